From an optimization exercise on the open Yosys and OpenROAD flow, aimed at small area, a short achievable clock period and few clock cycles; shortcuts taken in it are not production practice.
RTL that was checked went through simulation tests only; none was proved equivalent to the original.
Runs are listed by start time; runs that overlapped did not see each other's results, and the first one shown may already differ from the original design.
The series may have gaps, and a smaller design here may also do less where the tests do not look.
For runs 12 to 21, 24 to 26, 28 and 29, only the layout was checked, not whether the RTL still works.

===== flow/config.mk =====
export PLATFORM = sky130hd
export DESIGN_NAME = perceptron_trainer_fixed
export DESIGN_NICKNAME = perceptron_trainer_fixed
export VERILOG_FILES = /design/flow/design.v
export SDC_FILE = /design/flow/constraint.sdc
export NUM_CORES = 4
export LEC_CHECK = 0
export CAP_MARGIN = 20
export CORE_MARGIN = 2
export CORE_UTILIZATION = 40
export SLEW_MARGIN = 20

===== flow/constraint.sdc =====
create_clock -name core_clock -period 13.0 [get_ports {clk}]
set_input_delay 2.6000 -clock core_clock [delete_from_list [all_inputs] [get_ports {clk}]]
set_output_delay 2.6000 -clock core_clock [all_outputs]
set_load 0.01 [all_outputs]

===== flow/design.v =====
package neuron_fixed_pkg;
    localparam int          FRAC_BITS = 12;
    localparam logic [15:0] Q_ONE     = 16'h1000;
    localparam logic [15:0] SAT_MAX   = 16'h7FFF;
    localparam logic [15:0] SAT_MIN   = 16'h8000;
    typedef enum logic [1:0] {
        IDLE   = 2'd0,
        EVAL   = 2'd1,
        UPDATE = 2'd2,
        DONE   = 2'd3
    } state_t;
endpackage
module fixed_mul_q
#(
    parameter int W = 16
) (
    input  logic signed [W-1:0] a_i,
    input  logic signed [W-1:0] b_i,
    output logic signed [W-1:0] p_o
);
    logic signed [2*W-1:0] prod;
    assign prod = a_i * b_i;
    assign p_o = W'(prod >>> neuron_fixed_pkg::FRAC_BITS);
endmodule
module perceptron_trainer_fixed
#(
    parameter int             tam        = 16,
    parameter logic [tam-1:0] LR         = 16'h0400,
    parameter int             MAX_EPOCHS = 32
) (
    input  logic                 clk,
    input  logic                 rst,
    input  logic                 start,
    input  logic [3:0][tam-1:0]  in1,
    input  logic [3:0][tam-1:0]  in2,
    input  logic [3:0][tam-1:0]  d,
    input  logic [tam-1:0]       w0_init,
    input  logic [tam-1:0]       w1_init,
    input  logic [tam-1:0]       w2_init,
    output logic [tam-1:0]       w0,
    output logic [tam-1:0]       w1,
    output logic [tam-1:0]       w2,
    output logic                 busy,
    output logic                 done,
    output logic                 converged,
    output logic [7:0]           epoch_cnt
);
    localparam int XW = tam + 2;
    function automatic logic signed [XW-1:0] ext(input logic [tam-1:0] v);
        ext = {{2{v[tam-1]}}, v};
    endfunction
    function automatic logic [tam-1:0] fit(input logic signed [XW-1:0] x);
        fit = tam'(x);
    endfunction
    neuron_fixed_pkg::state_t         state_q, state_d;
    logic [tam-1:0] w0_q, w1_q, w2_q;
    logic [1:0]     idx_q;
    logic [2:0]     errs_q;
    logic           err_q;     
    logic           pos_q;     
    logic           conv_q;
    logic [7:0]     epoch_q;
    logic [tam-1:0] x1, x2, ma1, ma2, p1, p2, s;
    logic [tam-1:0] w0_n, w1_n, w2_n;
    logic           tgt, y, last, clean, limit;
    assign x1  = in1[idx_q];
    assign x2  = in2[idx_q];
    assign tgt = (d[idx_q] != '0);
    assign ma1 = (state_q == neuron_fixed_pkg::UPDATE) ? LR : w1_q;
    assign ma2 = (state_q == neuron_fixed_pkg::UPDATE) ? LR : w2_q;
    fixed_mul_q #(.W(tam)) u_mul1 (.a_i(ma1), .b_i(x1), .p_o(p1));
    fixed_mul_q #(.W(tam)) u_mul2 (.a_i(ma2), .b_i(x2), .p_o(p2));
    assign s = fit(ext(w0_q) + ext(p1) + ext(p2));
    assign y = !s[tam-1] && (s != '0);
    assign w0_n = pos_q ? fit(ext(w0_q) + ext(LR)) : fit(ext(w0_q) - ext(LR));
    assign w1_n = pos_q ? fit(ext(w1_q) + ext(p1)) : fit(ext(w1_q) - ext(p1));
    assign w2_n = pos_q ? fit(ext(w2_q) + ext(p2)) : fit(ext(w2_q) - ext(p2));
    assign last  = (idx_q == 2'd3);
    assign clean = (errs_q == 3'd0) && !err_q;
    assign limit = ((epoch_q + 8'd1) == 8'(MAX_EPOCHS));
    always_ff @(posedge clk) begin
        if (rst) state_q <= neuron_fixed_pkg::IDLE;
        else     state_q <= state_d;
    end
    always_comb begin
        state_d = state_q;
        unique case (state_q)
            neuron_fixed_pkg::IDLE, neuron_fixed_pkg::DONE: if (start) state_d = neuron_fixed_pkg::EVAL;
            neuron_fixed_pkg::EVAL:       state_d = neuron_fixed_pkg::UPDATE;
            neuron_fixed_pkg::UPDATE: begin
                if (!last)                state_d = neuron_fixed_pkg::EVAL;
                else if (clean || limit)  state_d = neuron_fixed_pkg::DONE;
                else                      state_d = neuron_fixed_pkg::EVAL;
            end
            default:    state_d = neuron_fixed_pkg::IDLE;
        endcase
    end
    always_comb begin
        busy = (state_q == neuron_fixed_pkg::EVAL) || (state_q == neuron_fixed_pkg::UPDATE);
        done = (state_q == neuron_fixed_pkg::DONE);
    end
    always_ff @(posedge clk) begin
        if (rst) begin
            w0_q    <= '0;
            w1_q    <= '0;
            w2_q    <= '0;
            idx_q   <= '0;
            errs_q  <= '0;
            err_q   <= 1'b0;
            pos_q   <= 1'b0;
            conv_q  <= 1'b0;
            epoch_q <= '0;
        end else begin
            unique case (state_q)
                neuron_fixed_pkg::IDLE, neuron_fixed_pkg::DONE: begin
                    if (start) begin
                        w0_q    <= w0_init;
                        w1_q    <= w1_init;
                        w2_q    <= w2_init;
                        idx_q   <= '0;
                        errs_q  <= '0;
                        err_q   <= 1'b0;
                        conv_q  <= 1'b0;
                        epoch_q <= '0;
                    end
                end
                neuron_fixed_pkg::EVAL: begin
                    err_q <= (tgt != y);
                    pos_q <= tgt;
                end
                neuron_fixed_pkg::UPDATE: begin
                    if (err_q) begin
                        w0_q <= w0_n;
                        w1_q <= w1_n;
                        w2_q <= w2_n;
                    end
                    if (last) begin
                        epoch_q <= epoch_q + 8'd1;
                        idx_q   <= '0;
                        errs_q  <= '0;
                        if (clean) conv_q <= 1'b1;
                    end else begin
                        idx_q  <= idx_q + 2'd1;
                        errs_q <= errs_q + {2'b00, err_q};
                    end
                end
                default: ;
            endcase
        end
    end
    assign w0        = w0_q;
    assign w1        = w1_q;
    assign w2        = w2_q;
    assign converged = conv_q;
    assign epoch_cnt = epoch_q;
endmodule

===== flow/run.sh =====
#!/bin/bash
# synth_recipe.tcl (not shown) runs the flow's synth.tcl, then flattens the netlist and writes it again
# the make line also repeats each setting of config.mk as NAME=value (left out here)
make -C /OpenROAD-flow-scripts/flow DESIGN_CONFIG=/design/flow/config.mk WORK_HOME=/design/flow/orfs CLKGATE_MAP_FILE= SYNTH_SCRIPT=/design/flow/synth_recipe.tcl finish

==> parameters.txt, run 1 <==
Parameter                              Value

Detailed routing
  First-pass DRT Iterations ... 5
  DRT Wirelength ... between 80 and 90 mm
  WL met3 ... between 6 and 7 mm
  Via density per instance ... ~5.4
  Vias ... around 21,000
  Post-route ant nets ... 0
  Metal1 wirelength ... roughly 35 mm
  Highest signal layer in the routed design ... met4
  Routed wire length per instance ... ~20 microns
  Total length of routed met2 wires ... between 30 and 40 mm
  DRC violation count after routing ... 0
  First DRT Iteration DRCs ... between 1,000 and 1,500

Synth
  Number of synthesis warnings ... 1
  Count of state elements after synthesis ... 66
  Cell variety after synth ... 82
  Primary flip-flop cell chosen by synthesis mapping ... dfxtp_1
  Yosys top cell area share ... around two fifths
  Avg Synthesized Cell Area ... 8.41 sq um
  Top-count cell post-synth ... inv_1
  Fraction of the yosys area taken by sequential cells ... approximately 5.3%
  Number of synthesized flops with an enable pin ... 0
  Top post-synthesis cells by count ... inv_1 (616), fa_1 (474), nor2_1 (344)
  Leading area contributor after synthesis ... fa_1
  Mapped Area ... around 0.025 sq mm
  Largest cells by area after synthesis ... fa_1 (38%), ha_1 (10%), inv_1 (9.3%)
  Async S/R FF share, synth ... 0%
  Post-synthesis instance total ... 2,944

STA
  Actual slew at the worst max-slew pin ... 1070 ps
  Clock skew ... approximately 12 ps
  Total negative slack ... 0 ps
  Final period demand of the worst path ... 12,040 ps
  Count of final max-slew check failures ... 0
  Final Hold Vio Count ... 0
  Worst rel slew slack ... between 20% and 30%
  Fmax achieved ... approximately 0.083 GHz
  Unrepaired setup endpoints after global routing ... no
  Fraction of the cycle the final worst path needs ... between 90 and 100%
  Final setup vio count ... 0

Clocking
  Root buffer cell ... clkbuf_16
  CTS sink cnt ... between 60 and 70
  Htree depth ... 3
  TritonCTS buffer count ... 9
  CTS resizes ... 0
  Clock input transition at the sequential cells of the worst setup and hold paths ... roughly 60 ps
  Post-CTS setup buffer count ... 0
  Clock tree from TritonCTS ... built
  Buffer levels on the longest clock path ... 2
  CTS Hold Bufs ... 0
  Insertion delay to the later sink of the worst-skew pair ... ~360 ps

Worst setup path
  Required arrival time at the worst endpoint ... between 10,000 and 15,000 ps
  Most frequent CP cell ... fa_1
  Maximum fanout count along the critical path ... 16
  Startpoint Class ... primary input
  Kind of end point of the critical path ... flop
  Largest stage delay on the critical path ... approximately 700 ps
  Signal arrival time at the worst endpoint ... ~12,000 ps
  Crit-path slowest cell ... mux4_2
  Category of the critical setup timing path ... primary input to flop

Placed design
  Count of input and output buffers ... 301
  HPWL after detailed placement ... approximately 68 mm
  Placed cell count ... slightly below 4,000
  Weighted congestion reported at the end of routability-driven placement ... approximately 0.94

Global route
  Via count of the first global-routing pass ... about 23,000
  Total overflow reported by the global router ... 0
  Total Routing Usage GR ... about a quarter
  Initial antenna violation count ... 1
  First-pass GRT wire length ... roughly 130 mm
  Maximum number of pins on one net before global-route repair ... 60

Die
  Die ar. ... ~0.064 sq mm
  I/O pin count ... just over 300
  Total core area ... a little over 0.06 sq mm
  Initial standard-cell utilization of the core ... between 40 and 50%
  Die height ... 253 microns
  Num rows ... 91
  Die extent in x ... around 250 microns

Cells and area
  Number of nets in the layout ... roughly 4,100
  Share of final-layout standard cells stronger than drive strength 1 ... 4.19%
  Final-layout fill cell count ... a little under 6,000
  Area growth syn-to-layout ... 17.1%
  Final cell utilization of the core ... 47.2%
  Count of non-filler cells in the finished layout ... 3,992

Job
  Maximum capacitance violations ... 0

Status
  Status ... timing/DRC/antenna clean

Hold path
  Class of the worst hold path ... flop to flop
-- state kept, by name, indices dropped and copies added, names as in the netlist --
register  cells
err_q         1
state_q       2
idx_q         2
w0_q         16
pos_q         1
conv_q        1
epoch_q       8
errs_q        3
w1_q         16
w2_q         16
-- kinds of logic after synthesis --
kind of cell               after synthesis  synth area share (%)
adders and majority gates              681                  48.8
AOI/OAI and AO/OA                      340                  9.25
and+or+nand+nor                        903                  16.1
buffers and inverters                  723                  11.0
DFF                                     66                  5.34
xor gates and xnor gates               138                  4.99
muxes                                   93                  4.55
-- final cells by class --
class | count | area, sq um | area share [%]
Sequential cell | 66 | 1330 | 4.58
Clock buffer | 14 | 275 | 0.949
Clock inverter | 2 | 10.0 | 0.0345
Timing Repair Buffer | 345 | 3340 | 11.5
Tap cell | 790 | 988 | 3.41
Antenna cell | 2 | 5.00 | 0.0173
Inverter | 618 | 2320 | 8.00
Multi-Input combinational cell | 2155 | 20700 | 71.5
-- routing by layer --
metal,GRT usage (%),vias to the layer above
met1,34.8,10700
met2,41.9,843
met4,6.19,0
li1,-,9682
met5,0,-
met3,4.65,116
-- through the flow --
stage | area (sq um) | hold slack [ps] | worst slack, ps
finish | 29000 | 484 | 957
global route | 29000 | 508 | 403
CTS | 29000 | 481 | 1010
detailed placement | 28700 | 474 | 660
global placement | 28700 | 458 | 763
floorplan | 24800 | 449 | 1670
-- critical path, delay by kind of cell --
| family | cells | cell delay (ps) |
|---|---|---|
| and+or+nand+nor | 5 | 1300 |
| muxes | 1 | 700 |
| xor gates and xnor gates | 4 | 780 |
| adders and majority gates | 8 | 3640 |
| AOI/OAI and AO/OA | 13 | 2810 |
| buffers and inverters | 2 | 510 |
-- path summary, 6_finish.rpt --
check                  start         to  slack [ps]  cells past startpoint
hold reg to reg    errs_q[0]  errs_q[0]         480                      2
hold / removal     errs_q[0]  errs_q[0]         480                      2
setup / recovery     in1[50]   w1_q[15]         960                     33
setup reg to reg  state_q[0]      err_q        2040                     38
-- layout by cell type, fill, tap and decap left out, drive strengths merged, types with 45 or more instances in the layout --
cell type      synthesis  layout
inv                  616     616
o21ai                 53      53
ha                   207     207
fa                   474     474
xnor2                107     107
buf                   19      45
nor2                 344     344
a21oi                 89      89
a211oi                49      49
dfxtp                 66      66
nand2                326     326
mux2i                 54      54
clkdlybuf4s50          0     300
Testbench counts, summed over its fixed seeds: cycles 13,088.
Power of run 1 is left out: the tool's default activity adds up to more than one toggle a clock period on the data nets, which glitch-free logic cannot reach.
==> run 2: changes to the inputs <==
==> flow/design.v (replaced) <==
package neuron_fixed_pkg;
    localparam int          FRAC_BITS = 12;
    localparam logic [15:0] Q_ONE     = 16'h1000;
endpackage
module fixed_mul_q
#(
    parameter int W = 16
) (
    input  logic signed [W-1:0] a_i,
    input  logic signed [W-1:0] b_i,
    output logic signed [W-1:0] p_o
);
    logic signed [W+11:0] prod;
    assign prod = a_i * b_i;
    assign p_o  = prod[W+11:12];
endmodule
module perceptron_trainer_fixed
#(
    parameter int             tam        = 16,
    parameter logic [tam-1:0] LR         = 16'h0400,
    parameter int             MAX_EPOCHS = 32
) (
    input  logic                 clk,
    input  logic                 rst,
    input  logic                 start,
    input  logic [3:0][tam-1:0]  in1,
    input  logic [3:0][tam-1:0]  in2,
    input  logic [3:0][tam-1:0]  d,
    input  logic [tam-1:0]       w0_init,
    input  logic [tam-1:0]       w1_init,
    input  logic [tam-1:0]       w2_init,
    output logic [tam-1:0]       w0,
    output logic [tam-1:0]       w1,
    output logic [tam-1:0]       w2,
    output logic                 busy,
    output logic                 done,
    output logic                 converged,
    output logic [7:0]           epoch_cnt
);
    logic           busy_q, done_q, conv_q;
    logic [tam-1:0] w0_q, w1_q, w2_q;
    logic [tam-1:0] x1_q, x2_q;
    logic           t_q;
    logic [1:0]     idx_q, streak_q;
    logic [5:0]     epoch_q;
    logic           accept, err, fin, clean4, last;
    logic [1:0]     nidx;
    logic [tam-1:0] p1, p2, s, dx1, dx2, u0, u1, u2;
    assign accept = start && !busy_q;
    fixed_mul_q #(.W(tam)) u_mul1 (.a_i(w1_q), .b_i(x1_q), .p_o(p1));
    fixed_mul_q #(.W(tam)) u_mul2 (.a_i(w2_q), .b_i(x2_q), .p_o(p2));
    assign s   = w0_q + p1 + p2;
    assign err = (!s[tam-1] && (s != '0)) != t_q;
    assign dx1 = {{2{x1_q[tam-1]}}, x1_q[tam-1:2]};
    assign dx2 = {{2{x2_q[tam-1]}}, x2_q[tam-1:2]};
    assign u0  = t_q ? w0_q + LR  : w0_q - LR;
    assign u1  = t_q ? w1_q + dx1 : w1_q - dx1;
    assign u2  = t_q ? w2_q + dx2 : w2_q - dx2;
    assign last   = (idx_q == 2'd3);
    assign clean4 = (streak_q == 2'd3) && !err;
    assign fin    = clean4 || (last && epoch_q == 6'(MAX_EPOCHS));
    assign nidx   = busy_q ? idx_q + 2'd1 : 2'd0;
    always_ff @(posedge clk) begin
        if (rst) begin
            busy_q <= 1'b0;
            done_q <= 1'b0;
        end else if (accept) begin
            busy_q <= 1'b1;
            done_q <= 1'b0;
        end else if (busy_q && fin) begin
            busy_q <= 1'b0;
            done_q <= 1'b1;
        end
    end
    always_ff @(posedge clk) begin
        x1_q <= in1[nidx];
        x2_q <= in2[nidx];
        t_q  <= (d[nidx] != '0);
        if (accept) begin
            w0_q     <= w0_init;
            w1_q     <= w1_init;
            w2_q     <= w2_init;
            idx_q    <= 2'd0;
            streak_q <= 2'd0;
            epoch_q  <= 6'd1;
        end else if (busy_q) begin
            if (err) begin
                w0_q <= u0;
                w1_q <= u1;
                w2_q <= u2;
            end
            idx_q    <= idx_q + 2'd1;
            streak_q <= err ? 2'd0 : streak_q + 2'd1;
            if (last && !fin) epoch_q <= epoch_q + 6'd1;
            conv_q <= clean4;
        end
    end
    assign w0        = w0_q;
    assign w1        = w1_q;
    assign w2        = w2_q;
    assign busy      = busy_q;
    assign done      = done_q;
    assign converged = conv_q;
    assign epoch_cnt = {2'b00, epoch_q};
endmodule
==> run 2 against run 1 <==
  * Via count shrank 10%
  * Sequential share of layout area grew 3.7 points
  * Clock-buffer cell count shrank 2
  * Highest routed layer unchanged
==> parameters.txt, run 2 <==
Parameter                              Value

Status
  Status ... timing/DRC/antenna clean

Worst setup path
  Category of the critical setup timing path ... flop to flop
  Most frequent CP cell ... fa_1
  Startpoint Class ... flop
  Buffers & Inverters on Critical Path ... 7 (+5)
  Maximum fanout count along the critical path ... 24 (+8)
  Crit-path slowest cell ... edfxtp_1
  R2R cell count ... 38 (unchanged)
  Largest stage delay on the critical path ... 850 ps (+150 ps)
  Setup slack of the worst register-to-register path ... 1530 ps (-510 ps)
  Kind of end point of the critical path ... flop
  Signal arrival time at the worst endpoint ... 11,510 ps (-820 ps)
  Largest delay contributor family on the critical path ... adder cells
  End of the worst register-to-register path ... w1_q[6]
  Required arrival time at the worst endpoint ... 13,040 ps (-240 ps)
  R2r startpoint ... w2_q[7]

Cells and area
  Final cell utilization of the core ... 47.2% (about the same)
  Multi-input gate area ... 0.0194 sq mm (-6.5%)
  Area growth syn-to-layout ... 16.3%
  Leading cell type in the layout, fill and taps excluded ... inv_1
  Post-route design area ... 0.0285 sq mm (-1.6%)
  Number of nets in the layout ... 3,930 (-4.6%)
  Share of final-layout standard cells stronger than drive strength 1 ... 2.19% (-2.0 points)
  Most frequent cells in the layout ... inv_1 (612), fa_1 (475), nand2_1 (358)
  Sequential standard cell area ... 0.00237 sq mm (+79%)
  Final-layout fill cell count ... 5,770 (-2.7%)

Global route
  Total overflow reported by the global router ... 0 (unchanged)
  Via count of the first global-routing pass ... 20,700 (-8.1%)
  Maximum number of pins on one net before global-route repair ... 69 (+15%)
  First-pass GRT wire length ... 114 mm (-9.8%)
  Total Routing Usage GR ... 23.4% (-2.1 points)
  Initial antenna violation count ... 2 (+1)

Clocking
  Clock tree from TritonCTS ... built
  CTS sink cnt ... 94 (+42%)
  Htree depth ... 3 (unchanged)
  CTS resizes ... 0 (unchanged)
  Buffer levels on the longest clock path ... 2 (unchanged)
  CTS Hold Bufs ... 0 (unchanged)
  TritonCTS buffer count ... 9 (unchanged)
  Insertion delay to the later sink of the worst-skew pair ... 400 ps (+40 ps)
  Post-CTS setup buffer count ... 0 (unchanged)
  Clock input transition at the sequential cells of the worst setup and hold paths ... 70 ps (about the same)
  Root buffer cell ... clkbuf_16

STA
  Actual slew at the worst max-slew pin ... 1100 ps (+33.1 ps)
  Unrepaired setup endpoints after global routing ... no
  Worst rel slew slack ... 26.6% (-2.2 points)
  Final Hold Vio Count ... 0 (unchanged)
  Fraction of the cycle the final worst path needs ... 88.2% (-4.4 points)
  Total negative slack ... 0 ps (unchanged)
  Clock skew ... 19.9 ps (+7.56 ps)
  Final period demand of the worst path ... 11,470 ps (-573 ps)
  Fmax achieved ... 0.0872 GHz (+5.0%)
  Final setup vio count ... 0 (unchanged)
  Count of final max-slew check failures ... 0 (unchanged)

Synth
  Async S/R FF share, synth ... 0% (unchanged)
  Leading area contributor after synthesis ... fa_1
  Number of synthesized flops with an enable pin ... 49 (+49)
  Cell variety after synth ... 66 (-20%)
  Fraction of the yosys area taken by sequential cells ... 9.67% (+4.3 points)
  Number of synthesis warnings ... 1 (unchanged)
  Yosys top cell area share ... 38.8% (+0.45 points)
  Primary flip-flop cell chosen by synthesis mapping ... edfxtp_1
  Top-count cell post-synth ... inv_1
  Top post-synthesis cells by count ... inv_1 (613), fa_1 (475), nand2_1 (359)
  Count of state elements after synthesis ... 94 (+42%)
  Largest cells by area after synthesis ... fa_1 (39%), ha_1 (10%), inv_1 (9.4%)
  Avg Synthesized Cell Area ... 8.76 sq um (+4.1%)
  Mapped Area ... 0.0245 sq mm (-0.96%)
  Post-synthesis instance total ... 2,801 (-4.9%)

Detailed routing
  DRT Wirelength ... 71.8 mm (-10%)
  Routed wire length per instance ... 18.9 microns (-5.9%)
  DRC violation count after routing ... 0 (unchanged)
  Via density per instance ... 5.06 (-5.5%)
  Vias ... 19,200 (-10%)
  First-pass DRT Iterations ... 5 (unchanged)
  First DRT Iteration DRCs ... 1,203 (-13%)
  Post-route ant nets ... 0 (unchanged)

Hold path
  Hold-critical path endpoint ... idx_q[1]
  Number of cells traversed by the worst hold path ... 2 (unchanged)
  Class of the worst hold path ... flop to flop
  Worst min-delay path startpoint ... idx_q[1]

Placed design
  HPWL after detailed placement ... 58.5 mm (-14%)
  Count of input and output buffers ... 299 (-0.66%)
  Total placed instance area ... 0.0282 sq mm (-1.7%)
  Weighted congestion reported at the end of routability-driven placement ... 0.913 (-3.2%)

Die
  Num rows ... 90 (-1.1%)
  Initial standard-cell utilization of the core ... 40.6% (+0.28 points)
  Die extent in x ... 252 microns (-0.47%)
  Total core area ... 0.0605 sq mm (-1.6%)
  I/O pin count ... 302 (unchanged)
  Die height ... 252 microns (-0.47%)
  Die ar. ... 0.0633 sq mm (-0.94%)

Job
  Maximum capacitance violations ... 0 (unchanged)
run 2: cell types whose count changed after synthesis, sizes merged, moves of 29 or more:
cell | previous run | this run
clkbuf | 86 | 115
mux2i | 54 | 3
xnor2 | 107 | 78
nand2 | 326 | 359
and2 | 35 | 243
edfxtp | 0 | 49
nor2 | 344 | 100
run 2: cell type report:
type / count / area share, %
inverter: 616 / 8.11
tap: 782 / 3.43
multi-input combinational: 1968 / 68.0
clock buffer: 12 / 1.01
sequential: 94 / 8.32
antenna: 2 / 0.0175
clock inverter: 3 / 0.0789
timing repair buffer: 321 / 11.1
run 2: worst reg2reg max path: cells and delay by family (launching register included):
family,cells,cell delay [ps]
buffers and inverters,7,780
and+or+nand+nor,10,2660
xor gates and xnor gates,1,100
AOI/OAI and AO/OA,11,2670
adders and majority gates,9,4030
DFF,1,850
run 2: cell families (layout without fill, tap and decap cells):
group,Yosys count,in the layout,share of synthesized area (%)
adders and majority gates,677,677,49.1
AOI/OAI and AO/OA,284,284,7.39
xor gates and xnor gates,132,132,4.77
DFF,94,94,9.67
buffers and inverters,740,952,11.4
other,1,4,0.0153
and+or+nand+nor,866,866,17.4
muxes,7,7,0.367
run 2: routing by layer:
layer	part of all wire (%)	global-route usage [%]	routed length [microns]
met2	50	41.2	36100
met5	0	0	0
met1	42	29.9	30000
met4	3.0	7.48	2130
met3	4.9	2.89	3520
run 2: worst max-delay path by stage:
| stage | from | end | slack, ps | cells past startpoint |
|---|---|---|---|---|
| after floorplan | x2_q[7] | w0_q[10] | 1530 | 39 |
| after detailed placement | w2_q[7] | w1_q[7] | 1520 | 38 |
| final | w2_q[7] | w1_q[6] | 1530 | 38 |
| after global placement | w2_q[7] | w0_q[11] | 1730 | 38 |
| after global routing | w2_q[7] | w1_q[5] | 680 | 38 |
| after CTS | w2_q[7] | w1_q[1] | 1490 | 38 |
run 2: per-stage QoR:
step / hold slack, ps / setup WS (ps) / instances
2_1_floorplan: 426 / 1530 / 2802
3_5_place_dp: 446 / 1520 / 3781
3_3_place_gp: 447 / 1730 / 3781
6_report: 456 / 1530 / 3798
5_1_grt: 476 / 683 / 3798
4_1_cts: 458 / 1490 / 3796
Testbench counts for the RTL of run 2, summed over its fixed seeds: cycles 6,410.
Power of run 2 is left out for the same reason.
==> run 3: changes to the inputs <==
--- a/flow/design.v
+++ b/flow/design.v
@@ -2,17 +2,1655 @@
     localparam int          FRAC_BITS = 12;
     localparam logic [15:0] Q_ONE     = 16'h1000;
 endpackage
-module fixed_mul_q
-#(
-    parameter int W = 16
-) (
-    input  logic signed [W-1:0] a_i,
-    input  logic signed [W-1:0] b_i,
-    output logic signed [W-1:0] p_o
+module fixed_mul_q (
+    input  logic [15:0] w0,
+    input  logic [15:0] w1,
+    input  logic [15:0] x1,
+    input  logic [15:0] w2,
+    input  logic [15:0] x2,
+    output logic        pos
 );
-    logic signed [W+11:0] prod;
-    assign prod = a_i * b_i;
-    assign p_o  = prod[W+11:12];
+    logic aone0;
+    logic atwo0;
+    logic aneg0;
+    logic app0_1;
+    logic app0_2;
+    logic app0_3;
+    logic app0_4;
+    logic app0_5;
+    logic app0_6;
+    logic app0_7;
+    logic app0_8;
+    logic app0_9;
+    logic app0_10;
+    logic app0_11;
+    logic app0_12;
+    logic app0_13;
+    logic app0_14;
+    logic app0_15;
+    logic app0_16;
+    logic app0_17;
+    logic aone1;
+    logic atwo1;
+    logic aneg1;
+    logic app1_18;
+    logic app1_19;
+    logic app1_20;
+    logic app1_21;
+    logic app1_22;
+    logic app1_23;
+    logic app1_24;
+    logic app1_25;
+    logic app1_26;
+    logic app1_27;
+    logic app1_28;
+    logic app1_29;
+    logic app1_30;
+    logic app1_31;
+    logic app1_32;
+    logic app1_33;
+    logic app1_34;
+    logic aone2;
+    logic atwo2;
+    logic aneg2;
+    logic app2_35;
+    logic app2_36;
+    logic app2_37;
+    logic app2_38;
+    logic app2_39;
+    logic app2_40;
+    logic app2_41;
+    logic app2_42;
+    logic app2_43;
+    logic app2_44;
+    logic app2_45;
+    logic app2_46;
+    logic app2_47;
+    logic app2_48;
+    logic app2_49;
+    logic app2_50;
+    logic app2_51;
+    logic aone3;
+    logic atwo3;
+    logic aneg3;
+    logic app3_52;
+    logic app3_53;
+    logic app3_54;
+    logic app3_55;
+    logic app3_56;
+    logic app3_57;
+    logic app3_58;
+    logic app3_59;
+    logic app3_60;
+    logic app3_61;
+    logic app3_62;
+    logic app3_63;
+    logic app3_64;
+    logic app3_65;
+    logic app3_66;
+    logic app3_67;
+    logic app3_68;
+    logic aone4;
+    logic atwo4;
+    logic aneg4;
+    logic app4_69;
+    logic app4_70;
+    logic app4_71;
+    logic app4_72;
+    logic app4_73;
+    logic app4_74;
+    logic app4_75;
+    logic app4_76;
+    logic app4_77;
+    logic app4_78;
+    logic app4_79;
+    logic app4_80;
+    logic app4_81;
+    logic app4_82;
+    logic app4_83;
+    logic app4_84;
+    logic app4_85;
+    logic aone5;
+    logic atwo5;
+    logic aneg5;
+    logic app5_86;
+    logic app5_87;
+    logic app5_88;
+    logic app5_89;
+    logic app5_90;
+    logic app5_91;
+    logic app5_92;
+    logic app5_93;
+    logic app5_94;
+    logic app5_95;
+    logic app5_96;
+    logic app5_97;
+    logic app5_98;
+    logic app5_99;
+    logic app5_100;
+    logic app5_101;
+    logic app5_102;
+    logic aone6;
+    logic atwo6;
+    logic aneg6;
+    logic app6_103;
+    logic app6_104;
+    logic app6_105;
+    logic app6_106;
+    logic app6_107;
+    logic app6_108;
+    logic app6_109;
+    logic app6_110;
+    logic app6_111;
+    logic app6_112;
+    logic app6_113;
+    logic app6_114;
+    logic app6_115;
+    logic app6_116;
+    logic app6_117;
+    logic app6_118;
+    logic aone7;
+    logic atwo7;
+    logic aneg7;
+    logic app7_119;
+    logic app7_120;
+    logic app7_121;
+    logic app7_122;
+    logic app7_123;
+    logic app7_124;
+    logic app7_125;
+    logic app7_126;
+    logic app7_127;
+    logic app7_128;
+    logic app7_129;
+    logic app7_130;
+    logic app7_131;
+    logic app7_132;
+    logic bone0;
+    logic btwo0;
+    logic bneg0;
+    logic bpp0_133;
+    logic bpp0_134;
+    logic bpp0_135;
+    logic bpp0_136;
+    logic bpp0_137;
+    logic bpp0_138;
+    logic bpp0_139;
+    logic bpp0_140;
+    logic bpp0_141;
+    logic bpp0_142;
+    logic bpp0_143;
+    logic bpp0_144;
+    logic bpp0_145;
+    logic bpp0_146;
+    logic bpp0_147;
+    logic bpp0_148;
+    logic bpp0_149;
+    logic bone1;
+    logic btwo1;
+    logic bneg1;
+    logic bpp1_150;
+    logic bpp1_151;
+    logic bpp1_152;
+    logic bpp1_153;
+    logic bpp1_154;
+    logic bpp1_155;
+    logic bpp1_156;
+    logic bpp1_157;
+    logic bpp1_158;
+    logic bpp1_159;
+    logic bpp1_160;
+    logic bpp1_161;
+    logic bpp1_162;
+    logic bpp1_163;
+    logic bpp1_164;
+    logic bpp1_165;
+    logic bpp1_166;
+    logic bone2;
+    logic btwo2;
+    logic bneg2;
+    logic bpp2_167;
+    logic bpp2_168;
+    logic bpp2_169;
+    logic bpp2_170;
+    logic bpp2_171;
+    logic bpp2_172;
+    logic bpp2_173;
+    logic bpp2_174;
+    logic bpp2_175;
+    logic bpp2_176;
+    logic bpp2_177;
+    logic bpp2_178;
+    logic bpp2_179;
+    logic bpp2_180;
+    logic bpp2_181;
+    logic bpp2_182;
+    logic bpp2_183;
+    logic bone3;
+    logic btwo3;
+    logic bneg3;
+    logic bpp3_184;
+    logic bpp3_185;
+    logic bpp3_186;
+    logic bpp3_187;
+    logic bpp3_188;
+    logic bpp3_189;
+    logic bpp3_190;
+    logic bpp3_191;
+    logic bpp3_192;
+    logic bpp3_193;
+    logic bpp3_194;
+    logic bpp3_195;
+    logic bpp3_196;
+    logic bpp3_197;
+    logic bpp3_198;
+    logic bpp3_199;
+    logic bpp3_200;
+    logic bone4;
+    logic btwo4;
+    logic bneg4;
+    logic bpp4_201;
+    logic bpp4_202;
+    logic bpp4_203;
+    logic bpp4_204;
+    logic bpp4_205;
+    logic bpp4_206;
+    logic bpp4_207;
+    logic bpp4_208;
+    logic bpp4_209;
+    logic bpp4_210;
+    logic bpp4_211;
+    logic bpp4_212;
+    logic bpp4_213;
+    logic bpp4_214;
+    logic bpp4_215;
+    logic bpp4_216;
+    logic bpp4_217;
+    logic bone5;
+    logic btwo5;
+    logic bneg5;
+    logic bpp5_218;
+    logic bpp5_219;
+    logic bpp5_220;
+    logic bpp5_221;
+    logic bpp5_222;
+    logic bpp5_223;
+    logic bpp5_224;
+    logic bpp5_225;
+    logic bpp5_226;
+    logic bpp5_227;
+    logic bpp5_228;
+    logic bpp5_229;
+    logic bpp5_230;
+    logic bpp5_231;
+    logic bpp5_232;
+    logic bpp5_233;
+    logic bpp5_234;
+    logic bone6;
+    logic btwo6;
+    logic bneg6;
+    logic bpp6_235;
+    logic bpp6_236;
+    logic bpp6_237;
+    logic bpp6_238;
+    logic bpp6_239;
+    logic bpp6_240;
+    logic bpp6_241;
+    logic bpp6_242;
+    logic bpp6_243;
+    logic bpp6_244;
+    logic bpp6_245;
+    logic bpp6_246;
+    logic bpp6_247;
+    logic bpp6_248;
+    logic bpp6_249;
+    logic bpp6_250;
+    logic bone7;
+    logic btwo7;
+    logic bneg7;
+    logic bpp7_251;
+    logic bpp7_252;
+    logic bpp7_253;
+    logic bpp7_254;
+    logic bpp7_255;
+    logic bpp7_256;
+    logic bpp7_257;
+    logic bpp7_258;
+    logic bpp7_259;
+    logic bpp7_260;
+    logic bpp7_261;
+    logic bpp7_262;
+    logic bpp7_263;
+    logic bpp7_264;
+    logic fs265;
+    logic fc266;
+    logic fs267;
+    logic fc268;
+    logic fs269;
+    logic fc270;
+    logic fs271;
+    logic fc272;
+    logic fs273;
+    logic fc274;
+    logic fs275;
+    logic fc276;
+    logic fs277;
+    logic fc278;
+    logic fs279;
+    logic fc280;
+    logic fs281;
+    logic fc282;
+    logic fs283;
+    logic fc284;
+    logic fs285;
+    logic fc286;
+    logic fs287;
+    logic fc288;
+    logic fs289;
+    logic fc290;
+    logic fs291;
+    logic fc292;
+    logic fs293;
+    logic fc294;
+    logic fs295;
+    logic fc296;
+    logic fs297;
+    logic fc298;
+    logic fs299;
+    logic fc300;
+    logic fs301;
+    logic fc302;
+    logic fs303;
+    logic fc304;
+    logic fs305;
+    logic fc306;
+    logic fs307;
+    logic fc308;
+    logic fs309;
+    logic fc310;
+    logic fs311;
+    logic fc312;
+    logic fs313;
+    logic fc314;
+    logic fs315;
+    logic fc316;
+    logic fs317;
+    logic fc318;
+    logic fs319;
+    logic fc320;
+    logic fs321;
+    logic fc322;
+    logic fs323;
+    logic fc324;
+    logic lc325;
+    logic fs327;
+    logic fc328;
+    logic fs329;
+    logic fc330;
+    logic fs331;
+    logic fc332;
+    logic fs333;
+    logic fc334;
+    logic fs335;
+    logic fc336;
+    logic fs337;
+    logic fc338;
+    logic fs339;
+    logic fc340;
+    logic fs341;
+    logic fc342;
+    logic fs343;
+    logic fc344;
+    logic fs345;
+    logic fc346;
+    logic fs347;
+    logic fc348;
+    logic fs349;
+    logic fc350;
+    logic fs351;
+    logic fc352;
+    logic fs353;
+    logic fc354;
+    logic fs355;
+    logic fc356;
+    logic fs357;
+    logic fc358;
+    logic fs359;
+    logic fc360;
+    logic fs361;
+    logic fc362;
+    logic fs363;
+    logic fc364;
+    logic fs365;
+    logic fc366;
+    logic fs367;
+    logic fc368;
+    logic fs369;
+    logic fc370;
+    logic fs371;
+    logic fc372;
+    logic fs373;
+    logic fc374;
+    logic fs375;
+    logic fc376;
+    logic fs377;
+    logic fc378;
+    logic fs379;
+    logic fc380;
+    logic fs381;
+    logic fc382;
+    logic fs383;
+    logic fc384;
+    logic fs385;
+    logic fc386;
+    logic lc387;
+    logic fs389;
+    logic fc390;
+    logic fs391;
+    logic fc392;
+    logic fs393;
+    logic fc394;
+    logic fs395;
+    logic fc396;
+    logic fs397;
+    logic fc398;
+    logic fs399;
+    logic fc400;
+    logic fs401;
+    logic fc402;
+    logic fs403;
+    logic fc404;
+    logic fs405;
+    logic fc406;
+    logic fs407;
+    logic fc408;
+    logic fs409;
+    logic fc410;
+    logic fs411;
+    logic fc412;
+    logic fs413;
+    logic fc414;
+    logic fs415;
+    logic fc416;
+    logic fs417;
+    logic fc418;
+    logic fs419;
+    logic fc420;
+    logic fs421;
+    logic fc422;
+    logic fs423;
+    logic fc424;
+    logic fs425;
+    logic fc426;
+    logic fs427;
+    logic fc428;
+    logic fs429;
+    logic fc430;
+    logic fs431;
+    logic fc432;
+    logic fs433;
+    logic fc434;
+    logic fs435;
+    logic fc436;
+    logic fs437;
+    logic fc438;
+    logic fs439;
+    logic fc440;
+    logic fs441;
+    logic fc442;
+    logic fs443;
+    logic fc444;
+    logic fs445;
+    logic fc446;
+    logic fs447;
+    logic fc448;
+    logic fs449;
+    logic fc450;
+    logic fs451;
+    logic fc452;
+    logic fs453;
+    logic fc454;
+    logic fs455;
+    logic fc456;
+    logic fs457;
+    logic fc458;
+    logic fs459;
+    logic fc460;
+    logic fs461;
+    logic fc462;
+    logic fs463;
+    logic fc464;
+    logic fs465;
+    logic fc466;
+    logic fs467;
+    logic fc468;
+    logic fs469;
+    logic fc470;
+    logic fs471;
+    logic fc472;
+    logic fs473;
+    logic fc474;
+    logic fs475;
+    logic fc476;
+    logic fs477;
+    logic fc478;
+    logic fs479;
+    logic fc480;
+    logic fs481;
+    logic fc482;
+    logic fs483;
+    logic fc484;
+    logic fs485;
+    logic fc486;
+    logic fs487;
+    logic fc488;
+    logic fs489;
+    logic fc490;
+    logic fs491;
+    logic fc492;
+    logic fs493;
+    logic fc494;
+    logic fs495;
+    logic fc496;
+    logic fs497;
+    logic fc498;
+    logic fs499;
+    logic fc500;
+    logic fs501;
+    logic fc502;
+    logic fs503;
+    logic fc504;
+    logic fs505;
+    logic fc506;
+    logic fs507;
+    logic fc508;
+    logic fs509;
+    logic fc510;
+    logic fs511;
+    logic fc512;
+    logic fs513;
+    logic fc514;
+    logic fs515;
+    logic fc516;
+    logic fs517;
+    logic fc518;
+    logic fs519;
+    logic fc520;
+    logic fs521;
+    logic fc522;
+    logic fs523;
+    logic fc524;
+    logic fs525;
+    logic fc526;
+    logic fs527;
+    logic fc528;
+    logic fs529;
+    logic fc530;
+    logic fs531;
+    logic fc532;
+    logic fs533;
+    logic fc534;
+    logic fs535;
+    logic fc536;
+    logic fs537;
+    logic fc538;
+    logic fs539;
+    logic fc540;
+    logic fs541;
+    logic fc542;
+    logic fs543;
+    logic fc544;
+    logic fs545;
+    logic fc546;
+    logic fs547;
+    logic fc548;
+    logic fs549;
+    logic fc550;
+    logic fs551;
+    logic fc552;
+    logic fs553;
+    logic fc554;
+    logic fs555;
+    logic fc556;
+    logic fs557;
+    logic fc558;
+    logic fs559;
+    logic fc560;
+    logic fs561;
+    logic fc562;
+    logic fs563;
+    logic fc564;
+    logic fs565;
+    logic fc566;
+    logic fs567;
+    logic fc568;
+    logic fs569;
+    logic fc570;
+    logic fs571;
+    logic fc572;
+    logic fs573;
+    logic fc574;
+    logic fs575;
+    logic fc576;
+    logic fs577;
+    logic fc578;
+    logic fs579;
+    logic fc580;
+    logic fs581;
+    logic fc582;
+    logic fs583;
+    logic fc584;
+    logic fs585;
+    logic fc586;
+    logic fs587;
+    logic fc588;
+    logic fs589;
+    logic fc590;
+    logic fs591;
+    logic fc592;
+    logic fs593;
+    logic fc594;
+    logic fs595;
+    logic fc596;
+    logic fs597;
+    logic fc598;
+    logic fs599;
+    logic fc600;
+    logic fs601;
+    logic fc602;
+    logic fs603;
+    logic fc604;
+    logic fs605;
+    logic fc606;
+    logic fs607;
+    logic fc608;
+    logic fs609;
+    logic fc610;
+    logic fs611;
+    logic fc612;
+    logic fs613;
+    logic fc614;
+    logic fs615;
+    logic fc616;
+    logic fs617;
+    logic fc618;
+    logic fs619;
+    logic fc620;
+    logic fs621;
+    logic fc622;
+    logic fs623;
+    logic fc624;
+    logic fs625;
+    logic fc626;
+    logic fs627;
+    logic fc628;
+    logic fs629;
+    logic fc630;
+    logic fs631;
+    logic fc632;
+    logic fs633;
+    logic fc634;
+    logic fs635;
+    logic fc636;
+    logic fs637;
+    logic fc638;
+    logic fs639;
+    logic fc640;
+    logic fs641;
+    logic fc642;
+    logic fs643;
+    logic fc644;
+    logic fs645;
+    logic fc646;
+    logic fs647;
+    logic fc648;
+    logic fs649;
+    logic fc650;
+    logic fs651;
+    logic fc652;
+    logic fs653;
+    logic fc654;
+    logic fs655;
+    logic fc656;
+    logic fs657;
+    logic fc658;
+    logic fs659;
+    logic fc660;
+    logic fs661;
+    logic fc662;
+    logic fs663;
+    logic fc664;
+    logic fs665;
+    logic fc666;
+    logic fs667;
+    logic fc668;
+    logic fs669;
+    logic fc670;
+    logic fs671;
+    logic fc672;
+    logic fs673;
+    logic fc674;
+    logic fs675;
+    logic fc676;
+    logic fs677;
+    logic fc678;
+    logic fs679;
+    logic fc680;
+    logic fs681;
+    logic fc682;
+    logic fs683;
+    logic fc684;
+    logic fs685;
+    logic fc686;
+    logic fs687;
+    logic fc688;
+    logic fs689;
+    logic fc690;
+    logic fs691;
+    logic fc692;
+    logic fs693;
+    logic fc694;
+    logic fs695;
+    logic fc696;
+    logic fs697;
+    logic fc698;
+    logic fs699;
+    logic fc700;
+    logic fs701;
+    logic fc702;
+    logic fs703;
+    logic fc704;
+    logic fs705;
+    logic fc706;
+    logic fs707;
+    logic fc708;
+    logic fs709;
+    logic fc710;
+    logic fs711;
+    logic fc712;
+    logic fs713;
+    logic fc714;
+    logic fs715;
+    logic fc716;
+    logic fs717;
+    logic fc718;
+    logic fs719;
+    logic fc720;
+    logic fs721;
+    logic fc722;
+    logic fs723;
+    logic fc724;
+    logic fs725;
+    logic fc726;
+    logic fs727;
+    logic fc728;
+    logic fs729;
+    logic fc730;
+    logic fs731;
+    logic fc732;
+    logic fs733;
+    logic fc734;
+    logic fs735;
+    logic fc736;
+    logic fs737;
+    logic fc738;
+    logic fs739;
+    logic fc740;
+    logic fs741;
+    logic fc742;
+    logic fs743;
+    logic fc744;
+    logic fs745;
+    logic fc746;
+    logic fs747;
+    logic fc748;
+    logic fs749;
+    logic fc750;
+    logic fs751;
+    logic fc752;
+    logic fs753;
+    logic fc754;
+    logic fs755;
+    logic fc756;
+    logic fs757;
+    logic fc758;
+    logic fs759;
+    logic fc760;
+    logic fs761;
+    logic fc762;
+    logic fs763;
+    logic fc764;
+    logic fs765;
+    logic fc766;
+    logic fs767;
+    logic fc768;
+    logic fs769;
+    logic fc770;
+    assign aone0 = x1[0] ^ 1'b0;
+    assign atwo0 = (x1[1] & ~x1[0] & ~1'b0) | (~x1[1] & x1[0] & 1'b0);
+    assign aneg0 = x1[1];
+    assign app0_1 = ((aone0 & w1[0]) | (atwo0 & 1'b0)) ^ aneg0;
+    assign app0_2 = ((aone0 & w1[1]) | (atwo0 & w1[0])) ^ aneg0;
+    assign app0_3 = ((aone0 & w1[2]) | (atwo0 & w1[1])) ^ aneg0;
+    assign app0_4 = ((aone0 & w1[3]) | (atwo0 & w1[2])) ^ aneg0;
+    assign app0_5 = ((aone0 & w1[4]) | (atwo0 & w1[3])) ^ aneg0;
+    assign app0_6 = ((aone0 & w1[5]) | (atwo0 & w1[4])) ^ aneg0;
+    assign app0_7 = ((aone0 & w1[6]) | (atwo0 & w1[5])) ^ aneg0;
+    assign app0_8 = ((aone0 & w1[7]) | (atwo0 & w1[6])) ^ aneg0;
+    assign app0_9 = ((aone0 & w1[8]) | (atwo0 & w1[7])) ^ aneg0;
+    assign app0_10 = ((aone0 & w1[9]) | (atwo0 & w1[8])) ^ aneg0;
+    assign app0_11 = ((aone0 & w1[10]) | (atwo0 & w1[9])) ^ aneg0;
+    assign app0_12 = ((aone0 & w1[11]) | (atwo0 & w1[10])) ^ aneg0;
+    assign app0_13 = ((aone0 & w1[12]) | (atwo0 & w1[11])) ^ aneg0;
+    assign app0_14 = ((aone0 & w1[13]) | (atwo0 & w1[12])) ^ aneg0;
+    assign app0_15 = ((aone0 & w1[14]) | (atwo0 & w1[13])) ^ aneg0;
+    assign app0_16 = ((aone0 & w1[15]) | (atwo0 & w1[14])) ^ aneg0;
+    assign app0_17 = ~(((aone0 & w1[15]) | (atwo0 & w1[15])) ^ aneg0);
+    assign aone1 = x1[2] ^ x1[1];
+    assign atwo1 = (x1[3] & ~x1[2] & ~x1[1]) | (~x1[3] & x1[2] & x1[1]);
+    assign aneg1 = x1[3];
+    assign app1_18 = ((aone1 & w1[0]) | (atwo1 & 1'b0)) ^ aneg1;
+    assign app1_19 = ((aone1 & w1[1]) | (atwo1 & w1[0])) ^ aneg1;
+    assign app1_20 = ((aone1 & w1[2]) | (atwo1 & w1[1])) ^ aneg1;
+    assign app1_21 = ((aone1 & w1[3]) | (atwo1 & w1[2])) ^ aneg1;
+    assign app1_22 = ((aone1 & w1[4]) | (atwo1 & w1[3])) ^ aneg1;
+    assign app1_23 = ((aone1 & w1[5]) | (atwo1 & w1[4])) ^ aneg1;
+    assign app1_24 = ((aone1 & w1[6]) | (atwo1 & w1[5])) ^ aneg1;
+    assign app1_25 = ((aone1 & w1[7]) | (atwo1 & w1[6])) ^ aneg1;
+    assign app1_26 = ((aone1 & w1[8]) | (atwo1 & w1[7])) ^ aneg1;
+    assign app1_27 = ((aone1 & w1[9]) | (atwo1 & w1[8])) ^ aneg1;
+    assign app1_28 = ((aone1 & w1[10]) | (atwo1 & w1[9])) ^ aneg1;
+    assign app1_29 = ((aone1 & w1[11]) | (atwo1 & w1[10])) ^ aneg1;
+    assign app1_30 = ((aone1 & w1[12]) | (atwo1 & w1[11])) ^ aneg1;
+    assign app1_31 = ((aone1 & w1[13]) | (atwo1 & w1[12])) ^ aneg1;
+    assign app1_32 = ((aone1 & w1[14]) | (atwo1 & w1[13])) ^ aneg1;
+    assign app1_33 = ((aone1 & w1[15]) | (atwo1 & w1[14])) ^ aneg1;
+    assign app1_34 = ~(((aone1 & w1[15]) | (atwo1 & w1[15])) ^ aneg1);
+    assign aone2 = x1[4] ^ x1[3];
+    assign atwo2 = (x1[5] & ~x1[4] & ~x1[3]) | (~x1[5] & x1[4] & x1[3]);
+    assign aneg2 = x1[5];
+    assign app2_35 = ((aone2 & w1[0]) | (atwo2 & 1'b0)) ^ aneg2;
+    assign app2_36 = ((aone2 & w1[1]) | (atwo2 & w1[0])) ^ aneg2;
+    assign app2_37 = ((aone2 & w1[2]) | (atwo2 & w1[1])) ^ aneg2;
+    assign app2_38 = ((aone2 & w1[3]) | (atwo2 & w1[2])) ^ aneg2;
+    assign app2_39 = ((aone2 & w1[4]) | (atwo2 & w1[3])) ^ aneg2;
+    assign app2_40 = ((aone2 & w1[5]) | (atwo2 & w1[4])) ^ aneg2;
+    assign app2_41 = ((aone2 & w1[6]) | (atwo2 & w1[5])) ^ aneg2;
+    assign app2_42 = ((aone2 & w1[7]) | (atwo2 & w1[6])) ^ aneg2;
+    assign app2_43 = ((aone2 & w1[8]) | (atwo2 & w1[7])) ^ aneg2;
+    assign app2_44 = ((aone2 & w1[9]) | (atwo2 & w1[8])) ^ aneg2;
+    assign app2_45 = ((aone2 & w1[10]) | (atwo2 & w1[9])) ^ aneg2;
+    assign app2_46 = ((aone2 & w1[11]) | (atwo2 & w1[10])) ^ aneg2;
+    assign app2_47 = ((aone2 & w1[12]) | (atwo2 & w1[11])) ^ aneg2;
+    assign app2_48 = ((aone2 & w1[13]) | (atwo2 & w1[12])) ^ aneg2;
+    assign app2_49 = ((aone2 & w1[14]) | (atwo2 & w1[13])) ^ aneg2;
+    assign app2_50 = ((aone2 & w1[15]) | (atwo2 & w1[14])) ^ aneg2;
+    assign app2_51 = ~(((aone2 & w1[15]) | (atwo2 & w1[15])) ^ aneg2);
+    assign aone3 = x1[6] ^ x1[5];
+    assign atwo3 = (x1[7] & ~x1[6] & ~x1[5]) | (~x1[7] & x1[6] & x1[5]);
+    assign aneg3 = x1[7];
+    assign app3_52 = ((aone3 & w1[0]) | (atwo3 & 1'b0)) ^ aneg3;
+    assign app3_53 = ((aone3 & w1[1]) | (atwo3 & w1[0])) ^ aneg3;
+    assign app3_54 = ((aone3 & w1[2]) | (atwo3 & w1[1])) ^ aneg3;
+    assign app3_55 = ((aone3 & w1[3]) | (atwo3 & w1[2])) ^ aneg3;
+    assign app3_56 = ((aone3 & w1[4]) | (atwo3 & w1[3])) ^ aneg3;
+    assign app3_57 = ((aone3 & w1[5]) | (atwo3 & w1[4])) ^ aneg3;
+    assign app3_58 = ((aone3 & w1[6]) | (atwo3 & w1[5])) ^ aneg3;
+    assign app3_59 = ((aone3 & w1[7]) | (atwo3 & w1[6])) ^ aneg3;
+    assign app3_60 = ((aone3 & w1[8]) | (atwo3 & w1[7])) ^ aneg3;
+    assign app3_61 = ((aone3 & w1[9]) | (atwo3 & w1[8])) ^ aneg3;
+    assign app3_62 = ((aone3 & w1[10]) | (atwo3 & w1[9])) ^ aneg3;
+    assign app3_63 = ((aone3 & w1[11]) | (atwo3 & w1[10])) ^ aneg3;
+    assign app3_64 = ((aone3 & w1[12]) | (atwo3 & w1[11])) ^ aneg3;
+    assign app3_65 = ((aone3 & w1[13]) | (atwo3 & w1[12])) ^ aneg3;
+    assign app3_66 = ((aone3 & w1[14]) | (atwo3 & w1[13])) ^ aneg3;
+    assign app3_67 = ((aone3 & w1[15]) | (atwo3 & w1[14])) ^ aneg3;
+    assign app3_68 = ~(((aone3 & w1[15]) | (atwo3 & w1[15])) ^ aneg3);
+    assign aone4 = x1[8] ^ x1[7];
+    assign atwo4 = (x1[9] & ~x1[8] & ~x1[7]) | (~x1[9] & x1[8] & x1[7]);
+    assign aneg4 = x1[9];
+    assign app4_69 = ((aone4 & w1[0]) | (atwo4 & 1'b0)) ^ aneg4;
+    assign app4_70 = ((aone4 & w1[1]) | (atwo4 & w1[0])) ^ aneg4;
+    assign app4_71 = ((aone4 & w1[2]) | (atwo4 & w1[1])) ^ aneg4;
+    assign app4_72 = ((aone4 & w1[3]) | (atwo4 & w1[2])) ^ aneg4;
+    assign app4_73 = ((aone4 & w1[4]) | (atwo4 & w1[3])) ^ aneg4;
+    assign app4_74 = ((aone4 & w1[5]) | (atwo4 & w1[4])) ^ aneg4;
+    assign app4_75 = ((aone4 & w1[6]) | (atwo4 & w1[5])) ^ aneg4;
+    assign app4_76 = ((aone4 & w1[7]) | (atwo4 & w1[6])) ^ aneg4;
+    assign app4_77 = ((aone4 & w1[8]) | (atwo4 & w1[7])) ^ aneg4;
+    assign app4_78 = ((aone4 & w1[9]) | (atwo4 & w1[8])) ^ aneg4;
+    assign app4_79 = ((aone4 & w1[10]) | (atwo4 & w1[9])) ^ aneg4;
+    assign app4_80 = ((aone4 & w1[11]) | (atwo4 & w1[10])) ^ aneg4;
+    assign app4_81 = ((aone4 & w1[12]) | (atwo4 & w1[11])) ^ aneg4;
+    assign app4_82 = ((aone4 & w1[13]) | (atwo4 & w1[12])) ^ aneg4;
+    assign app4_83 = ((aone4 & w1[14]) | (atwo4 & w1[13])) ^ aneg4;
+    assign app4_84 = ((aone4 & w1[15]) | (atwo4 & w1[14])) ^ aneg4;
+    assign app4_85 = ~(((aone4 & w1[15]) | (atwo4 & w1[15])) ^ aneg4);
+    assign aone5 = x1[10] ^ x1[9];
+    assign atwo5 = (x1[11] & ~x1[10] & ~x1[9]) | (~x1[11] & x1[10] & x1[9]);
+    assign aneg5 = x1[11];
+    assign app5_86 = ((aone5 & w1[0]) | (atwo5 & 1'b0)) ^ aneg5;
+    assign app5_87 = ((aone5 & w1[1]) | (atwo5 & w1[0])) ^ aneg5;
+    assign app5_88 = ((aone5 & w1[2]) | (atwo5 & w1[1])) ^ aneg5;
+    assign app5_89 = ((aone5 & w1[3]) | (atwo5 & w1[2])) ^ aneg5;
+    assign app5_90 = ((aone5 & w1[4]) | (atwo5 & w1[3])) ^ aneg5;
+    assign app5_91 = ((aone5 & w1[5]) | (atwo5 & w1[4])) ^ aneg5;
+    assign app5_92 = ((aone5 & w1[6]) | (atwo5 & w1[5])) ^ aneg5;
+    assign app5_93 = ((aone5 & w1[7]) | (atwo5 & w1[6])) ^ aneg5;
+    assign app5_94 = ((aone5 & w1[8]) | (atwo5 & w1[7])) ^ aneg5;
+    assign app5_95 = ((aone5 & w1[9]) | (atwo5 & w1[8])) ^ aneg5;
+    assign app5_96 = ((aone5 & w1[10]) | (atwo5 & w1[9])) ^ aneg5;
+    assign app5_97 = ((aone5 & w1[11]) | (atwo5 & w1[10])) ^ aneg5;
+    assign app5_98 = ((aone5 & w1[12]) | (atwo5 & w1[11])) ^ aneg5;
+    assign app5_99 = ((aone5 & w1[13]) | (atwo5 & w1[12])) ^ aneg5;
+    assign app5_100 = ((aone5 & w1[14]) | (atwo5 & w1[13])) ^ aneg5;
+    assign app5_101 = ((aone5 & w1[15]) | (atwo5 & w1[14])) ^ aneg5;
+    assign app5_102 = ~(((aone5 & w1[15]) | (atwo5 & w1[15])) ^ aneg5);
+    assign aone6 = x1[12] ^ x1[11];
+    assign atwo6 = (x1[13] & ~x1[12] & ~x1[11]) | (~x1[13] & x1[12] & x1[11]);
+    assign aneg6 = x1[13];
+    assign app6_103 = ((aone6 & w1[0]) | (atwo6 & 1'b0)) ^ aneg6;
+    assign app6_104 = ((aone6 & w1[1]) | (atwo6 & w1[0])) ^ aneg6;
+    assign app6_105 = ((aone6 & w1[2]) | (atwo6 & w1[1])) ^ aneg6;
+    assign app6_106 = ((aone6 & w1[3]) | (atwo6 & w1[2])) ^ aneg6;
+    assign app6_107 = ((aone6 & w1[4]) | (atwo6 & w1[3])) ^ aneg6;
+    assign app6_108 = ((aone6 & w1[5]) | (atwo6 & w1[4])) ^ aneg6;
+    assign app6_109 = ((aone6 & w1[6]) | (atwo6 & w1[5])) ^ aneg6;
+    assign app6_110 = ((aone6 & w1[7]) | (atwo6 & w1[6])) ^ aneg6;
+    assign app6_111 = ((aone6 & w1[8]) | (atwo6 & w1[7])) ^ aneg6;
+    assign app6_112 = ((aone6 & w1[9]) | (atwo6 & w1[8])) ^ aneg6;
+    assign app6_113 = ((aone6 & w1[10]) | (atwo6 & w1[9])) ^ aneg6;
+    assign app6_114 = ((aone6 & w1[11]) | (atwo6 & w1[10])) ^ aneg6;
+    assign app6_115 = ((aone6 & w1[12]) | (atwo6 & w1[11])) ^ aneg6;
+    assign app6_116 = ((aone6 & w1[13]) | (atwo6 & w1[12])) ^ aneg6;
+    assign app6_117 = ((aone6 & w1[14]) | (atwo6 & w1[13])) ^ aneg6;
+    assign app6_118 = ((aone6 & w1[15]) | (atwo6 & w1[14])) ^ aneg6;
+    assign aone7 = x1[14] ^ x1[13];
+    assign atwo7 = (x1[15] & ~x1[14] & ~x1[13]) | (~x1[15] & x1[14] & x1[13]);
+    assign aneg7 = x1[15];
+    assign app7_119 = ((aone7 & w1[0]) | (atwo7 & 1'b0)) ^ aneg7;
+    assign app7_120 = ((aone7 & w1[1]) | (atwo7 & w1[0])) ^ aneg7;
+    assign app7_121 = ((aone7 & w1[2]) | (atwo7 & w1[1])) ^ aneg7;
+    assign app7_122 = ((aone7 & w1[3]) | (atwo7 & w1[2])) ^ aneg7;
+    assign app7_123 = ((aone7 & w1[4]) | (atwo7 & w1[3])) ^ aneg7;
+    assign app7_124 = ((aone7 & w1[5]) | (atwo7 & w1[4])) ^ aneg7;
+    assign app7_125 = ((aone7 & w1[6]) | (atwo7 & w1[5])) ^ aneg7;
+    assign app7_126 = ((aone7 & w1[7]) | (atwo7 & w1[6])) ^ aneg7;
+    assign app7_127 = ((aone7 & w1[8]) | (atwo7 & w1[7])) ^ aneg7;
+    assign app7_128 = ((aone7 & w1[9]) | (atwo7 & w1[8])) ^ aneg7;
+    assign app7_129 = ((aone7 & w1[10]) | (atwo7 & w1[9])) ^ aneg7;
+    assign app7_130 = ((aone7 & w1[11]) | (atwo7 & w1[10])) ^ aneg7;
+    assign app7_131 = ((aone7 & w1[12]) | (atwo7 & w1[11])) ^ aneg7;
+    assign app7_132 = ((aone7 & w1[13]) | (atwo7 & w1[12])) ^ aneg7;
+    assign bone0 = x2[0] ^ 1'b0;
+    assign btwo0 = (x2[1] & ~x2[0] & ~1'b0) | (~x2[1] & x2[0] & 1'b0);
+    assign bneg0 = x2[1];
+    assign bpp0_133 = ((bone0 & w2[0]) | (btwo0 & 1'b0)) ^ bneg0;
+    assign bpp0_134 = ((bone0 & w2[1]) | (btwo0 & w2[0])) ^ bneg0;
+    assign bpp0_135 = ((bone0 & w2[2]) | (btwo0 & w2[1])) ^ bneg0;
+    assign bpp0_136 = ((bone0 & w2[3]) | (btwo0 & w2[2])) ^ bneg0;
+    assign bpp0_137 = ((bone0 & w2[4]) | (btwo0 & w2[3])) ^ bneg0;
+    assign bpp0_138 = ((bone0 & w2[5]) | (btwo0 & w2[4])) ^ bneg0;
+    assign bpp0_139 = ((bone0 & w2[6]) | (btwo0 & w2[5])) ^ bneg0;
+    assign bpp0_140 = ((bone0 & w2[7]) | (btwo0 & w2[6])) ^ bneg0;
+    assign bpp0_141 = ((bone0 & w2[8]) | (btwo0 & w2[7])) ^ bneg0;
+    assign bpp0_142 = ((bone0 & w2[9]) | (btwo0 & w2[8])) ^ bneg0;
+    assign bpp0_143 = ((bone0 & w2[10]) | (btwo0 & w2[9])) ^ bneg0;
+    assign bpp0_144 = ((bone0 & w2[11]) | (btwo0 & w2[10])) ^ bneg0;
+    assign bpp0_145 = ((bone0 & w2[12]) | (btwo0 & w2[11])) ^ bneg0;
+    assign bpp0_146 = ((bone0 & w2[13]) | (btwo0 & w2[12])) ^ bneg0;
+    assign bpp0_147 = ((bone0 & w2[14]) | (btwo0 & w2[13])) ^ bneg0;
+    assign bpp0_148 = ((bone0 & w2[15]) | (btwo0 & w2[14])) ^ bneg0;
+    assign bpp0_149 = ~(((bone0 & w2[15]) | (btwo0 & w2[15])) ^ bneg0);
+    assign bone1 = x2[2] ^ x2[1];
+    assign btwo1 = (x2[3] & ~x2[2] & ~x2[1]) | (~x2[3] & x2[2] & x2[1]);
+    assign bneg1 = x2[3];
+    assign bpp1_150 = ((bone1 & w2[0]) | (btwo1 & 1'b0)) ^ bneg1;
+    assign bpp1_151 = ((bone1 & w2[1]) | (btwo1 & w2[0])) ^ bneg1;
+    assign bpp1_152 = ((bone1 & w2[2]) | (btwo1 & w2[1])) ^ bneg1;
+    assign bpp1_153 = ((bone1 & w2[3]) | (btwo1 & w2[2])) ^ bneg1;
+    assign bpp1_154 = ((bone1 & w2[4]) | (btwo1 & w2[3])) ^ bneg1;
+    assign bpp1_155 = ((bone1 & w2[5]) | (btwo1 & w2[4])) ^ bneg1;
+    assign bpp1_156 = ((bone1 & w2[6]) | (btwo1 & w2[5])) ^ bneg1;
+    assign bpp1_157 = ((bone1 & w2[7]) | (btwo1 & w2[6])) ^ bneg1;
+    assign bpp1_158 = ((bone1 & w2[8]) | (btwo1 & w2[7])) ^ bneg1;
+    assign bpp1_159 = ((bone1 & w2[9]) | (btwo1 & w2[8])) ^ bneg1;
+    assign bpp1_160 = ((bone1 & w2[10]) | (btwo1 & w2[9])) ^ bneg1;
+    assign bpp1_161 = ((bone1 & w2[11]) | (btwo1 & w2[10])) ^ bneg1;
+    assign bpp1_162 = ((bone1 & w2[12]) | (btwo1 & w2[11])) ^ bneg1;
+    assign bpp1_163 = ((bone1 & w2[13]) | (btwo1 & w2[12])) ^ bneg1;
+    assign bpp1_164 = ((bone1 & w2[14]) | (btwo1 & w2[13])) ^ bneg1;
+    assign bpp1_165 = ((bone1 & w2[15]) | (btwo1 & w2[14])) ^ bneg1;
+    assign bpp1_166 = ~(((bone1 & w2[15]) | (btwo1 & w2[15])) ^ bneg1);
+    assign bone2 = x2[4] ^ x2[3];
+    assign btwo2 = (x2[5] & ~x2[4] & ~x2[3]) | (~x2[5] & x2[4] & x2[3]);
+    assign bneg2 = x2[5];
+    assign bpp2_167 = ((bone2 & w2[0]) | (btwo2 & 1'b0)) ^ bneg2;
+    assign bpp2_168 = ((bone2 & w2[1]) | (btwo2 & w2[0])) ^ bneg2;
+    assign bpp2_169 = ((bone2 & w2[2]) | (btwo2 & w2[1])) ^ bneg2;
+    assign bpp2_170 = ((bone2 & w2[3]) | (btwo2 & w2[2])) ^ bneg2;
+    assign bpp2_171 = ((bone2 & w2[4]) | (btwo2 & w2[3])) ^ bneg2;
+    assign bpp2_172 = ((bone2 & w2[5]) | (btwo2 & w2[4])) ^ bneg2;
+    assign bpp2_173 = ((bone2 & w2[6]) | (btwo2 & w2[5])) ^ bneg2;
+    assign bpp2_174 = ((bone2 & w2[7]) | (btwo2 & w2[6])) ^ bneg2;
+    assign bpp2_175 = ((bone2 & w2[8]) | (btwo2 & w2[7])) ^ bneg2;
+    assign bpp2_176 = ((bone2 & w2[9]) | (btwo2 & w2[8])) ^ bneg2;
+    assign bpp2_177 = ((bone2 & w2[10]) | (btwo2 & w2[9])) ^ bneg2;
+    assign bpp2_178 = ((bone2 & w2[11]) | (btwo2 & w2[10])) ^ bneg2;
+    assign bpp2_179 = ((bone2 & w2[12]) | (btwo2 & w2[11])) ^ bneg2;
+    assign bpp2_180 = ((bone2 & w2[13]) | (btwo2 & w2[12])) ^ bneg2;
+    assign bpp2_181 = ((bone2 & w2[14]) | (btwo2 & w2[13])) ^ bneg2;
+    assign bpp2_182 = ((bone2 & w2[15]) | (btwo2 & w2[14])) ^ bneg2;
+    assign bpp2_183 = ~(((bone2 & w2[15]) | (btwo2 & w2[15])) ^ bneg2);
+    assign bone3 = x2[6] ^ x2[5];
+    assign btwo3 = (x2[7] & ~x2[6] & ~x2[5]) | (~x2[7] & x2[6] & x2[5]);
+    assign bneg3 = x2[7];
+    assign bpp3_184 = ((bone3 & w2[0]) | (btwo3 & 1'b0)) ^ bneg3;
+    assign bpp3_185 = ((bone3 & w2[1]) | (btwo3 & w2[0])) ^ bneg3;
+    assign bpp3_186 = ((bone3 & w2[2]) | (btwo3 & w2[1])) ^ bneg3;
+    assign bpp3_187 = ((bone3 & w2[3]) | (btwo3 & w2[2])) ^ bneg3;
+    assign bpp3_188 = ((bone3 & w2[4]) | (btwo3 & w2[3])) ^ bneg3;
+    assign bpp3_189 = ((bone3 & w2[5]) | (btwo3 & w2[4])) ^ bneg3;
+    assign bpp3_190 = ((bone3 & w2[6]) | (btwo3 & w2[5])) ^ bneg3;
+    assign bpp3_191 = ((bone3 & w2[7]) | (btwo3 & w2[6])) ^ bneg3;
+    assign bpp3_192 = ((bone3 & w2[8]) | (btwo3 & w2[7])) ^ bneg3;
+    assign bpp3_193 = ((bone3 & w2[9]) | (btwo3 & w2[8])) ^ bneg3;
+    assign bpp3_194 = ((bone3 & w2[10]) | (btwo3 & w2[9])) ^ bneg3;
+    assign bpp3_195 = ((bone3 & w2[11]) | (btwo3 & w2[10])) ^ bneg3;
+    assign bpp3_196 = ((bone3 & w2[12]) | (btwo3 & w2[11])) ^ bneg3;
+    assign bpp3_197 = ((bone3 & w2[13]) | (btwo3 & w2[12])) ^ bneg3;
+    assign bpp3_198 = ((bone3 & w2[14]) | (btwo3 & w2[13])) ^ bneg3;
+    assign bpp3_199 = ((bone3 & w2[15]) | (btwo3 & w2[14])) ^ bneg3;
+    assign bpp3_200 = ~(((bone3 & w2[15]) | (btwo3 & w2[15])) ^ bneg3);
+    assign bone4 = x2[8] ^ x2[7];
+    assign btwo4 = (x2[9] & ~x2[8] & ~x2[7]) | (~x2[9] & x2[8] & x2[7]);
+    assign bneg4 = x2[9];
+    assign bpp4_201 = ((bone4 & w2[0]) | (btwo4 & 1'b0)) ^ bneg4;
+    assign bpp4_202 = ((bone4 & w2[1]) | (btwo4 & w2[0])) ^ bneg4;
+    assign bpp4_203 = ((bone4 & w2[2]) | (btwo4 & w2[1])) ^ bneg4;
+    assign bpp4_204 = ((bone4 & w2[3]) | (btwo4 & w2[2])) ^ bneg4;
+    assign bpp4_205 = ((bone4 & w2[4]) | (btwo4 & w2[3])) ^ bneg4;
+    assign bpp4_206 = ((bone4 & w2[5]) | (btwo4 & w2[4])) ^ bneg4;
+    assign bpp4_207 = ((bone4 & w2[6]) | (btwo4 & w2[5])) ^ bneg4;
+    assign bpp4_208 = ((bone4 & w2[7]) | (btwo4 & w2[6])) ^ bneg4;
+    assign bpp4_209 = ((bone4 & w2[8]) | (btwo4 & w2[7])) ^ bneg4;
+    assign bpp4_210 = ((bone4 & w2[9]) | (btwo4 & w2[8])) ^ bneg4;
+    assign bpp4_211 = ((bone4 & w2[10]) | (btwo4 & w2[9])) ^ bneg4;
+    assign bpp4_212 = ((bone4 & w2[11]) | (btwo4 & w2[10])) ^ bneg4;
+    assign bpp4_213 = ((bone4 & w2[12]) | (btwo4 & w2[11])) ^ bneg4;
+    assign bpp4_214 = ((bone4 & w2[13]) | (btwo4 & w2[12])) ^ bneg4;
+    assign bpp4_215 = ((bone4 & w2[14]) | (btwo4 & w2[13])) ^ bneg4;
+    assign bpp4_216 = ((bone4 & w2[15]) | (btwo4 & w2[14])) ^ bneg4;
+    assign bpp4_217 = ~(((bone4 & w2[15]) | (btwo4 & w2[15])) ^ bneg4);
+    assign bone5 = x2[10] ^ x2[9];
+    assign btwo5 = (x2[11] & ~x2[10] & ~x2[9]) | (~x2[11] & x2[10] & x2[9]);
+    assign bneg5 = x2[11];
+    assign bpp5_218 = ((bone5 & w2[0]) | (btwo5 & 1'b0)) ^ bneg5;
+    assign bpp5_219 = ((bone5 & w2[1]) | (btwo5 & w2[0])) ^ bneg5;
+    assign bpp5_220 = ((bone5 & w2[2]) | (btwo5 & w2[1])) ^ bneg5;
+    assign bpp5_221 = ((bone5 & w2[3]) | (btwo5 & w2[2])) ^ bneg5;
+    assign bpp5_222 = ((bone5 & w2[4]) | (btwo5 & w2[3])) ^ bneg5;
+    assign bpp5_223 = ((bone5 & w2[5]) | (btwo5 & w2[4])) ^ bneg5;
+    assign bpp5_224 = ((bone5 & w2[6]) | (btwo5 & w2[5])) ^ bneg5;
+    assign bpp5_225 = ((bone5 & w2[7]) | (btwo5 & w2[6])) ^ bneg5;
+    assign bpp5_226 = ((bone5 & w2[8]) | (btwo5 & w2[7])) ^ bneg5;
+    assign bpp5_227 = ((bone5 & w2[9]) | (btwo5 & w2[8])) ^ bneg5;
+    assign bpp5_228 = ((bone5 & w2[10]) | (btwo5 & w2[9])) ^ bneg5;
+    assign bpp5_229 = ((bone5 & w2[11]) | (btwo5 & w2[10])) ^ bneg5;
+    assign bpp5_230 = ((bone5 & w2[12]) | (btwo5 & w2[11])) ^ bneg5;
+    assign bpp5_231 = ((bone5 & w2[13]) | (btwo5 & w2[12])) ^ bneg5;
+    assign bpp5_232 = ((bone5 & w2[14]) | (btwo5 & w2[13])) ^ bneg5;
+    assign bpp5_233 = ((bone5 & w2[15]) | (btwo5 & w2[14])) ^ bneg5;
+    assign bpp5_234 = ~(((bone5 & w2[15]) | (btwo5 & w2[15])) ^ bneg5);
+    assign bone6 = x2[12] ^ x2[11];
+    assign btwo6 = (x2[13] & ~x2[12] & ~x2[11]) | (~x2[13] & x2[12] & x2[11]);
+    assign bneg6 = x2[13];
+    assign bpp6_235 = ((bone6 & w2[0]) | (btwo6 & 1'b0)) ^ bneg6;
+    assign bpp6_236 = ((bone6 & w2[1]) | (btwo6 & w2[0])) ^ bneg6;
+    assign bpp6_237 = ((bone6 & w2[2]) | (btwo6 & w2[1])) ^ bneg6;
+    assign bpp6_238 = ((bone6 & w2[3]) | (btwo6 & w2[2])) ^ bneg6;
+    assign bpp6_239 = ((bone6 & w2[4]) | (btwo6 & w2[3])) ^ bneg6;
+    assign bpp6_240 = ((bone6 & w2[5]) | (btwo6 & w2[4])) ^ bneg6;
+    assign bpp6_241 = ((bone6 & w2[6]) | (btwo6 & w2[5])) ^ bneg6;
+    assign bpp6_242 = ((bone6 & w2[7]) | (btwo6 & w2[6])) ^ bneg6;
+    assign bpp6_243 = ((bone6 & w2[8]) | (btwo6 & w2[7])) ^ bneg6;
+    assign bpp6_244 = ((bone6 & w2[9]) | (btwo6 & w2[8])) ^ bneg6;
+    assign bpp6_245 = ((bone6 & w2[10]) | (btwo6 & w2[9])) ^ bneg6;
+    assign bpp6_246 = ((bone6 & w2[11]) | (btwo6 & w2[10])) ^ bneg6;
+    assign bpp6_247 = ((bone6 & w2[12]) | (btwo6 & w2[11])) ^ bneg6;
+    assign bpp6_248 = ((bone6 & w2[13]) | (btwo6 & w2[12])) ^ bneg6;
+    assign bpp6_249 = ((bone6 & w2[14]) | (btwo6 & w2[13])) ^ bneg6;
+    assign bpp6_250 = ((bone6 & w2[15]) | (btwo6 & w2[14])) ^ bneg6;
+    assign bone7 = x2[14] ^ x2[13];
+    assign btwo7 = (x2[15] & ~x2[14] & ~x2[13]) | (~x2[15] & x2[14] & x2[13]);
+    assign bneg7 = x2[15];
+    assign bpp7_251 = ((bone7 & w2[0]) | (btwo7 & 1'b0)) ^ bneg7;
+    assign bpp7_252 = ((bone7 & w2[1]) | (btwo7 & w2[0])) ^ bneg7;
+    assign bpp7_253 = ((bone7 & w2[2]) | (btwo7 & w2[1])) ^ bneg7;
+    assign bpp7_254 = ((bone7 & w2[3]) | (btwo7 & w2[2])) ^ bneg7;
+    assign bpp7_255 = ((bone7 & w2[4]) | (btwo7 & w2[3])) ^ bneg7;
+    assign bpp7_256 = ((bone7 & w2[5]) | (btwo7 & w2[4])) ^ bneg7;
+    assign bpp7_257 = ((bone7 & w2[6]) | (btwo7 & w2[5])) ^ bneg7;
+    assign bpp7_258 = ((bone7 & w2[7]) | (btwo7 & w2[6])) ^ bneg7;
+    assign bpp7_259 = ((bone7 & w2[8]) | (btwo7 & w2[7])) ^ bneg7;
+    assign bpp7_260 = ((bone7 & w2[9]) | (btwo7 & w2[8])) ^ bneg7;
+    assign bpp7_261 = ((bone7 & w2[10]) | (btwo7 & w2[9])) ^ bneg7;
+    assign bpp7_262 = ((bone7 & w2[11]) | (btwo7 & w2[10])) ^ bneg7;
+    assign bpp7_263 = ((bone7 & w2[12]) | (btwo7 & w2[11])) ^ bneg7;
+    assign bpp7_264 = ((bone7 & w2[13]) | (btwo7 & w2[12])) ^ bneg7;
+    assign fs265 = aneg1 ^ app0_3 ^ app1_18;
+    assign fc266 = (aneg1 & app0_3) | (aneg1 & app1_18) | (app0_3 & app1_18);
+    assign fs267 = app0_4 ^ app1_19 ^ fc266;
+    assign fc268 = (app0_4 & app1_19) | (app0_4 & fc266) | (app1_19 & fc266);
+    assign fs269 = aneg2 ^ app0_5 ^ app1_20;
+    assign fc270 = (aneg2 & app0_5) | (aneg2 & app1_20) | (app0_5 & app1_20);
+    assign fs271 = app2_35 ^ fs269 ^ fc268;
+    assign fc272 = (app2_35 & fs269) | (app2_35 & fc268) | (fs269 & fc268);
+    assign fs273 = app0_6 ^ app1_21 ^ app2_36;
+    assign fc274 = (app0_6 & app1_21) | (app0_6 & app2_36) | (app1_21 & app2_36);
+    assign fs275 = fc270 ^ fs273 ^ fc272;
+    assign fc276 = (fc270 & fs273) | (fc270 & fc272) | (fs273 & fc272);
+    assign fs277 = aneg3 ^ app0_7 ^ app1_22;
+    assign fc278 = (aneg3 & app0_7) | (aneg3 & app1_22) | (app0_7 & app1_22);
+    assign fs279 = app2_37 ^ app3_52 ^ fc274;
+    assign fc280 = (app2_37 & app3_52) | (app2_37 & fc274) | (app3_52 & fc274);
+    assign fs281 = fs277 ^ fs279 ^ fc276;
+    assign fc282 = (fs277 & fs279) | (fs277 & fc276) | (fs279 & fc276);
+    assign fs283 = app0_8 ^ app1_23 ^ app2_38;
+    assign fc284 = (app0_8 & app1_23) | (app0_8 & app2_38) | (app1_23 & app2_38);
+    assign fs285 = app3_53 ^ fc278 ^ fs283;
+    assign fc286 = (app3_53 & fc278) | (app3_53 & fs283) | (fc278 & fs283);
+    assign fs287 = fc280 ^ fs285 ^ fc282;
+    assign fc288 = (fc280 & fs285) | (fc280 & fc282) | (fs285 & fc282);
+    assign fs289 = aneg4 ^ app0_9 ^ app1_24;
+    assign fc290 = (aneg4 & app0_9) | (aneg4 & app1_24) | (app0_9 & app1_24);
+    assign fs291 = app2_39 ^ app3_54 ^ app4_69;
+    assign fc292 = (app2_39 & app3_54) | (app2_39 & app4_69) | (app3_54 & app4_69);
+    assign fs293 = fc284 ^ fs289 ^ fs291;
+    assign fc294 = (fc284 & fs289) | (fc284 & fs291) | (fs289 & fs291);
+    assign fs295 = fc286 ^ fs293 ^ fc288;
+    assign fc296 = (fc286 & fs293) | (fc286 & fc288) | (fs293 & fc288);
+    assign fs297 = app0_10 ^ app1_25 ^ app2_40;
+    assign fc298 = (app0_10 & app1_25) | (app0_10 & app2_40) | (app1_25 & app2_40);
+    assign fs299 = app3_55 ^ app4_70 ^ fc290;
+    assign fc300 = (app3_55 & app4_70) | (app3_55 & fc290) | (app4_70 & fc290);
+    assign fs301 = fc292 ^ fs297 ^ fc294;
+    assign fc302 = (fc292 & fs297) | (fc292 & fc294) | (fs297 & fc294);
+    assign fs303 = fs299 ^ fs301 ^ fc296;
+    assign fc304 = (fs299 & fs301) | (fs299 & fc296) | (fs301 & fc296);
+    assign fs305 = aneg5 ^ app0_11 ^ app1_26;
+    assign fc306 = (aneg5 & app0_11) | (aneg5 & app1_26) | (app0_11 & app1_26);
+    assign fs307 = app2_41 ^ app3_56 ^ app4_71;
+    assign fc308 = (app2_41 & app3_56) | (app2_41 & app4_71) | (app3_56 & app4_71);
+    assign fs309 = app5_86 ^ fc298 ^ fs305;
+    assign fc310 = (app5_86 & fc298) | (app5_86 & fs305) | (fc298 & fs305);
+    assign fs311 = fs307 ^ fc300 ^ fs309;
+    assign fc312 = (fs307 & fc300) | (fs307 & fs309) | (fc300 & fs309);
+    assign fs313 = fc302 ^ fs311 ^ fc304;
+    assign fc314 = (fc302 & fs311) | (fc302 & fc304) | (fs311 & fc304);
+    assign fs315 = app0_12 ^ app1_27 ^ app2_42;
+    assign fc316 = (app0_12 & app1_27) | (app0_12 & app2_42) | (app1_27 & app2_42);
+    assign fs317 = app3_57 ^ app4_72 ^ app5_87;
+    assign fc318 = (app3_57 & app4_72) | (app3_57 & app5_87) | (app4_72 & app5_87);
+    assign fs319 = fc306 ^ fc308 ^ fs315;
+    assign fc320 = (fc306 & fc308) | (fc306 & fs315) | (fc308 & fs315);
+    assign fs321 = fs317 ^ fc310 ^ fs319;
+    assign fc322 = (fs317 & fc310) | (fs317 & fs319) | (fc310 & fs319);
+    assign fs323 = fc312 ^ fs321 ^ fc314;
+    assign fc324 = (fc312 & fs321) | (fc312 & fc314) | (fs321 & fc314);
+    wire [12:0] lt326 = {1'b0, {fs323, fs313, fs303, fs295, fs287, fs281, fs275, fs271, fs267, fs265, app0_2, aneg0}} + {1'b0, {1'b0, 1'b0, 1'b0, 1'b0, 1'b0, 1'b0, 1'b0, 1'b0, 1'b0, 1'b0, 1'b0, app0_1}};
+    assign lc325 = lt326[12];
+    assign fs327 = bneg1 ^ bpp0_135 ^ bpp1_150;
+    assign fc328 = (bneg1 & bpp0_135) | (bneg1 & bpp1_150) | (bpp0_135 & bpp1_150);
+    assign fs329 = bpp0_136 ^ bpp1_151 ^ fc328;
+    assign fc330 = (bpp0_136 & bpp1_151) | (bpp0_136 & fc328) | (bpp1_151 & fc328);
+    assign fs331 = bneg2 ^ bpp0_137 ^ bpp1_152;
+    assign fc332 = (bneg2 & bpp0_137) | (bneg2 & bpp1_152) | (bpp0_137 & bpp1_152);
+    assign fs333 = bpp2_167 ^ fs331 ^ fc330;
+    assign fc334 = (bpp2_167 & fs331) | (bpp2_167 & fc330) | (fs331 & fc330);
+    assign fs335 = bpp0_138 ^ bpp1_153 ^ bpp2_168;
+    assign fc336 = (bpp0_138 & bpp1_153) | (bpp0_138 & bpp2_168) | (bpp1_153 & bpp2_168);
+    assign fs337 = fc332 ^ fs335 ^ fc334;
+    assign fc338 = (fc332 & fs335) | (fc332 & fc334) | (fs335 & fc334);
+    assign fs339 = bneg3 ^ bpp0_139 ^ bpp1_154;
+    assign fc340 = (bneg3 & bpp0_139) | (bneg3 & bpp1_154) | (bpp0_139 & bpp1_154);
+    assign fs341 = bpp2_169 ^ bpp3_184 ^ fc336;
+    assign fc342 = (bpp2_169 & bpp3_184) | (bpp2_169 & fc336) | (bpp3_184 & fc336);
+    assign fs343 = fs339 ^ fs341 ^ fc338;
+    assign fc344 = (fs339 & fs341) | (fs339 & fc338) | (fs341 & fc338);
+    assign fs345 = bpp0_140 ^ bpp1_155 ^ bpp2_170;
+    assign fc346 = (bpp0_140 & bpp1_155) | (bpp0_140 & bpp2_170) | (bpp1_155 & bpp2_170);
+    assign fs347 = bpp3_185 ^ fc340 ^ fs345;
+    assign fc348 = (bpp3_185 & fc340) | (bpp3_185 & fs345) | (fc340 & fs345);
+    assign fs349 = fc342 ^ fs347 ^ fc344;
+    assign fc350 = (fc342 & fs347) | (fc342 & fc344) | (fs347 & fc344);
+    assign fs351 = bneg4 ^ bpp0_141 ^ bpp1_156;
+    assign fc352 = (bneg4 & bpp0_141) | (bneg4 & bpp1_156) | (bpp0_141 & bpp1_156);
+    assign fs353 = bpp2_171 ^ bpp3_186 ^ bpp4_201;
+    assign fc354 = (bpp2_171 & bpp3_186) | (bpp2_171 & bpp4_201) | (bpp3_186 & bpp4_201);
+    assign fs355 = fc346 ^ fs351 ^ fs353;
+    assign fc356 = (fc346 & fs351) | (fc346 & fs353) | (fs351 & fs353);
+    assign fs357 = fc348 ^ fs355 ^ fc350;
+    assign fc358 = (fc348 & fs355) | (fc348 & fc350) | (fs355 & fc350);
+    assign fs359 = bpp0_142 ^ bpp1_157 ^ bpp2_172;
+    assign fc360 = (bpp0_142 & bpp1_157) | (bpp0_142 & bpp2_172) | (bpp1_157 & bpp2_172);
+    assign fs361 = bpp3_187 ^ bpp4_202 ^ fc352;
+    assign fc362 = (bpp3_187 & bpp4_202) | (bpp3_187 & fc352) | (bpp4_202 & fc352);
+    assign fs363 = fc354 ^ fs359 ^ fc356;
+    assign fc364 = (fc354 & fs359) | (fc354 & fc356) | (fs359 & fc356);
+    assign fs365 = fs361 ^ fs363 ^ fc358;
+    assign fc366 = (fs361 & fs363) | (fs361 & fc358) | (fs363 & fc358);
+    assign fs367 = bneg5 ^ bpp0_143 ^ bpp1_158;
+    assign fc368 = (bneg5 & bpp0_143) | (bneg5 & bpp1_158) | (bpp0_143 & bpp1_158);
+    assign fs369 = bpp2_173 ^ bpp3_188 ^ bpp4_203;
+    assign fc370 = (bpp2_173 & bpp3_188) | (bpp2_173 & bpp4_203) | (bpp3_188 & bpp4_203);
+    assign fs371 = bpp5_218 ^ fc360 ^ fs367;
+    assign fc372 = (bpp5_218 & fc360) | (bpp5_218 & fs367) | (fc360 & fs367);
+    assign fs373 = fs369 ^ fc362 ^ fs371;
+    assign fc374 = (fs369 & fc362) | (fs369 & fs371) | (fc362 & fs371);
+    assign fs375 = fc364 ^ fs373 ^ fc366;
+    assign fc376 = (fc364 & fs373) | (fc364 & fc366) | (fs373 & fc366);
+    assign fs377 = bpp0_144 ^ bpp1_159 ^ bpp2_174;
+    assign fc378 = (bpp0_144 & bpp1_159) | (bpp0_144 & bpp2_174) | (bpp1_159 & bpp2_174);
+    assign fs379 = bpp3_189 ^ bpp4_204 ^ bpp5_219;
+    assign fc380 = (bpp3_189 & bpp4_204) | (bpp3_189 & bpp5_219) | (bpp4_204 & bpp5_219);
+    assign fs381 = fc368 ^ fc370 ^ fs377;
+    assign fc382 = (fc368 & fc370) | (fc368 & fs377) | (fc370 & fs377);
+    assign fs383 = fs379 ^ fc372 ^ fs381;
+    assign fc384 = (fs379 & fc372) | (fs379 & fs381) | (fc372 & fs381);
+    assign fs385 = fc374 ^ fs383 ^ fc376;
+    assign fc386 = (fc374 & fs383) | (fc374 & fc376) | (fs383 & fc376);
+    wire [12:0] lt388 = {1'b0, {fs385, fs375, fs365, fs357, fs349, fs343, fs337, fs333, fs329, fs327, bpp0_134, bneg0}} + {1'b0, {1'b0, 1'b0, 1'b0, 1'b0, 1'b0, 1'b0, 1'b0, 1'b0, 1'b0, 1'b0, 1'b0, bpp0_133}};
+    assign lc387 = lt388[12];
+    assign fs389 = w0[0] ^ aneg6 ^ bneg6;
+    assign fc390 = (w0[0] & aneg6) | (w0[0] & bneg6) | (aneg6 & bneg6);
+    assign fs391 = app0_13 ^ app1_28 ^ app2_43;
+    assign fc392 = (app0_13 & app1_28) | (app0_13 & app2_43) | (app1_28 & app2_43);
+    assign fs393 = app3_58 ^ app4_73 ^ app5_88;
+    assign fc394 = (app3_58 & app4_73) | (app3_58 & app5_88) | (app4_73 & app5_88);
+    assign fs395 = app6_103 ^ bpp0_145 ^ bpp1_160;
+    assign fc396 = (app6_103 & bpp0_145) | (app6_103 & bpp1_160) | (bpp0_145 & bpp1_160);
+    assign fs397 = bpp2_175 ^ bpp3_190 ^ bpp4_205;
+    assign fc398 = (bpp2_175 & bpp3_190) | (bpp2_175 & bpp4_205) | (bpp3_190 & bpp4_205);
+    assign fs399 = bpp5_220 ^ bpp6_235 ^ fs389;
+    assign fc400 = (bpp5_220 & bpp6_235) | (bpp5_220 & fs389) | (bpp6_235 & fs389);
+    assign fs401 = fc316 ^ fc318 ^ fc378;
+    assign fc402 = (fc316 & fc318) | (fc316 & fc378) | (fc318 & fc378);
+    assign fs403 = fc380 ^ fs391 ^ fs393;
+    assign fc404 = (fc380 & fs391) | (fc380 & fs393) | (fs391 & fs393);
+    assign fs405 = fs395 ^ fs397 ^ fs399;
+    assign fc406 = (fs395 & fs397) | (fs395 & fs399) | (fs397 & fs399);
+    assign fs407 = fc320 ^ fc382 ^ fs401;
+    assign fc408 = (fc320 & fc382) | (fc320 & fs401) | (fc382 & fs401);
+    assign fs409 = fs403 ^ fs405 ^ fs407;
+    assign fc410 = (fs403 & fs405) | (fs403 & fs407) | (fs405 & fs407);
+    assign fs411 = fc322 ^ fc384 ^ fs409;
+    assign fc412 = (fc322 & fc384) | (fc322 & fs409) | (fc384 & fs409);
+    assign fs413 = fs411 ^ fc324 ^ fc386;
+    assign fc414 = (fs411 & fc324) | (fs411 & fc386) | (fc324 & fc386);
+    assign fs415 = fs413 ^ lc325 ^ lc387;
+    assign fc416 = (fs413 & lc325) | (fs413 & lc387) | (lc325 & lc387);
+    assign fs417 = w0[1] ^ fc390 ^ app0_14;
+    assign fc418 = (w0[1] & fc390) | (w0[1] & app0_14) | (fc390 & app0_14);
+    assign fs419 = app1_29 ^ app2_44 ^ app3_59;
+    assign fc420 = (app1_29 & app2_44) | (app1_29 & app3_59) | (app2_44 & app3_59);
+    assign fs421 = app4_74 ^ app5_89 ^ app6_104;
+    assign fc422 = (app4_74 & app5_89) | (app4_74 & app6_104) | (app5_89 & app6_104);
+    assign fs423 = bpp0_146 ^ bpp1_161 ^ bpp2_176;
+    assign fc424 = (bpp0_146 & bpp1_161) | (bpp0_146 & bpp2_176) | (bpp1_161 & bpp2_176);
+    assign fs425 = bpp3_191 ^ bpp4_206 ^ bpp5_221;
+    assign fc426 = (bpp3_191 & bpp4_206) | (bpp3_191 & bpp5_221) | (bpp4_206 & bpp5_221);
+    assign fs427 = bpp6_236 ^ fc392 ^ fc394;
+    assign fc428 = (bpp6_236 & fc392) | (bpp6_236 & fc394) | (fc392 & fc394);
+    assign fs429 = fc396 ^ fc398 ^ fc400;
+    assign fc430 = (fc396 & fc398) | (fc396 & fc400) | (fc398 & fc400);
+    assign fs431 = fs417 ^ fs419 ^ fs421;
+    assign fc432 = (fs417 & fs419) | (fs417 & fs421) | (fs419 & fs421);
+    assign fs433 = fs423 ^ fs425 ^ fc402;
+    assign fc434 = (fs423 & fs425) | (fs423 & fc402) | (fs425 & fc402);
+    assign fs435 = fc404 ^ fs427 ^ fs429;
+    assign fc436 = (fc404 & fs427) | (fc404 & fs429) | (fs427 & fs429);
+    assign fs437 = fc406 ^ fs431 ^ fs433;
+    assign fc438 = (fc406 & fs431) | (fc406 & fs433) | (fs431 & fs433);
+    assign fs439 = fc408 ^ fs435 ^ fc410;
+    assign fc440 = (fc408 & fs435) | (fc408 & fc410) | (fs435 & fc410);
+    assign fs441 = fs437 ^ fc412 ^ fs439;
+    assign fc442 = (fs437 & fc412) | (fs437 & fs439) | (fc412 & fs439);
+    assign fs443 = fs441 ^ fc414 ^ fc416;
+    assign fc444 = (fs441 & fc414) | (fs441 & fc416) | (fc414 & fc416);
+    assign fs445 = w0[2] ^ aneg7 ^ bneg7;
+    assign fc446 = (w0[2] & aneg7) | (w0[2] & bneg7) | (aneg7 & bneg7);
+    assign fs447 = app0_15 ^ app1_30 ^ app2_45;
+    assign fc448 = (app0_15 & app1_30) | (app0_15 & app2_45) | (app1_30 & app2_45);
+    assign fs449 = app3_60 ^ app4_75 ^ app5_90;
+    assign fc450 = (app3_60 & app4_75) | (app3_60 & app5_90) | (app4_75 & app5_90);
+    assign fs451 = app6_105 ^ app7_119 ^ bpp0_147;
+    assign fc452 = (app6_105 & app7_119) | (app6_105 & bpp0_147) | (app7_119 & bpp0_147);
+    assign fs453 = bpp1_162 ^ bpp2_177 ^ bpp3_192;
+    assign fc454 = (bpp1_162 & bpp2_177) | (bpp1_162 & bpp3_192) | (bpp2_177 & bpp3_192);
+    assign fs455 = bpp4_207 ^ bpp5_222 ^ bpp6_237;
+    assign fc456 = (bpp4_207 & bpp5_222) | (bpp4_207 & bpp6_237) | (bpp5_222 & bpp6_237);
+    assign fs457 = bpp7_251 ^ fs445 ^ fc418;
+    assign fc458 = (bpp7_251 & fs445) | (bpp7_251 & fc418) | (fs445 & fc418);
+    assign fs459 = fc420 ^ fc422 ^ fc424;
+    assign fc460 = (fc420 & fc422) | (fc420 & fc424) | (fc422 & fc424);
+    assign fs461 = fc426 ^ fs447 ^ fs449;
+    assign fc462 = (fc426 & fs447) | (fc426 & fs449) | (fs447 & fs449);
+    assign fs463 = fs451 ^ fs453 ^ fs455;
+    assign fc464 = (fs451 & fs453) | (fs451 & fs455) | (fs453 & fs455);
+    assign fs465 = fc428 ^ fc430 ^ fc432;
+    assign fc466 = (fc428 & fc430) | (fc428 & fc432) | (fc430 & fc432);
+    assign fs467 = fs457 ^ fs459 ^ fs461;
+    assign fc468 = (fs457 & fs459) | (fs457 & fs461) | (fs459 & fs461);
+    assign fs469 = fs463 ^ fc434 ^ fc436;
+    assign fc470 = (fs463 & fc434) | (fs463 & fc436) | (fc434 & fc436);
+    assign fs471 = fs465 ^ fs467 ^ fc438;
+    assign fc472 = (fs465 & fs467) | (fs465 & fc438) | (fs467 & fc438);
+    assign fs473 = fs469 ^ fc440 ^ fs471;
+    assign fc474 = (fs469 & fc440) | (fs469 & fs471) | (fc440 & fs471);
+    assign fs475 = fc442 ^ fs473 ^ fc444;
+    assign fc476 = (fc442 & fs473) | (fc442 & fc444) | (fs473 & fc444);
+    assign fs477 = w0[3] ^ fc446 ^ app0_16;
+    assign fc478 = (w0[3] & fc446) | (w0[3] & app0_16) | (fc446 & app0_16);
+    assign fs479 = app1_31 ^ app2_46 ^ app3_61;
+    assign fc480 = (app1_31 & app2_46) | (app1_31 & app3_61) | (app2_46 & app3_61);
+    assign fs481 = app4_76 ^ app5_91 ^ app6_106;
+    assign fc482 = (app4_76 & app5_91) | (app4_76 & app6_106) | (app5_91 & app6_106);
+    assign fs483 = app7_120 ^ bpp0_148 ^ bpp1_163;
+    assign fc484 = (app7_120 & bpp0_148) | (app7_120 & bpp1_163) | (bpp0_148 & bpp1_163);
+    assign fs485 = bpp2_178 ^ bpp3_193 ^ bpp4_208;
+    assign fc486 = (bpp2_178 & bpp3_193) | (bpp2_178 & bpp4_208) | (bpp3_193 & bpp4_208);
+    assign fs487 = bpp5_223 ^ bpp6_238 ^ bpp7_252;
+    assign fc488 = (bpp5_223 & bpp6_238) | (bpp5_223 & bpp7_252) | (bpp6_238 & bpp7_252);
+    assign fs489 = fc448 ^ fc450 ^ fc452;
+    assign fc490 = (fc448 & fc450) | (fc448 & fc452) | (fc450 & fc452);
+    assign fs491 = fc454 ^ fc456 ^ fs477;
+    assign fc492 = (fc454 & fc456) | (fc454 & fs477) | (fc456 & fs477);
+    assign fs493 = fs479 ^ fs481 ^ fs483;
+    assign fc494 = (fs479 & fs481) | (fs479 & fs483) | (fs481 & fs483);
+    assign fs495 = fs485 ^ fs487 ^ fc458;
+    assign fc496 = (fs485 & fs487) | (fs485 & fc458) | (fs487 & fc458);
+    assign fs497 = fc460 ^ fc462 ^ fc464;
+    assign fc498 = (fc460 & fc462) | (fc460 & fc464) | (fc462 & fc464);
+    assign fs499 = fs489 ^ fs491 ^ fs493;
+    assign fc500 = (fs489 & fs491) | (fs489 & fs493) | (fs491 & fs493);
+    assign fs501 = fs495 ^ fc466 ^ fs497;
+    assign fc502 = (fs495 & fc466) | (fs495 & fs497) | (fc466 & fs497);
+    assign fs503 = fc468 ^ fs499 ^ fc470;
+    assign fc504 = (fc468 & fs499) | (fc468 & fc470) | (fs499 & fc470);
+    assign fs505 = fs501 ^ fc472 ^ fs503;
+    assign fc506 = (fs501 & fc472) | (fs501 & fs503) | (fc472 & fs503);
+    assign fs507 = fc474 ^ fs505 ^ fc476;
+    assign fc508 = (fc474 & fs505) | (fc474 & fc476) | (fs505 & fc476);
+    assign fs509 = w0[4] ^ app0_17 ^ app1_32;
+    assign fc510 = (w0[4] & app0_17) | (w0[4] & app1_32) | (app0_17 & app1_32);
+    assign fs511 = app2_47 ^ app3_62 ^ app4_77;
+    assign fc512 = (app2_47 & app3_62) | (app2_47 & app4_77) | (app3_62 & app4_77);
+    assign fs513 = app5_92 ^ app6_107 ^ app7_121;
+    assign fc514 = (app5_92 & app6_107) | (app5_92 & app7_121) | (app6_107 & app7_121);
+    assign fs515 = bpp0_149 ^ bpp1_164 ^ bpp2_179;
+    assign fc516 = (bpp0_149 & bpp1_164) | (bpp0_149 & bpp2_179) | (bpp1_164 & bpp2_179);
+    assign fs517 = bpp3_194 ^ bpp4_209 ^ bpp5_224;
+    assign fc518 = (bpp3_194 & bpp4_209) | (bpp3_194 & bpp5_224) | (bpp4_209 & bpp5_224);
+    assign fs519 = bpp6_239 ^ bpp7_253 ^ fc478;
+    assign fc520 = (bpp6_239 & bpp7_253) | (bpp6_239 & fc478) | (bpp7_253 & fc478);
+    assign fs521 = fc480 ^ fc482 ^ fc484;
+    assign fc522 = (fc480 & fc482) | (fc480 & fc484) | (fc482 & fc484);
+    assign fs523 = fc486 ^ fc488 ^ fs509;
+    assign fc524 = (fc486 & fc488) | (fc486 & fs509) | (fc488 & fs509);
+    assign fs525 = fs511 ^ fs513 ^ fs515;
+    assign fc526 = (fs511 & fs513) | (fs511 & fs515) | (fs513 & fs515);
+    assign fs527 = fs517 ^ fc490 ^ fc492;
+    assign fc528 = (fs517 & fc490) | (fs517 & fc492) | (fc490 & fc492);
+    assign fs529 = fc494 ^ fs519 ^ fs521;
+    assign fc530 = (fc494 & fs519) | (fc494 & fs521) | (fs519 & fs521);
+    assign fs531 = fs523 ^ fs525 ^ fc496;
+    assign fc532 = (fs523 & fs525) | (fs523 & fc496) | (fs525 & fc496);
+    assign fs533 = fc498 ^ fs527 ^ fs529;
+    assign fc534 = (fc498 & fs527) | (fc498 & fs529) | (fs527 & fs529);
+    assign fs535 = fc500 ^ fs531 ^ fc502;
+    assign fc536 = (fc500 & fs531) | (fc500 & fc502) | (fs531 & fc502);
+    assign fs537 = fs533 ^ fc504 ^ fs535;
+    assign fc538 = (fs533 & fc504) | (fs533 & fs535) | (fc504 & fs535);
+    assign fs539 = fc506 ^ fs537 ^ fc508;
+    assign fc540 = (fc506 & fs537) | (fc506 & fc508) | (fs537 & fc508);
+    assign fs541 = 1'b1 ^ w0[5] ^ app1_33;
+    assign fc542 = (1'b1 & w0[5]) | (1'b1 & app1_33) | (w0[5] & app1_33);
+    assign fs543 = app2_48 ^ app3_63 ^ app4_78;
+    assign fc544 = (app2_48 & app3_63) | (app2_48 & app4_78) | (app3_63 & app4_78);
+    assign fs545 = app5_93 ^ app6_108 ^ app7_122;
+    assign fc546 = (app5_93 & app6_108) | (app5_93 & app7_122) | (app6_108 & app7_122);
+    assign fs547 = bpp1_165 ^ bpp2_180 ^ bpp3_195;
+    assign fc548 = (bpp1_165 & bpp2_180) | (bpp1_165 & bpp3_195) | (bpp2_180 & bpp3_195);
+    assign fs549 = bpp4_210 ^ bpp5_225 ^ bpp6_240;
+    assign fc550 = (bpp4_210 & bpp5_225) | (bpp4_210 & bpp6_240) | (bpp5_225 & bpp6_240);
+    assign fs551 = bpp7_254 ^ fc510 ^ fc512;
+    assign fc552 = (bpp7_254 & fc510) | (bpp7_254 & fc512) | (fc510 & fc512);
+    assign fs553 = fc514 ^ fc516 ^ fc518;
+    assign fc554 = (fc514 & fc516) | (fc514 & fc518) | (fc516 & fc518);
+    assign fs555 = fs541 ^ fs543 ^ fs545;
+    assign fc556 = (fs541 & fs543) | (fs541 & fs545) | (fs543 & fs545);
+    assign fs557 = fs547 ^ fs549 ^ fc520;
+    assign fc558 = (fs547 & fs549) | (fs547 & fc520) | (fs549 & fc520);
+    assign fs559 = fc522 ^ fc524 ^ fc526;
+    assign fc560 = (fc522 & fc524) | (fc522 & fc526) | (fc524 & fc526);
+    assign fs561 = fs551 ^ fs553 ^ fs555;
+    assign fc562 = (fs551 & fs553) | (fs551 & fs555) | (fs553 & fs555);
+    assign fs563 = fs557 ^ fc528 ^ fc530;
+    assign fc564 = (fs557 & fc528) | (fs557 & fc530) | (fc528 & fc530);
+    assign fs565 = fs559 ^ fs561 ^ fc532;
+    assign fc566 = (fs559 & fs561) | (fs559 & fc532) | (fs561 & fc532);
+    assign fs567 = fc534 ^ fs563 ^ fs565;
+    assign fc568 = (fc534 & fs563) | (fc534 & fs565) | (fs563 & fs565);
+    assign fs569 = fc536 ^ fs567 ^ fc538;
+    assign fc570 = (fc536 & fs567) | (fc536 & fc538) | (fs567 & fc538);
+    assign fs571 = 1'b1 ^ w0[6] ^ app1_34;
+    assign fc572 = (1'b1 & w0[6]) | (1'b1 & app1_34) | (w0[6] & app1_34);
+    assign fs573 = app2_49 ^ app3_64 ^ app4_79;
+    assign fc574 = (app2_49 & app3_64) | (app2_49 & app4_79) | (app3_64 & app4_79);
+    assign fs575 = app5_94 ^ app6_109 ^ app7_123;
+    assign fc576 = (app5_94 & app6_109) | (app5_94 & app7_123) | (app6_109 & app7_123);
+    assign fs577 = bpp1_166 ^ bpp2_181 ^ bpp3_196;
+    assign fc578 = (bpp1_166 & bpp2_181) | (bpp1_166 & bpp3_196) | (bpp2_181 & bpp3_196);
+    assign fs579 = bpp4_211 ^ bpp5_226 ^ bpp6_241;
+    assign fc580 = (bpp4_211 & bpp5_226) | (bpp4_211 & bpp6_241) | (bpp5_226 & bpp6_241);
+    assign fs581 = bpp7_255 ^ fc542 ^ fc544;
+    assign fc582 = (bpp7_255 & fc542) | (bpp7_255 & fc544) | (fc542 & fc544);
+    assign fs583 = fc546 ^ fc548 ^ fc550;
+    assign fc584 = (fc546 & fc548) | (fc546 & fc550) | (fc548 & fc550);
+    assign fs585 = fs571 ^ fs573 ^ fs575;
+    assign fc586 = (fs571 & fs573) | (fs571 & fs575) | (fs573 & fs575);
+    assign fs587 = fs577 ^ fs579 ^ fc552;
+    assign fc588 = (fs577 & fs579) | (fs577 & fc552) | (fs579 & fc552);
+    assign fs589 = fc554 ^ fc556 ^ fs581;
+    assign fc590 = (fc554 & fc556) | (fc554 & fs581) | (fc556 & fs581);
+    assign fs591 = fs583 ^ fs585 ^ fc558;
+    assign fc592 = (fs583 & fs585) | (fs583 & fc558) | (fs585 & fc558);
+    assign fs593 = fs587 ^ fc560 ^ fs589;
+    assign fc594 = (fs587 & fc560) | (fs587 & fs589) | (fc560 & fs589);
+    assign fs595 = fc562 ^ fc564 ^ fs591;
+    assign fc596 = (fc562 & fc564) | (fc562 & fs591) | (fc564 & fs591);
+    assign fs597 = fs593 ^ fc566 ^ fs595;
+    assign fc598 = (fs593 & fc566) | (fs593 & fs595) | (fc566 & fs595);
+    assign fs599 = fc568 ^ fs597 ^ fc570;
+    assign fc600 = (fc568 & fs597) | (fc568 & fc570) | (fs597 & fc570);
+    assign fs601 = w0[7] ^ app2_50 ^ app3_65;
+    assign fc602 = (w0[7] & app2_50) | (w0[7] & app3_65) | (app2_50 & app3_65);
+    assign fs603 = app4_80 ^ app5_95 ^ app6_110;
+    assign fc604 = (app4_80 & app5_95) | (app4_80 & app6_110) | (app5_95 & app6_110);
+    assign fs605 = app7_124 ^ bpp2_182 ^ bpp3_197;
+    assign fc606 = (app7_124 & bpp2_182) | (app7_124 & bpp3_197) | (bpp2_182 & bpp3_197);
+    assign fs607 = bpp4_212 ^ bpp5_227 ^ bpp6_242;
+    assign fc608 = (bpp4_212 & bpp5_227) | (bpp4_212 & bpp6_242) | (bpp5_227 & bpp6_242);
+    assign fs609 = bpp7_256 ^ fc572 ^ fc574;
+    assign fc610 = (bpp7_256 & fc572) | (bpp7_256 & fc574) | (fc572 & fc574);
+    assign fs611 = fc576 ^ fc578 ^ fc580;
+    assign fc612 = (fc576 & fc578) | (fc576 & fc580) | (fc578 & fc580);
+    assign fs613 = fs601 ^ fs603 ^ fs605;
+    assign fc614 = (fs601 & fs603) | (fs601 & fs605) | (fs603 & fs605);
+    assign fs615 = fs607 ^ fc582 ^ fc584;
+    assign fc616 = (fs607 & fc582) | (fs607 & fc584) | (fc582 & fc584);
+    assign fs617 = fc586 ^ fs609 ^ fs611;
+    assign fc618 = (fc586 & fs609) | (fc586 & fs611) | (fs609 & fs611);
+    assign fs619 = fs613 ^ fc588 ^ fs615;
+    assign fc620 = (fs613 & fc588) | (fs613 & fs615) | (fc588 & fs615);
+    assign fs621 = fc590 ^ fs617 ^ fc592;
+    assign fc622 = (fc590 & fs617) | (fc590 & fc592) | (fs617 & fc592);
+    assign fs623 = fc594 ^ fs619 ^ fc596;
+    assign fc624 = (fc594 & fs619) | (fc594 & fc596) | (fs619 & fc596);
+    assign fs625 = fs621 ^ fc598 ^ fs623;
+    assign fc626 = (fs621 & fc598) | (fs621 & fs623) | (fc598 & fs623);
+    assign fs627 = 1'b1 ^ w0[8] ^ app2_51;
+    assign fc628 = (1'b1 & w0[8]) | (1'b1 & app2_51) | (w0[8] & app2_51);
+    assign fs629 = app3_66 ^ app4_81 ^ app5_96;
+    assign fc630 = (app3_66 & app4_81) | (app3_66 & app5_96) | (app4_81 & app5_96);
+    assign fs631 = app6_111 ^ app7_125 ^ bpp2_183;
+    assign fc632 = (app6_111 & app7_125) | (app6_111 & bpp2_183) | (app7_125 & bpp2_183);
+    assign fs633 = bpp3_198 ^ bpp4_213 ^ bpp5_228;
+    assign fc634 = (bpp3_198 & bpp4_213) | (bpp3_198 & bpp5_228) | (bpp4_213 & bpp5_228);
+    assign fs635 = bpp6_243 ^ bpp7_257 ^ fc602;
+    assign fc636 = (bpp6_243 & bpp7_257) | (bpp6_243 & fc602) | (bpp7_257 & fc602);
+    assign fs637 = fc604 ^ fc606 ^ fc608;
+    assign fc638 = (fc604 & fc606) | (fc604 & fc608) | (fc606 & fc608);
+    assign fs639 = fs627 ^ fs629 ^ fs631;
+    assign fc640 = (fs627 & fs629) | (fs627 & fs631) | (fs629 & fs631);
+    assign fs641 = fs633 ^ fc610 ^ fc612;
+    assign fc642 = (fs633 & fc610) | (fs633 & fc612) | (fc610 & fc612);
+    assign fs643 = fc614 ^ fs635 ^ fs637;
+    assign fc644 = (fc614 & fs635) | (fc614 & fs637) | (fs635 & fs637);
+    assign fs645 = fs639 ^ fc616 ^ fs641;
+    assign fc646 = (fs639 & fc616) | (fs639 & fs641) | (fc616 & fs641);
+    assign fs647 = fc618 ^ fs643 ^ fc620;
+    assign fc648 = (fc618 & fs643) | (fc618 & fc620) | (fs643 & fc620);
+    assign fs649 = fs645 ^ fc622 ^ fs647;
+    assign fc650 = (fs645 & fc622) | (fs645 & fs647) | (fc622 & fs647);
+    assign fs651 = fc624 ^ fs649 ^ fc626;
+    assign fc652 = (fc624 & fs649) | (fc624 & fc626) | (fs649 & fc626);
+    assign fs653 = w0[9] ^ app3_67 ^ app4_82;
+    assign fc654 = (w0[9] & app3_67) | (w0[9] & app4_82) | (app3_67 & app4_82);
+    assign fs655 = app5_97 ^ app6_112 ^ app7_126;
+    assign fc656 = (app5_97 & app6_112) | (app5_97 & app7_126) | (app6_112 & app7_126);
+    assign fs657 = bpp3_199 ^ bpp4_214 ^ bpp5_229;
+    assign fc658 = (bpp3_199 & bpp4_214) | (bpp3_199 & bpp5_229) | (bpp4_214 & bpp5_229);
+    assign fs659 = bpp6_244 ^ bpp7_258 ^ fc628;
+    assign fc660 = (bpp6_244 & bpp7_258) | (bpp6_244 & fc628) | (bpp7_258 & fc628);
+    assign fs661 = fc630 ^ fc632 ^ fc634;
+    assign fc662 = (fc630 & fc632) | (fc630 & fc634) | (fc632 & fc634);
+    assign fs663 = fs653 ^ fs655 ^ fs657;
+    assign fc664 = (fs653 & fs655) | (fs653 & fs657) | (fs655 & fs657);
+    assign fs665 = fc636 ^ fc638 ^ fc640;
+    assign fc666 = (fc636 & fc638) | (fc636 & fc640) | (fc638 & fc640);
+    assign fs667 = fs659 ^ fs661 ^ fs663;
+    assign fc668 = (fs659 & fs661) | (fs659 & fs663) | (fs661 & fs663);
+    assign fs669 = fc642 ^ fc644 ^ fs665;
+    assign fc670 = (fc642 & fc644) | (fc642 & fs665) | (fc644 & fs665);
+    assign fs671 = fs667 ^ fc646 ^ fs669;
+    assign fc672 = (fs667 & fc646) | (fs667 & fs669) | (fc646 & fs669);
+    assign fs673 = fc648 ^ fs671 ^ fc650;
+    assign fc674 = (fc648 & fs671) | (fc648 & fc650) | (fs671 & fc650);
+    assign fs675 = 1'b1 ^ w0[10] ^ app3_68;
+    assign fc676 = (1'b1 & w0[10]) | (1'b1 & app3_68) | (w0[10] & app3_68);
+    assign fs677 = app4_83 ^ app5_98 ^ app6_113;
+    assign fc678 = (app4_83 & app5_98) | (app4_83 & app6_113) | (app5_98 & app6_113);
+    assign fs679 = app7_127 ^ bpp3_200 ^ bpp4_215;
+    assign fc680 = (app7_127 & bpp3_200) | (app7_127 & bpp4_215) | (bpp3_200 & bpp4_215);
+    assign fs681 = bpp5_230 ^ bpp6_245 ^ bpp7_259;
+    assign fc682 = (bpp5_230 & bpp6_245) | (bpp5_230 & bpp7_259) | (bpp6_245 & bpp7_259);
+    assign fs683 = fc654 ^ fc656 ^ fc658;
+    assign fc684 = (fc654 & fc656) | (fc654 & fc658) | (fc656 & fc658);
+    assign fs685 = fs675 ^ fs677 ^ fs679;
+    assign fc686 = (fs675 & fs677) | (fs675 & fs679) | (fs677 & fs679);
+    assign fs687 = fs681 ^ fc660 ^ fc662;
+    assign fc688 = (fs681 & fc660) | (fs681 & fc662) | (fc660 & fc662);
+    assign fs689 = fc664 ^ fs683 ^ fs685;
+    assign fc690 = (fc664 & fs683) | (fc664 & fs685) | (fs683 & fs685);
+    assign fs691 = fs687 ^ fc666 ^ fc668;
+    assign fc692 = (fs687 & fc666) | (fs687 & fc668) | (fc666 & fc668);
+    assign fs693 = fs689 ^ fc670 ^ fs691;
+    assign fc694 = (fs689 & fc670) | (fs689 & fs691) | (fc670 & fs691);
+    assign fs695 = fc672 ^ fs693 ^ fc674;
+    assign fc696 = (fc672 & fs693) | (fc672 & fc674) | (fs693 & fc674);
+    assign fs697 = w0[11] ^ app4_84 ^ app5_99;
+    assign fc698 = (w0[11] & app4_84) | (w0[11] & app5_99) | (app4_84 & app5_99);
+    assign fs699 = app6_114 ^ app7_128 ^ bpp4_216;
+    assign fc700 = (app6_114 & app7_128) | (app6_114 & bpp4_216) | (app7_128 & bpp4_216);
+    assign fs701 = bpp5_231 ^ bpp6_246 ^ bpp7_260;
+    assign fc702 = (bpp5_231 & bpp6_246) | (bpp5_231 & bpp7_260) | (bpp6_246 & bpp7_260);
+    assign fs703 = fc676 ^ fc678 ^ fc680;
+    assign fc704 = (fc676 & fc678) | (fc676 & fc680) | (fc678 & fc680);
+    assign fs705 = fc682 ^ fs697 ^ fs699;
+    assign fc706 = (fc682 & fs697) | (fc682 & fs699) | (fs697 & fs699);
+    assign fs707 = fs701 ^ fc684 ^ fc686;
+    assign fc708 = (fs701 & fc684) | (fs701 & fc686) | (fc684 & fc686);
+    assign fs709 = fs703 ^ fs705 ^ fc688;
+    assign fc710 = (fs703 & fs705) | (fs703 & fc688) | (fs705 & fc688);
+    assign fs711 = fs707 ^ fc690 ^ fs709;
+    assign fc712 = (fs707 & fc690) | (fs707 & fs709) | (fc690 & fs709);
+    assign fs713 = fc692 ^ fs711 ^ fc694;
+    assign fc714 = (fc692 & fs711) | (fc692 & fc694) | (fs711 & fc694);
+    assign fs715 = 1'b1 ^ w0[12] ^ app4_85;
+    assign fc716 = (1'b1 & w0[12]) | (1'b1 & app4_85) | (w0[12] & app4_85);
+    assign fs717 = app5_100 ^ app6_115 ^ app7_129;
+    assign fc718 = (app5_100 & app6_115) | (app5_100 & app7_129) | (app6_115 & app7_129);
+    assign fs719 = bpp4_217 ^ bpp5_232 ^ bpp6_247;
+    assign fc720 = (bpp4_217 & bpp5_232) | (bpp4_217 & bpp6_247) | (bpp5_232 & bpp6_247);
+    assign fs721 = bpp7_261 ^ fc698 ^ fc700;
+    assign fc722 = (bpp7_261 & fc698) | (bpp7_261 & fc700) | (fc698 & fc700);
+    assign fs723 = fc702 ^ fs715 ^ fs717;
+    assign fc724 = (fc702 & fs715) | (fc702 & fs717) | (fs715 & fs717);
+    assign fs725 = fs719 ^ fc704 ^ fc706;
+    assign fc726 = (fs719 & fc704) | (fs719 & fc706) | (fc704 & fc706);
+    assign fs727 = fs721 ^ fs723 ^ fc708;
+    assign fc728 = (fs721 & fs723) | (fs721 & fc708) | (fs723 & fc708);
+    assign fs729 = fs725 ^ fc710 ^ fs727;
+    assign fc730 = (fs725 & fc710) | (fs725 & fs727) | (fc710 & fs727);
+    assign fs731 = fc712 ^ fs729 ^ fc714;
+    assign fc732 = (fc712 & fs729) | (fc712 & fc714) | (fs729 & fc714);
+    assign fs733 = w0[13] ^ app5_101 ^ app6_116;
+    assign fc734 = (w0[13] & app5_101) | (w0[13] & app6_116) | (app5_101 & app6_116);
+    assign fs735 = app7_130 ^ bpp5_233 ^ bpp6_248;
+    assign fc736 = (app7_130 & bpp5_233) | (app7_130 & bpp6_248) | (bpp5_233 & bpp6_248);
+    assign fs737 = bpp7_262 ^ fc716 ^ fc718;
+    assign fc738 = (bpp7_262 & fc716) | (bpp7_262 & fc718) | (fc716 & fc718);
+    assign fs739 = fc720 ^ fs733 ^ fs735;
+    assign fc740 = (fc720 & fs733) | (fc720 & fs735) | (fs733 & fs735);
+    assign fs741 = fc722 ^ fc724 ^ fs737;
+    assign fc742 = (fc722 & fc724) | (fc722 & fs737) | (fc724 & fs737);
+    assign fs743 = fs739 ^ fc726 ^ fs741;
+    assign fc744 = (fs739 & fc726) | (fs739 & fs741) | (fc726 & fs741);
+    assign fs745 = fc728 ^ fs743 ^ fc730;
+    assign fc746 = (fc728 & fs743) | (fc728 & fc730) | (fs743 & fc730);
+    assign fs747 = 1'b1 ^ w0[14] ^ app5_102;
+    assign fc748 = (1'b1 & w0[14]) | (1'b1 & app5_102) | (w0[14] & app5_102);
+    assign fs749 = app6_117 ^ app7_131 ^ bpp5_234;
+    assign fc750 = (app6_117 & app7_131) | (app6_117 & bpp5_234) | (app7_131 & bpp5_234);
+    assign fs751 = bpp6_249 ^ bpp7_263 ^ fc734;
+    assign fc752 = (bpp6_249 & bpp7_263) | (bpp6_249 & fc734) | (bpp7_263 & fc734);
+    assign fs753 = fc736 ^ fs747 ^ fs749;
+    assign fc754 = (fc736 & fs747) | (fc736 & fs749) | (fs747 & fs749);
+    assign fs755 = fc738 ^ fc740 ^ fs751;
+    assign fc756 = (fc738 & fc740) | (fc738 & fs751) | (fc740 & fs751);
+    assign fs757 = fs753 ^ fc742 ^ fs755;
+    assign fc758 = (fs753 & fc742) | (fs753 & fs755) | (fc742 & fs755);
+    assign fs759 = fc744 ^ fs757 ^ fc746;
+    assign fc760 = (fc744 & fs757) | (fc744 & fc746) | (fs757 & fc746);
+    assign fs761 = w0[15] ^ app6_118 ^ app7_132;
+    assign fc762 = (w0[15] & app6_118) | (w0[15] & app7_132) | (app6_118 & app7_132);
+    assign fs763 = bpp6_250 ^ bpp7_264 ^ fc748;
+    assign fc764 = (bpp6_250 & bpp7_264) | (bpp6_250 & fc748) | (bpp7_264 & fc748);
+    assign fs765 = fc750 ^ fs761 ^ fc752;
+    assign fc766 = (fc750 & fs761) | (fc750 & fc752) | (fs761 & fc752);
+    assign fs767 = fc754 ^ fs763 ^ fs765;
+    assign fc768 = (fc754 & fs763) | (fc754 & fs765) | (fs763 & fs765);
+    assign fs769 = fc756 ^ fc758 ^ fs767;
+    assign fc770 = (fc756 & fc758) | (fc756 & fs767) | (fc758 & fs767);
+    logic [15:0] ra, rb, sm;
+    assign ra = {fs769, fs759, fs745, fs731, fs713, fs695, fs673, fs651, fs625, fs599, fs569, fs539, fs507, fs475, fs443, fs415};
+    assign rb = {fc760, 1'b0, fc732, 1'b0, fc696, 1'b0, fc652, 1'b0, fc600, 1'b0, fc540, 1'b0, 1'b0, 1'b0, 1'b0, 1'b0};
+    assign sm = ra + rb;
+    logic zero;
+    assign zero = ((ra ^ rb) == {(ra[14:0] | rb[14:0]), 1'b0});
+    assign pos = !sm[15] && !zero;
 endmodule
 module perceptron_trainer_fixed
 #(
@@ -43,14 +1681,14 @@
     logic           t_q;
     logic [1:0]     idx_q, streak_q;
     logic [5:0]     epoch_q;
-    logic           accept, err, fin, clean4, last;
+    logic           accept, pos, err, fin, clean4, last;
     logic [1:0]     nidx;
-    logic [tam-1:0] p1, p2, s, dx1, dx2, u0, u1, u2;
+    logic [tam-1:0] dx1, dx2, u0, u1, u2;
     assign accept = start && !busy_q;
-    fixed_mul_q #(.W(tam)) u_mul1 (.a_i(w1_q), .b_i(x1_q), .p_o(p1));
-    fixed_mul_q #(.W(tam)) u_mul2 (.a_i(w2_q), .b_i(x2_q), .p_o(p2));
-    assign s   = w0_q + p1 + p2;
-    assign err = (!s[tam-1] && (s != '0)) != t_q;
+    fixed_mul_q u_mac (
+        .w0(w0_q), .w1(w1_q), .x1(x1_q), .w2(w2_q), .x2(x2_q), .pos(pos)
+    );
+    assign err = pos != t_q;
     assign dx1 = {{2{x1_q[tam-1]}}, x1_q[tam-1:2]};
     assign dx2 = {{2{x2_q[tam-1]}}, x2_q[tam-1:2]};
     assign u0  = t_q ? w0_q + LR  : w0_q - LR;
==> run 3 against run 2 <==
  * Still clean on timing, DRC and antenna
  * Cell count fell by 27%
  * Worst hold slack gained 1.0 ps
  * Flip-flop and latch count unchanged
  * Synthesized cell count shrank 28%
  * Clock-buffer cell count decreased by 1
  * Critical endpoint is now w1_q[14]
==> parameters.txt, run 3 <==
Parameter                              Value

Clocking
  CTS sink cnt ... 94 (unchanged)
  Post-CTS setup buffer count ... 0 (unchanged)
  Clock tree from TritonCTS ... built
  Root buffer cell ... clkbuf_16
  CTS Hold Bufs ... 0 (unchanged)
  Clock input transition at the sequential cells of the worst setup and hold paths ... 80 ps (about the same)
  Buffer levels on the longest clock path ... 2 (unchanged)
  CTS resizes ... 0 (unchanged)
  TritonCTS buffer count ... 9 (unchanged)
  Insertion delay to the later sink of the worst-skew pair ... 380 ps (-20 ps)
  Htree depth ... 3 (unchanged)

Die
  Die extent in x ... 215 microns (-15%)
  Num rows ... 77 (-14%)
  I/O pin count ... 302 (unchanged)
  Die height ... 215 microns (-15%)
  Die ar. ... 0.0462 sq mm (-27%)
  Initial standard-cell utilization of the core ... 40.4% (-0.13 points)
  Total core area ... 0.0440 sq mm (-27%)

Detailed routing
  DRC violation count after routing ... 0 (unchanged)
  First DRT Iteration DRCs ... 1,222 (+1.6%)
  DRT Wirelength ... 57.3 mm (-20%)
  Post-route ant nets ... 0 (unchanged)
  Routed wire length per instance ... 20.6 microns (+8.9%)
  Via density per instance ... 5.50 (+8.6%)
  Vias ... 15,300 (-20%)
  First-pass DRT Iterations ... 6 (+1)

Cells and area
  Total inserted antenna cells ... 0 (-2)
  Post-route design area ... 0.0215 sq mm (-25%)
  Number of nets in the layout ... 2,744 (-30%)
  Most frequent cells in the layout ... clkdlybuf4s50_1 (299), inv_1 (276), xnor2_1 (259)
  Area growth syn-to-layout ... 20.5%
  Leading cell type in the layout, fill and taps excluded ... clkdlybuf4s50_1
  Share of final-layout standard cells stronger than drive strength 1 ... 3.92% (+1.7 points)
  Final cell utilization of the core ... 48.7% (+1.6 points)

Hold path
  Number of cells traversed by the worst hold path ... 2 (unchanged)
  Class of the worst hold path ... flop to flop

Placed design
  Count of input and output buffers ... 299 (unchanged)
  HPWL after detailed placement ... 45.7 mm (-22%)
  Total placed instance area ... 0.0211 sq mm (-25%)
  Weighted congestion reported at the end of routability-driven placement ... 0.901 (-1.3%)
  Worst slack after detailed placement ... 1680 ps (+155 ps)

STA
  Worst rel slew slack ... 31.1% (+4.5 points)
  Final setup vio count ... 0 (unchanged)
  Clock skew ... 16.2 ps (-3.75 ps)
  Fmax achieved ... 0.0887 GHz (+1.7%)
  Actual slew at the worst max-slew pin ... 1030 ps (-66.8 ps)
  Total negative slack ... 0 ps (unchanged)
  Fraction of the cycle the final worst path needs ... 86.8% (-1.5 points)
  Unrepaired setup endpoints after global routing ... no
  Final Hold Vio Count ... 0 (unchanged)
  Count of final max-slew check failures ... 0 (unchanged)
  Final period demand of the worst path ... 11,280 ps (-190 ps)
  Final setup margin ... 1720 ps (+190 ps)

Global route
  Via count of the first global-routing pass ... 15,900 (-23%)
  Initial antenna violation count ... 1 (-1)
  Total overflow reported by the global router ... 0 (unchanged)
  First-pass GRT wire length ... 89.7 mm (-21%)
  Total Routing Usage GR ... 25.0% (+1.6 points)
  Maximum number of pins on one net before global-route repair ... 69 (unchanged)

Worst setup path
  Crit-path slowest cell ... clkinv_1
  Largest stage delay on the critical path ... 610 ps (-240 ps)
  Required arrival time at the worst endpoint ... 13,030 ps (about the same)
  Signal arrival time at the worst endpoint ... 11,310 ps (-200 ps)
  Category of the critical setup timing path ... flop to flop
  Kind of end point of the critical path ... flop
  Maximum fanout count along the critical path ... 22 (-8.3%)
  Startpoint Class ... flop
  R2R cell count ... 37 (-2.6%)
  Most frequent CP cell ... fa_1

Synth
  Async S/R FF share, synth ... 0% (unchanged)
  Number of synthesis warnings ... 1 (unchanged)
  Top-count cell post-synth ... inv_1
  Cell variety after synth ... 68 (+3.0%)
  Top post-synthesis cells by count ... inv_1 (277), xnor2_1 (259), fa_1 (241)
  Count of state elements after synthesis ... 94 (unchanged)
  Leading area contributor after synthesis ... fa_1
  Mapped Area ... 0.0178 sq mm (-27%)
  Number of synthesized flops with an enable pin ... 49 (unchanged)
  Primary flip-flop cell chosen by synthesis mapping ... edfxtp_1
  Yosys top cell area share ... 27.1% (-12 points)
  Largest cells by area after synthesis ... fa_1 (27%), xnor2_1 (13%), a22oi_1 (9.4%)
  Avg Synthesized Cell Area ... 8.83 sq um (+0.83%)
  Fraction of the yosys area taken by sequential cells ... 13.3% (+3.7 points)
  Post-synthesis instance total ... 2,016 (-28%)

Status
  Status ... timing/DRC/antenna clean

Job
  Maximum capacitance violations ... 0 (unchanged)
-- run 3: changes by cell type after synthesis, sizes merged, moves of 29 or more --
cell	change
inv	-333
fa	-234
and2	-231
a22oi	+222
nand2	-219
xnor2	+182
ha	-130
buf	+40
nor2	-39
mux2i	+30
a21oi	-29
-- run 3: logic make-up after synthesis --
logic type / after synthesis / share of synthesized area (%)
AOI/OAI and AO/OA: 460 / 18.0
xor gates and xnor gates: 295 / 14.6
adders and majority gates: 313 / 32.2
muxes: 40 / 2.40
DFF: 94 / 13.3
other: 1 / 0.0211
and+or+nand+nor: 349 / 9.51
buffers and inverters: 464 / 9.94
-- run 3: cell type report --
cell class | count | area (sq um)
multi-input combinational | 1459 | 13700
fill | 4243 | 22600
sequential | 94 | 2370
tap | 592 | 741
inverter | 287 | 1080
clock buffer | 11 | 233
timing repair buffer | 337 | 3280
clock inverter | 5 | 55.1
-- run 3: final timing paths --
path | from | to | slack (ps)
max | x2_q[3] | w1_q[14] | 1720
max reg2reg | x2_q[3] | w1_q[14] | 1720
min | idx_q[1] | idx_q[1] | 460
min reg2reg | idx_q[1] | idx_q[1] | 460
-- run 3: worst max-delay path, delay by kind of cell, from the launching register on --
kind            cells  cell delay [ps]
fa+ha+maj          17             5820
compound gates      4             1120
flops               1              520
simple gates        3              970
buf+inv             9             1500
mux                 2              670
xor+xnor            2              300
-- run 3: per-layer routing --
metal / vias to the layer above / wire length (microns) / track usage (%)
li1: 7053 / - / -
met1: 7611 / 23000 / 31.7
met2: 572 / 29500 / 44.5
met3: 74 / 3330 / 3.00
met4: 0 / 1510 / 7.45
met5: - / 0 / 0
-- run 3: metrics by stage --
step,hold slack [ps],cells
2_1_floorplan,426,2017
3_3_place_gp,444,2769
6_report,457,2785
4_1_cts,457,2785
5_1_grt,473,2785
3_5_place_dp,446,2769
Testbench counts for the RTL of run 3, summed over its fixed seeds: cycles 6,410.
Power of run 3 is left out for the same reason.
==> run 4: changes to the inputs <==
--- a/flow/config.mk
+++ b/flow/config.mk
@@ -5,7 +5,9 @@
 export SDC_FILE = /design/flow/constraint.sdc
 export NUM_CORES = 4
 export LEC_CHECK = 0
+export ABC_CLOCK_PERIOD_IN_PS = 7000
 export CAP_MARGIN = 20
 export CORE_MARGIN = 2
 export CORE_UTILIZATION = 40
+export SETUP_SLACK_MARGIN = 5
 export SLEW_MARGIN = 20
==> run 4 against run 3 <==
  * Global-route usage is 0.14 points higher
  * Flip-flop and latch count stayed put
  * Still clean on timing, DRC and antenna
  * Synthesized cell count stayed put
  * Maximum frequency is 28% higher
  * Utilization is 2.3 points higher
  * Sequential share of layout area is 0.35 points lower
  * Clock-buffer cell count stayed put
  * Clock skew is 6.5 ps lower
  * Via count is 2.4% higher
  * Register-to-register slack better by 2400 ps
  * Die area stayed put
==> parameters.txt, run 4 <==
Parameter                              Value

Cells and area
  Number of nets in the layout ... 2,800 (+2.0%)
  Most frequent cells in the layout ... clkdlybuf4s50_1 (299), inv_1 (266), xnor2_1 (256)
  Post-route design area ... 0.0225 sq mm (+4.8%)
  Share of final-layout standard cells stronger than drive strength 1 ... 9.56% (+5.6 points)
  Leading cell type in the layout, fill and taps excluded ... clkdlybuf4s50_1
  Final-layout fill cell count ... 4,154 (-2.1%)
  Area growth syn-to-layout ... 26.3%
  Count of non-filler cells in the finished layout ... 2,841 (+2.0%)
  Total inserted antenna cells ... 0 (unchanged)

Synth
  Fraction of the yosys area taken by sequential cells ... 13.3% (unchanged)
  Primary flip-flop cell chosen by synthesis mapping ... edfxtp_1
  Post-synthesis instance total ... 2,016 (unchanged)
  Async S/R FF share, synth ... 0% (unchanged)
  Yosys top cell area share ... 27.1% (unchanged)
  Mapped Area ... 0.0178 sq mm (unchanged)
  Count of state elements after synthesis ... 94 (unchanged)
  Top-count cell post-synth ... inv_1
  Cell variety after synth ... 68 (unchanged)
  Largest cells by area after synthesis ... fa_1 (27%), xnor2_1 (13%), a22oi_1 (9.4%)
  Number of synthesized flops with an enable pin ... 49 (unchanged)
  Leading area contributor after synthesis ... fa_1
  Top post-synthesis cells by count ... inv_1 (277), xnor2_1 (259), fa_1 (241)
  Number of synthesis warnings ... 1 (unchanged)
  Avg Synthesized Cell Area ... 8.83 sq um (unchanged)

Placed design
  Count of input and output buffers ... 299 (unchanged)
  Worst slack after detailed placement ... 2740 ps (+1060 ps)
  Placed cell count ... 2,771 (+0.072%)
  Weighted congestion reported at the end of routability-driven placement ... 0.900 (about the same)
  Total placed instance area ... 0.0213 sq mm (+0.57%)
  HPWL after detailed placement ... 46.1 mm (+0.92%)

STA
  Total negative slack ... 0 ps (unchanged)
  Count of final max-slew check failures ... 0 (unchanged)
  Final period demand of the worst path ... 8840 ps (-2440 ps)
  Fraction of the cycle the final worst path needs ... 68.0% (-19 points)
  Unrepaired setup endpoints after global routing ... yes
  Final Hold Vio Count ... 0 (unchanged)
  Final setup vio count ... 0 (unchanged)
  Clock skew ... 9.69 ps (-6.48 ps)
  Actual slew at the worst max-slew pin ... 1020 ps (-15.4 ps)
  Fmax achieved ... 0.113 GHz (+28%)
  Worst rel slew slack ... 32.1% (+1.0 points)
  Final setup margin ... 4160 ps (+2440 ps)

Worst setup path
  Crit-path slowest cell ... fa_1
  Startpoint Class ... flop
  Maximum fanout count along the critical path ... 5 (-77%)
  Most frequent CP cell ... fa_2
  Kind of end point of the critical path ... flop
  Category of the critical setup timing path ... flop to flop
  Required arrival time at the worst endpoint ... 13,100 ps (+70 ps)
  Largest stage delay on the critical path ... 560 ps (-50 ps)
  Signal arrival time at the worst endpoint ... 8940 ps (-2370 ps)

Clocking
  Clock tree from TritonCTS ... built
  Htree depth ... 3 (unchanged)
  TritonCTS buffer count ... 9 (unchanged)
  Clock input transition at the sequential cells of the worst setup and hold paths ... 70 ps (about the same)
  CTS Hold Bufs ... 0 (unchanged)
  Root buffer cell ... clkbuf_16
  Buffer levels on the longest clock path ... 2 (unchanged)
  CTS sink cnt ... 94 (unchanged)
  Insertion delay to the later sink of the worst-skew pair ... 380 ps (about the same)

Global route
  Via count of the first global-routing pass ... 16,000 (+0.98%)
  First-pass GRT wire length ... 90.3 mm (+0.67%)
  Total Routing Usage GR ... 25.1% (+0.14 points)
  Total overflow reported by the global router ... 0 (unchanged)
  Maximum number of pins on one net before global-route repair ... 68 (-1.4%)
  Initial antenna violation count ... 3 (+2)

Detailed routing
  First DRT Iteration DRCs ... 1,320 (+8.0%)
  Vias ... 15,700 (+2.4%)
  Post-route ant nets ... 0 (unchanged)
  DRT Wirelength ... 58.3 mm (+1.8%)
  Routed wire length per instance ... 20.5 microns (-0.22%)
  Via density per instance ... 5.52 (+0.42%)
  First-pass DRT Iterations ... 7 (+1)
  DRC violation count after routing ... 0 (unchanged)

Die
  Num rows ... 77 (unchanged)
  Die ar. ... 0.0462 sq mm (unchanged)
  Die extent in x ... 215 microns (unchanged)
  Total core area ... 0.0440 sq mm (unchanged)
  Initial standard-cell utilization of the core ... 40.4% (unchanged)
  Die height ... 215 microns (unchanged)
  I/O pin count ... 302 (unchanged)

Status
  Status ... timing/DRC/antenna clean

Job
  Maximum capacitance violations ... 0 (unchanged)

Hold path
  Class of the worst hold path ... flop to flop
[run 4: cell count changes in the layout (fill, tap and decap cells not counted), moves of 8 or more]
| cell | change |
|---|---|
| buf_4 | +39 |
| dfxtp_1 | -14 |
| fa_1 | -18 |
| fa_2 | +18 |
| ha_1 | -11 |
| inv_1 | -10 |
| inv_2 | +8 |
[run 4: final timing paths]
path                 start  endpoint  slack [ps]  cells after the start
setup / recovery   x2_q[2]  w1_q[11]        4160                     39
hold / removal    idx_q[1]  idx_q[1]         450                      2
setup reg to reg   x2_q[2]  w1_q[11]        4160                     39
hold reg to reg   idx_q[1]  idx_q[1]         450                      2
[run 4: final cells by class]
cell class,count,area (sq um),area share [%]
repair buffers,392,3850,17.1
well taps,592,741,3.29
inverters,287,1120,4.97
clock inverters,5,77.6,0.345
clock buffers,11,254,1.13
multi-input cells,1460,14000,62.4
flip-flops and latches,94,2410,10.7
[run 4: repair_timing]
item	CTS	global route
setup buffers	23	27
gates resized for setup	73	27
cloned	3	1
endpoints found under the setup margin	49	49
pin swaps	11	29
[run 4: logic make-up after synthesis]
| family | Yosys count | share of synthesized area, % |
|---|---|---|
| AOI/OAI and AO/OA | 460 | 18.0 |
| xor gates and xnor gates | 295 | 14.6 |
| adders and majority gates | 313 | 32.2 |
| buffers and inverters | 464 | 9.94 |
| DFF | 94 | 13.3 |
| muxes | 40 | 2.40 |
| other | 1 | 0.0211 |
| and+or+nand+nor | 349 | 9.51 |
[run 4: per-layer routing]
layer  wire, microns  vias to the layer above  GRT usage (%)
met4            2070                        0           9.84
met3            3350                       83           3.26
li1                -                     7159              -
met1           23300                     7844           31.3
met5               0                        -              0
met2           29600                      598           44.1
[run 4: critical path, delay by kind of cell (launching register included)]
kind / cells / cell delay [ps]
xor+xnor: 2 / 250
buf+inv: 10 / 820
compound gates: 8 / 1270
fa+ha+maj: 17 / 5310
flops: 1 / 360
mux: 2 / 550
[run 4: stage by stage]
stage	util, %	hold WS (ps)
after global routing	51.1	485
after CTS	50.2	455
after floorplan	-	426
after global placement	48.3	437
final	51.1	454
after detailed placement	48.3	445
Power of run 4 is left out for the same reason.
## Run 5: large edit since run 4, in outline
flow/design.v: 1743 -> 1749 lines; modules unchanged: 1
  fixed_mul_q: edited, 1650 -> 1656 lines, shown in part
==> module fixed_mul_q, changes in run 5, first 98 of 1298 lines <==
@@ -318,22 +318,22 @@
     logic bpp7_262;
     logic bpp7_263;
     logic bpp7_264;
-    logic fs265;
-    logic fc266;
-    logic fs267;
-    logic fc268;
-    logic fs269;
-    logic fc270;
-    logic fs271;
-    logic fc272;
+    logic hs265;
+    logic hc266;
+    logic hs267;
+    logic hc268;
+    logic hs269;
+    logic hc270;
+    logic hs271;
+    logic hc272;
     logic fs273;
     logic fc274;
-    logic fs275;
-    logic fc276;
+    logic hs275;
+    logic hc276;
     logic fs277;
     logic fc278;
-    logic fs279;
-    logic fc280;
+    logic hs279;
+    logic hc280;
     logic fs281;
     logic fc282;
     logic fs283;
@@ -342,10 +342,10 @@
     logic fc286;
     logic fs287;
     logic fc288;
-    logic fs289;
-    logic fc290;
-    logic fs291;
-    logic fc292;
+    logic hs289;
+    logic hc290;
+    logic hs291;
+    logic hc292;
     logic fs293;
     logic fc294;
     logic fs295;
@@ -358,10 +358,10 @@
     logic fc302;
     logic fs303;
     logic fc304;
-    logic fs305;
-    logic fc306;
-    logic fs307;
-    logic fc308;
+    logic hs305;
+    logic hc306;
+    logic hs307;
+    logic hc308;
     logic fs309;
     logic fc310;
     logic fs311;
@@ -379,22 +379,22 @@
     logic fs323;
     logic fc324;
     logic lc325;
-    logic fs327;
-    logic fc328;
-    logic fs329;
-    logic fc330;
-    logic fs331;
-    logic fc332;
-    logic fs333;
-    logic fc334;
+    logic hs327;
+    logic hc328;
+    logic hs329;
+    logic hc330;
+    logic hs331;
+    logic hc332;
+    logic hs333;
+    logic hc334;
     logic fs335;
     logic fc336;
-    logic fs337;
-    logic fc338;
+    logic hs337;
+    logic hc338;
     logic fs339;
     logic fc340;
-    logic fs341;
-    logic fc342;
+    logic hs341;
+    logic hc342;
     logic fs343;
--- a/flow/config.mk
+++ b/flow/config.mk
@@ -5,7 +5,6 @@
 export SDC_FILE = /design/flow/constraint.sdc
 export NUM_CORES = 4
 export LEC_CHECK = 0
-export ABC_CLOCK_PERIOD_IN_PS = 7000
 export CAP_MARGIN = 20
 export CORE_MARGIN = 2
 export CORE_UTILIZATION = 40
==> run 5 against run 4 <==
  * Still clean on timing, DRC and antenna
  * Synthesized cell count is 5.0% higher
  * Non-clock buffer count decreased by 54
  * Global-route usage is 0.16 points higher
  * Maximum frequency up 16%
  * Cell count rose by 2.0%
  * Clock skew up 14 ps
  * Highest routed layer unchanged
==> parameters.txt, run 5 <==
Parameter                              Value

STA
  Final setup vio count ... 0 (unchanged)
  Final period demand of the worst path ... 7610 ps (-1240 ps)
  Fmax achieved ... 0.131 GHz (+16%)
  Total negative slack ... 0 ps (unchanged)
  Final Hold Vio Count ... 0 (unchanged)
  Fraction of the cycle the final worst path needs ... 58.5% (-9.5 points)
  Count of final max-slew check failures ... 0 (unchanged)
  Clock skew ... 23.5 ps (+13.8 ps)
  Actual slew at the worst max-slew pin ... 1010 ps (-6.16 ps)
  Unrepaired setup endpoints after global routing ... no
  Worst rel slew slack ... 32.4% (+0.27 points)

Die
  Initial standard-cell utilization of the core ... 40.5% (+0.079 points)
  Num rows ... 78 (+1.3%)
  Die height ... 218 microns (+1.5%)
  Die extent in x ... 218 microns (+1.5%)
  Die ar. ... 0.0476 sq mm (+3.0%)
  I/O pin count ... 302 (unchanged)
  Total core area ... 0.0453 sq mm (+2.9%)

Global route
  Total overflow reported by the global router ... 0 (unchanged)
  Most congested layer reported by global routing ... met2
  First-pass GRT wire length ... 92.0 mm (+1.9%)
  Maximum number of pins on one net before global-route repair ... 69 (+1.5%)
  Met1 Track Usage GR ... 32.2% (+0.83 points)
  Routing usage on met3 ... 4.29% (+1.0 points)
  Via count of the first global-routing pass ... 16,000 (-0.52%)
  Global Route met2 Usage ... 43.9% (-0.20 points)
  Initial antenna violation count ... 0 (-3)
  Total Routing Usage GR ... 25.3% (+0.16 points)

Cells and area
  Total inserted antenna cells ... 0 (unchanged)
  Area growth syn-to-layout ... 20.9%
  Most frequent cells in the layout ... inv_1 (308), clkdlybuf4s50_1 (299), xnor2_1 (261)
  Share of final-layout standard cells stronger than drive strength 1 ... 5.09% (-4.5 points)
  Leading cell type in the layout, fill and taps excluded ... inv_1
  Final-layout fill cell count ... 4,400 (+5.9%)
  Number of nets in the layout ... 2,883 (+3.0%)

Placed design
  Count of input and output buffers ... 299 (unchanged)
  HPWL after detailed placement ... 47.6 mm (+3.3%)
  Weighted congestion reported at the end of routability-driven placement ... 0.936 (+4.0%)

Synth
  Async S/R FF share, synth ... 0% (unchanged)
  Top post-synthesis cells by count ... inv_1 (312), xnor2_1 (261), a22oi_1 (209)
  Post-synthesis instance total ... 2,116 (+5.0%)
  Primary flip-flop cell chosen by synthesis mapping ... edfxtp_1
  Adder-Cell Fraction of Synth Area ... 32.1% (-0.066 points)
  Avg Synthesized Cell Area ... 8.67 sq um (-1.8%)
  XOR/XNOR share of the synthesized area ... 14.9% (+0.28 points)
  Cell variety after synth ... 59 (-13%)
  Largest cells by area after synthesis ... fa_1 (22%), xnor2_1 (12%), ha_1 (9.6%)
  Number of synthesized flops with an enable pin ... 49 (unchanged)
  Leading area contributor after synthesis ... fa_1
  Basic-gate share of the synthesized area counting and, or, nand and nor cells ... 8.81% (-0.70 points)
  Count of state elements after synthesis ... 94 (unchanged)
  Yosys top cell area share ... 22.5% (-4.6 points)
  Share of synthesized area spent on multiplexers ... 2.88% (+0.47 points)
  Largest family of logic cells by synthesized area ... adder cells
  Fraction of the yosys area taken by sequential cells ... 12.9% (-0.39 points)
  Number of synthesis warnings ... 1 (unchanged)
  Top-count cell post-synth ... inv_1
  Post-synthesis compound-gate area fraction ... 18.0% (+0.040 points)
  Mapped Area ... 0.0183 sq mm (+3.1%)

Hold path
  Class of the worst hold path ... flop to flop

Worst setup path
  Maximum fanout count along the critical path ... 39 (+34)
  Signal arrival time at the worst endpoint ... 7680 ps (-1260 ps)
  Kind of end point of the critical path ... flop
  Required arrival time at the worst endpoint ... 13,070 ps (-30 ps)
  Category of the critical setup timing path ... flop to flop
  Startpoint Class ... flop
  Setup slack of the worst register-to-register path ... 5390 ps (+1240 ps)

Detailed routing
  First-pass DRT Iterations ... 6 (-1)
  Vias ... 15,900 (+1.3%)
  DRC violation count after routing ... 0 (unchanged)
  DRT Wirelength ... 59.9 mm (+2.6%)
  First DRT Iteration DRCs ... 1,284 (-2.7%)
  Via density per instance ... 5.48 (-0.67%)
  Post-route ant nets ... 0 (unchanged)
  Routed wire length per instance ... 20.7 microns (+0.63%)

Clocking
  Insertion delay to the later sink of the worst-skew pair ... 410 ps (+30 ps)
  Buffer levels on the longest clock path ... 2 (unchanged)
  Htree depth ... 3 (unchanged)
  Clock tree from TritonCTS ... built
  CTS sink cnt ... 94 (unchanged)
  TritonCTS buffer count ... 9 (unchanged)
  Clock input transition at the sequential cells of the worst setup and hold paths ... 70 ps (about the same)
  Root buffer cell ... clkbuf_16

Status
  Status ... timing/DRC/antenna clean

Job
  Maximum capacitance violations ... 0 (unchanged)
run 5: cell count changes in the layout (fill, tap and decap cells not counted), sizes merged, moves of 6 or more:
cell   delta
xor2     +15
a22o     +15
fa       -35
o21a     +14
nand3     -6
mux2      +8
nand2    +13
ha       +69
buf      -53
a22oi    -13
inv      +35
run 5: kinds of logic (layout without fill, tap and decap cells):
group | Yosys count | after routing
buf+inv | 495 | 676
compound gates | 474 | 474
fa+ha+maj | 347 | 347
simple gates | 345 | 345
xor+xnor | 311 | 311
flops | 94 | 94
mux | 49 | 49
other cells | 1 | 2
run 5: final timing paths:
check | to | cells past startpoint | start
setup / recovery | w1_q[9] | 24 | x2_q[3]
hold / removal | idx_q[1] | 2 | idx_q[1]
setup reg to reg | w1_q[9] | 24 | x2_q[3]
hold reg to reg | idx_q[1] | 2 | idx_q[1]
run 5: layout make-up:
cell class | count | area [sq um] | share of cell area [%]
repair buffers | 338 | 3300 | 14.9
clock inverters | 4 | 37.5 | 0.169
clock buffers | 12 | 300 | 1.35
well taps | 600 | 751 | 3.38
multi-input cells | 1528 | 14200 | 63.9
flip-flops and latches | 94 | 2390 | 10.8
inverters | 322 | 1230 | 5.54
run 5: what timing repair did:
| action | 4_1_cts | 5_1_grt |
|---|---|---|
| resized for setup | 19 | 16 |
| setup buffers | 5 | 1 |
| hold buffers | 0 | 0 |
| setup endpoints to repair | 49 | 47 |
| pin swaps | 0 | 0 |
run 5: critical path: stages (launching register included):
cell and delay (ps):
dfxtp_1 320, buf_4 320, clkinvlp_4 240, ha_1 220
mux2_2 420, a22oi_1 260, xnor2_1 120, fa_1 570
fa_1 510, inv_1 60, fa_1 510, inv_1 50
fa_1 390, fa_1 510, inv_1 50, fa_1 490
ha_1 330, o21ai_0 90, a2111oi_0 440, a211oi_1 160
a21boi_0 170, mux2_4 350, xnor2_1 190, o21ai_4 180
buf_12 280
run 5: per-stage QoR:
stage | util, % | hold slack [ps] | setup slack (ps) | instance area (sq um) | instances
after floorplan | - | 426 | 5070 | 18400 | 2117
after global placement | 47.9 | 434 | 4510 | 21700 | 2876
after detailed placement | 47.9 | 448 | 4370 | 21700 | 2876
after CTS | 48.9 | 459 | 5030 | 22100 | 2897
after global routing | 49.0 | 490 | 5030 | 22200 | 2898
final | 49.0 | 459 | 5390 | 22200 | 2898
run 5: per-layer routing:
metal,routed length [microns],up-vias
met5,0,-
met4,1310,0
met3,3630,64
met2,29900,560
met1,25000,7869
li1,-,7398
Testbench counts for the RTL of run 5, summed over its fixed seeds: cycles 6,410.
Power of run 5 is left out for the same reason.
==> run 6: changes to the inputs <==
--- a/flow/design.v
+++ b/flow/design.v
@@ -6,8 +6,12 @@
     input  logic [15:0] w0,
     input  logic [15:0] w1,
     input  logic [15:0] x1,
+    input  logic [7:0]  x1one,   
+    input  logic [7:0]  x1two,   
     input  logic [15:0] w2,
     input  logic [15:0] x2,
+    input  logic [7:0]  x2one,
+    input  logic [7:0]  x2two,
     output logic        pos
 );
     logic aone0;
@@ -828,8 +832,8 @@
     logic fc770;
     logic fs771;
     logic fc772;
-    assign aone0 = x1[0] ^ 1'b0;
-    assign atwo0 = (x1[1] & ~x1[0] & ~1'b0) | (~x1[1] & x1[0] & 1'b0);
+    assign aone0 = x1one[0];
+    assign atwo0 = x1two[0];
     assign aneg0 = x1[1];
     assign app0_1 = ((aone0 & w1[0]) | (atwo0 & 1'b0)) ^ aneg0;
     assign app0_2 = ((aone0 & w1[1]) | (atwo0 & w1[0])) ^ aneg0;
@@ -848,8 +852,8 @@
     assign app0_15 = ((aone0 & w1[14]) | (atwo0 & w1[13])) ^ aneg0;
     assign app0_16 = ((aone0 & w1[15]) | (atwo0 & w1[14])) ^ aneg0;
     assign app0_17 = ~(((aone0 & w1[15]) | (atwo0 & w1[15])) ^ aneg0);
-    assign aone1 = x1[2] ^ x1[1];
-    assign atwo1 = (x1[3] & ~x1[2] & ~x1[1]) | (~x1[3] & x1[2] & x1[1]);
+    assign aone1 = x1one[1];
+    assign atwo1 = x1two[1];
     assign aneg1 = x1[3];
     assign app1_18 = ((aone1 & w1[0]) | (atwo1 & 1'b0)) ^ aneg1;
     assign app1_19 = ((aone1 & w1[1]) | (atwo1 & w1[0])) ^ aneg1;
@@ -868,8 +872,8 @@
     assign app1_32 = ((aone1 & w1[14]) | (atwo1 & w1[13])) ^ aneg1;
     assign app1_33 = ((aone1 & w1[15]) | (atwo1 & w1[14])) ^ aneg1;
     assign app1_34 = ~(((aone1 & w1[15]) | (atwo1 & w1[15])) ^ aneg1);
-    assign aone2 = x1[4] ^ x1[3];
-    assign atwo2 = (x1[5] & ~x1[4] & ~x1[3]) | (~x1[5] & x1[4] & x1[3]);
+    assign aone2 = x1one[2];
+    assign atwo2 = x1two[2];
     assign aneg2 = x1[5];
     assign app2_35 = ((aone2 & w1[0]) | (atwo2 & 1'b0)) ^ aneg2;
     assign app2_36 = ((aone2 & w1[1]) | (atwo2 & w1[0])) ^ aneg2;
@@ -888,8 +892,8 @@
     assign app2_49 = ((aone2 & w1[14]) | (atwo2 & w1[13])) ^ aneg2;
     assign app2_50 = ((aone2 & w1[15]) | (atwo2 & w1[14])) ^ aneg2;
     assign app2_51 = ~(((aone2 & w1[15]) | (atwo2 & w1[15])) ^ aneg2);
-    assign aone3 = x1[6] ^ x1[5];
-    assign atwo3 = (x1[7] & ~x1[6] & ~x1[5]) | (~x1[7] & x1[6] & x1[5]);
+    assign aone3 = x1one[3];
+    assign atwo3 = x1two[3];
     assign aneg3 = x1[7];
     assign app3_52 = ((aone3 & w1[0]) | (atwo3 & 1'b0)) ^ aneg3;
     assign app3_53 = ((aone3 & w1[1]) | (atwo3 & w1[0])) ^ aneg3;
@@ -908,8 +912,8 @@
     assign app3_66 = ((aone3 & w1[14]) | (atwo3 & w1[13])) ^ aneg3;
     assign app3_67 = ((aone3 & w1[15]) | (atwo3 & w1[14])) ^ aneg3;
     assign app3_68 = ~(((aone3 & w1[15]) | (atwo3 & w1[15])) ^ aneg3);
-    assign aone4 = x1[8] ^ x1[7];
-    assign atwo4 = (x1[9] & ~x1[8] & ~x1[7]) | (~x1[9] & x1[8] & x1[7]);
+    assign aone4 = x1one[4];
+    assign atwo4 = x1two[4];
     assign aneg4 = x1[9];
     assign app4_69 = ((aone4 & w1[0]) | (atwo4 & 1'b0)) ^ aneg4;
     assign app4_70 = ((aone4 & w1[1]) | (atwo4 & w1[0])) ^ aneg4;
@@ -928,8 +932,8 @@
     assign app4_83 = ((aone4 & w1[14]) | (atwo4 & w1[13])) ^ aneg4;
     assign app4_84 = ((aone4 & w1[15]) | (atwo4 & w1[14])) ^ aneg4;
     assign app4_85 = ~(((aone4 & w1[15]) | (atwo4 & w1[15])) ^ aneg4);
-    assign aone5 = x1[10] ^ x1[9];
-    assign atwo5 = (x1[11] & ~x1[10] & ~x1[9]) | (~x1[11] & x1[10] & x1[9]);
+    assign aone5 = x1one[5];
+    assign atwo5 = x1two[5];
     assign aneg5 = x1[11];
     assign app5_86 = ((aone5 & w1[0]) | (atwo5 & 1'b0)) ^ aneg5;
     assign app5_87 = ((aone5 & w1[1]) | (atwo5 & w1[0])) ^ aneg5;
@@ -948,8 +952,8 @@
     assign app5_100 = ((aone5 & w1[14]) | (atwo5 & w1[13])) ^ aneg5;
     assign app5_101 = ((aone5 & w1[15]) | (atwo5 & w1[14])) ^ aneg5;
     assign app5_102 = ~(((aone5 & w1[15]) | (atwo5 & w1[15])) ^ aneg5);
-    assign aone6 = x1[12] ^ x1[11];
-    assign atwo6 = (x1[13] & ~x1[12] & ~x1[11]) | (~x1[13] & x1[12] & x1[11]);
+    assign aone6 = x1one[6];
+    assign atwo6 = x1two[6];
     assign aneg6 = x1[13];
     assign app6_103 = ((aone6 & w1[0]) | (atwo6 & 1'b0)) ^ aneg6;
     assign app6_104 = ((aone6 & w1[1]) | (atwo6 & w1[0])) ^ aneg6;
@@ -967,8 +971,8 @@
     assign app6_116 = ((aone6 & w1[13]) | (atwo6 & w1[12])) ^ aneg6;
     assign app6_117 = ((aone6 & w1[14]) | (atwo6 & w1[13])) ^ aneg6;
     assign app6_118 = ((aone6 & w1[15]) | (atwo6 & w1[14])) ^ aneg6;
-    assign aone7 = x1[14] ^ x1[13];
-    assign atwo7 = (x1[15] & ~x1[14] & ~x1[13]) | (~x1[15] & x1[14] & x1[13]);
+    assign aone7 = x1one[7];
+    assign atwo7 = x1two[7];
     assign aneg7 = x1[15];
     assign app7_119 = ((aone7 & w1[0]) | (atwo7 & 1'b0)) ^ aneg7;
     assign app7_120 = ((aone7 & w1[1]) | (atwo7 & w1[0])) ^ aneg7;
@@ -984,8 +988,8 @@
     assign app7_130 = ((aone7 & w1[11]) | (atwo7 & w1[10])) ^ aneg7;
     assign app7_131 = ((aone7 & w1[12]) | (atwo7 & w1[11])) ^ aneg7;
     assign app7_132 = ((aone7 & w1[13]) | (atwo7 & w1[12])) ^ aneg7;
-    assign bone0 = x2[0] ^ 1'b0;
-    assign btwo0 = (x2[1] & ~x2[0] & ~1'b0) | (~x2[1] & x2[0] & 1'b0);
+    assign bone0 = x2one[0];
+    assign btwo0 = x2two[0];
     assign bneg0 = x2[1];
     assign bpp0_133 = ((bone0 & w2[0]) | (btwo0 & 1'b0)) ^ bneg0;
     assign bpp0_134 = ((bone0 & w2[1]) | (btwo0 & w2[0])) ^ bneg0;
@@ -1004,8 +1008,8 @@
     assign bpp0_147 = ((bone0 & w2[14]) | (btwo0 & w2[13])) ^ bneg0;
     assign bpp0_148 = ((bone0 & w2[15]) | (btwo0 & w2[14])) ^ bneg0;
     assign bpp0_149 = ~(((bone0 & w2[15]) | (btwo0 & w2[15])) ^ bneg0);
-    assign bone1 = x2[2] ^ x2[1];
-    assign btwo1 = (x2[3] & ~x2[2] & ~x2[1]) | (~x2[3] & x2[2] & x2[1]);
+    assign bone1 = x2one[1];
+    assign btwo1 = x2two[1];
     assign bneg1 = x2[3];
     assign bpp1_150 = ((bone1 & w2[0]) | (btwo1 & 1'b0)) ^ bneg1;
     assign bpp1_151 = ((bone1 & w2[1]) | (btwo1 & w2[0])) ^ bneg1;
@@ -1024,8 +1028,8 @@
     assign bpp1_164 = ((bone1 & w2[14]) | (btwo1 & w2[13])) ^ bneg1;
     assign bpp1_165 = ((bone1 & w2[15]) | (btwo1 & w2[14])) ^ bneg1;
     assign bpp1_166 = ~(((bone1 & w2[15]) | (btwo1 & w2[15])) ^ bneg1);
-    assign bone2 = x2[4] ^ x2[3];
-    assign btwo2 = (x2[5] & ~x2[4] & ~x2[3]) | (~x2[5] & x2[4] & x2[3]);
+    assign bone2 = x2one[2];
+    assign btwo2 = x2two[2];
     assign bneg2 = x2[5];
     assign bpp2_167 = ((bone2 & w2[0]) | (btwo2 & 1'b0)) ^ bneg2;
     assign bpp2_168 = ((bone2 & w2[1]) | (btwo2 & w2[0])) ^ bneg2;
@@ -1044,8 +1048,8 @@
     assign bpp2_181 = ((bone2 & w2[14]) | (btwo2 & w2[13])) ^ bneg2;
     assign bpp2_182 = ((bone2 & w2[15]) | (btwo2 & w2[14])) ^ bneg2;
     assign bpp2_183 = ~(((bone2 & w2[15]) | (btwo2 & w2[15])) ^ bneg2);
-    assign bone3 = x2[6] ^ x2[5];
-    assign btwo3 = (x2[7] & ~x2[6] & ~x2[5]) | (~x2[7] & x2[6] & x2[5]);
+    assign bone3 = x2one[3];
+    assign btwo3 = x2two[3];
     assign bneg3 = x2[7];
     assign bpp3_184 = ((bone3 & w2[0]) | (btwo3 & 1'b0)) ^ bneg3;
     assign bpp3_185 = ((bone3 & w2[1]) | (btwo3 & w2[0])) ^ bneg3;
@@ -1064,8 +1068,8 @@
     assign bpp3_198 = ((bone3 & w2[14]) | (btwo3 & w2[13])) ^ bneg3;
     assign bpp3_199 = ((bone3 & w2[15]) | (btwo3 & w2[14])) ^ bneg3;
     assign bpp3_200 = ~(((bone3 & w2[15]) | (btwo3 & w2[15])) ^ bneg3);
-    assign bone4 = x2[8] ^ x2[7];
-    assign btwo4 = (x2[9] & ~x2[8] & ~x2[7]) | (~x2[9] & x2[8] & x2[7]);
+    assign bone4 = x2one[4];
+    assign btwo4 = x2two[4];
     assign bneg4 = x2[9];
     assign bpp4_201 = ((bone4 & w2[0]) | (btwo4 & 1'b0)) ^ bneg4;
     assign bpp4_202 = ((bone4 & w2[1]) | (btwo4 & w2[0])) ^ bneg4;
@@ -1084,8 +1088,8 @@
     assign bpp4_215 = ((bone4 & w2[14]) | (btwo4 & w2[13])) ^ bneg4;
     assign bpp4_216 = ((bone4 & w2[15]) | (btwo4 & w2[14])) ^ bneg4;
     assign bpp4_217 = ~(((bone4 & w2[15]) | (btwo4 & w2[15])) ^ bneg4);
-    assign bone5 = x2[10] ^ x2[9];
-    assign btwo5 = (x2[11] & ~x2[10] & ~x2[9]) | (~x2[11] & x2[10] & x2[9]);
+    assign bone5 = x2one[5];
+    assign btwo5 = x2two[5];
     assign bneg5 = x2[11];
     assign bpp5_218 = ((bone5 & w2[0]) | (btwo5 & 1'b0)) ^ bneg5;
     assign bpp5_219 = ((bone5 & w2[1]) | (btwo5 & w2[0])) ^ bneg5;
@@ -1104,8 +1108,8 @@
     assign bpp5_232 = ((bone5 & w2[14]) | (btwo5 & w2[13])) ^ bneg5;
     assign bpp5_233 = ((bone5 & w2[15]) | (btwo5 & w2[14])) ^ bneg5;
     assign bpp5_234 = ~(((bone5 & w2[15]) | (btwo5 & w2[15])) ^ bneg5);
-    assign bone6 = x2[12] ^ x2[11];
-    assign btwo6 = (x2[13] & ~x2[12] & ~x2[11]) | (~x2[13] & x2[12] & x2[11]);
+    assign bone6 = x2one[6];
+    assign btwo6 = x2two[6];
     assign bneg6 = x2[13];
     assign bpp6_235 = ((bone6 & w2[0]) | (btwo6 & 1'b0)) ^ bneg6;
     assign bpp6_236 = ((bone6 & w2[1]) | (btwo6 & w2[0])) ^ bneg6;
@@ -1123,8 +1127,8 @@
     assign bpp6_248 = ((bone6 & w2[13]) | (btwo6 & w2[12])) ^ bneg6;
     assign bpp6_249 = ((bone6 & w2[14]) | (btwo6 & w2[13])) ^ bneg6;
     assign bpp6_250 = ((bone6 & w2[15]) | (btwo6 & w2[14])) ^ bneg6;
-    assign bone7 = x2[14] ^ x2[13];
-    assign btwo7 = (x2[15] & ~x2[14] & ~x2[13]) | (~x2[15] & x2[14] & x2[13]);
+    assign bone7 = x2one[7];
+    assign btwo7 = x2two[7];
     assign bneg7 = x2[15];
     assign bpp7_251 = ((bone7 & w2[0]) | (btwo7 & 1'b0)) ^ bneg7;
     assign bpp7_252 = ((bone7 & w2[1]) | (btwo7 & w2[0])) ^ bneg7;
@@ -1684,15 +1688,33 @@
     logic           busy_q, done_q, conv_q;
     logic [tam-1:0] w0_q, w1_q, w2_q;
     logic [tam-1:0] x1_q, x2_q;
+    logic [7:0]     x1o_q, x1t_q, x2o_q, x2t_q;    
     logic           t_q;
     logic [1:0]     idx_q, streak_q;
     logic [5:0]     epoch_q;
     logic           accept, pos, err, fin, clean4, last;
     logic [1:0]     nidx;
+    logic [tam-1:0] nx1, nx2;
     logic [tam-1:0] dx1, dx2, u0, u1, u2;
     assign accept = start && !busy_q;
+    function automatic logic [7:0] b_one(input logic [tam-1:0] x);
+        for (int k = 0; k < 8; k++)
+            b_one[k] = x[2*k] ^ ((k == 0) ? 1'b0 : x[2*k-1]);
+    endfunction
+    function automatic logic [7:0] b_two(input logic [tam-1:0] x);
+        logic h, m, l;
+        for (int k = 0; k < 8; k++) begin
+            h = x[2*k+1];
+            m = x[2*k];
+            l = (k == 0) ? 1'b0 : x[2*k-1];
+            b_two[k] = (h & ~m & ~l) | (~h & m & l);
+        end
+    endfunction
     fixed_mul_q u_mac (
-        .w0(w0_q), .w1(w1_q), .x1(x1_q), .w2(w2_q), .x2(x2_q), .pos(pos)
+        .w0(w0_q),
+        .w1(w1_q), .x1(x1_q), .x1one(x1o_q), .x1two(x1t_q),
+        .w2(w2_q), .x2(x2_q), .x2one(x2o_q), .x2two(x2t_q),
+        .pos(pos)
     );
     assign err = pos != t_q;
     assign dx1 = {{2{x1_q[tam-1]}}, x1_q[tam-1:2]};
@@ -1704,6 +1726,8 @@
     assign clean4 = (streak_q == 2'd3) && !err;
     assign fin    = clean4 || (last && epoch_q == 6'(MAX_EPOCHS));
     assign nidx   = busy_q ? idx_q + 2'd1 : 2'd0;
+    assign nx1    = in1[nidx];
+    assign nx2    = in2[nidx];
     always_ff @(posedge clk) begin
         if (rst) begin
             busy_q <= 1'b0;
@@ -1717,8 +1741,12 @@
         end
     end
     always_ff @(posedge clk) begin
-        x1_q <= in1[nidx];
-        x2_q <= in2[nidx];
+        x1_q  <= nx1;
+        x2_q  <= nx2;
+        x1o_q <= b_one(nx1);
+        x1t_q <= b_two(nx1);
+        x2o_q <= b_one(nx2);
+        x2t_q <= b_two(nx2);
         t_q  <= (d[nidx] != '0);
         if (accept) begin
             w0_q     <= w0_init;
==> run 6 against run 5 <==
  * Still clean on timing, DRC and antenna
  * Sequential share of layout area rose by 2.2 points
  * Maximum frequency down 1.5%
  * Non-clock buffer count grew 25
  * Final area rose by 3.9%
  * Synthesized area up 2.4%
  * Wire length increased by 2.8%
  * Global-route usage is 0.23 points higher
  * Utilization is 0.60 points higher
  * Setup slack lost 110 ps
  * Register-to-register slack got worse by 110 ps
  * Largest cell class unchanged
==> parameters.txt, run 6 <==
Parameter                              Value

Status
  Status ... timing/DRC/antenna clean

STA
  Actual slew at the worst max-slew pin ... 1050 ps (+39.8 ps)
  Fraction of the cycle the final worst path needs ... 59.4% (+0.87 points)
  Fmax achieved ... 0.130 GHz (-1.5%)
  Count of final max-slew check failures ... 0 (unchanged)
  Worst rel slew slack ... 30.0% (-2.4 points)
  Total negative slack ... 0 ps (unchanged)
  Final setup vio count ... 0 (unchanged)
  Clock skew ... 15.1 ps (-8.39 ps)
  Unrepaired setup endpoints after global routing ... no
  Final period demand of the worst path ... 7720 ps (+113 ps)
  Final Hold Vio Count ... 0 (unchanged)
  Final setup margin ... 5280 ps (-113 ps)

Placed design
  HPWL after detailed placement ... 49.1 mm (+3.1%)
  Count of input and output buffers ... 299 (unchanged)
  Weighted congestion reported at the end of routability-driven placement ... 0.916 (-2.1%)
  Worst slack after detailed placement ... 4810 ps (+436 ps)

Die
  Num rows ... 79 (+1.3%)
  Initial standard-cell utilization of the core ... 40.4% (-0.083 points)
  Die ar. ... 0.0487 sq mm (+2.3%)
  Die height ... 221 microns (+1.2%)
  Die extent in x ... 221 microns (+1.2%)
  Total core area ... 0.0465 sq mm (+2.6%)
  I/O pin count ... 302 (unchanged)

Synth
  Number of synthesis warnings ... 1 (unchanged)
  Cell variety after synth ... 52 (-12%)
  Largest cells by area after synthesis ... fa_1 (22%), xnor2_1 (11%), a22oi_1 (9.4%)
  Top post-synthesis cells by count ... inv_1 (300), a22oi_1 (236), xnor2_1 (228)
  Leading area contributor after synthesis ... fa_1
  Async S/R FF share, synth ... 0% (unchanged)
  Avg Synthesized Cell Area ... 8.75 sq um (+0.95%)
  Count of state elements after synthesis ... 124 (+32%)
  Top-count cell post-synth ... inv_1
  Primary flip-flop cell chosen by synthesis mapping ... dfxtp_1
  Number of synthesized flops with an enable pin ... 49 (unchanged)
  Fraction of the yosys area taken by sequential cells ... 15.8% (+2.9 points)
  Yosys top cell area share ... 22.0% (-0.52 points)
  Post-synthesis instance total ... 2,146 (+1.4%)
  Mapped Area ... 0.0188 sq mm (+2.4%)

Global route
  Initial antenna violation count ... 2 (+2)
  Via count of the first global-routing pass ... 16,300 (+2.1%)
  Maximum number of pins on one net before global-route repair ... 68 (-1.4%)
  Total Routing Usage GR ... 25.5% (+0.23 points)
  Total overflow reported by the global router ... 0 (unchanged)
  First-pass GRT wire length ... 93.9 mm (+2.1%)

Worst setup path
  Category of the critical setup timing path ... flop to flop
  Signal arrival time at the worst endpoint ... 7810 ps (+130 ps)
  Startpoint Class ... flop
  R2R cell count ... 22 (-8.3%)
  Maximum fanout count along the critical path ... 38 (-2.6%)
  Kind of end point of the critical path ... flop
  Setup slack of the worst register-to-register path ... 5280 ps (-110 ps)
  Required arrival time at the worst endpoint ... 13,090 ps (+20 ps)

Cells and area
  Final-layout fill cell count ... 4,426 (+0.59%)
  Area growth syn-to-layout ... 22.7%
  Leading cell type in the layout, fill and taps excluded ... clkdlybuf4s50_1
  Most frequent cells in the layout ... clkdlybuf4s50_1 (299), inv_1 (296), a22oi_1 (236)
  Leading registers by flop count ... w0_q x16, w1_q x16, w2_q x16
  Share of final-layout standard cells stronger than drive strength 1 ... 5.07% (-0.022 points)
  Number of nets in the layout ... 2,928 (+1.6%)

Detailed routing
  DRT Wirelength ... 61.6 mm (+2.8%)
  First DRT Iteration DRCs ... 1,384 (+7.8%)
  Post-route ant nets ... 0 (unchanged)
  First-pass DRT Iterations ... 6 (unchanged)
  Vias ... 16,100 (+1.5%)
  DRC violation count after routing ... 0 (unchanged)
  Routed wire length per instance ... 20.7 microns (+0.17%)
  Via density per instance ... 5.42 (-1.1%)

Job
  Maximum capacitance violations ... 0 (unchanged)

Clocking
  Insertion delay to the later sink of the worst-skew pair ... 460 ps (+50 ps)
  TritonCTS buffer count ... 17 (+8)
  Root buffer cell ... clkbuf_16
  Clock input transition at the sequential cells of the worst setup and hold paths ... 60 ps (about the same)
  CTS Hold Bufs ... 0 (unchanged)
  CTS sink cnt ... 124 (+32%)
  Htree depth ... 4 (+1)
  Clock tree from TritonCTS ... built
  Buffer levels on the longest clock path ... 2 (unchanged)

Hold path
  Number of cells traversed by the worst hold path ... 2 (unchanged)
  Class of the worst hold path ... flop to flop
## run 6: area by class of cell
class	instances	area [sq um]	share of cell area [%]
repair buffers	363	3560	15.5
multi-input cells	1545	14000	60.8
diodes	1	2.50	0.0109
flip-flops and latches	124	2980	12.9
well taps	607	759	3.30
inverters	303	1150	5.00
clock buffers	24	514	2.23
clock inverters	8	53.8	0.234
## run 6: metrics by stage
stage          hold slack, ps  area [sq um]  instances  utilization [%]
5_1_grt                   479         23000       2975             49.6
2_1_floorplan             426         18800       2147                -
6_report                  454         23000       2975             49.6
3_5_place_dp              441         22000       2900             47.4
4_1_cts                   456         22600       2932             48.7
3_3_place_gp              440         22000       2900             47.4
## run 6: cell families after synthesis
logic type / Yosys count / synth area share (%)
AOI/OAI and AO/OA: 491 / 17.9
buffers and inverters: 478 / 9.71
xor gates and xnor gates: 357 / 16.8
and+or+nand+nor: 350 / 8.59
adders and majority gates: 331 / 30.3
DFF: 124 / 15.8
muxes: 14 / 0.873
other: 1 / 0.0200
## run 6: worst max-delay path, cell delays in order (launching register included)
cell and delay [ps]:
edfxtp_1 900, a22oi_1 230, xnor2_1 210, fa_1 500, inv_1 60, fa_1 540
inv_1 70, fa_1 480, inv_1 50, fa_1 420, fa_1 510, inv_1 50
fa_1 480, ha_1 330, xor2_1 190, nand4_1 140, nor4_2 780, nand2b_1 120
mux2i_1 190, o21ai_1 170, and2_1 250, a21oi_4 140, buf_4 490
## run 6: routing by layer
| layer | global-route usage, % | vias to the layer above | wire length (microns) |
|---|---|---|---|
| met2 | 45.5 | 641 | 31600 |
| met5 | 0 | - | 13 |
| li1 | - | 7539 | - |
| met4 | 8.18 | 2 | 1690 |
| met1 | 31.8 | 7868 | 24900 |
| met3 | 3.31 | 84 | 3410 |
## run 6: final timing paths
kind / start / to
worst max-delay path: w2_q[11] / w1_q[0]
worst min-delay path: idx_q[1] / idx_q[1]
worst max register to register: w2_q[11] / w1_q[0]
worst min register to register: idx_q[1] / idx_q[1]
## run 6: timing repair
item	in CTS	in global routing
setup endpoints to repair	38	38
setup buffers	0	42
resized for setup	1	7
Testbench counts for the RTL of run 6, summed over its fixed seeds: cycles 6,410.
Power of run 6 is left out for the same reason.
--- run 7: outline of the changes from run 6 ---
flow/design.v: 1777 -> 1533 lines; modules unchanged: 1
  fixed_mul_q: edited, 1660 -> 1408 lines, shown in part
  mac_fa: new, 4 lines
  mac_ha: new, 4 lines
==> module fixed_mul_q as of run 7, first 91 of 1408 lines <==
module fixed_mul_q (
    input  logic [15:0] w0,
    input  logic [15:0] w1,
    input  logic [15:0] x1,
    input  logic [7:0]  x1one,   
    input  logic [7:0]  x1two,   
    input  logic [15:0] w2,
    input  logic [15:0] x2,
    input  logic [7:0]  x2one,
    input  logic [7:0]  x2two,
    output logic        pos
);
    logic aone0;
    logic atwo0;
    logic aneg0;
    logic app0_1;
    logic app0_2;
    logic app0_3;
    logic app0_4;
    logic app0_5;
    logic app0_6;
    logic app0_7;
    logic app0_8;
    logic app0_9;
    logic app0_10;
    logic app0_11;
    logic app0_12;
    logic app0_13;
    logic app0_14;
    logic app0_15;
    logic app0_16;
    logic app0_17;
    logic aone1;
    logic atwo1;
    logic aneg1;
    logic app1_18;
    logic app1_19;
    logic app1_20;
    logic app1_21;
    logic app1_22;
    logic app1_23;
    logic app1_24;
    logic app1_25;
    logic app1_26;
    logic app1_27;
    logic app1_28;
    logic app1_29;
    logic app1_30;
    logic app1_31;
    logic app1_32;
    logic app1_33;
    logic app1_34;
    logic aone2;
    logic atwo2;
    logic aneg2;
    logic app2_35;
    logic app2_36;
    logic app2_37;
    logic app2_38;
    logic app2_39;
    logic app2_40;
    logic app2_41;
    logic app2_42;
    logic app2_43;
    logic app2_44;
    logic app2_45;
    logic app2_46;
    logic app2_47;
    logic app2_48;
    logic app2_49;
    logic app2_50;
    logic app2_51;
    logic aone3;
    logic atwo3;
    logic aneg3;
    logic app3_52;
    logic app3_53;
    logic app3_54;
    logic app3_55;
    logic app3_56;
    logic app3_57;
    logic app3_58;
    logic app3_59;
    logic app3_60;
    logic app3_61;
    logic app3_62;
    logic app3_63;
    logic app3_64;
    logic app3_65;
    logic app3_66;
    logic app3_67;
==> module mac_fa as of run 7 <==
module mac_fa (input logic a, b, c, output logic s, co);
    assign s  = a ^ b ^ c;
    assign co = (a & b) | (a & c) | (b & c);
endmodule
==> module mac_ha as of run 7 <==
module mac_ha (input logic a, b, output logic s, co);
    assign s  = a ^ b;
    assign co = a & b;
endmodule
--- a/flow/config.mk
+++ b/flow/config.mk
@@ -10,3 +10,5 @@
 export CORE_UTILIZATION = 40
 export SETUP_SLACK_MARGIN = 5
 export SLEW_MARGIN = 20
+export SYNTH_HIERARCHICAL = 1
+export SYNTH_MINIMUM_KEEP_SIZE = 0
==> run 7 against run 6 <==
  * Global-route usage grew 0.21 points
  * Critical path type unchanged
  * Still clean
  * Setup slack gained 440 ps
  * Clock skew grew 2.4 ps
  * Clock-buffer cell count shrank 5
  * Worst hold slack lost 3.5 ps
  * First-iteration DRC count shrank 1.4%
  * Utilization shrank 0.60 points
==> parameters.txt, run 7 <==
Parameter                              Value

Global route
  Initial antenna violation count ... 1 (-1)
  Via count of the first global-routing pass ... 15,700 (-3.6%)
  Maximum number of pins on one net before global-route repair ... 69 (+1.5%)
  Total Routing Usage GR ... 25.7% (+0.21 points)
  First-pass GRT wire length ... 92.5 mm (-1.4%)
  Total overflow reported by the global router ... 0 (unchanged)

Detailed routing
  Post-route ant nets ... 0 (unchanged)
  First DRT Iteration DRCs ... 1,364 (-1.4%)
  Vias ... 15,400 (-4.3%)
  First-pass DRT Iterations ... 6 (unchanged)
  Via density per instance ... 5.69 (+4.8%)
  DRT Wirelength ... 60.1 mm (-2.4%)
  DRC violation count after routing ... 0 (unchanged)
  Routed wire length per instance ... 22.1 microns (+7.0%)

Job
  Maximum capacitance violations ... 0 (unchanged)

Synth
  Number of synthesized flops with an enable pin ... 49 (unchanged)
  Number of synthesis warnings ... 7 (+6)
  Fraction of the yosys area taken by sequential cells ... 16.3% (+0.44 points)
  Avg Synthesized Cell Area ... 9.51 sq um (+8.6%)
  Leading area contributor after synthesis ... fa_1
  Yosys top cell area share ... 24.5% (+2.6 points)
  Top-count cell post-synth ... xnor2_1
  Cell variety after synth ... 60 (+15%)
  Count of state elements after synthesis ... 124 (unchanged)
  Largest cells by area after synthesis ... fa_1 (25%), xnor2_1 (14%), a22oi_1 (9.6%)
  Async S/R FF share, synth ... 0% (unchanged)
  Mapped Area ... 0.0183 sq mm (-2.7%)
  Post-synthesis instance total ... 1,922 (-10%)
  Top post-synthesis cells by count ... xnor2_1 (286), a22oi_1 (234), fa_1 (224)
  Primary flip-flop cell chosen by synthesis mapping ... dfxtp_1

Placed design
  HPWL after detailed placement ... 47.3 mm (-3.6%)
  Weighted congestion reported at the end of routability-driven placement ... 0.907 (-1.0%)
  Count of input and output buffers ... 299 (unchanged)

Cells and area
  Share of final-layout standard cells stronger than drive strength 1 ... 3.78% (-1.3 points)
  Number of nets in the layout ... 2,697 (-7.9%)
  Area growth syn-to-layout ... 21.2%
  Most frequent cells in the layout ... clkdlybuf4s50_1 (299), xnor2_1 (286), a22oi_1 (234)
  Leading cell type in the layout, fill and taps excluded ... clkdlybuf4s50_1
  Leading registers by flop count ... w0_q x16, w1_q x16, w2_q x16

Clocking
  TritonCTS buffer count ... 17 (unchanged)
  Buffer levels on the longest clock path ... 2 (unchanged)
  Htree depth ... 4 (unchanged)
  Clock input transition at the sequential cells of the worst setup and hold paths ... 60 ps (about the same)
  CTS sink cnt ... 124 (unchanged)
  Root buffer cell ... clkbuf_16
  Post-CTS setup buffer count ... 0 (unchanged)
  CTS Hold Bufs ... 0 (unchanged)
  CTS resizes ... 0 (-1)
  Clock tree from TritonCTS ... built
  Insertion delay to the later sink of the worst-skew pair ... 460 ps (about the same)

Die
  Die height ... 218 microns (-1.3%)
  Die extent in x ... 218 microns (-1.3%)
  Num rows ... 78 (-1.3%)
  I/O pin count ... 302 (unchanged)
  Die ar. ... 0.0474 sq mm (-2.7%)
  Initial standard-cell utilization of the core ... 40.4% (about the same)
  Total core area ... 0.0452 sq mm (-2.7%)

STA
  Unrepaired setup endpoints after global routing ... no
  Total negative slack ... 0 ps (unchanged)
  Count of final max-slew check failures ... 0 (unchanged)
  Final setup vio count ... 0 (unchanged)
  Clock skew ... 17.5 ps (+2.38 ps)
  Final period demand of the worst path ... 7280 ps (-437 ps)
  Worst rel slew slack ... 26.6% (-3.4 points)
  Fraction of the cycle the final worst path needs ... 56.0% (-3.4 points)
  Fmax achieved ... 0.137 GHz (+6.0%)
  Actual slew at the worst max-slew pin ... 1090 ps (+44.2 ps)
  Final Hold Vio Count ... 0 (unchanged)

Hold path
  Hold-critical path endpoint ... idx_q[1]
  Worst min-delay path startpoint ... idx_q[1]
  Class of the worst hold path ... flop to flop
  Number of cells traversed by the worst hold path ... 2 (unchanged)

Worst setup path
  R2r startpoint ... w2_q[13]
  Category of the critical setup timing path ... flop to flop
  Signal arrival time at the worst endpoint ... 7360 ps (-450 ps)
  End of the worst register-to-register path ... w1_q[2]
  Maximum fanout count along the critical path ... 39 (+2.6%)
  R2R cell count ... 18 (-18%)
  Setup slack of the worst register-to-register path ... 5720 ps (+440 ps)
  Kind of end point of the critical path ... flop
  Required arrival time at the worst endpoint ... 13,080 ps (about the same)
  Startpoint Class ... flop

Status
  Status ... timing/DRC/antenna clean
run 7: cell count changes after synthesis, sizes merged, moves of 11 or more:
cell    previous run  this run
fa               206       224
nand2            151       165
xnor2            229       287
a21o               9        25
clkbuf           142       125
xor2             127        61
o21ai             52        63
buf               33        48
inv              300        45
run 7: cell type report:
type	instances	area, sq um
Antenna cell	1	2.50
Clock inverter	13	103
Timing Repair Buffer	327	3200
Clock buffer	19	464
Inverter	45	169
Sequential cell	124	2980
Tap cell	600	751
Fill cell	4248	23100
Multi-Input combinational cell	1586	14500
run 7: modules after synthesis (local to each module, per instance):
module | area (sq um) | flip-flops and latches | cells inside | copies in the design
perceptron_trainer_fixed | 7530 | 124 | 864 | 1
fixed_mul_q | 5930 | 0 | 806 | 1
mac_fa | 20.0 | 0 | 1 | 220
mac_ha | 12.5 | 0 | 1 | 32
run 7: kinds of logic (layout without fill, tap and decap cells):
| family | after synthesis | in the layout | synth area share, % |
|---|---|---|---|
| compound gates | 501 | 501 | 18.9 |
| simple gates | 370 | 370 | 9.53 |
| fa+ha+maj | 353 | 353 | 33.4 |
| xor+xnor | 348 | 348 | 16.7 |
| buf+inv | 218 | 404 | 4.77 |
| flops | 124 | 124 | 16.3 |
| mux | 6 | 6 | 0.418 |
| other cells | 2 | 9 | 0.0411 |
run 7: worst max-delay path, stage by stage, from the launching register on:
cell and delay [ps]:
edfxtp_1 820, a22oi_1 220, xnor2_1 390, fa_1 520
fa_1 520, fa_1 460, fa_1 490, fa_1 420
fa_1 600, inv_1 60, ha_1 320, xnor2_1 170
nor4b_1 310, nand4_1 130, and2_0 170, mux2_2 320
xnor2_1 230, a21oi_4 190, buf_4 530
run 7: stage by stage:
stage               std cells  util (%)  cell area, sq um  worst slack [ps]  hold WS [ps]
CTS                      2714      49.0             22100              5700           454
global route             2715      49.0             22100              5310           496
finish                   2715      49.0             22100              5720           450
global placement         2682      47.7             21600              5750           440
detailed placement       2682      47.7             21600              5720           443
floorplan                1928         -             18300              5830           426
run 7: how the worst max path moves through the flow:
stage	start	endpoint	slack [ps]	cells after the start
final	w2_q[13]	w1_q[2]	5720	18
after global routing	w1_q[1]	epoch_q[4]	5310	21
after CTS	w1_q[1]	w1_q[2]	5700	18
after detailed placement	w1_q[1]	w1_q[2]	5720	18
after global placement	w1_q[1]	w1_q[3]	5750	18
after floorplan	w1_q[10]	w0_q[10]	5830	19
run 7: per-layer routing:
metal | share of wire [%] | GRT usage [%] | wire length [microns] | vias up
met5 | 0 | 0 | 0 | -
met4 | 3.8 | 10.6 | 2290 | 0
met3 | 6.2 | 3.93 | 3700 | 99
met2 | 50 | 44.0 | 30000 | 622
met1 | 40 | 32.3 | 24200 | 7638
li1 | - | - | - | 7076
Testbench counts for the RTL of run 7, summed over its fixed seeds: cycles 6,410.
Power of run 7 is left out for the same reason.
==> run 8: changes to the inputs <==
==> flow/flow/run.sh (new file) <==
#!/bin/bash
set -euo pipefail
export SETUP_SLACK_MARGIN="$(cat flow/setup_margin)"
bash standard.sh finish > flow_make.log 2>&1
==> flow/flow/setup_margin (new file) <==
7
==> flow/standard.sh (new file) <==
#!/bin/bash
# synth_recipe.tcl (not shown) runs the flow's synth.tcl, then flattens the netlist and writes it again
# the make line also repeats each setting of config.mk as NAME=value (left out here)
make -C /OpenROAD-flow-scripts/flow DESIGN_CONFIG=/design/flow/config.mk WORK_HOME=/design/flow/orfs CLKGATE_MAP_FILE= SYNTH_SCRIPT=/design/flow/synth_recipe.tcl "${@:-finish}"
--- a/flow/config.mk
+++ b/flow/config.mk
@@ -8,7 +8,6 @@
 export CAP_MARGIN = 20
 export CORE_MARGIN = 2
 export CORE_UTILIZATION = 40
-export SETUP_SLACK_MARGIN = 5
 export SLEW_MARGIN = 20
 export SYNTH_HIERARCHICAL = 1
 export SYNTH_MINIMUM_KEEP_SIZE = 0
removed: flow/run.sh
==> run 8 against run 7 <==
  * Still clean
  * Utilization rose by 4.9 points
  * First-iteration DRC count fell by 20%
  * Global-route usage rose by 1.9 points
  * Clock-buffer cell count rose by 3
  * Final area rose by 9.9%
  * Cell count rose by 3.8%
  * Synthesized cell count did not move
  * Highest routed layer unchanged
==> parameters.txt, run 8 <==
Parameter                              Value

Detailed routing
  Via density per instance ... 5.74 (+0.99%)
  DRC violation count after routing ... 0 (unchanged)
  First-pass DRT Iterations ... 5 (-1)
  Routed wire length per instance ... 22.9 microns (+3.2%)
  First DRT Iteration DRCs ... 1,085 (-20%)
  DRT Wirelength ... 64.4 mm (+7.1%)
  Vias ... 16,200 (+4.8%)
  Post-route ant nets ... 0 (unchanged)

Worst setup path
  Buffers & Inverters on Critical Path ... 7 (+5)
  Kind of end point of the critical path ... flop
  Maximum fanout count along the critical path ... 5 (-87%)
  Crit-path slowest cell ... fa_2
  Most frequent CP cell ... fa_2
  Critical path cell sequence ... buf_12, buf_12, a22oi_2, xnor2_2, fa_2, fa_2, fa_2, fa_2, fa_2, fa_1, inv_2, ha_4, xnor2_4, nor4_4, nand4_1, and2_4, mux2_4, xnor2_4, a21oi_4, buf_6, buf_6, buf_12, buf_16
  Required arrival time at the worst endpoint ... 13,190 ps (+110 ps)
  Category of the critical setup timing path ... flop to flop
  Largest delay contributor family on the critical path ... adder cells
  Setup slack of the worst register-to-register path ... 6510 ps (+790 ps)
  Largest stage delay on the critical path ... 650 ps (-170 ps)
  Startpoint Class ... flop
  Signal arrival time at the worst endpoint ... 6680 ps (-680 ps)

STA
  Unrepaired setup endpoints after global routing ... yes
  Clock skew ... 12.4 ps (-5.13 ps)
  Actual slew at the worst max-slew pin ... 984 ps (-111 ps)
  Worst rel slew slack ... 34.1% (+7.5 points)
  Final setup vio count ... 0 (unchanged)
  Final Hold Vio Count ... 0 (unchanged)
  Final period demand of the worst path ... 6490 ps (-791 ps)
  Count of final max-slew check failures ... 0 (unchanged)
  Total negative slack ... 0 ps (unchanged)
  Fraction of the cycle the final worst path needs ... 50.0% (-6.1 points)
  Fmax achieved ... 0.154 GHz (+12%)

Synth
  Largest cells by area after synthesis ... fa_1 (25%), xnor2_1 (14%), a22oi_1 (9.6%)
  Mapped Area ... 0.0183 sq mm (unchanged)
  Cell variety after synth ... 60 (unchanged)
  Fraction of the yosys area taken by sequential cells ... 16.3% (unchanged)
  Top-count cell post-synth ... xnor2_1
  Top post-synthesis cells by count ... xnor2_1 (286), a22oi_1 (234), fa_1 (224)
  Async S/R FF share, synth ... 0% (unchanged)
  Number of synthesized flops with an enable pin ... 49 (unchanged)
  Leading area contributor after synthesis ... fa_1
  Avg Synthesized Cell Area ... 9.51 sq um (unchanged)
  Post-synthesis instance total ... 1,922 (unchanged)
  Number of synthesis warnings ... 7 (unchanged)
  Yosys top cell area share ... 24.5% (unchanged)
  Primary flip-flop cell chosen by synthesis mapping ... dfxtp_1
  Count of state elements after synthesis ... 124 (unchanged)

Die
  Die height ... 218 microns (unchanged)
  Initial standard-cell utilization of the core ... 40.4% (unchanged)
  Total core area ... 0.0452 sq mm (unchanged)
  I/O pin count ... 302 (unchanged)
  Die ar. ... 0.0474 sq mm (unchanged)
  Num rows ... 78 (unchanged)
  Die extent in x ... 218 microns (unchanged)

Clocking
  Clock tree from TritonCTS ... built
  Insertion delay to the later sink of the worst-skew pair ... 470 ps (about the same)
  CTS Hold Bufs ... 0 (unchanged)
  Root buffer cell ... clkbuf_16
  CTS sink cnt ... 124 (unchanged)
  Htree depth ... 4 (unchanged)
  TritonCTS buffer count ... 17 (unchanged)
  Clock input transition at the sequential cells of the worst setup and hold paths ... 60 ps (about the same)
  Buffer levels on the longest clock path ... 2 (unchanged)

Cells and area
  Area growth syn-to-layout ... 33.2%
  Number of nets in the layout ... 2,799 (+3.8%)
  Leading cell type in the layout, fill and taps excluded ... clkdlybuf4s50_1
  Most frequent cells in the layout ... clkdlybuf4s50_1 (299), xnor2_1 (268), a22oi_1 (172)
  Share of final-layout standard cells stronger than drive strength 1 ... 17.3% (+13 points)
  Leading registers by flop count ... w0_q x16, w1_q x16, w2_q x16

Global route
  First-pass GRT wire length ... 99.1 mm (+7.1%)
  Initial antenna violation count ... 1 (unchanged)
  Total overflow reported by the global router ... 0 (unchanged)
  Via count of the first global-routing pass ... 16,900 (+7.6%)
  Total Routing Usage GR ... 27.6% (+1.9 points)
  Maximum number of pins on one net before global-route repair ... 69 (unchanged)

Placed design
  Weighted congestion reported at the end of routability-driven placement ... 0.943 (+4.0%)
  Count of input and output buffers ... 299 (unchanged)
  HPWL after detailed placement ... 48.5 mm (+2.6%)

Status
  Status ... timing/DRC/antenna clean

Hold path
  Class of the worst hold path ... flop to flop

Job
  Maximum capacitance violations ... 0 (unchanged)
-- run 8: cell counts after synthesis --
Identical to the previous run, type by type.
-- run 8: cell families after synthesis --
logic type	after synthesis	share of synthesized area, %
adders and majority gates	353	33.4
AOI/OAI and AO/OA	501	18.9
DFF	124	16.3
muxes	6	0.418
buffers and inverters	218	4.77
xor gates and xnor gates	348	16.7
other	2	0.0411
and+or+nand+nor	370	9.53
-- run 8: per-layer routing --
layer	up-vias	part of all wire, %	GRT usage [%]
met5	-	0	0
met4	0	4.3	11.8
met3	128	6.5	4.77
met2	706	50	48.3
met1	8037	39	33.3
li1	7303	-	-
-- run 8: cell type report --
cell class                 count  area (sq um)
multi-input combinational   1586         15300
clock buffer                  22           518
timing repair buffer         429          4400
inverter                      45           169
tap                          600           751
antenna                        1          2.50
fill                        4007         20900
clock inverter                10          98.8
sequential                   124          3050
-- run 8: through the flow --
| step | instance area (sq um) | setup WS, ps | instances | hold WS [ps] | utilization (%) |
|---|---|---|---|---|---|
| finish | 24300 | 6510 | 2817 | 458 | 53.8 |
| global route | 24300 | 6310 | 2817 | 484 | 53.8 |
| CTS | 24100 | 6610 | 2810 | 461 | 53.4 |
| detailed placement | 22100 | 5970 | 2690 | 450 | 48.9 |
| global placement | 22100 | 6080 | 2690 | 438 | 48.9 |
| floorplan | 19200 | 6650 | 1928 | 426 | - |
-- run 8: final timing paths --
kind                            startpoint  endpoint  cells after the start
worst min-delay path              idx_q[1]  idx_q[1]                      2
worst max register to register    w1_q[15]   w2_q[4]                     23
worst min register to register    idx_q[1]  idx_q[1]                      2
worst max-delay path              w1_q[15]   w2_q[4]                     23
-- run 8: Yosys stat by module, one instance, submodules excluded --
| module | cell area [sq um] | cells | flip-flops and latches |
|---|---|---|---|
| fixed_mul_q | 5930 | 806 | 0 |
| mac_fa | 20.0 | 1 | 0 |
| mac_ha | 12.5 | 1 | 0 |
| perceptron_trainer_fixed | 7530 | 864 | 124 |
-- run 8: worst reg2reg max path: stages, from the launching register on --
cell and delay [ps]:
edfxtp_1 410, buf_12 160, buf_12 120, a22oi_2 190
xnor2_2 100, fa_2 650, fa_2 480, fa_2 380
fa_2 550, fa_2 440, fa_1 540, inv_2 60
ha_4 240, xnor2_4 150, nor4_4 270, nand4_1 120
and2_4 160, mux2_4 330, xnor2_4 170, a21oi_4 210
buf_6 160, buf_6 110, buf_12 90, buf_16 120
-- run 8: timing repair --
action,CTS,global route
resized for setup,137,25
setup buffers,81,6
setup endpoints to repair,49,49
gates cloned,7,0
pin swaps,73,20
Power of run 8 is left out for the same reason.
==> run 9: changes to the inputs <==
==> flow/flow/run.sh (replaced) <==
#!/bin/bash
set -euo pipefail
export SETUP_SLACK_MARGIN="$(cat flow/setup_margin)"
# Port buffers: the smallest plain buffer rather than buffer_ports' default pick.
export BUFFER_PORTS_ARGS="-buffer_cell sky130_fd_sc_hd__buf_1"
bash standard.sh finish > flow_make.log 2>&1
==> run 9 against run 8 <==
  * Still clean
  * Setup slack improved by 33 ps
  * Via count is 0.22% higher
  * Final area fell by 7.8%
  * Critical path type unchanged
==> parameters.txt, run 9 <==
Parameter                              Value

Synth
  Number of synthesis warnings ... 7 (unchanged)
  Post-synthesis compound-gate area fraction ... 18.9% (unchanged)
  Top post-synthesis cells by count ... xnor2_1 (286), a22oi_1 (234), fa_1 (224)
  Adder-Cell Fraction of Synth Area ... 33.4% (unchanged)
  Primary flip-flop cell chosen by synthesis mapping ... dfxtp_1
  XOR/XNOR share of the synthesized area ... 16.7% (unchanged)
  Mapped Area ... 0.0183 sq mm (unchanged)
  Post-synthesis instance total ... 1,922 (unchanged)
  Share of synthesized area spent on multiplexers ... 0.418% (unchanged)
  Avg Synthesized Cell Area ... 9.51 sq um (unchanged)
  Basic-gate share of the synthesized area counting and, or, nand and nor cells ... 9.53% (unchanged)
  Async S/R FF share, synth ... 0% (unchanged)
  Yosys top cell area share ... 24.5% (unchanged)
  Number of synthesized flops with an enable pin ... 49 (unchanged)
  Largest family of logic cells by synthesized area ... adder cells
  Leading area contributor after synthesis ... fa_1
  Cell variety after synth ... 60 (unchanged)
  Largest cells by area after synthesis ... fa_1 (25%), xnor2_1 (14%), a22oi_1 (9.6%)
  Top-count cell post-synth ... xnor2_1
  Count of state elements after synthesis ... 124 (unchanged)
  Fraction of the yosys area taken by sequential cells ... 16.3% (unchanged)

Global route
  Total Routing Usage GR ... 26.9% (-0.71 points)
  Total overflow reported by the global router ... 0 (unchanged)
  Initial antenna violation count ... 4 (+3)
  First-pass GRT wire length ... 96.5 mm (-2.6%)
  Maximum number of pins on one net before global-route repair ... 67 (-2.9%)
  Via count of the first global-routing pass ... 16,500 (-2.4%)

Clocking
  Clock input transition at the sequential cells of the worst setup and hold paths ... 70 ps (about the same)
  CTS sink cnt ... 124 (unchanged)
  CTS Hold Bufs ... 0 (unchanged)
  Clock tree from TritonCTS ... built
  TritonCTS buffer count ... 17 (unchanged)
  Root buffer cell ... clkbuf_16
  Buffer levels on the longest clock path ... 2 (unchanged)
  Htree depth ... 4 (unchanged)
  Insertion delay to the later sink of the worst-skew pair ... 460 ps (about the same)

Die
  Num rows ... 78 (unchanged)
  Die ar. ... 0.0474 sq mm (unchanged)
  Initial standard-cell utilization of the core ... 40.4% (unchanged)
  Die extent in x ... 218 microns (unchanged)
  Total core area ... 0.0452 sq mm (unchanged)
  I/O pin count ... 302 (unchanged)
  Die height ... 218 microns (unchanged)

Worst setup path
  Kind of end point of the critical path ... flop
  Required arrival time at the worst endpoint ... 13,330 ps (+140 ps)
  Category of the critical setup timing path ... flop to flop
  Signal arrival time at the worst endpoint ... 6790 ps (+110 ps)
  Startpoint Class ... flop
  Maximum fanout count along the critical path ... 7 (+2)

STA
  Actual slew at the worst max-slew pin ... 1090 ps (+102 ps)
  Worst rel slew slack ... 27.6% (-6.5 points)
  Fraction of the cycle the final worst path needs ... 49.7% (-0.25 points)
  Total negative slack ... 0 ps (unchanged)
  Fmax achieved ... 0.155 GHz (+0.51%)
  Final Hold Vio Count ... 0 (unchanged)
  Count of final max-slew check failures ... 0 (unchanged)
  Unrepaired setup endpoints after global routing ... yes
  Clock skew ... 14.0 ps (+1.66 ps)
  Final setup vio count ... 0 (unchanged)
  Final period demand of the worst path ... 6460 ps (-32.7 ps)

Cells and area
  Leading registers by flop count ... w0_q x16, w1_q x16, w2_q x16
  Share of final-layout standard cells stronger than drive strength 1 ... 17.5% (+0.25 points)
  Most frequent cells in the layout ... buf_1 (299), xnor2_1 (264), a22oi_1 (171)
  Final cell utilization of the core ... 49.6% (-4.2 points)
  Number of nets in the layout ... 2,796 (-0.11%)
  Area growth syn-to-layout ... 22.8%
  Leading cell type in the layout, fill and taps excluded ... buf_1

Job
  Maximum capacitance violations ... 0 (unchanged)

Placed design
  Count of input and output buffers ... 299 (unchanged)
  HPWL after detailed placement ... 46.9 mm (-3.3%)
  Weighted congestion reported at the end of routability-driven placement ... 0.916 (-2.9%)

Detailed routing
  First DRT Iteration DRCs ... 1,524 (+40%)
  Post-route ant nets ... 0 (unchanged)
  DRC violation count after routing ... 0 (unchanged)
  DRT Wirelength ... 63.4 mm (-1.6%)
  Routed wire length per instance ... 22.5 microns (-1.6%)
  First-pass DRT Iterations ... 7 (+2)
  Via density per instance ... 5.76 (+0.25%)
  Vias ... 16,200 (+0.22%)

Hold path
  Class of the worst hold path ... flop to flop

Status
  Status ... timing/DRC/antenna clean
-- run 9: cell types whose count changed in the layout (fill, tap and decap cells not counted), moves of 4 or more --
cell and change:
dfxtp_2 +5, xnor2_1 -4, xnor2_2 +6, inv_6 +5
buf_8 +4, buf_1 +299, buf_4 -7, clkdlybuf4s50_1 -299
-- run 9: area by class of cell --
class	count	area (sq um)
clock inverter	13	118
timing repair buffer	426	2530
sequential	124	3040
multi-input combinational	1586	15400
clock buffer	19	464
tap	600	751
fill	4116	22800
antenna	3	7.51
inverter	45	169
-- run 9: logic make-up after synthesis --
kind of cell | Yosys count
adder cells (fa/ha/maj) | 353
XOR/XNOR | 348
flip-flops | 124
AO/OA/AOI/OAI | 501
buffers and inverters | 218
other | 2
AND/OR/NAND/NOR | 370
multiplexers | 6
-- run 9: per-layer routing --
metal	vias to the layer above	global-route usage (%)	share of wire, %
met2	749	47.0	51
met3	131	3.70	6.1
met5	-	0	0
met4	0	13.0	4.8
li1	7299	-	-
met1	8030	32.5	38
-- run 9: metrics by stage --
step           hold WS, ps  instances  setup slack, ps  area [sq um]
4_1_cts                454       2807             6600         22300
3_5_place_dp           443       2689             5880         20200
3_3_place_gp           438       2689             5930         20200
5_1_grt                489       2816             6370         22400
2_1_floorplan          426       1928             6650         19200
6_report               454       2816             6540         22400
-- run 9: per-module statistics from Yosys (local to each module, per instance) --
module                    flops+latches  cells  times used  area [sq um]
mac_ha                                0      1          32          12.5
mac_fa                                0      1         220          20.0
fixed_mul_q                           0    806           1          5930
perceptron_trainer_fixed            124    864           1          7530
-- run 9: repair_timing --
| item | 4_1_cts | 5_1_grt |
|---|---|---|
| setup buffers | 79 | 6 |
| pin swaps | 70 | 30 |
| gates cloned | 7 | 0 |
| setup endpoints to repair | 49 | 49 |
| resized for setup | 144 | 28 |
-- run 9: worst max-delay path, stage by stage (launching register included) --
cell	delay, ps
edfxtp_1	430
buf_12	160
buf_6	130
a22oi_2	190
xnor2_2	100
fa_2	620
fa_2	440
fa_2	370
fa_2	570
fa_2	460
fa_2	570
inv_2	50
ha_4	220
xnor2_2	130
nor4_2	300
nand4_1	130
and2_1	160
mux2_4	320
xnor2_4	180
a32oi_2	200
and3_4	250
buf_4	120
mux2i_1	170
nor2_1	50
-- run 9: path summary, 6_finish.rpt --
path	from	to	slack, ps	cells past startpoint
max	w1_q[9]	epoch_q[1]	6540	23
min	idx_q[1]	idx_q[1]	450	2
max reg2reg	w1_q[9]	epoch_q[1]	6540	23
min reg2reg	idx_q[1]	idx_q[1]	450	2
Power of run 9 is left out for the same reason.
==> run 10: changes to the inputs <==
==> flow/flow/setup_margin (replaced) <==
6
==> run 10 against run 9 <==
  * Setup slack got worse by 290 ps
  * Die area unchanged
  * Critical path depth stayed put
  * Cell count shrank 0.64%
  * Utilization down 2.7 points
  * Wire length is 3.2% lower
  * Critical endpoint is now epoch_q[4]
  * Sequential share of layout area grew 0.64 points
  * Non-clock buffer count down 15
  * Final area down 5.5%
  * Clock skew is 0.94 ps lower
  * First-iteration DRC count down 10%
  * Still clean
==> parameters.txt, run 10 <==
Parameter                              Value

Synth
  Top post-synthesis cells by count ... xnor2_1 (286), a22oi_1 (234), fa_1 (224)
  Leading area contributor after synthesis ... fa_1
  Largest family of logic cells by synthesized area ... adder cells
  Mapped Area ... 0.0183 sq mm (unchanged)
  XOR/XNOR share of the synthesized area ... 16.7% (unchanged)
  Cell variety after synth ... 60 (unchanged)
  Basic-gate share of the synthesized area counting and, or, nand and nor cells ... 9.53% (unchanged)
  Largest cells by area after synthesis ... fa_1 (25%), xnor2_1 (14%), a22oi_1 (9.6%)
  Async S/R FF share, synth ... 0% (unchanged)
  Top-count cell post-synth ... xnor2_1
  Share of synthesized area spent on multiplexers ... 0.418% (unchanged)
  Post-synthesis compound-gate area fraction ... 18.9% (unchanged)
  Avg Synthesized Cell Area ... 9.51 sq um (unchanged)
  Post-synthesis instance total ... 1,922 (unchanged)
  Adder-Cell Fraction of Synth Area ... 33.4% (unchanged)
  Number of synthesis warnings ... 7 (unchanged)
  Primary flip-flop cell chosen by synthesis mapping ... dfxtp_1
  Yosys top cell area share ... 24.5% (unchanged)
  Count of state elements after synthesis ... 124 (unchanged)
  Fraction of the yosys area taken by sequential cells ... 16.3% (unchanged)
  Number of synthesized flops with an enable pin ... 49 (unchanged)

Global route
  Most congested layer reported by global routing ... met2
  Total overflow reported by the global router ... 0 (unchanged)
  Global Route met2 Usage ... 46.0% (-0.98 points)
  First-pass GRT wire length ... 93.7 mm (-2.9%)
  Total Routing Usage GR ... 26.2% (-0.73 points)
  Routing usage on met3 ... 3.46% (-0.24 points)
  Maximum number of pins on one net before global-route repair ... 69 (+3.0%)
  Via count of the first global-routing pass ... 16,100 (-2.4%)
  Met1 Track Usage GR ... 32.7% (+0.14 points)
  Initial antenna violation count ... 0 (-4)

Worst setup path
  R2r startpoint ... w1_q[5]
  Maximum fanout count along the critical path ... 7 (unchanged)
  Startpoint Class ... flop
  Setup slack of the worst register-to-register path ... 6240 ps (-290 ps)
  End of the worst register-to-register path ... epoch_q[4]
  Critical path destination ... epoch_q[4]
  R2R cell count ... 23 (unchanged)
  Required arrival time at the worst endpoint ... 13,360 ps (+30 ps)
  Kind of end point of the critical path ... flop
  Category of the critical setup timing path ... flop to flop
  Signal arrival time at the worst endpoint ... 7110 ps (+320 ps)
  Critical path startpoint ... w1_q[5]

STA
  Final period demand of the worst path ... 6760 ps (+295 ps)
  Fmax achieved ... 0.148 GHz (-4.4%)
  Total negative slack ... 0 ps (unchanged)
  Unrepaired setup endpoints after global routing ... no
  Actual slew at the worst max-slew pin ... 945 ps (-142 ps)
  Clock skew ... 13.1 ps (-0.945 ps)
  Fraction of the cycle the final worst path needs ... 52.0% (+2.3 points)
  Final Hold Vio Count ... 0 (unchanged)
  Count of final max-slew check failures ... 0 (unchanged)
  Worst rel slew slack ... 36.6% (+9.1 points)
  Final setup vio count ... 0 (unchanged)

Detailed routing
  DRC violation count after routing ... 0 (unchanged)
  Post-route ant nets ... 0 (unchanged)
  Vias ... 16,100 (-0.96%)
  First-pass DRT Iterations ... 6 (-1)
  First DRT Iteration DRCs ... 1,371 (-10%)
  Routed wire length per instance ... 21.9 microns (-2.5%)
  DRT Wirelength ... 61.3 mm (-3.2%)
  Via density per instance ... 5.74 (-0.33%)

Die
  Die extent in x ... 218 microns (unchanged)
  I/O pin count ... 302 (unchanged)
  Num rows ... 78 (unchanged)
  Initial standard-cell utilization of the core ... 40.4% (unchanged)
  Total core area ... 0.0452 sq mm (unchanged)
  Die height ... 218 microns (unchanged)
  Die ar. ... 0.0474 sq mm (unchanged)

Placed design
  HPWL after detailed placement ... 46.9 mm (about the same)
  Weighted congestion reported at the end of routability-driven placement ... 0.916 (about the same)
  Count of input and output buffers ... 299 (unchanged)

Clocking
  Clock tree from TritonCTS ... built
  Htree depth ... 4 (unchanged)
  CTS sink cnt ... 124 (unchanged)
  Insertion delay to the later sink of the worst-skew pair ... 480 ps (+20 ps)
  Buffer levels on the longest clock path ... 2 (unchanged)
  Root buffer cell ... clkbuf_16
  Clock input transition at the sequential cells of the worst setup and hold paths ... 60 ps (about the same)
  CTS Hold Bufs ... 0 (unchanged)
  TritonCTS buffer count ... 17 (unchanged)

Cells and area
  Number of nets in the layout ... 2,781 (-0.54%)
  Share of final-layout standard cells stronger than drive strength 1 ... 9.14% (-8.4 points)
  Leading cell type in the layout, fill and taps excluded ... buf_1
  Area growth syn-to-layout ... 16.0%
  Total inserted antenna cells ... 0 (-3)
  Leading registers by flop count ... w0_q x16, w1_q x16, w2_q x16
  Most frequent cells in the layout ... buf_1 (299), xnor2_1 (285), a22oi_1 (234)

Job
  Maximum capacitance violations ... 0 (unchanged)

Hold path
  Class of the worst hold path ... flop to flop
  Worst min-delay path startpoint ... idx_q[1]

Status
  Status ... timing/DRC/antenna clean
## run 10: cell types whose count changed in the layout (fill, tap and decap cells not counted), moves of 13 or more
cell | previous run | this run
xnor2_1 | 264 | 285
fa_2 | 60 | 3
a22oi_1 | 171 | 234
xnor2_2 | 22 | 1
buf_4 | 81 | 94
a22oi_2 | 63 | 0
fa_1 | 164 | 221
buf_6 | 17 | 2
## run 10: area by class of cell
class | instances | area (sq um)
sequential | 124 | 3010
multi-input combinational | 1586 | 14500
tap | 600 | 751
inverter | 45 | 169
clock buffer | 21 | 482
timing repair buffer | 411 | 2170
fill | 4289 | 24000
clock inverter | 11 | 80.1
## run 10: worst min path at each step
stage | to | cells after the start
floorplan | idx_q[1] | 2
global placement | idx_q[1] | 2
CTS | idx_q[1] | 2
finish | idx_q[1] | 2
detailed placement | idx_q[1] | 2
global route | idx_q[1] | 2
## run 10: cells by family after synthesis
group | count (synthesis)
xor gates and xnor gates | 348
muxes | 6
buffers and inverters | 218
DFF | 124
AOI/OAI and AO/OA | 501
and+or+nand+nor | 370
other | 2
adders and majority gates | 353
## run 10: critical path: stages (launching register included)
cell and delay (ps):
edfxtp_1 480, buf_12 180, buf_4 130, a22oi_1 200
xnor2_1 130, fa_1 450, fa_1 580, fa_1 460
fa_1 430, fa_1 500, fa_2 620, inv_1 60
ha_1 310, xnor2_1 180, nor4b_2 290, nand4_1 110
and2_0 170, mux2_4 340, xnor2_4 180, a32oi_2 240
and3_4 270, nand4_1 120, xor2_1 160, nor2_1 50
## run 10: timing repair
item                                    4_1_cts  5_1_grt
setup buffers                                77        7
pin swaps                                     0        6
endpoints found under the setup margin       47       45
gates resized for setup                      25       21
## run 10: per-stage QoR
| stage | util, % | setup slack (ps) | instances | hold WS (ps) | instance area, sq um |
|---|---|---|---|---|---|
| 6_report | 46.9 | 6240 | 2798 | 459 | 21200 |
| 5_1_grt | 46.9 | 5960 | 2798 | 493 | 21200 |
| 4_1_cts | 46.6 | 6000 | 2790 | 461 | 21000 |
| 3_5_place_dp | 43.6 | 5630 | 2681 | 449 | 19700 |
| 3_3_place_gp | 43.6 | 5690 | 2681 | 437 | 19700 |
| 2_1_floorplan | - | 6210 | 1928 | 426 | 18300 |
## run 10: modules after synthesis (local to each module, per instance)
module	area [sq um]	flops+latches
mac_fa	20.0	0
fixed_mul_q	5930	0
mac_ha	12.5	0
perceptron_trainer_fixed	7530	124
## run 10: routing by layer
layer / share of wire, % / vias to the layer above / wire [microns]
li1: - / 7258 / -
met3: 6.0 / 111 / 3680
met1: 40 / 7986 / 24400
met4: 3.5 / 0 / 2140
met5: 0 / - / 0
met2: 51 / 698 / 31100
Power of run 10 is left out for the same reason.
==> run 11: changes to the inputs <==
--- a/flow/config.mk
+++ b/flow/config.mk
@@ -7,7 +7,8 @@
 export LEC_CHECK = 0
 export CAP_MARGIN = 20
 export CORE_MARGIN = 2
-export CORE_UTILIZATION = 40
+export CORE_UTILIZATION = 65
+export PLACE_DENSITY = 0.75
 export SLEW_MARGIN = 20
 export SYNTH_HIERARCHICAL = 1
 export SYNTH_MINIMUM_KEEP_SIZE = 0
==> run 11 against run 10 <==
  * Non-clock buffer count decreased by 7
  * Setup slack got worse by 30 ps
  * Final area decreased by 1.2%
  * Die area decreased by 38%
  * First-iteration DRC count increased by 44%
  * Synthesized cell count unchanged
  * Critical path depth decreased by 1
  * Still clean on timing, DRC and antenna
  * Register-to-register slack got worse by 30 ps
  * Cell count decreased by 7.9%
  * Clock skew decreased by 1.5 ps
==> parameters.txt, run 11 <==
Parameter                              Value

Placed design
  HPWL after detailed placement ... 43.3 mm (-7.9%)
  Worst slack after detailed placement ... 5640 ps (+14.4 ps)
  Total placed instance area ... 0.0193 sq mm (-1.8%)
  Count of input and output buffers ... 299 (unchanged)
  Weighted congestion reported at the end of routability-driven placement ... 1.02 (+11%)

Synth
  XOR/XNOR share of the synthesized area ... 16.7% (unchanged)
  Count of state elements after synthesis ... 124 (unchanged)
  Adder-Cell Fraction of Synth Area ... 33.4% (unchanged)
  Avg Synthesized Cell Area ... 9.51 sq um (unchanged)
  Number of synthesis warnings ... 7 (unchanged)
  Largest family of logic cells by synthesized area ... adder cells
  Top post-synthesis cells by count ... xnor2_1 (286), a22oi_1 (234), fa_1 (224)
  Primary flip-flop cell chosen by synthesis mapping ... dfxtp_1
  Mapped Area ... 0.0183 sq mm (unchanged)
  Fraction of the yosys area taken by sequential cells ... 16.3% (unchanged)
  Post-synthesis instance total ... 1,922 (unchanged)
  Basic-gate share of the synthesized area counting and, or, nand and nor cells ... 9.53% (unchanged)
  Async S/R FF share, synth ... 0% (unchanged)
  Share of synthesized area spent on multiplexers ... 0.418% (unchanged)
  Largest cells by area after synthesis ... fa_1 (25%), xnor2_1 (14%), a22oi_1 (9.6%)
  Cell variety after synth ... 60 (unchanged)
  Leading area contributor after synthesis ... fa_1
  Number of synthesized flops with an enable pin ... 49 (unchanged)
  Top-count cell post-synth ... xnor2_1
  Post-synthesis compound-gate area fraction ... 18.9% (unchanged)
  Yosys top cell area share ... 24.5% (unchanged)

Worst setup path
  Required arrival time at the worst endpoint ... 13,310 ps (-50 ps)
  Setup slack of the worst register-to-register path ... 6210 ps (-30 ps)
  Startpoint Class ... flop
  R2r startpoint ... w2_q[11]
  Signal arrival time at the worst endpoint ... 7100 ps (about the same)
  R2R cell count ... 22 (-4.3%)
  Category of the critical setup timing path ... flop to flop
  Kind of end point of the critical path ... flop
  Maximum fanout count along the critical path ... 7 (unchanged)
  End of the worst register-to-register path ... epoch_q[5]

Detailed routing
  DRC violation count after routing ... 0 (unchanged)
  Vias ... 16,400 (+2.3%)
  First-pass DRT Iterations ... 7 (+1)
  Routed wire length per instance ... 22.9 microns (+4.3%)
  DRT Wirelength ... 58.9 mm (-4.0%)
  Via density per instance ... 6.38 (+11%)
  First DRT Iteration DRCs ... 1,981 (+44%)
  Post-route ant nets ... 0 (unchanged)

STA
  Final Hold Vio Count ... 0 (unchanged)
  Final setup vio count ... 0 (unchanged)
  Actual slew at the worst max-slew pin ... 1170 ps (+222 ps)
  Worst rel slew slack ... 21.9% (-15 points)
  Final setup margin ... 6210 ps (-30.3 ps)
  Count of final max-slew check failures ... 0 (unchanged)
  Fraction of the cycle the final worst path needs ... 52.2% (+0.23 points)
  Clock skew ... 11.5 ps (-1.53 ps)
  Unrepaired setup endpoints after global routing ... no
  Final period demand of the worst path ... 6790 ps (+30.3 ps)
  Total negative slack ... 0 ps (unchanged)
  Tightest hold margin ... 454 ps (-5.06 ps)
  Fmax achieved ... 0.147 GHz (-0.45%)

Global route
  Total overflow reported by the global router ... 0 (unchanged)
  Via count of the first global-routing pass ... 16,300 (+1.1%)
  First-pass GRT wire length ... 89.9 mm (-4.0%)
  Initial antenna violation count ... 6 (+6)
  Total Routing Usage GR ... 40.5% (+14 points)
  Maximum number of pins on one net before global-route repair ... 69 (unchanged)

Clocking
  CTS Hold Bufs ... 0 (unchanged)
  Clock tree from TritonCTS ... built
  TritonCTS buffer count ... 17 (unchanged)
  Htree depth ... 4 (unchanged)
  Insertion delay to the later sink of the worst-skew pair ... 440 ps (-40 ps)
  Root buffer cell ... clkbuf_16
  Buffer levels on the longest clock path ... 2 (unchanged)
  Clock input transition at the sequential cells of the worst setup and hold paths ... 60 ps (about the same)
  CTS sink cnt ... 124 (unchanged)

Die
  Total core area ... 0.0277 sq mm (-39%)
  Initial standard-cell utilization of the core ... 65.9% (+26 points)
  Die height ... 172 microns (-21%)
  I/O pin count ... 302 (unchanged)
  Die ar. ... 0.0295 sq mm (-38%)
  Num rows ... 61 (-22%)
  Die extent in x ... 172 microns (-21%)

Cells and area
  Multi-input gate area ... 0.0146 sq mm (+0.18%)
  Post-route design area ... 0.0209 sq mm (-1.2%)
  Most frequent cells in the layout ... buf_1 (299), xnor2_1 (283), a22oi_1 (231)
  Final-layout fill cell count ... 1,993 (-54%)
  Leading cell type in the layout, fill and taps excluded ... buf_1
  Leading registers by flop count ... w0_q x16, w1_q x16, w2_q x16
  Number of nets in the layout ... 2,774 (-0.25%)
  Sequential standard cell area ... 0.00302 sq mm (+0.42%)
  Area growth syn-to-layout ... 14.6%
  Share of final-layout standard cells stronger than drive strength 1 ... 9.49% (+0.35 points)

Job
  Maximum capacitance violations ... 0 (unchanged)

Hold path
  Worst min-delay path startpoint ... idx_q[1]
  Hold-critical path endpoint ... idx_q[1]
  Number of cells traversed by the worst hold path ... 2 (unchanged)
  Class of the worst hold path ... flop to flop

Status
  Status ... timing/DRC/antenna clean
## run 11: cell families after synthesis
family,Yosys count
AO/OA/AOI/OAI,501
AND/OR/NAND/NOR,370
adder cells (fa/ha/maj),353
XOR/XNOR,348
buffers and inverters,218
flip-flops,124
multiplexers,6
other,2
## run 11: layout make-up
cell class	count	share of cell area, %
multi-input cells	1586	69.5
flip-flops and latches	124	14.4
repair buffers	404	9.94
well taps	378	2.26
clock buffers	19	2.22
inverters	45	0.807
clock inverters	13	0.711
diodes	7	0.0837
## run 11: metal layers
| metal | wire (microns) | GRT usage (%) | share of wire [%] |
|---|---|---|---|
| met1 | 21800 | 50.9 | 37 |
| met2 | 28500 | 66.1 | 48 |
| met3 | 5530 | 8.08 | 9.4 |
| met4 | 3070 | 21.2 | 5.2 |
| met5 | 0 | 0 | 0 |
## run 11: worst max-delay path by stage
| stage | start | to | slack (ps) |
|---|---|---|---|
| global placement | x2_q[3] | epoch_q[5] | 5800 |
| global route | w1_q[11] | epoch_q[5] | 5920 |
| detailed placement | x2_q[5] | epoch_q[5] | 5640 |
| floorplan | w1_q[10] | w0_q[10] | 6210 |
| CTS | x1t_q[1] | epoch_q[5] | 6020 |
| finish | w2_q[11] | epoch_q[5] | 6210 |
## run 11: per-stage QoR
step | utilization, % | cells
after global placement | 69.8 | 2450
final | 75.5 | 2576
after global routing | 75.5 | 2575
after CTS | 74.9 | 2563
after detailed placement | 69.8 | 2450
after floorplan | - | 1928
## run 11: Yosys stat by module, one instance, submodules excluded
module | times used | cells inside
perceptron_trainer_fixed | 1 | 864
fixed_mul_q | 1 | 806
mac_fa | 220 | 1
mac_ha | 32 | 1
## run 11: critical path: stages, from the launching register on
cell	delay, ps
edfxtp_1	590
buf_4	230
a22oi_1	170
xnor2_1	130
fa_2	590
fa_1	430
fa_1	510
fa_1	400
fa_1	450
fa_1	580
inv_1	70
ha_1	300
xnor2_1	150
nor4_2	330
nand4_1	120
and2_0	170
mux2_4	330
xnor2_2	210
a32oi_2	280
and3_4	270
nand4_1	120
xor2_1	170
nor2_1	50
## run 11: what timing repair did
item,in CTS,in global routing
pin swaps,0,5
resized for setup,18,40
setup buffers,81,6
setup endpoints to repair,45,46
Power of run 11 is left out for the same reason.
==> run 12: changes to the inputs <==
--- a/flow/design.v
+++ b/flow/design.v
@@ -1475,9 +1475,9 @@
     assign err = pos != t_q;
     assign dx1 = {{2{x1_q[tam-1]}}, x1_q[tam-1:2]};
     assign dx2 = {{2{x2_q[tam-1]}}, x2_q[tam-1:2]};
-    assign u0  = t_q ? w0_q + LR  : w0_q - LR;
-    assign u1  = t_q ? w1_q + dx1 : w1_q - dx1;
-    assign u2  = t_q ? w2_q + dx2 : w2_q - dx2;
+    assign u0  = {w0_q[tam-1:10] + (t_q ? 6'h01 : 6'h3F), w0_q[9:0]};
+    assign u1  = w1_q + (dx1 ^ {tam{~t_q}}) + {{(tam-1){1'b0}}, ~t_q};
+    assign u2  = w2_q + (dx2 ^ {tam{~t_q}}) + {{(tam-1){1'b0}}, ~t_q};
     assign last   = (idx_q == 2'd3);
     assign clean4 = (streak_q == 2'd3) && !err;
     assign fin    = clean4 || (last && epoch_q == 6'(MAX_EPOCHS));
--- a/flow/config.mk
+++ b/flow/config.mk
@@ -7,8 +7,7 @@
 export LEC_CHECK = 0
 export CAP_MARGIN = 20
 export CORE_MARGIN = 2
-export CORE_UTILIZATION = 65
-export PLACE_DENSITY = 0.75
+export CORE_UTILIZATION = 40
 export SLEW_MARGIN = 20
 export SYNTH_HIERARCHICAL = 1
 export SYNTH_MINIMUM_KEEP_SIZE = 0
==> run 12 against run 11 <==
  * Synthesized cell count is 3.0% lower
  * Critical path depth shrank 2
  * Maximum frequency grew 1.0%
  * Flip-flop and latch count stayed put
  * Register-to-register slack better by 70 ps
  * Synthesized area shrank 1.5%
  * Global-route usage down 14 points
  * Sequential share of layout area up 0.053 points
  * Critical path type unchanged
==> parameters.txt, run 12 <==
Parameter                              Value

Status
  Status ... timing/DRC/antenna clean

Synth
  Number of synthesis warnings ... 7 (unchanged)
  XOR/XNOR share of the synthesized area ... 16.9% (+0.16 points)
  Count of state elements after synthesis ... 124 (unchanged)
  Largest family of logic cells by synthesized area ... adder cells
  Largest cells by area after synthesis ... fa_1 (25%), xnor2_1 (15%), a22oi_1 (9.8%)
  Post-synthesis compound-gate area fraction ... 18.7% (-0.15 points)
  Share of synthesized area spent on multiplexers ... 0.181% (-0.24 points)
  Post-synthesis instance total ... 1,864 (-3.0%)
  Fraction of the yosys area taken by sequential cells ... 16.5% (+0.25 points)
  Mapped Area ... 0.0180 sq mm (-1.5%)
  Async S/R FF share, synth ... 0% (unchanged)
  Cell variety after synth ... 65 (+8.3%)
  Top-count cell post-synth ... xnor2_1
  Yosys top cell area share ... 24.9% (+0.37 points)
  Adder-Cell Fraction of Synth Area ... 33.3% (-0.050 points)
  Leading area contributor after synthesis ... fa_1
  Top post-synthesis cells by count ... xnor2_1 (303), a22oi_1 (234), fa_1 (224)
  Primary flip-flop cell chosen by synthesis mapping ... dfxtp_1
  Avg Synthesized Cell Area ... 9.65 sq um (+1.6%)
  Number of synthesized flops with an enable pin ... 49 (unchanged)
  Basic-gate share of the synthesized area counting and, or, nand and nor cells ... 9.08% (-0.45 points)

Clocking
  TritonCTS buffer count ... 17 (unchanged)
  Htree depth ... 4 (unchanged)
  Clock tree from TritonCTS ... built
  Buffer levels on the longest clock path ... 2 (unchanged)
  CTS Hold Bufs ... 0 (unchanged)
  Root buffer cell ... clkbuf_16
  CTS sink cnt ... 124 (unchanged)
  Insertion delay to the later sink of the worst-skew pair ... 460 ps (+20 ps)
  Clock input transition at the sequential cells of the worst setup and hold paths ... 60 ps (about the same)

Global route
  First-pass GRT wire length ... 92.4 mm (+2.7%)
  Maximum number of pins on one net before global-route repair ... 69 (unchanged)
  Initial antenna violation count ... 2 (-4)
  Via count of the first global-routing pass ... 15,700 (-3.5%)
  Total Routing Usage GR ... 26.1% (-14 points)
  Total overflow reported by the global router ... 0 (unchanged)

Cells and area
  Leading cell type in the layout, fill and taps excluded ... xnor2_1
  Area growth syn-to-layout ... 15.9%
  Most frequent cells in the layout ... xnor2_1 (302), buf_1 (299), a22oi_1 (233)
  Number of nets in the layout ... 2,712 (-2.2%)
  Leading registers by flop count ... w0_q x16, w1_q x16, w2_q x16
  Share of final-layout standard cells stronger than drive strength 1 ... 9.97% (+0.47 points)
  Post-route design area ... 0.0209 sq mm (-0.32%)

Detailed routing
  DRC violation count after routing ... 0 (unchanged)
  First DRT Iteration DRCs ... 1,405 (-29%)
  WL met3 ... 3.52 mm (-36%)
  Total length of routed met2 wires ... 31.7 mm (+11%)
  DRT Wirelength ... 61.1 mm (+3.7%)
  Post-route ant nets ... 0 (unchanged)
  Via density per instance ... 5.73 (-10%)
  Routed wire length per instance ... 22.4 microns (-2.2%)
  Metal1 wirelength ... 23.3 mm (+6.9%)
  Highest signal layer in the routed design ... met4
  Vias ... 15,700 (-4.6%)
  First-pass DRT Iterations ... 8 (+1)

STA
  Total negative slack ... 0 ps (unchanged)
  Final Hold Vio Count ... 0 (unchanged)
  Tightest hold margin ... 456 ps (+2.19 ps)
  Final setup vio count ... 0 (unchanged)
  Unrepaired setup endpoints after global routing ... no
  Worst rel slew slack ... 24.2% (+2.3 points)
  Fmax achieved ... 0.149 GHz (+1.0%)
  Fraction of the cycle the final worst path needs ... 51.7% (-0.53 points)
  Clock skew ... 14.7 ps (+3.20 ps)
  Count of final max-slew check failures ... 0 (unchanged)
  Actual slew at the worst max-slew pin ... 1130 ps (-34.4 ps)
  Final period demand of the worst path ... 6720 ps (-69.1 ps)

Die
  Die height ... 216 microns (+26%)
  Die ar. ... 0.0467 sq mm (+59%)
  I/O pin count ... 302 (unchanged)
  Initial standard-cell utilization of the core ... 40.6% (-25 points)
  Total core area ... 0.0443 sq mm (+60%)
  Num rows ... 77 (+26%)
  Die extent in x ... 216 microns (+26%)

Worst setup path
  Setup slack of the worst register-to-register path ... 6280 ps (+70 ps)
  Required arrival time at the worst endpoint ... 13,110 ps (-200 ps)
  Kind of end point of the critical path ... flop
  Signal arrival time at the worst endpoint ... 6820 ps (-280 ps)
  Category of the critical setup timing path ... flop to flop
  Startpoint Class ... flop
  R2R cell count ... 20 (-9.1%)
  End of the worst register-to-register path ... w2_q[3]
  R2r startpoint ... w1_q[10]
  Maximum fanout count along the critical path ... 39 (+32)

Hold path
  Number of cells traversed by the worst hold path ... 2 (unchanged)
  Class of the worst hold path ... flop to flop
  Worst min-delay path startpoint ... idx_q[1]
  Hold-critical path endpoint ... idx_q[1]

Job
  Maximum capacitance violations ... 0 (unchanged)

Placed design
  Total placed instance area ... 0.0193 sq mm (-0.41%)
  Count of input and output buffers ... 299 (unchanged)
  Weighted congestion reported at the end of routability-driven placement ... 0.960 (-5.8%)
  HPWL after detailed placement ... 46.1 mm (+6.6%)
==> run 12: changes by cell type in the layout (fill, tap and decap cells not counted), moves of 5 or more <==
cell / change
o21ai_0: -24
xor2_1: -17
a211oi_1: -6
nor2_1: -17
nand2_1: -11
ha_1: -7
o21ai_1: +19
buf_4: +10
inv_1: -7
nand3_1: +7
xnor2_1: +19
a31oi_1: -5
==> run 12: cell families after synthesis <==
| family | Yosys count |
|---|---|
| buffers and inverters | 216 |
| muxes | 2 |
| adders and majority gates | 345 |
| xor gates and xnor gates | 347 |
| DFF | 124 |
| and+or+nand+nor | 343 |
| AOI/OAI and AO/OA | 485 |
| other | 2 |
==> run 12: how the worst max path moves through the flow <==
stage,start,endpoint,slack (ps),cells after the start
4_1_cts,x1t_q[3],epoch_q[4],6000,21
2_1_floorplan,w1_q[10],w0_q[10],6060,19
6_report,w1_q[10],w2_q[3],6280,20
5_1_grt,w1_q[6],epoch_q[4],5970,23
3_5_place_dp,x1_q[3],w2_q[3],5760,17
3_3_place_gp,w1_q[5],w1_q[0],5830,18
==> run 12: through the flow <==
stage / util, % / cells / setup WS (ps)
after floorplan: - / 1870 / 6060
after global placement: 43.5 / 2604 / 5830
after detailed placement: 43.5 / 2604 / 5760
after CTS: 46.7 / 2719 / 6000
after global routing: 47.1 / 2731 / 5970
final: 47.1 / 2733 / 6280
==> run 12: critical path, stage by stage, from the launching register on <==
cell and delay, ps:
edfxtp_1 450, buf_12 180, buf_4 150, a22oi_1 220, xnor2_1 170, fa_1 490
fa_1 460, fa_1 520, fa_1 460, fa_1 490, fa_1 550, inv_1 50
ha_1 300, xnor2_1 190, nor4_2 320, nand4_1 210, o221ai_2 210, o22ai_2 180
xnor2_4 200, a21oi_4 170, clkbuf_8 390
==> run 12: modules after synthesis, one instance, submodules excluded <==
module | times used | cell area (sq um) | cells inside | flops+latches
perceptron_trainer_fixed | 1 | 7210 | 802 | 124
fixed_mul_q | 1 | 5980 | 810 | 0
mac_fa | 220 | 20.0 | 1 | 0
mac_ha | 32 | 12.5 | 1 | 0
==> run 12: area by class of cell <==
| class | instances | area, sq um |
|---|---|---|
| clock buffers | 23 | 531 |
| repair buffers | 413 | 2150 |
| flip-flops and latches | 124 | 3030 |
| well taps | 592 | 741 |
| fillers | 4297 | 23500 |
| inverters | 38 | 143 |
| diodes | 4 | 10.0 |
| multi-input cells | 1530 | 14200 |
| clock inverters | 9 | 91.3 |
==> run 12: routing by layer <==
metal	vias to the layer above	global-route usage (%)
met5	-	0
met4	0	11.3
met3	121	2.74
met2	759	46.8
met1	7748	31.7
li1	7039	-
==> run 12: timing repair <==
| item | 4_1_cts | 5_1_grt |
|---|---|---|
| endpoints found under the setup margin | 45 | 47 |
| setup buffers | 83 | 10 |
| gates resized for setup | 28 | 22 |
| pin swaps | 1 | 6 |
Power of run 12 is left out for the same reason.
==> run 13: changes to the inputs <==
--- a/flow/config.mk
+++ b/flow/config.mk
@@ -8,6 +8,8 @@
 export CAP_MARGIN = 20
 export CORE_MARGIN = 2
 export CORE_UTILIZATION = 40
+export CTS_BUF_LIST = sky130_fd_sc_hd__clkbuf_8
 export SLEW_MARGIN = 20
 export SYNTH_HIERARCHICAL = 1
 export SYNTH_MINIMUM_KEEP_SIZE = 0
+export TNS_END_PERCENT = 10
==> run 13 against run 12 <==
  * First-iteration DRC count shrank 0.50%
  * Wire length shrank 1.3%
  * Worst hold slack gained 2.5 ps
  * Clock-buffer cell count shrank 2
  * Sequential share of layout area grew 0.13 points
  * Utilization shrank 0.42 points
  * Global-route usage shrank 0.30 points
  * Setup slack gained 1.5 ps
  * Via count shrank 0.52%
  * Flip-flop and latch count is the same
  * Cell count shrank 0.15%
  * Largest cell class unchanged
  * Highest routed layer unchanged
==> parameters.txt, run 13 <==
Parameter                              Value

Status
  Status ... timing/DRC/antenna clean

Detailed routing
  Highest signal layer in the routed design ... met4
  DRC violation count after routing ... 0 (unchanged)
  Via density per instance ... 5.71 (-0.37%)
  Post-route ant nets ... 0 (unchanged)
  WL met3 ... 3.51 mm (-0.40%)
  Total length of routed met2 wires ... 31.3 mm (-1.2%)
  DRT Wirelength ... 60.3 mm (-1.3%)
  Routed wire length per instance ... 22.1 microns (-1.1%)
  Metal1 wirelength ... 23.1 mm (-1.2%)
  Vias ... 15,600 (-0.52%)
  First DRT Iteration DRCs ... 1,398 (-0.50%)
  First-pass DRT Iterations ... 6 (-2)

Worst setup path
  Required arrival time at the worst endpoint ... 13,160 ps (+50 ps)
  Startpoint Class ... flop
  Crit-path slowest cell ... fa_1
  Critical path cell sequence ... buf_4, a22oi_1, xnor2_1, fa_1, fa_1, fa_1, fa_1, fa_1, fa_1, inv_1, ha_1, xnor2_1, nor4_2, nand4_1, o221ai_2, o22ai_2, xnor2_4, a21oi_4, clkbuf_8
  Maximum fanout count along the critical path ... 39 (unchanged)
  Category of the critical setup timing path ... flop to flop
  End of the worst register-to-register path ... w2_q[5]
  Signal arrival time at the worst endpoint ... 6880 ps (+60 ps)
  Setup slack of the worst register-to-register path ... 6280 ps (about the same)
  Buffers & Inverters on Critical Path ... 3 (-1)
  Kind of end point of the critical path ... flop
  Largest stage delay on the critical path ... 630 ps (+80 ps)
  Most frequent CP cell ... fa_1
  R2R cell count ... 19 (-5.0%)
  Largest delay contributor family on the critical path ... adder cells
  R2r startpoint ... w1_q[12]

Synth
  Cell variety after synth ... 65 (unchanged)
  Count of state elements after synthesis ... 124 (unchanged)
  Primary flip-flop cell chosen by synthesis mapping ... dfxtp_1
  Async S/R FF share, synth ... 0% (unchanged)
  Top-count cell post-synth ... xnor2_1
  Post-synthesis instance total ... 1,864 (unchanged)
  Leading area contributor after synthesis ... fa_1
  Mapped Area ... 0.0180 sq mm (unchanged)
  Yosys top cell area share ... 24.9% (unchanged)
  Avg Synthesized Cell Area ... 9.65 sq um (unchanged)
  Number of synthesis warnings ... 7 (unchanged)
  Number of synthesized flops with an enable pin ... 49 (unchanged)
  Largest cells by area after synthesis ... fa_1 (25%), xnor2_1 (15%), a22oi_1 (9.8%)
  Fraction of the yosys area taken by sequential cells ... 16.5% (unchanged)
  Top post-synthesis cells by count ... xnor2_1 (303), a22oi_1 (234), fa_1 (224)

Clocking
  TritonCTS buffer count ... 17 (unchanged)
  Buffer levels on the longest clock path ... 2 (unchanged)
  CTS Hold Bufs ... 0 (unchanged)
  Clock input transition at the sequential cells of the worst setup and hold paths ... 90 ps (+30 ps)
  Root buffer cell ... clkbuf_8
  Insertion delay to the later sink of the worst-skew pair ... 520 ps (+60 ps)
  Clock tree from TritonCTS ... built
  Htree depth ... 4 (unchanged)
  CTS sink cnt ... 124 (unchanged)

Global route
  First-pass GRT wire length ... 91.5 mm (-1.0%)
  Via count of the first global-routing pass ... 15,600 (-0.85%)
  Initial antenna violation count ... 2 (unchanged)
  Total Routing Usage GR ... 25.8% (-0.30 points)
  Total overflow reported by the global router ... 0 (unchanged)
  Maximum number of pins on one net before global-route repair ... 69 (unchanged)

Cells and area
  Most frequent cells in the layout ... xnor2_1 (302), buf_1 (299), a22oi_1 (233)
  Share of final-layout standard cells stronger than drive strength 1 ... 9.79% (-0.17 points)
  Number of nets in the layout ... 2,709 (-0.11%)
  Leading registers by flop count ... w0_q x16, w1_q x16, w2_q x16
  Leading cell type in the layout, fill and taps excluded ... xnor2_1
  Area growth syn-to-layout ... 14.9%

STA
  Tightest hold margin ... 458 ps (+2.52 ps)
  Unrepaired setup endpoints after global routing ... no
  Fraction of the cycle the final worst path needs ... 51.7% (about the same)
  Final Hold Vio Count ... 0 (unchanged)
  Count of final max-slew check failures ... 0 (unchanged)
  Total negative slack ... 0 ps (unchanged)
  Worst rel slew slack ... 24.8% (+0.65 points)
  Final setup vio count ... 0 (unchanged)
  Final period demand of the worst path ... 6720 ps (-1.47 ps)
  Actual slew at the worst max-slew pin ... 1120 ps (-9.78 ps)
  Fmax achieved ... 0.149 GHz (about the same)
  Clock skew ... 20.0 ps (+5.27 ps)

Hold path
  Worst min-delay path startpoint ... idx_q[1]
  Class of the worst hold path ... flop to flop
  Number of cells traversed by the worst hold path ... 2 (unchanged)
  Hold-critical path endpoint ... idx_q[1]

Die
  Die ar. ... 0.0467 sq mm (unchanged)
  Die extent in x ... 216 microns (unchanged)
  Initial standard-cell utilization of the core ... 40.6% (unchanged)
  Total core area ... 0.0443 sq mm (unchanged)
  I/O pin count ... 302 (unchanged)
  Die height ... 216 microns (unchanged)
  Num rows ... 77 (unchanged)

Job
  Maximum capacitance violations ... 0 (unchanged)

Placed design
  Count of input and output buffers ... 299 (unchanged)
  Weighted congestion reported at the end of routability-driven placement ... 0.960 (unchanged)
  HPWL after detailed placement ... 46.1 mm (unchanged)
## run 13: cell counts after synthesis
No cell type changed its count.
## run 13: modules after synthesis (local to each module, per instance)
| module | flip-flops and latches | cells |
|---|---|---|
| fixed_mul_q | 0 | 810 |
| mac_fa | 0 | 1 |
| mac_ha | 0 | 1 |
| perceptron_trainer_fixed | 124 | 802 |
## run 13: layer usage
layer  up-vias  track usage [%]
met4         0             11.3
li1       7030                -
met5         -                0
met2       702             46.0
met1      7745             31.3
met3       109             2.81
## run 13: worst max path at each step
stage | slack (ps) | cells past startpoint | end | from
6_report | 6280 | 19 | w2_q[5] | w1_q[12]
5_1_grt | 5960 | 23 | epoch_q[4] | w1_q[6]
4_1_cts | 5930 | 21 | epoch_q[2] | x2o_q[1]
3_5_place_dp | 5760 | 17 | w2_q[3] | x1_q[3]
3_3_place_gp | 5830 | 18 | w1_q[0] | w1_q[5]
2_1_floorplan | 6060 | 19 | w0_q[10] | w1_q[10]
## run 13: per-stage QoR
| stage | util [%] | cell area (sq um) | worst slack (ps) | cells |
|---|---|---|---|---|
| floorplan | - | 18000 | 6060 | 1870 |
| global placement | 43.5 | 19300 | 5830 | 2604 |
| detailed placement | 43.5 | 19300 | 5760 | 2604 |
| CTS | 45.9 | 20400 | 5930 | 2701 |
| global route | 46.6 | 20700 | 5960 | 2728 |
| finish | 46.7 | 20700 | 6280 | 2729 |
## run 13: logic make-up (layout without fill, tap and decap cells)
| kind of cell | after synthesis | in the layout | share of synthesized area (%) |
|---|---|---|---|
| other | 2 | 11 | 0.0417 |
| AND/OR/NAND/NOR | 343 | 343 | 9.08 |
| multiplexers | 2 | 2 | 0.181 |
| XOR/XNOR | 347 | 347 | 16.9 |
| buffers and inverters | 216 | 480 | 5.24 |
| AO/OA/AOI/OAI | 485 | 485 | 18.7 |
| flip-flops | 124 | 124 | 16.5 |
| adder cells (fa/ha/maj) | 345 | 345 | 33.3 |
## run 13: worst min-delay path, cell delays in order (launching register included)
cell and delay, ps:
dfxtp_1 320, nand2_1 60, nand2_1 40
## run 13: area by class of cell
type | instances | area, sq um
fill | 4306 | 23600
antenna | 3 | 7.51
timing repair buffer | 410 | 2150
clock buffer | 21 | 289
sequential | 124 | 3030
inverter | 38 | 143
clock inverter | 11 | 151
multi-input combinational | 1530 | 14200
tap | 592 | 741
## run 13: repair_timing
action,in CTS,in global routing
endpoints found under the hold margin,0,0
gates resized for setup,9,40
pin swaps,0,6
setup buffers,65,25
cloned,0,0
setup endpoints to repair,45,47
Power of run 13 is left out for the same reason.
==> run 14: changes to the inputs <==
--- a/flow/design.v
+++ b/flow/design.v
@@ -1510,7 +1510,7 @@
             w2_q     <= w2_init;
             idx_q    <= 2'd0;
             streak_q <= 2'd0;
-            epoch_q  <= 6'd1;
+            epoch_q  <= 6'd0;
         end else if (busy_q) begin
             if (err) begin
                 w0_q <= u0;
@@ -1519,7 +1519,7 @@
             end
             idx_q    <= idx_q + 2'd1;
             streak_q <= err ? 2'd0 : streak_q + 2'd1;
-            if (last && !fin) epoch_q <= epoch_q + 6'd1;
+            if (idx_q == 2'd0) epoch_q <= epoch_q + 6'd1;
             conv_q <= clean4;
         end
     end
==> flow/flow/setup_margin (replaced) <==
6.5
==> run 14 against run 13 <==
  * Wire length up 3.1%
  * Clock-buffer cell count fell by 4
  * Worst hold slack better by 26 ps
  * Cell count barely moved
  * Final area grew 2.7%
  * First-iteration DRC count grew 2.6%
  * Register-to-register slack gained 280 ps
  * Via count shrank 0.43%
  * Sequential share of layout area is 0.29 points lower
  * Largest cell class unchanged
==> parameters.txt, run 14 <==
Parameter                              Value

Worst setup path
  Largest stage delay on the critical path ... 560 ps (-70 ps)
  Category of the critical setup timing path ... flop to flop
  Buffers & Inverters on Critical Path ... 2 (-1)
  Maximum fanout count along the critical path ... 10 (-74%)
  Signal arrival time at the worst endpoint ... 6600 ps (-280 ps)
  Kind of end point of the critical path ... flop
  Largest delay contributor family on the critical path ... adder cells
  Required arrival time at the worst endpoint ... 13,170 ps (about the same)
  End of the worst register-to-register path ... w1_q[12]
  Critical path cell sequence ... buf_6, a22oi_2, xnor2_2, fa_1, fa_1, fa_2, fa_2, fa_1, fa_1, inv_2, ha_4, xnor2_2, nor4_2, nand4_1, o221ai_2, o22ai_4, xnor2_4, a21oi_4
  Crit-path slowest cell ... edfxtp_1
  R2r startpoint ... w1_q[1]
  Setup slack of the worst register-to-register path ... 6560 ps (+280 ps)
  R2R cell count ... 18 (-1)
  Startpoint Class ... flop
  Most frequent CP cell ... fa_1

Die
  Num rows ... 77 (unchanged)
  Die ar. ... 0.0470 sq mm (+0.61%)
  Initial standard-cell utilization of the core ... 40.8% (+0.16 points)
  Die extent in x ... 217 microns (+0.30%)
  I/O pin count ... 302 (unchanged)
  Total core area ... 0.0444 sq mm (+0.22%)
  Die height ... 217 microns (+0.30%)

Placed design
  HPWL after detailed placement ... 46.6 mm (+1.0%)
  Count of input and output buffers ... 299 (unchanged)
  Weighted congestion reported at the end of routability-driven placement ... 0.906 (-5.6%)

Synth
  Primary flip-flop cell chosen by synthesis mapping ... dfxtp_1
  Cell variety after synth ... 67 (+3.1%)
  Avg Synthesized Cell Area ... 9.79 sq um (+1.4%)
  Largest cells by area after synthesis ... fa_1 (25%), xnor2_1 (15%), a22oi_1 (9.7%)
  Fraction of the yosys area taken by sequential cells ... 16.4% (-0.10 points)
  Top post-synthesis cells by count ... xnor2_1 (306), a22oi_1 (234), fa_1 (224)
  Top-count cell post-synth ... xnor2_1
  Number of synthesized flops with an enable pin ... 49 (unchanged)
  Mapped Area ... 0.0181 sq mm (+0.62%)
  Async S/R FF share, synth ... 0% (unchanged)
  Leading area contributor after synthesis ... fa_1
  Yosys top cell area share ... 24.8% (-0.15 points)
  Count of state elements after synthesis ... 124 (unchanged)
  Number of synthesis warnings ... 7 (unchanged)
  Post-synthesis instance total ... 1,849 (-0.80%)

Job
  Maximum capacitance violations ... 0 (unchanged)

STA
  Final setup vio count ... 0 (unchanged)
  Count of final max-slew check failures ... 0 (unchanged)
  Total negative slack ... 0 ps (unchanged)
  Unrepaired setup endpoints after global routing ... yes
  Actual slew at the worst max-slew pin ... 929 ps (-194 ps)
  Final period demand of the worst path ... 6440 ps (-279 ps)
  Final Hold Vio Count ... 0 (unchanged)
  Worst rel slew slack ... 38.0% (+13 points)
  Clock skew ... 23.5 ps (+3.47 ps)
  Fraction of the cycle the final worst path needs ... 49.5% (-2.1 points)
  Fmax achieved ... 0.155 GHz (+4.3%)

Detailed routing
  Routed wire length per instance ... 22.8 microns (+3.2%)
  First-pass DRT Iterations ... 6 (unchanged)
  DRT Wirelength ... 62.2 mm (+3.1%)
  WL met3 ... 3.72 mm (+6.0%)
  Vias ... 15,500 (-0.43%)
  Metal1 wirelength ... 23.5 mm (+2.1%)
  First DRT Iteration DRCs ... 1,435 (+2.6%)
  Via density per instance ... 5.69 (-0.36%)
  Total length of routed met2 wires ... 32.3 mm (+3.4%)
  Post-route ant nets ... 0 (unchanged)
  DRC violation count after routing ... 0 (unchanged)
  Highest signal layer in the routed design ... met4

Global route
  Via count of the first global-routing pass ... 16,000 (+2.9%)
  Total Routing Usage GR ... 26.5% (+0.69 points)
  Maximum number of pins on one net before global-route repair ... 69 (unchanged)
  Initial antenna violation count ... 5 (+3)
  First-pass GRT wire length ... 94.0 mm (+2.8%)
  Total overflow reported by the global router ... 0 (unchanged)

Status
  Status ... timing/DRC/antenna clean

Clocking
  Clock tree from TritonCTS ... built
  CTS sink cnt ... 124 (unchanged)
  Root buffer cell ... clkbuf_8
  Buffer levels on the longest clock path ... 2 (unchanged)
  TritonCTS buffer count ... 17 (unchanged)
  Clock input transition at the sequential cells of the worst setup and hold paths ... 90 ps (about the same)
  Htree depth ... 4 (unchanged)
  Insertion delay to the later sink of the worst-skew pair ... 520 ps (about the same)

Cells and area
  Leading cell type in the layout, fill and taps excluded ... buf_1
  Number of nets in the layout ... 2,706 (-0.11%)
  Share of final-layout standard cells stronger than drive strength 1 ... 15.3% (+5.5 points)
  Most frequent cells in the layout ... buf_1 (299), xnor2_1 (293), a22oi_1 (210)
  Area growth syn-to-layout ... 17.3%
  Leading registers by flop count ... w0_q x16, w1_q x16, w2_q x16

Hold path
  Hold-critical path endpoint ... idx_q[1]
  Class of the worst hold path ... flop to flop
  Worst min-delay path startpoint ... idx_q[1]
  Number of cells traversed by the worst hold path ... 2 (unchanged)
[run 14: changes by cell type in the layout (fill, tap and decap cells not counted), sizes merged, moves of 6 or more]
cell	previous run	this run
a21oi	57	63
a31oi	39	33
and3	7	1
buf	409	415
nand2b	12	21
nor2	53	36
o21ai	58	50
o22ai	2	13
[run 14: kinds of logic after synthesis]
| kind of cell | synth area share (%) |
|---|---|
| other | 0.0415 |
| flip-flops | 16.4 |
| adder cells (fa/ha/maj) | 33.2 |
| buffers and inverters | 5.24 |
| multiplexers | 0.124 |
| AND/OR/NAND/NOR | 8.73 |
| AO/OA/AOI/OAI | 19.2 |
| XOR/XNOR | 17.0 |
[run 14: Yosys stat by module, one instance, submodules excluded]
module / cells inside / copies in the design / area [sq um] / flip-flops and latches
mac_fa: 1 / 220 / 20.0 / 0
mac_ha: 1 / 32 / 12.5 / 0
fixed_mul_q: 810 / 1 / 5980 / 0
perceptron_trainer_fixed: 787 / 1 / 7320 / 124
[run 14: worst max path at each step]
stage,start,end,slack [ps],cells after the start
CTS,w1_q[1],w1_q[7],6490,19
floorplan,w1_q[8],w0_q[10],6530,19
global route,w1_q[12],busy_q,6360,21
finish,w1_q[1],w1_q[12],6560,18
detailed placement,x1_q[13],w2_q[0],5380,17
global placement,x2_q[3],w2_q[2],5560,17
[run 14: worst reg2reg max path: cells and delay by family (launching register included)]
| family | cells | cell delay (ps) |
|---|---|---|
| and+or+nand+nor | 2 | 440 |
| DFF | 1 | 560 |
| buffers and inverters | 2 | 250 |
| AOI/OAI and AO/OA | 4 | 1070 |
| adders and majority gates | 7 | 3250 |
| xor gates and xnor gates | 3 | 510 |
[run 14: layout make-up]
cell class	count	area [sq um]
fillers	4134	23200
flip-flops and latches	124	3050
well taps	592	741
clock buffers	17	234
repair buffers	415	2220
clock inverters	15	171
diodes	5	12.5
inverters	41	154
multi-input cells	1518	14700
[run 14: routing by layer]
layer | vias up | global-route usage, %
met5 | - | 0
met4 | 0 | 12.1
met3 | 123 | 3.84
met2 | 682 | 47.4
met1 | 7702 | 31.3
li1 | 7012 | -
[run 14: metrics by stage]
step / area, sq um / hold WS [ps] / instances / setup WS (ps) / utilization (%)
finish: 21200 / 485 / 2727 / 6560 / 47.8
floorplan: 18200 / 439 / 1855 / 6530 / -
global placement: 19400 / 458 / 2594 / 5560 / 43.6
CTS: 20800 / 488 / 2712 / 6490 / 46.8
detailed placement: 19400 / 469 / 2594 / 5380 / 43.6
global route: 21200 / 509 / 2727 / 6360 / 47.8
[run 14: timing repair]
item / in CTS / in global routing
hold endpoints to repair: 0 / 0
gates resized for setup: 51 / 102
hold buffers: 0 / 0
setup buffers: 85 / 10
pin swaps: 11 / 76
cloned: 1 / 0
endpoints found under the setup margin: 43 / 42
Power of run 14 is left out for the same reason.
==> run 15: changes to the inputs <==
==> flow/flow/setup_margin (replaced) <==
6
==> run 15 against run 14 <==
  * Highest routed layer unchanged
  * Cell count decreased by 1.1%
  * Clock-buffer cell count did not move
  * Critical path depth up 1
  * Non-clock buffer count shrank 29
  * Die area unchanged
  * Synthesized area is the same
  * Maximum frequency is 3.0% lower
  * Via count decreased by 1.7%
  * Wire length fell by 3.5%
  * Global-route usage fell by 0.97 points
  * Largest cell class unchanged
  * Synthesized cell count unchanged
  * Sequential share of layout area grew 0.37 points
==> parameters.txt, run 15 <==
Parameter                              Value

Status
  Status ... timing/DRC/antenna clean

Cells and area
  Post-route design area ... 0.0205 sq mm (-3.4%)
  Multi-input gate area ... 0.0142 sq mm (-2.8%)
  Leading registers by flop count ... w0_q x16, w1_q x16, w2_q x16
  Count of non-filler cells in the finished layout ... 2,697 (-1.1%)
  Final-layout fill cell count ... 4,255 (+2.9%)
  Sequential standard cell area ... 0.00302 sq mm (-0.86%)
  Leading cell type in the layout, fill and taps excluded ... xnor2_1
  Most frequent cells in the layout ... xnor2_1 (305), buf_1 (299), a22oi_1 (234)
  Area growth syn-to-layout ... 13.3%
  Share of final-layout standard cells stronger than drive strength 1 ... 9.48% (-5.8 points)
  Number of nets in the layout ... 2,676 (-1.1%)

STA
  Count of final max-slew check failures ... 0 (unchanged)
  Total negative slack ... 0 ps (unchanged)
  Final setup margin ... 6360 ps (-202 ps)
  Final period demand of the worst path ... 6640 ps (+202 ps)
  Actual slew at the worst max-slew pin ... 921 ps (-7.17 ps)
  Fraction of the cycle the final worst path needs ... 51.1% (+1.6 points)
  Final setup vio count ... 0 (unchanged)
  Final Hold Vio Count ... 0 (unchanged)
  Worst rel slew slack ... 38.3% (+0.28 points)
  Fmax achieved ... 0.151 GHz (-3.0%)
  Clock skew ... 15.5 ps (-7.94 ps)
  Unrepaired setup endpoints after global routing ... no

Worst setup path
  Largest stage delay on the critical path ... 620 ps (+60 ps)
  Largest delay contributor family on the critical path ... adder cells
  Startpoint Class ... flop
  Most frequent CP cell ... fa_1
  Maximum fanout count along the critical path ... 38 (+28)
  Required arrival time at the worst endpoint ... 13,180 ps (about the same)
  Buffers & Inverters on Critical Path ... 3 (+1)
  Critical path cell sequence ... buf_4, a22oi_1, xnor2_1, fa_1, fa_1, fa_1, fa_1, fa_1, fa_1, inv_1, ha_1, xnor2_1, nor4_2, nand4_1, o21ai_0, o22ai_2, xnor2_2, a21oi_4, buf_12
  Kind of end point of the critical path ... flop
  Category of the critical setup timing path ... flop to flop
  Signal arrival time at the worst endpoint ... 6820 ps (+220 ps)
  Crit-path slowest cell ... fa_1

Detailed routing
  Routed wire length per instance ... 22.2 microns (-2.4%)
  DRT Wirelength ... 60.0 mm (-3.5%)
  DRC violation count after routing ... 0 (unchanged)
  Post-route ant nets ... 0 (unchanged)
  Vias ... 15,300 (-1.7%)
  First-pass DRT Iterations ... 8 (+2)
  Via density per instance ... 5.66 (-0.61%)
  First DRT Iteration DRCs ... 1,077 (-25%)

Synth
  Cell variety after synth ... 67 (unchanged)
  Avg Synthesized Cell Area ... 9.79 sq um (unchanged)
  Fraction of the yosys area taken by sequential cells ... 16.4% (unchanged)
  Count of state elements after synthesis ... 124 (unchanged)
  Number of synthesis warnings ... 7 (unchanged)
  Primary flip-flop cell chosen by synthesis mapping ... dfxtp_1
  Yosys top cell area share ... 24.8% (unchanged)
  Top-count cell post-synth ... xnor2_1
  Number of synthesized flops with an enable pin ... 49 (unchanged)
  Top post-synthesis cells by count ... xnor2_1 (306), a22oi_1 (234), fa_1 (224)
  Leading area contributor after synthesis ... fa_1
  Async S/R FF share, synth ... 0% (unchanged)
  Mapped Area ... 0.0181 sq mm (unchanged)
  Post-synthesis instance total ... 1,849 (unchanged)
  Largest cells by area after synthesis ... fa_1 (25%), xnor2_1 (15%), a22oi_1 (9.7%)

Die
  Num rows ... 77 (unchanged)
  Die extent in x ... 217 microns (unchanged)
  Initial standard-cell utilization of the core ... 40.8% (unchanged)
  I/O pin count ... 302 (unchanged)
  Die ar. ... 0.0470 sq mm (unchanged)
  Total core area ... 0.0444 sq mm (unchanged)
  Die height ... 217 microns (unchanged)

Clocking
  Htree depth ... 4 (unchanged)
  Buffer levels on the longest clock path ... 2 (unchanged)
  Clock input transition at the sequential cells of the worst setup and hold paths ... 90 ps (about the same)
  CTS sink cnt ... 124 (unchanged)
  Clock tree from TritonCTS ... built
  Root buffer cell ... clkbuf_8
  TritonCTS buffer count ... 17 (unchanged)
  CTS Hold Bufs ... 0 (unchanged)
  Insertion delay to the later sink of the worst-skew pair ... 500 ps (-20 ps)

Placed design
  Worst slack after detailed placement ... 5640 ps (+254 ps)
  Weighted congestion reported at the end of routability-driven placement ... 0.942 (+3.9%)
  HPWL after detailed placement ... 46.5 mm (-0.17%)
  Total placed instance area ... 0.0194 sq mm (-0.13%)
  Count of input and output buffers ... 299 (unchanged)
  Placed cell count ... 2,592 (-0.077%)

Global route
  First-pass GRT wire length ... 90.7 mm (-3.5%)
  Total Routing Usage GR ... 25.5% (-0.97 points)
  Via count of the first global-routing pass ... 15,400 (-3.7%)
  Total overflow reported by the global router ... 0 (unchanged)
  Maximum number of pins on one net before global-route repair ... 69 (unchanged)
  Initial antenna violation count ... 3 (-2)

Job
  Maximum capacitance violations ... 0 (unchanged)

Hold path
  Class of the worst hold path ... flop to flop
## run 15: changes by cell type in the layout (fill, tap and decap cells not counted), sizes merged
cell      before  now
buf          415  386
bufinv         3    4
a21oi         63   62
clkinv         6    5
clkinvlp       1    3
inv           46   44
## run 15: kinds of logic (layout without fill, tap and decap cells)
| logic type | after synthesis | after routing | share of synthesized area [%] |
|---|---|---|---|
| AOI/OAI and AO/OA | 484 | 484 | 19.2 |
| xor gates and xnor gates | 352 | 352 | 17.0 |
| adders and majority gates | 346 | 346 | 33.2 |
| and+or+nand+nor | 326 | 326 | 8.73 |
| buffers and inverters | 214 | 459 | 5.24 |
| DFF | 124 | 124 | 16.4 |
| other | 2 | 13 | 0.0415 |
| muxes | 1 | 1 | 0.124 |
## run 15: final timing paths
kind | startpoint | end | slack (ps) | cells after the start
worst min register to register | done_q | done_q | 470 | 2
worst max register to register | w2_q[6] | w2_q[4] | 6360 | 19
worst max-delay path | w2_q[6] | w2_q[4] | 6360 | 19
worst min-delay path | done_q | done_q | 470 | 2
## run 15: timing repair
item	CTS	global route
setup buffers	60	8
endpoints found under the setup margin	40	40
gates resized for setup	12	29
## run 15: layout make-up
cell class              instances  share of cell area (%)
clock buffers                  17                    1.14
flip-flops and latches        124                    14.7
inverters                      41                   0.750
multi-input cells            1517                    69.4
repair buffers                386                    9.38
well taps                     592                    3.61
clock inverters                15                   0.957
diodes                          5                  0.0610
## run 15: tightest hold or removal path, cell delays in order (launching register included)
cell and delay (ps):
dfxtp_1 320, nand2_1 50, a21oi_1 60
## run 15: metal layers
layer  vias up  GRT usage (%)  wire [microns]
met5         -              0               0
met1      7586           31.6           23400
met4         0           9.41            2180
met2       650           44.9           30500
li1       6920              -               -
met3        99           3.91            3880
## run 15: stage by stage
| stage | hold WS (ps) | util, % |
|---|---|---|
| 2_1_floorplan | 439 | - |
| 3_3_place_gp | 445 | 43.6 |
| 3_5_place_dp | 462 | 43.6 |
| 4_1_cts | 475 | 45.9 |
| 5_1_grt | 496 | 46.2 |
| 6_report | 472 | 46.2 |
## run 15: modules after synthesis, one instance, submodules excluded
module / cells / area (sq um) / flops+latches
perceptron_trainer_fixed: 787 / 7320 / 124
fixed_mul_q: 810 / 5980 / 0
mac_fa: 1 / 20.0 / 0
mac_ha: 1 / 12.5 / 0
Power of run 15 is left out for the same reason.
==> run 16: changes to the inputs <==
==> flow/flow/setup_margin (replaced) <==
7
==> run 16 against run 15 <==
  * Cell count up 1.1%
  * Largest cell class unchanged
  * Clock-buffer cell count grew 1
  * Utilization up 2.1 points
  * Critical path type unchanged
  * Highest routed layer unchanged
==> parameters.txt, run 16 <==
Parameter                              Value

Synth
  Basic-gate share of the synthesized area counting and, or, nand and nor cells ... 8.73% (unchanged)
  Cell variety after synth ... 67 (unchanged)
  Largest cells by area after synthesis ... fa_1 (25%), xnor2_1 (15%), a22oi_1 (9.7%)
  Mapped Area ... 0.0181 sq mm (unchanged)
  Leading area contributor after synthesis ... fa_1
  Number of synthesized flops with an enable pin ... 49 (unchanged)
  Fraction of the yosys area taken by sequential cells ... 16.4% (unchanged)
  Yosys top cell area share ... 24.8% (unchanged)
  XOR/XNOR share of the synthesized area ... 17.0% (unchanged)
  Post-synthesis instance total ... 1,849 (unchanged)
  Primary flip-flop cell chosen by synthesis mapping ... dfxtp_1
  Count of state elements after synthesis ... 124 (unchanged)
  Post-synthesis compound-gate area fraction ... 19.2% (unchanged)
  Largest family of logic cells by synthesized area ... adder cells
  Top post-synthesis cells by count ... xnor2_1 (306), a22oi_1 (234), fa_1 (224)
  Async S/R FF share, synth ... 0% (unchanged)
  Avg Synthesized Cell Area ... 9.79 sq um (unchanged)
  Number of synthesis warnings ... 7 (unchanged)
  Adder-Cell Fraction of Synth Area ... 33.2% (unchanged)
  Top-count cell post-synth ... xnor2_1
  Share of synthesized area spent on multiplexers ... 0.124% (unchanged)

Die
  Initial standard-cell utilization of the core ... 40.8% (unchanged)
  Die ar. ... 0.0470 sq mm (unchanged)
  Num rows ... 77 (unchanged)
  I/O pin count ... 302 (unchanged)
  Total core area ... 0.0444 sq mm (unchanged)
  Die height ... 217 microns (unchanged)
  Die extent in x ... 217 microns (unchanged)

Worst setup path
  Buffers & Inverters on Critical Path ... 4 (+1)
  Kind of end point of the critical path ... flop
  Crit-path slowest cell ... fa_1
  Largest stage delay on the critical path ... 610 ps (about the same)
  Startpoint Class ... flop
  Critical path cell sequence ... buf_6, a22oi_2, xnor2_2, fa_1, fa_2, fa_2, fa_2, fa_1, fa_1, inv_1, ha_1, xnor2_1, nor3_1, nand4_1, o221ai_2, o22ai_4, xnor2_2, a21oi_4, buf_12, clkbuf_16
  Signal arrival time at the worst endpoint ... 6530 ps (-290 ps)
  Maximum fanout count along the critical path ... 6 (-84%)
  Category of the critical setup timing path ... flop to flop
  Largest delay contributor family on the critical path ... adder cells
  Required arrival time at the worst endpoint ... 13,220 ps (+40 ps)

Detailed routing
  Post-route ant nets ... 0 (unchanged)
  Via density per instance ... 5.65 (about the same)
  First DRT Iteration DRCs ... 1,232 (+14%)
  Vias ... 15,400 (+0.98%)
  DRC violation count after routing ... 0 (unchanged)
  Routed wire length per instance ... 22.5 microns (+1.1%)
  DRT Wirelength ... 61.3 mm (+2.2%)
  First-pass DRT Iterations ... 6 (-2)

STA
  Worst rel slew slack ... 28.2% (-10 points)
  Fraction of the cycle the final worst path needs ... 48.6% (-2.5 points)
  Clock skew ... 21.7 ps (+6.14 ps)
  Fmax achieved ... 0.158 GHz (+5.1%)
  Total negative slack ... 0 ps (unchanged)
  Final period demand of the worst path ... 6320 ps (-320 ps)
  Final Hold Vio Count ... 0 (unchanged)
  Count of final max-slew check failures ... 0 (unchanged)
  Unrepaired setup endpoints after global routing ... yes
  Final setup vio count ... 0 (unchanged)
  Actual slew at the worst max-slew pin ... 1080 ps (+154 ps)

Global route
  Via count of the first global-routing pass ... 15,800 (+2.4%)
  Total overflow reported by the global router ... 0 (unchanged)
  Total Routing Usage GR ... 25.8% (+0.32 points)
  Initial antenna violation count ... 3 (unchanged)
  Maximum number of pins on one net before global-route repair ... 69 (unchanged)
  First-pass GRT wire length ... 92.2 mm (+1.6%)

Clocking
  Htree depth ... 4 (unchanged)
  CTS Hold Bufs ... 0 (unchanged)
  CTS sink cnt ... 124 (unchanged)
  Insertion delay to the later sink of the worst-skew pair ... 520 ps (+20 ps)
  Clock tree from TritonCTS ... built
  Root buffer cell ... clkbuf_8
  TritonCTS buffer count ... 17 (unchanged)
  Clock input transition at the sequential cells of the worst setup and hold paths ... 90 ps (about the same)
  Buffer levels on the longest clock path ... 2 (unchanged)

Placed design
  Count of input and output buffers ... 299 (unchanged)
  Weighted congestion reported at the end of routability-driven placement ... 0.928 (-1.5%)
  HPWL after detailed placement ... 46.5 mm (about the same)

Cells and area
  Leading cell type in the layout, fill and taps excluded ... buf_1
  Number of nets in the layout ... 2,707 (+1.2%)
  Leading registers by flop count ... w0_q x16, w1_q x16, w2_q x16
  Area growth syn-to-layout ... 18.5%
  Final-layout fill cell count ... 4,122 (-3.1%)
  Most frequent cells in the layout ... buf_1 (299), xnor2_1 (297), a22oi_1 (182)
  Share of final-layout standard cells stronger than drive strength 1 ... 17.2% (+7.7 points)

Job
  Maximum capacitance violations ... 0 (unchanged)

Status
  Status ... timing/DRC/antenna clean

Hold path
  Class of the worst hold path ... flop to flop
[run 16: worst min-delay path: stages (launching register included)]
cell and delay [ps]:
dfxtp_1 340, nand2_1 60, nand2_1 40
[run 16: path summary, 6_finish.rpt]
path	depth (start not counted)	slack [ps]	from	to
setup / recovery	20	6680	w2_q[9]	w1_q[11]
setup reg to reg	20	6680	w2_q[9]	w1_q[11]
hold / removal	2	480	idx_q[1]	idx_q[1]
hold reg to reg	2	480	idx_q[1]	idx_q[1]
[run 16: layout make-up]
class / count / area [sq um] / share of cell area (%)
antenna: 3 / 7.51 / 0.0350
inverter: 41 / 154 / 0.717
sequential: 124 / 3050 / 14.2
multi-input combinational: 1517 / 14900 / 69.3
clock buffer: 18 / 248 / 1.15
timing repair buffer: 417 / 2290 / 10.7
tap: 592 / 741 / 3.45
clock inverter: 14 / 105 / 0.490
[run 16: layer usage]
layer	vias to the layer above	GRT usage (%)	part of all wire, %
met5	-	0	0
met4	0	10.7	4.3
met3	107	3.07	6.1
met2	693	45.4	50
met1	7601	32.1	39
li1	7004	-	-
[run 16: per-stage QoR]
stage	instance area, sq um	hold slack, ps	std cells	utilization (%)	worst slack [ps]
finish	21500	481	2726	48.3	6680
global route	21500	484	2726	48.3	6530
CTS	21100	473	2709	47.5	6750
detailed placement	19900	458	2596	44.7	6030
global placement	19900	456	2596	44.7	6080
floorplan	18900	439	1855	-	6840
[run 16: timing repair]
| action | 4_1_cts | 5_1_grt |
|---|---|---|
| cloned | 0 | 5 |
| pin swaps | 0 | 33 |
| resized for setup | 38 | 52 |
| setup buffers | 81 | 9 |
| setup endpoints to repair | 43 | 43 |
[run 16: kinds of logic (layout without fill, tap and decap cells)]
logic type	after synthesis	after routing
and+or+nand+nor	326	326
adders and majority gates	346	346
DFF	124	124
buffers and inverters	214	490
AOI/OAI and AO/OA	484	484
xor gates and xnor gates	352	352
muxes	1	1
other	2	11
[run 16: modules after synthesis, one instance, submodules excluded]
module                    cell area [sq um]  times used  flip-flops and latches
perceptron_trainer_fixed               7320           1                     124
fixed_mul_q                            5980           1                       0
mac_fa                                 20.0         220                       0
mac_ha                                 12.5          32                       0
Power of run 16 is left out for the same reason.
==> run 17: changes to the inputs <==
--- a/flow/design.v
+++ b/flow/design.v
@@ -1448,7 +1448,7 @@
     logic           t_q;
     logic [1:0]     idx_q, streak_q;
     logic [5:0]     epoch_q;
-    logic           accept, pos, err, fin, clean4, last;
+    logic           accept, upd, pos, err, fin, clean4, last;
     logic [1:0]     nidx;
     logic [tam-1:0] nx1, nx2;
     logic [tam-1:0] dx1, dx2, u0, u1, u2;
@@ -1496,6 +1496,18 @@
             done_q <= 1'b1;
         end
     end
+    assign upd = busy_q && !accept && err;
+    always_ff @(posedge clk) begin
+        if (accept) begin
+            w0_q <= w0_init;
+            w1_q <= w1_init;
+            w2_q <= w2_init;
+        end else begin
+            w0_q <= w0_q ^ ({tam{upd}} & (u0 ^ w0_q));
+            w1_q <= w1_q ^ ({tam{upd}} & (u1 ^ w1_q));
+            w2_q <= w2_q ^ ({tam{upd}} & (u2 ^ w2_q));
+        end
+    end
     always_ff @(posedge clk) begin
         x1_q  <= nx1;
         x2_q  <= nx2;
@@ -1505,18 +1517,10 @@
         x2t_q <= b_two(nx2);
         t_q  <= (d[nidx] != '0);
         if (accept) begin
-            w0_q     <= w0_init;
-            w1_q     <= w1_init;
-            w2_q     <= w2_init;
             idx_q    <= 2'd0;
             streak_q <= 2'd0;
             epoch_q  <= 6'd0;
         end else if (busy_q) begin
-            if (err) begin
-                w0_q <= u0;
-                w1_q <= u1;
-                w2_q <= u2;
-            end
             idx_q    <= idx_q + 2'd1;
             streak_q <= err ? 2'd0 : streak_q + 2'd1;
             if (idx_q == 2'd0) epoch_q <= epoch_q + 6'd1;
==> flow/flow/setup_margin (replaced) <==
6.5
==> run 17 against run 16 <==
  * Maximum frequency shrank 1.8%
  * Sequential share of layout area is essentially flat
  * Non-clock buffer count grew 7
  * Highest routed layer unchanged
  * First-iteration DRC count grew 2.0%
  * Synthesized cell count shrank 0.76%
  * Setup slack lost 110 ps
  * Cell count is essentially flat
  * Via count grew 1.4%
  * Synthesized area shrank 1.4%
  * Clock skew grew 0.76 ps
==> parameters.txt, run 17 <==
Parameter                              Value

Detailed routing
  Highest signal layer in the routed design ... met4
  Vias ... 15,600 (+1.4%)
  First-pass DRT Iterations ... 6 (unchanged)
  WL met3 ... 3.91 mm (+4.1%)
  Routed wire length per instance ... 22.3 microns (-0.73%)
  DRC violation count after routing ... 0 (unchanged)
  Via density per instance ... 5.73 (+1.4%)
  DRT Wirelength ... 60.8 mm (-0.80%)
  Post-route ant nets ... 0 (unchanged)
  Metal1 wirelength ... 22.5 mm (-6.5%)
  Total length of routed met2 wires ... 30.0 mm (-2.6%)
  First DRT Iteration DRCs ... 1,257 (+2.0%)

Synth
  Top-count cell post-synth ... xnor2_1
  Fraction of the yosys area taken by sequential cells ... 16.6% (+0.17 points)
  Cell variety after synth ... 66 (-1.5%)
  Post-synthesis instance total ... 1,835 (-0.76%)
  Leading area contributor after synthesis ... fa_1
  Largest cells by area after synthesis ... fa_1 (25%), xnor2_1 (15%), a22oi_1 (9.8%)
  Count of state elements after synthesis ... 124 (unchanged)
  Mapped Area ... 0.0179 sq mm (-1.4%)
  Number of synthesis warnings ... 7 (unchanged)
  Number of synthesized flops with an enable pin ... 48 (-2.0%)
  Async S/R FF share, synth ... 0% (unchanged)
  Top post-synthesis cells by count ... xnor2_1 (309), a22oi_1 (234), fa_1 (224)
  Avg Synthesized Cell Area ... 9.73 sq um (-0.61%)
  Primary flip-flop cell chosen by synthesis mapping ... dfxtp_1
  Yosys top cell area share ... 25.1% (+0.34 points)

STA
  Fmax achieved ... 0.155 GHz (-1.8%)
  Worst rel slew slack ... 36.7% (+8.5 points)
  Actual slew at the worst max-slew pin ... 950 ps (-126 ps)
  Final period demand of the worst path ... 6430 ps (+113 ps)
  Final Hold Vio Count ... 0 (unchanged)
  Clock skew ... 22.4 ps (+0.758 ps)
  Count of final max-slew check failures ... 0 (unchanged)
  Total negative slack ... 0 ps (unchanged)
  Final setup vio count ... 0 (unchanged)
  Fraction of the cycle the final worst path needs ... 49.5% (+0.87 points)
  Unrepaired setup endpoints after global routing ... yes

Clocking
  TritonCTS buffer count ... 17 (unchanged)
  CTS Hold Bufs ... 0 (unchanged)
  Root buffer cell ... clkbuf_8
  Insertion delay to the later sink of the worst-skew pair ... 520 ps (about the same)
  Htree depth ... 4 (unchanged)
  Clock tree from TritonCTS ... built
  CTS sink cnt ... 124 (unchanged)
  Buffer levels on the longest clock path ... 2 (unchanged)
  Clock input transition at the sequential cells of the worst setup and hold paths ... 80 ps (about the same)

Cells and area
  Most frequent cells in the layout ... buf_1 (299), xnor2_1 (291), a22oi_1 (200)
  Area growth syn-to-layout ... 19.2%
  Number of nets in the layout ... 2,704 (-0.11%)
  Share of final-layout standard cells stronger than drive strength 1 ... 16.4% (-0.77 points)
  Leading cell type in the layout, fill and taps excluded ... buf_1
  Final-layout fill cell count ... 4,229 (+2.6%)

Worst setup path
  Largest delay contributor family on the critical path ... adder cells
  Crit-path slowest cell ... fa_1
  Category of the critical setup timing path ... flop to flop
  Largest stage delay on the critical path ... 600 ps (about the same)
  Buffers & Inverters on Critical Path ... 5 (+1)
  Maximum fanout count along the critical path ... 18 (+12)
  Critical path cell sequence ... buf_4, buf_4, a22oi_1, xnor2_1, fa_1, fa_1, fa_2, fa_2, fa_2, fa_1, inv_1, ha_4, xnor2_1, nor4_2, nand4_1, o221ai_2, o22ai_4, nand2b_4, nand2_4, nand2_8, buf_12, buf_16, o21ai_0
  Signal arrival time at the worst endpoint ... 6760 ps (+230 ps)
  Kind of end point of the critical path ... flop
  Required arrival time at the worst endpoint ... 13,330 ps (+110 ps)
  Startpoint Class ... flop

Placed design
  HPWL after detailed placement ... 45.3 mm (-2.5%)
  Weighted congestion reported at the end of routability-driven placement ... 0.940 (+1.3%)
  Count of input and output buffers ... 299 (unchanged)

Hold path
  Class of the worst hold path ... flop to flop
  Worst min-delay path startpoint ... idx_q[1]

Die
  I/O pin count ... 302 (unchanged)
  Num rows ... 77 (unchanged)
  Die height ... 215 microns (-0.67%)
  Die ar. ... 0.0464 sq mm (-1.3%)
  Die extent in x ... 215 microns (-0.67%)
  Initial standard-cell utilization of the core ... 40.5% (-0.29 points)
  Total core area ... 0.0441 sq mm (-0.65%)

Global route
  Total Routing Usage GR ... 25.9% (+0.085 points)
  Total overflow reported by the global router ... 0 (unchanged)
  Maximum number of pins on one net before global-route repair ... 69 (unchanged)
  First-pass GRT wire length ... 91.2 mm (-1.1%)
  Initial antenna violation count ... 4 (+1)
  Via count of the first global-routing pass ... 15,900 (+0.70%)

Status
  Status ... timing/DRC/antenna clean

Job
  Maximum capacitance violations ... 0 (unchanged)
run 17: cell types whose count changed after synthesis, sizes merged, moves of 4 or more:
cell,change
o21ai,+26
nand2,+14
nor2,-4
nand2b,-12
a21oi,-25
o22ai,-12
a31oi,+5
o21a,-4
a22o,+5
run 17: final timing paths:
check,to,slack [ps],depth (start not counted)
setup / recovery,flop,6570,23
hold / removal,idx_q[1],480,2
setup reg to reg,flop,6570,23
hold reg to reg,idx_q[1],480,2
run 17: final cells by class:
type / count / area [sq um] / area share, %
inverters: 41 / 154 / 0.723
flip-flops and latches: 124 / 3030 / 14.2
repair buffers: 424 / 2280 / 10.7
multi-input cells: 1507 / 14700 / 68.9
well taps: 592 / 741 / 3.48
clock inverters: 12 / 123 / 0.576
clock buffers: 20 / 275 / 1.29
diodes: 4 / 10.0 / 0.0470
run 17: layer usage:
layer,track usage [%],vias up
met5,0,-
met3,3.81,194
met2,44.5,783
met4,16.6,0
met1,30.3,7676
li1,-,6963
run 17: cell families (layout without fill, tap and decap cells):
kind of cell / count (synthesis) / in the layout / synth area share [%]
flip-flops: 124 / 124 / 16.6
buffers and inverters: 212 / 497 / 5.19
other: 2 / 12 / 0.0420
adder cells (fa/ha/maj): 346 / 346 / 33.7
AND/OR/NAND/NOR: 323 / 325 / 8.54
XOR/XNOR: 352 / 352 / 17.3
multiplexers: 3 / 3 / 0.238
AO/OA/AOI/OAI: 473 / 473 / 18.5
run 17: metrics by stage:
stage                     instance area (sq um)  setup slack (ps)  utilization, %  hold slack [ps]  cells
after global routing                      21300              6270            48.2              511   2724
final                                     21300              6570            48.2              475   2724
after global placement                    19200              5600            43.4              449   2584
after detailed placement                  19200              5510            43.4              462   2584
after CTS                                 20600              6510            46.7              476   2701
after floorplan                           17900              6560               -              439   1841
run 17: per-module statistics from Yosys (local to each module, per instance):
module	cells inside	area, sq um	flops+latches
perceptron_trainer_fixed	773	7070	124
fixed_mul_q	810	5980	0
mac_ha	1	12.5	0
mac_fa	1	20.0	0
run 17: worst min-delay path: stages, from the launching register on:
cell     delay [ps]
dfxtp_1         330
nand2_1          60
nand2_1          40
run 17: timing repair:
action | 4_1_cts | 5_1_grt
cloned | 4 | 0
resized for setup | 80 | 119
setup buffers | 81 | 19
setup endpoints to repair | 79 | 77
pin swaps | 27 | 74
Power of run 17 is left out for the same reason.
==> run 18: changes to the inputs <==
--- a/flow/design.v
+++ b/flow/design.v
@@ -1448,7 +1448,7 @@
     logic           t_q;
     logic [1:0]     idx_q, streak_q;
     logic [5:0]     epoch_q;
-    logic           accept, upd, pos, err, fin, clean4, last;
+    logic           accept, pos, err, fin, clean4, last;
     logic [1:0]     nidx;
     logic [tam-1:0] nx1, nx2;
     logic [tam-1:0] dx1, dx2, u0, u1, u2;
@@ -1496,18 +1496,6 @@
             done_q <= 1'b1;
         end
     end
-    assign upd = busy_q && !accept && err;
-    always_ff @(posedge clk) begin
-        if (accept) begin
-            w0_q <= w0_init;
-            w1_q <= w1_init;
-            w2_q <= w2_init;
-        end else begin
-            w0_q <= w0_q ^ ({tam{upd}} & (u0 ^ w0_q));
-            w1_q <= w1_q ^ ({tam{upd}} & (u1 ^ w1_q));
-            w2_q <= w2_q ^ ({tam{upd}} & (u2 ^ w2_q));
-        end
-    end
     always_ff @(posedge clk) begin
         x1_q  <= nx1;
         x2_q  <= nx2;
@@ -1517,10 +1505,18 @@
         x2t_q <= b_two(nx2);
         t_q  <= (d[nidx] != '0);
         if (accept) begin
+            w0_q     <= w0_init;
+            w1_q     <= w1_init;
+            w2_q     <= w2_init;
             idx_q    <= 2'd0;
             streak_q <= 2'd0;
             epoch_q  <= 6'd0;
         end else if (busy_q) begin
+            if (err) begin
+                w0_q <= u0;
+                w1_q <= u1;
+                w2_q <= u2;
+            end
             idx_q    <= idx_q + 2'd1;
             streak_q <= err ? 2'd0 : streak_q + 2'd1;
             if (idx_q == 2'd0) epoch_q <= epoch_q + 6'd1;
==> flow/flow/run.sh (replaced) <==
#!/bin/bash
set -euo pipefail
export SETUP_SLACK_MARGIN="$(cat flow/setup_margin)"
# Port buffers: the smallest plain buffer rather than buffer_ports' default pick.
export BUFFER_PORTS_ARGS="-buffer_cell sky130_fd_sc_hd__buf_1"
# Clock tree: no dummy balancing loads, larger sink clusters.
export CTS_ARGS="-sink_clustering_enable -repair_clock_nets -buf_list sky130_fd_sc_hd__clkbuf_8 -dont_use_dummy_load -sink_clustering_size 24 -sink_clustering_max_diameter 60"
bash standard.sh finish > flow_make.log 2>&1
==> flow/flow/setup_margin (replaced) <==
6
==> run 18 against run 17 <==
  * Still clean on timing, DRC and antenna
  * Setup slack worse by 270 ps
  * Global-route usage down 0.41 points
  * Utilization down 2.5 points
  * First-iteration DRC count down 10%
  * Clock-buffer cell count down 3
  * Wire length down 1.6%
  * Synthesized area up 1.4%
  * Clock skew up 6.4 ps
  * Critical path type unchanged
==> parameters.txt, run 18 <==
Parameter                              Value

Die
  Die extent in x ... 217 microns (+0.68%)
  Num rows ... 77 (unchanged)
  Initial standard-cell utilization of the core ... 40.8% (+0.29 points)
  Die height ... 217 microns (+0.68%)
  Total core area ... 0.0444 sq mm (+0.65%)
  Die ar. ... 0.0470 sq mm (+1.4%)
  I/O pin count ... 302 (unchanged)

Worst setup path
  Setup slack of the worst register-to-register path ... 6290 ps (-270 ps)
  Category of the critical setup timing path ... flop to flop
  R2r startpoint ... w1_q[1]
  Startpoint Class ... flop
  Required arrival time at the worst endpoint ... 13,390 ps (+60 ps)
  Signal arrival time at the worst endpoint ... 7100 ps (+340 ps)
  End of the worst register-to-register path ... busy_q
  Maximum fanout count along the critical path ... 7 (-11)
  Critical path startpoint ... w1_q[1]
  Kind of end point of the critical path ... flop
  R2R cell count ... 20 (-13%)
  Critical path destination ... busy_q

Synth
  Primary flip-flop cell chosen by synthesis mapping ... dfxtp_1
  Avg Synthesized Cell Area ... 9.79 sq um (+0.61%)
  Top post-synthesis cells by count ... xnor2_1 (306), a22oi_1 (234), fa_1 (224)
  Yosys top cell area share ... 24.8% (-0.34 points)
  Largest cells by area after synthesis ... fa_1 (25%), xnor2_1 (15%), a22oi_1 (9.7%)
  Mapped Area ... 0.0181 sq mm (+1.4%)
  Leading area contributor after synthesis ... fa_1
  Post-synthesis instance total ... 1,849 (+0.76%)
  Cell variety after synth ... 67 (+1.5%)
  Fraction of the yosys area taken by sequential cells ... 16.4% (-0.17 points)
  Top-count cell post-synth ... xnor2_1
  Number of synthesized flops with an enable pin ... 49 (+2.1%)
  Async S/R FF share, synth ... 0% (unchanged)
  Number of synthesis warnings ... 7 (unchanged)
  Count of state elements after synthesis ... 124 (unchanged)

Cells and area
  Leading registers by flop count ... w0_q x16, w1_q x16, w2_q x16
  Share of final-layout standard cells stronger than drive strength 1 ... 8.96% (-7.5 points)
  Final-layout fill cell count ... 4,276 (+1.1%)
  Area growth syn-to-layout ... 12.2%
  Multi-input gate area ... 0.0142 sq mm (-3.0%)
  Most frequent cells in the layout ... xnor2_1 (306), buf_1 (299), a22oi_1 (234)
  Leading cell type in the layout, fill and taps excluded ... xnor2_1
  Count of non-filler cells in the finished layout ... 2,683 (-1.5%)
  Number of nets in the layout ... 2,679 (-0.92%)
  Sequential standard cell area ... 0.00302 sq mm (-0.25%)

Clocking
  Clock tree from TritonCTS ... built
  TritonCTS buffer count ... 17 (unchanged)
  Insertion delay to the later sink of the worst-skew pair ... 510 ps (about the same)
  CTS Hold Bufs ... 0 (unchanged)
  Htree depth ... 4 (unchanged)
  Root buffer cell ... clkbuf_8
  CTS sink cnt ... 124 (unchanged)
  Buffer levels on the longest clock path ... 2 (unchanged)
  Clock input transition at the sequential cells of the worst setup and hold paths ... 90 ps (about the same)

STA
  Total negative slack ... 0 ps (unchanged)
  Actual slew at the worst max-slew pin ... 896 ps (-53.7 ps)
  Final setup vio count ... 0 (unchanged)
  Clock skew ... 28.8 ps (+6.39 ps)
  Worst rel slew slack ... 40.3% (+3.6 points)
  Fmax achieved ... 0.149 GHz (-4.1%)
  Fraction of the cycle the final worst path needs ... 51.6% (+2.1 points)
  Final period demand of the worst path ... 6710 ps (+274 ps)
  Final Hold Vio Count ... 0 (unchanged)
  Count of final max-slew check failures ... 0 (unchanged)
  Unrepaired setup endpoints after global routing ... yes

Detailed routing
  DRC violation count after routing ... 0 (unchanged)
  Post-route ant nets ... 0 (unchanged)
  First DRT Iteration DRCs ... 1,129 (-10%)
  Vias ... 15,200 (-2.9%)
  DRT Wirelength ... 59.8 mm (-1.6%)
  Routed wire length per instance ... 22.3 microns (-0.13%)
  First-pass DRT Iterations ... 6 (unchanged)
  Via density per instance ... 5.65 (-1.4%)

Hold path
  Class of the worst hold path ... flop to flop

Global route
  Total Routing Usage GR ... 25.5% (-0.41 points)
  Via count of the first global-routing pass ... 15,400 (-3.3%)
  Initial antenna violation count ... 3 (-1)
  Total overflow reported by the global router ... 0 (unchanged)
  First-pass GRT wire length ... 90.6 mm (-0.71%)
  Maximum number of pins on one net before global-route repair ... 69 (unchanged)

Placed design
  Placed cell count ... 2,592 (+0.31%)
  Count of input and output buffers ... 299 (unchanged)
  HPWL after detailed placement ... 46.5 mm (+2.6%)
  Weighted congestion reported at the end of routability-driven placement ... 0.942 (+0.20%)

Job
  Maximum capacitance violations ... 0 (unchanged)

Status
  Status ... timing/DRC/antenna clean
[run 18: what timing repair did]
| action | 4_1_cts | 5_1_grt |
|---|---|---|
| gates resized for setup | 12 | 28 |
| endpoints found under the setup margin | 40 | 40 |
| setup buffers | 63 | 8 |
[run 18: cell type report]
type	instances	share of cell area, %
clock buffer	17	1.15
tap	592	3.64
multi-input combinational	1517	70.0
timing repair buffer	389	9.52
antenna	3	0.0369
inverter	41	0.757
sequential	124	14.9
[run 18: worst min-delay path by stage]
stage / from / endpoint / cells after the start
3_3_place_gp: done_q / done_q / 2
2_1_floorplan: idx_q[1] / idx_q[1] / 2
3_5_place_dp: idx_q[1] / idx_q[1] / 2
6_report: done_q / done_q / 2
4_1_cts: done_q / done_q / 2
5_1_grt: done_q / done_q / 2
[run 18: kinds of logic (layout without fill, tap and decap cells)]
logic type	after synthesis	count (layout)	synth area share [%]
AO/OA/AOI/OAI	484	484	19.2
XOR/XNOR	352	352	17.0
adder cells (fa/ha/maj)	346	346	33.2
buffers and inverters	214	447	5.24
flip-flops	124	124	16.4
multiplexers	1	1	0.124
other	2	11	0.0415
AND/OR/NAND/NOR	326	326	8.73
[run 18: metal layers]
layer	GRT usage (%)	vias to the layer above	share of wire, %
met5	0	-	0
met1	31.3	7490	39
met4	10.3	0	3.7
met2	44.6	672	51
li1	-	6911	-
met3	4.05	94	6.9
[run 18: through the flow]
stage | area (sq um) | utilization, % | hold slack [ps] | worst slack, ps
after detailed placement | 19400 | 43.6 | 462 | 5640
final | 20300 | 45.8 | 471 | 6290
after floorplan | 18100 | - | 439 | 6080
after CTS | 20200 | 45.5 | 475 | 6050
after global routing | 20300 | 45.8 | 496 | 5950
after global placement | 19400 | 43.6 | 445 | 5740
[run 18: Yosys stat by module (local to each module, per instance)]
module	area (sq um)	cells inside	flops+latches
mac_ha	12.5	1	0
mac_fa	20.0	1	0
fixed_mul_q	5980	810	0
perceptron_trainer_fixed	7320	787	124
[run 18: worst max-delay path, stage by stage (launching register included)]
cell and delay (ps):
edfxtp_1 560, buf_4 250, a22oi_1 200, xnor2_1 160, fa_1 460, fa_1 490, fa_1 530, fa_1 530
fa_1 460, fa_1 570, inv_1 50, ha_1 300, xnor2_1 150, nor4_2 270, nand4_1 150, o21ai_0 250
o22ai_2 200, xnor2_1 450, and2_1 240, o21ai_0 120, nor3b_1 200
Power of run 18 is left out for the same reason.
==> run 19: changes to the inputs <==
--- a/flow/design.v
+++ b/flow/design.v
@@ -1152,28 +1152,28 @@
     mac_ha u_hs275 (.a(app3_54), .b(app4_69), .s(hs275), .co(hc276));
     mac_fa u_fs277 (.a(app0_10), .b(app1_25), .c(app2_40), .s(fs277), .co(fc278));
     mac_ha u_hs279 (.a(app3_55), .b(app4_70), .s(hs279), .co(hc280));
-    mac_fa u_fs281 (.a(hs265), .b(app2_41), .c(app3_56), .s(fs281), .co(fc282));
-    mac_fa u_fs283 (.a(app4_71), .b(app5_86), .c(aneg5), .s(fs283), .co(fc284));
-    mac_fa u_fs285 (.a(hc266), .b(hs267), .c(app2_42), .s(fs285), .co(fc286));
-    mac_fa u_fs287 (.a(app3_57), .b(app4_72), .c(app5_87), .s(fs287), .co(fc288));
+    mac_fa u_fs281 (.a(app2_41), .b(app3_56), .c(app4_71), .s(fs281), .co(fc282));
+    mac_fa u_fs283 (.a(app5_86), .b(aneg5), .c(hs265), .s(fs283), .co(fc284));
+    mac_fa u_fs285 (.a(app2_42), .b(app3_57), .c(app4_72), .s(fs285), .co(fc286));
+    mac_fa u_fs287 (.a(app5_87), .b(hc266), .c(hs267), .s(fs287), .co(fc288));
     mac_ha u_hs289 (.a(app0_5), .b(app1_20), .s(hs289), .co(hc290));
     mac_ha u_hs291 (.a(app0_6), .b(app1_21), .s(hs291), .co(hc292));
-    mac_fa u_fs293 (.a(hs269), .b(app2_37), .c(app3_52), .s(fs293), .co(fc294));
-    mac_fa u_fs295 (.a(hc270), .b(hs271), .c(app2_38), .s(fs295), .co(fc296));
-    mac_fa u_fs297 (.a(hc272), .b(fs273), .c(hs275), .s(fs297), .co(fc298));
-    mac_fa u_fs299 (.a(fc274), .b(hc276), .c(fs277), .s(fs299), .co(fc300));
-    mac_fa u_fs301 (.a(fc278), .b(hc280), .c(fs281), .s(fs301), .co(fc302));
-    mac_fa u_fs303 (.a(fc282), .b(fc284), .c(fs285), .s(fs303), .co(fc304));
+    mac_fa u_fs293 (.a(app2_37), .b(app3_52), .c(aneg3), .s(fs293), .co(fc294));
+    mac_fa u_fs295 (.a(app2_38), .b(app3_53), .c(hc270), .s(fs295), .co(fc296));
+    mac_fa u_fs297 (.a(aneg4), .b(hc272), .c(hs275), .s(fs297), .co(fc298));
+    mac_fa u_fs299 (.a(hc276), .b(hs279), .c(fc274), .s(fs299), .co(fc300));
+    mac_fa u_fs301 (.a(hc280), .b(fc278), .c(fs281), .s(fs301), .co(fc302));
+    mac_fa u_fs303 (.a(fc282), .b(fs285), .c(fc284), .s(fs303), .co(fc304));
     mac_ha u_hs305 (.a(app0_3), .b(app1_18), .s(hs305), .co(hc306));
     mac_ha u_hs307 (.a(app0_4), .b(app1_19), .s(hs307), .co(hc308));
-    mac_fa u_fs309 (.a(hs289), .b(app2_35), .c(aneg2), .s(fs309), .co(fc310));
-    mac_fa u_fs311 (.a(hc290), .b(hs291), .c(app2_36), .s(fs311), .co(fc312));
-    mac_fa u_fs313 (.a(hc292), .b(fs293), .c(aneg3), .s(fs313), .co(fc314));
-    mac_fa u_fs315 (.a(fc294), .b(fs295), .c(app3_53), .s(fs315), .co(fc316));
-    mac_fa u_fs317 (.a(fc296), .b(fs297), .c(aneg4), .s(fs317), .co(fc318));
-    mac_fa u_fs319 (.a(fc298), .b(fs299), .c(hs279), .s(fs319), .co(fc320));
-    mac_fa u_fs321 (.a(fc300), .b(fs301), .c(fs283), .s(fs321), .co(fc322));
-    mac_fa u_fs323 (.a(fc302), .b(fs303), .c(fs287), .s(fs323), .co(fc324));
+    mac_fa u_fs309 (.a(app2_35), .b(aneg2), .c(hs289), .s(fs309), .co(fc310));
+    mac_fa u_fs311 (.a(app2_36), .b(hc290), .c(hs291), .s(fs311), .co(fc312));
+    mac_fa u_fs313 (.a(hc292), .b(hs269), .c(fs293), .s(fs313), .co(fc314));
+    mac_fa u_fs315 (.a(hs271), .b(fc294), .c(fs295), .s(fs315), .co(fc316));
+    mac_fa u_fs317 (.a(fs273), .b(fc296), .c(fs297), .s(fs317), .co(fc318));
+    mac_fa u_fs319 (.a(fs277), .b(fc298), .c(fs299), .s(fs319), .co(fc320));
+    mac_fa u_fs321 (.a(fc300), .b(fs283), .c(fs301), .s(fs321), .co(fc322));
+    mac_fa u_fs323 (.a(fs287), .b(fc302), .c(fs303), .s(fs323), .co(fc324));
     wire [12:0] lt326 = {1'b0, {fc322, fc320, fc318, fc316, fc314, fc312, fc310, hc308, hc306, hs305, app0_2, app0_1}} + {1'b0, {fs323, fs321, fs319, fs317, fs315, fs313, fs311, fs309, hs307, aneg1, 1'b0, aneg0}};
     assign lc325 = lt326[12];
     mac_ha u_hs327 (.a(bpp0_143), .b(bpp1_158), .s(hs327), .co(hc328));
@@ -1184,28 +1184,28 @@
     mac_ha u_hs337 (.a(bpp3_186), .b(bpp4_201), .s(hs337), .co(hc338));
     mac_fa u_fs339 (.a(bpp0_142), .b(bpp1_157), .c(bpp2_172), .s(fs339), .co(fc340));
     mac_ha u_hs341 (.a(bpp3_187), .b(bpp4_202), .s(hs341), .co(hc342));
-    mac_fa u_fs343 (.a(hs327), .b(bpp2_173), .c(bpp3_188), .s(fs343), .co(fc344));
-    mac_fa u_fs345 (.a(bpp4_203), .b(bpp5_218), .c(bneg5), .s(fs345), .co(fc346));
-    mac_fa u_fs347 (.a(hc328), .b(hs329), .c(bpp2_174), .s(fs347), .co(fc348));
-    mac_fa u_fs349 (.a(bpp3_189), .b(bpp4_204), .c(bpp5_219), .s(fs349), .co(fc350));
+    mac_fa u_fs343 (.a(bpp2_173), .b(bpp3_188), .c(bpp4_203), .s(fs343), .co(fc344));
+    mac_fa u_fs345 (.a(bpp5_218), .b(bneg5), .c(hs327), .s(fs345), .co(fc346));
+    mac_fa u_fs347 (.a(bpp2_174), .b(bpp3_189), .c(bpp4_204), .s(fs347), .co(fc348));
+    mac_fa u_fs349 (.a(bpp5_219), .b(hc328), .c(hs329), .s(fs349), .co(fc350));
     mac_ha u_hs351 (.a(bpp0_137), .b(bpp1_152), .s(hs351), .co(hc352));
     mac_ha u_hs353 (.a(bpp0_138), .b(bpp1_153), .s(hs353), .co(hc354));
-    mac_fa u_fs355 (.a(hs331), .b(bpp2_169), .c(bpp3_184), .s(fs355), .co(fc356));
-    mac_fa u_fs357 (.a(hc332), .b(hs333), .c(bpp2_170), .s(fs357), .co(fc358));
-    mac_fa u_fs359 (.a(hc334), .b(fs335), .c(hs337), .s(fs359), .co(fc360));
-    mac_fa u_fs361 (.a(fc336), .b(hc338), .c(fs339), .s(fs361), .co(fc362));
-    mac_fa u_fs363 (.a(fc340), .b(hc342), .c(fs343), .s(fs363), .co(fc364));
-    mac_fa u_fs365 (.a(fc344), .b(fc346), .c(fs347), .s(fs365), .co(fc366));
+    mac_fa u_fs355 (.a(bpp2_169), .b(bpp3_184), .c(bneg3), .s(fs355), .co(fc356));
+    mac_fa u_fs357 (.a(bpp2_170), .b(bpp3_185), .c(hc332), .s(fs357), .co(fc358));
+    mac_fa u_fs359 (.a(bneg4), .b(hc334), .c(hs337), .s(fs359), .co(fc360));
+    mac_fa u_fs361 (.a(hc338), .b(hs341), .c(fc336), .s(fs361), .co(fc362));
+    mac_fa u_fs363 (.a(hc342), .b(fc340), .c(fs343), .s(fs363), .co(fc364));
+    mac_fa u_fs365 (.a(fc344), .b(fs347), .c(fc346), .s(fs365), .co(fc366));
     mac_ha u_hs367 (.a(bpp0_135), .b(bpp1_150), .s(hs367), .co(hc368));
     mac_ha u_hs369 (.a(bpp0_136), .b(bpp1_151), .s(hs369), .co(hc370));
-    mac_fa u_fs371 (.a(hs351), .b(bpp2_167), .c(bneg2), .s(fs371), .co(fc372));
-    mac_fa u_fs373 (.a(hc352), .b(hs353), .c(bpp2_168), .s(fs373), .co(fc374));
-    mac_fa u_fs375 (.a(hc354), .b(fs355), .c(bneg3), .s(fs375), .co(fc376));
-    mac_fa u_fs377 (.a(fc356), .b(fs357), .c(bpp3_185), .s(fs377), .co(fc378));
-    mac_fa u_fs379 (.a(fc358), .b(fs359), .c(bneg4), .s(fs379), .co(fc380));
-    mac_fa u_fs381 (.a(fc360), .b(fs361), .c(hs341), .s(fs381), .co(fc382));
-    mac_fa u_fs383 (.a(fc362), .b(fs363), .c(fs345), .s(fs383), .co(fc384));
-    mac_fa u_fs385 (.a(fc364), .b(fs365), .c(fs349), .s(fs385), .co(fc386));
+    mac_fa u_fs371 (.a(bpp2_167), .b(bneg2), .c(hs351), .s(fs371), .co(fc372));
+    mac_fa u_fs373 (.a(bpp2_168), .b(hc352), .c(hs353), .s(fs373), .co(fc374));
+    mac_fa u_fs375 (.a(hc354), .b(hs331), .c(fs355), .s(fs375), .co(fc376));
+    mac_fa u_fs377 (.a(hs333), .b(fc356), .c(fs357), .s(fs377), .co(fc378));
+    mac_fa u_fs379 (.a(fs335), .b(fc358), .c(fs359), .s(fs379), .co(fc380));
+    mac_fa u_fs381 (.a(fs339), .b(fc360), .c(fs361), .s(fs381), .co(fc382));
+    mac_fa u_fs383 (.a(fc362), .b(fs345), .c(fs363), .s(fs383), .co(fc384));
+    mac_fa u_fs385 (.a(fs349), .b(fc364), .c(fs365), .s(fs385), .co(fc386));
     wire [12:0] lt388 = {1'b0, {fc384, fc382, fc380, fc378, fc376, fc374, fc372, hc370, hc368, hs367, bpp0_134, bpp0_133}} + {1'b0, {fs385, fs383, fs381, fs379, fs377, fs375, fs373, fs371, hs369, bneg1, 1'b0, bneg0}};
     assign lc387 = lt388[12];
     mac_fa u_fs389 (.a(app0_13), .b(app1_28), .c(app2_43), .s(fs389), .co(fc390));
@@ -1243,45 +1243,45 @@
     mac_fa u_fs453 (.a(app5_95), .b(app6_110), .c(app7_124), .s(fs453), .co(fc454));
     mac_fa u_fs455 (.a(app2_51), .b(app3_66), .c(app4_81), .s(fs455), .co(fc456));
     mac_ha u_hs457 (.a(app5_96), .b(app6_111), .s(hs457), .co(hc458));
-    mac_fa u_fs459 (.a(fs389), .b(fs391), .c(fs393), .s(fs459), .co(fc460));
-    mac_fa u_fs461 (.a(hs395), .b(bpp3_190), .c(bpp4_205), .s(fs461), .co(fc462));
-    mac_fa u_fs463 (.a(bpp5_220), .b(bpp6_235), .c(bneg6), .s(fs463), .co(fc464));
-    mac_fa u_fs465 (.a(fc390), .b(fc392), .c(fc394), .s(fs465), .co(fc466));
-    mac_fa u_fs467 (.a(hc396), .b(fs397), .c(fs399), .s(fs467), .co(fc468));
-    mac_fa u_fs469 (.a(fs401), .b(hs403), .c(bpp4_206), .s(fs469), .co(fc470));
-    mac_ha u_hs471 (.a(bpp5_221), .b(bpp6_236), .s(hs471), .co(hc472));
-    mac_fa u_fs473 (.a(fc398), .b(fc400), .c(fc402), .s(fs473), .co(fc474));
-    mac_fa u_fs475 (.a(hc404), .b(fs405), .c(fs407), .s(fs475), .co(fc476));
-    mac_fa u_fs477 (.a(fs409), .b(fs411), .c(fs413), .s(fs477), .co(fc478));
-    mac_fa u_fs479 (.a(bpp6_237), .b(bpp7_251), .c(bneg7), .s(fs479), .co(fc480));
-    mac_fa u_fs481 (.a(fc406), .b(fc408), .c(fc410), .s(fs481), .co(fc482));
-    mac_fa u_fs483 (.a(fc412), .b(fc414), .c(fs415), .s(fs483), .co(fc484));
-    mac_fa u_fs485 (.a(fs417), .b(fs419), .c(fs421), .s(fs485), .co(fc486));
-    mac_fa u_fs487 (.a(hs423), .b(bpp6_238), .c(bpp7_252), .s(fs487), .co(fc488));
-    mac_fa u_fs489 (.a(fc416), .b(fc418), .c(fc420), .s(fs489), .co(fc490));
-    mac_fa u_fs491 (.a(fc422), .b(hc424), .c(fs425), .s(fs491), .co(fc492));
-    mac_fa u_fs493 (.a(fs427), .b(fs429), .c(fs431), .s(fs493), .co(fc494));
-    mac_fa u_fs495 (.a(hs433), .b(bpp6_239), .c(bpp7_253), .s(fs495), .co(fc496));
-    mac_fa u_fs497 (.a(fc426), .b(fc428), .c(fc430), .s(fs497), .co(fc498));
-    mac_fa u_fs499 (.a(fc432), .b(hc434), .c(fs435), .s(fs499), .co(fc500));
-    mac_fa u_fs501 (.a(fs437), .b(fs439), .c(fs441), .s(fs501), .co(fc502));
-    mac_fa u_fs503 (.a(bpp6_240), .b(bpp7_254), .c(w0[5]), .s(fs503), .co(fc504));
-    mac_fa u_fs505 (.a(fc436), .b(fc438), .c(fc440), .s(fs505), .co(fc506));
-    mac_fa u_fs507 (.a(fc442), .b(fs443), .c(fs445), .s(fs507), .co(fc508));
-    mac_fa u_fs509 (.a(fs447), .b(hs449), .c(bpp5_226), .s(fs509), .co(fc510));
-    mac_fa u_fs511 (.a(bpp6_241), .b(bpp7_255), .c(w0[6]), .s(fs511), .co(fc512));
-    mac_fa u_fs513 (.a(fc444), .b(fc446), .c(fc448), .s(fs513), .co(fc514));
-    mac_fa u_fs515 (.a(hc450), .b(fs451), .c(fs453), .s(fs515), .co(fc516));
-    mac_fa u_fs517 (.a(bpp2_182), .b(bpp3_197), .c(bpp4_212), .s(fs517), .co(fc518));
-    mac_fa u_fs519 (.a(bpp5_227), .b(bpp6_242), .c(bpp7_256), .s(fs519), .co(fc520));
-    mac_fa u_fs521 (.a(fc452), .b(fc454), .c(fs455), .s(fs521), .co(fc522));
-    mac_fa u_fs523 (.a(hs457), .b(app7_125), .c(bpp2_183), .s(fs523), .co(fc524));
-    mac_fa u_fs525 (.a(bpp3_198), .b(bpp4_213), .c(bpp5_228), .s(fs525), .co(fc526));
-    mac_fa u_fs527 (.a(bpp6_243), .b(bpp7_257), .c(w0[8]), .s(fs527), .co(fc528));
-    mac_fa u_fs529 (.a(fc456), .b(hc458), .c(app3_67), .s(fs529), .co(fc530));
-    mac_fa u_fs531 (.a(app4_82), .b(app5_97), .c(app6_112), .s(fs531), .co(fc532));
-    mac_fa u_fs533 (.a(app7_126), .b(bpp3_199), .c(bpp4_214), .s(fs533), .co(fc534));
-    mac_fa u_fs535 (.a(bpp5_229), .b(bpp6_244), .c(bpp7_258), .s(fs535), .co(fc536));
+    mac_fa u_fs459 (.a(bpp3_190), .b(bpp4_205), .c(bpp5_220), .s(fs459), .co(fc460));
+    mac_fa u_fs461 (.a(bpp6_235), .b(bneg6), .c(w0[0]), .s(fs461), .co(fc462));
+    mac_fa u_fs463 (.a(hc268), .b(hc330), .c(hs395), .s(fs463), .co(fc464));
+    mac_fa u_fs465 (.a(bpp4_206), .b(bpp5_221), .c(bpp6_236), .s(fs465), .co(fc466));
+    mac_fa u_fs467 (.a(w0[1]), .b(hc396), .c(hs403), .s(fs467), .co(fc468));
+    mac_fa u_fs469 (.a(fc390), .b(fc392), .c(fc394), .s(fs469), .co(fc470));
+    mac_ha u_hs471 (.a(fs397), .b(fs399), .s(hs471), .co(hc472));
+    mac_fa u_fs473 (.a(bpp6_237), .b(bpp7_251), .c(bneg7), .s(fs473), .co(fc474));
+    mac_fa u_fs475 (.a(w0[2]), .b(hc404), .c(fc398), .s(fs475), .co(fc476));
+    mac_fa u_fs477 (.a(fc400), .b(fc402), .c(fs405), .s(fs477), .co(fc478));
+    mac_fa u_fs479 (.a(fs407), .b(fs409), .c(fs411), .s(fs479), .co(fc480));
+    mac_fa u_fs481 (.a(bpp6_238), .b(bpp7_252), .c(w0[3]), .s(fs481), .co(fc482));
+    mac_fa u_fs483 (.a(hs423), .b(fc406), .c(fc408), .s(fs483), .co(fc484));
+    mac_fa u_fs485 (.a(fc410), .b(fc412), .c(fc414), .s(fs485), .co(fc486));
+    mac_fa u_fs487 (.a(fs415), .b(fs417), .c(fs419), .s(fs487), .co(fc488));
+    mac_fa u_fs489 (.a(bpp6_239), .b(bpp7_253), .c(w0[4]), .s(fs489), .co(fc490));
+    mac_fa u_fs491 (.a(hc424), .b(hs433), .c(fc416), .s(fs491), .co(fc492));
+    mac_fa u_fs493 (.a(fc418), .b(fc420), .c(fc422), .s(fs493), .co(fc494));
+    mac_fa u_fs495 (.a(fs425), .b(fs427), .c(fs429), .s(fs495), .co(fc496));
+    mac_fa u_fs497 (.a(bpp6_240), .b(bpp7_254), .c(w0[5]), .s(fs497), .co(fc498));
+    mac_fa u_fs499 (.a(1'b1), .b(hc434), .c(fc426), .s(fs499), .co(fc500));
+    mac_fa u_fs501 (.a(fc428), .b(fc430), .c(fc432), .s(fs501), .co(fc502));
+    mac_fa u_fs503 (.a(fs435), .b(fs437), .c(fs439), .s(fs503), .co(fc504));
+    mac_fa u_fs505 (.a(bpp5_226), .b(bpp6_241), .c(bpp7_255), .s(fs505), .co(fc506));
+    mac_fa u_fs507 (.a(w0[6]), .b(1'b1), .c(hs449), .s(fs507), .co(fc508));
+    mac_fa u_fs509 (.a(fc436), .b(fc438), .c(fc440), .s(fs509), .co(fc510));
+    mac_fa u_fs511 (.a(fc442), .b(fs443), .c(fs445), .s(fs511), .co(fc512));
+    mac_fa u_fs513 (.a(bpp2_182), .b(bpp3_197), .c(bpp4_212), .s(fs513), .co(fc514));
+    mac_fa u_fs515 (.a(bpp5_227), .b(bpp6_242), .c(bpp7_256), .s(fs515), .co(fc516));
+    mac_fa u_fs517 (.a(w0[7]), .b(hc450), .c(fc444), .s(fs517), .co(fc518));
+    mac_fa u_fs519 (.a(fc446), .b(fc448), .c(fs451), .s(fs519), .co(fc520));
+    mac_fa u_fs521 (.a(app7_125), .b(bpp2_183), .c(bpp3_198), .s(fs521), .co(fc522));
+    mac_fa u_fs523 (.a(bpp4_213), .b(bpp5_228), .c(bpp6_243), .s(fs523), .co(fc524));
+    mac_fa u_fs525 (.a(bpp7_257), .b(w0[8]), .c(1'b1), .s(fs525), .co(fc526));
+    mac_fa u_fs527 (.a(hs457), .b(fc452), .c(fc454), .s(fs527), .co(fc528));
+    mac_fa u_fs529 (.a(app3_67), .b(app4_82), .c(app5_97), .s(fs529), .co(fc530));
+    mac_fa u_fs531 (.a(app6_112), .b(app7_126), .c(bpp3_199), .s(fs531), .co(fc532));
+    mac_fa u_fs533 (.a(bpp4_214), .b(bpp5_229), .c(bpp6_244), .s(fs533), .co(fc534));
+    mac_fa u_fs535 (.a(bpp7_258), .b(w0[9]), .c(hc458), .s(fs535), .co(fc536));
     mac_fa u_fs537 (.a(app3_68), .b(app4_83), .c(app5_98), .s(fs537), .co(fc538));
     mac_fa u_fs539 (.a(app6_113), .b(app7_127), .c(bpp3_200), .s(fs539), .co(fc540));
     mac_fa u_fs541 (.a(bpp4_215), .b(bpp5_230), .c(bpp6_245), .s(fs541), .co(fc542));
@@ -1290,116 +1290,116 @@
     mac_fa u_fs547 (.a(app7_128), .b(bpp4_216), .c(bpp5_231), .s(fs547), .co(fc548));
     mac_fa u_fs549 (.a(app4_85), .b(app5_100), .c(app6_115), .s(fs549), .co(fc550));
     mac_ha u_hs551 (.a(app7_129), .b(bpp4_217), .s(hs551), .co(hc552));
-    mac_fa u_fs553 (.a(fs459), .b(fs461), .c(fs463), .s(fs553), .co(fc554));
-    mac_fa u_fs555 (.a(w0[0]), .b(hc268), .c(hc330), .s(fs555), .co(fc556));
-    mac_fa u_fs557 (.a(fc286), .b(fc288), .c(fc348), .s(fs557), .co(fc558));
-    mac_fa u_fs559 (.a(fc460), .b(fc462), .c(fc464), .s(fs559), .co(fc560));
-    mac_fa u_fs561 (.a(fs465), .b(fs467), .c(fs469), .s(fs561), .co(fc562));
-    mac_ha u_hs563 (.a(hs471), .b(w0[1]), .s(hs563), .co(hc564));
-    mac_fa u_fs565 (.a(fc466), .b(fc468), .c(fc470), .s(fs565), .co(fc566));
-    mac_fa u_fs567 (.a(hc472), .b(fs473), .c(fs475), .s(fs567), .co(fc568));
-    mac_fa u_fs569 (.a(fs477), .b(fs479), .c(w0[2]), .s(fs569), .co(fc570));
-    mac_fa u_fs571 (.a(fc474), .b(fc476), .c(fc478), .s(fs571), .co(fc572));
-    mac_fa u_fs573 (.a(fc480), .b(fs481), .c(fs483), .s(fs573), .co(fc574));
-    mac_fa u_fs575 (.a(fs485), .b(fs487), .c(w0[3]), .s(fs575), .co(fc576));
-    mac_fa u_fs577 (.a(fc482), .b(fc484), .c(fc486), .s(fs577), .co(fc578));
-    mac_fa u_fs579 (.a(fc488), .b(fs489), .c(fs491), .s(fs579), .co(fc580));
-    mac_fa u_fs581 (.a(fs493), .b(fs495), .c(w0[4]), .s(fs581), .co(fc582));
-    mac_fa u_fs583 (.a(fc490), .b(fc492), .c(fc494), .s(fs583), .co(fc584));
-    mac_fa u_fs585 (.a(fc496), .b(fs497), .c(fs499), .s(fs585), .co(fc586));
-    mac_fa u_fs587 (.a(fs501), .b(fs503), .c(1'b1), .s(fs587), .co(fc588));
-    mac_fa u_fs589 (.a(fc498), .b(fc500), .c(fc502), .s(fs589), .co(fc590));
-    mac_fa u_fs591 (.a(fc504), .b(fs505), .c(fs507), .s(fs591), .co(fc592));
-    mac_fa u_fs593 (.a(fs509), .b(fs511), .c(1'b1), .s(fs593), .co(fc594));
-    mac_fa u_fs595 (.a(fc506), .b(fc508), .c(fc510), .s(fs595), .co(fc596));
-    mac_fa u_fs597 (.a(fc512), .b(fs513), .c(fs515), .s(fs597), .co(fc598));
-    mac_fa u_fs599 (.a(fs517), .b(fs519), .c(w0[7]), .s(fs599), .co(fc600));
-    mac_fa u_fs601 (.a(fc514), .b(fc516), .c(fc518), .s(fs601), .co(fc602));
-    mac_fa u_fs603 (.a(fc520), .b(fs521), .c(fs523), .s(fs603), .co(fc604));
-    mac_fa u_fs605 (.a(fs525), .b(fs527), .c(1'b1), .s(fs605), .co(fc606));
+    mac_fa u_fs553 (.a(fc286), .b(fc348), .c(fs459), .s(fs553), .co(fc554));
+    mac_fa u_fs555 (.a(fs461), .b(fs389), .c(fs391), .s(fs555), .co(fc556));
+    mac_fa u_fs557 (.a(fs393), .b(fc288), .c(fc350), .s(fs557), .co(fc558));
+    mac_fa u_fs559 (.a(fc460), .b(fc462), .c(fs465), .s(fs559), .co(fc560));
+    mac_fa u_fs561 (.a(fs401), .b(fc464), .c(fs467), .s(fs561), .co(fc562));
+    mac_ha u_hs563 (.a(hs471), .b(fs469), .s(hs563), .co(hc564));
+    mac_fa u_fs565 (.a(fc466), .b(fs473), .c(fs413), .s(fs565), .co(fc566));
+    mac_fa u_fs567 (.a(fc468), .b(hc472), .c(fc470), .s(fs567), .co(fc568));
+    mac_fa u_fs569 (.a(fs475), .b(fs477), .c(fs479), .s(fs569), .co(fc570));
+    mac_fa u_fs571 (.a(fc474), .b(fs481), .c(fs421), .s(fs571), .co(fc572));
+    mac_fa u_fs573 (.a(fc476), .b(fc478), .c(fc480), .s(fs573), .co(fc574));
+    mac_fa u_fs575 (.a(fs483), .b(fs485), .c(fs487), .s(fs575), .co(fc576));
+    mac_fa u_fs577 (.a(fc482), .b(fs489), .c(fs431), .s(fs577), .co(fc578));
+    mac_fa u_fs579 (.a(fc484), .b(fc486), .c(fc488), .s(fs579), .co(fc580));
+    mac_fa u_fs581 (.a(fs491), .b(fs493), .c(fs495), .s(fs581), .co(fc582));
+    mac_fa u_fs583 (.a(fc490), .b(fs497), .c(fs441), .s(fs583), .co(fc584));
+    mac_fa u_fs585 (.a(fc492), .b(fc494), .c(fc496), .s(fs585), .co(fc586));
+    mac_fa u_fs587 (.a(fs499), .b(fs501), .c(fs503), .s(fs587), .co(fc588));
+    mac_fa u_fs589 (.a(fc498), .b(fs505), .c(fs447), .s(fs589), .co(fc590));
+    mac_fa u_fs591 (.a(fc500), .b(fc502), .c(fs507), .s(fs591), .co(fc592));
+    mac_fa u_fs593 (.a(fc504), .b(fs509), .c(fs511), .s(fs593), .co(fc594));
+    mac_fa u_fs595 (.a(fc506), .b(fs513), .c(fs515), .s(fs595), .co(fc596));
+    mac_fa u_fs597 (.a(fs453), .b(fc508), .c(fc510), .s(fs597), .co(fc598));
+    mac_fa u_fs599 (.a(fc512), .b(fs517), .c(fs519), .s(fs599), .co(fc600));
+    mac_fa u_fs601 (.a(fc514), .b(fc516), .c(fs521), .s(fs601), .co(fc602));
+    mac_fa u_fs603 (.a(fs523), .b(fs525), .c(fs455), .s(fs603), .co(fc604));
+    mac_fa u_fs605 (.a(fc518), .b(fc520), .c(fs527), .s(fs605), .co(fc606));
     mac_fa u_fs607 (.a(fc522), .b(fc524), .c(fc526), .s(fs607), .co(fc608));
-    mac_fa u_fs609 (.a(fc528), .b(fs529), .c(fs531), .s(fs609), .co(fc610));
-    mac_fa u_fs611 (.a(fs533), .b(fs535), .c(w0[9]), .s(fs611), .co(fc612));
-    mac_fa u_fs613 (.a(fc530), .b(fc532), .c(fc534), .s(fs613), .co(fc614));
-    mac_fa u_fs615 (.a(fc536), .b(fs537), .c(fs539), .s(fs615), .co(fc616));
-    mac_fa u_fs617 (.a(fs541), .b(hs543), .c(1'b1), .s(fs617), .co(fc618));
-    mac_fa u_fs619 (.a(fc538), .b(fc540), .c(fc542), .s(fs619), .co(fc620));
-    mac_fa u_fs621 (.a(hc544), .b(fs545), .c(fs547), .s(fs621), .co(fc622));
-    mac_fa u_fs623 (.a(bpp6_246), .b(bpp7_260), .c(w0[11]), .s(fs623), .co(fc624));
-    mac_fa u_fs625 (.a(fc546), .b(fc548), .c(fs549), .s(fs625), .co(fc626));
-    mac_fa u_fs627 (.a(hs551), .b(bpp5_232), .c(bpp6_247), .s(fs627), .co(fc628));
-    mac_fa u_fs629 (.a(bpp7_261), .b(w0[12]), .c(1'b1), .s(fs629), .co(fc630));
-    mac_fa u_fs631 (.a(fc550), .b(hc552), .c(app5_101), .s(fs631), .co(fc632));
-    mac_fa u_fs633 (.a(app6_116), .b(app7_130), .c(bpp5_233), .s(fs633), .co(fc634));
-    mac_fa u_fs635 (.a(bpp6_248), .b(bpp7_262), .c(w0[13]), .s(fs635), .co(fc636));
+    mac_fa u_fs609 (.a(fc456), .b(fs529), .c(fs531), .s(fs609), .co(fc610));
+    mac_fa u_fs611 (.a(fs533), .b(fs535), .c(fc528), .s(fs611), .co(fc612));
+    mac_fa u_fs613 (.a(1'b1), .b(hs543), .c(fc530), .s(fs613), .co(fc614));
+    mac_fa u_fs615 (.a(fc532), .b(fc534), .c(fs537), .s(fs615), .co(fc616));
+    mac_fa u_fs617 (.a(fs539), .b(fs541), .c(fc536), .s(fs617), .co(fc618));
+    mac_fa u_fs619 (.a(bpp6_246), .b(bpp7_260), .c(w0[11]), .s(fs619), .co(fc620));
+    mac_fa u_fs621 (.a(hc544), .b(fc538), .c(fc540), .s(fs621), .co(fc622));
+    mac_fa u_fs623 (.a(fc542), .b(fs545), .c(fs547), .s(fs623), .co(fc624));
+    mac_fa u_fs625 (.a(bpp5_232), .b(bpp6_247), .c(bpp7_261), .s(fs625), .co(fc626));
+    mac_fa u_fs627 (.a(w0[12]), .b(1'b1), .c(hs551), .s(fs627), .co(fc628));
+    mac_fa u_fs629 (.a(fc546), .b(fc548), .c(fs549), .s(fs629), .co(fc630));
+    mac_fa u_fs631 (.a(app5_101), .b(app6_116), .c(app7_130), .s(fs631), .co(fc632));
+    mac_fa u_fs633 (.a(bpp5_233), .b(bpp6_248), .c(bpp7_262), .s(fs633), .co(fc634));
+    mac_fa u_fs635 (.a(w0[13]), .b(hc552), .c(fc550), .s(fs635), .co(fc636));
     mac_fa u_fs637 (.a(app5_102), .b(app6_117), .c(app7_131), .s(fs637), .co(fc638));
     mac_fa u_fs639 (.a(bpp5_234), .b(bpp6_249), .c(bpp7_263), .s(fs639), .co(fc640));
     mac_ha u_hs641 (.a(w0[14]), .b(1'b1), .s(hs641), .co(hc642));
     mac_fa u_fs643 (.a(app6_118), .b(app7_132), .c(bpp6_250), .s(fs643), .co(fc644));
-    mac_fa u_fs645 (.a(fs553), .b(fs555), .c(fs557), .s(fs645), .co(fc646));
-    mac_fa u_fs647 (.a(fc350), .b(fc304), .c(fc366), .s(fs647), .co(fc648));
-    mac_fa u_fs649 (.a(fc554), .b(fc556), .c(fc558), .s(fs649), .co(fc650));
-    mac_fa u_fs651 (.a(fs559), .b(fs561), .c(hs563), .s(fs651), .co(fc652));
-    mac_fa u_fs653 (.a(fc560), .b(fc562), .c(hc564), .s(fs653), .co(fc654));
-    mac_fa u_fs655 (.a(fs565), .b(fs567), .c(fs569), .s(fs655), .co(fc656));
-    mac_fa u_fs657 (.a(fc566), .b(fc568), .c(fc570), .s(fs657), .co(fc658));
-    mac_fa u_fs659 (.a(fs571), .b(fs573), .c(fs575), .s(fs659), .co(fc660));
-    mac_fa u_fs661 (.a(fc572), .b(fc574), .c(fc576), .s(fs661), .co(fc662));
-    mac_fa u_fs663 (.a(fs577), .b(fs579), .c(fs581), .s(fs663), .co(fc664));
-    mac_fa u_fs665 (.a(fc578), .b(fc580), .c(fc582), .s(fs665), .co(fc666));
-    mac_fa u_fs667 (.a(fs583), .b(fs585), .c(fs587), .s(fs667), .co(fc668));
-    mac_fa u_fs669 (.a(fc584), .b(fc586), .c(fc588), .s(fs669), .co(fc670));
-    mac_fa u_fs671 (.a(fs589), .b(fs591), .c(fs593), .s(fs671), .co(fc672));
-    mac_fa u_fs673 (.a(fc590), .b(fc592), .c(fc594), .s(fs673), .co(fc674));
-    mac_fa u_fs675 (.a(fs595), .b(fs597), .c(fs599), .s(fs675), .co(fc676));
-    mac_fa u_fs677 (.a(fc596), .b(fc598), .c(fc600), .s(fs677), .co(fc678));
-    mac_fa u_fs679 (.a(fs601), .b(fs603), .c(fs605), .s(fs679), .co(fc680));
-    mac_fa u_fs681 (.a(fc602), .b(fc604), .c(fc606), .s(fs681), .co(fc682));
-    mac_fa u_fs683 (.a(fs607), .b(fs609), .c(fs611), .s(fs683), .co(fc684));
-    mac_fa u_fs685 (.a(fc608), .b(fc610), .c(fc612), .s(fs685), .co(fc686));
-    mac_fa u_fs687 (.a(fs613), .b(fs615), .c(fs617), .s(fs687), .co(fc688));
-    mac_fa u_fs689 (.a(fc614), .b(fc616), .c(fc618), .s(fs689), .co(fc690));
-    mac_fa u_fs691 (.a(fs619), .b(fs621), .c(fs623), .s(fs691), .co(fc692));
-    mac_fa u_fs693 (.a(fc620), .b(fc622), .c(fc624), .s(fs693), .co(fc694));
-    mac_fa u_fs695 (.a(fs625), .b(fs627), .c(fs629), .s(fs695), .co(fc696));
-    mac_fa u_fs697 (.a(fc626), .b(fc628), .c(fc630), .s(fs697), .co(fc698));
-    mac_fa u_fs699 (.a(fs631), .b(fs633), .c(fs635), .s(fs699), .co(fc700));
-    mac_fa u_fs701 (.a(fc632), .b(fc634), .c(fc636), .s(fs701), .co(fc702));
-    mac_fa u_fs703 (.a(fs637), .b(fs639), .c(hs641), .s(fs703), .co(fc704));
-    mac_fa u_fs705 (.a(fc638), .b(fc640), .c(hc642), .s(fs705), .co(fc706));
-    mac_fa u_fs707 (.a(fs643), .b(bpp7_264), .c(w0[15]), .s(fs707), .co(fc708));
-    mac_fa u_fs709 (.a(fs645), .b(fs647), .c(fc324), .s(fs709), .co(fc710));
-    mac_fa u_fs711 (.a(fc646), .b(fc648), .c(fs649), .s(fs711), .co(fc712));
-    mac_fa u_fs713 (.a(fc650), .b(fc652), .c(fs653), .s(fs713), .co(fc714));
-    mac_fa u_fs715 (.a(fc654), .b(fc656), .c(fs657), .s(fs715), .co(fc716));
-    mac_fa u_fs717 (.a(fc658), .b(fc660), .c(fs661), .s(fs717), .co(fc718));
-    mac_fa u_fs719 (.a(fc662), .b(fc664), .c(fs665), .s(fs719), .co(fc720));
-    mac_fa u_fs721 (.a(fc666), .b(fc668), .c(fs669), .s(fs721), .co(fc722));
-    mac_fa u_fs723 (.a(fc670), .b(fc672), .c(fs673), .s(fs723), .co(fc724));
-    mac_fa u_fs725 (.a(fc674), .b(fc676), .c(fs677), .s(fs725), .co(fc726));
-    mac_fa u_fs727 (.a(fc678), .b(fc680), .c(fs681), .s(fs727), .co(fc728));
-    mac_fa u_fs729 (.a(fc682), .b(fc684), .c(fs685), .s(fs729), .co(fc730));
-    mac_fa u_fs731 (.a(fc686), .b(fc688), .c(fs689), .s(fs731), .co(fc732));
-    mac_fa u_fs733 (.a(fc690), .b(fc692), .c(fs693), .s(fs733), .co(fc734));
-    mac_fa u_fs735 (.a(fc694), .b(fc696), .c(fs697), .s(fs735), .co(fc736));
-    mac_fa u_fs737 (.a(fc698), .b(fc700), .c(fs701), .s(fs737), .co(fc738));
-    mac_fa u_fs739 (.a(fc702), .b(fc704), .c(fs705), .s(fs739), .co(fc740));
-    mac_ha u_hs741 (.a(fs709), .b(fc386), .s(hs741), .co(hc742));
-    mac_fa u_fs743 (.a(fc710), .b(fs711), .c(fs651), .s(fs743), .co(fc744));
-    mac_fa u_fs745 (.a(fc712), .b(fs713), .c(fs655), .s(fs745), .co(fc746));
-    mac_fa u_fs747 (.a(fc714), .b(fs715), .c(fs659), .s(fs747), .co(fc748));
-    mac_fa u_fs749 (.a(fc716), .b(fs717), .c(fs663), .s(fs749), .co(fc750));
-    mac_fa u_fs751 (.a(fc718), .b(fs719), .c(fs667), .s(fs751), .co(fc752));
-    mac_fa u_fs753 (.a(fc720), .b(fs721), .c(fs671), .s(fs753), .co(fc754));
-    mac_fa u_fs755 (.a(fc722), .b(fs723), .c(fs675), .s(fs755), .co(fc756));
-    mac_fa u_fs757 (.a(fc724), .b(fs725), .c(fs679), .s(fs757), .co(fc758));
-    mac_fa u_fs759 (.a(fc726), .b(fs727), .c(fs683), .s(fs759), .co(fc760));
-    mac_fa u_fs761 (.a(fc728), .b(fs729), .c(fs687), .s(fs761), .co(fc762));
-    mac_fa u_fs763 (.a(fc730), .b(fs731), .c(fs691), .s(fs763), .co(fc764));
-    mac_fa u_fs765 (.a(fc732), .b(fs733), .c(fs695), .s(fs765), .co(fc766));
-    mac_fa u_fs767 (.a(fc734), .b(fs735), .c(fs699), .s(fs767), .co(fc768));
-    mac_fa u_fs769 (.a(fc736), .b(fs737), .c(fs703), .s(fs769), .co(fc770));
-    mac_fa u_fs771 (.a(fc738), .b(fs739), .c(fs707), .s(fs771), .co(fc772));
+    mac_fa u_fs645 (.a(fs463), .b(fs553), .c(fs555), .s(fs645), .co(fc646));
+    mac_fa u_fs647 (.a(fc304), .b(fc366), .c(fs557), .s(fs647), .co(fc648));
+    mac_fa u_fs649 (.a(fc554), .b(fc556), .c(fs559), .s(fs649), .co(fc650));
+    mac_fa u_fs651 (.a(fc558), .b(hs563), .c(fs561), .s(fs651), .co(fc652));
+    mac_fa u_fs653 (.a(fc560), .b(fs565), .c(hc564), .s(fs653), .co(fc654));
+    mac_fa u_fs655 (.a(fc562), .b(fs567), .c(fs569), .s(fs655), .co(fc656));
+    mac_fa u_fs657 (.a(fc566), .b(fs571), .c(fc568), .s(fs657), .co(fc658));
+    mac_fa u_fs659 (.a(fc570), .b(fs573), .c(fs575), .s(fs659), .co(fc660));
+    mac_fa u_fs661 (.a(fc572), .b(fs577), .c(fc574), .s(fs661), .co(fc662));
+    mac_fa u_fs663 (.a(fc576), .b(fs579), .c(fs581), .s(fs663), .co(fc664));
+    mac_fa u_fs665 (.a(fc578), .b(fs583), .c(fc580), .s(fs665), .co(fc666));
+    mac_fa u_fs667 (.a(fc582), .b(fs585), .c(fs587), .s(fs667), .co(fc668));
+    mac_fa u_fs669 (.a(fc584), .b(fs589), .c(fc586), .s(fs669), .co(fc670));
+    mac_fa u_fs671 (.a(fs591), .b(fc588), .c(fs593), .s(fs671), .co(fc672));
+    mac_fa u_fs673 (.a(fc590), .b(fs595), .c(fc592), .s(fs673), .co(fc674));
+    mac_fa u_fs675 (.a(fs597), .b(fc594), .c(fs599), .s(fs675), .co(fc676));
+    mac_fa u_fs677 (.a(fc596), .b(fs601), .c(fs603), .s(fs677), .co(fc678));
+    mac_fa u_fs679 (.a(fc598), .b(fc600), .c(fs605), .s(fs679), .co(fc680));
+    mac_fa u_fs681 (.a(fc602), .b(fc604), .c(fs607), .s(fs681), .co(fc682));
+    mac_fa u_fs683 (.a(fs609), .b(fc606), .c(fs611), .s(fs683), .co(fc684));
+    mac_fa u_fs685 (.a(fc608), .b(fc610), .c(fs613), .s(fs685), .co(fc686));
+    mac_fa u_fs687 (.a(fs615), .b(fs617), .c(fc612), .s(fs687), .co(fc688));
+    mac_fa u_fs689 (.a(fs619), .b(fc614), .c(fc616), .s(fs689), .co(fc690));
+    mac_fa u_fs691 (.a(fs621), .b(fs623), .c(fc618), .s(fs691), .co(fc692));
+    mac_fa u_fs693 (.a(fc620), .b(fs625), .c(fc622), .s(fs693), .co(fc694));
+    mac_fa u_fs695 (.a(fs627), .b(fc624), .c(fs629), .s(fs695), .co(fc696));
+    mac_fa u_fs697 (.a(fc626), .b(fs631), .c(fs633), .s(fs697), .co(fc698));
+    mac_fa u_fs699 (.a(fc628), .b(fc630), .c(fs635), .s(fs699), .co(fc700));
+    mac_fa u_fs701 (.a(hs641), .b(fc632), .c(fc634), .s(fs701), .co(fc702));
+    mac_fa u_fs703 (.a(fs637), .b(fs639), .c(fc636), .s(fs703), .co(fc704));
+    mac_fa u_fs705 (.a(bpp7_264), .b(w0[15]), .c(hc642), .s(fs705), .co(fc706));
+    mac_fa u_fs707 (.a(fc638), .b(fc640), .c(fs643), .s(fs707), .co(fc708));
+    mac_fa u_fs709 (.a(fs645), .b(fc324), .c(fc386), .s(fs709), .co(fc710));
+    mac_fa u_fs711 (.a(fc646), .b(fs649), .c(fc648), .s(fs711), .co(fc712));
+    mac_fa u_fs713 (.a(fc650), .b(fs653), .c(fc652), .s(fs713), .co(fc714));
+    mac_fa u_fs715 (.a(fc654), .b(fs657), .c(fc656), .s(fs715), .co(fc716));
+    mac_fa u_fs717 (.a(fc658), .b(fs661), .c(fc660), .s(fs717), .co(fc718));
+    mac_fa u_fs719 (.a(fc662), .b(fs665), .c(fc664), .s(fs719), .co(fc720));
+    mac_fa u_fs721 (.a(fc666), .b(fs669), .c(fc668), .s(fs721), .co(fc722));
+    mac_fa u_fs723 (.a(fc670), .b(fs673), .c(fc672), .s(fs723), .co(fc724));
+    mac_fa u_fs725 (.a(fs677), .b(fc674), .c(fs679), .s(fs725), .co(fc726));
+    mac_fa u_fs727 (.a(fc678), .b(fs681), .c(fc680), .s(fs727), .co(fc728));
+    mac_fa u_fs729 (.a(fc682), .b(fs685), .c(fc684), .s(fs729), .co(fc730));
+    mac_fa u_fs731 (.a(fc686), .b(fs689), .c(fs691), .s(fs731), .co(fc732));
+    mac_fa u_fs733 (.a(fc690), .b(fs693), .c(fc692), .s(fs733), .co(fc734));
+    mac_fa u_fs735 (.a(fs697), .b(fc694), .c(fc696), .s(fs735), .co(fc736));
+    mac_fa u_fs737 (.a(fc698), .b(fs701), .c(fc700), .s(fs737), .co(fc738));
+    mac_fa u_fs739 (.a(fs705), .b(fc702), .c(fs707), .s(fs739), .co(fc740));
+    mac_ha u_hs741 (.a(fs647), .b(fs709), .s(hs741), .co(hc742));
+    mac_fa u_fs743 (.a(fs651), .b(fc710), .c(fs711), .s(fs743), .co(fc744));
+    mac_fa u_fs745 (.a(fc712), .b(fs655), .c(fs713), .s(fs745), .co(fc746));
+    mac_fa u_fs747 (.a(fs659), .b(fc714), .c(fs715), .s(fs747), .co(fc748));
+    mac_fa u_fs749 (.a(fs663), .b(fc716), .c(fs717), .s(fs749), .co(fc750));
+    mac_fa u_fs751 (.a(fs667), .b(fc718), .c(fs719), .s(fs751), .co(fc752));
+    mac_fa u_fs753 (.a(fs671), .b(fc720), .c(fs721), .s(fs753), .co(fc754));
+    mac_fa u_fs755 (.a(fs675), .b(fc722), .c(fs723), .s(fs755), .co(fc756));
+    mac_fa u_fs757 (.a(fc676), .b(fc724), .c(fs725), .s(fs757), .co(fc758));
+    mac_fa u_fs759 (.a(fs683), .b(fc726), .c(fs727), .s(fs759), .co(fc760));
+    mac_fa u_fs761 (.a(fs687), .b(fs729), .c(fc728), .s(fs761), .co(fc762));
+    mac_fa u_fs763 (.a(fc688), .b(fs731), .c(fc730), .s(fs763), .co(fc764));
+    mac_fa u_fs765 (.a(fs695), .b(fc732), .c(fs733), .s(fs765), .co(fc766));
+    mac_fa u_fs767 (.a(fs699), .b(fc734), .c(fs735), .s(fs767), .co(fc768));
+    mac_fa u_fs769 (.a(fs703), .b(fc736), .c(fs737), .s(fs769), .co(fc770));
+    mac_fa u_fs771 (.a(fc704), .b(fs739), .c(fc738), .s(fs771), .co(fc772));
     logic [15:0] ra, rb, sm;
     logic        ci;
     assign ra = {fc770, fc768, fc766, fc764, fc762, fc760, fc758, fc756, fc754, fc752, fc750, fc748, fc746, fc744, hc742, lc325};
==> flow/flow/run.sh (replaced) <==
#!/bin/bash
set -euo pipefail
export SETUP_SLACK_MARGIN="$(cat flow/setup_margin)"
# Port buffers: the smallest plain buffer rather than buffer_ports' default pick.
export BUFFER_PORTS_ARGS="-buffer_cell sky130_fd_sc_hd__buf_1"
bash standard.sh finish > flow_make.log 2>&1
==> run 19 against run 18 <==
  * Still clean
  * Non-clock buffer count down 19
  * Register-to-register slack worse by 40 ps
  * Flip-flop and latch count unchanged
  * Critical path type unchanged
==> parameters.txt, run 19 <==
Parameter                              Value

Status
  Status ... timing/DRC/antenna clean

STA
  Unrepaired setup endpoints after global routing ... no
  Clock skew ... 18.3 ps (-10.6 ps)
  Actual slew at the worst max-slew pin ... 1120 ps (+220 ps)
  Final period demand of the worst path ... 6740 ps (+36.7 ps)
  Worst rel slew slack ... 25.5% (-15 points)
  Fraction of the cycle the final worst path needs ... 51.9% (+0.28 points)
  Fmax achieved ... 0.148 GHz (-0.54%)
  Count of final max-slew check failures ... 0 (unchanged)
  Final Hold Vio Count ... 0 (unchanged)
  Final setup vio count ... 0 (unchanged)
  Tightest hold margin ... 481 ps (+9.87 ps)
  Total negative slack ... 0 ps (unchanged)

Worst setup path
  Largest stage delay on the critical path ... 810 ps (+240 ps)
  Signal arrival time at the worst endpoint ... 6900 ps (-200 ps)
  Maximum fanout count along the critical path ... 38 (+31)
  Buffers & Inverters on Critical Path ... 2 (unchanged)
  Required arrival time at the worst endpoint ... 13,160 ps (-230 ps)
  Category of the critical setup timing path ... flop to flop
  Critical path startpoint ... x2t_q[2]
  Startpoint Class ... flop
  Crit-path slowest cell ... dfxtp_1
  Most frequent CP cell ... fa_1
  Kind of end point of the critical path ... flop
  Critical path cell sequence ... a22oi_1, xnor2_1, fa_1, fa_1, fa_1, fa_1, fa_1, fa_1, inv_1, ha_1, xnor2_1, nor4_2, nand4_1, o221ai_1, o22ai_1, xnor2_1, a21oi_4, buf_6
  Largest delay contributor family on the critical path ... adder cells
  R2r startpoint ... x2t_q[2]

Die
  Initial standard-cell utilization of the core ... 40.8% (unchanged)
  I/O pin count ... 302 (unchanged)
  Die height ... 217 microns (unchanged)
  Total core area ... 0.0444 sq mm (unchanged)
  Die ar. ... 0.0470 sq mm (unchanged)
  Num rows ... 77 (unchanged)
  Die extent in x ... 217 microns (unchanged)

Global route
  First-pass GRT wire length ... 89.2 mm (-1.5%)
  Total Routing Usage GR ... 24.7% (-0.75 points)
  Maximum number of pins on one net before global-route repair ... 69 (unchanged)
  Initial antenna violation count ... 3 (unchanged)
  Via count of the first global-routing pass ... 15,500 (+0.75%)
  Total overflow reported by the global router ... 0 (unchanged)

Clocking
  CTS sink cnt ... 124 (unchanged)
  Clock input transition at the sequential cells of the worst setup and hold paths ... 80 ps (about the same)
  Root buffer cell ... clkbuf_8
  Buffer levels on the longest clock path ... 2 (unchanged)
  Insertion delay to the later sink of the worst-skew pair ... 520 ps (about the same)
  Htree depth ... 4 (unchanged)
  Clock tree from TritonCTS ... built
  CTS Hold Bufs ... 0 (unchanged)
  TritonCTS buffer count ... 17 (unchanged)

Detailed routing
  First-pass DRT Iterations ... 6 (unchanged)
  First DRT Iteration DRCs ... 1,397 (+24%)
  Via density per instance ... 5.65 (about the same)
  DRC violation count after routing ... 0 (unchanged)
  Post-route ant nets ... 0 (unchanged)
  DRT Wirelength ... 57.9 mm (-3.3%)
  Routed wire length per instance ... 21.6 microns (-3.1%)
  Vias ... 15,100 (-0.16%)

Synth
  Count of state elements after synthesis ... 124 (unchanged)
  Cell variety after synth ... 67 (unchanged)
  Mapped Area ... 0.0181 sq mm (unchanged)
  Yosys top cell area share ... 24.8% (unchanged)
  Primary flip-flop cell chosen by synthesis mapping ... dfxtp_1
  Top post-synthesis cells by count ... xnor2_1 (306), a22oi_1 (234), fa_1 (224)
  Async S/R FF share, synth ... 0% (unchanged)
  Post-synthesis instance total ... 1,849 (unchanged)
  Number of synthesis warnings ... 7 (unchanged)
  Number of synthesized flops with an enable pin ... 49 (unchanged)
  Leading area contributor after synthesis ... fa_1
  Largest cells by area after synthesis ... fa_1 (25%), xnor2_1 (15%), a22oi_1 (9.7%)
  Top-count cell post-synth ... xnor2_1
  Avg Synthesized Cell Area ... 9.79 sq um (unchanged)
  Fraction of the yosys area taken by sequential cells ... 16.4% (unchanged)

Hold path
  Class of the worst hold path ... flop to flop
  Worst min-delay path startpoint ... idx_q[1]

Cells and area
  Share of final-layout standard cells stronger than drive strength 1 ... 7.97% (-0.99 points)
  Area growth syn-to-layout ... 12.8%
  Leading registers by flop count ... w0_q x16, w1_q x16, w2_q x16
  Most frequent cells in the layout ... xnor2_1 (306), buf_1 (299), a22oi_1 (234)
  Number of nets in the layout ... 2,660 (-0.71%)
  Leading cell type in the layout, fill and taps excluded ... xnor2_1
  Final cell utilization of the core ... 46.0% (+0.21 points)

Job
  Maximum capacitance violations ... 0 (unchanged)

Placed design
  HPWL after detailed placement ... 44.6 mm (-4.0%)
  Weighted congestion reported at the end of routability-driven placement ... 0.928 (-1.4%)
  Count of input and output buffers ... 299 (unchanged)
==> run 19: cell counts after synthesis <==
No cell type changed its count.
==> run 19: Yosys stat by module (local to each module, per instance) <==
| module | cell area (sq um) | times used | cells |
|---|---|---|---|
| fixed_mul_q | 5980 | 1 | 810 |
| mac_fa | 20.0 | 220 | 1 |
| mac_ha | 12.5 | 32 | 1 |
| perceptron_trainer_fixed | 7320 | 1 | 787 |
==> run 19: per-layer routing <==
layer / vias up / wire length (microns) / track usage, %
met3: 94 / 3740 / 3.63
met1: 7480 / 22500 / 30.4
met5: - / 0 / 0
met4: 0 / 2110 / 9.57
li1: 6894 / - / -
met2: 674 / 29500 / 43.7
==> run 19: cell families after synthesis <==
logic type	share of synthesized area [%]
fa+ha+maj	33.2
xor+xnor	17.0
buf+inv	5.24
other cells	0.0415
simple gates	8.73
compound gates	19.2
mux	0.124
flops	16.4
==> run 19: timing repair <==
item	in CTS	in global routing
pin swaps	0	0
setup buffers	12	45
endpoints found under the setup margin	38	40
resized for setup	6	16
==> run 19: area by class of cell <==
| cell class | instances | area, sq um |
|---|---|---|
| diodes | 2 | 5.00 |
| clock buffers | 20 | 275 |
| clock inverters | 12 | 143 |
| fillers | 4222 | 24000 |
| inverters | 41 | 154 |
| multi-input cells | 1517 | 14200 |
| flip-flops and latches | 124 | 3000 |
| well taps | 592 | 741 |
| repair buffers | 370 | 1870 |
==> run 19: worst min-delay path, stage by stage, from the launching register on <==
cell and delay [ps]:
dfxtp_1 340, nand2_1 60, nand2_1 40
==> run 19: metrics by stage <==
| stage | setup WS (ps) | cell area, sq um | cells |
|---|---|---|---|
| after floorplan | 6250 | 18100 | 1855 |
| after global placement | 5950 | 19300 | 2587 |
| after detailed placement | 5910 | 19300 | 2587 |
| after CTS | 6000 | 19900 | 2631 |
| after global routing | 6030 | 20400 | 2677 |
| final | 6260 | 20400 | 2678 |
==> run 19: worst paths after layout <==
kind	to	slack, ps	depth (start not counted)
hold / removal	idx_q[1]	480	2
setup reg to reg	w1_q[11]	6260	18
hold reg to reg	idx_q[1]	480	2
setup / recovery	w1_q[11]	6260	18
Power of run 19 is left out for the same reason.
==> run 20: changes to the inputs <==
--- a/flow/design.v
+++ b/flow/design.v
@@ -1152,28 +1152,28 @@
     mac_ha u_hs275 (.a(app3_54), .b(app4_69), .s(hs275), .co(hc276));
     mac_fa u_fs277 (.a(app0_10), .b(app1_25), .c(app2_40), .s(fs277), .co(fc278));
     mac_ha u_hs279 (.a(app3_55), .b(app4_70), .s(hs279), .co(hc280));
-    mac_fa u_fs281 (.a(app2_41), .b(app3_56), .c(app4_71), .s(fs281), .co(fc282));
-    mac_fa u_fs283 (.a(app5_86), .b(aneg5), .c(hs265), .s(fs283), .co(fc284));
-    mac_fa u_fs285 (.a(app2_42), .b(app3_57), .c(app4_72), .s(fs285), .co(fc286));
-    mac_fa u_fs287 (.a(app5_87), .b(hc266), .c(hs267), .s(fs287), .co(fc288));
+    mac_fa u_fs281 (.a(hs265), .b(app2_41), .c(app3_56), .s(fs281), .co(fc282));
+    mac_fa u_fs283 (.a(app4_71), .b(app5_86), .c(aneg5), .s(fs283), .co(fc284));
+    mac_fa u_fs285 (.a(hc266), .b(hs267), .c(app2_42), .s(fs285), .co(fc286));
+    mac_fa u_fs287 (.a(app3_57), .b(app4_72), .c(app5_87), .s(fs287), .co(fc288));
     mac_ha u_hs289 (.a(app0_5), .b(app1_20), .s(hs289), .co(hc290));
     mac_ha u_hs291 (.a(app0_6), .b(app1_21), .s(hs291), .co(hc292));
-    mac_fa u_fs293 (.a(app2_37), .b(app3_52), .c(aneg3), .s(fs293), .co(fc294));
-    mac_fa u_fs295 (.a(app2_38), .b(app3_53), .c(hc270), .s(fs295), .co(fc296));
-    mac_fa u_fs297 (.a(aneg4), .b(hc272), .c(hs275), .s(fs297), .co(fc298));
-    mac_fa u_fs299 (.a(hc276), .b(hs279), .c(fc274), .s(fs299), .co(fc300));
-    mac_fa u_fs301 (.a(hc280), .b(fc278), .c(fs281), .s(fs301), .co(fc302));
-    mac_fa u_fs303 (.a(fc282), .b(fs285), .c(fc284), .s(fs303), .co(fc304));
+    mac_fa u_fs293 (.a(hs269), .b(app2_37), .c(app3_52), .s(fs293), .co(fc294));
+    mac_fa u_fs295 (.a(hc270), .b(hs271), .c(app2_38), .s(fs295), .co(fc296));
+    mac_fa u_fs297 (.a(hc272), .b(fs273), .c(hs275), .s(fs297), .co(fc298));
+    mac_fa u_fs299 (.a(fc274), .b(hc276), .c(fs277), .s(fs299), .co(fc300));
+    mac_fa u_fs301 (.a(fc278), .b(hc280), .c(fs281), .s(fs301), .co(fc302));
+    mac_fa u_fs303 (.a(fc282), .b(fc284), .c(fs285), .s(fs303), .co(fc304));
     mac_ha u_hs305 (.a(app0_3), .b(app1_18), .s(hs305), .co(hc306));
     mac_ha u_hs307 (.a(app0_4), .b(app1_19), .s(hs307), .co(hc308));
-    mac_fa u_fs309 (.a(app2_35), .b(aneg2), .c(hs289), .s(fs309), .co(fc310));
-    mac_fa u_fs311 (.a(app2_36), .b(hc290), .c(hs291), .s(fs311), .co(fc312));
-    mac_fa u_fs313 (.a(hc292), .b(hs269), .c(fs293), .s(fs313), .co(fc314));
-    mac_fa u_fs315 (.a(hs271), .b(fc294), .c(fs295), .s(fs315), .co(fc316));
-    mac_fa u_fs317 (.a(fs273), .b(fc296), .c(fs297), .s(fs317), .co(fc318));
-    mac_fa u_fs319 (.a(fs277), .b(fc298), .c(fs299), .s(fs319), .co(fc320));
-    mac_fa u_fs321 (.a(fc300), .b(fs283), .c(fs301), .s(fs321), .co(fc322));
-    mac_fa u_fs323 (.a(fs287), .b(fc302), .c(fs303), .s(fs323), .co(fc324));
+    mac_fa u_fs309 (.a(hs289), .b(app2_35), .c(aneg2), .s(fs309), .co(fc310));
+    mac_fa u_fs311 (.a(hc290), .b(hs291), .c(app2_36), .s(fs311), .co(fc312));
+    mac_fa u_fs313 (.a(hc292), .b(fs293), .c(aneg3), .s(fs313), .co(fc314));
+    mac_fa u_fs315 (.a(fc294), .b(fs295), .c(app3_53), .s(fs315), .co(fc316));
+    mac_fa u_fs317 (.a(fc296), .b(fs297), .c(aneg4), .s(fs317), .co(fc318));
+    mac_fa u_fs319 (.a(fc298), .b(fs299), .c(hs279), .s(fs319), .co(fc320));
+    mac_fa u_fs321 (.a(fc300), .b(fs301), .c(fs283), .s(fs321), .co(fc322));
+    mac_fa u_fs323 (.a(fc302), .b(fs303), .c(fs287), .s(fs323), .co(fc324));
     wire [12:0] lt326 = {1'b0, {fc322, fc320, fc318, fc316, fc314, fc312, fc310, hc308, hc306, hs305, app0_2, app0_1}} + {1'b0, {fs323, fs321, fs319, fs317, fs315, fs313, fs311, fs309, hs307, aneg1, 1'b0, aneg0}};
     assign lc325 = lt326[12];
     mac_ha u_hs327 (.a(bpp0_143), .b(bpp1_158), .s(hs327), .co(hc328));
@@ -1184,28 +1184,28 @@
     mac_ha u_hs337 (.a(bpp3_186), .b(bpp4_201), .s(hs337), .co(hc338));
     mac_fa u_fs339 (.a(bpp0_142), .b(bpp1_157), .c(bpp2_172), .s(fs339), .co(fc340));
     mac_ha u_hs341 (.a(bpp3_187), .b(bpp4_202), .s(hs341), .co(hc342));
-    mac_fa u_fs343 (.a(bpp2_173), .b(bpp3_188), .c(bpp4_203), .s(fs343), .co(fc344));
-    mac_fa u_fs345 (.a(bpp5_218), .b(bneg5), .c(hs327), .s(fs345), .co(fc346));
-    mac_fa u_fs347 (.a(bpp2_174), .b(bpp3_189), .c(bpp4_204), .s(fs347), .co(fc348));
-    mac_fa u_fs349 (.a(bpp5_219), .b(hc328), .c(hs329), .s(fs349), .co(fc350));
+    mac_fa u_fs343 (.a(hs327), .b(bpp2_173), .c(bpp3_188), .s(fs343), .co(fc344));
+    mac_fa u_fs345 (.a(bpp4_203), .b(bpp5_218), .c(bneg5), .s(fs345), .co(fc346));
+    mac_fa u_fs347 (.a(hc328), .b(hs329), .c(bpp2_174), .s(fs347), .co(fc348));
+    mac_fa u_fs349 (.a(bpp3_189), .b(bpp4_204), .c(bpp5_219), .s(fs349), .co(fc350));
     mac_ha u_hs351 (.a(bpp0_137), .b(bpp1_152), .s(hs351), .co(hc352));
     mac_ha u_hs353 (.a(bpp0_138), .b(bpp1_153), .s(hs353), .co(hc354));
-    mac_fa u_fs355 (.a(bpp2_169), .b(bpp3_184), .c(bneg3), .s(fs355), .co(fc356));
-    mac_fa u_fs357 (.a(bpp2_170), .b(bpp3_185), .c(hc332), .s(fs357), .co(fc358));
-    mac_fa u_fs359 (.a(bneg4), .b(hc334), .c(hs337), .s(fs359), .co(fc360));
-    mac_fa u_fs361 (.a(hc338), .b(hs341), .c(fc336), .s(fs361), .co(fc362));
-    mac_fa u_fs363 (.a(hc342), .b(fc340), .c(fs343), .s(fs363), .co(fc364));
-    mac_fa u_fs365 (.a(fc344), .b(fs347), .c(fc346), .s(fs365), .co(fc366));
+    mac_fa u_fs355 (.a(hs331), .b(bpp2_169), .c(bpp3_184), .s(fs355), .co(fc356));
+    mac_fa u_fs357 (.a(hc332), .b(hs333), .c(bpp2_170), .s(fs357), .co(fc358));
+    mac_fa u_fs359 (.a(hc334), .b(fs335), .c(hs337), .s(fs359), .co(fc360));
+    mac_fa u_fs361 (.a(fc336), .b(hc338), .c(fs339), .s(fs361), .co(fc362));
+    mac_fa u_fs363 (.a(fc340), .b(hc342), .c(fs343), .s(fs363), .co(fc364));
+    mac_fa u_fs365 (.a(fc344), .b(fc346), .c(fs347), .s(fs365), .co(fc366));
     mac_ha u_hs367 (.a(bpp0_135), .b(bpp1_150), .s(hs367), .co(hc368));
     mac_ha u_hs369 (.a(bpp0_136), .b(bpp1_151), .s(hs369), .co(hc370));
-    mac_fa u_fs371 (.a(bpp2_167), .b(bneg2), .c(hs351), .s(fs371), .co(fc372));
-    mac_fa u_fs373 (.a(bpp2_168), .b(hc352), .c(hs353), .s(fs373), .co(fc374));
-    mac_fa u_fs375 (.a(hc354), .b(hs331), .c(fs355), .s(fs375), .co(fc376));
-    mac_fa u_fs377 (.a(hs333), .b(fc356), .c(fs357), .s(fs377), .co(fc378));
-    mac_fa u_fs379 (.a(fs335), .b(fc358), .c(fs359), .s(fs379), .co(fc380));
-    mac_fa u_fs381 (.a(fs339), .b(fc360), .c(fs361), .s(fs381), .co(fc382));
-    mac_fa u_fs383 (.a(fc362), .b(fs345), .c(fs363), .s(fs383), .co(fc384));
-    mac_fa u_fs385 (.a(fs349), .b(fc364), .c(fs365), .s(fs385), .co(fc386));
+    mac_fa u_fs371 (.a(hs351), .b(bpp2_167), .c(bneg2), .s(fs371), .co(fc372));
+    mac_fa u_fs373 (.a(hc352), .b(hs353), .c(bpp2_168), .s(fs373), .co(fc374));
+    mac_fa u_fs375 (.a(hc354), .b(fs355), .c(bneg3), .s(fs375), .co(fc376));
+    mac_fa u_fs377 (.a(fc356), .b(fs357), .c(bpp3_185), .s(fs377), .co(fc378));
+    mac_fa u_fs379 (.a(fc358), .b(fs359), .c(bneg4), .s(fs379), .co(fc380));
+    mac_fa u_fs381 (.a(fc360), .b(fs361), .c(hs341), .s(fs381), .co(fc382));
+    mac_fa u_fs383 (.a(fc362), .b(fs363), .c(fs345), .s(fs383), .co(fc384));
+    mac_fa u_fs385 (.a(fc364), .b(fs365), .c(fs349), .s(fs385), .co(fc386));
     wire [12:0] lt388 = {1'b0, {fc384, fc382, fc380, fc378, fc376, fc374, fc372, hc370, hc368, hs367, bpp0_134, bpp0_133}} + {1'b0, {fs385, fs383, fs381, fs379, fs377, fs375, fs373, fs371, hs369, bneg1, 1'b0, bneg0}};
     assign lc387 = lt388[12];
     mac_fa u_fs389 (.a(app0_13), .b(app1_28), .c(app2_43), .s(fs389), .co(fc390));
@@ -1243,45 +1243,45 @@
     mac_fa u_fs453 (.a(app5_95), .b(app6_110), .c(app7_124), .s(fs453), .co(fc454));
     mac_fa u_fs455 (.a(app2_51), .b(app3_66), .c(app4_81), .s(fs455), .co(fc456));
     mac_ha u_hs457 (.a(app5_96), .b(app6_111), .s(hs457), .co(hc458));
-    mac_fa u_fs459 (.a(bpp3_190), .b(bpp4_205), .c(bpp5_220), .s(fs459), .co(fc460));
-    mac_fa u_fs461 (.a(bpp6_235), .b(bneg6), .c(w0[0]), .s(fs461), .co(fc462));
-    mac_fa u_fs463 (.a(hc268), .b(hc330), .c(hs395), .s(fs463), .co(fc464));
-    mac_fa u_fs465 (.a(bpp4_206), .b(bpp5_221), .c(bpp6_236), .s(fs465), .co(fc466));
-    mac_fa u_fs467 (.a(w0[1]), .b(hc396), .c(hs403), .s(fs467), .co(fc468));
-    mac_fa u_fs469 (.a(fc390), .b(fc392), .c(fc394), .s(fs469), .co(fc470));
-    mac_ha u_hs471 (.a(fs397), .b(fs399), .s(hs471), .co(hc472));
-    mac_fa u_fs473 (.a(bpp6_237), .b(bpp7_251), .c(bneg7), .s(fs473), .co(fc474));
-    mac_fa u_fs475 (.a(w0[2]), .b(hc404), .c(fc398), .s(fs475), .co(fc476));
-    mac_fa u_fs477 (.a(fc400), .b(fc402), .c(fs405), .s(fs477), .co(fc478));
-    mac_fa u_fs479 (.a(fs407), .b(fs409), .c(fs411), .s(fs479), .co(fc480));
-    mac_fa u_fs481 (.a(bpp6_238), .b(bpp7_252), .c(w0[3]), .s(fs481), .co(fc482));
-    mac_fa u_fs483 (.a(hs423), .b(fc406), .c(fc408), .s(fs483), .co(fc484));
-    mac_fa u_fs485 (.a(fc410), .b(fc412), .c(fc414), .s(fs485), .co(fc486));
-    mac_fa u_fs487 (.a(fs415), .b(fs417), .c(fs419), .s(fs487), .co(fc488));
-    mac_fa u_fs489 (.a(bpp6_239), .b(bpp7_253), .c(w0[4]), .s(fs489), .co(fc490));
-    mac_fa u_fs491 (.a(hc424), .b(hs433), .c(fc416), .s(fs491), .co(fc492));
-    mac_fa u_fs493 (.a(fc418), .b(fc420), .c(fc422), .s(fs493), .co(fc494));
-    mac_fa u_fs495 (.a(fs425), .b(fs427), .c(fs429), .s(fs495), .co(fc496));
-    mac_fa u_fs497 (.a(bpp6_240), .b(bpp7_254), .c(w0[5]), .s(fs497), .co(fc498));
-    mac_fa u_fs499 (.a(1'b1), .b(hc434), .c(fc426), .s(fs499), .co(fc500));
-    mac_fa u_fs501 (.a(fc428), .b(fc430), .c(fc432), .s(fs501), .co(fc502));
-    mac_fa u_fs503 (.a(fs435), .b(fs437), .c(fs439), .s(fs503), .co(fc504));
-    mac_fa u_fs505 (.a(bpp5_226), .b(bpp6_241), .c(bpp7_255), .s(fs505), .co(fc506));
-    mac_fa u_fs507 (.a(w0[6]), .b(1'b1), .c(hs449), .s(fs507), .co(fc508));
-    mac_fa u_fs509 (.a(fc436), .b(fc438), .c(fc440), .s(fs509), .co(fc510));
-    mac_fa u_fs511 (.a(fc442), .b(fs443), .c(fs445), .s(fs511), .co(fc512));
-    mac_fa u_fs513 (.a(bpp2_182), .b(bpp3_197), .c(bpp4_212), .s(fs513), .co(fc514));
-    mac_fa u_fs515 (.a(bpp5_227), .b(bpp6_242), .c(bpp7_256), .s(fs515), .co(fc516));
-    mac_fa u_fs517 (.a(w0[7]), .b(hc450), .c(fc444), .s(fs517), .co(fc518));
-    mac_fa u_fs519 (.a(fc446), .b(fc448), .c(fs451), .s(fs519), .co(fc520));
-    mac_fa u_fs521 (.a(app7_125), .b(bpp2_183), .c(bpp3_198), .s(fs521), .co(fc522));
-    mac_fa u_fs523 (.a(bpp4_213), .b(bpp5_228), .c(bpp6_243), .s(fs523), .co(fc524));
-    mac_fa u_fs525 (.a(bpp7_257), .b(w0[8]), .c(1'b1), .s(fs525), .co(fc526));
-    mac_fa u_fs527 (.a(hs457), .b(fc452), .c(fc454), .s(fs527), .co(fc528));
-    mac_fa u_fs529 (.a(app3_67), .b(app4_82), .c(app5_97), .s(fs529), .co(fc530));
-    mac_fa u_fs531 (.a(app6_112), .b(app7_126), .c(bpp3_199), .s(fs531), .co(fc532));
-    mac_fa u_fs533 (.a(bpp4_214), .b(bpp5_229), .c(bpp6_244), .s(fs533), .co(fc534));
-    mac_fa u_fs535 (.a(bpp7_258), .b(w0[9]), .c(hc458), .s(fs535), .co(fc536));
+    mac_fa u_fs459 (.a(fs389), .b(fs391), .c(fs393), .s(fs459), .co(fc460));
+    mac_fa u_fs461 (.a(hs395), .b(bpp3_190), .c(bpp4_205), .s(fs461), .co(fc462));
+    mac_fa u_fs463 (.a(bpp5_220), .b(bpp6_235), .c(bneg6), .s(fs463), .co(fc464));
+    mac_fa u_fs465 (.a(fc390), .b(fc392), .c(fc394), .s(fs465), .co(fc466));
+    mac_fa u_fs467 (.a(hc396), .b(fs397), .c(fs399), .s(fs467), .co(fc468));
+    mac_fa u_fs469 (.a(fs401), .b(hs403), .c(bpp4_206), .s(fs469), .co(fc470));
+    mac_ha u_hs471 (.a(bpp5_221), .b(bpp6_236), .s(hs471), .co(hc472));
+    mac_fa u_fs473 (.a(fc398), .b(fc400), .c(fc402), .s(fs473), .co(fc474));
+    mac_fa u_fs475 (.a(hc404), .b(fs405), .c(fs407), .s(fs475), .co(fc476));
+    mac_fa u_fs477 (.a(fs409), .b(fs411), .c(fs413), .s(fs477), .co(fc478));
+    mac_fa u_fs479 (.a(bpp6_237), .b(bpp7_251), .c(bneg7), .s(fs479), .co(fc480));
+    mac_fa u_fs481 (.a(fc406), .b(fc408), .c(fc410), .s(fs481), .co(fc482));
+    mac_fa u_fs483 (.a(fc412), .b(fc414), .c(fs415), .s(fs483), .co(fc484));
+    mac_fa u_fs485 (.a(fs417), .b(fs419), .c(fs421), .s(fs485), .co(fc486));
+    mac_fa u_fs487 (.a(hs423), .b(bpp6_238), .c(bpp7_252), .s(fs487), .co(fc488));
+    mac_fa u_fs489 (.a(fc416), .b(fc418), .c(fc420), .s(fs489), .co(fc490));
+    mac_fa u_fs491 (.a(fc422), .b(hc424), .c(fs425), .s(fs491), .co(fc492));
+    mac_fa u_fs493 (.a(fs427), .b(fs429), .c(fs431), .s(fs493), .co(fc494));
+    mac_fa u_fs495 (.a(hs433), .b(bpp6_239), .c(bpp7_253), .s(fs495), .co(fc496));
+    mac_fa u_fs497 (.a(fc426), .b(fc428), .c(fc430), .s(fs497), .co(fc498));
+    mac_fa u_fs499 (.a(fc432), .b(hc434), .c(fs435), .s(fs499), .co(fc500));
+    mac_fa u_fs501 (.a(fs437), .b(fs439), .c(fs441), .s(fs501), .co(fc502));
+    mac_fa u_fs503 (.a(bpp6_240), .b(bpp7_254), .c(w0[5]), .s(fs503), .co(fc504));
+    mac_fa u_fs505 (.a(fc436), .b(fc438), .c(fc440), .s(fs505), .co(fc506));
+    mac_fa u_fs507 (.a(fc442), .b(fs443), .c(fs445), .s(fs507), .co(fc508));
+    mac_fa u_fs509 (.a(fs447), .b(hs449), .c(bpp5_226), .s(fs509), .co(fc510));
+    mac_fa u_fs511 (.a(bpp6_241), .b(bpp7_255), .c(w0[6]), .s(fs511), .co(fc512));
+    mac_fa u_fs513 (.a(fc444), .b(fc446), .c(fc448), .s(fs513), .co(fc514));
+    mac_fa u_fs515 (.a(hc450), .b(fs451), .c(fs453), .s(fs515), .co(fc516));
+    mac_fa u_fs517 (.a(bpp2_182), .b(bpp3_197), .c(bpp4_212), .s(fs517), .co(fc518));
+    mac_fa u_fs519 (.a(bpp5_227), .b(bpp6_242), .c(bpp7_256), .s(fs519), .co(fc520));
+    mac_fa u_fs521 (.a(fc452), .b(fc454), .c(fs455), .s(fs521), .co(fc522));
+    mac_fa u_fs523 (.a(hs457), .b(app7_125), .c(bpp2_183), .s(fs523), .co(fc524));
+    mac_fa u_fs525 (.a(bpp3_198), .b(bpp4_213), .c(bpp5_228), .s(fs525), .co(fc526));
+    mac_fa u_fs527 (.a(bpp6_243), .b(bpp7_257), .c(w0[8]), .s(fs527), .co(fc528));
+    mac_fa u_fs529 (.a(fc456), .b(hc458), .c(app3_67), .s(fs529), .co(fc530));
+    mac_fa u_fs531 (.a(app4_82), .b(app5_97), .c(app6_112), .s(fs531), .co(fc532));
+    mac_fa u_fs533 (.a(app7_126), .b(bpp3_199), .c(bpp4_214), .s(fs533), .co(fc534));
+    mac_fa u_fs535 (.a(bpp5_229), .b(bpp6_244), .c(bpp7_258), .s(fs535), .co(fc536));
     mac_fa u_fs537 (.a(app3_68), .b(app4_83), .c(app5_98), .s(fs537), .co(fc538));
     mac_fa u_fs539 (.a(app6_113), .b(app7_127), .c(bpp3_200), .s(fs539), .co(fc540));
     mac_fa u_fs541 (.a(bpp4_215), .b(bpp5_230), .c(bpp6_245), .s(fs541), .co(fc542));
@@ -1290,116 +1290,116 @@
     mac_fa u_fs547 (.a(app7_128), .b(bpp4_216), .c(bpp5_231), .s(fs547), .co(fc548));
     mac_fa u_fs549 (.a(app4_85), .b(app5_100), .c(app6_115), .s(fs549), .co(fc550));
     mac_ha u_hs551 (.a(app7_129), .b(bpp4_217), .s(hs551), .co(hc552));
-    mac_fa u_fs553 (.a(fc286), .b(fc348), .c(fs459), .s(fs553), .co(fc554));
-    mac_fa u_fs555 (.a(fs461), .b(fs389), .c(fs391), .s(fs555), .co(fc556));
-    mac_fa u_fs557 (.a(fs393), .b(fc288), .c(fc350), .s(fs557), .co(fc558));
-    mac_fa u_fs559 (.a(fc460), .b(fc462), .c(fs465), .s(fs559), .co(fc560));
-    mac_fa u_fs561 (.a(fs401), .b(fc464), .c(fs467), .s(fs561), .co(fc562));
-    mac_ha u_hs563 (.a(hs471), .b(fs469), .s(hs563), .co(hc564));
-    mac_fa u_fs565 (.a(fc466), .b(fs473), .c(fs413), .s(fs565), .co(fc566));
-    mac_fa u_fs567 (.a(fc468), .b(hc472), .c(fc470), .s(fs567), .co(fc568));
-    mac_fa u_fs569 (.a(fs475), .b(fs477), .c(fs479), .s(fs569), .co(fc570));
-    mac_fa u_fs571 (.a(fc474), .b(fs481), .c(fs421), .s(fs571), .co(fc572));
-    mac_fa u_fs573 (.a(fc476), .b(fc478), .c(fc480), .s(fs573), .co(fc574));
-    mac_fa u_fs575 (.a(fs483), .b(fs485), .c(fs487), .s(fs575), .co(fc576));
-    mac_fa u_fs577 (.a(fc482), .b(fs489), .c(fs431), .s(fs577), .co(fc578));
-    mac_fa u_fs579 (.a(fc484), .b(fc486), .c(fc488), .s(fs579), .co(fc580));
-    mac_fa u_fs581 (.a(fs491), .b(fs493), .c(fs495), .s(fs581), .co(fc582));
-    mac_fa u_fs583 (.a(fc490), .b(fs497), .c(fs441), .s(fs583), .co(fc584));
-    mac_fa u_fs585 (.a(fc492), .b(fc494), .c(fc496), .s(fs585), .co(fc586));
-    mac_fa u_fs587 (.a(fs499), .b(fs501), .c(fs503), .s(fs587), .co(fc588));
-    mac_fa u_fs589 (.a(fc498), .b(fs505), .c(fs447), .s(fs589), .co(fc590));
-    mac_fa u_fs591 (.a(fc500), .b(fc502), .c(fs507), .s(fs591), .co(fc592));
-    mac_fa u_fs593 (.a(fc504), .b(fs509), .c(fs511), .s(fs593), .co(fc594));
-    mac_fa u_fs595 (.a(fc506), .b(fs513), .c(fs515), .s(fs595), .co(fc596));
-    mac_fa u_fs597 (.a(fs453), .b(fc508), .c(fc510), .s(fs597), .co(fc598));
-    mac_fa u_fs599 (.a(fc512), .b(fs517), .c(fs519), .s(fs599), .co(fc600));
-    mac_fa u_fs601 (.a(fc514), .b(fc516), .c(fs521), .s(fs601), .co(fc602));
-    mac_fa u_fs603 (.a(fs523), .b(fs525), .c(fs455), .s(fs603), .co(fc604));
-    mac_fa u_fs605 (.a(fc518), .b(fc520), .c(fs527), .s(fs605), .co(fc606));
+    mac_fa u_fs553 (.a(fs459), .b(fs461), .c(fs463), .s(fs553), .co(fc554));
+    mac_fa u_fs555 (.a(w0[0]), .b(hc268), .c(hc330), .s(fs555), .co(fc556));
+    mac_fa u_fs557 (.a(fc286), .b(fc288), .c(fc348), .s(fs557), .co(fc558));
+    mac_fa u_fs559 (.a(fc460), .b(fc462), .c(fc464), .s(fs559), .co(fc560));
+    mac_fa u_fs561 (.a(fs465), .b(fs467), .c(fs469), .s(fs561), .co(fc562));
+    mac_ha u_hs563 (.a(hs471), .b(w0[1]), .s(hs563), .co(hc564));
+    mac_fa u_fs565 (.a(fc466), .b(fc468), .c(fc470), .s(fs565), .co(fc566));
+    mac_fa u_fs567 (.a(hc472), .b(fs473), .c(fs475), .s(fs567), .co(fc568));
+    mac_fa u_fs569 (.a(fs477), .b(fs479), .c(w0[2]), .s(fs569), .co(fc570));
+    mac_fa u_fs571 (.a(fc474), .b(fc476), .c(fc478), .s(fs571), .co(fc572));
+    mac_fa u_fs573 (.a(fc480), .b(fs481), .c(fs483), .s(fs573), .co(fc574));
+    mac_fa u_fs575 (.a(fs485), .b(fs487), .c(w0[3]), .s(fs575), .co(fc576));
+    mac_fa u_fs577 (.a(fc482), .b(fc484), .c(fc486), .s(fs577), .co(fc578));
+    mac_fa u_fs579 (.a(fc488), .b(fs489), .c(fs491), .s(fs579), .co(fc580));
+    mac_fa u_fs581 (.a(fs493), .b(fs495), .c(w0[4]), .s(fs581), .co(fc582));
+    mac_fa u_fs583 (.a(fc490), .b(fc492), .c(fc494), .s(fs583), .co(fc584));
+    mac_fa u_fs585 (.a(fc496), .b(fs497), .c(fs499), .s(fs585), .co(fc586));
+    mac_fa u_fs587 (.a(fs501), .b(fs503), .c(1'b1), .s(fs587), .co(fc588));
+    mac_fa u_fs589 (.a(fc498), .b(fc500), .c(fc502), .s(fs589), .co(fc590));
+    mac_fa u_fs591 (.a(fc504), .b(fs505), .c(fs507), .s(fs591), .co(fc592));
+    mac_fa u_fs593 (.a(fs509), .b(fs511), .c(1'b1), .s(fs593), .co(fc594));
+    mac_fa u_fs595 (.a(fc506), .b(fc508), .c(fc510), .s(fs595), .co(fc596));
+    mac_fa u_fs597 (.a(fc512), .b(fs513), .c(fs515), .s(fs597), .co(fc598));
+    mac_fa u_fs599 (.a(fs517), .b(fs519), .c(w0[7]), .s(fs599), .co(fc600));
+    mac_fa u_fs601 (.a(fc514), .b(fc516), .c(fc518), .s(fs601), .co(fc602));
+    mac_fa u_fs603 (.a(fc520), .b(fs521), .c(fs523), .s(fs603), .co(fc604));
+    mac_fa u_fs605 (.a(fs525), .b(fs527), .c(1'b1), .s(fs605), .co(fc606));
     mac_fa u_fs607 (.a(fc522), .b(fc524), .c(fc526), .s(fs607), .co(fc608));
-    mac_fa u_fs609 (.a(fc456), .b(fs529), .c(fs531), .s(fs609), .co(fc610));
-    mac_fa u_fs611 (.a(fs533), .b(fs535), .c(fc528), .s(fs611), .co(fc612));
-    mac_fa u_fs613 (.a(1'b1), .b(hs543), .c(fc530), .s(fs613), .co(fc614));
-    mac_fa u_fs615 (.a(fc532), .b(fc534), .c(fs537), .s(fs615), .co(fc616));
-    mac_fa u_fs617 (.a(fs539), .b(fs541), .c(fc536), .s(fs617), .co(fc618));
-    mac_fa u_fs619 (.a(bpp6_246), .b(bpp7_260), .c(w0[11]), .s(fs619), .co(fc620));
-    mac_fa u_fs621 (.a(hc544), .b(fc538), .c(fc540), .s(fs621), .co(fc622));
-    mac_fa u_fs623 (.a(fc542), .b(fs545), .c(fs547), .s(fs623), .co(fc624));
-    mac_fa u_fs625 (.a(bpp5_232), .b(bpp6_247), .c(bpp7_261), .s(fs625), .co(fc626));
-    mac_fa u_fs627 (.a(w0[12]), .b(1'b1), .c(hs551), .s(fs627), .co(fc628));
-    mac_fa u_fs629 (.a(fc546), .b(fc548), .c(fs549), .s(fs629), .co(fc630));
-    mac_fa u_fs631 (.a(app5_101), .b(app6_116), .c(app7_130), .s(fs631), .co(fc632));
-    mac_fa u_fs633 (.a(bpp5_233), .b(bpp6_248), .c(bpp7_262), .s(fs633), .co(fc634));
-    mac_fa u_fs635 (.a(w0[13]), .b(hc552), .c(fc550), .s(fs635), .co(fc636));
+    mac_fa u_fs609 (.a(fc528), .b(fs529), .c(fs531), .s(fs609), .co(fc610));
+    mac_fa u_fs611 (.a(fs533), .b(fs535), .c(w0[9]), .s(fs611), .co(fc612));
+    mac_fa u_fs613 (.a(fc530), .b(fc532), .c(fc534), .s(fs613), .co(fc614));
+    mac_fa u_fs615 (.a(fc536), .b(fs537), .c(fs539), .s(fs615), .co(fc616));
+    mac_fa u_fs617 (.a(fs541), .b(hs543), .c(1'b1), .s(fs617), .co(fc618));
+    mac_fa u_fs619 (.a(fc538), .b(fc540), .c(fc542), .s(fs619), .co(fc620));
+    mac_fa u_fs621 (.a(hc544), .b(fs545), .c(fs547), .s(fs621), .co(fc622));
+    mac_fa u_fs623 (.a(bpp6_246), .b(bpp7_260), .c(w0[11]), .s(fs623), .co(fc624));
+    mac_fa u_fs625 (.a(fc546), .b(fc548), .c(fs549), .s(fs625), .co(fc626));
+    mac_fa u_fs627 (.a(hs551), .b(bpp5_232), .c(bpp6_247), .s(fs627), .co(fc628));
+    mac_fa u_fs629 (.a(bpp7_261), .b(w0[12]), .c(1'b1), .s(fs629), .co(fc630));
+    mac_fa u_fs631 (.a(fc550), .b(hc552), .c(app5_101), .s(fs631), .co(fc632));
+    mac_fa u_fs633 (.a(app6_116), .b(app7_130), .c(bpp5_233), .s(fs633), .co(fc634));
+    mac_fa u_fs635 (.a(bpp6_248), .b(bpp7_262), .c(w0[13]), .s(fs635), .co(fc636));
     mac_fa u_fs637 (.a(app5_102), .b(app6_117), .c(app7_131), .s(fs637), .co(fc638));
     mac_fa u_fs639 (.a(bpp5_234), .b(bpp6_249), .c(bpp7_263), .s(fs639), .co(fc640));
     mac_ha u_hs641 (.a(w0[14]), .b(1'b1), .s(hs641), .co(hc642));
     mac_fa u_fs643 (.a(app6_118), .b(app7_132), .c(bpp6_250), .s(fs643), .co(fc644));
-    mac_fa u_fs645 (.a(fs463), .b(fs553), .c(fs555), .s(fs645), .co(fc646));
-    mac_fa u_fs647 (.a(fc304), .b(fc366), .c(fs557), .s(fs647), .co(fc648));
-    mac_fa u_fs649 (.a(fc554), .b(fc556), .c(fs559), .s(fs649), .co(fc650));
-    mac_fa u_fs651 (.a(fc558), .b(hs563), .c(fs561), .s(fs651), .co(fc652));
-    mac_fa u_fs653 (.a(fc560), .b(fs565), .c(hc564), .s(fs653), .co(fc654));
-    mac_fa u_fs655 (.a(fc562), .b(fs567), .c(fs569), .s(fs655), .co(fc656));
-    mac_fa u_fs657 (.a(fc566), .b(fs571), .c(fc568), .s(fs657), .co(fc658));
-    mac_fa u_fs659 (.a(fc570), .b(fs573), .c(fs575), .s(fs659), .co(fc660));
-    mac_fa u_fs661 (.a(fc572), .b(fs577), .c(fc574), .s(fs661), .co(fc662));
-    mac_fa u_fs663 (.a(fc576), .b(fs579), .c(fs581), .s(fs663), .co(fc664));
-    mac_fa u_fs665 (.a(fc578), .b(fs583), .c(fc580), .s(fs665), .co(fc666));
-    mac_fa u_fs667 (.a(fc582), .b(fs585), .c(fs587), .s(fs667), .co(fc668));
-    mac_fa u_fs669 (.a(fc584), .b(fs589), .c(fc586), .s(fs669), .co(fc670));
-    mac_fa u_fs671 (.a(fs591), .b(fc588), .c(fs593), .s(fs671), .co(fc672));
-    mac_fa u_fs673 (.a(fc590), .b(fs595), .c(fc592), .s(fs673), .co(fc674));
-    mac_fa u_fs675 (.a(fs597), .b(fc594), .c(fs599), .s(fs675), .co(fc676));
-    mac_fa u_fs677 (.a(fc596), .b(fs601), .c(fs603), .s(fs677), .co(fc678));
-    mac_fa u_fs679 (.a(fc598), .b(fc600), .c(fs605), .s(fs679), .co(fc680));
-    mac_fa u_fs681 (.a(fc602), .b(fc604), .c(fs607), .s(fs681), .co(fc682));
-    mac_fa u_fs683 (.a(fs609), .b(fc606), .c(fs611), .s(fs683), .co(fc684));
-    mac_fa u_fs685 (.a(fc608), .b(fc610), .c(fs613), .s(fs685), .co(fc686));
-    mac_fa u_fs687 (.a(fs615), .b(fs617), .c(fc612), .s(fs687), .co(fc688));
-    mac_fa u_fs689 (.a(fs619), .b(fc614), .c(fc616), .s(fs689), .co(fc690));
-    mac_fa u_fs691 (.a(fs621), .b(fs623), .c(fc618), .s(fs691), .co(fc692));
-    mac_fa u_fs693 (.a(fc620), .b(fs625), .c(fc622), .s(fs693), .co(fc694));
-    mac_fa u_fs695 (.a(fs627), .b(fc624), .c(fs629), .s(fs695), .co(fc696));
-    mac_fa u_fs697 (.a(fc626), .b(fs631), .c(fs633), .s(fs697), .co(fc698));
-    mac_fa u_fs699 (.a(fc628), .b(fc630), .c(fs635), .s(fs699), .co(fc700));
-    mac_fa u_fs701 (.a(hs641), .b(fc632), .c(fc634), .s(fs701), .co(fc702));
-    mac_fa u_fs703 (.a(fs637), .b(fs639), .c(fc636), .s(fs703), .co(fc704));
-    mac_fa u_fs705 (.a(bpp7_264), .b(w0[15]), .c(hc642), .s(fs705), .co(fc706));
-    mac_fa u_fs707 (.a(fc638), .b(fc640), .c(fs643), .s(fs707), .co(fc708));
-    mac_fa u_fs709 (.a(fs645), .b(fc324), .c(fc386), .s(fs709), .co(fc710));
-    mac_fa u_fs711 (.a(fc646), .b(fs649), .c(fc648), .s(fs711), .co(fc712));
-    mac_fa u_fs713 (.a(fc650), .b(fs653), .c(fc652), .s(fs713), .co(fc714));
-    mac_fa u_fs715 (.a(fc654), .b(fs657), .c(fc656), .s(fs715), .co(fc716));
-    mac_fa u_fs717 (.a(fc658), .b(fs661), .c(fc660), .s(fs717), .co(fc718));
-    mac_fa u_fs719 (.a(fc662), .b(fs665), .c(fc664), .s(fs719), .co(fc720));
-    mac_fa u_fs721 (.a(fc666), .b(fs669), .c(fc668), .s(fs721), .co(fc722));
-    mac_fa u_fs723 (.a(fc670), .b(fs673), .c(fc672), .s(fs723), .co(fc724));
-    mac_fa u_fs725 (.a(fs677), .b(fc674), .c(fs679), .s(fs725), .co(fc726));
-    mac_fa u_fs727 (.a(fc678), .b(fs681), .c(fc680), .s(fs727), .co(fc728));
-    mac_fa u_fs729 (.a(fc682), .b(fs685), .c(fc684), .s(fs729), .co(fc730));
-    mac_fa u_fs731 (.a(fc686), .b(fs689), .c(fs691), .s(fs731), .co(fc732));
-    mac_fa u_fs733 (.a(fc690), .b(fs693), .c(fc692), .s(fs733), .co(fc734));
-    mac_fa u_fs735 (.a(fs697), .b(fc694), .c(fc696), .s(fs735), .co(fc736));
-    mac_fa u_fs737 (.a(fc698), .b(fs701), .c(fc700), .s(fs737), .co(fc738));
-    mac_fa u_fs739 (.a(fs705), .b(fc702), .c(fs707), .s(fs739), .co(fc740));
-    mac_ha u_hs741 (.a(fs647), .b(fs709), .s(hs741), .co(hc742));
-    mac_fa u_fs743 (.a(fs651), .b(fc710), .c(fs711), .s(fs743), .co(fc744));
-    mac_fa u_fs745 (.a(fc712), .b(fs655), .c(fs713), .s(fs745), .co(fc746));
-    mac_fa u_fs747 (.a(fs659), .b(fc714), .c(fs715), .s(fs747), .co(fc748));
-    mac_fa u_fs749 (.a(fs663), .b(fc716), .c(fs717), .s(fs749), .co(fc750));
-    mac_fa u_fs751 (.a(fs667), .b(fc718), .c(fs719), .s(fs751), .co(fc752));
-    mac_fa u_fs753 (.a(fs671), .b(fc720), .c(fs721), .s(fs753), .co(fc754));
-    mac_fa u_fs755 (.a(fs675), .b(fc722), .c(fs723), .s(fs755), .co(fc756));
-    mac_fa u_fs757 (.a(fc676), .b(fc724), .c(fs725), .s(fs757), .co(fc758));
-    mac_fa u_fs759 (.a(fs683), .b(fc726), .c(fs727), .s(fs759), .co(fc760));
-    mac_fa u_fs761 (.a(fs687), .b(fs729), .c(fc728), .s(fs761), .co(fc762));
-    mac_fa u_fs763 (.a(fc688), .b(fs731), .c(fc730), .s(fs763), .co(fc764));
-    mac_fa u_fs765 (.a(fs695), .b(fc732), .c(fs733), .s(fs765), .co(fc766));
-    mac_fa u_fs767 (.a(fs699), .b(fc734), .c(fs735), .s(fs767), .co(fc768));
-    mac_fa u_fs769 (.a(fs703), .b(fc736), .c(fs737), .s(fs769), .co(fc770));
-    mac_fa u_fs771 (.a(fc704), .b(fs739), .c(fc738), .s(fs771), .co(fc772));
+    mac_fa u_fs645 (.a(fs553), .b(fs555), .c(fs557), .s(fs645), .co(fc646));
+    mac_fa u_fs647 (.a(fc350), .b(fc304), .c(fc366), .s(fs647), .co(fc648));
+    mac_fa u_fs649 (.a(fc554), .b(fc556), .c(fc558), .s(fs649), .co(fc650));
+    mac_fa u_fs651 (.a(fs559), .b(fs561), .c(hs563), .s(fs651), .co(fc652));
+    mac_fa u_fs653 (.a(fc560), .b(fc562), .c(hc564), .s(fs653), .co(fc654));
+    mac_fa u_fs655 (.a(fs565), .b(fs567), .c(fs569), .s(fs655), .co(fc656));
+    mac_fa u_fs657 (.a(fc566), .b(fc568), .c(fc570), .s(fs657), .co(fc658));
+    mac_fa u_fs659 (.a(fs571), .b(fs573), .c(fs575), .s(fs659), .co(fc660));
+    mac_fa u_fs661 (.a(fc572), .b(fc574), .c(fc576), .s(fs661), .co(fc662));
+    mac_fa u_fs663 (.a(fs577), .b(fs579), .c(fs581), .s(fs663), .co(fc664));
+    mac_fa u_fs665 (.a(fc578), .b(fc580), .c(fc582), .s(fs665), .co(fc666));
+    mac_fa u_fs667 (.a(fs583), .b(fs585), .c(fs587), .s(fs667), .co(fc668));
+    mac_fa u_fs669 (.a(fc584), .b(fc586), .c(fc588), .s(fs669), .co(fc670));
+    mac_fa u_fs671 (.a(fs589), .b(fs591), .c(fs593), .s(fs671), .co(fc672));
+    mac_fa u_fs673 (.a(fc590), .b(fc592), .c(fc594), .s(fs673), .co(fc674));
+    mac_fa u_fs675 (.a(fs595), .b(fs597), .c(fs599), .s(fs675), .co(fc676));
+    mac_fa u_fs677 (.a(fc596), .b(fc598), .c(fc600), .s(fs677), .co(fc678));
+    mac_fa u_fs679 (.a(fs601), .b(fs603), .c(fs605), .s(fs679), .co(fc680));
+    mac_fa u_fs681 (.a(fc602), .b(fc604), .c(fc606), .s(fs681), .co(fc682));
+    mac_fa u_fs683 (.a(fs607), .b(fs609), .c(fs611), .s(fs683), .co(fc684));
+    mac_fa u_fs685 (.a(fc608), .b(fc610), .c(fc612), .s(fs685), .co(fc686));
+    mac_fa u_fs687 (.a(fs613), .b(fs615), .c(fs617), .s(fs687), .co(fc688));
+    mac_fa u_fs689 (.a(fc614), .b(fc616), .c(fc618), .s(fs689), .co(fc690));
+    mac_fa u_fs691 (.a(fs619), .b(fs621), .c(fs623), .s(fs691), .co(fc692));
+    mac_fa u_fs693 (.a(fc620), .b(fc622), .c(fc624), .s(fs693), .co(fc694));
+    mac_fa u_fs695 (.a(fs625), .b(fs627), .c(fs629), .s(fs695), .co(fc696));
+    mac_fa u_fs697 (.a(fc626), .b(fc628), .c(fc630), .s(fs697), .co(fc698));
+    mac_fa u_fs699 (.a(fs631), .b(fs633), .c(fs635), .s(fs699), .co(fc700));
+    mac_fa u_fs701 (.a(fc632), .b(fc634), .c(fc636), .s(fs701), .co(fc702));
+    mac_fa u_fs703 (.a(fs637), .b(fs639), .c(hs641), .s(fs703), .co(fc704));
+    mac_fa u_fs705 (.a(fc638), .b(fc640), .c(hc642), .s(fs705), .co(fc706));
+    mac_fa u_fs707 (.a(fs643), .b(bpp7_264), .c(w0[15]), .s(fs707), .co(fc708));
+    mac_fa u_fs709 (.a(fs645), .b(fs647), .c(fc324), .s(fs709), .co(fc710));
+    mac_fa u_fs711 (.a(fc646), .b(fc648), .c(fs649), .s(fs711), .co(fc712));
+    mac_fa u_fs713 (.a(fc650), .b(fc652), .c(fs653), .s(fs713), .co(fc714));
+    mac_fa u_fs715 (.a(fc654), .b(fc656), .c(fs657), .s(fs715), .co(fc716));
+    mac_fa u_fs717 (.a(fc658), .b(fc660), .c(fs661), .s(fs717), .co(fc718));
+    mac_fa u_fs719 (.a(fc662), .b(fc664), .c(fs665), .s(fs719), .co(fc720));
+    mac_fa u_fs721 (.a(fc666), .b(fc668), .c(fs669), .s(fs721), .co(fc722));
+    mac_fa u_fs723 (.a(fc670), .b(fc672), .c(fs673), .s(fs723), .co(fc724));
+    mac_fa u_fs725 (.a(fc674), .b(fc676), .c(fs677), .s(fs725), .co(fc726));
+    mac_fa u_fs727 (.a(fc678), .b(fc680), .c(fs681), .s(fs727), .co(fc728));
+    mac_fa u_fs729 (.a(fc682), .b(fc684), .c(fs685), .s(fs729), .co(fc730));
+    mac_fa u_fs731 (.a(fc686), .b(fc688), .c(fs689), .s(fs731), .co(fc732));
+    mac_fa u_fs733 (.a(fc690), .b(fc692), .c(fs693), .s(fs733), .co(fc734));
+    mac_fa u_fs735 (.a(fc694), .b(fc696), .c(fs697), .s(fs735), .co(fc736));
+    mac_fa u_fs737 (.a(fc698), .b(fc700), .c(fs701), .s(fs737), .co(fc738));
+    mac_fa u_fs739 (.a(fc702), .b(fc704), .c(fs705), .s(fs739), .co(fc740));
+    mac_ha u_hs741 (.a(fs709), .b(fc386), .s(hs741), .co(hc742));
+    mac_fa u_fs743 (.a(fc710), .b(fs711), .c(fs651), .s(fs743), .co(fc744));
+    mac_fa u_fs745 (.a(fc712), .b(fs713), .c(fs655), .s(fs745), .co(fc746));
+    mac_fa u_fs747 (.a(fc714), .b(fs715), .c(fs659), .s(fs747), .co(fc748));
+    mac_fa u_fs749 (.a(fc716), .b(fs717), .c(fs663), .s(fs749), .co(fc750));
+    mac_fa u_fs751 (.a(fc718), .b(fs719), .c(fs667), .s(fs751), .co(fc752));
+    mac_fa u_fs753 (.a(fc720), .b(fs721), .c(fs671), .s(fs753), .co(fc754));
+    mac_fa u_fs755 (.a(fc722), .b(fs723), .c(fs675), .s(fs755), .co(fc756));
+    mac_fa u_fs757 (.a(fc724), .b(fs725), .c(fs679), .s(fs757), .co(fc758));
+    mac_fa u_fs759 (.a(fc726), .b(fs727), .c(fs683), .s(fs759), .co(fc760));
+    mac_fa u_fs761 (.a(fc728), .b(fs729), .c(fs687), .s(fs761), .co(fc762));
+    mac_fa u_fs763 (.a(fc730), .b(fs731), .c(fs691), .s(fs763), .co(fc764));
+    mac_fa u_fs765 (.a(fc732), .b(fs733), .c(fs695), .s(fs765), .co(fc766));
+    mac_fa u_fs767 (.a(fc734), .b(fs735), .c(fs699), .s(fs767), .co(fc768));
+    mac_fa u_fs769 (.a(fc736), .b(fs737), .c(fs703), .s(fs769), .co(fc770));
+    mac_fa u_fs771 (.a(fc738), .b(fs739), .c(fs707), .s(fs771), .co(fc772));
     logic [15:0] ra, rb, sm;
     logic        ci;
     assign ra = {fc770, fc768, fc766, fc764, fc762, fc760, fc758, fc756, fc754, fc752, fc750, fc748, fc746, fc744, hc742, lc325};
@@ -1497,6 +1497,21 @@
         end
     end
     always_ff @(posedge clk) begin
+        if (rst) begin
+            w0_q <= '0;
+            w1_q <= '0;
+            w2_q <= '0;
+        end else if (accept) begin
+            w0_q <= w0_init;
+            w1_q <= w1_init;
+            w2_q <= w2_init;
+        end else if (busy_q && err) begin
+            w0_q <= u0;
+            w1_q <= u1;
+            w2_q <= u2;
+        end
+    end
+    always_ff @(posedge clk) begin
         x1_q  <= nx1;
         x2_q  <= nx2;
         x1o_q <= b_one(nx1);
@@ -1505,18 +1520,10 @@
         x2t_q <= b_two(nx2);
         t_q  <= (d[nidx] != '0);
         if (accept) begin
-            w0_q     <= w0_init;
-            w1_q     <= w1_init;
-            w2_q     <= w2_init;
             idx_q    <= 2'd0;
             streak_q <= 2'd0;
             epoch_q  <= 6'd0;
         end else if (busy_q) begin
-            if (err) begin
-                w0_q <= u0;
-                w1_q <= u1;
-                w2_q <= u2;
-            end
             idx_q    <= idx_q + 2'd1;
             streak_q <= err ? 2'd0 : streak_q + 2'd1;
             if (idx_q == 2'd0) epoch_q <= epoch_q + 6'd1;
==> run 20 against run 19 <==
  * Setup slack got worse by 57 ps
  * Still clean on timing, DRC and antenna
  * Maximum frequency down 0.83%
  * Final area fell by 1.9%
==> parameters.txt, run 20 <==
Parameter                              Value

Worst setup path
  Crit-path slowest cell ... fa_1
  Category of the critical setup timing path ... flop to flop
  Critical path cell sequence ... a22oi_1, xnor2_1, fa_1, fa_1, fa_1, fa_1, fa_1, fa_1, inv_1, ha_1, xnor2_1, nor4_2, nand4_1, o21ai_0, o22ai_2, xnor2_2, buf_4, a21oi_4, buf_12, o21ai_1, nor4b_1, a221o_1
  R2R cell count ... 22 (+4)
  Signal arrival time at the worst endpoint ... 7260 ps (+360 ps)
  Largest stage delay on the critical path ... 580 ps (-230 ps)
  Kind of end point of the critical path ... flop
  Startpoint Class ... flop
  Required arrival time at the worst endpoint ... 13,460 ps (+300 ps)
  Most frequent CP cell ... fa_1
  Maximum fanout count along the critical path ... 25 (-34%)

Die
  I/O pin count ... 302 (unchanged)
  Total core area ... 0.0442 sq mm (-0.43%)
  Die ar. ... 0.0465 sq mm (-1.0%)
  Die height ... 216 microns (-0.51%)
  Die extent in x ... 216 microns (-0.51%)
  Num rows ... 77 (unchanged)
  Initial standard-cell utilization of the core ... 40.5% (-0.25 points)

STA
  Fraction of the cycle the final worst path needs ... 52.3% (+0.44 points)
  Unrepaired setup endpoints after global routing ... yes
  Count of final max-slew check failures ... 0 (unchanged)
  Final setup margin ... 6200 ps (-56.8 ps)
  Worst rel slew slack ... 36.0% (+11 points)
  Final Hold Vio Count ... 0 (unchanged)
  Final period demand of the worst path ... 6800 ps (+56.8 ps)
  Clock skew ... 24.2 ps (+5.95 ps)
  Actual slew at the worst max-slew pin ... 955 ps (-161 ps)
  Final setup vio count ... 0 (unchanged)
  Fmax achieved ... 0.147 GHz (-0.83%)
  Total negative slack ... 0 ps (unchanged)

Placed design
  HPWL after detailed placement ... 48.0 mm (+7.5%)
  Total placed instance area ... 0.0192 sq mm (-0.43%)
  Worst slack after detailed placement ... 5060 ps (-857 ps)
  Count of input and output buffers ... 299 (unchanged)
  Weighted congestion reported at the end of routability-driven placement ... 1.01 (+8.4%)
  Placed cell count ... 2,691 (+4.0%)

Global route
  Via count of the first global-routing pass ... 15,800 (+2.0%)
  Total Routing Usage GR ... 26.2% (+1.4 points)
  First-pass GRT wire length ... 92.8 mm (+4.0%)
  Initial antenna violation count ... 2 (-1)
  Maximum number of pins on one net before global-route repair ... 68 (-1.4%)
  Total overflow reported by the global router ... 0 (unchanged)

Synth
  Number of synthesized flops with an enable pin ... 1 (-98%)
  Top post-synthesis cells by count ... xnor2_1 (308), a22oi_1 (238), fa_1 (224)
  Count of state elements after synthesis ... 124 (unchanged)
  Async S/R FF share, synth ... 0% (unchanged)
  Avg Synthesized Cell Area ... 9.18 sq um (-6.3%)
  Fraction of the yosys area taken by sequential cells ... 13.9% (-2.5 points)
  Post-synthesis instance total ... 1,952 (+5.6%)
  Leading area contributor after synthesis ... fa_1
  Yosys top cell area share ... 25.0% (+0.26 points)
  Number of synthesis warnings ... 7 (unchanged)
  Mapped Area ... 0.0179 sq mm (-1.0%)
  Primary flip-flop cell chosen by synthesis mapping ... dfxtp_1
  Top-count cell post-synth ... xnor2_1
  Largest cells by area after synthesis ... fa_1 (25%), xnor2_1 (15%), dfxtp_1 (14%)
  Cell variety after synth ... 66 (-1.5%)

Detailed routing
  Post-route ant nets ... 0 (unchanged)
  DRC violation count after routing ... 0 (unchanged)
  Via density per instance ... 5.75 (+1.7%)
  Routed wire length per instance ... 22.6 microns (+4.4%)
  First DRT Iteration DRCs ... 1,297 (-7.2%)
  First-pass DRT Iterations ... 6 (unchanged)
  Vias ... 15,700 (+3.9%)
  DRT Wirelength ... 61.7 mm (+6.7%)

Clocking
  Htree depth ... 4 (unchanged)
  CTS sink cnt ... 124 (unchanged)
  Insertion delay to the later sink of the worst-skew pair ... 530 ps (about the same)
  Clock input transition at the sequential cells of the worst setup and hold paths ... 90 ps (about the same)
  Buffer levels on the longest clock path ... 2 (unchanged)
  TritonCTS buffer count ... 17 (unchanged)
  Root buffer cell ... clkbuf_8
  CTS Hold Bufs ... 0 (unchanged)
  Clock tree from TritonCTS ... built

Hold path
  Class of the worst hold path ... flop to flop
  Number of cells traversed by the worst hold path ... 2 (unchanged)

Cells and area
  Final-layout fill cell count ... 4,336 (+2.7%)
  Area growth syn-to-layout ... 11.8%
  Count of non-filler cells in the finished layout ... 2,736 (+2.2%)
  Leading cell type in the layout, fill and taps excluded ... xnor2_1
  Post-route design area ... 0.0200 sq mm (-1.9%)
  Share of final-layout standard cells stronger than drive strength 1 ... 7.60% (-0.36 points)
  Most frequent cells in the layout ... xnor2_1 (305), buf_1 (298), a22oi_1 (238)
  Number of nets in the layout ... 2,720 (+2.3%)
  Leading registers by flop count ... w0_q x16, w1_q x16, w2_q x16
  Total inserted antenna cells ... 0 (-2)

Status
  Status ... timing/DRC/antenna clean

Job
  Maximum capacitance violations ... 0 (unchanged)
run 20: cell count changes in the layout (fill, tap and decap cells not counted), sizes merged, moves of 11 or more:
cell	before	now
dfxtp	75	123
edfxtp	49	1
nand2	156	200
buf	370	339
nand2b	21	4
a21oi	62	77
nor2	36	51
o21ai	50	64
o22ai	13	2
run 20: Yosys stat by module (local to each module, per instance):
module / cells inside / cell area (sq um)
fixed_mul_q: 810 / 5980
mac_fa: 1 / 20.0
mac_ha: 1 / 12.5
perceptron_trainer_fixed: 890 / 7130
run 20: kinds of logic after synthesis:
logic type	Yosys count	share of synthesized area, %
other	2	0.0419
AOI/OAI and AO/OA	527	20.2
adders and majority gates	346	33.5
DFF	124	13.9
muxes	2	0.182
xor gates and xnor gates	352	17.2
and+or+nand+nor	370	9.53
buffers and inverters	229	5.42
run 20: final timing paths:
check	from	to	slack (ps)
hold reg to reg	done_q	done_q	460
hold / removal	done_q	done_q	460
setup / recovery	w2_q[12]	w1_q[14]	6200
setup reg to reg	w2_q[12]	w1_q[14]	6200
run 20: per-layer routing:
metal / share of wire [%] / track usage (%) / vias up
li1: - / - / 7158
met1: 39 / 32.2 / 7723
met2: 50 / 45.2 / 726
met3: 6.3 / 3.23 / 119
met4: 5.0 / 12.9 / 0
met5: 0 / 0 / -
run 20: stage by stage:
stage / hold slack, ps / util (%)
finish: 458 / 45.3
global route: 495 / 45.3
CTS: 463 / 44.6
detailed placement: 450 / 43.5
global placement: 451 / 43.5
floorplan: 439 / -
run 20: timing repair:
action | CTS | global route
gates resized for setup | 62 | 65
gates cloned | 0 | 1
pin swaps | 0 | 5
setup buffers | 0 | 12
setup endpoints to repair | 41 | 38
run 20: layout make-up:
class                           instances  area [sq um]  share of cell area (%)
Tap cell                              592           741                    3.70
Clock buffer                           17           234                    1.17
Sequential cell                       124          2690                    13.4
Timing Repair Buffer                  341          1490                    7.43
Inverter                               42           158                   0.787
Multi-Input combinational cell       1605         14600                    72.6
Clock inverter                         15           171                   0.856
run 20: critical path: cells and delay by family, from the launching register on:
| family | cells | cell delay [ps] |
|---|---|---|
| simple gates | 3 | 710 |
| buf+inv | 3 | 470 |
| flops | 1 | 520 |
| xor+xnor | 3 | 620 |
| fa+ha+maj | 7 | 3360 |
| compound gates | 6 | 1050 |
Power of run 20 is left out for the same reason.
==> run 21: changes to the inputs <==
==> flow/flow/setup_margin (replaced) <==
7
==> run 21 against run 20 <==
  * Global-route usage is 1.9 points higher
  * Critical path depth is 3 lower
  * Cell count is 4.3% higher
  * Wire length is 7.5% higher
  * First-iteration DRC count is 18% higher
  * Register-to-register slack better by 280 ps
  * Final area is 9.5% higher
  * Clock-buffer cell count stayed put
==> parameters.txt, run 21 <==
Parameter                              Value

Global route
  Total Routing Usage GR ... 28.0% (+1.9 points)
  Total overflow reported by the global router ... 0 (unchanged)
  Maximum number of pins on one net before global-route repair ... 69 (+1.5%)
  Via count of the first global-routing pass ... 16,700 (+6.0%)
  First-pass GRT wire length ... 98.7 mm (+6.4%)
  Initial antenna violation count ... 0 (-2)

Cells and area
  Number of nets in the layout ... 2,840 (+4.4%)
  Post-route design area ... 0.0219 sq mm (+9.5%)
  Most frequent cells in the layout ... buf_1 (298), xnor2_1 (280), nand2_1 (199)
  Final cell utilization of the core ... 49.6% (+4.3 points)
  Leading registers by flop count ... w0_q x16, w1_q x16, w2_q x16
  Area growth syn-to-layout ... 22.5%
  Leading cell type in the layout, fill and taps excluded ... buf_1
  Share of final-layout standard cells stronger than drive strength 1 ... 19.4% (+12 points)
  Total inserted antenna cells ... 0 (unchanged)

Clocking
  CTS sink cnt ... 124 (unchanged)
  CTS Hold Bufs ... 0 (unchanged)
  Insertion delay to the later sink of the worst-skew pair ... 510 ps (-20 ps)
  Root buffer cell ... clkbuf_8
  Buffer levels on the longest clock path ... 2 (unchanged)
  Clock tree from TritonCTS ... built
  Clock input transition at the sequential cells of the worst setup and hold paths ... 90 ps (about the same)
  Htree depth ... 4 (unchanged)
  TritonCTS buffer count ... 17 (unchanged)

Placed design
  Worst slack after detailed placement ... 5190 ps (+135 ps)
  HPWL after detailed placement ... 47.7 mm (-0.70%)
  Count of input and output buffers ... 299 (unchanged)
  Total placed instance area ... 0.0193 sq mm (+0.33%)
  Weighted congestion reported at the end of routability-driven placement ... 0.967 (-4.0%)

STA
  Final setup margin ... 6480 ps (+280 ps)
  Count of final max-slew check failures ... 0 (unchanged)
  Total negative slack ... 0 ps (unchanged)
  Actual slew at the worst max-slew pin ... 1090 ps (+136 ps)
  Final Hold Vio Count ... 0 (unchanged)
  Worst rel slew slack ... 27.2% (-8.9 points)
  Clock skew ... 18.6 ps (-5.66 ps)
  Final period demand of the worst path ... 6520 ps (-280 ps)
  Final setup vio count ... 0 (unchanged)
  Fraction of the cycle the final worst path needs ... 50.1% (-2.2 points)
  Fmax achieved ... 0.153 GHz (+4.3%)
  Unrepaired setup endpoints after global routing ... yes

Detailed routing
  Via density per instance ... 5.80 (+0.87%)
  First-pass DRT Iterations ... 8 (+2)
  Post-route ant nets ... 0 (unchanged)
  DRT Wirelength ... 66.4 mm (+7.5%)
  WL met3 ... 4.89 mm (+26%)
  Metal1 wirelength ... 24.7 mm (+2.9%)
  Highest signal layer in the routed design ... met4
  Total length of routed met2 wires ... 32.9 mm (+7.0%)
  First DRT Iteration DRCs ... 1,535 (+18%)
  Vias ... 16,600 (+5.3%)
  Routed wire length per instance ... 23.2 microns (+3.0%)
  DRC violation count after routing ... 0 (unchanged)

Hold path
  Number of cells traversed by the worst hold path ... 2 (unchanged)
  Class of the worst hold path ... flop to flop

Synth
  Avg Synthesized Cell Area ... 9.18 sq um (unchanged)
  Post-synthesis instance total ... 1,952 (unchanged)
  Mapped Area ... 0.0179 sq mm (unchanged)
  Primary flip-flop cell chosen by synthesis mapping ... dfxtp_1
  Async S/R FF share, synth ... 0% (unchanged)
  Fraction of the yosys area taken by sequential cells ... 13.9% (unchanged)
  Count of state elements after synthesis ... 124 (unchanged)
  Largest cells by area after synthesis ... fa_1 (25%), xnor2_1 (15%), dfxtp_1 (14%)
  Top post-synthesis cells by count ... xnor2_1 (308), a22oi_1 (238), fa_1 (224)
  Number of synthesized flops with an enable pin ... 1 (unchanged)
  Cell variety after synth ... 66 (unchanged)
  Leading area contributor after synthesis ... fa_1
  Top-count cell post-synth ... xnor2_1
  Yosys top cell area share ... 25.0% (unchanged)
  Number of synthesis warnings ... 7 (unchanged)

Worst setup path
  Signal arrival time at the worst endpoint ... 6950 ps (-310 ps)
  Most frequent CP cell ... fa_2
  Buffers & Inverters on Critical Path ... 1 (-2)
  Kind of end point of the critical path ... flop
  Largest delay contributor family on the critical path ... adder cells
  Critical path cell sequence ... o21ai_0, xor2_1, fa_2, fa_2, fa_2, fa_2, fa_2, fa_1, buf_4, ha_1, o21ai_0, nor2_2, nor3_4, o221ai_2, o22ai_2, xnor2_2, a21o_4, or4_1, a31oi_1
  Crit-path slowest cell ... fa_2
  R2R cell count ... 19 (-14%)
  WP depth ... 19 (-14%)
  Required arrival time at the worst endpoint ... 13,430 ps (-30 ps)
  Maximum fanout count along the critical path ... 16 (-36%)
  Startpoint Class ... flop
  Largest stage delay on the critical path ... 590 ps (about the same)
  Category of the critical setup timing path ... flop to flop

Die
  Die extent in x ... 216 microns (unchanged)
  Die height ... 216 microns (unchanged)
  Total core area ... 0.0442 sq mm (unchanged)
  Die ar. ... 0.0465 sq mm (unchanged)
  I/O pin count ... 302 (unchanged)
  Num rows ... 77 (unchanged)
  Initial standard-cell utilization of the core ... 40.5% (unchanged)

Status
  Status ... timing/DRC/antenna clean

Job
  Maximum capacitance violations ... 0 (unchanged)
run 21: final timing paths:
kind | from | end | slack [ps]
worst max-delay path | x1o_q[0] | w1_q[15] | 6480
worst min-delay path | idx_q[1] | idx_q[1] | 470
worst max register to register | x1o_q[0] | w1_q[15] | 6480
worst min register to register | idx_q[1] | idx_q[1] | 470
run 21: metrics by stage:
| stage | hold WS, ps | std cells |
|---|---|---|
| global placement | 452 | 2682 |
| finish | 470 | 2855 |
| global route | 512 | 2855 |
| detailed placement | 460 | 2683 |
| floorplan | 439 | 1958 |
| CTS | 472 | 2828 |
run 21: metal layers:
metal	track usage, %	up-vias
met5	0	-
met4	15.0	0
met3	4.24	159
met2	48.9	848
met1	33.2	8146
li1	-	7399
run 21: layout make-up:
cell class,count,area (sq um)
fillers,4139,22300
multi-input cells,1606,15400
flip-flops and latches,124,2750
repair buffers,460,2560
well taps,592,741
clock buffers,17,234
clock inverters,14,158
inverters,42,158
run 21: Yosys stat by module, one instance, submodules excluded:
module,times used,area (sq um),cells inside,flip-flops and latches
mac_ha,32,12.5,1,0
fixed_mul_q,1,5980,810,0
mac_fa,220,20.0,1,0
perceptron_trainer_fixed,1,7130,890,124
run 21: timing repair:
item | CTS | global route
resized for setup | 225 | 61
gates cloned | 4 | 0
setup buffers | 110 | 27
setup endpoints to repair | 43 | 43
pin swaps | 90 | 57
endpoints found under the hold margin | 0 | 0
run 21: kinds of logic (layout without fill, tap and decap cells):
| group | Yosys count | in the layout | synth area share (%) |
|---|---|---|---|
| AOI/OAI and AO/OA | 527 | 528 | 20.2 |
| muxes | 2 | 2 | 0.182 |
| adders and majority gates | 346 | 346 | 33.5 |
| buffers and inverters | 229 | 533 | 5.42 |
| and+or+nand+nor | 370 | 370 | 9.53 |
| other | 2 | 8 | 0.0419 |
| xor gates and xnor gates | 352 | 352 | 17.2 |
| DFF | 124 | 124 | 13.9 |
run 21: worst register-to-register path: stages, from the launching register on:
cell and delay, ps:
dfxtp_4 420, o21ai_0 320, xor2_1 280, fa_2 540
fa_2 600, fa_2 440, fa_2 350, fa_2 550
fa_1 440, buf_4 150, ha_1 200, o21ai_0 210
nor2_2 80, nor3_4 330, o221ai_2 140, o22ai_2 270
xnor2_2 160, a21o_4 320, or4_1 490, a31oi_1 170
Power of run 21 is left out for the same reason.
==> run 22: changes to the inputs <==
--- a/flow/design.v
+++ b/flow/design.v
@@ -1448,9 +1448,10 @@
     logic           t_q;
     logic [1:0]     idx_q, streak_q;
     logic [5:0]     epoch_q;
-    logic           accept, pos, err, fin, clean4, last;
+    logic           accept, upd, pos, err, fin, clean4, last;
     logic [1:0]     nidx;
     logic [tam-1:0] nx1, nx2;
+    logic [tam-1:0] h0, h1, h2, w0_d, w1_d, w2_d;
     logic [tam-1:0] dx1, dx2, u0, u1, u2;
     assign accept = start && !busy_q;
     function automatic logic [7:0] b_one(input logic [tam-1:0] x);
@@ -1496,20 +1497,17 @@
             done_q <= 1'b1;
         end
     end
+    assign upd = busy_q && err;
+    assign h0  = accept ? w0_init : w0_q;
+    assign h1  = accept ? w1_init : w1_q;
+    assign h2  = accept ? w2_init : w2_q;
+    wsel #(.W(tam)) u_sel0 (.s(upd), .a(u0), .b(h0), .y(w0_d));
+    wsel #(.W(tam)) u_sel1 (.s(upd), .a(u1), .b(h1), .y(w1_d));
+    wsel #(.W(tam)) u_sel2 (.s(upd), .a(u2), .b(h2), .y(w2_d));
     always_ff @(posedge clk) begin
-        if (rst) begin
-            w0_q <= '0;
-            w1_q <= '0;
-            w2_q <= '0;
-        end else if (accept) begin
-            w0_q <= w0_init;
-            w1_q <= w1_init;
-            w2_q <= w2_init;
-        end else if (busy_q && err) begin
-            w0_q <= u0;
-            w1_q <= u1;
-            w2_q <= u2;
-        end
+        w0_q <= w0_d;
+        w1_q <= w1_d;
+        w2_q <= w2_d;
     end
     always_ff @(posedge clk) begin
         x1_q  <= nx1;
@@ -1538,3 +1536,14 @@
     assign converged = conv_q;
     assign epoch_cnt = {2'b00, epoch_q};
 endmodule
+module wsel
+#(
+    parameter int W = 16
+) (
+    input  logic         s,
+    input  logic [W-1:0] a,
+    input  logic [W-1:0] b,
+    output logic [W-1:0] y
+);
+    assign y = s ? a : b;
+endmodule
==> run 22 against run 21 <==
  * Still clean on timing, DRC and antenna
  * Die area grew 3.5%
  * Synthesized area grew 3.5%
  * Clock skew decreased by 2.2 ps
  * Critical endpoint is now w1_q[12]
==> parameters.txt, run 22 <==
Parameter                              Value

Synth
  Fraction of the yosys area taken by sequential cells ... 13.4% (-0.47 points)
  Avg Synthesized Cell Area ... 9.98 sq um (+8.7%)
  Cell variety after synth ... 68 (+3.0%)
  Yosys top cell area share ... 24.2% (-0.85 points)
  Count of state elements after synthesis ... 124 (unchanged)
  Top post-synthesis cells by count ... xnor2_1 (307), a22oi_1 (234), fa_1 (224)
  Primary flip-flop cell chosen by synthesis mapping ... dfxtp_1
  Top-count cell post-synth ... xnor2_1
  Number of synthesis warnings ... 7 (unchanged)
  Largest cells by area after synthesis ... fa_1 (24%), xnor2_1 (14%), dfxtp_1 (13%)
  Mapped Area ... 0.0186 sq mm (+3.5%)
  Leading area contributor after synthesis ... fa_1
  Post-synthesis instance total ... 1,859 (-4.8%)
  Number of synthesized flops with an enable pin ... 1 (unchanged)
  Async S/R FF share, synth ... 0% (unchanged)

Clocking
  Buffer levels on the longest clock path ... 2 (unchanged)
  Clock tree from TritonCTS ... built
  Insertion delay to the later sink of the worst-skew pair ... 530 ps (+20 ps)
  Root buffer cell ... clkbuf_8
  Clock input transition at the sequential cells of the worst setup and hold paths ... 80 ps (about the same)
  CTS sink cnt ... 124 (unchanged)
  Htree depth ... 4 (unchanged)
  TritonCTS buffer count ... 17 (unchanged)

Detailed routing
  Vias ... 15,600 (-5.7%)
  First-pass DRT Iterations ... 7 (-1)
  Via density per instance ... 5.63 (-2.9%)
  Post-route ant nets ... 0 (unchanged)
  Routed wire length per instance ... 22.5 microns (-3.4%)
  DRC violation count after routing ... 0 (unchanged)
  First DRT Iteration DRCs ... 1,266 (-18%)
  DRT Wirelength ... 62.3 mm (-6.2%)

STA
  Clock skew ... 16.3 ps (-2.23 ps)
  Actual slew at the worst max-slew pin ... 954 ps (-137 ps)
  Final period demand of the worst path ... 6340 ps (-178 ps)
  Count of final max-slew check failures ... 0 (unchanged)
  Total negative slack ... 0 ps (unchanged)
  Final Hold Vio Count ... 0 (unchanged)
  Fraction of the cycle the final worst path needs ... 48.8% (-1.4 points)
  Final setup vio count ... 0 (unchanged)
  Worst rel slew slack ... 36.3% (+9.1 points)
  Fmax achieved ... 0.158 GHz (+2.8%)
  Unrepaired setup endpoints after global routing ... yes

Die
  Initial standard-cell utilization of the core ... 40.7% (+0.18 points)
  Die height ... 219 microns (+1.7%)
  Die extent in x ... 219 microns (+1.7%)
  I/O pin count ... 302 (unchanged)
  Total core area ... 0.0456 sq mm (+3.1%)
  Die ar. ... 0.0481 sq mm (+3.5%)
  Num rows ... 78 (+1.3%)

Worst setup path
  Category of the critical setup timing path ... flop to flop
  Startpoint Class ... flop
  Required arrival time at the worst endpoint ... 13,420 ps (about the same)
  Maximum fanout count along the critical path ... 8 (-8)
  R2R cell count ... 20 (+1)
  Signal arrival time at the worst endpoint ... 6760 ps (-190 ps)
  Kind of end point of the critical path ... flop
  Crit-path slowest cell ... fa_1
  Largest stage delay on the critical path ... 640 ps (+50 ps)
  Critical path cell sequence ... a22oi_2, xnor2_2, fa_2, fa_1, fa_2, fa_2, fa_1, fa_1, inv_1, ha_4, xnor2_1, nor3_2, nand4_1, o21ai_1, o22ai_2, xor2_2, buf_6, and2_4, buf_12, mux2_4

Placed design
  Total placed instance area ... 0.0198 sq mm (+2.7%)
  HPWL after detailed placement ... 44.6 mm (-6.4%)
  Count of input and output buffers ... 299 (unchanged)
  Weighted congestion reported at the end of routability-driven placement ... 0.929 (-3.9%)

Global route
  First-pass GRT wire length ... 94.1 mm (-4.7%)
  Total overflow reported by the global router ... 0 (unchanged)
  Maximum number of pins on one net before global-route repair ... 69 (unchanged)
  Initial antenna violation count ... 6 (+6)
  Total Routing Usage GR ... 26.2% (-1.9 points)
  Via count of the first global-routing pass ... 16,200 (-3.3%)

Hold path
  Number of cells traversed by the worst hold path ... 2 (unchanged)
  Class of the worst hold path ... flop to flop

Cells and area
  Share of final-layout standard cells stronger than drive strength 1 ... 27.1% (+7.7 points)
  Area growth syn-to-layout ... 21.5%
  Number of nets in the layout ... 2,741 (-3.5%)
  Most frequent cells in the layout ... buf_1 (299), xnor2_1 (277), a22oi_1 (180)
  Leading cell type in the layout, fill and taps excluded ... buf_1
  Leading registers by flop count ... w0_q x16, w1_q x16, w2_q x16
  Post-route design area ... 0.0225 sq mm (+2.7%)

Status
  Status ... timing/DRC/antenna clean

Job
  Maximum capacitance violations ... 0 (unchanged)
run 22: cell type report:
type                       count  area, sq um
fill                        4156        23000
multi-input combinational   1514        16000
sequential                   124         2730
timing repair buffer         453         2550
tap                          600          751
clock buffer                  19          262
inverter                      44          165
clock inverter                13         90.1
antenna                        5         12.5
run 22: cells by family after synthesis:
logic type / synth area share (%)
other cells: 0.0405
simple gates: 7.12
buf+inv: 6.04
mux: 6.55
fa+ha+maj: 32.3
compound gates: 17.8
xor+xnor: 16.7
flops: 13.4
run 22: stage by stage:
stage | utilization [%] | setup slack (ps) | instances | hold WS [ps]
2_1_floorplan | - | 7000 | 1865 | 439
3_3_place_gp | 43.5 | 5270 | 2600 | 451
3_5_place_dp | 43.5 | 5190 | 2600 | 456
4_1_cts | 48.3 | 6770 | 2748 | 471
5_1_grt | 49.5 | 6550 | 2772 | 514
6_report | 49.5 | 6660 | 2772 | 471
run 22: worst paths after layout:
| kind | startpoint | endpoint | slack, ps |
|---|---|---|---|
| max | w1_q[4] | w1_q[12] | 6660 |
| min | idx_q[1] | idx_q[1] | 470 |
| max reg2reg | w1_q[4] | w1_q[12] | 6660 |
| min reg2reg | idx_q[1] | idx_q[1] | 470 |
run 22: repair_timing:
item / CTS / global route
setup endpoints to repair: 53 / 53
gates cloned: 3 / 0
hold buffers: 0 / 0
gates resized for setup: 234 / 80
pin swaps: 88 / 67
setup buffers: 113 / 19
run 22: modules after synthesis, one instance, submodules excluded, a selection:
| module | flops+latches | cells | area (sq um) |
|---|---|---|---|
| fixed_mul_q | 0 | 810 | 5970 |
| perceptron_trainer_fixed | 124 | 743 | 7030 |
| mac_fa | 0 | 1 | 20.0 |
| mac_ha | 0 | 1 | 12.5 |
run 22: worst max-delay path: cells and delay by family, from the launching register on:
kind / cells / cell delay [ps]
fa+ha+maj: 7 / 3240
simple gates: 3 / 750
compound gates: 3 / 570
xor+xnor: 3 / 480
buf+inv: 3 / 440
flops: 1 / 400
mux: 1 / 310
run 22: layer usage:
layer | part of all wire, % | wire length [microns] | GRT usage, %
met5 | 0 | 0 | 0
met4 | 3.5 | 2160 | 10.7
met3 | 6.8 | 4250 | 4.16
met2 | 50 | 31400 | 45.9
met1 | 39 | 24400 | 31.8
Testbench counts for the RTL of run 22, summed over its fixed seeds: cycles 6,410.
Power of run 22 is left out for the same reason.
==> run 23: changes to the inputs <==
==> flow/flow/setup_margin (replaced) <==
6
==> run 23 against run 22 <==
  * Setup slack worse by 350 ps
  * Synthesized cell count unchanged
  * Sequential share of layout area up 0.76 points
  * Critical path depth down 1
  * Flip-flop and latch count unchanged
==> parameters.txt, run 23 <==
Parameter                              Value

Global route
  Via count of the first global-routing pass ... 15,200 (-6.3%)
  Maximum number of pins on one net before global-route repair ... 69 (unchanged)
  Total Routing Usage GR ... 23.4% (-2.8 points)
  Initial antenna violation count ... 1 (-5)
  First-pass GRT wire length ... 85.8 mm (-8.8%)
  Total overflow reported by the global router ... 0 (unchanged)

Synth
  Avg Synthesized Cell Area ... 9.98 sq um (unchanged)
  Async S/R FF share, synth ... 0% (unchanged)
  Number of synthesized flops with an enable pin ... 1 (unchanged)
  Cell variety after synth ... 68 (unchanged)
  Largest cells by area after synthesis ... fa_1 (24%), xnor2_1 (14%), dfxtp_1 (13%)
  Top post-synthesis cells by count ... xnor2_1 (307), a22oi_1 (234), fa_1 (224)
  Fraction of the yosys area taken by sequential cells ... 13.4% (unchanged)
  Count of state elements after synthesis ... 124 (unchanged)
  Number of synthesis warnings ... 7 (unchanged)
  Primary flip-flop cell chosen by synthesis mapping ... dfxtp_1
  Mapped Area ... 0.0186 sq mm (unchanged)
  Top-count cell post-synth ... xnor2_1
  Yosys top cell area share ... 24.2% (unchanged)
  Leading area contributor after synthesis ... fa_1
  Post-synthesis instance total ... 1,859 (unchanged)

Worst setup path
  Required arrival time at the worst endpoint ... 13,430 ps (about the same)
  Maximum fanout count along the critical path ... 39 (+31)
  Most frequent CP cell ... fa_1
  Critical path destination ... w1_q[0]
  Largest delay contributor family on the critical path ... adder cells
  Startpoint Class ... flop
  Critical path startpoint ... w1_q[3]
  Critical path cell sequence ... a22oi_1, xnor2_1, fa_1, fa_1, fa_1, fa_1, fa_1, fa_1, inv_1, ha_1, xnor2_1, nor4_1, nand4_1, o221ai_1, o22ai_1, xor2_2, and2_4, buf_16, mux2_2
  Setup slack of the worst register-to-register path ... 6310 ps (-350 ps)
  End of the worst register-to-register path ... w1_q[0]
  R2R cell count ... 19 (-5.0%)
  Crit-path slowest cell ... dfxtp_2
  Buffers & Inverters on Critical Path ... 2 (-1)
  Kind of end point of the critical path ... flop
  R2r startpoint ... w1_q[3]
  Category of the critical setup timing path ... flop to flop
  Largest stage delay on the critical path ... 640 ps (about the same)
  Signal arrival time at the worst endpoint ... 7110 ps (+350 ps)
  WP depth ... 19 (-5.0%)

Cells and area
  Area growth syn-to-layout ... 9.00%
  Leading cell type in the layout, fill and taps excluded ... xnor2_1
  Multi-input gate area ... 0.0150 sq mm (-6.2%)
  Most frequent cells in the layout ... xnor2_1 (307), buf_1 (299), a22oi_1 (234)
  Share of final-layout standard cells stronger than drive strength 1 ... 12.8% (-14 points)
  Number of nets in the layout ... 2,606 (-4.9%)
  Total inserted antenna cells ... 0 (-5)
  Final-layout fill cell count ... 4,431 (+6.6%)
  Sequential standard cell area ... 0.00260 sq mm (-4.7%)
  Leading registers by flop count ... w0_q x16, w1_q x16, w2_q x16

Placed design
  HPWL after detailed placement ... 42.7 mm (-4.3%)
  Count of input and output buffers ... 299 (unchanged)
  Weighted congestion reported at the end of routability-driven placement ... 0.917 (-1.3%)

Die
  Total core area ... 0.0456 sq mm (unchanged)
  Num rows ... 78 (unchanged)
  Die height ... 219 microns (unchanged)
  Die ar. ... 0.0481 sq mm (unchanged)
  I/O pin count ... 302 (unchanged)
  Die extent in x ... 219 microns (unchanged)
  Initial standard-cell utilization of the core ... 40.7% (unchanged)

Clocking
  TritonCTS buffer count ... 17 (unchanged)
  Clock tree from TritonCTS ... built
  CTS sink cnt ... 124 (unchanged)
  Insertion delay to the later sink of the worst-skew pair ... 540 ps (about the same)
  Buffer levels on the longest clock path ... 2 (unchanged)
  Htree depth ... 4 (unchanged)
  CTS Hold Bufs ... 0 (unchanged)
  Root buffer cell ... clkbuf_8
  Clock input transition at the sequential cells of the worst setup and hold paths ... 80 ps (about the same)

STA
  Total negative slack ... 0 ps (unchanged)
  Final period demand of the worst path ... 6690 ps (+347 ps)
  Clock skew ... 13.6 ps (-2.69 ps)
  Fmax achieved ... 0.150 GHz (-5.2%)
  Actual slew at the worst max-slew pin ... 906 ps (-47.7 ps)
  Count of final max-slew check failures ... 0 (unchanged)
  Fraction of the cycle the final worst path needs ... 51.4% (+2.7 points)
  Final Hold Vio Count ... 0 (unchanged)
  Worst rel slew slack ... 39.4% (+3.1 points)
  Final setup vio count ... 0 (unchanged)
  Unrepaired setup endpoints after global routing ... no

Detailed routing
  Total length of routed met2 wires ... 26.8 mm (-15%)
  Vias ... 14,900 (-4.8%)
  Highest signal layer in the routed design ... met4
  Via density per instance ... 5.65 (+0.30%)
  Routed wire length per instance ... 20.8 microns (-7.5%)
  First-pass DRT Iterations ... 5 (-2)
  Post-route ant nets ... 0 (unchanged)
  First DRT Iteration DRCs ... 969 (-23%)
  DRC violation count after routing ... 0 (unchanged)
  Metal1 wirelength ... 23.0 mm (-6.1%)
  WL met3 ... 3.36 mm (-21%)
  DRT Wirelength ... 54.7 mm (-12%)

Status
  Status ... timing/DRC/antenna clean

Job
  Maximum capacitance violations ... 0 (unchanged)

Hold path
  Class of the worst hold path ... flop to flop
-- run 23: cell counts after synthesis --
No cell type changed its count.
-- run 23: worst min-delay path by stage --
stage	startpoint	endpoint	cells after the start
floorplan	idx_q[1]	idx_q[1]	2
finish	done_q	done_q	2
global placement	idx_q[1]	idx_q[1]	2
detailed placement	done_q	done_q	2
global route	done_q	done_q	2
CTS	done_q	done_q	2
-- run 23: routing by layer --
metal  vias up  track usage (%)
met5         -                0
met1      7396             29.9
met2       586             39.3
met4         0             8.92
met3        87             3.92
li1       6791                -
-- run 23: cell families after synthesis --
kind of cell | share of synthesized area [%]
AOI/OAI and AO/OA | 17.8
xor gates and xnor gates | 16.7
adders and majority gates | 32.3
and+or+nand+nor | 7.12
buffers and inverters | 6.04
DFF | 13.4
muxes | 6.55
other | 0.0405
-- run 23: per-module statistics from Yosys, one instance, submodules excluded, excerpt --
module	cell area (sq um)	times used
fixed_mul_q	5970	1
mac_fa	20.0	220
mac_ha	12.5	32
perceptron_trainer_fixed	7030	1
-- run 23: cell type report --
cell class,instances,share of cell area (%)
Timing Repair Buffer,321,6.47
Clock buffer,17,1.16
Sequential cell,124,12.9
Multi-Input combinational cell,1511,74.1
Clock inverter,15,0.866
Inverter,44,0.817
Tap cell,600,3.71
-- run 23: through the flow --
stage	std cells	util [%]	setup slack (ps)	area (sq um)	hold WS, ps
after floorplan	1865	-	6590	18600	439
after global placement	2599	43.2	5280	19700	457
after detailed placement	2599	43.2	5180	19700	465
after CTS	2631	44.2	6000	20200	480
after global routing	2632	44.4	6000	20200	511
final	2632	44.4	6310	20200	480
-- run 23: tightest hold or removal path, stage by stage (launching register included) --
cell and delay [ps]:
dfxtp_1 320, nand2b_1 70, a21oi_1 60
-- run 23: timing repair --
| item | CTS | global route |
|---|---|---|
| endpoints found under the setup margin | 48 | 41 |
| setup buffers | 0 | 1 |
| pin swaps | 0 | 0 |
| gates resized for setup | 61 | 19 |
Power of run 23 is left out for the same reason.
==> run 24: changes to the inputs <==
--- a/flow/design.v
+++ b/flow/design.v
@@ -1448,7 +1448,9 @@
     logic           t_q;
     logic [1:0]     idx_q, streak_q;
     logic [5:0]     epoch_q;
-    logic           accept, upd, pos, err, fin, clean4, last;
+    logic           accept, upd, pos, err, limit, last;
+    logic [4:0]     ctl_e [2];
+    logic [4:0]     ctl_d;
     logic [1:0]     nidx;
     logic [tam-1:0] nx1, nx2;
     logic [tam-1:0] h0, h1, h2, w0_d, w1_d, w2_d;
@@ -1480,23 +1482,31 @@
     assign u1  = w1_q + (dx1 ^ {tam{~t_q}}) + {{(tam-1){1'b0}}, ~t_q};
     assign u2  = w2_q + (dx2 ^ {tam{~t_q}}) + {{(tam-1){1'b0}}, ~t_q};
     assign last   = (idx_q == 2'd3);
-    assign clean4 = (streak_q == 2'd3) && !err;
-    assign fin    = clean4 || (last && epoch_q == 6'(MAX_EPOCHS));
+    assign limit  = last && (epoch_q == 6'(MAX_EPOCHS));
     assign nidx   = busy_q ? idx_q + 2'd1 : 2'd0;
     assign nx1    = in1[nidx];
     assign nx2    = in2[nidx];
-    always_ff @(posedge clk) begin
-        if (rst) begin
-            busy_q <= 1'b0;
-            done_q <= 1'b0;
-        end else if (accept) begin
-            busy_q <= 1'b1;
-            done_q <= 1'b0;
-        end else if (busy_q && fin) begin
-            busy_q <= 1'b0;
-            done_q <= 1'b1;
+    always_comb begin
+        for (int e = 0; e < 2; e++) begin
+            logic clean, fin_e;
+            clean = (e == 0) && (streak_q == 2'd3);
+            fin_e = clean || limit;
+            ctl_e[e] = {busy_q, done_q, conv_q, streak_q};
+            if (rst) begin
+                ctl_e[e][4:3] = 2'b00;
+            end else if (accept) begin
+                ctl_e[e] = {1'b1, 1'b0, conv_q, 2'd0};
+            end else if (busy_q) begin
+                ctl_e[e][2]   = clean;
+                ctl_e[e][1:0] = (e == 0) ? streak_q + 2'd1 : 2'd0;
+                if (fin_e) ctl_e[e][4:3] = 2'b01;
+            end
         end
     end
+    wsel #(.W(5)) u_selc (.s(err), .a(ctl_e[1]), .b(ctl_e[0]), .y(ctl_d));
+    always_ff @(posedge clk) begin
+        {busy_q, done_q, conv_q, streak_q} <= ctl_d;
+    end
     assign upd = busy_q && err;
     assign h0  = accept ? w0_init : w0_q;
     assign h1  = accept ? w1_init : w1_q;
@@ -1519,13 +1529,10 @@
         t_q  <= (d[nidx] != '0);
         if (accept) begin
             idx_q    <= 2'd0;
-            streak_q <= 2'd0;
             epoch_q  <= 6'd0;
         end else if (busy_q) begin
             idx_q    <= idx_q + 2'd1;
-            streak_q <= err ? 2'd0 : streak_q + 2'd1;
             if (idx_q == 2'd0) epoch_q <= epoch_q + 6'd1;
-            conv_q <= clean4;
         end
     end
     assign w0        = w0_q;
==> run 24 against run 23 <==
  * Clock skew increased by 7.9 ps
  * Largest cell class unchanged
  * Final area grew 0.37%
  * Synthesized cell count increased by 1.5%
  * Worst hold slack got worse by 11 ps
  * Via count rose by 2.0%
  * Synthesized area rose by 0.11%
  * Still clean
==> parameters.txt, run 24 <==
Parameter                              Value

STA
  Count of final max-slew check failures ... 0 (unchanged)
  Worst rel slew slack ... 33.0% (-6.4 points)
  Fraction of the cycle the final worst path needs ... 52.0% (+0.53 points)
  Fmax achieved ... 0.148 GHz (-1.0%)
  Unrepaired setup endpoints after global routing ... no
  Clock skew ... 21.6 ps (+7.93 ps)
  Final setup vio count ... 0 (unchanged)
  Final period demand of the worst path ... 6760 ps (+68.6 ps)
  Final Hold Vio Count ... 0 (unchanged)
  Total negative slack ... 0 ps (unchanged)
  Actual slew at the worst max-slew pin ... 1000 ps (+93.5 ps)

Placed design
  Weighted congestion reported at the end of routability-driven placement ... 0.924 (+0.76%)
  Total placed instance area ... 0.0197 sq mm (+0.29%)
  Count of input and output buffers ... 299 (unchanged)
  HPWL after detailed placement ... 45.7 mm (+7.0%)

Synth
  Largest cells by area after synthesis ... fa_1 (24%), xnor2_1 (14%), dfxtp_1 (13%)
  Top-count cell post-synth ... xnor2_1
  Avg Synthesized Cell Area ... 9.84 sq um (-1.4%)
  Share of synthesized area spent on multiplexers ... 6.91% (+0.36 points)
  Adder-Cell Fraction of Synth Area ... 32.3% (about the same)
  Number of synthesis warnings ... 9 (+2)
  Post-synthesis compound-gate area fraction ... 17.3% (-0.52 points)
  Cell variety after synth ... 57 (-16%)
  Leading area contributor after synthesis ... fa_1
  XOR/XNOR share of the synthesized area ... 16.8% (+0.12 points)
  Number of synthesized flops with an enable pin ... 0 (-1)
  Yosys top cell area share ... 24.1% (-0.028 points)
  Async S/R FF share, synth ... 0% (unchanged)
  Mapped Area ... 0.0186 sq mm (+0.11%)
  Primary flip-flop cell chosen by synthesis mapping ... dfxtp_1
  Fraction of the yosys area taken by sequential cells ... 13.4% (-0.069 points)
  Post-synthesis instance total ... 1,887 (+1.5%)
  Top post-synthesis cells by count ... xnor2_1 (305), a22oi_1 (234), fa_1 (224)
  Basic-gate share of the synthesized area counting and, or, nand and nor cells ... 7.15% (+0.032 points)
  Count of state elements after synthesis ... 124 (unchanged)
  Largest family of logic cells by synthesized area ... adder cells

Die
  Die height ... 219 microns (about the same)
  Num rows ... 78 (unchanged)
  Total core area ... 0.0456 sq mm (unchanged)
  Initial standard-cell utilization of the core ... 40.8% (+0.047 points)
  Die extent in x ... 219 microns (about the same)
  Die ar. ... 0.0482 sq mm (+0.11%)
  I/O pin count ... 302 (unchanged)

Worst setup path
  R2r startpoint ... w2_q[7]
  Most frequent CP cell ... fa_1
  Maximum fanout count along the critical path ... 12 (-69%)
  Crit-path slowest cell ... dfxtp_1
  Category of the critical setup timing path ... flop to flop
  Signal arrival time at the worst endpoint ... 7160 ps (+50 ps)
  Required arrival time at the worst endpoint ... 13,400 ps (-30 ps)
  Critical path cell sequence ... buf_4, a22oi_1, xnor2_1, fa_1, fa_1, fa_1, fa_1, fa_1, fa_1, inv_1, ha_1, xnor2_1, nor4_1, nand4_1, o221ai_1, o22ai_2, xor2_4, and2_4, buf_6, mux2_4
  Critical path startpoint ... w2_q[7]
  Largest stage delay on the critical path ... 580 ps (-60 ps)
  Buffers & Inverters on Critical Path ... 3 (+1)
  Kind of end point of the critical path ... flop
  Largest delay contributor family on the critical path ... adder cells
  Startpoint Class ... flop

Detailed routing
  Vias ... 15,200 (+2.0%)
  First DRT Iteration DRCs ... 1,208 (+25%)
  Routed wire length per instance ... 22.2 microns (+6.7%)
  DRC violation count after routing ... 0 (unchanged)
  Total length of routed met2 wires ... 29.0 mm (+8.3%)
  Metal1 wirelength ... 24.3 mm (+5.9%)
  WL met3 ... 3.67 mm (+9.4%)
  Post-route ant nets ... 0 (unchanged)
  First-pass DRT Iterations ... 6 (+1)
  Highest signal layer in the routed design ... met4
  Via density per instance ... 5.69 (+0.78%)
  DRT Wirelength ... 59.1 mm (+8.1%)

Global route
  Total overflow reported by the global router ... 0 (unchanged)
  Via count of the first global-routing pass ... 15,000 (-1.2%)
  Total Routing Usage GR ... 24.5% (+1.2 points)
  Initial antenna violation count ... 0 (-1)
  Maximum number of pins on one net before global-route repair ... 70 (+1.4%)
  First-pass GRT wire length ... 89.2 mm (+4.0%)

Cells and area
  Leading cell type in the layout, fill and taps excluded ... xnor2_1
  Share of final-layout standard cells stronger than drive strength 1 ... 12.0% (-0.88 points)
  Post-route design area ... 0.0203 sq mm (+0.37%)
  Area growth syn-to-layout ... 9.27%
  Total inserted antenna cells ... 0 (unchanged)
  Leading registers by flop count ... w0_q x16, w1_q x16, w2_q x16
  Most frequent cells in the layout ... xnor2_1 (304), buf_1 (299), a22oi_1 (234)
  Number of nets in the layout ... 2,641 (+1.3%)
  Final-layout fill cell count ... 4,404 (-0.61%)

Clocking
  Root buffer cell ... clkbuf_8
  Insertion delay to the later sink of the worst-skew pair ... 520 ps (-20 ps)
  Buffer levels on the longest clock path ... 2 (unchanged)
  CTS Hold Bufs ... 0 (unchanged)
  TritonCTS buffer count ... 17 (unchanged)
  Clock input transition at the sequential cells of the worst setup and hold paths ... 80 ps (about the same)
  Clock tree from TritonCTS ... built
  CTS sink cnt ... 124 (unchanged)
  Htree depth ... 4 (unchanged)

Hold path
  Worst min-delay path startpoint ... idx_q[1]
  Class of the worst hold path ... flop to flop

Job
  Maximum capacitance violations ... 0 (unchanged)

Status
  Status ... timing/DRC/antenna clean
[run 24: modules after synthesis, one instance, submodules excluded, excerpt]
module / flip-flops and latches / times used / cells inside
fixed_mul_q: 0 / 1 / 810
mac_fa: 0 / 220 / 1
mac_ha: 0 / 32 / 1
perceptron_trainer_fixed: 124 / 1 / 766
[run 24: cells by family (layout without fill, tap and decap cells)]
logic type | after synthesis | after routing
compound gates | 449 | 449
xor+xnor | 357 | 357
fa+ha+maj | 345 | 345
simple gates | 275 | 275
buf+inv | 232 | 404
flops | 124 | 124
mux | 103 | 103
other cells | 2 | 8
[run 24: path summary, 6_finish.rpt]
check	end	slack, ps	cells past startpoint
worst min register to register	idx_q[1]	470	2
worst max-delay path	w0_q[12]	6240	20
worst min-delay path	idx_q[1]	470	2
worst max register to register	w0_q[12]	6240	20
[run 24: cell type report]
type | count | area (sq um) | area share [%]
clock buffer | 18 | 248 | 1.22
clock inverter | 13 | 120 | 0.592
inverter | 44 | 165 | 0.814
multi-input combinational | 1537 | 15000 | 74.1
sequential | 124 | 2580 | 12.7
tap | 600 | 751 | 3.70
timing repair buffer | 329 | 1400 | 6.88
[run 24: repair_timing]
item	4_1_cts	5_1_grt
endpoints found under the setup margin	48	48
setup buffers	0	1
cloned	0	2
endpoints found under the hold margin	0	0
pin swaps	0	1
gates resized for setup	57	22
[run 24: worst min-delay path: stages (launching register included)]
cell and delay [ps]:
dfxtp_1 330, nand2_1 60, nand2_1 40
[run 24: per-stage QoR]
| stage | utilization (%) | hold WS, ps | setup slack (ps) | instances |
|---|---|---|---|---|
| floorplan | - | 439 | 6440 | 1893 |
| global placement | 43.3 | 457 | 5050 | 2631 |
| detailed placement | 43.3 | 461 | 5000 | 2631 |
| CTS | 44.3 | 474 | 6000 | 2662 |
| global route | 44.5 | 526 | 5990 | 2665 |
| finish | 44.5 | 469 | 6240 | 2665 |
[run 24: metal layers]
metal  up-vias  track usage [%]
met5         -                0
li1       6907                -
met3        99             3.30
met4         0             8.31
met1      7503             31.3
met2       655             42.5
Power of run 24 is left out for the same reason.
==> run 25: changes to the inputs <==
--- a/flow/design.v
+++ b/flow/design.v
@@ -1507,7 +1507,7 @@
     always_ff @(posedge clk) begin
         {busy_q, done_q, conv_q, streak_q} <= ctl_d;
     end
-    assign upd = busy_q && err;
+    wsel #(.W(1)) u_selu (.s(pos), .a(busy_q && !t_q), .b(busy_q && t_q), .y(upd));
     assign h0  = accept ? w0_init : w0_q;
     assign h1  = accept ? w1_init : w1_q;
     assign h2  = accept ? w2_init : w2_q;
==> run 25 against run 24 <==
  * Maximum frequency shrank 0.58%
  * Flip-flop and latch count unchanged
  * Via count is 0.18% lower
  * Critical path depth fell by 3
  * Setup slack worse by 39 ps
  * Non-clock buffer count shrank 3
  * Critical endpoint is now w2_q[4]
  * Highest routed layer is now met5
==> parameters.txt, run 25 <==
Parameter                              Value

Worst setup path
  Startpoint Class ... flop
  Maximum fanout count along the critical path ... 24 (+12)
  Signal arrival time at the worst endpoint ... 7220 ps (+60 ps)
  End of the worst register-to-register path ... w2_q[4]
  R2r startpoint ... x1t_q[7]
  Setup slack of the worst register-to-register path ... 6200 ps (-40 ps)
  Category of the critical setup timing path ... flop to flop
  Required arrival time at the worst endpoint ... 13,430 ps (+30 ps)
  R2R cell count ... 17 (-15%)
  Kind of end point of the critical path ... flop

Die
  Die extent in x ... 220 microns (about the same)
  Total core area ... 0.0457 sq mm (+0.21%)
  I/O pin count ... 302 (unchanged)
  Die height ... 220 microns (about the same)
  Initial standard-cell utilization of the core ... 40.7% (-0.046 points)
  Num rows ... 78 (unchanged)
  Die ar. ... 0.0482 sq mm (+0.10%)

Cells and area
  Area growth syn-to-layout ... 8.90%
  Share of final-layout standard cells stronger than drive strength 1 ... 11.7% (-0.30 points)
  Multi-input gate area ... 0.0151 sq mm (+0.32%)
  Final-layout fill cell count ... 4,441 (+0.84%)
  Sequential standard cell area ... 0.00255 sq mm (-1.3%)
  Number of nets in the layout ... 2,641 (unchanged)
  Most frequent cells in the layout ... xnor2_1 (305), buf_1 (299), a22oi_1 (234)
  Leading cell type in the layout, fill and taps excluded ... xnor2_1
  Leading registers by flop count ... w0_q x16, w1_q x16, w2_q x16

Synth
  Basic-gate share of the synthesized area counting and, or, nand and nor cells ... 7.15% (about the same)
  Post-synthesis compound-gate area fraction ... 17.3% (-0.038 points)
  Count of state elements after synthesis ... 124 (unchanged)
  Mapped Area ... 0.0186 sq mm (+0.10%)
  Async S/R FF share, synth ... 0% (unchanged)
  Primary flip-flop cell chosen by synthesis mapping ... dfxtp_1
  Adder-Cell Fraction of Synth Area ... 32.3% (-0.033 points)
  Share of synthesized area spent on multiplexers ... 6.98% (+0.074 points)
  Top-count cell post-synth ... xnor2_1
  Largest family of logic cells by synthesized area ... adder cells
  Post-synthesis instance total ... 1,890 (+0.16%)
  Fraction of the yosys area taken by sequential cells ... 13.4% (-0.013 points)
  Avg Synthesized Cell Area ... 9.84 sq um (about the same)
  Leading area contributor after synthesis ... fa_1
  Largest cells by area after synthesis ... fa_1 (24%), xnor2_1 (14%), dfxtp_1 (13%)
  Top post-synthesis cells by count ... xnor2_1 (305), a22oi_1 (234), fa_1 (224)
  Cell variety after synth ... 59 (+3.5%)
  Number of synthesized flops with an enable pin ... 0 (unchanged)
  Yosys top cell area share ... 24.1% (-0.024 points)
  XOR/XNOR share of the synthesized area ... 16.8% (-0.017 points)
  Number of synthesis warnings ... 9 (unchanged)

STA
  Count of final max-slew check failures ... 0 (unchanged)
  Unrepaired setup endpoints after global routing ... no
  Final setup vio count ... 0 (unchanged)
  Final setup margin ... 6200 ps (-39.3 ps)
  Actual slew at the worst max-slew pin ... 973 ps (-27.1 ps)
  Final Hold Vio Count ... 0 (unchanged)
  Worst rel slew slack ... 34.8% (+1.8 points)
  Total negative slack ... 0 ps (unchanged)
  Clock skew ... 15.7 ps (-5.85 ps)
  Final period demand of the worst path ... 6800 ps (+39.3 ps)
  Fraction of the cycle the final worst path needs ... 52.3% (+0.30 points)
  Tightest hold margin ... 500 ps (+31.2 ps)
  Fmax achieved ... 0.147 GHz (-0.58%)

Hold path
  Hold-critical path endpoint ... idx_q[1]
  Class of the worst hold path ... flop to flop
  Worst min-delay path startpoint ... idx_q[1]
  Number of cells traversed by the worst hold path ... 2 (unchanged)

Detailed routing
  First DRT Iteration DRCs ... 1,224 (+1.3%)
  DRC violation count after routing ... 0 (unchanged)
  Routed wire length per instance ... 21.6 microns (-2.4%)
  Vias ... 15,100 (-0.18%)
  DRT Wirelength ... 57.7 mm (-2.4%)
  Via density per instance ... 5.68 (-0.26%)
  First-pass DRT Iterations ... 6 (unchanged)
  Post-route ant nets ... 0 (unchanged)

Clocking
  Htree depth ... 4 (unchanged)
  Post-CTS setup buffer count ... 0 (unchanged)
  TritonCTS buffer count ... 17 (unchanged)
  Clock tree from TritonCTS ... built
  Insertion delay to the later sink of the worst-skew pair ... 550 ps (+30 ps)
  Root buffer cell ... clkbuf_8
  Clock input transition at the sequential cells of the worst setup and hold paths ... 80 ps (about the same)
  CTS Hold Bufs ... 0 (unchanged)
  Buffer levels on the longest clock path ... 2 (unchanged)
  CTS sink cnt ... 124 (unchanged)

Global route
  Maximum number of pins on one net before global-route repair ... 70 (unchanged)
  Total overflow reported by the global router ... 0 (unchanged)
  Total Routing Usage GR ... 24.2% (-0.35 points)
  Initial antenna violation count ... 1 (+1)
  First-pass GRT wire length ... 88.1 mm (-1.2%)
  Via count of the first global-routing pass ... 15,300 (+2.3%)

Job
  Maximum capacitance violations ... 0 (unchanged)

Placed design
  HPWL after detailed placement ... 44.9 mm (-1.8%)
  Worst slack after detailed placement ... 5590 ps (+589 ps)
  Weighted congestion reported at the end of routability-driven placement ... 0.896 (-3.0%)
  Count of input and output buffers ... 299 (unchanged)

Status
  Status ... timing/DRC/antenna clean
run 25: worst max-delay path by stage:
stage	startpoint	end	slack, ps	cells past startpoint
finish	x1t_q[7]	w2_q[4]	6200	17
global route	w1_q[5]	w1_q[0]	6050	18
CTS	x2_q[1]	w1_q[0]	6020	16
detailed placement	x2_q[5]	w1_q[2]	5590	16
global placement	w1_q[3]	w0_q[15]	5650	17
floorplan	w1_q[1]	w0_q[10]	6660	21
run 25: kinds of logic (layout without fill, tap and decap cells):
family,count (synthesis),after routing
AOI/OAI and AO/OA,449,449
xor gates and xnor gates,357,357
adders and majority gates,345,345
and+or+nand+nor,276,276
buffers and inverters,233,402
DFF,124,124
muxes,104,105
other,2,9
run 25: what timing repair did:
action | CTS | global route
resized for setup | 27 | 34
gates cloned | 0 | 1
setup endpoints to repair | 51 | 53
run 25: per-stage QoR:
step | instances | cell area (sq um) | utilization [%]
floorplan | 1896 | 18600 | -
detailed placement | 2633 | 19700 | 43.2
CTS | 2665 | 20200 | 44.1
global placement | 2633 | 19700 | 43.2
finish | 2667 | 20200 | 44.3
global route | 2666 | 20200 | 44.3
run 25: layout make-up:
type	count	share of cell area (%)
Tap cell	600	3.71
Timing Repair Buffer	326	6.54
Antenna cell	1	0.0124
Inverter	44	0.816
Clock inverter	15	0.692
Clock buffer	17	1.16
Sequential cell	124	12.6
Multi-Input combinational cell	1540	74.5
run 25: critical path: stages (launching register included):
cell      delay (ps)
dfxtp_1          650
a22oi_1          170
xnor2_1          360
fa_1             500
fa_1             530
fa_1             550
fa_1             410
fa_1             490
fa_1             550
inv_1             50
ha_1             330
xnor2_1          160
nor4_2           340
nand4_1          210
o221ai_1         310
o22ai_4          160
mux2_8           530
mux2_4           340
run 25: per-layer routing:
layer | vias up | track usage (%) | routed length (microns)
met4 | 2 | 7.94 | 1500
met1 | 7466 | 29.9 | 23200
met3 | 88 | 4.36 | 3770
met5 | - | 0 | 13
li1 | 6907 | - | -
met2 | 673 | 42.3 | 29200
run 25: per-module statistics from Yosys (local to each module, per instance), excerpt:
| module | cells inside | copies in the design | cell area, sq um | flops+latches |
|---|---|---|---|---|
| mac_fa | 1 | 220 | 20.0 | 0 |
| fixed_mul_q | 810 | 1 | 5970 | 0 |
| mac_ha | 1 | 32 | 12.5 | 0 |
| perceptron_trainer_fixed | 768 | 1 | 7000 | 124 |
Power of run 25 is left out for the same reason.
==> run 26: changes to the inputs <==
==> flow/flow/setup_margin (replaced) <==
6.5
==> run 26 against run 25 <==
  * Non-clock buffer count is 61 higher
  * Global-route usage increased by 0.59 points
  * Utilization is 2.3 points higher
  * Register-to-register slack better by 440 ps
  * Cell count is 2.5% higher
  * Largest cell class unchanged
  * Setup slack gained 440 ps
  * Clock skew hardly changed
==> parameters.txt, run 26 <==
Parameter                              Value

Global route
  First-pass GRT wire length ... 90.0 mm (+2.1%)
  Via count of the first global-routing pass ... 15,500 (+0.86%)
  Initial antenna violation count ... 0 (-1)
  Total overflow reported by the global router ... 0 (unchanged)
  Total Routing Usage GR ... 24.8% (+0.59 points)
  Maximum number of pins on one net before global-route repair ... 70 (unchanged)

Die
  Initial standard-cell utilization of the core ... 40.7% (unchanged)
  Die extent in x ... 220 microns (unchanged)
  I/O pin count ... 302 (unchanged)
  Die ar. ... 0.0482 sq mm (unchanged)
  Num rows ... 78 (unchanged)
  Total core area ... 0.0457 sq mm (unchanged)
  Die height ... 220 microns (unchanged)

Synth
  Number of synthesis warnings ... 9 (unchanged)
  Post-synthesis instance total ... 1,890 (unchanged)
  Fraction of the yosys area taken by sequential cells ... 13.4% (unchanged)
  Largest cells by area after synthesis ... fa_1 (24%), xnor2_1 (14%), dfxtp_1 (13%)
  Leading area contributor after synthesis ... fa_1
  Avg Synthesized Cell Area ... 9.84 sq um (unchanged)
  Number of synthesized flops with an enable pin ... 0 (unchanged)
  Primary flip-flop cell chosen by synthesis mapping ... dfxtp_1
  Count of state elements after synthesis ... 124 (unchanged)
  Mapped Area ... 0.0186 sq mm (unchanged)
  Yosys top cell area share ... 24.1% (unchanged)
  Cell variety after synth ... 59 (unchanged)
  Top-count cell post-synth ... xnor2_1
  Async S/R FF share, synth ... 0% (unchanged)
  Top post-synthesis cells by count ... xnor2_1 (305), a22oi_1 (234), fa_1 (224)

Cells and area
  Final-layout fill cell count ... 4,335 (-2.4%)
  Most frequent cells in the layout ... buf_1 (299), xnor2_1 (297), a22oi_1 (225)
  Leading registers by flop count ... w0_q x16, w1_q x16, w2_q x16
  Area growth syn-to-layout ... 14.6%
  Leading cell type in the layout, fill and taps excluded ... buf_1
  Number of nets in the layout ... 2,708 (+2.5%)
  Share of final-layout standard cells stronger than drive strength 1 ... 16.4% (+4.7 points)

Hold path
  Hold-critical path endpoint ... idx_q[1]
  Number of cells traversed by the worst hold path ... 2 (unchanged)
  Worst min-delay path startpoint ... idx_q[1]
  Class of the worst hold path ... flop to flop

Worst setup path
  Setup slack of the worst register-to-register path ... 6640 ps (+440 ps)
  R2r startpoint ... w1_q[5]
  End of the worst register-to-register path ... w2_q[10]
  Required arrival time at the worst endpoint ... 13,420 ps (about the same)
  Kind of end point of the critical path ... flop
  Maximum fanout count along the critical path ... 13 (-46%)
  Startpoint Class ... flop
  Signal arrival time at the worst endpoint ... 6780 ps (-440 ps)
  R2R cell count ... 19 (+2)
  Category of the critical setup timing path ... flop to flop

STA
  Clock skew ... 16.1 ps (+0.419 ps)
  Fmax achieved ... 0.157 GHz (+6.9%)
  Unrepaired setup endpoints after global routing ... no
  Total negative slack ... 0 ps (unchanged)
  Actual slew at the worst max-slew pin ... 1070 ps (+98.9 ps)
  Fraction of the cycle the final worst path needs ... 48.9% (-3.4 points)
  Final Hold Vio Count ... 0 (unchanged)
  Worst rel slew slack ... 28.3% (-6.6 points)
  Final period demand of the worst path ... 6360 ps (-439 ps)
  Final setup vio count ... 0 (unchanged)
  Count of final max-slew check failures ... 0 (unchanged)

Clocking
  CTS sink cnt ... 124 (unchanged)
  Insertion delay to the later sink of the worst-skew pair ... 550 ps (about the same)
  Root buffer cell ... clkbuf_8
  Buffer levels on the longest clock path ... 2 (unchanged)
  Clock input transition at the sequential cells of the worst setup and hold paths ... 80 ps (about the same)
  Htree depth ... 4 (unchanged)
  TritonCTS buffer count ... 17 (unchanged)
  Clock tree from TritonCTS ... built
  CTS Hold Bufs ... 0 (unchanged)

Placed design
  Count of input and output buffers ... 299 (unchanged)
  Weighted congestion reported at the end of routability-driven placement ... 0.896 (unchanged)
  HPWL after detailed placement ... 44.9 mm (unchanged)

Detailed routing
  Metal1 wirelength ... 24.1 mm (+3.9%)
  WL met3 ... 4.02 mm (+6.7%)
  First DRT Iteration DRCs ... 1,314 (+7.4%)
  Via density per instance ... 5.70 (+0.35%)
  Highest signal layer in the routed design ... met4
  Total length of routed met2 wires ... 30.4 mm (+4.2%)
  First-pass DRT Iterations ... 6 (unchanged)
  DRC violation count after routing ... 0 (unchanged)
  Vias ... 15,600 (+2.9%)
  Routed wire length per instance ... 22.2 microns (+2.5%)
  DRT Wirelength ... 60.7 mm (+5.1%)
  Post-route ant nets ... 0 (unchanged)

Job
  Maximum capacitance violations ... 0 (unchanged)

Status
  Status ... timing/DRC/antenna clean
==> run 26: cell counts after synthesis <==
Identical to the previous run, type by type.
==> run 26: per-module statistics from Yosys, one instance, submodules excluded, a selection <==
module	flops+latches	copies in the design	cell area, sq um
mac_fa	0	220	20.0
fixed_mul_q	0	1	5970
perceptron_trainer_fixed	124	1	7000
mac_ha	0	32	12.5
==> run 26: cell families after synthesis <==
kind of cell               synth area share (%)
other                                    0.0404
and+or+nand+nor                            7.15
AOI/OAI and AO/OA                          17.3
adders and majority gates                  32.3
xor gates and xnor gates                   16.8
buffers and inverters                      6.11
DFF                                        13.4
muxes                                      6.98
==> run 26: cell type report <==
class	instances	area [sq um]	area share [%]
multi-input combinational	1546	15400	72.1
sequential	124	2700	12.7
timing repair buffer	387	1940	9.12
tap	600	751	3.52
clock buffer	17	234	1.10
inverter	44	165	0.775
clock inverter	15	140	0.658
antenna	2	5.00	0.0235
==> run 26: worst max path at each step <==
stage | to | cells past startpoint | startpoint | slack [ps]
finish | w2_q[10] | 19 | w1_q[5] | 6640
global route | w1_q[5] | 18 | w2_q[12] | 6490
CTS | w2_q[10] | 19 | w1_q[5] | 6470
detailed placement | w1_q[2] | 16 | x2_q[5] | 5590
global placement | w0_q[15] | 17 | w1_q[3] | 5650
floorplan | w0_q[10] | 21 | w1_q[1] | 6660
==> run 26: layer usage <==
layer	global-route usage (%)	vias up
li1	-	7060
met1	30.9	7710
met2	43.4	687
met3	3.77	119
met4	8.55	0
met5	0	-
==> run 26: metrics by stage <==
stage                     utilization (%)  worst slack, ps  cells  hold slack, ps  instance area (sq um)
final                                46.7             6640   2735             501                  21300
after global routing                 46.6             6490   2733             534                  21300
after CTS                            44.8             6470   2671             501                  20400
after detailed placement             43.2             5590   2633             491                  19700
after global placement               43.2             5650   2633             451                  19700
after floorplan                         -             6660   1896             439                  18600
==> run 26: timing repair <==
action	in CTS	in global routing
endpoints found under the setup margin	53	53
gates resized for setup	102	87
endpoints found under the hold margin	0	0
pin swaps	1	26
cloned	4	3
setup buffers	2	59
==> run 26: critical path: stages, from the launching register on <==
cell,delay (ps)
dfxtp_4,400
buf_12,160
a22oi_2,220
xnor2_2,110
fa_1,590
fa_1,480
fa_1,490
fa_2,550
fa_1,430
fa_1,540
inv_1,50
ha_1,310
xnor2_1,170
nor4_2,240
nand4_1,210
o221ai_2,230
o22ai_4,120
buf_8,180
mux2_4,410
mux2_4,320
Power of run 26 is left out for the same reason.
==> run 27: changes to the inputs <==
==> flow/design.v: back to that of run 22 <==
==> run 27 against run 26 <==
  * Synthesized cell count is 1.6% lower
  * Setup slack gained 31 ps
  * Sequential share of layout area grew 0.063 points
  * Via count is 1.3% lower
  * Register-to-register slack gained 30 ps
  * Maximum frequency grew 0.49%
  * Synthesized area is 0.22% lower
  * Clock-buffer cell count did not move
==> parameters.txt, run 27 <==
Parameter                              Value

Status
  Status ... timing/DRC/antenna clean

Cells and area
  Post-route design area ... 0.0214 sq mm (+0.38%)
  Total inserted antenna cells ... 0 (-2)
  Most frequent cells in the layout ... buf_1 (299), xnor2_1 (297), a22oi_1 (222)
  Leading registers by flop count ... w0_q x16, w1_q x16, w2_q x16
  Share of final-layout standard cells stronger than drive strength 1 ... 18.5% (+2.2 points)
  Leading cell type in the layout, fill and taps excluded ... buf_1
  Area growth syn-to-layout ... 15.3%
  Number of nets in the layout ... 2,693 (-0.55%)

Clocking
  TritonCTS buffer count ... 17 (unchanged)
  Insertion delay to the later sink of the worst-skew pair ... 540 ps (about the same)
  Clock tree from TritonCTS ... built
  Clock input transition at the sequential cells of the worst setup and hold paths ... 80 ps (about the same)
  Buffer levels on the longest clock path ... 2 (unchanged)
  CTS Hold Bufs ... 0 (unchanged)
  Root buffer cell ... clkbuf_8
  Htree depth ... 4 (unchanged)
  CTS sink cnt ... 124 (unchanged)

Global route
  Most congested layer reported by global routing ... met2
  Maximum number of pins on one net before global-route repair ... 69 (-1.4%)
  Via count of the first global-routing pass ... 15,200 (-1.5%)
  Total Routing Usage GR ... 23.5% (-1.2 points)
  Total overflow reported by the global router ... 0 (unchanged)
  Initial antenna violation count ... 1 (+1)
  First-pass GRT wire length ... 86.3 mm (-4.0%)
  Met1 Track Usage GR ... 29.8% (-1.1 points)
  Global Route met2 Usage ... 39.4% (-4.0 points)
  Routing usage on met3 ... 4.09% (+0.32 points)

STA
  Final setup vio count ... 0 (unchanged)
  Clock skew ... 12.8 ps (-3.38 ps)
  Final period demand of the worst path ... 6330 ps (-31.0 ps)
  Actual slew at the worst max-slew pin ... 909 ps (-163 ps)
  Fmax achieved ... 0.158 GHz (+0.49%)
  Count of final max-slew check failures ... 0 (unchanged)
  Fraction of the cycle the final worst path needs ... 48.7% (-0.24 points)
  Total negative slack ... 0 ps (unchanged)
  Final setup margin ... 6670 ps (+31.0 ps)
  Worst rel slew slack ... 39.3% (+11 points)
  Unrepaired setup endpoints after global routing ... no
  Final Hold Vio Count ... 0 (unchanged)

Placed design
  Weighted congestion reported at the end of routability-driven placement ... 0.917 (+2.4%)
  Worst slack after detailed placement ... 5180 ps (-416 ps)
  Total placed instance area ... 0.0197 sq mm (-0.34%)
  Count of input and output buffers ... 299 (unchanged)
  HPWL after detailed placement ... 42.7 mm (-4.8%)

Synth
  Mapped Area ... 0.0186 sq mm (-0.22%)
  Largest family of logic cells by synthesized area ... adder cells
  Number of synthesis warnings ... 7 (-2)
  Post-synthesis instance total ... 1,859 (-1.6%)
  Yosys top cell area share ... 24.2% (+0.052 points)
  Share of synthesized area spent on multiplexers ... 6.55% (-0.43 points)
  Async S/R FF share, synth ... 0% (unchanged)
  Avg Synthesized Cell Area ... 9.98 sq um (+1.4%)
  Primary flip-flop cell chosen by synthesis mapping ... dfxtp_1
  Top post-synthesis cells by count ... xnor2_1 (307), a22oi_1 (234), fa_1 (224)
  Fraction of the yosys area taken by sequential cells ... 13.4% (+0.083 points)
  Post-synthesis compound-gate area fraction ... 17.8% (+0.56 points)
  Top-count cell post-synth ... xnor2_1
  Number of synthesized flops with an enable pin ... 1 (+1)
  XOR/XNOR share of the synthesized area ... 16.7% (-0.11 points)
  Largest cells by area after synthesis ... fa_1 (24%), xnor2_1 (14%), dfxtp_1 (13%)
  Basic-gate share of the synthesized area counting and, or, nand and nor cells ... 7.12% (-0.032 points)
  Count of state elements after synthesis ... 124 (unchanged)
  Adder-Cell Fraction of Synth Area ... 32.3% (about the same)
  Cell variety after synth ... 68 (+15%)
  Leading area contributor after synthesis ... fa_1

Detailed routing
  DRC violation count after routing ... 0 (unchanged)
  Via density per instance ... 5.65 (-0.77%)
  First DRT Iteration DRCs ... 1,084 (-18%)
  First-pass DRT Iterations ... 6 (unchanged)
  Post-route ant nets ... 0 (unchanged)
  Routed wire length per instance ... 21.3 microns (-4.1%)
  Vias ... 15,400 (-1.3%)
  DRT Wirelength ... 57.8 mm (-4.7%)

Worst setup path
  Kind of end point of the critical path ... flop
  Category of the critical setup timing path ... flop to flop
  Maximum fanout count along the critical path ... 16 (+3)
  Critical path cell sequence ... a22oi_1, xnor2_2, fa_1, fa_1, fa_1, fa_1, fa_1, fa_1, inv_1, ha_1, a21oi_1, a21oi_2, nor3_2, o221ai_2, o22ai_2, xor2_2, and2_4, buf_12, clkbuf_16, mux2_2
  Largest stage delay on the critical path ... 580 ps (about the same)
  Startpoint Class ... flop
  Crit-path slowest cell ... fa_1
  Most frequent CP cell ... fa_1
  Required arrival time at the worst endpoint ... 13,420 ps (about the same)
  Signal arrival time at the worst endpoint ... 6750 ps (-30 ps)

Die
  Num rows ... 78 (unchanged)
  Die extent in x ... 219 microns (-0.11%)
  I/O pin count ... 302 (unchanged)
  Die ar. ... 0.0481 sq mm (-0.21%)
  Total core area ... 0.0456 sq mm (-0.21%)
  Initial standard-cell utilization of the core ... 40.7% (about the same)
  Die height ... 219 microns (-0.11%)

Hold path
  Class of the worst hold path ... flop to flop

Job
  Maximum capacitance violations ... 0 (unchanged)
run 27: repair_timing:
| item | CTS | global route |
|---|---|---|
| gates cloned | 1 | 4 |
| setup buffers | 3 | 80 |
| gates resized for setup | 96 | 99 |
| endpoints found under the setup margin | 51 | 51 |
| pin swaps | 2 | 36 |
run 27: layout make-up:
class | instances | area, sq um
multi-input cells | 1511 | 15200
flip-flops and latches | 124 | 2720
inverters | 44 | 165
well taps | 600 | 751
repair buffers | 408 | 2140
fillers | 4338 | 24200
clock inverters | 15 | 175
clock buffers | 17 | 234
run 27: final timing paths:
path                            depth (start not counted)  slack (ps)      from       end
worst min-delay path                                    2         480    done_q    done_q
worst min register to register                          2         480    done_q    done_q
worst max-delay path                                   20        6670  x1o_q[6]  w2_q[13]
worst max register to register                         20        6670  x1o_q[6]  w2_q[13]
run 27: modules after synthesis, one instance, submodules excluded, a selection:
module | times used | area [sq um] | cells inside | flip-flops and latches
fixed_mul_q | 1 | 5970 | 810 | 0
mac_fa | 220 | 20.0 | 1 | 0
mac_ha | 32 | 12.5 | 1 | 0
perceptron_trainer_fixed | 1 | 7030 | 743 | 124
run 27: kinds of logic (layout without fill, tap and decap cells):
family / count (synthesis) / in the layout
AOI/OAI and AO/OA: 439 / 439
xor gates and xnor gates: 354 / 354
adders and majority gates: 344 / 344
and+or+nand+nor: 269 / 269
buffers and inverters: 230 / 484
DFF: 124 / 124
muxes: 97 / 97
other: 2 / 8
run 27: routing by layer:
metal | wire length, microns | share of wire, % | up-vias
met5 | 0 | 0 | -
met4 | 2130 | 3.7 | 0
met3 | 4090 | 7.1 | 115
met2 | 28200 | 49 | 677
met1 | 23500 | 41 | 7597
li1 | - | - | 6977
run 27: critical path, delay by kind of cell (launching register included):
| kind | cells | cell delay, ps |
|---|---|---|
| fa+ha+maj | 7 | 3370 |
| compound gates | 5 | 990 |
| flops | 1 | 420 |
| buf+inv | 3 | 360 |
| simple gates | 2 | 350 |
| mux | 1 | 340 |
| xor+xnor | 2 | 330 |
run 27: through the flow:
step,std cells,util [%],hold slack (ps)
4_1_cts,2635,44.6,480
2_1_floorplan,1865,-,439
3_3_place_gp,2599,43.2,457
6_report,2719,46.9,478
3_5_place_dp,2599,43.2,465
5_1_grt,2719,46.9,511
Testbench counts for the RTL of run 27, summed over its fixed seeds: cycles 6,410.
Power of run 27 is left out for the same reason.
==> run 28: changes to the inputs <==
==> flow/design.v: back to that of run 25 <==
==> flow/flow/setup_margin (replaced) <==
6.75
==> run 28 against run 27 <==
  * Still clean on timing, DRC and antenna
  * Critical endpoint is now w1_q[8]
  * Register-to-register slack improved by 70 ps
  * Non-clock buffer count rose by 37
  * Largest cell class unchanged
  * Synthesized area rose by 0.22%
  * Wire length rose by 8.4%
==> parameters.txt, run 28 <==
Parameter                              Value

Status
  Status ... timing/DRC/antenna clean

STA
  Count of final max-slew check failures ... 0 (unchanged)
  Fmax achieved ... 0.160 GHz (+1.2%)
  Actual slew at the worst max-slew pin ... 1070 ps (+159 ps)
  Final Hold Vio Count ... 0 (unchanged)
  Worst rel slew slack ... 28.5% (-11 points)
  Clock skew ... 28.1 ps (+15.3 ps)
  Fraction of the cycle the final worst path needs ... 48.1% (-0.57 points)
  Final setup vio count ... 0 (unchanged)
  Total negative slack ... 0 ps (unchanged)
  Unrepaired setup endpoints after global routing ... yes
  Final period demand of the worst path ... 6250 ps (-74.5 ps)

Clocking
  CTS sink cnt ... 124 (unchanged)
  TritonCTS buffer count ... 17 (unchanged)
  Clock input transition at the sequential cells of the worst setup and hold paths ... 90 ps (about the same)
  Root buffer cell ... clkbuf_8
  Buffer levels on the longest clock path ... 2 (unchanged)
  Clock tree from TritonCTS ... built
  Insertion delay to the later sink of the worst-skew pair ... 560 ps (+20 ps)
  Htree depth ... 4 (unchanged)

Synth
  Primary flip-flop cell chosen by synthesis mapping ... dfxtp_1
  Leading area contributor after synthesis ... fa_1
  Number of synthesized flops with an enable pin ... 0 (-1)
  Yosys top cell area share ... 24.1% (-0.052 points)
  Count of state elements after synthesis ... 124 (unchanged)
  Share of synthesized area spent on multiplexers ... 6.98% (+0.43 points)
  Adder-Cell Fraction of Synth Area ... 32.3% (about the same)
  Top post-synthesis cells by count ... xnor2_1 (305), a22oi_1 (234), fa_1 (224)
  Fraction of the yosys area taken by sequential cells ... 13.4% (-0.083 points)
  Post-synthesis instance total ... 1,890 (+1.7%)
  Top-count cell post-synth ... xnor2_1
  Avg Synthesized Cell Area ... 9.84 sq um (-1.4%)
  Largest family of logic cells by synthesized area ... adder cells
  Mapped Area ... 0.0186 sq mm (+0.22%)
  Post-synthesis compound-gate area fraction ... 17.3% (-0.56 points)
  Basic-gate share of the synthesized area counting and, or, nand and nor cells ... 7.15% (+0.032 points)
  XOR/XNOR share of the synthesized area ... 16.8% (+0.11 points)
  Cell variety after synth ... 59 (-13%)
  Number of synthesis warnings ... 9 (+2)
  Largest cells by area after synthesis ... fa_1 (24%), xnor2_1 (14%), dfxtp_1 (13%)
  Async S/R FF share, synth ... 0% (unchanged)

Global route
  Total overflow reported by the global router ... 0 (unchanged)
  Total Routing Usage GR ... 26.0% (+2.5 points)
  Maximum number of pins on one net before global-route repair ... 69 (unchanged)
  Via count of the first global-routing pass ... 16,000 (+4.8%)
  Initial antenna violation count ... 2 (+1)
  First-pass GRT wire length ... 94.3 mm (+9.2%)

Placed design
  Weighted congestion reported at the end of routability-driven placement ... 0.912 (-0.52%)
  HPWL after detailed placement ... 45.4 mm (+6.4%)
  Total placed instance area ... 0.0197 sq mm (+0.34%)
  Placed cell count ... 2,632 (+1.3%)
  Count of input and output buffers ... 299 (unchanged)

Hold path
  Number of cells traversed by the worst hold path ... 2 (unchanged)
  Class of the worst hold path ... flop to flop
  Worst min-delay path startpoint ... idx_q[1]
  Hold-critical path endpoint ... idx_q[1]

Worst setup path
  Category of the critical setup timing path ... flop to flop
  R2R cell count ... 19 (-5.0%)
  Signal arrival time at the worst endpoint ... 6700 ps (-50 ps)
  Required arrival time at the worst endpoint ... 13,440 ps (+20 ps)
  Startpoint Class ... flop
  Kind of end point of the critical path ... flop
  R2r startpoint ... w1_q[8]
  Setup slack of the worst register-to-register path ... 6750 ps (+70 ps)
  Maximum fanout count along the critical path ... 8 (-8)
  End of the worst register-to-register path ... w1_q[8]

Detailed routing
  Via density per instance ... 5.71 (+1.1%)
  Vias ... 15,900 (+3.8%)
  DRC violation count after routing ... 0 (unchanged)
  Post-route ant nets ... 0 (unchanged)
  First DRT Iteration DRCs ... 1,400 (+29%)
  Routed wire length per instance ... 22.5 microns (+5.6%)
  DRT Wirelength ... 62.7 mm (+8.4%)
  First-pass DRT Iterations ... 8 (+2)

Die
  Die height ... 220 microns (+0.11%)
  Die extent in x ... 220 microns (+0.11%)
  I/O pin count ... 302 (unchanged)
  Num rows ... 78 (unchanged)
  Die ar. ... 0.0482 sq mm (+0.21%)
  Initial standard-cell utilization of the core ... 40.7% (about the same)
  Total core area ... 0.0457 sq mm (+0.21%)

Cells and area
  Count of non-filler cells in the finished layout ... 2,791 (+2.6%)
  Share of final-layout standard cells stronger than drive strength 1 ... 23.9% (+5.3 points)
  Number of nets in the layout ... 2,766 (+2.7%)
  Leading cell type in the layout, fill and taps excluded ... buf_1
  Final-layout fill cell count ... 4,246 (-2.1%)
  Area growth syn-to-layout ... 19.8%
  Final cell utilization of the core ... 48.8% (+1.8 points)
  Post-route design area ... 0.0223 sq mm (+4.2%)
  Leading registers by flop count ... w0_q x16, w1_q x16, w2_q x16
  Most frequent cells in the layout ... buf_1 (299), xnor2_1 (284), a22oi_1 (189)

Job
  Maximum capacitance violations ... 0 (unchanged)
-- run 28: cell types whose count changed in the layout (fill, tap and decap cells not counted), moves of 13 or more --
cell     previous run  this run
a22oi_1           222       189
a22oi_2            12        45
a31oi_1             6        26
a31oi_2            27        10
buf_4              87       121
fa_1              213       167
fa_2               11        57
xnor2_1           297       284
-- run 28: worst max path at each step --
stage | from | endpoint | slack, ps | cells past startpoint
after floorplan | w1_q[1] | w0_q[10] | 6760 | 21
after global placement | w1_q[4] | w2_q[15] | 5600 | 17
after detailed placement | w1_q[4] | w1_q[2] | 5500 | 17
after CTS | w1_q[5] | w1_q[4] | 6750 | 19
after global routing | x2t_q[4] | w1_q[6] | 6600 | 19
final | w1_q[8] | w1_q[8] | 6750 | 19
-- run 28: repair_timing --
item	in CTS	in global routing
hold buffers	0	0
gates cloned	8	0
gates resized for setup	195	128
pin swaps	36	80
setup buffers	56	63
setup endpoints to repair	53	53
-- run 28: kinds of logic after synthesis --
kind of cell,after synthesis
AOI/OAI and AO/OA,449
xor gates and xnor gates,357
adders and majority gates,345
and+or+nand+nor,276
buffers and inverters,233
DFF,124
muxes,104
other,2
-- run 28: through the flow --
stage                     setup WS (ps)  hold WS [ps]
final                              6750           471
after detailed placement           5500           462
after floorplan                    6760           439
after global placement             5600           459
after CTS                          6750           476
after global routing               6600           514
-- run 28: critical path: stages (launching register included) --
cell and delay [ps]:
dfxtp_4 400, buf_4 160, a22oi_1 180, xnor2_1 180, fa_2 480, fa_1 510
fa_2 450, fa_2 380, fa_1 510, fa_1 550, inv_1 80, ha_4 310
xnor2_1 120, nor4_4 300, nand4_1 210, o221ai_2 250, o22ai_4 130, buf_12 180
mux2_4 410, mux2_4 340
-- run 28: area by class of cell --
type | instances | area, sq um | share of cell area, %
Inverter | 44 | 165 | 0.741
Clock inverter | 12 | 90.1 | 0.404
Antenna cell | 1 | 2.50 | 0.0112
Clock buffer | 19 | 262 | 1.17
Multi-Input combinational cell | 1546 | 15900 | 71.4
Timing Repair Buffer | 445 | 2400 | 10.8
Sequential cell | 124 | 2710 | 12.2
Tap cell | 600 | 751 | 3.37
-- run 28: metal layers --
metal / routed length [microns] / track usage (%) / share of wire (%)
met1: 25000 / 32.3 / 40
met2: 31100 / 44.7 / 50
met3: 4050 / 3.93 / 6.5
met4: 2530 / 11.2 / 4.0
met5: 0 / 0 / 0
-- run 28: per-module statistics from Yosys (local to each module, per instance), a selection --
| module | flip-flops and latches | cell area, sq um | cells inside |
|---|---|---|---|
| perceptron_trainer_fixed | 124 | 7000 | 768 |
| fixed_mul_q | 0 | 5970 | 810 |
| mac_fa | 0 | 20.0 | 1 |
| mac_ha | 0 | 12.5 | 1 |
Power of run 28 is left out for the same reason.
==> run 29: changes to the inputs <==
==> flow/flow/setup_margin (replaced) <==
6.25
==> run 29 against run 28 <==
  * Synthesized cell count stayed put
  * First-iteration DRC count fell by 11%
  * Via count down 4.6%
  * Cell count fell by 4.3%
  * Setup slack got worse by 330 ps
  * Die area did not move
  * Largest cell class unchanged
  * Highest routed layer is now met5
==> parameters.txt, run 29 <==
Parameter                              Value

Synth
  Largest family of logic cells by synthesized area ... adder cells
  Top-count cell post-synth ... xnor2_1
  Share of synthesized area spent on multiplexers ... 6.98% (unchanged)
  Async S/R FF share, synth ... 0% (unchanged)
  Primary flip-flop cell chosen by synthesis mapping ... dfxtp_1
  Yosys top cell area share ... 24.1% (unchanged)
  Number of synthesized flops with an enable pin ... 0 (unchanged)
  Adder-Cell Fraction of Synth Area ... 32.3% (unchanged)
  Count of state elements after synthesis ... 124 (unchanged)
  Basic-gate share of the synthesized area counting and, or, nand and nor cells ... 7.15% (unchanged)
  XOR/XNOR share of the synthesized area ... 16.8% (unchanged)
  Avg Synthesized Cell Area ... 9.84 sq um (unchanged)
  Top post-synthesis cells by count ... xnor2_1 (305), a22oi_1 (234), fa_1 (224)
  Cell variety after synth ... 59 (unchanged)
  Number of synthesis warnings ... 9 (unchanged)
  Leading area contributor after synthesis ... fa_1
  Fraction of the yosys area taken by sequential cells ... 13.4% (unchanged)
  Largest cells by area after synthesis ... fa_1 (24%), xnor2_1 (14%), dfxtp_1 (13%)
  Mapped Area ... 0.0186 sq mm (unchanged)
  Post-synthesis instance total ... 1,890 (unchanged)
  Post-synthesis compound-gate area fraction ... 17.3% (unchanged)

Cells and area
  Leading cell type in the layout, fill and taps excluded ... xnor2_1
  Final-layout fill cell count ... 4,424 (+4.2%)
  Share of final-layout standard cells stronger than drive strength 1 ... 12.3% (-12 points)
  Leading registers by flop count ... w0_q x16, w1_q x16, w2_q x16
  Most frequent cells in the layout ... xnor2_1 (303), buf_1 (299), a22oi_1 (234)
  Area growth syn-to-layout ... 9.72%
  Multi-input gate area ... 0.0151 sq mm (-4.7%)
  Sequential standard cell area ... 0.00261 sq mm (-3.8%)
  Number of nets in the layout ... 2,646 (-4.3%)

Clocking
  Insertion delay to the later sink of the worst-skew pair ... 550 ps (about the same)
  TritonCTS buffer count ... 17 (unchanged)
  Clock input transition at the sequential cells of the worst setup and hold paths ... 90 ps (about the same)
  Htree depth ... 4 (unchanged)
  Buffer levels on the longest clock path ... 2 (unchanged)
  CTS sink cnt ... 124 (unchanged)
  Clock tree from TritonCTS ... built
  Root buffer cell ... clkbuf_8

Worst setup path
  Crit-path slowest cell ... dfxtp_2
  WP depth ... 18 (-1)
  R2R cell count ... 18 (-1)
  Most frequent CP cell ... fa_1
  Largest stage delay on the critical path ... 580 ps (+30 ps)
  Largest delay contributor family on the critical path ... adder cells
  Buffers & Inverters on Critical Path ... 2 (-1)
  Maximum fanout count along the critical path ... 16 (+8)
  Category of the critical setup timing path ... flop to flop
  Critical path cell sequence ... a22oi_1, xnor2_1, fa_1, fa_1, fa_1, fa_1, fa_1, fa_1, inv_1, ha_1, xnor2_1, nor4_2, nand4_1, o221ai_2, o22ai_4, buf_4, mux2_4, mux2_2
  Signal arrival time at the worst endpoint ... 7010 ps (+310 ps)
  End of the worst register-to-register path ... w2_q[1]
  Kind of end point of the critical path ... flop
  Setup slack of the worst register-to-register path ... 6420 ps (-330 ps)
  R2r startpoint ... x2t_q[3]
  Required arrival time at the worst endpoint ... 13,430 ps (about the same)
  Startpoint Class ... flop

Global route
  Via count of the first global-routing pass ... 15,400 (-3.3%)
  Total Routing Usage GR ... 24.6% (-1.4 points)
  First-pass GRT wire length ... 89.5 mm (-5.1%)
  Maximum number of pins on one net before global-route repair ... 70 (+1.4%)
  Initial antenna violation count ... 1 (-1)
  Total overflow reported by the global router ... 0 (unchanged)

Die
  Total core area ... 0.0457 sq mm (unchanged)
  I/O pin count ... 302 (unchanged)
  Die height ... 220 microns (unchanged)
  Die extent in x ... 220 microns (unchanged)
  Die ar. ... 0.0482 sq mm (unchanged)
  Initial standard-cell utilization of the core ... 40.7% (unchanged)
  Num rows ... 78 (unchanged)

Detailed routing
  Post-route ant nets ... 0 (unchanged)
  First-pass DRT Iterations ... 7 (-1)
  Routed wire length per instance ... 22.0 microns (-2.1%)
  First DRT Iteration DRCs ... 1,247 (-11%)
  DRT Wirelength ... 58.8 mm (-6.3%)
  DRC violation count after routing ... 0 (unchanged)
  Vias ... 15,200 (-4.6%)
  Via density per instance ... 5.70 (-0.30%)

Status
  Status ... timing/DRC/antenna clean

Hold path
  Number of cells traversed by the worst hold path ... 2 (unchanged)
  Worst min-delay path startpoint ... idx_q[1]
  Class of the worst hold path ... flop to flop
  Hold-critical path endpoint ... idx_q[1]

STA
  Total negative slack ... 0 ps (unchanged)
  Final setup vio count ... 0 (unchanged)
  Fraction of the cycle the final worst path needs ... 50.6% (+2.5 points)
  Worst rel slew slack ... 36.7% (+8.2 points)
  Final period demand of the worst path ... 6580 ps (+328 ps)
  Actual slew at the worst max-slew pin ... 945 ps (-123 ps)
  Count of final max-slew check failures ... 0 (unchanged)
  Unrepaired setup endpoints after global routing ... yes
  Fmax achieved ... 0.152 GHz (-5.0%)
  Clock skew ... 19.7 ps (-8.38 ps)
  Final Hold Vio Count ... 0 (unchanged)

Placed design
  HPWL after detailed placement ... 44.9 mm (-1.2%)
  Count of input and output buffers ... 299 (unchanged)
  Weighted congestion reported at the end of routability-driven placement ... 0.896 (-1.8%)

Job
  Maximum capacitance violations ... 0 (unchanged)
==> run 29: timing repair <==
action,4_1_cts,5_1_grt
gates cloned,3,1
pin swaps,0,1
resized for setup,62,32
setup buffers,0,2
setup endpoints to repair,53,53
hold buffers,0,0
==> run 29: Yosys stat by module (local to each module, per instance), excerpt <==
module	cells inside	times used	area [sq um]	flip-flops and latches
fixed_mul_q	810	1	5970	0
mac_ha	1	32	12.5	0
mac_fa	1	220	20.0	0
perceptron_trainer_fixed	768	1	7000	124
==> run 29: cell type report <==
cell class / instances / share of cell area (%)
Timing Repair Buffer: 328 / 6.62
Sequential cell: 124 / 12.8
Clock inverter: 15 / 0.687
Tap cell: 600 / 3.68
Multi-Input combinational cell: 1543 / 74.3
Clock buffer: 17 / 1.15
Antenna cell: 1 / 0.0123
Inverter: 44 / 0.810
==> run 29: through the flow <==
stage / hold WS [ps] / instances / utilization [%] / setup slack, ps / area [sq um]
global placement: 451 / 2633 / 43.2 / 5650 / 19700
floorplan: 439 / 1896 / - / 6660 / 18600
detailed placement: 491 / 2633 / 43.2 / 5590 / 19700
CTS: 501 / 2668 / 44.4 / 6270 / 20300
finish: 501 / 2672 / 44.7 / 6420 / 20400
global route: 534 / 2671 / 44.7 / 6210 / 20400
==> run 29: logic make-up (layout without fill, tap and decap cells) <==
| group | after synthesis | count (layout) |
|---|---|---|
| xor gates and xnor gates | 357 | 357 |
| other | 2 | 9 |
| buffers and inverters | 233 | 404 |
| adders and majority gates | 345 | 345 |
| DFF | 124 | 124 |
| muxes | 104 | 108 |
| and+or+nand+nor | 276 | 276 |
| AOI/OAI and AO/OA | 449 | 449 |
==> run 29: how the worst max path moves through the flow <==
stage	start	end
3_3_place_gp	w1_q[3]	w0_q[15]
2_1_floorplan	w1_q[1]	w0_q[10]
6_report	x2t_q[3]	w2_q[1]
4_1_cts	x1t_q[0]	w0_q[9]
5_1_grt	x2_q[5]	w2_q[1]
3_5_place_dp	x2_q[5]	w1_q[2]
==> run 29: worst reg2reg max path, cell delays in order, from the launching register on <==
cell and delay, ps:
dfxtp_2 580, a22oi_1 190, xnor2_1 180, fa_1 540
fa_1 510, fa_1 450, fa_1 480, fa_1 460
fa_1 580, inv_1 50, ha_1 320, xnor2_1 230
nor4_2 340, nand4_1 230, o221ai_2 260, o22ai_4 110
buf_4 180, mux2_4 410, mux2_2 380
==> run 29: layer usage <==
layer	vias up	wire (microns)	GRT usage, %
met5	-	17	0
met4	2	1700	8.46
met3	95	3950	3.99
met2	683	29700	43.2
met1	7518	23400	30.5
li1	6924	-	-
Power of run 29 is left out for the same reason.
==> run 30: changes to the inputs <==
==> flow/design.v: back to that of run 22 <==
==> run 30 against run 29 <==
  * Still clean
  * Global-route usage decreased by 1.2 points
  * Non-clock buffer count increased by 1
  * Via count decreased by 2.2%
  * Flip-flop and latch count unchanged
  * Clock-buffer cell count unchanged
  * Wire length decreased by 5.9%
  * Synthesized area decreased by 0.22%
==> parameters.txt, run 30 <==
Parameter                              Value

STA
  Actual slew at the worst max-slew pin ... 909 ps (-36.1 ps)
  Count of final max-slew check failures ... 0 (unchanged)
  Final setup margin ... 6480 ps (+64.3 ps)
  Final period demand of the worst path ... 6520 ps (-64.3 ps)
  Fmax achieved ... 0.153 GHz (+0.99%)
  Final Hold Vio Count ... 0 (unchanged)
  Clock skew ... 11.9 ps (-7.75 ps)
  Total negative slack ... 0 ps (unchanged)
  Worst rel slew slack ... 39.3% (+2.6 points)
  Final setup vio count ... 0 (unchanged)
  Unrepaired setup endpoints after global routing ... no
  Fraction of the cycle the final worst path needs ... 50.1% (-0.49 points)

Global route
  Maximum number of pins on one net before global-route repair ... 69 (-1.4%)
  Via count of the first global-routing pass ... 15,200 (-1.6%)
  Total overflow reported by the global router ... 0 (unchanged)
  Most congested layer reported by global routing ... met2
  Routing usage on met3 ... 3.92% (-0.067 points)
  Global Route met2 Usage ... 39.3% (-3.9 points)
  First-pass GRT wire length ... 85.8 mm (-4.1%)
  Initial antenna violation count ... 1 (unchanged)
  Total Routing Usage GR ... 23.4% (-1.2 points)
  Met1 Track Usage GR ... 29.9% (-0.62 points)

Placed design
  Weighted congestion reported at the end of routability-driven placement ... 0.917 (+2.4%)
  Worst slack after detailed placement ... 5180 ps (-416 ps)
  HPWL after detailed placement ... 42.7 mm (-4.8%)
  Count of input and output buffers ... 299 (unchanged)

Die
  Die ar. ... 0.0481 sq mm (-0.21%)
  Die height ... 219 microns (-0.11%)
  Total core area ... 0.0456 sq mm (-0.21%)
  Die extent in x ... 219 microns (-0.11%)
  Initial standard-cell utilization of the core ... 40.7% (about the same)
  Num rows ... 78 (unchanged)
  I/O pin count ... 302 (unchanged)

Synth
  Largest cells by area after synthesis ... fa_1 (24%), xnor2_1 (14%), dfxtp_1 (13%)
  Number of synthesized flops with an enable pin ... 1 (+1)
  Top post-synthesis cells by count ... xnor2_1 (307), a22oi_1 (234), fa_1 (224)
  Async S/R FF share, synth ... 0% (unchanged)
  Fraction of the yosys area taken by sequential cells ... 13.4% (+0.083 points)
  Number of synthesis warnings ... 7 (-2)
  Count of state elements after synthesis ... 124 (unchanged)
  Post-synthesis instance total ... 1,859 (-1.6%)
  Top-count cell post-synth ... xnor2_1
  Leading area contributor after synthesis ... fa_1
  Avg Synthesized Cell Area ... 9.98 sq um (+1.4%)
  Cell variety after synth ... 68 (+15%)
  Primary flip-flop cell chosen by synthesis mapping ... dfxtp_1
  Yosys top cell area share ... 24.2% (+0.052 points)
  Mapped Area ... 0.0186 sq mm (-0.22%)

Cells and area
  Most frequent cells in the layout ... xnor2_1 (306), buf_1 (299), a22oi_1 (234)
  Leading cell type in the layout, fill and taps excluded ... xnor2_1
  Share of final-layout standard cells stronger than drive strength 1 ... 13.3% (+1.0 points)
  Total inserted antenna cells ... 0 (-1)
  Number of nets in the layout ... 2,614 (-1.2%)
  Area growth syn-to-layout ... 10.0%
  Leading registers by flop count ... w0_q x16, w1_q x16, w2_q x16

Worst setup path
  Kind of end point of the critical path ... flop
  Maximum fanout count along the critical path ... 20 (+4)
  Signal arrival time at the worst endpoint ... 6940 ps (-70 ps)
  Startpoint Class ... flop
  R2R cell count ... 18 (unchanged)
  Required arrival time at the worst endpoint ... 13,430 ps (about the same)
  Category of the critical setup timing path ... flop to flop

Detailed routing
  First DRT Iteration DRCs ... 1,158 (-7.1%)
  Routed wire length per instance ... 20.9 microns (-4.8%)
  Via density per instance ... 5.64 (-1.0%)
  Post-route ant nets ... 0 (unchanged)
  DRT Wirelength ... 55.3 mm (-5.9%)
  Vias ... 14,900 (-2.2%)
  First-pass DRT Iterations ... 6 (-1)
  DRC violation count after routing ... 0 (unchanged)

Clocking
  Insertion delay to the later sink of the worst-skew pair ... 540 ps (about the same)
  Htree depth ... 4 (unchanged)
  CTS sink cnt ... 124 (unchanged)
  Buffer levels on the longest clock path ... 2 (unchanged)
  Root buffer cell ... clkbuf_8
  TritonCTS buffer count ... 17 (unchanged)
  Clock tree from TritonCTS ... built
  Clock input transition at the sequential cells of the worst setup and hold paths ... 80 ps (about the same)

Status
  Status ... timing/DRC/antenna clean

Hold path
  Number of cells traversed by the worst hold path ... 2 (unchanged)
  Class of the worst hold path ... flop to flop

Job
  Maximum capacitance violations ... 0 (unchanged)
==> run 30: cells by family after synthesis <==
| logic type | count (synthesis) | share of synthesized area [%] |
|---|---|---|
| multiplexers | 97 | 6.55 |
| XOR/XNOR | 354 | 16.7 |
| adder cells (fa/ha/maj) | 344 | 32.3 |
| AO/OA/AOI/OAI | 439 | 17.8 |
| other | 2 | 0.0405 |
| flip-flops | 124 | 13.4 |
| AND/OR/NAND/NOR | 269 | 7.12 |
| buffers and inverters | 230 | 6.04 |
==> run 30: worst max-delay path, cell delays in order, from the launching register on <==
cell and delay [ps]:
dfxtp_2 680, xor2_1 350, fa_1 500, fa_1 510
fa_1 500, fa_1 400, fa_1 500, fa_1 560
inv_1 50, ha_1 320, xnor2_1 160, nor4_2 260
nand4_1 190, o221ai_2 210, o22ai_2 120, xor2_2 230
and2_4 260, buf_16 220, mux2_2 360
==> run 30: per-layer routing <==
metal  up-vias  share of wire, %
li1       6799                 -
met1      7386                42
met2       613                49
met3        90               6.1
met4         0               3.0
met5         -                 0
==> run 30: final timing paths <==
kind / endpoint / from / slack [ps]
max: w0_q[15] / x2_q[1] / 6480
min: done_q / done_q / 480
max reg2reg: w0_q[15] / x2_q[1] / 6480
min reg2reg: done_q / done_q / 480
==> run 30: repair_timing <==
| action | in CTS | in global routing |
|---|---|---|
| endpoints found under the setup margin | 51 | 50 |
| resized for setup | 68 | 53 |
| cloned | 0 | 1 |
| setup buffers | 1 | 7 |
| hold buffers | 0 | 0 |
| pin swaps | 1 | 1 |
==> run 30: per-module statistics from Yosys (local to each module, per instance), a selection <==
module	flip-flops and latches	cells
perceptron_trainer_fixed	124	743
fixed_mul_q	0	810
mac_fa	0	1
mac_ha	0	1
==> run 30: metrics by stage <==
| step | area (sq um) | hold WS (ps) | util [%] | instances |
|---|---|---|---|---|
| 6_report | 20400 | 479 | 44.8 | 2640 |
| 4_1_cts | 20200 | 480 | 44.3 | 2632 |
| 5_1_grt | 20400 | 511 | 44.8 | 2640 |
| 3_3_place_gp | 19700 | 457 | 43.2 | 2599 |
| 3_5_place_dp | 19700 | 465 | 43.2 | 2599 |
| 2_1_floorplan | 18600 | 439 | - | 1865 |
==> run 30: cell type report <==
| cell class | count | area [sq um] |
|---|---|---|
| Clock buffer | 17 | 234 |
| Clock inverter | 15 | 175 |
| Fill cell | 4422 | 25200 |
| Inverter | 44 | 165 |
| Multi-Input combinational cell | 1511 | 15000 |
| Sequential cell | 124 | 2690 |
| Tap cell | 600 | 751 |
| Timing Repair Buffer | 329 | 1400 |
Testbench counts for the RTL of run 30, summed over its fixed seeds: cycles 6,410.
Power of run 30 is left out for the same reason.

## static timing again, ports no longer ideal
Ports are ideal in the flow. The routed layouts listed here were re-timed in OpenROAD.
Step 1 (the two cells are an assumption about what drives the block):
set clk [get_ports {clk}]
set_driving_cell -lib_cell sky130_fd_sc_hd__clkbuf_16 $clk
set_driving_cell -lib_cell sky130_fd_sc_hd__buf_2 [delete_from_list [all_inputs] $clk]
Step 2, shift: input delay + t, output delay - t, t = (earliest + latest rising clock arrival at the registers) / 2. This alone moves slack from input paths to output paths.
Three values: no drivers, after step 1, after step 2; two values: the first two.
| run | shift t [ns] | setup slack, ns | worst setup path after step 2 | clock arrival spread, ns | worst slew at a driven data input, ns |
|---|---|---|---|---|---|
| run 1 | 0.389 | 0.957 / 0.964 / 0.575 | input to register | 0.013 / 0.013 | 0.11 |
| run 2 | 0.455 | 1.531 / 1.531 / 1.531 | register to register | 0.020 / 0.020 | 0.12 |
| run 3 | 0.423 | 1.721 / 1.721 / 1.721 | register to register | 0.016 / 0.017 | 0.10 |
| run 4 | 0.425 | 4.156 / 4.156 / 4.156 | register to register | 0.010 / 0.009 | 0.08 |
| run 5 | 0.455 | 5.391 / 5.391 / 5.391 | register to register | 0.024 / 0.023 | 0.10 |
| run 6 | 0.514 | 5.278 / 5.278 / 5.278 | register to register | 0.015 / 0.015 | 0.11 |
| run 7 | 0.506 | 5.715 / 5.715 / 5.715 | register to register | 0.017 / 0.017 | 0.10 |
| run 8 | 0.518 | 6.506 / 6.506 / 6.506 | register to register | 0.013 / 0.013 | 0.15 |
| run 9 | 0.516 | 6.539 / 6.539 / 6.539 | register to register | 0.014 / 0.014 | 0.09 |
| run 10 | 0.530 | 6.244 / 6.244 / 6.244 | register to register | 0.015 / 0.015 | 0.07 |
| run 11 | 0.491 | 6.214 / 6.214 / 6.214 | register to register | 0.012 / 0.011 | 0.13 |
| run 12 | 0.513 | 6.283 / 6.283 / 6.283 | register to register | 0.016 / 0.016 | 0.11 |
| run 13 | 0.562 | 6.284 / 6.284 / 6.284 | register to register | 0.023 / 0.023 | 0.11 |
| run 14 | 0.568 | 6.563 / 6.563 / 6.563 | register to register | 0.023 / 0.024 | 0.11 |
| run 15 | 0.557 | 6.361 / 6.361 / 6.361 | register to register | 0.016 / 0.015 | 0.12 |
| run 16 | 0.560 | 6.681 / 6.681 / 6.681 | register to register | 0.022 / 0.022 | 0.10 |
| run 17 | 0.555 | 6.568 / 6.568 / 6.568 | register to register | 0.026 / 0.026 | 0.11 |
| run 18 | 0.550 | 6.294 / 6.294 / 6.294 | register to register | 0.029 / 0.029 | 0.12 |
| run 19 | 0.571 | 6.257 / 6.257 / 6.257 | register to register | 0.019 / 0.018 | 0.08 |
| run 20 | 0.569 | 6.200 / 6.200 / 6.200 | register to register | 0.024 / 0.025 | 0.06 |
| run 21 | 0.555 | 6.481 / 6.481 / 6.481 | register to register | 0.021 / 0.021 | 0.07 |
| run 22 | 0.578 | 6.659 / 6.659 / 6.659 | register to register | 0.016 / 0.016 | 0.10 |
| run 23 | 0.591 | 6.312 / 6.312 / 6.312 | register to register | 0.013 / 0.014 | 0.07 |
| run 24 | 0.561 | 6.243 / 6.243 / 6.243 | register to register | 0.021 / 0.021 | 0.06 |
| run 25 | 0.594 | 6.204 / 6.204 / 6.204 | register to register | 0.016 / 0.016 | 0.07 |
| run 26 | 0.595 | 6.643 / 6.643 / 6.643 | register to register | 0.016 / 0.016 | 0.07 |
| run 27 | 0.589 | 6.674 / 6.674 / 6.674 | register to register | 0.013 / 0.012 | 0.07 |
| run 28 | 0.606 | 6.749 / 6.749 / 6.749 | register to register | 0.028 / 0.028 | 0.10 |
| run 29 | 0.599 | 6.420 / 6.420 / 6.420 | register to register | 0.019 / 0.020 | 0.07 |
| run 30 | 0.591 | 6.485 / 6.485 / 6.485 | register to register | 0.012 / 0.012 | 0.07 |
After both steps every run listed still meets setup and hold. The setup slack of run 1, which loses most, moves by +0.007 ns with the drivers and by -0.382 ns with both steps.
